This is an optimization exercise on Yosys and OpenROAD, whose aim is small area, a short achievable clock period and few clock cycles per item, not a production implementation.
Where RTL was checked, it was by simulation tests only, not by an equivalence proof against the original.
Runs are listed by start time; runs that overlapped did not see each other's results, and the first one shown may already differ from the original design.
Some runs may be left out. An edit can pass the tests and still lose a function that they never use.
Only the layout flow was run in runs 3 to 7, 11, 17 to 20, 27 and 28; the RTL was not checked for function there.

$ cat flow/run.sh
#!/bin/bash
# synth_recipe.tcl (not shown) runs the flow's synth.tcl, then flattens the netlist and writes it again
# the make line also repeats each setting of config.mk as NAME=value (left out here)
make -C /OpenROAD-flow-scripts/flow DESIGN_CONFIG=/design/flow/config.mk WORK_HOME=/design/flow/orfs CLKGATE_MAP_FILE= SYNTH_SCRIPT=/design/flow/synth_recipe.tcl finish
$ cat flow/config.mk
export PLATFORM = sky130hd
export DESIGN_NAME = wall_grid_neighbor_smoothing_core
export DESIGN_NICKNAME = wall_grid_neighbor_smoothing_core
export VERILOG_FILES = /design/flow/design.v
export SDC_FILE = /design/flow/constraint.sdc
export NUM_CORES = 4
export LEC_CHECK = 0
export CAP_MARGIN = 20
export CORE_MARGIN = 2
export CORE_UTILIZATION = 40
export SLEW_MARGIN = 20
$ cat flow/constraint.sdc
create_clock -name core_clock -period 5.0 [get_ports {clk}]
set_input_delay 1.0000 -clock core_clock [delete_from_list [all_inputs] [get_ports {clk}]]
set_output_delay 1.0000 -clock core_clock [all_outputs]
set_load 0.01 [all_outputs]
$ cat flow/design.v
package wgns_pkg;
	localparam int MAX_WIDTH  = 256;
	localparam int MAX_HEIGHT = 256;
	localparam int COL_W      = $clog2(MAX_WIDTH);
	localparam int ROW_W      = $clog2(MAX_HEIGHT);
	localparam int SIZE_W     = 9;
	localparam int THR_W      = 4;
	localparam int CNT_W      = 4;
	localparam int CFG_IDX_W  = 2;
	localparam int CFG_DATA_W = SIZE_W;
	localparam int IN_DATA_W  = 8;
	localparam int OUT_DATA_W = 24;
	localparam int OUT_USER_W = 2;
	localparam logic [SIZE_W-1:0] MIN_SIZE    = SIZE_W'(3);
	localparam logic [SIZE_W-1:0] RST_WIDTH   = SIZE_W'(64);
	localparam logic [SIZE_W-1:0] RST_HEIGHT  = SIZE_W'(64);
	localparam logic [THR_W-1:0]  RST_KEEP    = THR_W'(5);
	localparam logic [THR_W-1:0]  RST_GROW    = THR_W'(6);
	typedef enum logic [CFG_IDX_W-1:0] {
		REG_GRID_WIDTH  = 2'd0,
		REG_GRID_HEIGHT = 2'd1,
		REG_WALL_KEEP   = 2'd2,
		REG_FLOOR_GROW  = 2'd3
	} cfg_reg_t;
	typedef struct packed {
		logic [COL_W-1:0] cell_col;
		logic [ROW_W-1:0] cell_row;
		logic             result_is_wall;
		logic             was_smoothed;
		logic             run_last;
		logic             frame_last;
	} result_t;
endpackage
module wgns_line_buf (
	input  logic                      clk,
	input  logic                      en,
	input  logic [wgns_pkg::COL_W-1:0] addr,
	input  logic                      wr_bank,
	input  logic                      wr_data,
	output logic                      bank0_q,
	output logic                      bank1_q
);
	logic mem0 [wgns_pkg::MAX_WIDTH];
	logic mem1 [wgns_pkg::MAX_WIDTH];
	always_ff @(posedge clk) begin
		if (en) begin
			bank0_q <= mem0[addr];
			if (!wr_bank) begin
				mem0[addr] <= wr_data;
			end
		end
	end
	always_ff @(posedge clk) begin
		if (en) begin
			bank1_q <= mem1[addr];
			if (wr_bank) begin
				mem1[addr] <= wr_data;
			end
		end
	end
endmodule
module wall_grid_neighbor_smoothing_core (
	input  logic                                clk,
	input  logic                                arst_n,
	input  logic                                s_axis_tvalid,
	output logic                                s_axis_tready,
	input  logic [wgns_pkg::IN_DATA_W-1:0]      s_axis_tdata,   
	output logic                                m_axis_tvalid,
	input  logic                                m_axis_tready,
	output logic [wgns_pkg::OUT_DATA_W-1:0]     m_axis_tdata,   
	output logic [wgns_pkg::OUT_USER_W-1:0]     m_axis_tuser,   
	output logic                                m_axis_tlast,   
	input  logic                                cfg_we,
	input  logic [wgns_pkg::CFG_IDX_W-1:0]      cfg_index,
	input  logic [wgns_pkg::CFG_DATA_W-1:0]     cfg_wdata
);
	localparam int COL_W = wgns_pkg::COL_W;
	localparam int ROW_W = wgns_pkg::ROW_W;
	logic [wgns_pkg::SIZE_W-1:0] width_q, height_q;
	logic [wgns_pkg::THR_W-1:0]  keep_thr_q, grow_thr_q;
	always_ff @(posedge clk or negedge arst_n) begin
		if (!arst_n) begin
			width_q    <= wgns_pkg::RST_WIDTH;
			height_q   <= wgns_pkg::RST_HEIGHT;
			keep_thr_q <= wgns_pkg::RST_KEEP;
			grow_thr_q <= wgns_pkg::RST_GROW;
		end else if (cfg_we) begin
			case (cfg_index)
				wgns_pkg::REG_GRID_WIDTH:  width_q    <= cfg_wdata;
				wgns_pkg::REG_GRID_HEIGHT: height_q   <= cfg_wdata;
				wgns_pkg::REG_WALL_KEEP:   keep_thr_q <= cfg_wdata[wgns_pkg::THR_W-1:0];
				wgns_pkg::REG_FLOOR_GROW:  grow_thr_q <= cfg_wdata[wgns_pkg::THR_W-1:0];
				default: ;
			endcase
		end
	end
	logic [COL_W-1:0] wm1;
	logic [ROW_W-1:0] hm1;
	always_comb begin
		if (width_q < wgns_pkg::MIN_SIZE)
			wm1 = COL_W'(wgns_pkg::MIN_SIZE - 1'b1);
		else if (width_q > wgns_pkg::SIZE_W'(wgns_pkg::MAX_WIDTH))
			wm1 = COL_W'(wgns_pkg::MAX_WIDTH - 1);
		else
			wm1 = COL_W'(width_q - 1'b1);
		if (height_q < wgns_pkg::MIN_SIZE)
			hm1 = ROW_W'(wgns_pkg::MIN_SIZE - 1'b1);
		else if (height_q > wgns_pkg::SIZE_W'(wgns_pkg::MAX_HEIGHT))
			hm1 = ROW_W'(wgns_pkg::MAX_HEIGHT - 1);
		else
			hm1 = ROW_W'(height_q - 1'b1);
	end
	logic s1_v_q, a_v_q, b_v_q;
	logic in_acc, s1_adv, slots_free, out_pop;
	assign out_pop       = m_axis_tvalid && m_axis_tready;
	assign slots_free    = !(a_v_q || b_v_q) || (m_axis_tready && (a_v_q != b_v_q));
	assign s1_adv        = s1_v_q && slots_free;
	assign s_axis_tready = !s1_v_q || s1_adv;
	assign in_acc        = s_axis_tvalid && s_axis_tready;
	logic [COL_W-1:0] col_q;
	logic [ROW_W-1:0] row_q;
	logic             last_col, last_row;
	assign last_col = col_q >= wm1;
	assign last_row = row_q >= hm1;
	always_ff @(posedge clk or negedge arst_n) begin
		if (!arst_n) begin
			col_q <= '0;
			row_q <= '0;
		end else if (in_acc) begin
			if (last_col) begin
				col_q <= '0;
				row_q <= last_row ? '0 : row_q + 1'b1;
			end else begin
				col_q <= col_q + 1'b1;
			end
		end
	end
	logic [2:0] row_force, col_force;
	always_comb begin
		row_force[2] = last_row;
		row_force[1] = row_q > hm1;
		row_force[0] = (row_q < ROW_W'(2)) ||
		               ({1'b0, row_q} > ({1'b0, hm1} + (ROW_W+1)'(1)));
		col_force[2] = last_col;
		col_force[1] = col_q > wm1;
		col_force[0] = (col_q < COL_W'(2)) ||
		               ({1'b0, col_q} > ({1'b0, wm1} + (COL_W+1)'(1)));
	end
	logic bank0_rd, bank1_rd;
	wgns_line_buf u_line_buf (
		.clk     (clk),
		.en      (in_acc),
		.addr    (col_q),
		.wr_bank (row_q[0]),
		.wr_data (s_axis_tdata[0]),
		.bank0_q (bank0_rd),
		.bank1_q (bank1_rd)
	);
	logic             cell_s1, par_s1, emit_a_s1, emit_b_s1, frame_s1;
	logic [COL_W-1:0] col_s1;
	logic [ROW_W-1:0] row_s1;
	logic [2:0]       row_force_s1, col_force_s1;
	always_ff @(posedge clk or negedge arst_n) begin
		if (!arst_n) begin
			s1_v_q <= 1'b0;
		end else if (s_axis_tready) begin
			s1_v_q <= s_axis_tvalid;
		end
	end
	always_ff @(posedge clk) begin
		if (in_acc) begin
			cell_s1      <= s_axis_tdata[0];
			par_s1       <= row_q[0];
			col_s1       <= col_q;
			row_s1       <= row_q;
			row_force_s1 <= row_force;
			col_force_s1 <= col_force;
			emit_a_s1    <= (row_q != '0) && (col_q != '0);
			emit_b_s1    <= last_col || last_row;
			frame_s1     <= last_col && last_row;
		end
	end
	logic [8:0] win_q, win_nxt;
	logic       top_bit, mid_bit;
	assign top_bit = par_s1 ? bank1_rd : bank0_rd;
	assign mid_bit = par_s1 ? bank0_rd : bank1_rd;
	assign win_nxt = ((win_q >> 1) & 9'h0DB) | {cell_s1, 2'b00, mid_bit, 2'b00, top_bit, 2'b00};
	always_ff @(posedge clk or negedge arst_n) begin
		if (!arst_n) begin
			win_q <= '0;
		end else if (s1_adv) begin
			win_q <= win_nxt;
		end
	end
	logic [wgns_pkg::CNT_W-1:0] wall_cnt;
	logic                       smooth_wall;
	always_comb begin
		wall_cnt = '0;
		for (int dy = 0; dy < 3; dy++) begin
			for (int dx = 0; dx < 3; dx++) begin
				if (!(dy == 1 && dx == 1)) begin
					wall_cnt = wall_cnt + wgns_pkg::CNT_W'(row_force_s1[dy] ||
					           col_force_s1[dx] || win_nxt[dy*3 + dx]);
				end
			end
		end
		smooth_wall = win_nxt[4] ? (wall_cnt >= keep_thr_q) : (wall_cnt >= grow_thr_q);
	end
	wgns_pkg::result_t a_q, b_q, res_out;
	always_ff @(posedge clk or negedge arst_n) begin
		if (!arst_n) begin
			a_v_q <= 1'b0;
			b_v_q <= 1'b0;
		end else if (s1_adv) begin
			a_v_q <= emit_a_s1;
			b_v_q <= emit_b_s1;
		end else if (out_pop) begin
			if (a_v_q)
				a_v_q <= 1'b0;
			else
				b_v_q <= 1'b0;
		end
	end
	always_ff @(posedge clk) begin
		if (s1_adv) begin
			a_q.cell_col       <= col_s1 - 1'b1;
			a_q.cell_row       <= row_s1 - 1'b1;
			a_q.result_is_wall <= smooth_wall;
			a_q.was_smoothed   <= 1'b1;
			a_q.run_last       <= !emit_b_s1;
			a_q.frame_last     <= 1'b0;
			b_q.cell_col       <= col_s1;
			b_q.cell_row       <= row_s1;
			b_q.result_is_wall <= cell_s1;
			b_q.was_smoothed   <= 1'b0;
			b_q.run_last       <= 1'b1;
			b_q.frame_last     <= frame_s1;
		end
	end
	assign res_out       = a_v_q ? a_q : b_q;
	assign m_axis_tvalid = a_v_q || b_v_q;
	assign m_axis_tdata  = {7'd0, res_out.result_is_wall, res_out.cell_row, res_out.cell_col};
	assign m_axis_tuser  = {res_out.run_last, res_out.was_smoothed};
	assign m_axis_tlast  = res_out.frame_last;
endmodule
==> results of run 1 <==
placed cells by master (no fill, tap or decap), drive strengths merged, types with 8 or more instances in the layout:
cell,count
nor2,563
buf,74
mux2,52
nor2b,26
nor4,9
clkdlybuf4s50,36
nor3b,8
dfrtp,45
xnor2,17
nand4,17
a22oi,24
mux2i,52
ha,58
edfxtp,576
a211oi,24
clkbuf,89
o21ai,31
a21o,10
xor2,15
inv,56
nand2b,15
mux4,102
or3,12
nand2,114
a21oi,35
clkinv,31
nand3,50
and3,11
nor3,26
how the worst min path moves through the flow:
stage | end
after floorplan | b_q[0]$_DFFE_PP_
after global placement | b_q[0]$_DFFE_PP_
after detailed placement | b_q[0]$_DFFE_PP_
after CTS | b_q[0]$_DFFE_PP_
after global routing | b_q[0]$_DFFE_PP_
final | b_q[0]$_DFFE_PP_
flip-flops by register name (all words and copies together) (netlist names), 3 cells and up:
signal,count
a_q,18
height_q,9
row_s1,8
row_force_s1,3
col_s1,8
win_q,6
col_q,8
col_force_s1,3
keep_thr_q,4
row_q,8
width_q,9
grow_thr_q,4
b_q,18
u_line_buf.mem1,256
u_line_buf.mem0,256
per-stage QoR:
stage	utilization [%]	std cells	hold slack [ps]	worst slack (ps)
finish	45.2	3248	405	681
global route	45.2	3248	441	427
CTS	45.2	3248	410	690
detailed placement	42.2	3123	409	699
global placement	42.2	3123	418	695
floorplan	-	2218	400	943
routing by layer:
metal	up-vias	global-route usage (%)	wire length, um
li1	8126	-	-
met1	9313	24.9	29800
met2	585	32.1	34800
met3	123	3.45	4840
met4	0	6.44	1870
met5	-	0	0
cells by family after synthesis:
group,count (synthesis),synth area share (%)
compound gates,181,4.33
simple gates,884,13.3
other cells,1,0.0128
mux,206,11.7
fa+ha+maj,62,2.75
flops,627,63.4
xor+xnor,32,0.956
buf+inv,219,3.55
Yosys cell counts, drive strengths merged (5+ instances only):
cell type  instances
nor4               9
buf               69
a22o               7
dfstp              6
o22ai              6
and2               6
clkbuf            95
nor2             563
nor3              26
a21oi             35
a211oi            24
nand4b             5
mux2i             52
nor2b             26
nor3b              8
or3               12
a22oi             24
xnor2             17
nand2b            15
xor2              15
nand2            114
a21o              10
nand4             17
edfxtp           576
mux2              52
inv               54
nand3             50
ha                58
a2111oi            7
and3              11
mux4             102
o21ai             31
dfrtp             45
layout make-up:
cell class	instances	area, um2
fillers	6457	39800
flip-flops and latches	627	18600
multi-input cells	1372	9730
clock buffers	89	1910
well taps	959	1200
repair buffers	110	971
clock inverters	36	277
inverters	55	206
critical path: stages (launching register included):
cell and delay (ps):
sky130_fd_sc_hd__edfxtp_1 470, sky130_fd_sc_hd__mux2i_1 180, sky130_fd_sc_hd__nor3b_1 170, sky130_fd_sc_hd__fa_1 480, sky130_fd_sc_hd__inv_1 60, sky130_fd_sc_hd__fa_1 520
sky130_fd_sc_hd__inv_1 50, sky130_fd_sc_hd__fa_1 530, sky130_fd_sc_hd__inv_1 40, sky130_fd_sc_hd__ha_1 210, sky130_fd_sc_hd__fa_1 490, sky130_fd_sc_hd__ha_1 300
sky130_fd_sc_hd__a21o_1 160, sky130_fd_sc_hd__a21o_1 170, sky130_fd_sc_hd__a21oi_1 140, sky130_fd_sc_hd__a22oi_1 80
==> results.txt, run 1 <==
Timing:
- At the pin with the least slew margin, the transition time is 1090 ps.
- The highest achievable clock rate is 232 MHz.
- The number of hold-slack violations in the final timing report is 0.
- Summed over all failing endpoints, the final setup total negative slack is 0 ps.
- The tightest slew margin relative to the limit is 27.4%.
- The final number of setup-violating endpoints is 0.
- The final cycle utilization of the critical path is between 80% and 90%.
- Between clock sinks in the finished design, the worst skew comes to 30.5 ps.
- Counting I/O delays and the setup requirement, the final critical path takes 4320 ps.
- The final max-slew violation count is 0.
- Setup repair after global routing left no endpoint under its margin.

Clock tree:
- The number of gates resized after CTS is 0.
- The TritonCTS clock tree is done.
- The worst-case clock buffer depth is 3.
- The clock net in this run drives a total of around 630 sinks.
- The H-tree generated during clock tree synthesis spans 3 levels.
- The clock-pin slew of the registers on the worst-case setup and hold paths is 50 ps.
- The number of setup buffers added after CTS is 0.
- The source-to-sink clock delay at the later pin of the worst-skew pair is 610 ps.
- The cts-stage hold buffer count is 0.
- The tree is rooted in a sky130_fd_sc_hd__clkbuf_16.
- The number of buffers inserted during clock tree synthesis is 70.

Critical path:
- The peak fanout along the critical path is 5.
- The reg-to-reg critical path startpoint is row_s1[0]$_DFFE_PP_.
- In this run the critical register-to-register path is captured at a_q[3]$_DFFE_PP_.
- The worst setup path is launched from a flip-flop.
- The worst reg-to-reg path cell count is 15.
- The type of the worst setup path is reg -> reg.
- The endpoint class of the critical path is a flip-flop.
- The start point of the critical path is row_s1[0]$_DFFE_PP_.
- For flop-to-flop paths, the worst setup slack is between 600 and 700 ps.
- STA puts the critical path data arrival time at 4660 ps.
- The required time at the worst-slack endpoint is between 5000 and 6000 ps.
- The capturing instance or port of the critical path is a_q[3]$_DFFE_PP_.

Drt:
- The overall via count from detail_route is approximately 18k.
- The total routed wirelength is 71.4 mm.
- After detailed routing, the number of remaining DRC violations is 0.
- After detailed routing, the average wire length per cell comes to 22.0 um.
- The number of DRC violations after detailed-routing iteration 0 is around 1.8k.
- The detail route stage leaves a number of antenna-violating nets equal to 0.
- The first TritonRoute pass finished after 5 iterations.
- The post-detailed-route via-to-cell ratio is 5.59.

Yosys:
- The cell type with the largest total area after synthesis is sky130_fd_sc_hd__edfxtp_1.
- The cell count after synthesis came out at 2212.
- The synthesized design contains 576 enable-type register cells.
- Ranked by total cell area, the synthesized netlist is headed by sky130_fd_sc_hd__edfxtp_1 59%, sky130_fd_sc_hd__mux4_2 7.2%, sky130_fd_sc_hd__nor2_1 7.2%, sky130_fd_sc_hd__dfrtp_1 3.8%, sky130_fd_sc_hd__ha_1 2.5%.
- During synthesis, Yosys emitted a total of 2 warnings.
- Synthesis inferred 627 register bits.
- The area share of the largest cell type after synthesis is approximately three fifths.
- Sequential cells were found to cover between 60% and 70% of the synthesized design area.
- The post-synthesis average cell area is ~13 um2.
- In the synthesized netlist the async set-or-reset flop fraction comes to 8.13%.
- The count of distinct cell types in the synthesized netlist is 87.
- The most used flip-flop cell after synthesis is sky130_fd_sc_hd__edfxtp_1.
- After synthesis the cells add up to 0.0293 mm2.

Floorplan:
- The initial core utilization is 40.3%.
- The height of the die is approximately 270 um.
- The core region area is 0.0727 mm2.
- 53 I/O pins were placed.
- The initialized floorplan defines 99 standard-cell rows.
- In this run the horizontal extent of the chip is approximately 270 um.
- The floorplan die area is 0.0754 mm2.

Global routing:
- Summed over all layers, the global routing overflow is 0.
- Entering global routing, the biggest net connects 179 pins.
- The wire length of the first global-routing pass is approximately 110 mm.
- The initial antenna violation count is 0.
- Global routing consumed, over all layers together, 19.1% of the routing resources.
- The via count of the first global-routing pass is 18.3k.

Place:
- During placement, the flow inserted port buffers numbering 38.
- Routability-driven placement finished with a final weighted congestion of 0.815.
- The placed instances occupy a cell area of around 0.031 mm2.
- The wire-length estimate of the detail-placed layout is about 43 mm.

Layout:
- The net count of the finished layout is 2322.
- The relative area change from synthesis to final layout is 12.2%.
- The final standard cell area without fillers is roughly 0.033 mm2.
- The post-route netlist has between 15 and 20% of its cells at a drive strength greater than 1.
- The total inserted antenna cells is 0.

Hold path:
- The worst hold path class is reg -> reg.
- Counting instances, the worst hold path has a depth of 0.
- The worst hold path begins at frame_s1$_DFFE_PP_.

Run status:
- The flow ran to the end and the layout has no timing, DRC or antenna violations.

Flow run:
- The tool flagged a number of max-cap violations equal to 0.
Testbench counts, summed over its fixed seeds: cycles 73,157, items 68,207.
Power of run 1 is not shown: the default activity estimate is doubtful for this run.
==> run 2, diff against run 1 <==
==> flow/design.v (replaced) <==
package wgns_pkg;
	localparam int MAX_WIDTH  = 256;
	localparam int MAX_HEIGHT = 256;
	localparam int COL_W      = $clog2(MAX_WIDTH);
	localparam int ROW_W      = $clog2(MAX_HEIGHT);
	localparam int SIZE_W     = 9;
	localparam int THR_W      = 4;
	localparam int CFG_IDX_W  = 2;
	localparam int CFG_DATA_W = SIZE_W;
	localparam int IN_DATA_W  = 8;
	localparam int OUT_DATA_W = 24;
	localparam int OUT_USER_W = 2;
	localparam logic [SIZE_W-1:0] RST_WIDTH   = SIZE_W'(64);
	localparam logic [SIZE_W-1:0] RST_HEIGHT  = SIZE_W'(64);
	localparam logic [THR_W-1:0]  RST_KEEP    = THR_W'(5);
	localparam logic [THR_W-1:0]  RST_GROW    = THR_W'(6);
	localparam logic [CFG_IDX_W-1:0] REG_GRID_WIDTH  = 2'd0;
	localparam logic [CFG_IDX_W-1:0] REG_GRID_HEIGHT = 2'd1;
	localparam logic [CFG_IDX_W-1:0] REG_WALL_KEEP   = 2'd2;
	localparam logic [CFG_IDX_W-1:0] REG_FLOOR_GROW  = 2'd3;
endpackage
module wgns_seg #(
	parameter int LEN = 1
) (
	input  logic clk,
	input  logic en,
	input  logic sel,
	input  logic d,
	output logic q
);
	logic [LEN-1:0] sr;
	always_ff @(posedge clk) begin
		if (en) begin
			sr <= {sr, d};
		end
	end
	assign q = sel ? sr[LEN-1] : d;
endmodule
module wgns_line_buf (
	input  logic       clk,
	input  logic       en,
	input  logic [7:0] sel,
	input  logic       d,
	output logic       q
);
	logic s126, s64, s32, s16, s8, s4, s2, s1;
	logic r1, r2;
	wgns_seg #(.LEN(126)) u_s126 (.clk(clk), .en(en), .sel(sel[7]), .d(d),    .q(s126));
	wgns_seg #(.LEN(64))  u_s64  (.clk(clk), .en(en), .sel(sel[6]), .d(s126), .q(s64));
	wgns_seg #(.LEN(32))  u_s32  (.clk(clk), .en(en), .sel(sel[5]), .d(s64),  .q(s32));
	wgns_seg #(.LEN(16))  u_s16  (.clk(clk), .en(en), .sel(sel[4]), .d(s32),  .q(s16));
	always_ff @(posedge clk) begin
		if (en) begin
			r1 <= s16;
		end
	end
	wgns_seg #(.LEN(8))   u_s8   (.clk(clk), .en(en), .sel(sel[3]), .d(r1),   .q(s8));
	wgns_seg #(.LEN(4))   u_s4   (.clk(clk), .en(en), .sel(sel[2]), .d(s8),   .q(s4));
	wgns_seg #(.LEN(2))   u_s2   (.clk(clk), .en(en), .sel(sel[1]), .d(s4),   .q(s2));
	wgns_seg #(.LEN(1))   u_s1   (.clk(clk), .en(en), .sel(sel[0]), .d(s2),   .q(s1));
	always_ff @(posedge clk) begin
		if (en) begin
			r2 <= s1;
		end
	end
	assign q = r2;
endmodule
module wall_grid_neighbor_smoothing_core (
	input  logic                                clk,
	input  logic                                arst_n,
	input  logic                                s_axis_tvalid,
	output logic                                s_axis_tready,
	input  logic [wgns_pkg::IN_DATA_W-1:0]      s_axis_tdata,   
	output logic                                m_axis_tvalid,
	input  logic                                m_axis_tready,
	output logic [wgns_pkg::OUT_DATA_W-1:0]     m_axis_tdata,   
	output logic [wgns_pkg::OUT_USER_W-1:0]     m_axis_tuser,   
	output logic                                m_axis_tlast,   
	input  logic                                cfg_we,
	input  logic [wgns_pkg::CFG_IDX_W-1:0]      cfg_index,
	input  logic [wgns_pkg::CFG_DATA_W-1:0]     cfg_wdata
);
	localparam int DEPTH = 8;    
	localparam int PTR_W = $clog2(DEPTH);
	logic [wgns_pkg::SIZE_W-1:0] width_q, height_q;
	logic [wgns_pkg::THR_W-1:0]  keep_thr_q, grow_thr_q;
	always_ff @(posedge clk or negedge arst_n) begin
		if (!arst_n) begin
			width_q    <= wgns_pkg::RST_WIDTH;
			height_q   <= wgns_pkg::RST_HEIGHT;
			keep_thr_q <= wgns_pkg::RST_KEEP;
			grow_thr_q <= wgns_pkg::RST_GROW;
		end else if (cfg_we) begin
			case (cfg_index)
				wgns_pkg::REG_GRID_WIDTH:  width_q    <= cfg_wdata;
				wgns_pkg::REG_GRID_HEIGHT: height_q   <= cfg_wdata;
				wgns_pkg::REG_WALL_KEEP:   keep_thr_q <= cfg_wdata[wgns_pkg::THR_W-1:0];
				wgns_pkg::REG_FLOOR_GROW:  grow_thr_q <= cfg_wdata[wgns_pkg::THR_W-1:0];
				default: ;
			endcase
		end
	end
	logic [8:0] wsat, hsat;
	logic [7:0] wv, dsel;
	always_comb begin
		wsat = (width_q < 9'd3) ? 9'd3 : (width_q > 9'd256) ? 9'd256 : width_q;
		hsat = (height_q < 9'd3) ? 9'd3 : (height_q > 9'd256) ? 9'd256 : height_q;
		wv   = 8'(wsat - 9'd3);    
		dsel = wv[7] ? {1'b1, 7'(wv - 8'd126)} : wv;
	end
	logic [7:0] wm1_q, wm2_q, wm3_q, hm1_q, hm2_q, hm3_q, dsel_q;
	logic [4:0] keep1_q;
	always_ff @(posedge clk) begin
		wm1_q   <= 8'(wsat - 9'd1);
		wm2_q   <= 8'(wsat - 9'd2);
		wm3_q   <= 8'(wsat - 9'd3);
		hm1_q   <= 8'(hsat - 9'd1);
		hm2_q   <= 8'(hsat - 9'd2);
		hm3_q   <= 8'(hsat - 9'd3);
		dsel_q  <= dsel;
		keep1_q <= {1'b0, keep_thr_q} + 5'd1;
	end
	logic       tready_q, iv_q, ibit_q, ok_q, adv_q, push_q;
	logic       in_acc, iv_n, ok_n;
	logic [3:0] res_q;           
	logic [3:0] res_adv;
	logic [7:0] col_q, row_q;
	logic       fc_q, fr_q, r1_q, lc_q, lr_q;    
	logic       lc_n;
	assign in_acc = s_axis_tvalid && tready_q;
	assign iv_n   = in_acc || (iv_q && !adv_q);
	logic has_a, has_b;
	assign has_a = !fr_q && !fc_q;
	assign has_b = lc_q || lr_q;
	assign res_adv = res_q + (adv_q ? 4'(has_a) + 4'(has_b) : 4'd0);
	assign ok_n    = res_adv <= 4'(DEPTH - 2);
	assign lc_n    = adv_q ? (!lc_q && (col_q == wm2_q)) : lc_q;
	assign s_axis_tready = tready_q;
	always_ff @(posedge clk or negedge arst_n) begin
		if (!arst_n) begin
			tready_q <= 1'b1;
			iv_q     <= 1'b0;
			ok_q     <= 1'b1;
			adv_q    <= 1'b0;
			push_q   <= 1'b0;
		end else begin
			tready_q <= !iv_n || ok_n;
			iv_q     <= iv_n;
			ok_q     <= ok_n;
			adv_q    <= iv_n && ok_n;
			push_q   <= iv_n && ok_n && !lc_n;
		end
	end
	always_ff @(posedge clk) begin
		if (in_acc) begin
			ibit_q <= s_axis_tdata[0];
		end
	end
	always_ff @(posedge clk or negedge arst_n) begin
		if (!arst_n) begin
			col_q <= '0;
			row_q <= '0;
			fc_q  <= 1'b1;
			fr_q  <= 1'b1;
			r1_q  <= 1'b0;
			lc_q  <= 1'b0;
			lr_q  <= 1'b0;
		end else if (adv_q) begin
			lc_q <= lc_n;
			if (lc_q) begin
				col_q <= '0;
				fc_q  <= 1'b1;
				if (lr_q) begin
					row_q <= '0;
					fr_q  <= 1'b1;
					r1_q  <= 1'b0;
					lr_q  <= 1'b0;
				end else begin
					row_q <= row_q + 1'b1;
					fr_q  <= 1'b0;
					r1_q  <= fr_q;
					lr_q  <= row_q == hm2_q;
				end
			end else begin
				col_q <= col_q + 1'b1;
				fc_q  <= 1'b0;
			end
		end
	end
	logic mid_bit, top_bit;    
	wgns_line_buf u_row1 (
		.clk (clk),
		.en  (push_q),
		.sel (dsel_q),
		.d   (ibit_q),
		.q   (mid_bit)
	);
	wgns_line_buf u_row2 (
		.clk (clk),
		.en  (push_q),
		.sel (dsel_q),
		.d   (mid_bit),
		.q   (top_bit)
	);
	logic [1:0] new_sum, s1_sum_q, s2_sum_q;
	logic [2:0] q_sum_q;        
	logic       m2_q, ctr_q;    
	logic       t_eff, b_eff;
	logic       has_a1_q, has_b1_q, bbit1_q;
	assign t_eff   = top_bit || r1_q;
	assign b_eff   = ibit_q || lr_q;
	assign new_sum = lc_q ? 2'd3 : 2'(t_eff) + 2'(mid_bit) + 2'(b_eff);
	always_ff @(posedge clk) begin
		if (adv_q) begin
			s1_sum_q <= fc_q ? 2'd3 : s2_sum_q;
			s2_sum_q <= new_sum;
			q_sum_q  <= 3'(s1_sum_q) + (fc_q ? 3'd3 : 3'(s2_sum_q));
			m2_q     <= mid_bit;
			ctr_q    <= m2_q;
			has_a1_q <= has_a;
			has_b1_q <= has_b;
			bbit1_q  <= ibit_q;
		end
	end
	logic       p1_q, p2_q;
	logic       has_a2_q, has_b2_q, bbit2_q, abit2_q;
	logic [3:0] total;
	logic [4:0] thr;
	assign total = 4'(q_sum_q) + 4'(s2_sum_q);
	assign thr   = ctr_q ? keep1_q : {1'b0, grow_thr_q};
	always_ff @(posedge clk or negedge arst_n) begin
		if (!arst_n) begin
			p1_q <= 1'b0;
			p2_q <= 1'b0;
		end else begin
			p1_q <= adv_q;
			p2_q <= p1_q;
		end
	end
	always_ff @(posedge clk) begin
		has_a2_q <= has_a1_q;
		has_b2_q <= has_b1_q;
		bbit2_q  <= bbit1_q;
		abit2_q  <= {1'b0, total} >= thr;
	end
	logic [DEPTH-1:0] fifo_q;
	logic [PTR_W-1:0] wptr_q, rptr_q, wptr1;
	logic [3:0]       cnt_q;
	logic             wr_a, wr_b, take, nonempty;
	assign wr_a     = p2_q && has_a2_q;
	assign wr_b     = p2_q && has_b2_q;
	assign wptr1    = wptr_q + 1'b1;
	assign nonempty = cnt_q != 4'd0;
	always_ff @(posedge clk) begin
		for (int k = 0; k < DEPTH; k++) begin
			if (wr_a && wptr_q == PTR_W'(k))
				fifo_q[k] <= abit2_q;
			else if (wr_b && (wr_a ? wptr1 : wptr_q) == PTR_W'(k))
				fifo_q[k] <= bbit2_q;
		end
	end
	always_ff @(posedge clk or negedge arst_n) begin
		if (!arst_n) begin
			wptr_q <= '0;
			rptr_q <= '0;
			cnt_q  <= '0;
			res_q  <= '0;
		end else begin
			wptr_q <= wptr_q + PTR_W'(wr_a) + PTR_W'(wr_b);
			if (take)
				rptr_q <= rptr_q + 1'b1;
			cnt_q  <= cnt_q + 4'(wr_a) + 4'(wr_b) - 4'(take);
			res_q  <= res_adv - 4'(take);
		end
	end
	logic       ov_q, owall_q, osm_q, orl_q, olast_q;
	logic [7:0] ocol_q, orow_q;
	logic       f_xw2_q, f_yh2_q, f_yh1_q;    
	logic       n_sm, n_rl, n_last, n_xw2, n_yh2, n_yh1;
	logic [7:0] n_col, n_row;
	logic       eq_wm3, eq_hm3;
	assign eq_wm3 = ocol_q == wm3_q;
	assign eq_hm3 = orow_q == hm3_q;
	always_comb begin
		n_sm   = 1'b0;
		n_rl   = 1'b1;
		n_last = 1'b0;
		n_xw2  = 1'b0;
		n_yh2  = 1'b0;
		n_yh1  = 1'b0;
		n_col  = ocol_q;
		n_row  = orow_q;
		if (olast_q) begin
			n_col = wm1_q;
			n_row = '0;
		end else if (!osm_q) begin
			if (f_yh1_q) begin
				n_sm  = 1'b1;
				n_rl  = 1'b0;
				n_row = hm2_q;
				n_xw2 = f_xw2_q;
				n_yh2 = 1'b1;
			end else if (f_yh2_q) begin
				n_col = '0;
				n_row = orow_q + 1'b1;
				n_yh1 = 1'b1;
			end else begin
				n_sm  = 1'b1;
				n_col = '0;
			end
		end else begin
			if (f_yh2_q) begin
				n_col  = ocol_q + 1'b1;
				n_row  = orow_q + 1'b1;
				n_xw2  = eq_wm3;
				n_yh1  = 1'b1;
				n_last = f_xw2_q;
			end else if (f_xw2_q) begin
				n_col = wm1_q;
				n_row = orow_q + 1'b1;
				n_yh2 = eq_hm3;
			end else begin
				n_sm  = 1'b1;
				n_col = ocol_q + 1'b1;
				n_xw2 = eq_wm3;
				n_rl  = !eq_wm3;
				n_yh2 = f_yh2_q;
			end
		end
	end
	assign take = nonempty && (m_axis_tready || !ov_q);
	always_ff @(posedge clk or negedge arst_n) begin
		if (!arst_n) begin
			ov_q    <= 1'b0;
			olast_q <= 1'b1;
		end else begin
			if (take) begin
				ov_q    <= 1'b1;
				olast_q <= n_last;
			end else if (m_axis_tready) begin
				ov_q    <= 1'b0;
			end
		end
	end
	always_ff @(posedge clk) begin
		if (take) begin
			owall_q <= fifo_q[rptr_q];
			osm_q   <= n_sm;
			orl_q   <= n_rl;
			ocol_q  <= n_col;
			orow_q  <= n_row;
			f_xw2_q <= n_xw2;
			f_yh2_q <= n_yh2;
			f_yh1_q <= n_yh1;
		end
	end
	assign m_axis_tvalid = ov_q;
	assign m_axis_tdata  = {7'd0, owall_q, orow_q, ocol_q};
	assign m_axis_tuser  = {orl_q, osm_q};
	assign m_axis_tlast  = olast_q;
endmodule
==> run 2 against run 1 <==
  * Highest routed layer unchanged
  * Die area down 19%
  * Critical path type unchanged
  * Design area down 17%
  * Critical endpoint is now dsel_q[4]$_DFF_P_
  * Register-to-register slack better by 1500 ps
  * Setup slack better by 1500 ps
  * First-iteration DRC count down 63%
  * Clock skew down 3.9 ps
  * Final cell count down 33%
  * Non-clock buffer count down 64
==> results.txt, run 2 <==
Global routing:
- The global-route usage over all layers is 11.7%.
- The wire length of the first global-routing pass is approximately 56 mm.
- The total overflow reported by the global router is 0.
- The via count of the first global-routing pass is 10.4k.
- Entering global routing, the biggest net connects 169 pins.
- The initial antenna violation count was 0.

Layout:
- The filler cells instantiated in the layout total 4885.
- The library cell used most frequently in the layout, excluding fill and tap cells, is sky130_fd_sc_hd__edfxtp_1.
- The largest registers in the layout are u_row1.u_s126.sr (126), u_row2.u_s126.sr (126).
- Relative to the synthesized area, the layout overhead comes to 15.1%.
- Cells fill a little under half of the core in the end.
- The final standard cell area without fillers is 0.0271 mm2.
- The register cell area after layout is about 0.02 mm2.
- The share of cells above drive strength 1 is 12.8%.
- The library cells used most frequently in the layout, excluding fill and tap cells, are 553 x sky130_fd_sc_hd__edfxtp_1, 71 x sky130_fd_sc_hd__clkbuf_16, 64 x sky130_fd_sc_hd__nand2_1.
- The total area of multi-input combinational cells is 0.00383 mm2.
- The total inserted antenna cells is 0.
- At the end of the flow, the number of nets in the layout was 1428.

Yosys:
- The leading cell type by number of instances after synthesis is sky130_fd_sc_hd__edfxtp_1.
- Among all flip-flop cells after synthesis, the most frequent one is sky130_fd_sc_hd__edfxtp_1.
- In this run the mean area of a mapped cell was 18.6 um2.
- The synthesis warning total is 10.
- Synthesis handed over a netlist of between 1k and 1.5k instances.
- The number of storage elements in the synthesis netlist is 676.
- The proportion of register bits with asynchronous set or reset after synthesis is 10.2%.
- The sequential share of the synthesized area is ~80%.
- The area share of the largest cell type after synthesis is 70.4%.
- Yosys mapped a number of flops with a built-in enable equal to 553.
- The commonest cells after synthesis are 553 x sky130_fd_sc_hd__edfxtp_1, 64 x sky130_fd_sc_hd__nand2_1, 59 x sky130_fd_sc_hd__dfrtp_1, 54 x sky130_fd_sc_hd__dfxtp_1, 52 x sky130_fd_sc_hd__mux2_2.
- Summed over all instances, the cell type with the most area after synthesis is sky130_fd_sc_hd__edfxtp_1.
- The area of the mapped netlist is 0.0236 mm2.
- The netlist uses 62 different library cells.
- After synthesis, the cell types taking the most area are sky130_fd_sc_hd__edfxtp_1 70%, sky130_fd_sc_hd__dfrtp_1 6.3%, sky130_fd_sc_hd__dfxtp_1 4.6%, sky130_fd_sc_hd__mux2_2 2.5%, sky130_fd_sc_hd__ha_1 2.0%.

Timing:
- The least setup slack across all paths after layout is 2140 ps.
- Setup total negative slack on the finished layout was measured at 0 ps.
- The transition time of the tightest slew-check pin is 958 ps.
- The tightest slew margin relative to the limit is 36.2%.
- The minimum clock period after layout is 2860 ps.
- The number of hold-slack violations in the final timing report is 0.
- The final max-slew violation count was 0.
- For this run, the top clock speed supported by timing is 349 MHz.
- The final critical path takes up 57.2% of the cycle.
- Setup repair after global routing left no endpoint under its margin.
- Setup violations remaining at the end of the flow were counted as 0.
- The clock tree skew after final layout is 26.5 ps.

Floorplan:
- The initial utilization of the core area, before any placement, comes to 40.2%.
- The core region area is 0.0587 mm2.
- The height of the die is 247 um.
- The die covers slightly above 0.06 mm2.
- The number of standard-cell rows in the floorplan is 89.
- The count of pins on the block boundary is 53.
- Measured along the x axis, the die boundary spans 247 um.

Critical path:
- The start point of the critical path is width_q[5]$_DFFE_PN0P_.
- The reg-to-reg critical path startpoint is width_q[5]$_DFFE_PN0P_.
- The type of the worst setup path is reg -> reg.
- The required time at the worst-slack endpoint is 5520 ps.
- The arrival time at the worst endpoint is about 3400 ps.
- The peak fanout along the critical path is 9.
- The endpoint class of the critical path is a flip-flop.
- The critical path startpoint category is a flip-flop.

Clock tree:
- The worst-case clock buffer depth is 3.
- The clock-pin slew of the registers on the worst-case setup and hold paths is 60 ps.
- The number of buffers inserted during clock tree synthesis is 71.
- TritonCTS built the clock tree.
- The root buffer cell chosen for the clock tree is sky130_fd_sc_hd__clkbuf_16.
- The later pin in the worst-skew pair is clocked with a latency of a little over 600 ps.
- Post-CTS repair changed the size of 0 cells.
- Buffers added to address setup during post-CTS repair amount to 0.
- The deepest level of the CTS H-tree is 3.
- Hold repair after CTS inserted 0 buffers.
- CTS saw roughly 680 sinks.

Hold path:
- The hold path startpoint is has_b1_q$_DFFE_PP_.
- In this run the worst hold path is classified as reg -> reg.

Drt:
- The total routed wirelength is 35.0 mm.
- The number of remaining DRC errors is 0.
- The number of DRC violations after detailed-routing iteration 0 is 672.
- Before antenna repair, the detailed router went through 4 iterations.
- The remaining antenna violation count is 0.
- Dividing the detail-routed wire length by the instance count gives ~16 um.
- For this block, the via count after detailed routing is 10.4k.
- In the routed layout, each cell is associated on average with a via count of 4.76.

Place:
- The placement-stage worst setup slack is 1800 ps.
- In this run the tool buffered the top-level ports with 38 buffer cells.
- The final RePlAce weighted congestion is 0.799.
- The placed instances occupy a cell area of 0.0249 mm2.
- Summed over all nets, the half-perimeter wirelength after detailed placement is 19.3 mm.

Run status:
- The run finished with no timing, DRC or antenna violations.

Flow run:
- The max-cap check violation count is 0.
==> run 2: cell count changes in the layout (fill, tap and decap cells not counted), moves of 23 or more <==
cell,delta
sky130_fd_sc_hd__a22oi_1,-23
sky130_fd_sc_hd__buf_4,-63
sky130_fd_sc_hd__dfxtp_1,+54
sky130_fd_sc_hd__edfxtp_1,-23
sky130_fd_sc_hd__mux2i_1,-47
sky130_fd_sc_hd__mux4_2,-92
sky130_fd_sc_hd__nand2_1,-47
sky130_fd_sc_hd__nand3_1,-30
sky130_fd_sc_hd__nor2_1,-521
sky130_fd_sc_hd__xor2_1,+24
==> run 2: final cells by class <==
| class | instances | area share, % |
|---|---|---|
| repair buffers | 46 | 1.74 |
| multi-input cells | 519 | 14.1 |
| well taps | 773 | 3.56 |
| clock inverters | 40 | 1.46 |
| clock buffers | 89 | 6.87 |
| inverters | 45 | 0.623 |
| flip-flops and latches | 676 | 71.6 |
==> run 2: critical path, cell delays in order (launching register included) <==
cell	delay [ps]
sky130_fd_sc_hd__dfrtp_1	490
sky130_fd_sc_hd__nor4_4	450
sky130_fd_sc_hd__a21oi_1	170
sky130_fd_sc_hd__or2_2	350
sky130_fd_sc_hd__inv_1	90
sky130_fd_sc_hd__ha_1	270
sky130_fd_sc_hd__a21o_1	210
sky130_fd_sc_hd__a311oi_1	60
sky130_fd_sc_hd__a211o_1	410
sky130_fd_sc_hd__nand4_1	150
sky130_fd_sc_hd__xnor2_1	130
==> run 2: path summary, 6_finish.rpt <==
kind	endpoint	slack (ps)	depth (start not counted)
worst max-delay path	dsel_q[4]$_DFF_P_	2140	10
worst min-delay path	has_b2_q$_DFF_P_	320	0
worst max register to register	dsel_q[4]$_DFF_P_	2140	10
worst min register to register	has_b2_q$_DFF_P_	320	0
max in group asynchronous	olast_q$_DFFE_PN1P_	3440	2
min in group asynchronous	height_q[0]$_DFFE_PN0P_	540	1
==> run 2: cells by family after synthesis <==
kind of cell / Yosys count / synth area share (%)
simple gates: 217 / 4.65
compound gates: 115 / 3.17
buf+inv: 78 / 1.46
xor+xnor: 76 / 2.82
other cells: 1 / 0.0159
fa+ha+maj: 45 / 2.61
flops: 676 / 82.4
mux: 59 / 2.89
==> run 2: metrics by stage <==
step | hold WS [ps] | std cells
2_1_floorplan | 323 | 1273
3_3_place_gp | 328 | 2059
3_5_place_dp | 331 | 2059
4_1_cts | 327 | 2188
5_1_grt | 349 | 2188
6_report | 324 | 2188
==> run 2: metal layers <==
| layer | GRT usage (%) | vias up | share of wire, % |
|---|---|---|---|
| li1 | - | 4920 | - |
| met1 | 17.5 | 5246 | 51 |
| met2 | 16.2 | 169 | 42 |
| met3 | 3.09 | 75 | 4.0 |
| met4 | 4.89 | 0 | 3.0 |
| met5 | 0 | - | 0 |
Testbench counts for the RTL of run 2, summed over its fixed seeds: cycles 72,340, items 68,207.
Power of run 2 is not shown: the default activity estimate is doubtful for this run.
==> run 3, diff against run 2 <==
--- a/flow/design.v
+++ b/flow/design.v
@@ -43,10 +43,10 @@
 	input  logic       d,
 	output logic       q
 );
-	logic s126, s64, s32, s16, s8, s4, s2, s1;
+	logic s128, s64, s32, s16, s8, s4, s2, s1;
 	logic r1, r2;
-	wgns_seg #(.LEN(126)) u_s126 (.clk(clk), .en(en), .sel(sel[7]), .d(d),    .q(s126));
-	wgns_seg #(.LEN(64))  u_s64  (.clk(clk), .en(en), .sel(sel[6]), .d(s126), .q(s64));
+	wgns_seg #(.LEN(128)) u_s128 (.clk(clk), .en(en), .sel(sel[7]), .d(d),    .q(s128));
+	wgns_seg #(.LEN(64))  u_s64  (.clk(clk), .en(en), .sel(sel[6]), .d(s128), .q(s64));
 	wgns_seg #(.LEN(32))  u_s32  (.clk(clk), .en(en), .sel(sel[5]), .d(s64),  .q(s32));
 	wgns_seg #(.LEN(16))  u_s16  (.clk(clk), .en(en), .sel(sel[4]), .d(s32),  .q(s16));
 	always_ff @(posedge clk) begin
@@ -82,49 +82,45 @@
 );
 	localparam int DEPTH = 8;    
 	localparam int PTR_W = $clog2(DEPTH);
-	logic [wgns_pkg::SIZE_W-1:0] width_q, height_q;
-	logic [wgns_pkg::THR_W-1:0]  keep_thr_q, grow_thr_q;
+	logic       cfg_we_q;
+	logic [1:0] cfg_idx_q;
+	logic [8:0] cfg_dat_q;
+	logic [7:0] sat3;
+	logic [7:0] wv_q, hv_q;    
+	logic [3:0] keep_thr_q, grow_thr_q;
+	always_ff @(posedge clk or negedge arst_n) begin
+		if (!arst_n)
+			cfg_we_q <= 1'b0;
+		else
+			cfg_we_q <= cfg_we;
+	end
+	always_ff @(posedge clk) begin
+		cfg_idx_q <= cfg_index;
+		cfg_dat_q <= cfg_wdata;
+	end
+	assign sat3 = (cfg_dat_q < 9'd3)   ? 8'd0 :
+	              (cfg_dat_q > 9'd256) ? 8'd253 : 8'(cfg_dat_q - 9'd3);
 	always_ff @(posedge clk or negedge arst_n) begin
 		if (!arst_n) begin
-			width_q    <= wgns_pkg::RST_WIDTH;
-			height_q   <= wgns_pkg::RST_HEIGHT;
+			wv_q       <= 8'(wgns_pkg::RST_WIDTH - 3);
+			hv_q       <= 8'(wgns_pkg::RST_HEIGHT - 3);
 			keep_thr_q <= wgns_pkg::RST_KEEP;
 			grow_thr_q <= wgns_pkg::RST_GROW;
-		end else if (cfg_we) begin
-			case (cfg_index)
-				wgns_pkg::REG_GRID_WIDTH:  width_q    <= cfg_wdata;
-				wgns_pkg::REG_GRID_HEIGHT: height_q   <= cfg_wdata;
-				wgns_pkg::REG_WALL_KEEP:   keep_thr_q <= cfg_wdata[wgns_pkg::THR_W-1:0];
-				wgns_pkg::REG_FLOOR_GROW:  grow_thr_q <= cfg_wdata[wgns_pkg::THR_W-1:0];
+		end else if (cfg_we_q) begin
+			case (cfg_idx_q)
+				wgns_pkg::REG_GRID_WIDTH:  wv_q       <= sat3;
+				wgns_pkg::REG_GRID_HEIGHT: hv_q       <= sat3;
+				wgns_pkg::REG_WALL_KEEP:   keep_thr_q <= cfg_dat_q[3:0];
+				wgns_pkg::REG_FLOOR_GROW:  grow_thr_q <= cfg_dat_q[3:0];
 				default: ;
 			endcase
 		end
 	end
-	logic [8:0] wsat, hsat;
-	logic [7:0] wv, dsel;
-	always_comb begin
-		wsat = (width_q < 9'd3) ? 9'd3 : (width_q > 9'd256) ? 9'd256 : width_q;
-		hsat = (height_q < 9'd3) ? 9'd3 : (height_q > 9'd256) ? 9'd256 : height_q;
-		wv   = 8'(wsat - 9'd3);    
-		dsel = wv[7] ? {1'b1, 7'(wv - 8'd126)} : wv;
-	end
-	logic [7:0] wm1_q, wm2_q, wm3_q, hm1_q, hm2_q, hm3_q, dsel_q;
-	logic [4:0] keep1_q;
-	always_ff @(posedge clk) begin
-		wm1_q   <= 8'(wsat - 9'd1);
-		wm2_q   <= 8'(wsat - 9'd2);
-		wm3_q   <= 8'(wsat - 9'd3);
-		hm1_q   <= 8'(hsat - 9'd1);
-		hm2_q   <= 8'(hsat - 9'd2);
-		hm3_q   <= 8'(hsat - 9'd3);
-		dsel_q  <= dsel;
-		keep1_q <= {1'b0, keep_thr_q} + 5'd1;
-	end
 	logic       tready_q, iv_q, ibit_q, ok_q, adv_q, push_q;
 	logic       in_acc, iv_n, ok_n;
 	logic [3:0] res_q;           
 	logic [3:0] res_adv;
-	logic [7:0] col_q, row_q;
+	logic [7:0] ck_q, rk_q;
 	logic       fc_q, fr_q, r1_q, lc_q, lr_q;    
 	logic       lc_n;
 	assign in_acc = s_axis_tvalid && tready_q;
@@ -134,7 +130,7 @@
 	assign has_b = lc_q || lr_q;
 	assign res_adv = res_q + (adv_q ? 4'(has_a) + 4'(has_b) : 4'd0);
 	assign ok_n    = res_adv <= 4'(DEPTH - 2);
-	assign lc_n    = adv_q ? (!lc_q && (col_q == wm2_q)) : lc_q;
+	assign lc_n    = adv_q ? (!lc_q && (ck_q == wv_q)) : lc_q;
 	assign s_axis_tready = tready_q;
 	always_ff @(posedge clk or negedge arst_n) begin
 		if (!arst_n) begin
@@ -158,32 +154,32 @@
 	end
 	always_ff @(posedge clk or negedge arst_n) begin
 		if (!arst_n) begin
-			col_q <= '0;
-			row_q <= '0;
-			fc_q  <= 1'b1;
-			fr_q  <= 1'b1;
-			r1_q  <= 1'b0;
-			lc_q  <= 1'b0;
-			lr_q  <= 1'b0;
+			ck_q <= '1;
+			rk_q <= '1;
+			fc_q <= 1'b1;
+			fr_q <= 1'b1;
+			r1_q <= 1'b0;
+			lc_q <= 1'b0;
+			lr_q <= 1'b0;
 		end else if (adv_q) begin
 			lc_q <= lc_n;
 			if (lc_q) begin
-				col_q <= '0;
-				fc_q  <= 1'b1;
+				ck_q <= '1;
+				fc_q <= 1'b1;
 				if (lr_q) begin
-					row_q <= '0;
-					fr_q  <= 1'b1;
-					r1_q  <= 1'b0;
-					lr_q  <= 1'b0;
+					rk_q <= '1;
+					fr_q <= 1'b1;
+					r1_q <= 1'b0;
+					lr_q <= 1'b0;
 				end else begin
-					row_q <= row_q + 1'b1;
-					fr_q  <= 1'b0;
-					r1_q  <= fr_q;
-					lr_q  <= row_q == hm2_q;
+					rk_q <= rk_q + 1'b1;
+					fr_q <= 1'b0;
+					r1_q <= fr_q;
+					lr_q <= rk_q == hv_q;
 				end
 			end else begin
-				col_q <= col_q + 1'b1;
-				fc_q  <= 1'b0;
+				ck_q <= ck_q + 1'b1;
+				fc_q <= 1'b0;
 			end
 		end
 	end
@@ -191,14 +187,14 @@
 	wgns_line_buf u_row1 (
 		.clk (clk),
 		.en  (push_q),
-		.sel (dsel_q),
+		.sel (wv_q),
 		.d   (ibit_q),
 		.q   (mid_bit)
 	);
 	wgns_line_buf u_row2 (
 		.clk (clk),
 		.en  (push_q),
-		.sel (dsel_q),
+		.sel (wv_q),
 		.d   (mid_bit),
 		.q   (top_bit)
 	);
@@ -222,41 +218,30 @@
 			bbit1_q  <= ibit_q;
 		end
 	end
-	logic       p1_q, p2_q;
-	logic       has_a2_q, has_b2_q, bbit2_q, abit2_q;
+	logic       p1_q, abit;
 	logic [3:0] total;
-	logic [4:0] thr;
 	assign total = 4'(q_sum_q) + 4'(s2_sum_q);
-	assign thr   = ctr_q ? keep1_q : {1'b0, grow_thr_q};
+	assign abit  = ctr_q ? (total > keep_thr_q) : (total >= grow_thr_q);
 	always_ff @(posedge clk or negedge arst_n) begin
-		if (!arst_n) begin
+		if (!arst_n)
 			p1_q <= 1'b0;
-			p2_q <= 1'b0;
-		end else begin
+		else
 			p1_q <= adv_q;
-			p2_q <= p1_q;
-		end
-	end
-	always_ff @(posedge clk) begin
-		has_a2_q <= has_a1_q;
-		has_b2_q <= has_b1_q;
-		bbit2_q  <= bbit1_q;
-		abit2_q  <= {1'b0, total} >= thr;
 	end
 	logic [DEPTH-1:0] fifo_q;
 	logic [PTR_W-1:0] wptr_q, rptr_q, wptr1;
 	logic [3:0]       cnt_q;
 	logic             wr_a, wr_b, take, nonempty;
-	assign wr_a     = p2_q && has_a2_q;
-	assign wr_b     = p2_q && has_b2_q;
+	assign wr_a     = p1_q && has_a1_q;
+	assign wr_b     = p1_q && has_b1_q;
 	assign wptr1    = wptr_q + 1'b1;
 	assign nonempty = cnt_q != 4'd0;
 	always_ff @(posedge clk) begin
 		for (int k = 0; k < DEPTH; k++) begin
 			if (wr_a && wptr_q == PTR_W'(k))
-				fifo_q[k] <= abit2_q;
+				fifo_q[k] <= abit;
 			else if (wr_b && (wr_a ? wptr1 : wptr_q) == PTR_W'(k))
-				fifo_q[k] <= bbit2_q;
+				fifo_q[k] <= bbit1_q;
 		end
 	end
 	always_ff @(posedge clk or negedge arst_n) begin
@@ -279,8 +264,8 @@
 	logic       n_sm, n_rl, n_last, n_xw2, n_yh2, n_yh1;
 	logic [7:0] n_col, n_row;
 	logic       eq_wm3, eq_hm3;
-	assign eq_wm3 = ocol_q == wm3_q;
-	assign eq_hm3 = orow_q == hm3_q;
+	assign eq_wm3 = ocol_q == wv_q;
+	assign eq_hm3 = orow_q == hv_q;
 	always_comb begin
 		n_sm   = 1'b0;
 		n_rl   = 1'b1;
@@ -291,13 +276,13 @@
 		n_col  = ocol_q;
 		n_row  = orow_q;
 		if (olast_q) begin
-			n_col = wm1_q;
+			n_col = wv_q + 8'd2;
 			n_row = '0;
 		end else if (!osm_q) begin
 			if (f_yh1_q) begin
 				n_sm  = 1'b1;
 				n_rl  = 1'b0;
-				n_row = hm2_q;
+				n_row = hv_q + 8'd1;
 				n_xw2 = f_xw2_q;
 				n_yh2 = 1'b1;
 			end else if (f_yh2_q) begin
@@ -316,7 +301,7 @@
 				n_yh1  = 1'b1;
 				n_last = f_xw2_q;
 			end else if (f_xw2_q) begin
-				n_col = wm1_q;
+				n_col = ocol_q + 1'b1;
 				n_row = orow_q + 1'b1;
 				n_yh2 = eq_hm3;
 			end else begin
==> run 3 against run 2 <==
  * Still clean on timing, DRC and antenna
  * Critical path type unchanged
  * Clock skew decreased by 11 ps
  * Via count fell by 8.8%
  * Non-clock buffer count is 1 lower
  * Area after synthesis shrank 5.7%
  * Core utilization grew 0.30 points
  * Maximum frequency shrank 4.9%
  * Wire length down 9.4%
  * Critical endpoint is now fifo_q[2]$_DFFE_PP_
  * First-iteration DRC count up 28%
  * Flip-flop and latch count decreased by 41
  * Synthesized cell count decreased by 9.6%
  * Setup slack lost 150 ps
  * Die area fell by 5.6%
==> results.txt, run 3 <==
Run status:
- The flow ran to the end and the layout has no timing, DRC or antenna violations.

Timing:
- The number of hold-slack violations in the final timing report is 0.
- Setup repair after global routing left no endpoint under its margin.
- The clock tree skew after final layout is 15.1 ps.
- The final max-slew violation count is 0.
- The least setup slack across all paths after layout is ~2000 ps.
- The minimum clock period after layout is 3010 ps.
- The final critical path takes up 60.2% of the cycle.
- The tightest slew margin relative to the limit is 31.8%.
- Setup violations remaining at the end of the flow were counted as 0.
- For the pin with the worst max-slew slack, the measured transition is 1010 ps.
- For the final routed database, the setup TNS stands at 0 ps.
- The highest achievable clock rate is 332 MHz.

Yosys:
- In the synthesized netlist, the cells that appear most often are 557 x sky130_fd_sc_hd__edfxtp_1, 49 x sky130_fd_sc_hd__nand2_1, 40 x sky130_fd_sc_hd__xor2_1, 36 x sky130_fd_sc_hd__ha_1, 36 x sky130_fd_sc_hd__inv_1.
- Counting flops and latches in the post-synthesis netlist gives about 640.
- By instance count, the leading cell after synthesis is sky130_fd_sc_hd__edfxtp_1.
- The sequential share of the synthesized area is 84.0%.
- Synthesis produced a netlist whose cell count is 1146.
- For this run, the leading register cell type out of synthesis is sky130_fd_sc_hd__edfxtp_1.
- The synthesized netlist occupies a cell area of 0.0222 mm2.
- The synthesized design spends more area on one cell type than any other, namely sky130_fd_sc_hd__edfxtp_1.
- Counting flops with a built-in enable in the synthesized netlist gives 557.
- Sorting the synthesized cells by area gives the leading types as sky130_fd_sc_hd__edfxtp_1 75%, sky130_fd_sc_hd__dfstp_2 4.0%, sky130_fd_sc_hd__dfrtp_1 3.7%, sky130_fd_sc_hd__ha_1 2.0%, sky130_fd_sc_hd__xor2_1 1.6%.
- The area share of the largest cell type after synthesis is ~75%.
- The count of distinct cell types in the synthesized netlist is 58.
- The post-synthesis average cell area is 19.4 um2.
- The synthesis warning total is 10.
- Of all flip-flops after synthesis, the portion carrying an async set or reset was 10.6%.

Clock tree:
- The deepest level of the CTS H-tree is 2.
- The root buffer cell is sky130_fd_sc_hd__clkbuf_16.
- Buffers inserted during clock tree synthesis total 59.
- Once the clock tree was built, the setup fixing pass inserted 0 buffers.
- The worst-case clock buffer depth is 3.
- The number of gates resized after CTS is 0.
- TritonCTS built the clock tree.
- The clock-pin slew of the registers on the worst-case setup and hold paths is 60 ps.
- For the worst-skew pair, the clock arrives at the later sink with an insertion delay of around 620 ps.
- CTS saw 635 sinks.
- The number of hold buffers added after CTS was 0.

Floorplan:
- The die covers 0.0575 mm2.
- Pin placement for this block handled between 50 and 60 I/O pins.
- In this run the horizontal extent of the chip is 240 um.
- After floorplanning, the core was sized to cover 0.0550 mm2.
- The initialized floorplan defines 86 standard-cell rows.
- The die is 240 um tall.
- The initial core utilization is 40.4%.

Critical path:
- Broken down by cell family, the worst path's largest delay share belongs to compound AO/OA/AOI/OAI gates.
- Measured in cells, the most critical reg-to-reg path has a length of 7.
- In this design, the critical path's most frequently occurring cell is sky130_fd_sc_hd__ha_1.
- The register-to-register setup slack is 1990 ps.
- STA classifies the critical path startpoint as a flip-flop.
- Along the worst path, the maximum fanout reaches 8.
- Data on the critical path is required at its endpoint by 5300 ps.
- The maximum single-stage delay on the critical path is 810 ps.
- STA puts the critical path data arrival time at 3310 ps.
- The critical path goes through ha_1 -> fa_1 -> ha_1 -> nor3b_1 -> nor2_1 -> o31ai_1 -> a41oi_1.
- The worst setup path is captured at a flip-flop.
- The number of buffers and inverters on the critical path is 0.
- The worst register-to-register path ends at fifo_q[2]$_DFFE_PP_.
- The type of the worst setup path is reg -> reg.
- The reg-to-reg critical path startpoint is s2_sum_q[0]$_SDFFCE_PP1P_.
- The library cell contributing the largest single delay on the critical path is sky130_fd_sc_hd__o31ai_1.

Hold path:
- The worst hold path terminates at u_row1.u_s32.sr[27]$_DFFE_PP_.
- The hold path startpoint is u_row1.u_s32.sr[26]$_DFFE_PP_.
- The min-delay analysis places its worst path in the category reg -> reg.
- The worst hold path was traced through 0 stages.

Layout:
- The library cell used most frequently in the layout, excluding fill and tap cells, is sky130_fd_sc_hd__edfxtp_1.
- The relative area change from synthesis to final layout is 15.1%.
- The share of the core filled with cells in the final layout is 46.5%.
- In the final layout, the registers with the most flip-flops are u_row1.u_s128.sr (128), u_row2.u_s128.sr (128).
- The top cell types in the final layout, fill and taps aside, are 557 x sky130_fd_sc_hd__edfxtp_1, 59 x sky130_fd_sc_hd__clkbuf_16, 49 x sky130_fd_sc_hd__nand2_1.
- The post-route netlist has 13.8% of its cells at a drive strength greater than 1.
- After the last flow step, the layout net total stands at 1290.
- The finished cells cover 0.0256 mm2.
- The total inserted antenna cells is 0.

Drt:
- The number of remaining DRC errors is 0.
- The overall via count from detail_route is 9496.
- The number of iterations in the first detailed-routing pass is 5.
- The total routed wirelength is approximately 32 mm.
- The number of DRC violations after detailed-routing iteration 0 is 859.
- The routed length per instance is 15.7 um.
- In the routed layout, each cell is associated on average with a via count of 4.70.
- The count of nets left with antenna violations once routing finished came out at 0.

Global routing:
- The via count of the first global-routing pass is 9308.
- The initial antenna violation count is 0.
- The total overflow reported by the global router is 0.
- The wire length of the first global-routing pass is 50.6 mm.
- Entering global routing, the biggest net connects 119 pins.
- The global-route usage over all layers is 11.1%.

Place:
- During placement, the flow inserted port buffers numbering 38.
- The area of placed instances is 0.0235 mm2.
- The final RePlAce weighted congestion is 0.788.
- The placement-stage worst setup slack is between 1500 and 2000 ps.
- After legalization and detailed placement, the total HPWL measured roughly 17 mm.

Flow run:
- The tool flagged a number of max-cap violations equal to 0.
## run 3: final cells by class
cell class,count,area [um2]
timing repair buffer,45,478
clock inverter,40,536
clock buffer,70,1590
fill,4610,29400
tap,748,936
multi-input combinational,444,3240
inverter,38,143
sequential,635,18700
## run 3: kinds of logic after synthesis
group / after synthesis / synth area share, %
DFF: 635 / 84.0
and+or+nand+nor: 190 / 4.27
AOI/OAI and AO/OA: 108 / 3.21
buffers and inverters: 73 / 1.58
xor gates and xnor gates: 69 / 2.72
adders and majority gates: 43 / 2.66
muxes: 27 / 1.60
other: 1 / 0.0169
## run 3: worst max path at each step
| stage | start | endpoint | slack, ps | depth (start not counted) |
|---|---|---|---|---|
| 2_1_floorplan | push_q$_DFF_PN0_ | u_row1.r1$_DFFE_PP_ | 790 | 0 |
| 3_3_place_gp | m_axis_tready | cnt_q[2]$_DFF_PN0_ | 1970 | 8 |
| 3_5_place_dp | m_axis_tready | orow_q[6]$_SDFFCE_PP0P_ | 1940 | 5 |
| 4_1_cts | s2_sum_q[0]$_SDFFCE_PP1P_ | fifo_q[2]$_DFFE_PP_ | 1940 | 8 |
| 5_1_grt | s2_sum_q[0]$_SDFFCE_PP1P_ | fifo_q[1]$_DFFE_PP_ | 1730 | 8 |
| 6_report | s2_sum_q[0]$_SDFFCE_PP1P_ | fifo_q[2]$_DFFE_PP_ | 1990 | 7 |
## run 3: routing by layer
| metal | share of wire, % | wire length, um | GRT usage, % |
|---|---|---|---|
| met2 | 41 | 13100 | 15.1 |
| met4 | 2.3 | 725 | 3.79 |
| met1 | 52 | 16400 | 17.1 |
| met5 | 0 | 0 | 0 |
| met3 | 4.7 | 1480 | 3.02 |
## run 3: per-stage QoR
step	hold WS, ps	instances
3_3_place_gp	402	1910
6_report	411	2020
4_1_cts	410	2020
3_5_place_dp	405	1910
2_1_floorplan	400	1152
5_1_grt	414	2020
Power of run 3 is not shown: the default activity estimate is doubtful for this run.
==> run 4, diff against run 3 <==
--- a/flow/design.v
+++ b/flow/design.v
@@ -120,7 +120,7 @@
 	logic       in_acc, iv_n, ok_n;
 	logic [3:0] res_q;           
 	logic [3:0] res_adv;
-	logic [7:0] ck_q, rk_q;
+	logic [7:0] cd_q, rd_q;
 	logic       fc_q, fr_q, r1_q, lc_q, lr_q;    
 	logic       lc_n;
 	assign in_acc = s_axis_tvalid && tready_q;
@@ -130,11 +130,11 @@
 	assign has_b = lc_q || lr_q;
 	assign res_adv = res_q + (adv_q ? 4'(has_a) + 4'(has_b) : 4'd0);
 	assign ok_n    = res_adv <= 4'(DEPTH - 2);
-	assign lc_n    = adv_q ? (!lc_q && (ck_q == wv_q)) : lc_q;
+	assign lc_n    = adv_q ? (!lc_q && (cd_q == ~wv_q)) : lc_q;
 	assign s_axis_tready = tready_q;
 	always_ff @(posedge clk or negedge arst_n) begin
 		if (!arst_n) begin
-			tready_q <= 1'b1;
+			tready_q <= 1'b0;
 			iv_q     <= 1'b0;
 			ok_q     <= 1'b1;
 			adv_q    <= 1'b0;
@@ -154,8 +154,8 @@
 	end
 	always_ff @(posedge clk or negedge arst_n) begin
 		if (!arst_n) begin
-			ck_q <= '1;
-			rk_q <= '1;
+			cd_q <= '0;
+			rd_q <= '0;
 			fc_q <= 1'b1;
 			fr_q <= 1'b1;
 			r1_q <= 1'b0;
@@ -164,21 +164,21 @@
 		end else if (adv_q) begin
 			lc_q <= lc_n;
 			if (lc_q) begin
-				ck_q <= '1;
+				cd_q <= '0;
 				fc_q <= 1'b1;
 				if (lr_q) begin
-					rk_q <= '1;
+					rd_q <= '0;
 					fr_q <= 1'b1;
 					r1_q <= 1'b0;
 					lr_q <= 1'b0;
 				end else begin
-					rk_q <= rk_q + 1'b1;
+					rd_q <= rd_q - 1'b1;
 					fr_q <= 1'b0;
 					r1_q <= fr_q;
-					lr_q <= rk_q == hv_q;
+					lr_q <= rd_q == ~hv_q;
 				end
 			end else begin
-				ck_q <= ck_q + 1'b1;
+				cd_q <= cd_q - 1'b1;
 				fc_q <= 1'b0;
 			end
 		end
@@ -199,29 +199,35 @@
 		.q   (top_bit)
 	);
 	logic [1:0] new_sum, s1_sum_q, s2_sum_q;
-	logic [2:0] q_sum_q;        
-	logic       m2_q, ctr_q;    
+	logic [2:0] q_sum;          
+	logic       m2_q;           
 	logic       t_eff, b_eff;
+	logic [3:0] ge, ge_q;
 	logic       has_a1_q, has_b1_q, bbit1_q;
 	assign t_eff   = top_bit || r1_q;
 	assign b_eff   = ibit_q || lr_q;
 	assign new_sum = lc_q ? 2'd3 : 2'(t_eff) + 2'(mid_bit) + 2'(b_eff);
+	assign q_sum   = 3'(s1_sum_q) + (fc_q ? 3'd3 : 3'(s2_sum_q));
+	logic signed [5:0] need;
+	assign need = $signed({1'b0, (m2_q ? {1'b0, keep_thr_q} + 5'd1 : {1'b0, grow_thr_q})}) -
+	              $signed({3'b0, q_sum});
+	always_comb begin
+		for (int k = 0; k < 4; k++)
+			ge[k] = need <= $signed(6'(k));
+	end
 	always_ff @(posedge clk) begin
 		if (adv_q) begin
 			s1_sum_q <= fc_q ? 2'd3 : s2_sum_q;
 			s2_sum_q <= new_sum;
-			q_sum_q  <= 3'(s1_sum_q) + (fc_q ? 3'd3 : 3'(s2_sum_q));
 			m2_q     <= mid_bit;
-			ctr_q    <= m2_q;
+			ge_q     <= ge;
 			has_a1_q <= has_a;
 			has_b1_q <= has_b;
 			bbit1_q  <= ibit_q;
 		end
 	end
-	logic       p1_q, abit;
-	logic [3:0] total;
-	assign total = 4'(q_sum_q) + 4'(s2_sum_q);
-	assign abit  = ctr_q ? (total > keep_thr_q) : (total >= grow_thr_q);
+	logic p1_q, abit;
+	assign abit = ge_q[s2_sum_q];
 	always_ff @(posedge clk or negedge arst_n) begin
 		if (!arst_n)
 			p1_q <= 1'b0;
@@ -258,7 +264,7 @@
 			res_q  <= res_adv - 4'(take);
 		end
 	end
-	logic       ov_q, owall_q, osm_q, orl_q, olast_q;
+	logic       ov_q, owall_q, osm_q, orl_q, olast_q, start_q;
 	logic [7:0] ocol_q, orow_q;
 	logic       f_xw2_q, f_yh2_q, f_yh1_q;    
 	logic       n_sm, n_rl, n_last, n_xw2, n_yh2, n_yh1;
@@ -275,7 +281,7 @@
 		n_yh1  = 1'b0;
 		n_col  = ocol_q;
 		n_row  = orow_q;
-		if (olast_q) begin
+		if (start_q || olast_q) begin
 			n_col = wv_q + 8'd2;
 			n_row = '0;
 		end else if (!osm_q) begin
@@ -317,23 +323,22 @@
 	always_ff @(posedge clk or negedge arst_n) begin
 		if (!arst_n) begin
 			ov_q    <= 1'b0;
-			olast_q <= 1'b1;
+			start_q <= 1'b1;
 		end else begin
-			if (take) begin
-				ov_q    <= 1'b1;
-				olast_q <= n_last;
-			end else if (m_axis_tready) begin
-				ov_q    <= 1'b0;
-			end
+			ov_q <= take || (ov_q && !m_axis_tready);
+			if (take)
+				start_q <= 1'b0;
 		end
 	end
+	logic [20:0] oreg_q, oreg_n;
+	assign oreg_n = ({21{take}}  & {fifo_q[rptr_q], n_row, n_col, n_rl, n_sm, n_last}) |
+	                ({21{!take}} & oreg_q);
+	always_ff @(posedge clk) begin
+		oreg_q <= oreg_n;
+	end
+	assign {owall_q, orow_q, ocol_q, orl_q, osm_q, olast_q} = oreg_q;
 	always_ff @(posedge clk) begin
 		if (take) begin
-			owall_q <= fifo_q[rptr_q];
-			osm_q   <= n_sm;
-			orl_q   <= n_rl;
-			ocol_q  <= n_col;
-			orow_q  <= n_row;
 			f_xw2_q <= n_xw2;
 			f_yh2_q <= n_yh2;
 			f_yh1_q <= n_yh1;
--- a/flow/config.mk
+++ b/flow/config.mk
@@ -7,5 +7,10 @@
 export LEC_CHECK = 0
 export CAP_MARGIN = 20
 export CORE_MARGIN = 2
-export CORE_UTILIZATION = 40
+export CORE_UTILIZATION = 60
+export CTS_BUF_LIST = sky130_fd_sc_hd__clkbuf_8
+export CTS_CLUSTER_DIAMETER = 60
+export CTS_CLUSTER_SIZE = 20
+export HOLD_SLACK_MARGIN = 0
+export SETUP_SLACK_MARGIN = 3.0
 export SLEW_MARGIN = 20
==> run 4 against run 3 <==
  * Global-route usage increased by 6.3 points
  * Hold slack got worse by 150 ps
  * Non-clock buffer count increased by 50
  * Design area decreased by 2.6%
  * Highest routed layer is now met5
  * Synthesized cell count increased by 5.3%
  * Die area decreased by 32%
  * Via count increased by 4.2%
  * Clock skew increased by 15 ps
  * Critical path type unchanged
  * Wire length increased by 5.0%
==> results.txt, run 4 <==
Drt:
- The post-detailed-route via-to-cell ratio is 5.48.
- After detailed routing, the total wire length is around 33 mm.
- The pre-antenna-repair detailed-routing pass consisted of 4 iterations.
- After detailed routing, the number of remaining DRC violations is 0.
- The first routing iteration left around 770 violations.
- Dividing the detail-routed wire length by the instance count gives 18.4 um.
- The overall via count from detail_route is 9891.
- The detail route stage leaves a number of antenna-violating nets equal to 0.

Critical path:
- The worst setup path is launched from a flip-flop.
- The register-to-register setup slack is 2480 ps.
- The worst register-to-register path ends at ge_q[0]$_DFFE_PP_.
- Of all nets on the critical path, the largest fanout is 6.
- The endpoint class of the critical path is a flip-flop.
- The reg-to-reg critical path startpoint is fc_q$_DFFE_PN1P_.
- Measured in cells, the most critical reg-to-reg path has a length of 9.
- Data arrives at the worst endpoint at roughly 3000 ps.
- The type of the worst setup path is reg -> reg.
- The required time at the worst-slack endpoint is 5460 ps.

Timing:
- The final max-slew violation count came to 0.
- The highest achievable clock rate is 397 MHz.
- Setup repair after global routing could not meet its margin everywhere.
- The worst path in the final design needs a cycle of 2520 ps, including I/O delays and setup.
- The final cycle utilization of the critical path is 50.3%.
- At the pin with the least slew margin, the transition time is 711 ps.
- The number of hold-slack violations in the final timing report was 0.
- The tightest slew margin relative to the limit is between 50% and 60%.
- On the final layout, the worst clock skew is 30.1 ps.
- Adding up every negative setup slack in the final design gives 0 ps.
- The final number of setup-violating endpoints is 0.
- The smallest hold slack is around 260 ps.

Layout:
- In the final layout, the registers with the most flip-flops are u_row1.u_s128.sr (128), u_row2.u_s128.sr (128).
- The most common cell after layout, fill and taps aside is sky130_fd_sc_hd__edfxtp_1.
- Cells with a size suffix above 1 make up a little under a fifth of the layout.
- The final standard cell area without fillers is around 0.025 mm2.
- The final layout net count is roughly 1.4k.
- The register cell area after layout is 0.0187 mm2.
- The library cells used most frequently in the layout, excluding fill and tap cells, are 558 x sky130_fd_sc_hd__edfxtp_1, 68 x sky130_fd_sc_hd__nand2_1, 52 x sky130_fd_sc_hd__o21ai_0.
- The relative area change from synthesis to final layout is 10.6%.
- After filler insertion, the fill cell instance count of the layout stands at 2457.
- The share of the core filled with cells in the final layout is 67.8%.
- The total area of multi-input combinational cells is 0.00381 mm2.

Place:
- Once detailed placement completed, the half-perimeter wirelength came to 17.8 mm.
- In this run the cell area measured after placement is 0.0235 mm2.
- The quantity of I/O buffers inserted on ports is 38.
- The congestion estimate from routability-driven global placement came to 0.825.

Yosys:
- For this run, the leading register cell type out of synthesis is sky130_fd_sc_hd__edfxtp_1.
- Counting distinct cell types in the post-synthesis netlist gives 59.
- The number of instances in the synthesized netlist is 1207.
- Summed over all instances, the cell type with the most area after synthesis is sky130_fd_sc_hd__edfxtp_1.
- Synthesis inferred 636 register bits.
- Of all flip-flops after synthesis, the portion carrying an async set or reset was 10.5%.
- By count the netlist is led by 558 x sky130_fd_sc_hd__edfxtp_1, 68 x sky130_fd_sc_hd__nand2_1, 56 x sky130_fd_sc_hd__o21ai_0, 50 x sky130_fd_sc_hd__dfrtp_1, 40 x sky130_fd_sc_hd__xnor2_1.
- In the post-synthesis netlist, the cell with the most instances is sky130_fd_sc_hd__edfxtp_1.
- The area of the mapped netlist is 0.0225 mm2.
- Sequential elements use 82.9% of the synthesized area.
- The synthesis warning total is 10.
- The post-synthesis average cell area is 18.7 um2.
- By area the synthesized netlist is led by sky130_fd_sc_hd__edfxtp_1 74%, sky130_fd_sc_hd__dfrtp_1 5.6%, sky130_fd_sc_hd__dfstp_2 2.0%, sky130_fd_sc_hd__ha_1 1.6%, sky130_fd_sc_hd__xnor2_1 1.6%.
- Of the post-synthesis cell area, the dominant cell type holds 74.4%.
- Counting flops with a built-in enable in the synthesized netlist gives 558.

Clock tree:
- The clock passes through at most 3 buffers.
- The source-to-sink clock delay at the later pin of the worst-skew pair is between 600 and 700 ps.
- For this design, the sink count on the clock tree is 636.
- The number of clock buffers added by TritonCTS is between 40 and 50.
- The deepest level of the CTS H-tree is 2.
- The TritonCTS clock tree is done.
- The root buffer cell is sky130_fd_sc_hd__clkbuf_8.
- The clock-pin slew of the registers on the worst-case setup and hold paths is about 90 ps.

Floorplan:
- The die covers 0.0391 mm2.
- In this run the standard cell core region covers around 0.037 mm2.
- The height of the die is 198 um.
- 53 I/O pins were placed.
- The initial utilization of the core area, before any placement, comes to between 60 and 70%.
- The number of standard-cell rows in the floorplan is 70.
- From left edge to right edge, the die measures 198 um.

Run status:
- The run finished with no timing, DRC or antenna violations.

Global routing:
- The initial antenna violation count came to 3.
- For this run the aggregate overflow at the end of global routing stands at 0.
- Entering global routing, the biggest net connects 95 pins.
- The via count of the first global-routing pass is about 9.6k.
- The global-route usage over all layers is 17.4%.
- The first global-routing pass estimated 52.0 mm of wire.

Flow run:
- Across the run, the number of max-cap violations was 0.

Hold path:
- In this run the worst hold path is classified as in -> async.
==> run 4: changes by cell type in the layout (fill, tap and decap cells not counted), moves of 19 or more <==
| cell | change |
|---|---|
| sky130_fd_sc_hd__nand2_1 | +19 |
| sky130_fd_sc_hd__clkdlybuf4s50_1 | -23 |
| sky130_fd_sc_hd__clkbuf_16 | -59 |
| sky130_fd_sc_hd__clkbuf_8 | +38 |
| sky130_fd_sc_hd__buf_4 | +47 |
| sky130_fd_sc_hd__o21ai_0 | +33 |
==> run 4: layout make-up <==
| type | count | share of cell area [%] |
|---|---|---|
| clock inverters | 26 | 0.798 |
| flip-flops and latches | 636 | 75.0 |
| multi-input cells | 498 | 15.3 |
| well taps | 468 | 2.35 |
| diodes | 1 | 0.0100 |
| inverters | 37 | 0.617 |
| clock buffers | 45 | 2.48 |
| repair buffers | 95 | 3.49 |
==> run 4: cell families (layout without fill, tap and decap cells) <==
kind of cell,after synthesis,count (layout),synth area share [%]
AO/OA/AOI/OAI,131,131,3.53
multiplexers,43,43,2.40
flip-flops,636,636,82.9
AND/OR/NAND/NOR,212,212,4.66
buffers and inverters,79,203,1.59
other,1,8,0.0166
XOR/XNOR,69,69,2.68
adder cells (fa/ha/maj),36,36,2.23
==> run 4: worst max path at each step <==
stage	slack [ps]	cells past startpoint	start	end
after global routing	2290	9	fc_q$_DFFE_PN1P_	ge_q[0]$_DFFE_PP_
after global placement	1640	9	m_axis_tready	cnt_q[2]$_DFF_PN0_
after floorplan	790	0	push_q$_DFF_PN0_	u_row1.r1$_DFFE_PP_
after detailed placement	1580	9	m_axis_tready	cnt_q[2]$_DFF_PN0_
after CTS	2490	8	keep_thr_q[0]$_DFFE_PN1P_	ge_q[0]$_DFFE_PP_
final	2480	9	fc_q$_DFFE_PN1P_	ge_q[0]$_DFFE_PP_
==> run 4: timing repair <==
action	in CTS	in global routing
setup buffers	38	9
hold buffers	0	0
cloned	3	0
endpoints found under the setup margin	426	202
resized for setup	127	13
pin swaps	13	5
==> run 4: worst max-delay path, cell delays in order, from the launching register on <==
cell and delay, ps:
sky130_fd_sc_hd__dfstp_2 570, sky130_fd_sc_hd__or2_4 130, sky130_fd_sc_hd__inv_2 30, sky130_fd_sc_hd__fa_2 350
sky130_fd_sc_hd__fa_2 430, sky130_fd_sc_hd__nor3b_2 210, sky130_fd_sc_hd__and3_1 200, sky130_fd_sc_hd__a211oi_2 50
sky130_fd_sc_hd__o32a_1 220, sky130_fd_sc_hd__o31ai_2 170
==> run 4: layer usage <==
metal | wire length (um) | track usage (%) | vias up
met5 | 22 | 0 | -
met4 | 846 | 6.13 | 4
met3 | 1250 | 3.12 | 52
met2 | 14300 | 25.0 | 141
met1 | 16900 | 27.2 | 4975
li1 | - | - | 4719
==> run 4: metrics by stage <==
stage | std cells | worst slack, ps
floorplan | 1213 | 791
global placement | 1684 | 1640
detailed placement | 1684 | 1580
CTS | 1796 | 2490
global route | 1806 | 2290
finish | 1806 | 2480
Power of run 4 is not shown: the default activity estimate is doubtful for this run.
==> run 5, diff against run 4 <==
--- a/flow/config.mk
+++ b/flow/config.mk
@@ -7,10 +7,7 @@
 export LEC_CHECK = 0
 export CAP_MARGIN = 20
 export CORE_MARGIN = 2
-export CORE_UTILIZATION = 60
-export CTS_BUF_LIST = sky130_fd_sc_hd__clkbuf_8
-export CTS_CLUSTER_DIAMETER = 60
-export CTS_CLUSTER_SIZE = 20
+export CORE_UTILIZATION = 40
 export HOLD_SLACK_MARGIN = 0
 export SETUP_SLACK_MARGIN = 3.0
 export SLEW_MARGIN = 20
==> run 5 against run 4 <==
  * Still clean
  * Register-to-register slack worse by 70 ps
  * Via count up 3.3%
  * Design area up 6.0%
  * First-iteration DRC count down 7.6%
  * Synthesized cell count unchanged
  * Hold slack better by 110 ps
  * Flip-flop and latch count unchanged
  * Core utilization down 20 points
  * Final cell count up 18%
  * Non-clock buffer count up 11
  * Critical endpoint is now ge_q[2]$_DFFE_PP_
==> results.txt, run 5 <==
Drt:
- The routed length per instance is 16.2 um.
- Across all layers, the routed design uses 10.2k vias.
- The number of DRC violations after detailed-routing iteration 0 is 713.
- After detailed routing, the number of remaining DRC violations is 0.
- The count of nets left with antenna violations once routing finished came out at 0.
- The detailed router put a total of ~17 mm of wire on met1.
- The total routed wirelength is 34.7 mm.
- The post-detailed-route via-to-cell ratio is 4.78.
- The met3 layer wire length in the routed design is 1.74 mm.
- The pre-antenna-repair detailed-routing pass consisted of 5 iterations.
- The met2 wire length is 14.8 mm.
- After detailed routing, no signal wire sits above met4.

Yosys:
- By area the synthesized netlist is led by sky130_fd_sc_hd__edfxtp_1 74%, sky130_fd_sc_hd__dfrtp_1 5.6%, sky130_fd_sc_hd__dfstp_2 2.0%, sky130_fd_sc_hd__ha_1 1.6%, sky130_fd_sc_hd__xnor2_1 1.6%.
- After synthesis the cells add up to roughly 0.023 mm2.
- The most common cell in the synthesized netlist is sky130_fd_sc_hd__edfxtp_1.
- Yosys mapped a number of flops with a built-in enable equal to 558.
- The synthesized design contains roughly 640 register bits.
- The primary flip-flop cell chosen by synthesis mapping is sky130_fd_sc_hd__edfxtp_1.
- Ranked by instance count, the synthesized netlist is headed by 558 x sky130_fd_sc_hd__edfxtp_1, 68 x sky130_fd_sc_hd__nand2_1, 56 x sky130_fd_sc_hd__o21ai_0, 50 x sky130_fd_sc_hd__dfrtp_1, 40 x sky130_fd_sc_hd__xnor2_1.
- The synthesis warning total is 10.
- Of the synthesized area, sequential elements account for approximately 83%.
- The number of instances in the synthesized netlist is 1207.
- The synthesized design devotes to its leading area cell type 74.4% of total area.
- The post-synthesis average cell area is 18.7 um2.
- Summed over all instances, the cell type with the most area after synthesis is sky130_fd_sc_hd__edfxtp_1.
- After synthesis, the netlist uses 59 different library cells.
- Of all flip-flops after synthesis, the portion carrying an async set or reset was 10.5%.

Global routing:
- The pin count of the biggest net entering global routing is 134.
- For this run the aggregate overflow at the end of global routing stands at 0.
- The via count of the first global-routing pass is 9736.
- The initial antenna violation count is 0.
- The global-route usage over all layers is 11.9%.
- The wire length of the first global-routing pass is around 54 mm.

Hold path:
- The worst hold path class is in -> async.

Critical path:
- In this run the critical register-to-register path is launched from fc_q$_DFFE_PN1P_.
- The start point of the critical path is fc_q$_DFFE_PN1P_.
- The worst reg-to-reg path cell count is 9.
- The worst setup path is of the reg -> reg kind.
- The critical path startpoint category is a flip-flop.
- The endpoint class of the critical path is a flip-flop.
- In this run the worst path has a maximum fanout of 5.
- Data arrives at the worst endpoint at around 3000 ps.
- STA puts the critical path data required time at ~5500 ps.

Timing:
- The final max-slew violation count is 0.
- Setup violations remaining at the end of the flow were counted as 0.
- For this run, the top clock speed supported by timing is 387 MHz.
- The minimum clock period after layout is 2580 ps.
- The tightest slew margin relative to the limit is 54.7%.
- The final cycle utilization of the critical path is 51.7%.
- For the final database, setup skew stands at 16.9 ps.
- At the pin with the least slew margin, the transition time is 679 ps.
- Setup repair after global routing could not meet its margin everywhere.
- The number of hold-slack violations in the final timing report is 0.
- Adding up every negative setup slack in the final design gives 0 ps.

Floorplan:
- The die covers 0.0582 mm2.
- The count of pins on the block boundary is 53.
- The overall die width is 241 um.
- The die is 241 um tall.
- After floorplanning, the core was sized to cover roughly 0.055 mm2.
- The number of standard-cell rows in the floorplan is 86.
- For this configuration, the core starts out at a cell density of 40.7%.

Place:
- At the end of routability-driven placement, the weighted congestion stood at 0.821.
- The quantity of I/O buffers inserted on ports is 38.
- The area of placed instances is between 0.02 and 0.025 mm2.
- The half-perimeter wire length of the detailed placement result is ~19 mm.
- The count of placed standard cells including taps is around 2k.

Layout:
- The post-route netlist has 21.6% of its cells at a drive strength greater than 1.
- The final layout contains 1399 nets.
- The largest registers in the layout are u_row1.u_s128.sr (128), u_row2.u_s128.sr (128).
- The most common cell after layout, fill and taps aside is sky130_fd_sc_hd__edfxtp_1.
- The number of non-filler instances in the completed layout is approximately 2.1k.
- Counting the fill cells in the layout gives 4612.
- The repair_antennas step left the layout with diodes totalling 0.
- For this run, the share of the core covered by cells in the final layout is 47.7%.
- The top cell types in the final layout, fill and taps aside, are 558 x sky130_fd_sc_hd__edfxtp_1, 67 x sky130_fd_sc_hd__nand2_1, 61 x sky130_fd_sc_hd__clkbuf_16.
- The relative area change from synthesis to final layout is 17.3%.
- The finished cells cover 0.0264 mm2.

Clock tree:
- The worst-case clock buffer depth is 3.
- The clock net in this run drives a total of 636 sinks.
- Clock latency on the worst-skew pair, taken at its later pin, is ~620 ps.
- In this run the clock root is driven by a sky130_fd_sc_hd__clkbuf_16.
- The TritonCTS clock tree is done.
- The clock-pin slew of the registers on the worst-case setup and hold paths is roughly 60 ps.
- Buffers inserted during clock tree synthesis total 60.
- The cts-stage hold buffer count is 0.
- The H-tree was split into 2 levels.

Flow run:
- The max-cap check violation count is 0.

Run status:
- The flow ran to the end and the layout has no timing, DRC or antenna violations.
[run 5: cell counts after synthesis]
Identical to the previous run, type by type.
[run 5: what timing repair did]
| action | in CTS | in global routing |
|---|---|---|
| gates resized for setup | 117 | 17 |
| pin swaps | 11 | 7 |
| cloned | 1 | 0 |
| hold endpoints to repair | 0 | 0 |
| setup buffers | 40 | 19 |
| endpoints found under the setup margin | 345 | 50 |
[run 5: path summary, 6_finish.rpt]
path                                             endpoint  slack [ps]
setup reg to reg                        ge_q[2]$_DFFE_PP_        2420
min in group core_clock    u_row1.u_s128.sr[26]$_DFFE_PP_         410
max in group asynchronous             hv_q[5]$_DFFE_PN1P_        3790
setup / recovery                        ge_q[2]$_DFFE_PP_        2420
hold reg to reg            u_row1.u_s128.sr[26]$_DFFE_PP_         410
hold / removal                      rptr_q[1]$_DFFE_PN0P_         380
[run 5: per-layer routing]
layer | GRT usage (%) | up-vias
li1 | - | 4806
met1 | 17.9 | 5152
met2 | 16.5 | 193
met3 | 3.12 | 68
met4 | 4.32 | 0
met5 | 0 | -
[run 5: cell families (layout without fill, tap and decap cells)]
group | after synthesis | in the layout | share of synthesized area, %
simple gates | 212 | 212 | 4.66
other cells | 1 | 7 | 0.0166
fa+ha+maj | 36 | 36 | 2.23
compound gates | 131 | 131 | 3.53
mux | 43 | 43 | 2.40
buf+inv | 79 | 257 | 1.59
xor+xnor | 69 | 69 | 2.68
flops | 636 | 636 | 82.9
[run 5: metrics by stage]
stage / hold WS (ps) / setup WS [ps]
floorplan: 400 / 791
finish: 376 / 2420
global placement: 402 / 1650
global route: 381 / 2320
detailed placement: 405 / 1610
CTS: 406 / 2440
[run 5: critical path: stages, from the launching register on]
cell and delay [ps]:
sky130_fd_sc_hd__dfstp_2 580, sky130_fd_sc_hd__or2_4 140, sky130_fd_sc_hd__inv_2 30, sky130_fd_sc_hd__fa_2 340
sky130_fd_sc_hd__fa_2 410, sky130_fd_sc_hd__buf_6 140, sky130_fd_sc_hd__or2_4 220, sky130_fd_sc_hd__a221oi_2 250
sky130_fd_sc_hd__o221ai_2 160, sky130_fd_sc_hd__o21ai_1 170
[run 5: cell type report]
class / instances / area [um2] / area share (%)
Sequential cell: 636 / 18700 / 70.7
Multi-Input combinational cell: 498 / 3810 / 14.4
Tap cell: 748 / 936 / 3.54
Clock buffer: 74 / 1620 / 6.11
Clock inverter: 40 / 334 / 1.26
Inverter: 37 / 154 / 0.582
Timing Repair Buffer: 106 / 901 / 3.41
Power of run 5 is not shown: the default activity estimate is doubtful for this run.
==> run 6, diff against run 5 <==
--- a/flow/design.v
+++ b/flow/design.v
@@ -129,7 +129,16 @@
 	assign has_a = !fr_q && !fc_q;
 	assign has_b = lc_q || lr_q;
 	assign res_adv = res_q + (adv_q ? 4'(has_a) + 4'(has_b) : 4'd0);
-	assign ok_n    = res_adv <= 4'(DEPTH - 2);
+	always_comb begin
+		if (!adv_q)
+			ok_n = res_q <= 4'(DEPTH - 2);
+		else if (has_a && has_b)
+			ok_n = res_q <= 4'(DEPTH - 4);
+		else if (has_a || has_b)
+			ok_n = res_q <= 4'(DEPTH - 3);
+		else
+			ok_n = res_q <= 4'(DEPTH - 2);
+	end
 	assign lc_n    = adv_q ? (!lc_q && (cd_q == ~wv_q)) : lc_q;
 	assign s_axis_tready = tready_q;
 	always_ff @(posedge clk or negedge arst_n) begin
@@ -199,7 +208,6 @@
 		.q   (top_bit)
 	);
 	logic [1:0] new_sum, s1_sum_q, s2_sum_q;
-	logic [2:0] q_sum;          
 	logic       m2_q;           
 	logic       t_eff, b_eff;
 	logic [3:0] ge, ge_q;
@@ -207,13 +215,15 @@
 	assign t_eff   = top_bit || r1_q;
 	assign b_eff   = ibit_q || lr_q;
 	assign new_sum = lc_q ? 2'd3 : 2'(t_eff) + 2'(mid_bit) + 2'(b_eff);
-	assign q_sum   = 3'(s1_sum_q) + (fc_q ? 3'd3 : 3'(s2_sum_q));
-	logic signed [5:0] need;
-	assign need = $signed({1'b0, (m2_q ? {1'b0, keep_thr_q} + 5'd1 : {1'b0, grow_thr_q})}) -
-	              $signed({3'b0, q_sum});
+	logic [9:0] keep_t, grow_t, thr_t, thr_s;
 	always_comb begin
-		for (int k = 0; k < 4; k++)
-			ge[k] = need <= $signed(6'(k));
+		for (int j = 0; j < 10; j++) begin
+			keep_t[j] = 4'(j) > keep_thr_q;
+			grow_t[j] = 4'(j) >= grow_thr_q;
+		end
+		thr_t = m2_q ? keep_t : grow_t;
+		thr_s = thr_t >> s1_sum_q;
+		ge    = 4'(thr_s >> (fc_q ? 2'd3 : s2_sum_q));
 	end
 	always_ff @(posedge clk) begin
 		if (adv_q) begin
@@ -235,33 +245,36 @@
 			p1_q <= adv_q;
 	end
 	logic [DEPTH-1:0] fifo_q;
-	logic [PTR_W-1:0] wptr_q, rptr_q, wptr1;
-	logic [3:0]       cnt_q;
-	logic             wr_a, wr_b, take, nonempty;
-	assign wr_a     = p1_q && has_a1_q;
-	assign wr_b     = p1_q && has_b1_q;
-	assign wptr1    = wptr_q + 1'b1;
-	assign nonempty = cnt_q != 4'd0;
+	logic [PTR_W:0]   wptr_q, rptr_q, wptr_n, rptr1;
+	logic [PTR_W-1:0] wptr1;
+	logic             wr_a, wr_b, take, ne_q, ne_n;
+	logic [3:0]       res_take;
+	assign wr_a  = p1_q && has_a1_q;
+	assign wr_b  = p1_q && has_b1_q;
+	assign wptr1 = wptr_q[PTR_W-1:0] + 1'b1;
 	always_ff @(posedge clk) begin
 		for (int k = 0; k < DEPTH; k++) begin
-			if (wr_a && wptr_q == PTR_W'(k))
+			if (wr_a && wptr_q[PTR_W-1:0] == PTR_W'(k))
 				fifo_q[k] <= abit;
-			else if (wr_b && (wr_a ? wptr1 : wptr_q) == PTR_W'(k))
+			else if (wr_b && (wr_a ? wptr1 : wptr_q[PTR_W-1:0]) == PTR_W'(k))
 				fifo_q[k] <= bbit1_q;
 		end
 	end
+	assign wptr_n   = wptr_q + (PTR_W+1)'(wr_a) + (PTR_W+1)'(wr_b);
+	assign rptr1    = rptr_q + 1'b1;
+	assign ne_n     = take ? (wptr_n != rptr1) : (wptr_n != rptr_q);
+	assign res_take = res_adv - 4'd1;
 	always_ff @(posedge clk or negedge arst_n) begin
 		if (!arst_n) begin
 			wptr_q <= '0;
 			rptr_q <= '0;
-			cnt_q  <= '0;
+			ne_q   <= 1'b0;
 			res_q  <= '0;
 		end else begin
-			wptr_q <= wptr_q + PTR_W'(wr_a) + PTR_W'(wr_b);
-			if (take)
-				rptr_q <= rptr_q + 1'b1;
-			cnt_q  <= cnt_q + 4'(wr_a) + 4'(wr_b) - 4'(take);
-			res_q  <= res_adv - 4'(take);
+			wptr_q <= wptr_n;
+			rptr_q <= take ? rptr1 : rptr_q;
+			ne_q   <= ne_n;
+			res_q  <= take ? res_take : res_adv;
 		end
 	end
 	logic       ov_q, owall_q, osm_q, orl_q, olast_q, start_q;
@@ -319,7 +332,7 @@
 			end
 		end
 	end
-	assign take = nonempty && (m_axis_tready || !ov_q);
+	assign take = ne_q && (m_axis_tready || !ov_q);
 	always_ff @(posedge clk or negedge arst_n) begin
 		if (!arst_n) begin
 			ov_q    <= 1'b0;
@@ -331,7 +344,7 @@
 		end
 	end
 	logic [20:0] oreg_q, oreg_n;
-	assign oreg_n = ({21{take}}  & {fifo_q[rptr_q], n_row, n_col, n_rl, n_sm, n_last}) |
+	assign oreg_n = ({21{take}}  & {fifo_q[rptr_q[PTR_W-1:0]], n_row, n_col, n_rl, n_sm, n_last}) |
 	                ({21{!take}} & oreg_q);
 	always_ff @(posedge clk) begin
 		oreg_q <= oreg_n;
--- a/flow/config.mk
+++ b/flow/config.mk
@@ -7,7 +7,10 @@
 export LEC_CHECK = 0
 export CAP_MARGIN = 20
 export CORE_MARGIN = 2
-export CORE_UTILIZATION = 40
+export CORE_UTILIZATION = 60
+export CTS_BUF_LIST = sky130_fd_sc_hd__clkbuf_8
+export CTS_CLUSTER_DIAMETER = 60
+export CTS_CLUSTER_SIZE = 20
 export HOLD_SLACK_MARGIN = 0
 export SETUP_SLACK_MARGIN = 3.0
 export SLEW_MARGIN = 20
==> run 6 against run 5 <==
  * Still clean
  * Sequential share of layout area up 3.9 points
  * Global-route usage grew 5.5 points
  * Setup slack better by 370 ps
  * Register-to-register slack improved by 400 ps
  * Wire length is 1.8% lower
  * Hold slack better by 26 ps
  * Maximum frequency grew 16%
  * Via count grew 2.1%
  * Synthesized cell count increased by 2.2%
  * Largest cell class unchanged
==> results.txt, run 6 <==
Run status:
- The flow ran to the end and the layout has no timing, DRC or antenna violations.

Drt:
- The post-detailed-route via-to-cell ratio is 5.53.
- The number of DRC violations after detailed-routing iteration 0 is 861.
- The final route contains 10.4k vias.
- The routed length per instance is approximately 18 um.
- The number of remaining DRC errors is 0.
- The pre-antenna-repair detailed-routing pass consisted of 5 iterations.
- The total routed wirelength is 34.0 mm.
- In this run the remaining antenna-violating nets after routing total 0.

Critical path:
- STA puts the critical path data required time at 4000 ps.
- The critical path startpoint category is a flip-flop.
- The peak fanout along the critical path is 2.
- Data on the critical path arrives at its endpoint at around 1200 ps.
- The reg-to-reg critical path startpoint is fc_q$_DFFE_PN1P_.
- Together, buffers and inverters on the worst path number 1.
- The worst setup path is captured at an output pin.
- The worst setup path is of the reg -> out kind.
- On the critical path, the stage with the largest delay is an instance of sky130_fd_sc_hd__edfxtp_1.
- The maximum single-stage delay on the critical path is 440 ps.
- Broken down by cell family, the worst path's largest delay share belongs to flip-flops.
- The register-to-register setup slack is 2820 ps.
- Traced cell by cell, the critical path runs through buf_2.

Yosys:
- Counting flops with a built-in enable in the synthesized netlist gives 558.
- The number of different library cells used by synthesis comes to 73.
- The number of instances in the synthesized netlist is between 1k and 1.5k.
- The sequential share of the synthesized area is 82.3%.
- The number of storage elements in the synthesis netlist is 635.
- The area of the mapped netlist is 0.0227 mm2.
- Dividing the synthesized area by the synthesized cell count gives roughly 18 um2.
- The area share of the largest cell type after synthesis is 73.9%.
- The proportion of register bits with asynchronous set or reset after synthesis is 10.4%.
- The cell type with the largest total area after synthesis is sky130_fd_sc_hd__edfxtp_1.
- The primary flip-flop cell chosen by synthesis mapping is sky130_fd_sc_hd__edfxtp_1.
- The leading cell type by number of instances after synthesis is sky130_fd_sc_hd__edfxtp_1.
- The synthesis warning total is 10.
- Sorting the synthesized cells by area gives the leading types as sky130_fd_sc_hd__edfxtp_1 74%, sky130_fd_sc_hd__dfrtp_1 5.4%, sky130_fd_sc_hd__dfstp_2 2.0%, sky130_fd_sc_hd__xnor2_1 1.5%, sky130_fd_sc_hd__mux2_2 1.3%.
- After synthesis, the most frequently instantiated cells are 558 x sky130_fd_sc_hd__edfxtp_1, 57 x sky130_fd_sc_hd__nand2_1, 49 x sky130_fd_sc_hd__dfrtp_1, 39 x sky130_fd_sc_hd__xnor2_1.

Layout:
- The number of antenna diodes in the final layout is 0.
- In the layout the commonest cells are 558 x sky130_fd_sc_hd__edfxtp_1, 62 x sky130_fd_sc_hd__buf_4, 53 x sky130_fd_sc_hd__nand2_1.
- The most common cell after layout, fill and taps aside is sky130_fd_sc_hd__edfxtp_1.
- The multi-input combinational cells in the finished layout cover a total of 0.00394 mm2.
- The final layout net count is 1392.
- From synthesis to final layout, the design area changed by 10.4%.
- The number of filler instances in the final layout is around 2.5k.
- The largest registers in the layout are u_row1.u_s128.sr (128), u_row2.u_s128.sr (128).
- Registers take 0.0187 mm2.
- The final standard cell area without fillers is ~0.025 mm2.
- The post-route netlist has approximately a fifth of its cells at a drive strength greater than 1.

Timing:
- The worst path needs 2220 ps of the cycle, external delays included.
- The transition time of the tightest slew-check pin is 969 ps.
- The clock tree skew after final layout is 22.8 ps.
- The highest achievable clock rate is 451 MHz.
- Summed over all failing endpoints, the final setup total negative slack is 0 ps.
- The least setup slack across all paths after layout is around 2800 ps.
- The final critical path takes up approximately 44% of the cycle.
- The final number of setup-violating endpoints is 0.
- The number of hold-slack violations in the final timing report is 0.
- The tightest slew margin relative to the limit is 35.4%.
- Setup repair after global routing could not meet its margin everywhere.
- The final max-slew violation count is 0.

Clock tree:
- The worst-case clock buffer depth is 3.
- Clock tree synthesis found a total of 635 sinks.
- The TritonCTS clock tree is done.
- After clock tree synthesis, the clock-pin slew on the worst setup and hold paths is 120 ps.
- The source-to-sink clock delay at the later pin of the worst-skew pair is 630 ps.
- Clock tree synthesis inserted a total of 42 buffers.
- The cts-stage hold buffer count is 0.
- The deepest level of the CTS H-tree is 2.
- The root buffer cell is sky130_fd_sc_hd__clkbuf_8.

Hold path:
- The worst hold path class is in -> async.

Place:
- The final RePlAce weighted congestion is 0.830.
- OpenSTA, run right after detailed placement, puts the worst setup slack at ~2300 ps.
- The half-perimeter wire length of the detailed placement result is roughly 18 mm.
- Port buffering added 38 buffers.
- Summing all placed instances gives a cell area of ~0.024 mm2.

Global routing:
- Entering global routing, the biggest net connects 183 pins.
- The global-route usage over all layers is 17.4%.
- The wire length of the first global-routing pass is around 52 mm.
- The total overflow reported by the global router is 0.
- The via count of the first global-routing pass is 9667.
- The initial antenna violation count is 0.

Floorplan:
- From bottom edge to top edge, the die measures 198 um.
- The count of pins on the block boundary is 53.
- The region available for standard cell placement spans 0.0374 mm2.
- Measured along the x axis, the die boundary spans 198 um.
- The initialized floorplan defines 71 standard-cell rows.
- The initial core utilization is 60.6%.
- The floorplan die area is 0.0393 mm2.

Flow run:
- The max-cap check violation count is 0.
[run 6: changes by cell type after synthesis, moves of 6 or more]
| cell | change |
|---|---|
| sky130_fd_sc_hd__o21ai_0 | -20 |
| sky130_fd_sc_hd__nand3_1 | +14 |
| sky130_fd_sc_hd__o21ai_1 | +12 |
| sky130_fd_sc_hd__nand2_1 | -11 |
| sky130_fd_sc_hd__ha_1 | -8 |
| sky130_fd_sc_hd__mux2_4 | -8 |
| sky130_fd_sc_hd__a21oi_1 | +7 |
| sky130_fd_sc_hd__a22o_1 | +7 |
| sky130_fd_sc_hd__nand2b_1 | +6 |
[run 6: final timing paths]
kind                                              endpoint  cells past startpoint
max in group asynchronous                 push_q$_DFF_PN0_                      2
min in group core_clock    u_row1.u_s128.sr[126]$_DFFE_PP_                      0
min                                  rptr_q[3]$_DFFE_PN0P_                      1
max                                        m_axis_tdata[4]                      1
max reg2reg                             res_q[3]$_DFF_PN0_                      8
min reg2reg                u_row1.u_s128.sr[126]$_DFFE_PP_                      0
[run 6: metal layers]
| layer | vias to the layer above | GRT usage (%) | share of wire, % |
|---|---|---|---|
| li1 | 4887 | - | - |
| met1 | 5254 | 28.7 | 52 |
| met2 | 227 | 23.7 | 41 |
| met3 | 62 | 3.54 | 4.7 |
| met4 | 0 | 4.43 | 2.0 |
| met5 | - | 0 | 0 |
[run 6: cell type report]
type | count | share of cell area, %
Sequential cell | 635 | 74.6
Multi-Input combinational cell | 524 | 15.7
Timing Repair Buffer | 105 | 3.29
Tap cell | 511 | 2.55
Clock buffer | 43 | 2.36
Clock inverter | 33 | 0.915
Inverter | 35 | 0.545
Timing Repair inverter | 1 | 0.0300
[run 6: cell families after synthesis]
family,after synthesis,share of synthesized area [%]
flip-flops,635,82.3
XOR/XNOR,72,2.78
AND/OR/NAND/NOR,233,5.44
adder cells (fa/ha/maj),24,1.42
buffers and inverters,82,1.60
multiplexers,37,2.02
AO/OA/AOI/OAI,150,4.45
other,1,0.0165
[run 6: metrics by stage]
step | std cells | hold WS (ps) | utilization, %
floorplan | 1240 | 400 | -
global placement | 1748 | 401 | 63.1
detailed placement | 1748 | 405 | 63.1
CTS | 1865 | 388 | 66.1
global route | 1887 | 428 | 66.9
finish | 1887 | 402 | 66.9
[run 6: repair_timing]
action	4_1_cts	5_1_grt
pin swaps	10	16
cloned	0	2
gates resized for setup	115	48
endpoints found under the setup margin	37	68
setup buffers	41	20
Power of run 6 is not shown: the default activity estimate is doubtful for this run.
==> run 7, diff against run 6 <==
--- a/flow/config.mk
+++ b/flow/config.mk
@@ -8,9 +8,9 @@
 export CAP_MARGIN = 20
 export CORE_MARGIN = 2
 export CORE_UTILIZATION = 60
-export CTS_BUF_LIST = sky130_fd_sc_hd__clkbuf_8
-export CTS_CLUSTER_DIAMETER = 60
-export CTS_CLUSTER_SIZE = 20
+export CTS_BUF_LIST = sky130_fd_sc_hd__clkbuf_16
+export CTS_CLUSTER_DIAMETER = 80
+export CTS_CLUSTER_SIZE = 30
 export HOLD_SLACK_MARGIN = 0
 export SETUP_SLACK_MARGIN = 3.0
 export SLEW_MARGIN = 20
==> run 7 against run 6 <==
  * Via count shrank 1.3%
  * Sequential share of layout area shrank 0.16 points
  * First-iteration DRC count shrank 0.70%
  * Register-to-register slack lost 20 ps
  * Hold slack is essentially flat
  * Area after synthesis is the same
  * Design area grew 0.20%
  * Maximum frequency grew 0.75%
  * Still clean on timing, DRC and antenna
  * Critical path depth is the same
  * Largest cell class unchanged
  * Core utilization grew 0.13 points
  * Wire length shrank 1.9%
  * Non-clock buffer count shrank 4
==> results.txt, run 7 <==
Drt:
- The total routed wirelength is about 33 mm.
- The number of DRC violations after detailed-routing iteration 0 is 855.
- For this run, design rule violations remaining after detail routing come to 0.
- The post-detailed-route via-to-cell ratio is ~5.6.
- Before antenna repair, the detailed router went through 5 iterations.
- The routed length per instance is 18.0 um.
- The remaining antenna violation count is 0.
- The overall via count from detail_route is 10.3k.

Timing:
- The final max-slew violation count is 0.
- The minimum clock period after layout is 2200 ps.
- For the final routed database, the setup TNS stands at 0 ps.
- Setup violations remaining at the end of the flow were counted as 0.
- For this run, the top clock speed supported by timing is approximately 450 MHz.
- At the pin with the least slew margin, the transition time is 899 ps.
- After layout, the worst path uses 44.0% of the clock period.
- In this run the tightest slew margin relative to its limit is about two fifths.
- The number of hold-slack violations in the final timing report is 0.
- Across the routed clock network, the largest skew measured is 29.0 ps.
- Setup repair after global routing could not meet its margin everywhere.

Yosys:
- The area of the mapped netlist is between 0.02 and 0.025 mm2.
- The area share of the largest cell type after synthesis is 73.9%.
- Counting flops with an async set or reset pin after synthesis yields a share of just over 10%.
- The synthesized netlist contains between 70 and 80 unique library cells.
- Counting every instance in the synthesized netlist gives 1234.
- Among all flip-flop cells after synthesis, the most frequent one is sky130_fd_sc_hd__edfxtp_1.
- In this run, synthesis produced a sequential element count of ~640.
- The most common cell in the synthesized netlist is sky130_fd_sc_hd__edfxtp_1.
- The synthesis warning total is 10.
- The sequential share of the synthesized area is around 82%.
- The average instance in the mapped netlist occupies 18.4 um2.
- Counting flops with a built-in enable in the synthesized netlist gives 558.
- The cell type with the largest total area after synthesis is sky130_fd_sc_hd__edfxtp_1.
- Sorting the synthesized cells by area gives the leading types as sky130_fd_sc_hd__edfxtp_1 74%, sky130_fd_sc_hd__dfrtp_1 5.4%, sky130_fd_sc_hd__dfstp_2 2.0%, sky130_fd_sc_hd__xnor2_1 1.5%, sky130_fd_sc_hd__mux2_2 1.3%.
- In the synthesized netlist, the cells that appear most often are 558 x sky130_fd_sc_hd__edfxtp_1, 57 x sky130_fd_sc_hd__nand2_1, 49 x sky130_fd_sc_hd__dfrtp_1, 39 x sky130_fd_sc_hd__xnor2_1.

Place:
- The final RePlAce weighted congestion is 0.830.
- Port buffering added 38 buffers.
- The half-perimeter wire length of the detailed placement result is 18.5 mm.

Floorplan:
- The height of the die is 198 um.
- The floorplan die area is just under 0.04 mm2.
- The initial utilization of the core area, before any placement, comes to 60.6%.
- The core region area is 0.0374 mm2.
- The overall die width is 198 um.
- 53 I/O pins were placed.
- Row generation in the floorplan step produced 71 rows.

Layout:
- In the final layout, the registers with the most flip-flops are u_row1.u_s128.sr (128), u_row2.u_s128.sr (128).
- The post-route netlist has 18.3% of its cells at a drive strength greater than 1.
- The number of filler instances in the final layout is about 2.5k.
- The register cell area after layout is 0.0187 mm2.
- The library cell used most frequently in the layout, excluding fill and tap cells, is sky130_fd_sc_hd__edfxtp_1.
- 0 antenna diodes ended up in the layout.
- The top cell types in the final layout, fill and taps aside, are 558 x sky130_fd_sc_hd__edfxtp_1, 57 x sky130_fd_sc_hd__buf_4, 53 x sky130_fd_sc_hd__nand2_1.
- The relative area change from synthesis to final layout is 10.6%.
- The final layout net count is between 1k and 1.5k.
- In the final layout, the multi-input gates occupy 0.00393 mm2.

Critical path:
- The buffer and inverter count on the worst path is 1.
- The library cell contributing the largest single delay on the critical path is sky130_fd_sc_hd__edfxtp_1.
- Data on the critical path arrives at its endpoint at 1200 ps.
- The required time at the worst-slack endpoint is 4000 ps.
- The maximum single-stage delay on the critical path is 430 ps.
- Of all nets on the critical path, the largest fanout is 2.
- The critical path is of the reg -> out type.
- Traced cell by cell, the critical path runs through buf_2.
- The endpoint class of the critical path is an output pin.
- Grouping stages by cell kind, the critical path spends the most delay in flip-flops.
- STA classifies the critical path startpoint as a flip-flop.

Run status:
- The run finished with no timing, DRC or antenna violations.

Global routing:
- The initial antenna violation count is 0.
- The wire length of the first global-routing pass is 51.6 mm.
- The via count of the first global-routing pass is 9455.
- The pin count of the biggest net entering global routing is approximately 180.
- The global-route usage over all layers is 16.9%.
- The total overflow reported by the global router is 0.

Clock tree:
- Buffers inserted to repair hold after CTS numbered 0.
- The clock-pin slew of the registers on the worst-case setup and hold paths is 100 ps.
- CTS saw 635 sinks.
- CTS built an H-tree with a depth of 1.
- The clock reaches the later pin of the worst-skew pair after 610 ps.
- The tree is rooted in a sky130_fd_sc_hd__clkbuf_16.
- The number of buffers inserted during clock tree synthesis is 28.
- No sink is reached through more buffers than the 3 on the longest clock path.
- TritonCTS built the clock tree.

Flow run:
- The max-cap check violation count is 0.

Hold path:
- The worst hold path class is reg -> reg.
[run 7: cell counts after synthesis]
Identical to the previous run, type by type.
[run 7: final cells by class]
type | count | area share, %
Sequential cell | 635 | 74.4
Multi-Input combinational cell | 523 | 15.7
Timing Repair Buffer | 101 | 3.15
Clock buffer | 28 | 2.79
Tap cell | 511 | 2.55
Clock inverter | 19 | 0.843
Inverter | 35 | 0.544
Timing Repair inverter | 1 | 0.0299
[run 7: through the flow]
step / hold WS [ps] / cells / instance area, um2 / setup WS, ps / util [%]
2_1_floorplan: 400 / 1240 / 22800 / 791 / -
3_3_place_gp: 401 / 1748 / 23600 / 2290 / 63.1
3_5_place_dp: 405 / 1748 / 23600 / 2300 / 63.1
4_1_cts: 404 / 1836 / 24800 / 2760 / 66.3
5_1_grt: 396 / 1853 / 25100 / 2730 / 67.1
6_report: 403 / 1853 / 25100 / 2800 / 67.1
[run 7: routing by layer]
layer	vias up	part of all wire, %	global-route usage, %
met5	-	0	0
met1	5178	52	28.7
li1	4843	-	-
met4	0	1.7	4.26
met3	49	4.2	2.15
met2	228	42	23.5
[run 7: timing repair]
action | in CTS | in global routing
pin swaps | 9 | 14
setup buffers | 40 | 17
setup endpoints to repair | 57 | 42
cloned | 1 | 0
gates resized for setup | 114 | 45
[run 7: cell families (layout without fill, tap and decap cells)]
| logic type | after synthesis | in the layout | share of synthesized area [%] |
|---|---|---|---|
| other cells | 1 | 7 | 0.0165 |
| simple gates | 233 | 233 | 5.44 |
| xor+xnor | 72 | 72 | 2.78 |
| fa+ha+maj | 24 | 24 | 1.42 |
| mux | 37 | 37 | 2.02 |
| buf+inv | 82 | 184 | 1.60 |
| compound gates | 150 | 150 | 4.45 |
| flops | 635 | 635 | 82.3 |
[run 7: final timing paths]
path                                          startpoint                             to  slack [ps]  depth (start not counted)
setup / recovery                               flip-flop                m_axis_tdata[4]        2800                          1
setup reg to reg                        lc_q$_DFFE_PN0P_             res_q[1]$_DFF_PN0_        2800                          9
min in group asynchronous                         arst_n            rd_q[1]$_DFFE_PN0P_         440                          1
max in group asynchronous                         arst_n               push_q$_DFF_PN0_        3560                          2
hold / removal             u_row2.u_s64.sr[16]$_DFFE_PP_  u_row2.u_s64.sr[17]$_DFFE_PP_         400                          0
hold reg to reg            u_row2.u_s64.sr[16]$_DFFE_PP_  u_row2.u_s64.sr[17]$_DFFE_PP_         400                          0
Power of run 7 is not shown: the default activity estimate is doubtful for this run.
==> run 8, diff against run 7 <==
--- a/flow/design.v
+++ b/flow/design.v
@@ -82,36 +82,23 @@
 );
 	localparam int DEPTH = 8;    
 	localparam int PTR_W = $clog2(DEPTH);
-	logic       cfg_we_q;
-	logic [1:0] cfg_idx_q;
-	logic [8:0] cfg_dat_q;
 	logic [7:0] sat3;
 	logic [7:0] wv_q, hv_q;    
 	logic [3:0] keep_thr_q, grow_thr_q;
-	always_ff @(posedge clk or negedge arst_n) begin
-		if (!arst_n)
-			cfg_we_q <= 1'b0;
-		else
-			cfg_we_q <= cfg_we;
-	end
-	always_ff @(posedge clk) begin
-		cfg_idx_q <= cfg_index;
-		cfg_dat_q <= cfg_wdata;
-	end
-	assign sat3 = (cfg_dat_q < 9'd3)   ? 8'd0 :
-	              (cfg_dat_q > 9'd256) ? 8'd253 : 8'(cfg_dat_q - 9'd3);
+	assign sat3 = (cfg_wdata < 9'd3)   ? 8'd0 :
+	              (cfg_wdata > 9'd256) ? 8'd253 : 8'(cfg_wdata - 9'd3);
 	always_ff @(posedge clk or negedge arst_n) begin
 		if (!arst_n) begin
 			wv_q       <= 8'(wgns_pkg::RST_WIDTH - 3);
 			hv_q       <= 8'(wgns_pkg::RST_HEIGHT - 3);
 			keep_thr_q <= wgns_pkg::RST_KEEP;
 			grow_thr_q <= wgns_pkg::RST_GROW;
-		end else if (cfg_we_q) begin
-			case (cfg_idx_q)
+		end else if (cfg_we) begin
+			case (cfg_index)
 				wgns_pkg::REG_GRID_WIDTH:  wv_q       <= sat3;
 				wgns_pkg::REG_GRID_HEIGHT: hv_q       <= sat3;
-				wgns_pkg::REG_WALL_KEEP:   keep_thr_q <= cfg_dat_q[3:0];
-				wgns_pkg::REG_FLOOR_GROW:  grow_thr_q <= cfg_dat_q[3:0];
+				wgns_pkg::REG_WALL_KEEP:   keep_thr_q <= cfg_wdata[3:0];
+				wgns_pkg::REG_FLOOR_GROW:  grow_thr_q <= cfg_wdata[3:0];
 				default: ;
 			endcase
 		end
@@ -129,6 +116,8 @@
 	assign has_a = !fr_q && !fc_q;
 	assign has_b = lc_q || lr_q;
 	assign res_adv = res_q + (adv_q ? 4'(has_a) + 4'(has_b) : 4'd0);
+	logic [1:0] res_inc;
+	assign res_inc = adv_q ? 2'(has_a) + 2'(has_b) : 2'd0;
 	always_comb begin
 		if (!adv_q)
 			ok_n = res_q <= 4'(DEPTH - 2);
@@ -248,7 +237,6 @@
 	logic [PTR_W:0]   wptr_q, rptr_q, wptr_n, rptr1;
 	logic [PTR_W-1:0] wptr1;
 	logic             wr_a, wr_b, take, ne_q, ne_n;
-	logic [3:0]       res_take;
 	assign wr_a  = p1_q && has_a1_q;
 	assign wr_b  = p1_q && has_b1_q;
 	assign wptr1 = wptr_q[PTR_W-1:0] + 1'b1;
@@ -263,7 +251,6 @@
 	assign wptr_n   = wptr_q + (PTR_W+1)'(wr_a) + (PTR_W+1)'(wr_b);
 	assign rptr1    = rptr_q + 1'b1;
 	assign ne_n     = take ? (wptr_n != rptr1) : (wptr_n != rptr_q);
-	assign res_take = res_adv - 4'd1;
 	always_ff @(posedge clk or negedge arst_n) begin
 		if (!arst_n) begin
 			wptr_q <= '0;
@@ -274,7 +261,7 @@
 			wptr_q <= wptr_n;
 			rptr_q <= take ? rptr1 : rptr_q;
 			ne_q   <= ne_n;
-			res_q  <= take ? res_take : res_adv;
+			res_q  <= res_q + {2'b00, res_inc} - {3'b000, take};
 		end
 	end
 	logic       ov_q, owall_q, osm_q, orl_q, olast_q, start_q;
@@ -346,8 +333,11 @@
 	logic [20:0] oreg_q, oreg_n;
 	assign oreg_n = ({21{take}}  & {fifo_q[rptr_q[PTR_W-1:0]], n_row, n_col, n_rl, n_sm, n_last}) |
 	                ({21{!take}} & oreg_q);
-	always_ff @(posedge clk) begin
-		oreg_q <= oreg_n;
+	always_ff @(posedge clk or negedge arst_n) begin
+		if (!arst_n)
+			oreg_q <= '0;
+		else
+			oreg_q <= oreg_n;
 	end
 	assign {owall_q, orow_q, ocol_q, orl_q, osm_q, olast_q} = oreg_q;
 	always_ff @(posedge clk) begin
--- a/flow/config.mk
+++ b/flow/config.mk
@@ -12,5 +12,5 @@
 export CTS_CLUSTER_DIAMETER = 80
 export CTS_CLUSTER_SIZE = 30
 export HOLD_SLACK_MARGIN = 0
-export SETUP_SLACK_MARGIN = 3.0
+export SETUP_SLACK_MARGIN = 3.2
 export SLEW_MARGIN = 20
==> run 8 against run 7 <==
  * Critical endpoint is now m_axis_tdata[0]
  * Design area up 2.6%
  * Highest routed layer unchanged
  * Die area down 1.4%
  * Global-route usage up 0.87 points
  * Largest cell class unchanged
  * Setup slack better by 39 ps
  * Hold slack better by 11 ps
  * Still clean
==> results.txt, run 8 <==
Yosys:
- By area, the combinational part of the netlist is dominated by simple AND/OR/NAND/NOR gates.
- The synthesized netlist contains 67 unique library cells.
- The post-synthesis average cell area is about 18 um2.
- The synthesis warning total is 10.
- The number of synthesized flops with an enable pin is roughly 540.
- The area of the mapped netlist is between 0.02 and 0.025 mm2.
- The share of the Yosys chip area taken by registers is around 82%.
- Summing the areas of all fa, ha and maj instances in the mapped netlist gives 1.56% of the synthesized area.
- Synthesis produced 1240 cells.
- The synthesized netlist devotes under 10% of its cell area to simple gates.
- sky130_fd_sc_hd__edfxtp_1 takes more of the synthesized area than any other cell.
- Sorting the synthesized cells by area gives the leading types as sky130_fd_sc_hd__edfxtp_1 72%, sky130_fd_sc_hd__dfrtp_1 7.6%, sky130_fd_sc_hd__dfstp_2 2.0%, sky130_fd_sc_hd__mux2_2 1.9%, sky130_fd_sc_hd__xnor2_1 1.5%.
- Measured against the total synthesized area, the mux share comes to under 10%.
- The synthesized-area fraction occupied by xor and xnor cells is 2.55%.
- The number of storage elements in the synthesis netlist is 623.
- For this run, the leading register cell type out of synthesis is sky130_fd_sc_hd__edfxtp_1.
- Summed over its instances, the top area cell type makes up 72.3% of the synthesized netlist area.
- The proportion of register bits with asynchronous set or reset after synthesis is 13.6%.
- Summing the areas of all compound-gate instances in the mapped netlist gives 4.56% of the synthesized area.
- Ranked by instance count, the synthesized netlist is headed by 538 x sky130_fd_sc_hd__edfxtp_1, 68 x sky130_fd_sc_hd__dfrtp_1, 62 x sky130_fd_sc_hd__nand2_1, 49 x sky130_fd_sc_hd__o21ai_0, 42 x sky130_fd_sc_hd__inv_1.
- sky130_fd_sc_hd__edfxtp_1 is the most common cell in the netlist.

Timing:
- The smallest clock period supported by the final layout is computed as 2160 ps.
- The clock tree skew after final layout is about 15 ps.
- Setup repair after global routing could not meet its margin everywhere.
- The tightest slew margin relative to the limit is 46.4%.
- The summed negative setup slack over all endpoints is 0 ps.
- The transition time of the tightest slew-check pin is 804 ps.
- The highest achievable clock rate is 462 MHz.
- Setup violations remaining at the end of the flow were counted as 0.
- After layout, the worst path uses a little over two fifths of the clock period.
- The number of hold-slack violations in the final timing report is 0.
- The final max-slew violation count came to 0.

Drt:
- The number of iterations in the first detailed-routing pass is 5.
- The number of DRC violations after detailed-routing iteration 0 is 766.
- After detailed routing, the average wire length per cell comes to roughly 19 um.
- The overall via count from detail_route is 10.5k.
- The remaining antenna violation count is 0.
- The number of remaining DRC errors is 0.
- After detailed routing, the number of vias per cell comes to between 5 and 6.
- The total routed wirelength is 34.9 mm.

Clock tree:
- The count of clock tree sinks is 623.
- Clock tree synthesis inserted a total of 27 buffers.
- The source-to-sink clock delay at the later pin of the worst-skew pair is 600 ps.
- Clock-pin slew was measured on the worst setup and hold paths at roughly 100 ps.
- Hold repair after CTS inserted 0 buffers.
- TritonCTS built the clock tree.
- The deepest level of the CTS H-tree is 1.
- The root buffer cell is sky130_fd_sc_hd__clkbuf_16.
- The clock passes through at most 3 buffers.

Critical path:
- The number of buffers and inverters on the critical path is 1.
- The required time at the worst-slack endpoint is 4000 ps.
- The largest single stage delay on the critical path is ~450 ps.
- The worst setup path is captured at an output pin.
- The largest individual stage delay along the critical path comes from the cell sky130_fd_sc_hd__dfrtp_2.
- The worst setup path is launched from a flip-flop.
- The cell family contributing the most delay on the critical path is flip-flops.
- Data arrives at the worst endpoint at 1160 ps.
- Along the worst path, the maximum fanout reaches 2.
- For the worst flop-to-flop path, the logic depth is 7.
- The signal on the critical path passes through buf_6.
- The register-to-register setup slack is 2940 ps.
- The startpoint identified for the worst register-to-register timing path is m2_q$_DFFE_PP_.
- The endpoint identified for the worst register-to-register timing path is ge_q[1]$_DFFE_PP_.
- The worst setup path is of the reg -> out kind.

Hold path:
- The hold path startpoint is u_row1.u_s128.sr[36]$_DFFE_PP_.
- The path with the worst hold slack has its endpoint at u_row1.u_s128.sr[37]$_DFFE_PP_.
- The min-delay analysis places its worst path in the category reg -> reg.
- Counting instances, the worst hold path has a depth of 0.

Floorplan:
- The floorplan step set the die width to 197 um.
- The number of standard-cell rows in the floorplan is 70.
- The floorplan die area is 0.0388 mm2.
- The floorplan step set the die height to 197 um.
- The region available for standard cell placement spans 0.0366 mm2.
- The count of pins on the block boundary is 53.
- The initial utilization of the core area, before any placement, comes to roughly three fifths.

Layout:
- The library cells used most frequently in the layout, excluding fill and tap cells, are 538 x sky130_fd_sc_hd__edfxtp_1, 78 x sky130_fd_sc_hd__buf_4, 56 x sky130_fd_sc_hd__nand2_1.
- The count of cells in the finished layout, fillers not included, comes to roughly 1.9k.
- Cells with a size suffix above 1 make up between 20% and 30% of the layout.
- From synthesis to final layout, the design area changed by 15.2%.
- In the final layout, the registers with the most flip-flops are u_row1.u_s128.sr (128), u_row2.u_s128.sr (128).
- The most common cell after layout, fill and taps aside is sky130_fd_sc_hd__edfxtp_1.
- The net count of the finished layout is around 1.4k.
- The repair_antennas step left the layout with diodes totalling 0.

Flow run:
- Across the run, the number of max-cap violations was 0.

Global routing:
- The total overflow reported by the global router is 0.
- The initial antenna violation count is 0.
- The via count of the first global-routing pass is 9805.
- The pin count of the biggest net entering global routing is approximately 150.
- The wire length of the first global-routing pass is 54.0 mm.
- For this run, the total global-route usage over all layers was measured as 17.8%.

Place:
- The count of placed standard cells including taps is roughly 1.7k.
- The quantity of I/O buffers inserted on ports is 38.
- The final RePlAce weighted congestion is 0.815.
- The half-perimeter wire length of the detailed placement result is between 15 and 20 mm.

Run status:
- The flow ran to the end and the layout has no timing, DRC or antenna violations.
==> run 8: cell count changes in the layout (fill, tap and decap cells not counted), sizes merged, moves of 6 or more <==
cell,delta
o311ai,+6
dfrtp,+19
nor4,+6
mux2,+8
a21oi,+7
edfxtp,-20
dfxtp,-11
clkdlybuf4s50,-6
xor2,-7
nand2,+6
buf,+42
inv,+14
==> run 8: logic make-up (layout without fill, tap and decap cells) <==
logic type	Yosys count	after routing
XOR/XNOR	65	65
flip-flops	623	623
AND/OR/NAND/NOR	228	229
adder cells (fa/ha/maj)	26	26
multiplexers	46	46
other	1	7
AO/OA/AOI/OAI	159	159
buffers and inverters	92	233
==> run 8: worst max path at each step <==
stage | to | slack, ps | cells after the start
6_report | m_axis_tdata[0] | 2840 | 1
5_1_grt | m_axis_tdata[0] | 2800 | 1
4_1_cts | m_axis_tdata[0] | 2810 | 1
3_5_place_dp | ne_q$_DFF_PN0_ | 1550 | 7
2_1_floorplan | u_row1.r1$_DFFE_PP_ | 790 | 0
3_3_place_gp | ne_q$_DFF_PN0_ | 1580 | 7
==> run 8: through the flow <==
stage	worst slack, ps	utilization (%)	hold slack [ps]	instance area, um2
after floorplan	791	-	400	22600
after global placement	1580	63.7	402	23300
after detailed placement	1550	63.7	405	23300
after CTS	2810	68.7	414	25200
after global routing	2800	70.3	423	25700
final	2840	70.3	414	25700
==> run 8: routing by layer <==
layer	routed length (um)	global-route usage (%)	vias to the layer above
li1	-	-	4950
met1	17600	30.0	5320
met2	15500	25.4	193
met3	1280	2.02	36
met4	529	3.95	0
met5	0	0	-
==> run 8: layout make-up <==
type | instances | area, um2
Sequential cell | 623 | 18300
Fill cell | 2351 | 10900
Multi-Input combinational cell | 532 | 4460
Timing Repair Buffer | 141 | 1300
Clock buffer | 27 | 676
Tap cell | 468 | 586
Clock inverter | 22 | 175
Inverter | 42 | 175
Timing Repair inverter | 1 | 8.76
==> run 8: worst reg2reg max path: cells and delay by family, from the launching register on <==
family	cells	cell delay, ps
simple gates	3	580
flops	1	490
compound gates	2	460
buf+inv	2	300
==> run 8: timing repair <==
action | in CTS | in global routing
gates resized for setup | 250 | 81
pin swaps | 35 | 27
setup buffers | 70 | 25
cloned | 2 | 1
endpoints found under the setup margin | 485 | 331
Testbench counts for the RTL of run 8, summed over its fixed seeds: cycles 72,300, items 68,207.
Power of run 8 is not shown: the default activity estimate is doubtful for this run.
==> run 9, diff against run 8 <==
--- a/flow/config.mk
+++ b/flow/config.mk
@@ -12,5 +12,5 @@
 export CTS_CLUSTER_DIAMETER = 80
 export CTS_CLUSTER_SIZE = 30
 export HOLD_SLACK_MARGIN = 0
-export SETUP_SLACK_MARGIN = 3.2
+export SETUP_SLACK_MARGIN = 2.9
 export SLEW_MARGIN = 20
==> run 9 against run 8 <==
  * Core utilization shrank 2.3 points
  * Synthesized cell count is the same
  * Critical path depth unchanged
  * Hold slack worse by 16 ps
  * Critical path type unchanged
  * Wire length decreased by 5.8%
  * Sequential share of layout area up 2.3 points
==> results.txt, run 9 <==
Critical path:
- The reg-to-reg critical path startpoint is p1_q$_DFF_PN0_.
- The library cell contributing the largest single delay on the critical path is sky130_fd_sc_hd__dfrtp_1.
- The type of the worst setup path is reg -> out.
- The critical path startpoint category is a flip-flop.
- In this run the critical register-to-register path is captured at ne_q$_DFF_PN0_.
- The most critical setup path has its startpoint at tready_q$_DFF_PN0_.
- For the worst flop-to-flop path, the logic depth is 7.
- The cell family contributing the most delay on the critical path is flip-flops.
- Following the worst setup path forward leads to its endpoint at s_axis_tready.
- STA classifies the critical path endpoint as an output pin.
- The peak fanout along the critical path is 2.
- The largest single stage delay on the critical path is 430 ps.
- The arrival time at the worst endpoint is 1200 ps.
- In this run the number of cells on the critical path is 1.
- The register-to-register setup slack is 2860 ps.
- Together, buffers and inverters on the worst path number 1.
- The required time at the worst-slack endpoint is 4000 ps.
- Traced cell by cell, the critical path runs through buf_2.

Clock tree:
- The cts-stage hold buffer count is 0.
- Clock latency on the worst-skew pair, taken at its later pin, is 610 ps.
- The clock drives approximately 620 sinks.
- CTS built an H-tree with a depth of 1.
- The root buffer cell is sky130_fd_sc_hd__clkbuf_16.
- The clock-pin slew of the registers on the worst-case setup and hold paths is 100 ps.
- The worst-case clock buffer depth is 3.
- The TritonCTS clock tree is done.
- Counting the buffers created by CTS gives 29.

Yosys:
- The proportion of register bits with asynchronous set or reset after synthesis is a little over an eighth.
- In this run, distinct cell masters in the synthesized netlist total 67.
- Counting instances in the post-synthesis netlist gives the leading cell types as 538 x sky130_fd_sc_hd__edfxtp_1, 68 x sky130_fd_sc_hd__dfrtp_1, 62 x sky130_fd_sc_hd__nand2_1, 49 x sky130_fd_sc_hd__o21ai_0, 42 x sky130_fd_sc_hd__inv_1.
- The area of the mapped netlist is 0.0223 mm2.
- In this run the mean area of a mapped cell was around 18 um2.
- The most used flip-flop cell after synthesis is sky130_fd_sc_hd__edfxtp_1.
- During synthesis, Yosys emitted a total of 10 warnings.
- Ranked by total cell area, the synthesized netlist is headed by sky130_fd_sc_hd__edfxtp_1 72%, sky130_fd_sc_hd__dfrtp_1 7.6%, sky130_fd_sc_hd__dfstp_2 2.0%, sky130_fd_sc_hd__mux2_2 1.9%, sky130_fd_sc_hd__xnor2_1 1.5%.
- sky130_fd_sc_hd__edfxtp_1 takes more of the synthesized area than any other cell.
- The area share of the largest cell type after synthesis is 72.3%.
- Synthesis produced a netlist whose cell count is 1240.
- By instance count, the leading cell after synthesis is sky130_fd_sc_hd__edfxtp_1.
- The sequential share of the synthesized area is 81.9%.
- The number of storage elements in the synthesis netlist is 623.
- Yosys mapped a number of flops with a built-in enable equal to 538.

Global routing:
- The initial antenna violation count came to 0.
- The pin count of the biggest net entering global routing is 149.
- The global-route usage over all layers is 17.0%.
- The via count of the first global-routing pass is 9593.
- The wire length of the first global-routing pass is 51.8 mm.
- The total overflow reported by the global router is 0.

Place:
- The count of placed standard cells including taps is ~1.7k.
- The quantity of I/O buffers inserted on ports is 38.
- At the end of routability-driven placement, the weighted congestion stood at 0.846.
- Once detailed placement completed, the half-perimeter wirelength came to around 18 mm.

Timing:
- Setup total negative slack on the finished layout was measured at 0 ps.
- The minimum clock period after layout is 2200 ps.
- Headroom to the max-slew limit came out at 45.8%.
- The number of hold-slack violations in the final timing report is 0.
- Setup violations remaining at the end of the flow were counted as 0.
- The final max-slew violation count came to 0.
- The transition time of the tightest slew-check pin is around 800 ps.
- The final cycle utilization of the critical path is 44.0%.
- Setup repair after global routing could not meet its margin everywhere.
- Across the routed clock network, the largest skew measured is ~27 ps.
- The highest achievable clock rate is 455 MHz.

Floorplan:
- The core region area is 0.0366 mm2.
- The floorplan die area is 0.0388 mm2.
- The initial core utilization is 61.0%.
- The count of pins on the block boundary is between 50 and 60.
- The height of the die is 197 um.
- After floorplanning, the core was divided into 70 placement rows.
- The overall die width is 197 um.

Layout:
- The library cells used most frequently in the layout, excluding fill and tap cells, are 538 x sky130_fd_sc_hd__edfxtp_1, 60 x sky130_fd_sc_hd__nand2_1, 54 x sky130_fd_sc_hd__buf_4.
- Registers take 0.0183 mm2.
- The number of filler instances in the final layout is about 2.5k.
- The share of cells above drive strength 1 is 19.4%.
- The final layout net count is 1377.
- For this run, the number of standard cells in the final layout without fillers is 1816.
- The share of the core filled with cells in the final layout is 68.0%.
- 0 antenna diodes ended up in the layout.
- The total area of multi-input combinational cells is 0.00393 mm2.
- The relative area change from synthesis to final layout is 11.4%.
- The library cell used most frequently in the layout, excluding fill and tap cells, is sky130_fd_sc_hd__edfxtp_1.
- The largest registers in the layout are u_row1.u_s128.sr (128), u_row2.u_s128.sr (128).

Hold path:
- The worst hold path class is reg -> reg.
- The hold path startpoint is u_row2.u_s64.sr[31]$_DFFE_PP_.

Drt:
- The overall via count from detail_route is 10.3k.
- The count of nets left with antenna violations once routing finished came out at 0.
- The total routed wirelength is 32.9 mm.
- In the routed layout, each cell is associated on average with a via count of 5.67.
- The number of remaining DRC errors is 0.
- Dividing the detail-routed wire length by the instance count gives 18.1 um.
- For this run, the detailed router's first-pass iteration total came to 4.
- The number of DRC violations after detailed-routing iteration 0 is 706.

Flow run:
- The tool flagged a number of max-cap violations equal to 0.

Run status:
- The run finished with no timing, DRC or antenna violations.
run 9: layout make-up:
class,count,share of cell area [%]
Inverter,42,0.684
Multi-Input combinational cell,532,15.8
Timing Repair Buffer,98,3.51
Tap cell,468,2.35
Timing Repair inverter,1,0.0352
Sequential cell,623,73.7
Clock buffer,30,3.02
Clock inverter,22,0.940
run 9: timing repair:
action	CTS	global route
endpoints found under the setup margin	69	50
setup buffers	43	10
pin swaps	6	4
cloned	2	0
gates resized for setup	160	32
run 9: worst min path at each step:
stage                     slack [ps]                               to  cells past startpoint
after global placement           400   u_row2.u_s128.sr[61]$_DFFE_PP_                      0
after floorplan                  400  u_row1.u_s128.sr[100]$_DFFE_PP_                      0
final                            400    u_row2.u_s64.sr[32]$_DFFE_PP_                      0
after detailed placement         400   u_row1.u_s128.sr[38]$_DFFE_PP_                      0
after CTS                        400    u_row2.u_s64.sr[34]$_DFFE_PP_                      0
after global routing             400    u_row1.u_s64.sr[51]$_DFFE_PP_                      0
run 9: per-stage QoR:
| step | hold WS, ps | area, um2 | setup slack, ps |
|---|---|---|---|
| after floorplan | 400 | 22500 | 791 |
| after CTS | 397 | 24700 | 2730 |
| after global routing | 398 | 24900 | 2740 |
| after global placement | 401 | 23300 | 1610 |
| final | 398 | 24900 | 2800 |
| after detailed placement | 405 | 23300 | 1610 |
run 9: layer usage:
layer | track usage (%) | wire length [um] | up-vias
met2 | 24.0 | 13800 | 203
met4 | 3.95 | 716 | 0
met5 | 0 | 0 | -
met3 | 2.79 | 1490 | 51
met1 | 28.1 | 16900 | 5176
li1 | - | - | 4869
run 9: cell families (layout without fill, tap and decap cells):
logic type	after synthesis	after routing	share of synthesized area, %
adders and majority gates	26	26	1.56
xor gates and xnor gates	65	65	2.55
AOI/OAI and AO/OA	159	159	4.56
DFF	623	623	81.9
and+or+nand+nor	228	229	5.23
other	1	7	0.0168
buffers and inverters	92	193	1.72
muxes	46	46	2.44
run 9: worst reg2reg max path, delay by kind of cell, from the launching register on:
kind	cells	cell delay [ps]
AND/OR/NAND/NOR	2	680
adder cells (fa/ha/maj)	2	630
flip-flops	1	420
XOR/XNOR	1	150
buffers and inverters	2	130
Power of run 9 is not shown: the default activity estimate is doubtful for this run.
==> run 10, diff against run 9 <==
--- a/flow/config.mk
+++ b/flow/config.mk
@@ -8,9 +8,9 @@
 export CAP_MARGIN = 20
 export CORE_MARGIN = 2
 export CORE_UTILIZATION = 60
-export CTS_BUF_LIST = sky130_fd_sc_hd__clkbuf_16
-export CTS_CLUSTER_DIAMETER = 80
-export CTS_CLUSTER_SIZE = 30
+export CTS_BUF_LIST = sky130_fd_sc_hd__clkbuf_8
+export CTS_CLUSTER_DIAMETER = 60
+export CTS_CLUSTER_SIZE = 20
 export HOLD_SLACK_MARGIN = 0
 export SETUP_SLACK_MARGIN = 2.9
 export SLEW_MARGIN = 20
==> run 10 against run 9 <==
  * Still clean
  * Wire length is 1.9% higher
  * First-iteration DRC count grew 6.4%
  * Core utilization down 0.69 points
  * Critical path type unchanged
  * Largest cell class unchanged
  * Highest routed layer unchanged
==> results.txt, run 10 <==
Hold path:
- The worst hold path class is reg -> reg.
- The worst hold path terminates at u_row1.u_s32.sr[24]$_DFFE_PP_.
- The startpoint identified for the worst hold timing path is u_row1.u_s32.sr[23]$_DFFE_PP_.
- The number of cells traversed by the worst hold path is 0.

Critical path:
- The worst reg-to-reg path cell count is 7.
- The type of the worst setup path is reg -> out.
- In this run the critical register-to-register path is launched from has_a1_q$_DFFE_PP_.
- Traced cell by cell, the critical path runs through buf_2.
- The maximum single-stage delay on the critical path is 440 ps.
- The peak fanout along the critical path is 2.
- Data arrives at the worst endpoint at 1210 ps.
- The required time at the worst-slack endpoint is around 4000 ps.
- The library cell contributing the largest single delay on the critical path is sky130_fd_sc_hd__dfrtp_1.
- The family with the most delay on the worst path is flip-flops.
- The endpoint of the lowest-slack register-to-register path is ne_q$_DFF_PN0_.
- The critical path startpoint category is a flip-flop.
- The number of buffers and inverters on the critical path is 1.
- Across all register-to-register paths, the minimum setup slack is 2880 ps.
- The endpoint class of the critical path is an output pin.

Place:
- In this run, placement finished with an instance count of 1709.
- Buffers placed on the I/O ports in this run total 38.
- Detailed placement ended at an HPWL of 18.4 mm.
- The placement-stage worst setup slack is 1610 ps.
- The final RePlAce weighted congestion is 0.846.

Timing:
- Adding up every negative setup slack in the final design gives 0 ps.
- The worst path uses 44.2% of the clock period.
- The number of hold-slack violations in the final timing report was 0.
- Setup violations remaining at the end of the flow were counted as 0.
- Between clock sinks in the finished design, the worst skew comes to about 27 ps.
- The smallest hold slack is about 420 ps.
- The tightest slew margin relative to the limit is 46.0%.
- Setup repair after global routing could not meet its margin everywhere.
- The least setup slack across all paths after layout is about 2800 ps.
- The final max-slew violation count is 0.
- The highest achievable clock rate is 453 MHz.
- For the finished layout, the period the worst path requires is 2210 ps.
- For the pin with the worst max-slew slack, the measured transition is 810 ps.

Floorplan:
- The die covers roughly 0.039 mm2.
- In this run the standard cell core region covers roughly 0.037 mm2.
- Measured along the y axis, the die boundary spans 197 um.
- The initial utilization of the core area, before any placement, comes to 61.0%.
- Pin placement for this block handled 53 I/O pins.
- From left edge to right edge, the die measures around 200 um.
- In this run the core area contains 70 standard-cell rows.

Drt:
- The post-detailed-route via-to-cell ratio is 5.66.
- The number of iterations in the first detailed-routing pass is 4.
- The number of remaining DRC errors is 0.
- The overall via count from detail_route is 10.4k.
- The routed design has between 30 and 40 mm of wire.
- The remaining antenna violation count is 0.
- The first routing iteration left 751 violations.
- The routed length per instance is 18.3 um.

Yosys:
- The leading cell type by number of instances after synthesis is sky130_fd_sc_hd__edfxtp_1.
- The sequential share of the synthesized area is 81.9%.
- The average instance in the mapped netlist occupies between 15 and 20 um2.
- The number of storage elements in the synthesis netlist is 623.
- Synthesis handed over a netlist of 1240 instances.
- The cell area that synthesis handed to floorplanning was 0.0223 mm2.
- The cell type with the largest total area after synthesis is sky130_fd_sc_hd__edfxtp_1.
- The proportion of register bits with asynchronous set or reset after synthesis is a little over an eighth.
- The primary flip-flop cell chosen by synthesis mapping is sky130_fd_sc_hd__edfxtp_1.
- By count the netlist is led by 538 x sky130_fd_sc_hd__edfxtp_1, 68 x sky130_fd_sc_hd__dfrtp_1, 62 x sky130_fd_sc_hd__nand2_1, 49 x sky130_fd_sc_hd__o21ai_0, 42 x sky130_fd_sc_hd__inv_1.
- For this run, the number of Yosys warnings is 10.
- The area share of the largest cell type after synthesis is 72.3%.
- In the post-synthesis netlist, the biggest area contributors are sky130_fd_sc_hd__edfxtp_1 72%, sky130_fd_sc_hd__dfrtp_1 7.6%, sky130_fd_sc_hd__dfstp_2 2.0%, sky130_fd_sc_hd__mux2_2 1.9%, sky130_fd_sc_hd__xnor2_1 1.5%.
- The synthesized design contains 538 enable-type register cells.
- The count of distinct cell types in the synthesized netlist is 67.

Layout:
- Across the whole layout, storage elements account for approximately 0.018 mm2.
- Cells with a size suffix above 1 make up 19.8% of the layout.
- The total inserted antenna cells is 0.
- The largest registers in the layout are u_row1.u_s128.sr (128), u_row2.u_s128.sr (128).
- The number of filler instances in the final layout is 2468.
- The relative area change from synthesis to final layout is 10.3%.
- The number of non-filler instances in the completed layout is 1834.
- The total area of multi-input combinational cells is 0.00391 mm2.
- The library cells used most frequently in the layout, excluding fill and tap cells, are 538 x sky130_fd_sc_hd__edfxtp_1, 58 x sky130_fd_sc_hd__nand2_1, 53 x sky130_fd_sc_hd__buf_4.
- The most common cell after layout, fill and taps aside is sky130_fd_sc_hd__edfxtp_1.
- The final layout net count is 1388.

Clock tree:
- The count of clock tree sinks is just over 600.
- The root buffer cell is sky130_fd_sc_hd__clkbuf_8.
- The TritonCTS clock tree is done.
- The clock tree synthesis step divided the H-tree into 2 levels.
- The source-to-sink clock delay at the later pin of the worst-skew pair is 620 ps.
- The longest clock path from root to sink contains 3 buffers.
- Buffers inserted during clock tree synthesis total 43.
- After clock tree synthesis, the clock-pin slew on the worst setup and hold paths is 110 ps.

Global routing:
- The wire length of the first global-routing pass is around 52 mm.
- The via count of the first global-routing pass is between 9k and 10k.
- The pin count of the biggest net entering global routing is between 100 and 150.
- The initial antenna violation count is 0.
- The global-route usage over all layers is 17.5%.
- After global routing the overflow that remains totals 0.

Flow run:
- Across the run, the number of max-cap violations was 0.

Run status:
- The flow ran to the end and the layout has no timing, DRC or antenna violations.
## run 10: metrics by stage
| step | cell area [um2] | utilization, % |
|---|---|---|
| after floorplan | 22500 | - |
| after global placement | 23300 | 63.6 |
| after detailed placement | 23300 | 63.6 |
| after CTS | 24500 | 66.9 |
| after global routing | 24600 | 67.3 |
| final | 24600 | 67.3 |
## run 10: worst max-delay path by stage
| stage | from | to | slack (ps) | cells past startpoint |
|---|---|---|---|---|
| global placement | m_axis_tready | ne_q$_DFF_PN0_ | 1610 | 7 |
| detailed placement | m_axis_tready | ne_q$_DFF_PN0_ | 1610 | 7 |
| floorplan | push_q$_DFF_PN0_ | u_row1.r1$_DFFE_PP_ | 790 | 0 |
| CTS | tready_q$_DFF_PN0_ | s_axis_tready | 2720 | 1 |
| finish | tready_q$_DFF_PN0_ | s_axis_tready | 2790 | 1 |
| global route | tready_q$_DFF_PN0_ | s_axis_tready | 2730 | 1 |
## run 10: repair_timing
item,CTS,global route
cloned,2,0
setup endpoints to repair,64,51
hold endpoints to repair,0,0
gates resized for setup,155,28
pin swaps,5,4
setup buffers,43,7
hold buffers,0,0
## run 10: area by class of cell
class                           count  share of cell area [%]
Clock inverter                     28                   0.691
Multi-Input combinational cell    532                    15.9
Sequential cell                   623                    74.4
Clock buffer                       45                    2.51
Tap cell                          468                    2.38
Inverter                           42                   0.691
Timing Repair inverter              1                  0.0356
Timing Repair Buffer               95                    3.41
## run 10: cells by family after synthesis
| family | count (synthesis) | synth area share, % |
|---|---|---|
| muxes | 46 | 2.44 |
| and+or+nand+nor | 228 | 5.23 |
| AOI/OAI and AO/OA | 159 | 4.56 |
| xor gates and xnor gates | 65 | 2.55 |
| DFF | 623 | 81.9 |
| other | 1 | 0.0168 |
| buffers and inverters | 92 | 1.72 |
| adders and majority gates | 26 | 1.56 |
## run 10: metal layers
layer | global-route usage (%) | wire [um] | up-vias
met3 | 3.08 | 1420 | 45
met1 | 28.5 | 17100 | 5242
met2 | 23.9 | 14200 | 212
met5 | 0 | 0 | -
li1 | - | - | 4883
met4 | 6.15 | 742 | 0
## run 10: worst reg2reg max path: stages (launching register included)
cell and delay (ps):
sky130_fd_sc_hd__edfxtp_1 400, sky130_fd_sc_hd__and2_4 170, sky130_fd_sc_hd__inv_2 60, sky130_fd_sc_hd__fa_2 350
sky130_fd_sc_hd__inv_2 70, sky130_fd_sc_hd__ha_2 280, sky130_fd_sc_hd__xor2_1 160, sky130_fd_sc_hd__or4b_1 500
Power of run 10 is not shown: the default activity estimate is doubtful for this run.
==> run 11, diff against run 10 <==
--- a/flow/design.v
+++ b/flow/design.v
@@ -80,8 +80,6 @@
 	input  logic [wgns_pkg::CFG_IDX_W-1:0]      cfg_index,
 	input  logic [wgns_pkg::CFG_DATA_W-1:0]     cfg_wdata
 );
-	localparam int DEPTH = 8;    
-	localparam int PTR_W = $clog2(DEPTH);
 	logic [7:0] sat3;
 	logic [7:0] wv_q, hv_q;    
 	logic [3:0] keep_thr_q, grow_thr_q;
@@ -103,53 +101,47 @@
 			endcase
 		end
 	end
-	logic       tready_q, iv_q, ibit_q, ok_q, adv_q, push_q;
-	logic       in_acc, iv_n, ok_n;
-	logic [3:0] res_q;           
-	logic [3:0] res_adv;
-	logic [7:0] cd_q, rd_q;
-	logic       fc_q, fr_q, r1_q, lc_q, lr_q;    
-	logic       lc_n;
-	assign in_acc = s_axis_tvalid && tready_q;
-	assign iv_n   = in_acc || (iv_q && !adv_q);
-	logic has_a, has_b;
-	assign has_a = !fr_q && !fc_q;
-	assign has_b = lc_q || lr_q;
-	assign res_adv = res_q + (adv_q ? 4'(has_a) + 4'(has_b) : 4'd0);
-	logic [1:0] res_inc;
-	assign res_inc = adv_q ? 2'(has_a) + 2'(has_b) : 2'd0;
+	logic e0_q, e1_q, v0_q, v1_q, tready_q;
+	logic in_acc, adv, push, take;
+	logic v0_n, v1_n;
+	assign in_acc        = s_axis_tvalid && tready_q;
+	assign s_axis_tready = tready_q;
 	always_comb begin
-		if (!adv_q)
-			ok_n = res_q <= 4'(DEPTH - 2);
-		else if (has_a && has_b)
-			ok_n = res_q <= 4'(DEPTH - 4);
-		else if (has_a || has_b)
-			ok_n = res_q <= 4'(DEPTH - 3);
-		else
-			ok_n = res_q <= 4'(DEPTH - 2);
+		v0_n = v0_q;
+		v1_n = v1_q;
+		if (adv) begin
+			v0_n = v1_q || in_acc;
+			v1_n = v1_q && in_acc;
+		end else if (in_acc) begin
+			v0_n = 1'b1;
+			v1_n = v0_q;
+		end
 	end
-	assign lc_n    = adv_q ? (!lc_q && (cd_q == ~wv_q)) : lc_q;
-	assign s_axis_tready = tready_q;
 	always_ff @(posedge clk or negedge arst_n) begin
 		if (!arst_n) begin
+			v0_q     <= 1'b0;
+			v1_q     <= 1'b0;
 			tready_q <= 1'b0;
-			iv_q     <= 1'b0;
-			ok_q     <= 1'b1;
-			adv_q    <= 1'b0;
-			push_q   <= 1'b0;
 		end else begin
-			tready_q <= !iv_n || ok_n;
-			iv_q     <= iv_n;
-			ok_q     <= ok_n;
-			adv_q    <= iv_n && ok_n;
-			push_q   <= iv_n && ok_n && !lc_n;
+			v0_q     <= v0_n;
+			v1_q     <= v1_n;
+			tready_q <= !v1_n;
 		end
 	end
 	always_ff @(posedge clk) begin
-		if (in_acc) begin
-			ibit_q <= s_axis_tdata[0];
-		end
+		if (adv ? !v1_q : !v0_q)
+			e0_q <= s_axis_tdata[0];
+		else if (adv)
+			e0_q <= e1_q;
+		if (in_acc)
+			e1_q <= s_axis_tdata[0];
 	end
+	logic [7:0] cd_q, rd_q;
+	logic       fc_q, fr_q, r1_q, lc_q, lr_q;    
+	logic       has_a, has_b;
+	assign has_a = !fr_q && !fc_q;
+	assign has_b = lc_q || lr_q;
+	assign push  = adv && !lc_q;
 	always_ff @(posedge clk or negedge arst_n) begin
 		if (!arst_n) begin
 			cd_q <= '0;
@@ -159,11 +151,11 @@
 			r1_q <= 1'b0;
 			lc_q <= 1'b0;
 			lr_q <= 1'b0;
-		end else if (adv_q) begin
-			lc_q <= lc_n;
+		end else if (adv) begin
 			if (lc_q) begin
 				cd_q <= '0;
 				fc_q <= 1'b1;
+				lc_q <= 1'b0;
 				if (lr_q) begin
 					rd_q <= '0;
 					fr_q <= 1'b1;
@@ -178,20 +170,21 @@
 			end else begin
 				cd_q <= cd_q - 1'b1;
 				fc_q <= 1'b0;
+				lc_q <= cd_q == ~wv_q;
 			end
 		end
 	end
 	logic mid_bit, top_bit;    
 	wgns_line_buf u_row1 (
 		.clk (clk),
-		.en  (push_q),
+		.en  (push),
 		.sel (wv_q),
-		.d   (ibit_q),
+		.d   (e0_q),
 		.q   (mid_bit)
 	);
 	wgns_line_buf u_row2 (
 		.clk (clk),
-		.en  (push_q),
+		.en  (push),
 		.sel (wv_q),
 		.d   (mid_bit),
 		.q   (top_bit)
@@ -200,9 +193,8 @@
 	logic       m2_q;           
 	logic       t_eff, b_eff;
 	logic [3:0] ge, ge_q;
-	logic       has_a1_q, has_b1_q, bbit1_q;
 	assign t_eff   = top_bit || r1_q;
-	assign b_eff   = ibit_q || lr_q;
+	assign b_eff   = e0_q || lr_q;
 	assign new_sum = lc_q ? 2'd3 : 2'(t_eff) + 2'(mid_bit) + 2'(b_eff);
 	logic [9:0] keep_t, grow_t, thr_t, thr_s;
 	always_comb begin
@@ -215,56 +207,44 @@
 		ge    = 4'(thr_s >> (fc_q ? 2'd3 : s2_sum_q));
 	end
 	always_ff @(posedge clk) begin
-		if (adv_q) begin
+		if (adv) begin
 			s1_sum_q <= fc_q ? 2'd3 : s2_sum_q;
 			s2_sum_q <= new_sum;
 			m2_q     <= mid_bit;
 			ge_q     <= ge;
-			has_a1_q <= has_a;
-			has_b1_q <= has_b;
-			bbit1_q  <= ibit_q;
 		end
 	end
-	logic p1_q, abit;
+	logic pa_q, pb_q, bbit_q, abit, ov_q, r_free;
 	assign abit = ge_q[s2_sum_q];
-	always_ff @(posedge clk or negedge arst_n) begin
-		if (!arst_n)
-			p1_q <= 1'b0;
+	assign take = (pa_q || pb_q) && (m_axis_tready || !ov_q);
+	always_comb begin
+		if (has_a || has_b)
+			r_free = !(pa_q || pb_q) || (take && (pa_q != pb_q));
 		else
-			p1_q <= adv_q;
+			r_free = !pa_q || take;
 	end
-	logic [DEPTH-1:0] fifo_q;
-	logic [PTR_W:0]   wptr_q, rptr_q, wptr_n, rptr1;
-	logic [PTR_W-1:0] wptr1;
-	logic             wr_a, wr_b, take, ne_q, ne_n;
-	assign wr_a  = p1_q && has_a1_q;
-	assign wr_b  = p1_q && has_b1_q;
-	assign wptr1 = wptr_q[PTR_W-1:0] + 1'b1;
-	always_ff @(posedge clk) begin
-		for (int k = 0; k < DEPTH; k++) begin
-			if (wr_a && wptr_q[PTR_W-1:0] == PTR_W'(k))
-				fifo_q[k] <= abit;
-			else if (wr_b && (wr_a ? wptr1 : wptr_q[PTR_W-1:0]) == PTR_W'(k))
-				fifo_q[k] <= bbit1_q;
-		end
-	end
-	assign wptr_n   = wptr_q + (PTR_W+1)'(wr_a) + (PTR_W+1)'(wr_b);
-	assign rptr1    = rptr_q + 1'b1;
-	assign ne_n     = take ? (wptr_n != rptr1) : (wptr_n != rptr_q);
+	assign adv = v0_q && r_free;
 	always_ff @(posedge clk or negedge arst_n) begin
 		if (!arst_n) begin
-			wptr_q <= '0;
-			rptr_q <= '0;
-			ne_q   <= 1'b0;
-			res_q  <= '0;
+			pa_q <= 1'b0;
+			pb_q <= 1'b0;
 		end else begin
-			wptr_q <= wptr_n;
-			rptr_q <= take ? rptr1 : rptr_q;
-			ne_q   <= ne_n;
-			res_q  <= res_q + {2'b00, res_inc} - {3'b000, take};
+			if (adv && (has_a || has_b)) begin
+				pa_q <= has_a;
+				pb_q <= has_b;
+			end else if (take) begin
+				if (pa_q)
+					pa_q <= 1'b0;
+				else
+					pb_q <= 1'b0;
+			end
 		end
 	end
-	logic       ov_q, owall_q, osm_q, orl_q, olast_q, start_q;
+	always_ff @(posedge clk) begin
+		if (adv && has_b)
+			bbit_q <= e0_q;
+	end
+	logic       owall_q, osm_q, orl_q, olast_q, start_q;
 	logic [7:0] ocol_q, orow_q;
 	logic       f_xw2_q, f_yh2_q, f_yh1_q;    
 	logic       n_sm, n_rl, n_last, n_xw2, n_yh2, n_yh1;
@@ -319,7 +299,6 @@
 			end
 		end
 	end
-	assign take = ne_q && (m_axis_tready || !ov_q);
 	always_ff @(posedge clk or negedge arst_n) begin
 		if (!arst_n) begin
 			ov_q    <= 1'b0;
@@ -331,7 +310,7 @@
 		end
 	end
 	logic [20:0] oreg_q, oreg_n;
-	assign oreg_n = ({21{take}}  & {fifo_q[rptr_q[PTR_W-1:0]], n_row, n_col, n_rl, n_sm, n_last}) |
+	assign oreg_n = ({21{take}}  & {pa_q ? abit : bbit_q, n_row, n_col, n_rl, n_sm, n_last}) |
 	                ({21{!take}} & oreg_q);
 	always_ff @(posedge clk or negedge arst_n) begin
 		if (!arst_n)
==> run 11 against run 10 <==
  * Final cell count down 1.5%
  * Hold slack worse by 3.4 ps
  * Critical path depth rose by 9
  * Area after synthesis fell by 5.6%
  * Maximum frequency fell by 1.2%
  * Flip-flop and latch count shrank 22
  * Sequential share of layout area down 3.9 points
  * Setup slack lost 27 ps
  * Clock skew rose by 0.88 ps
  * Critical path type is now in -> reg
  * Largest cell class unchanged
==> results.txt, run 11 <==
Timing:
- The highest achievable clock rate is about 450 MHz.
- The clock tree skew after final layout is approximately 28 ps.
- The number of hold-slack violations in the final timing report came to 0.
- The minimum clock period after layout is 2230 ps.
- The final number of setup-violating endpoints is 0.
- Setup repair after global routing could not meet its margin everywhere.
- The final max-slew violation count is 0.
- The worst path uses 44.7% of the clock period.
- The transition time of the tightest slew-check pin is 959 ps.
- Headroom to the max-slew limit came out at 36.0%.

Clock tree:
- Clock-pin slew was measured on the worst setup and hold paths at 110 ps.
- The clock passes through at most 3 buffers.
- For the worst-skew pair, the clock arrives at the later sink with an insertion delay of 590 ps.
- The cts-stage hold buffer count is 0.
- The count of clock tree sinks is 601.
- The TritonCTS clock tree is done.
- The root buffer cell chosen for the clock tree is sky130_fd_sc_hd__clkbuf_8.
- Counting the buffers created by CTS gives 40.
- The H-tree was split into 2 levels.

Yosys:
- After synthesis the netlist holds a flip-flop and latch count of 601.
- Among all cell types in the netlist, the one instantiated most often is sky130_fd_sc_hd__edfxtp_1.
- The post-synthesis average cell area is roughly 18 um2.
- Ranked by instance count, the synthesized netlist is headed by 529 x sky130_fd_sc_hd__edfxtp_1, 69 x sky130_fd_sc_hd__nand2_1, 62 x sky130_fd_sc_hd__o21ai_0, 55 x sky130_fd_sc_hd__dfrtp_1, 48 x sky130_fd_sc_hd__nor2_1.
- Ranked by total cell area, the synthesized netlist is headed by sky130_fd_sc_hd__edfxtp_1 75%, sky130_fd_sc_hd__dfrtp_1 6.5%, sky130_fd_sc_hd__dfstp_2 2.1%, sky130_fd_sc_hd__o21ai_0 1.5%, sky130_fd_sc_hd__xnor2_1 1.2%.
- The sequential share of the synthesized area is a little over four fifths.
- Synthesis handed over a netlist of 1150 instances.
- For this run, the number of Yosys warnings is 10.
- Summing every instance area after synthesis gives around 0.021 mm2.
- In this run, distinct cell masters in the synthesized netlist total 65.
- The number of synthesized flops with an enable pin is 529.
- The primary flip-flop cell chosen by synthesis mapping is sky130_fd_sc_hd__edfxtp_1.
- In the synthesized netlist the async set-or-reset flop fraction comes to 12.0%.
- The synthesized design devotes to its leading area cell type 75.3% of total area.
- Of all cell types, the one taking the most synthesized area is sky130_fd_sc_hd__edfxtp_1.

Flow run:
- The tool flagged a number of max-cap violations equal to 0.

Global routing:
- The via count of the first global-routing pass was 9425.
- The pin count of the biggest net entering global routing is 73.
- The wire length of the first global-routing pass is 52.1 mm.
- The initial antenna violation count is 1.
- The total overflow reported by the global router is 0.
- Global routing used about 18% of the available tracks across all layers.

Critical path:
- The type of the worst setup path is in -> reg.
- The required time at the worst-slack endpoint is ~5400 ps.
- The reg-to-reg critical path startpoint is m2_q$_DFFE_PN_.
- The endpoint class of the critical path is a flip-flop.
- The register-to-register setup slack is 2780 ps.
- In this run the critical register-to-register path is captured at ge_q[1]$_DFFE_PN_.
- The peak fanout along the critical path is 7.
- For the worst flop-to-flop path, the logic depth is 5.
- The arrival time at the worst endpoint is around 2600 ps.
- The most critical setup path has its startpoint at m_axis_tready.
- The critical path startpoint category is a primary input.

Layout:
- The most common cell after layout, fill and taps aside is sky130_fd_sc_hd__edfxtp_1.
- The largest registers in the layout are u_row1.u_s128.sr (128), u_row2.u_s128.sr (128).
- 0 antenna diodes ended up in the layout.
- In the final layout, the share of cells above drive strength 1 is about a quarter.
- In the layout the commonest cells are 529 x sky130_fd_sc_hd__edfxtp_1, 61 x sky130_fd_sc_hd__nand2_1, 53 x sky130_fd_sc_hd__buf_4.
- Relative to the synthesized area, the layout overhead comes to 19.2%.
- The layout has 2061 filler cells.
- With fillers left out, the area of the finished cells amounts to 0.0252 mm2.
- The final layout net count is 1362.

Run status:
- The flow ran to the end and the layout has no timing, DRC or antenna violations.

Drt:
- The number of DRC violations after detailed-routing iteration 0 is 779.
- After detailed routing, the number of vias per cell comes to 5.67.
- After detailed routing, the total wire length is 36.4 mm.
- The number of remaining DRC errors is 0.
- After detailed routing, the average wire length per cell comes to 20.2 um.
- The routed layout has 10.2k vias.
- The first detailed-routing pass took 5 iterations.
- The detail route stage leaves a number of antenna-violating nets equal to 0.

Floorplan:
- The die is 192 um tall.
- The count of pins on the block boundary is 53.
- The overall die width is 192 um.
- After floorplanning, the core was sized to cover 0.0346 mm2.
- The floorplan die area is 0.0367 mm2.
- Once the floorplan was initialized, standard cells occupied 60.9% of the core.
- The floorplan has slightly below 70 rows.

Hold path:
- The worst hold path class is reg -> reg.
- The number of cells traversed by the worst hold path is 0.
- In this run the most critical hold path is launched from u_row1.u_s128.sr[52]$_DFFE_PP_.
- The end of the worst hold path is u_row1.u_s128.sr[53]$_DFFE_PP_.

Place:
- At the end of routability-driven placement, the weighted congestion stood at roughly 0.8.
- The area of placed instances is 0.0221 mm2.
- Once detailed placement completed, the half-perimeter wirelength came to 17.2 mm.
- Port buffering added 38 buffers.
[run 11: cell types whose count changed after synthesis, moves of 12 or more]
cell,change
sky130_fd_sc_hd__nand3_1,-12
sky130_fd_sc_hd__mux2_2,-15
sky130_fd_sc_hd__inv_1,-21
sky130_fd_sc_hd__o21ai_0,+13
sky130_fd_sc_hd__dfrtp_1,-13
sky130_fd_sc_hd__ha_1,-14
[run 11: cells by family (layout without fill, tap and decap cells)]
kind of cell    count (synthesis)  in the layout  share of synthesized area, %
mux                            30             30                          1.70
fa+ha+maj                      10             10                         0.629
other cells                     1              7                        0.0178
compound gates                158            158                          4.72
simple gates                  224            224                          5.13
xor+xnor                       54             54                          2.24
flops                         601            601                          83.9
buf+inv                        72            267                          1.64
[run 11: through the flow]
step	instances	utilization, %	hold WS, ps	setup WS, ps	setup TNS (ps)
floorplan	1156	-	400	-4560	-2346930
global placement	1612	63.7	401	1400	0
detailed placement	1612	63.7	405	1390	0
CTS	1753	69.4	412	2770	0
global route	1806	72.7	427	2730	0
finish	1806	72.7	415	2770	0
[run 11: metal layers]
layer,part of all wire (%),vias up,track usage [%]
li1,-,4721,-
met1,49,5186,30.5
met2,44,274,25.9
met3,5.1,57,2.75
met4,1.9,0,5.12
met5,0,-,0
[run 11: timing repair]
| item | in CTS | in global routing |
|---|---|---|
| resized for setup | 189 | 54 |
| setup buffers | 56 | 13 |
| gates cloned | 20 | 40 |
| pin swaps | 7 | 9 |
| hold endpoints to repair | 0 | 0 |
| endpoints found under the setup margin | 607 | 555 |
[run 11: area by class of cell]
cell class                 instances  area (um2)  share of cell area [%]
clock inverter                    24         180                   0.716
clock buffer                      41         564                    2.24
sequential                       601       17700                    70.5
timing repair buffer             180        2790                    11.1
inverter                          22        90.1                   0.358
tap                              455         569                    2.26
multi-input combinational        483        3240                    12.9
[run 11: worst max-delay path by stage]
stage,endpoint,slack (ps),depth (start not counted)
3_3_place_gp,u_row2.u_s64.sr[46]$_DFFE_PP_,1400,7
3_5_place_dp,u_row2.u_s64.sr[42]$_DFFE_PP_,1390,7
4_1_cts,ge_q[1]$_DFFE_PN_,2770,5
5_1_grt,ge_q[3]$_DFFE_PN_,2730,6
6_report,u_row2.u_s64.sr[42]$_DFFE_PP_,2770,10
2_1_floorplan,u_row1.r1$_DFFE_PP_,-4560,5
[run 11: worst max-delay path: stages]
cell and delay, ps:
sky130_fd_sc_hd__buf_2 110, sky130_fd_sc_hd__nand2b_4 130, sky130_fd_sc_hd__a221o_1 370, sky130_fd_sc_hd__o211ai_1 180
sky130_fd_sc_hd__nor2_4 60, sky130_fd_sc_hd__buf_12 140, sky130_fd_sc_hd__buf_12 120, sky130_fd_sc_hd__buf_16 140
sky130_fd_sc_hd__buf_12 160, sky130_fd_sc_hd__clkbuf_16 170
Power of run 11 is not shown: the default activity estimate is doubtful for this run.
==> run 12, diff against run 11 <==
--- a/flow/design.v
+++ b/flow/design.v
@@ -102,14 +102,14 @@
 		end
 	end
 	logic e0_q, e1_q, v0_q, v1_q, tready_q;
-	logic in_acc, adv, push, take;
+	logic in_acc, adv_q, push_q, take;
 	logic v0_n, v1_n;
 	assign in_acc        = s_axis_tvalid && tready_q;
 	assign s_axis_tready = tready_q;
 	always_comb begin
 		v0_n = v0_q;
 		v1_n = v1_q;
-		if (adv) begin
+		if (adv_q) begin
 			v0_n = v1_q || in_acc;
 			v1_n = v1_q && in_acc;
 		end else if (in_acc) begin
@@ -129,19 +129,52 @@
 		end
 	end
 	always_ff @(posedge clk) begin
-		if (adv ? !v1_q : !v0_q)
+		if (adv_q ? !v1_q : !v0_q)
 			e0_q <= s_axis_tdata[0];
-		else if (adv)
+		else if (adv_q)
 			e0_q <= e1_q;
 		if (in_acc)
 			e1_q <= s_axis_tdata[0];
 	end
-	logic [7:0] cd_q, rd_q;
+	logic [7:0] cd_q, rd_q, cd_n, rd_n;
 	logic       fc_q, fr_q, r1_q, lc_q, lr_q;    
-	logic       has_a, has_b;
-	assign has_a = !fr_q && !fc_q;
-	assign has_b = lc_q || lr_q;
-	assign push  = adv && !lc_q;
+	logic       fc_n, fr_n, r1_n, lc_n, lr_n;
+	logic       has_a, has_b, has_a_n, has_b_n;
+	assign has_a   = !fr_q && !fc_q;
+	assign has_b   = lc_q || lr_q;
+	assign has_a_n = !fr_n && !fc_n;
+	assign has_b_n = lc_n || lr_n;
+	always_comb begin
+		cd_n = cd_q;
+		rd_n = rd_q;
+		fc_n = fc_q;
+		fr_n = fr_q;
+		r1_n = r1_q;
+		lc_n = lc_q;
+		lr_n = lr_q;
+		if (adv_q) begin
+			if (lc_q) begin
+				cd_n = '0;
+				fc_n = 1'b1;
+				lc_n = 1'b0;
+				if (lr_q) begin
+					rd_n = '0;
+					fr_n = 1'b1;
+					r1_n = 1'b0;
+					lr_n = 1'b0;
+				end else begin
+					rd_n = rd_q - 1'b1;
+					fr_n = 1'b0;
+					r1_n = fr_q;
+					lr_n = rd_q == ~hv_q;
+				end
+			end else begin
+				cd_n = cd_q - 1'b1;
+				fc_n = 1'b0;
+				lc_n = cd_q == ~wv_q;
+			end
+		end
+	end
 	always_ff @(posedge clk or negedge arst_n) begin
 		if (!arst_n) begin
 			cd_q <= '0;
@@ -151,40 +184,27 @@
 			r1_q <= 1'b0;
 			lc_q <= 1'b0;
 			lr_q <= 1'b0;
-		end else if (adv) begin
-			if (lc_q) begin
-				cd_q <= '0;
-				fc_q <= 1'b1;
-				lc_q <= 1'b0;
-				if (lr_q) begin
-					rd_q <= '0;
-					fr_q <= 1'b1;
-					r1_q <= 1'b0;
-					lr_q <= 1'b0;
-				end else begin
-					rd_q <= rd_q - 1'b1;
-					fr_q <= 1'b0;
-					r1_q <= fr_q;
-					lr_q <= rd_q == ~hv_q;
-				end
-			end else begin
-				cd_q <= cd_q - 1'b1;
-				fc_q <= 1'b0;
-				lc_q <= cd_q == ~wv_q;
-			end
+		end else begin
+			cd_q <= cd_n;
+			rd_q <= rd_n;
+			fc_q <= fc_n;
+			fr_q <= fr_n;
+			r1_q <= r1_n;
+			lc_q <= lc_n;
+			lr_q <= lr_n;
 		end
 	end
 	logic mid_bit, top_bit;    
 	wgns_line_buf u_row1 (
 		.clk (clk),
-		.en  (push),
+		.en  (push_q),
 		.sel (wv_q),
 		.d   (e0_q),
 		.q   (mid_bit)
 	);
 	wgns_line_buf u_row2 (
 		.clk (clk),
-		.en  (push),
+		.en  (push_q),
 		.sel (wv_q),
 		.d   (mid_bit),
 		.q   (top_bit)
@@ -207,42 +227,74 @@
 		ge    = 4'(thr_s >> (fc_q ? 2'd3 : s2_sum_q));
 	end
 	always_ff @(posedge clk) begin
-		if (adv) begin
+		if (adv_q) begin
 			s1_sum_q <= fc_q ? 2'd3 : s2_sum_q;
 			s2_sum_q <= new_sum;
 			m2_q     <= mid_bit;
 			ge_q     <= ge;
 		end
 	end
-	logic pa_q, pb_q, bbit_q, abit, ov_q, r_free;
-	assign abit = ge_q[s2_sum_q];
-	assign take = (pa_q || pb_q) && (m_axis_tready || !ov_q);
+	logic pa_q, pb_q, bbit_q, abit, ov_q, mv, mv_bit;
+	logic pa_n, pb_n;
+	logic q0_q, q1_q, qv0_q, qv1_q, qv0_n, qv1_n;
+	logic adv_n, free_n;
+	assign abit   = ge_q[s2_sum_q];
+	assign mv     = (pa_q || pb_q) && !qv1_q;
+	assign mv_bit = pa_q ? abit : bbit_q;
+	assign take   = qv0_q && (m_axis_tready || !ov_q);
 	always_comb begin
-		if (has_a || has_b)
-			r_free = !(pa_q || pb_q) || (take && (pa_q != pb_q));
+		pa_n = pa_q;
+		pb_n = pb_q;
+		if (adv_q && (has_a || has_b)) begin
+			pa_n = has_a;
+			pb_n = has_b;
+		end else if (mv) begin
+			if (pa_q)
+				pa_n = 1'b0;
+			else
+				pb_n = 1'b0;
+		end
+		qv0_n = qv0_q;
+		qv1_n = qv1_q;
+		if (take) begin
+			qv0_n = qv1_q || mv;
+			qv1_n = 1'b0;
+		end else if (mv) begin
+			qv0_n = 1'b1;
+			qv1_n = qv0_q;
+		end
+		if (has_a_n || has_b_n)
+			free_n = !(pa_n || pb_n) || (!qv1_n && (pa_n != pb_n));
 		else
-			r_free = !pa_q || take;
+			free_n = !pa_n || !qv1_n;
+		adv_n = v0_n && free_n;
 	end
-	assign adv = v0_q && r_free;
 	always_ff @(posedge clk or negedge arst_n) begin
 		if (!arst_n) begin
-			pa_q <= 1'b0;
-			pb_q <= 1'b0;
+			pa_q   <= 1'b0;
+			pb_q   <= 1'b0;
+			qv0_q  <= 1'b0;
+			qv1_q  <= 1'b0;
+			adv_q  <= 1'b0;
+			push_q <= 1'b0;
 		end else begin
-			if (adv && (has_a || has_b)) begin
-				pa_q <= has_a;
-				pb_q <= has_b;
-			end else if (take) begin
-				if (pa_q)
-					pa_q <= 1'b0;
-				else
-					pb_q <= 1'b0;
-			end
+			pa_q   <= pa_n;
+			pb_q   <= pb_n;
+			qv0_q  <= qv0_n;
+			qv1_q  <= qv1_n;
+			adv_q  <= adv_n;
+			push_q <= adv_n && !lc_n;
 		end
 	end
 	always_ff @(posedge clk) begin
-		if (adv && has_b)
+		if (adv_q && has_b)
 			bbit_q <= e0_q;
+		if (take ? !qv1_q : !qv0_q)
+			q0_q <= mv_bit;
+		else if (take)
+			q0_q <= q1_q;
+		if (mv && qv0_q && !take)
+			q1_q <= mv_bit;
 	end
 	logic       owall_q, osm_q, orl_q, olast_q, start_q;
 	logic [7:0] ocol_q, orow_q;
@@ -310,7 +362,7 @@
 		end
 	end
 	logic [20:0] oreg_q, oreg_n;
-	assign oreg_n = ({21{take}}  & {pa_q ? abit : bbit_q, n_row, n_col, n_rl, n_sm, n_last}) |
+	assign oreg_n = ({21{take}}  & {q0_q, n_row, n_col, n_rl, n_sm, n_last}) |
 	                ({21{!take}} & oreg_q);
 	always_ff @(posedge clk or negedge arst_n) begin
 		if (!arst_n)
--- a/flow/config.mk
+++ b/flow/config.mk
@@ -12,5 +12,5 @@
 export CTS_CLUSTER_DIAMETER = 60
 export CTS_CLUSTER_SIZE = 20
 export HOLD_SLACK_MARGIN = 0
-export SETUP_SLACK_MARGIN = 2.9
+export SETUP_SLACK_MARGIN = 3.0
 export SLEW_MARGIN = 20
==> run 12 against run 11 <==
  * First-iteration DRC count shrank 19%
  * Clock skew down 12 ps
  * Core utilization decreased by 5.6 points
  * Clock-buffer cell count up 2
  * Hold slack gained 3.9 ps
  * Maximum frequency rose by 0.32%
  * Wire length shrank 11%
  * Die area is 1.5% higher
  * Via count fell by 4.3%
  * Flip-flop and latch count grew 6
  * Largest cell class unchanged
  * Non-clock buffer count fell by 79
==> results.txt, run 12 <==
Run status:
- The flow ran to the end and the layout has no timing, DRC or antenna violations.

Layout:
- In the final layout, the registers with the most flip-flops are u_row1.u_s128.sr (128), u_row2.u_s128.sr (128).
- The top cell types in the final layout, fill and taps aside, are 531 x sky130_fd_sc_hd__edfxtp_1, 67 x sky130_fd_sc_hd__nand2_1, 54 x sky130_fd_sc_hd__buf_4.
- The total area of multi-input combinational cells is 0.00342 mm2.
- The library cell used most frequently in the layout, excluding fill and tap cells, is sky130_fd_sc_hd__edfxtp_1.
- Relative to the synthesized area, the layout overhead comes to 10.8%.
- The post-route netlist has about a fifth of its cells at a drive strength greater than 1.
- In the final design database the tool counted 1299 nets.
- The number of filler instances in the final layout is 2391.
- The number of non-filler instances in the completed layout is ~1.8k.
- Registers take roughly 0.018 mm2.

Clock tree:
- Buffers inserted during clock tree synthesis total 41.
- The clock passes through at most 3 buffers.
- TritonCTS built the clock tree.
- The tree is rooted in a sky130_fd_sc_hd__clkbuf_8.
- The count of clock tree sinks is 607.
- In this run the number of H-tree levels came out at 2.
- Clock latency on the worst-skew pair, taken at its later pin, is 630 ps.
- Clock-pin slew was measured on the worst setup and hold paths at 110 ps.

Critical path:
- On the worst path, the slowest cell contributes a delay of 440 ps.
- Walking the worst path, the cells encountered are buf_2.
- Of all nets on the critical path, the largest fanout is 2.
- For the worst setup path, the data arrival time is 1230 ps.
- Together, buffers and inverters on the worst path number 1.
- The required time at the worst-slack endpoint is 4000 ps.
- The cell family contributing the most delay on the critical path is flip-flops.
- The endpoint class of the critical path is an output pin.
- Among all stages on the critical path, the largest delay is contributed by sky130_fd_sc_hd__dfrtp_1.
- The worst setup path is launched from a flip-flop.
- The type of the worst setup path is reg -> out.

Global routing:
- The initial antenna violation count is 1.
- The first global-routing pass estimated 49.0 mm of wire.
- Entering global routing, the biggest net connects between 100 and 150 pins.
- Global routing consumed, over all layers together, 17.3% of the routing resources.
- After global routing the overflow that remains totals 0.
- The via count of the first global-routing pass is 8952.

Floorplan:
- Row generation in the floorplan step produced 69 rows.
- The floorplan die area is 0.0372 mm2.
- The initial utilization of the core area, before any placement, comes to 60.5%.
- The count of pins on the block boundary is 53.
- The core region area is 0.0354 mm2.
- The overall die width is 193 um.
- The height of the die is 193 um.

Drt:
- The final route contains 9799 vias.
- The remaining antenna violation count is 0.
- The first TritonRoute pass finished after 5 iterations.
- Wire segments on met3 add up to approximately 1.5 mm in the final route.
- Dividing the detail-routed via count by the number of cells gives 5.57.
- The highest metal layer carrying signal wires in the routed design is met4.
- The routed length per instance is approximately 18 um.
- The met2 wire length is 13.7 mm.
- The detailed-route wire length on metal 1 is 16.4 mm.
- The total routed wirelength is approximately 32 mm.
- The number of remaining DRC errors is 0.
- After the first detailed-routing iteration, the DRC count stood at about 630.

Timing:
- The final cycle utilization of the critical path is 44.6%.
- Setup total negative slack on the finished layout was measured at 0 ps.
- The minimum clock period after layout is 2230 ps.
- The transition time of the tightest slew-check pin is 997 ps.
- The final max-slew violation count came to 0.
- The clock arrives with ~16 ps of skew.
- The number of hold-slack violations in the final timing report is 0.
- The smallest hold slack is about 420 ps.
- Setup repair after global routing could not meet its margin everywhere.
- Setup violations remaining at the end of the flow were counted as 0.
- The highest achievable clock rate is roughly 450 MHz.
- The tightest slew margin relative to the limit is 33.5%.

Place:
- Once placement completed, the tool counted placed cells totaling 1625.
- After legalization and detailed placement, the total HPWL measured 16.6 mm.
- The quantity of I/O buffers inserted on ports is 38.
- At the end of routability-driven placement, the weighted congestion stood at between 0.8 and 0.9.

Yosys:
- The area share of the largest cell type after synthesis is 74.4%.
- The synthesized netlist occupies a cell area of 0.0214 mm2.
- The number of synthesized flops with an enable pin is 531.
- For this run, the number of Yosys warnings is 10.
- The proportion of register bits with asynchronous set or reset after synthesis is 12.5%.
- The largest total area in the synthesized netlist belongs to sky130_fd_sc_hd__edfxtp_1.
- The number of storage elements in the synthesis netlist is 607.
- The count of distinct cell types in the synthesized netlist is 66.
- Counting instances in the post-synthesis netlist gives the leading cell types as 531 x sky130_fd_sc_hd__edfxtp_1, 72 x sky130_fd_sc_hd__nand2_1, 62 x sky130_fd_sc_hd__o21ai_0, 59 x sky130_fd_sc_hd__dfrtp_1, 34 x sky130_fd_sc_hd__nor2_1.
- Sorting the synthesized cells by area gives the leading types as sky130_fd_sc_hd__edfxtp_1 74%, sky130_fd_sc_hd__dfrtp_1 6.9%, sky130_fd_sc_hd__dfstp_2 2.1%, sky130_fd_sc_hd__o21ai_0 1.4%, sky130_fd_sc_hd__mux2_2 1.4%.
- The number of instances in the synthesized netlist is 1164.
- For this run, the register share of the synthesized area comes to a little over four fifths.
- Averaged over all synthesized cells, the footprint is 18.4 um2.
- The leading cell type by number of instances after synthesis is sky130_fd_sc_hd__edfxtp_1.
- The most used flip-flop cell after synthesis is sky130_fd_sc_hd__edfxtp_1.

Flow run:
- The max-cap check violation count is 0.

Hold path:
- The min-delay analysis places its worst path in the category reg -> reg.
-- run 12: changes by cell type after synthesis, sizes merged, moves of 6 or more --
cell,delta
o221ai,-6
a21oi,-7
nor2,-14
o31ai,-6
clkbuf,-9
nor3b,+6
xor2,+8
buf,+9
a22o,+10
-- run 12: what timing repair did --
item,CTS,global route
hold buffers,0,0
pin swaps,5,8
resized for setup,142,38
setup endpoints to repair,254,114
setup buffers,36,21
gates cloned,1,0
-- run 12: worst paths after layout --
kind | from | to | slack [ps] | depth (start not counted)
hold reg to reg | u_row2.u_s128.sr[75]$_DFFE_PP_ | u_row2.u_s128.sr[76]$_DFFE_PP_ | 420 | 0
setup / recovery | tready_q$_DFF_PN0_ | s_axis_tready | 2770 | 1
max in group asynchronous | arst_n | push_q$_DFF_PN0_ | 3730 | 1
setup reg to reg | wv_q[3]$_DFFE_PN1P_ | u_row2.r2$_DFFE_PP_ | 2990 | 4
hold / removal | u_row2.u_s128.sr[75]$_DFFE_PP_ | u_row2.u_s128.sr[76]$_DFFE_PP_ | 420 | 0
min in group asynchronous | arst_n | async pin | 530 | 1
-- run 12: metal layers --
layer	track usage (%)	up-vias
met5	0	-
met4	5.27	0
met3	3.95	52
met2	23.5	199
met1	28.2	4944
li1	-	4604
-- run 12: layout make-up --
class	instances	area share (%)
clock inverter	33	1.03
clock buffer	43	2.49
multi-input combinational	492	14.4
sequential	607	75.4
antenna	1	0.0105
inverter	22	0.364
tap	461	2.43
timing repair buffer	101	3.84
-- run 12: cell families after synthesis --
logic type                 share of synthesized area [%]
AOI/OAI and AO/OA                                   4.77
xor gates and xnor gates                            2.41
adders and majority gates                          0.619
buffers and inverters                               1.57
DFF                                                 83.4
muxes                                               1.81
other                                             0.0175
and+or+nand+nor                                     5.37
-- run 12: through the flow --
stage | util (%) | worst slack (ps) | instance area, um2
global route | 67.1 | 2700 | 23700
global placement | 62.9 | 1680 | 22300
floorplan | - | 791 | 21500
finish | 67.1 | 2770 | 23700
detailed placement | 62.9 | 1600 | 22300
CTS | 66.3 | 2720 | 23500
Testbench counts for the RTL of run 12, summed over its fixed seeds: cycles 72,316, items 68,207.
Power of run 12 is not shown: the default activity estimate is doubtful for this run.
==> run 13, diff against run 12 <==
--- a/flow/config.mk
+++ b/flow/config.mk
@@ -12,5 +12,5 @@
 export CTS_CLUSTER_DIAMETER = 60
 export CTS_CLUSTER_SIZE = 20
 export HOLD_SLACK_MARGIN = 0
-export SETUP_SLACK_MARGIN = 3.0
+export SETUP_SLACK_MARGIN = 2.9
 export SLEW_MARGIN = 20
==> run 13 against run 12 <==
  * Die area is the same
  * Flip-flop and latch count is the same
  * Sequential share of layout area grew 0.48 points
  * Final cell count shrank 1.0%
  * Clock skew grew 5.5 ps
  * Wire length shrank 0.69%
  * Critical path depth is the same
  * Maximum frequency is essentially flat
  * Synthesized cell count is the same
  * Clock-buffer cell count grew 1
  * Design area shrank 0.63%
  * Critical endpoint unchanged
==> results.txt, run 13 <==
Yosys:
- The primary flip-flop cell chosen by synthesis mapping is sky130_fd_sc_hd__edfxtp_1.
- By area the synthesized netlist is led by sky130_fd_sc_hd__edfxtp_1 74%, sky130_fd_sc_hd__dfrtp_1 6.9%, sky130_fd_sc_hd__dfstp_2 2.1%, sky130_fd_sc_hd__o21ai_0 1.4%, sky130_fd_sc_hd__mux2_2 1.4%.
- For this run, the number of Yosys warnings is 10.
- The area share of the largest cell type after synthesis is between 70% and 80%.
- The number of storage elements in the synthesis netlist is 607.
- By instance count, the leading cell after synthesis is sky130_fd_sc_hd__edfxtp_1.
- The post-synthesis average cell area is approximately 18 um2.
- The area of the mapped netlist is ~0.021 mm2.
- The count of distinct cell types in the synthesized netlist is 66.
- Yosys mapped a number of flops with a built-in enable equal to between 500 and 600.
- sky130_fd_sc_hd__edfxtp_1 takes more of the synthesized area than any other cell.
- After technology mapping, the gate count stands at 1164.
- After synthesis, flip-flops and latches occupy 83.4% of the total area.
- The commonest cells after synthesis are 531 x sky130_fd_sc_hd__edfxtp_1, 72 x sky130_fd_sc_hd__nand2_1, 62 x sky130_fd_sc_hd__o21ai_0, 59 x sky130_fd_sc_hd__dfrtp_1, 34 x sky130_fd_sc_hd__nor2_1.
- The proportion of register bits with asynchronous set or reset after synthesis is between 10% and 20%.

Critical path:
- The critical path goes through buf_2.
- The peak fanout along the critical path is 2.
- The maximum single-stage delay on the critical path is around 450 ps.
- The endpoint class of the critical path is an output pin.
- The number of cells on the worst reg-to-reg path is 7.
- The library cell contributing the largest single delay on the critical path is sky130_fd_sc_hd__dfrtp_1.
- The family with the most delay on the worst path is flip-flops.
- The number of buffers and inverters on the critical path is 1.
- The worst setup path is launched from a flip-flop.
- At the worst endpoint, the arrival time is ~1200 ps.
- In this run the number of cells on the critical path is 1.
- In this run the worst setup path begins at tready_q$_DFF_PN0_.
- The required time at the worst-slack endpoint is approximately 4000 ps.
- The worst setup path is of the reg -> out kind.

Clock tree:
- The number of hold buffers added after CTS was 0.
- The deepest level of the CTS H-tree is 2.
- Clock-pin slew was measured on the worst setup and hold paths at 110 ps.
- The root buffer cell is sky130_fd_sc_hd__clkbuf_8.
- For this design, the sink count on the clock tree is about 610.
- The worst-case clock buffer depth is 3.
- The source-to-sink clock delay at the later pin of the worst-skew pair is 620 ps.
- TritonCTS built the clock tree.
- The number of buffers inserted during clock tree synthesis is 41.

Layout:
- The share of the core filled with cells in the final layout is 66.6%.
- The relative area change from synthesis to final layout is 10.1%.
- In the final layout, the registers with the most flip-flops are u_row1.u_s128.sr (128), u_row2.u_s128.sr (128).
- The final layout net count is 1293.
- Leaving out fill and tap cells, the most frequent cell in the layout is sky130_fd_sc_hd__edfxtp_1.
- The number of non-filler instances in the completed layout is 1742.
- The post-route netlist has 19.1% of its cells at a drive strength greater than 1.
- The filler cells instantiated in the layout total 2379.
- The library cells used most frequently in the layout, excluding fill and tap cells, are 531 x sky130_fd_sc_hd__edfxtp_1, 68 x sky130_fd_sc_hd__nand2_1, 54 x sky130_fd_sc_hd__o21ai_0.

Timing:
- The final max-slew violation count is 0.
- The number of hold-slack violations in the final timing report is 0.
- Setup repair after global routing could not meet its margin everywhere.
- The summed negative setup slack over all endpoints is 0 ps.
- Based on the critical path, the design can be clocked at up to 449 MHz.
- The final cycle utilization of the critical path is 44.6%.
- The final number of setup-violating endpoints is 0.
- The least setup slack across all paths after layout is ~2800 ps.
- For the pin with the worst max-slew slack, the measured transition is 984 ps.
- Between clock sinks in the finished design, the worst skew comes to 21.2 ps.
- The minimum clock period after layout is between 2000 and 2500 ps.
- Headroom to the max-slew limit came out at 34.4%.

Floorplan:
- After floorplanning, the core was divided into 69 placement rows.
- The count of pins on the block boundary is 53.
- The initial utilization of the core area, before any placement, comes to roughly 60%.
- The die covers about 0.037 mm2.
- The overall die width is between 150 and 200 um.
- Measured along the y axis, the die boundary spans 193 um.
- The core region area is between 0.03 and 0.04 mm2.

Drt:
- The total routed wirelength is 32.2 mm.
- The routed length per instance is about 19 um.
- The number of iterations in the first detailed-routing pass is 5.
- In the routed design, unresolved DRC markers number 0.
- In this run the remaining antenna-violating nets after routing total 0.
- The post-detailed-route via-to-cell ratio is 5.58.
- The overall via count from detail_route is 9712.
- For this block, the initial DRC count from the detailed router was about 640.

Flow run:
- The max-cap check violation count is 0.

Hold path:
- The worst hold path begins at u_row2.u_s16.sr[1]$_DFFE_PP_.
- The worst hold path class is reg -> reg.
- The worst hold path was traced through 0 stages.

Global routing:
- Entering global routing, the biggest net connects 138 pins.
- The first global-routing pass estimated ~50 mm of wire.
- The via count of the first global-routing pass was 9059.
- The total overflow reported by the global router is 0.
- The initial antenna violation count came to 1.
- Global routing used between 10% and 20% of the available tracks across all layers.

Place:
- The final RePlAce weighted congestion is 0.798.
- The count of placed standard cells including taps is 1626.
- The half-perimeter wire length of the detailed placement result is 16.7 mm.
- Before CTS, the worst setup slack after placement is 1750 ps.
- The count of buffers added on input and output ports is 38.

Run status:
- The run finished with no timing, DRC or antenna violations.
## run 13: cell counts after synthesis
Identical to the previous run, type by type.
## run 13: metrics by stage
step / hold WS [ps] / instance area, um2
after floorplan: 400 / 21500
after global placement: 400 / 22200
after detailed placement: 405 / 22200
after CTS: 404 / 23300
after global routing: 425 / 23600
final: 415 / 23600
## run 13: repair_timing
item / CTS / global route
setup buffers: 31 / 18
setup endpoints to repair: 441 / 50
resized for setup: 128 / 31
pin swaps: 4 / 3
gates cloned: 1 / 1
## run 13: kinds of logic after synthesis
family / synth area share [%]
DFF: 83.4
and+or+nand+nor: 5.37
AOI/OAI and AO/OA: 4.77
buffers and inverters: 1.57
xor gates and xnor gates: 2.41
muxes: 1.81
adders and majority gates: 0.619
other: 0.0175
## run 13: path summary, 6_finish.rpt
kind	to	slack, ps
worst min register to register	u_row2.u_s16.sr[2]$_DFFE_PP_	410
worst max register to register	flip-flop	2960
worst max-delay path	s_axis_tready	2770
worst min-delay path	u_row2.u_s16.sr[2]$_DFFE_PP_	410
min in group asynchronous	async pin	510
max in group asynchronous	push_q$_DFF_PN0_	3730
## run 13: final cells by class
cell class	instances	area (um2)	share of cell area [%]
well taps	461	577	2.45
flip-flops and latches	607	17900	75.9
diodes	1	2.50	0.0106
repair buffers	96	880	3.73
clock inverters	20	144	0.610
clock buffers	44	606	2.57
multi-input cells	491	3390	14.4
inverters	22	86.3	0.366
## run 13: per-layer routing
metal  up-vias  part of all wire [%]  routed length (um)  track usage, %
li1       4575                     -                   -               -
met1      4915                    51               16400            28.8
met2       168                    43               13800            23.9
met3        54                   4.0                1290            3.55
met4         0                   2.2                 714            5.45
met5         -                     0                   0               0
Power of run 13 is not shown: the default activity estimate is doubtful for this run.
==> run 14, diff against run 13 <==
--- a/flow/design.v
+++ b/flow/design.v
@@ -119,16 +119,17 @@
 	end
 	always_ff @(posedge clk or negedge arst_n) begin
 		if (!arst_n) begin
-			v0_q     <= 1'b0;
-			v1_q     <= 1'b0;
-			tready_q <= 1'b0;
+			v0_q <= 1'b0;
+			v1_q <= 1'b0;
 		end else begin
-			v0_q     <= v0_n;
-			v1_q     <= v1_n;
-			tready_q <= !v1_n;
+			v0_q <= v0_n;
+			v1_q <= v1_n;
 		end
 	end
 	always_ff @(posedge clk) begin
+		tready_q <= !v1_n;
+	end
+	always_ff @(posedge clk) begin
 		if (adv_q ? !v1_q : !v0_q)
 			e0_q <= s_axis_tdata[0];
 		else if (adv_q)
--- a/flow/config.mk
+++ b/flow/config.mk
@@ -7,9 +7,9 @@
 export LEC_CHECK = 0
 export CAP_MARGIN = 20
 export CORE_MARGIN = 2
-export CORE_UTILIZATION = 60
+export CORE_UTILIZATION = 70
 export CTS_BUF_LIST = sky130_fd_sc_hd__clkbuf_8
-export CTS_CLUSTER_DIAMETER = 60
+export CTS_CLUSTER_DIAMETER = 50
 export CTS_CLUSTER_SIZE = 20
 export HOLD_SLACK_MARGIN = 0
 export SETUP_SLACK_MARGIN = 2.9
==> run 14 against run 13 <==
  * Global-route usage is 1.9 points higher
  * Non-clock buffer count down 13
  * Clock skew increased by 1.0 ps
  * First-iteration DRC count up 36%
  * Critical path type unchanged
  * Critical endpoint is now m_axis_tuser[0]
  * Largest cell class unchanged
==> results.txt, run 14 <==
Layout:
- The relative area change from synthesis to final layout is 10.2%.
- In the layout the commonest cells are 531 x sky130_fd_sc_hd__edfxtp_1, 60 x sky130_fd_sc_hd__o21ai_0, 58 x sky130_fd_sc_hd__nand2_1.
- The final layout contains 1286 nets.
- The number of filler instances in the final layout is around 1.6k.
- In the final layout, the multi-input gates occupy 0.00335 mm2.
- In the final layout, the registers with the most flip-flops are u_row1.u_s128.sr (128), u_row2.u_s128.sr (128).
- Summing all flip-flop and latch instances after layout gives 0.0179 mm2.
- The library cell used most frequently in the layout, excluding fill and tap cells, is sky130_fd_sc_hd__edfxtp_1.
- The number of antenna diodes in the final layout is 0.
- The final standard cell area without fillers is 0.0236 mm2.
- In the final layout, the share of cells above drive strength 1 is ~18%.

Place:
- The final RePlAce weighted congestion is ~0.8.
- The area of placed instances is 0.0221 mm2.
- The half-perimeter wire length of the detailed placement result is 16.5 mm.
- Buffers placed on the I/O ports in this run total 38.

Critical path:
- The cell family contributing the most delay on the critical path is flip-flops.
- The worst setup path is launched from a flip-flop.
- The signal on the critical path passes through buf_6.
- The reg-to-reg critical path startpoint is wv_q[3]$_DFFE_PN1P_.
- The peak fanout along the critical path is 2.
- The worst setup path is of the reg -> out kind.
- Counting cells, the worst reg-to-reg path comes to 4.
- For the worst setup path, the data arrival time is 1190 ps.
- The endpoint class of the critical path is an output pin.
- The required time at the worst-slack endpoint is 4000 ps.
- The slowest stage of the critical path is the sky130_fd_sc_hd__dfrtp_4 cell.
- The endpoint of the lowest-slack register-to-register path is u_row2.r2$_DFFE_PP_.
- The buffer and inverter count on the worst path is 1.
- On the worst path, the slowest cell contributes a delay of 490 ps.
- The worst register-to-register path has a setup slack of 2970 ps.

Global routing:
- The via count of the first global-routing pass came to 8950.
- The initial antenna violation count was 0.
- The wire length of the first global-routing pass is 47.5 mm.
- The total overflow reported by the global router is 0.
- The global-route usage over all layers is 19.5%.
- The pin count of the biggest net entering global routing is 186.

Drt:
- Dividing the detail-routed wire length by the instance count gives 18.5 um.
- After the first detailed-routing iteration, the DRC count stood at between 800 and 900.
- The number of iterations in the first detailed-routing pass is 6.
- The met3 layer wire length in the routed design is 1.48 mm.
- The total routed wirelength is slightly above 30 mm.
- After detailed routing, no signal wire sits above met4.
- The post-detailed-route via-to-cell ratio is 5.79.
- The number of remaining DRC errors is 0.
- Summed over all nets, wire length on met2 after detailed routing comes to 13.5 mm.
- The remaining antenna violation count is 0.
- The detailed-route wire length on metal 1 is 15.4 mm.
- The detailed router placed 9739 vias in this run.

Clock tree:
- The worst-case clock buffer depth is 3.
- The tree is rooted in a sky130_fd_sc_hd__clkbuf_8.
- Counting the buffers created by CTS gives 44.
- The H-tree generated during clock tree synthesis spans 2 levels.
- The TritonCTS clock tree is done.
- At the later pin of the worst-skew pair, clock insertion delay measures about 590 ps.
- Clock-pin slew was measured on the worst setup and hold paths at 110 ps.
- The count of clock tree sinks is 607.

Timing:
- The summed negative setup slack over all endpoints is 0 ps.
- Setup violations remaining at the end of the flow were counted as 0.
- In this run the tightest slew margin relative to its limit is 32.3%.
- The smallest clock period supported by the final layout is computed as between 2000 and 2500 ps.
- At the pin with the least slew margin, the transition time is 1010 ps.
- Setup repair after global routing could not meet its margin everywhere.
- The final cycle utilization of the critical path is between 40 and 50%.
- The number of hold-slack violations in the final timing report is 0.
- The highest achievable clock rate is 456 MHz.
- The clock tree skew after final layout is roughly 22 ps.
- The final max-slew violation count is 0.

Floorplan:
- The height of the die is around 180 um.
- Once the floorplan was initialized, standard cells occupied 70.5% of the core.
- The floorplan step defined a core boundary enclosing 0.0303 mm2.
- The overall die width is about 180 um.
- The floorplan has 64 rows.
- The floorplan step defined a die boundary enclosing 0.0320 mm2.
- The count of pins on the block boundary is 53.

Run status:
- The run finished with no timing, DRC or antenna violations.

Yosys:
- The cell type with the largest total area after synthesis is sky130_fd_sc_hd__edfxtp_1.
- By instance count, the leading cell after synthesis is sky130_fd_sc_hd__edfxtp_1.
- The synthesized design contains approximately 600 register bits.
- For this run, the number of Yosys warnings is 10.
- The number of synthesized flops with an enable pin is 531.
- In the synthesized netlist, the number of instances is 1168.
- Yosys attributes the largest share of cell area to sky130_fd_sc_hd__edfxtp_1 75%, sky130_fd_sc_hd__dfrtp_1 6.8%, sky130_fd_sc_hd__dfstp_2 2.1%, sky130_fd_sc_hd__o21ai_0 1.6%, sky130_fd_sc_hd__mux2_2 1.3%.
- The commonest cells after synthesis are 531 x sky130_fd_sc_hd__edfxtp_1, 70 x sky130_fd_sc_hd__o21ai_0, 65 x sky130_fd_sc_hd__nand2_1, 58 x sky130_fd_sc_hd__dfrtp_1, 36 x sky130_fd_sc_hd__nor2_1.
- Of the post-synthesis cell area, the dominant cell type holds 74.5%.
- For this run, the register share of the synthesized area comes to 83.5%.
- For this run, the leading register cell type out of synthesis is sky130_fd_sc_hd__edfxtp_1.
- Each instance of the synthesized netlist takes up on average 18.3 um2.
- The area of the mapped netlist is 0.0214 mm2.
- The proportion of register bits with asynchronous set or reset after synthesis is 12.4%.
- In this run, distinct cell masters in the synthesized netlist total 67.

Hold path:
- Counting instances, the worst hold path has a depth of 0.
- The hold path startpoint is u_row1.u_s64.sr[20]$_DFFE_PP_.
- The worst hold path class is reg -> reg.
- For hold timing, the worst endpoint is u_row1.u_s64.sr[21]$_DFFE_PP_.

Flow run:
- The max-cap check violation count is 0.
[run 14: changes by cell type in the layout (fill, tap and decap cells not counted), moves of 4 or more]
cell,change
sky130_fd_sc_hd__a22o_1,-8
sky130_fd_sc_hd__buf_6,+5
sky130_fd_sc_hd__inv_1,+5
sky130_fd_sc_hd__o21ai_0,+6
sky130_fd_sc_hd__and3_1,-4
sky130_fd_sc_hd__mux2i_1,+4
sky130_fd_sc_hd__nor3_1,+4
sky130_fd_sc_hd__clkinvlp_4,-5
sky130_fd_sc_hd__a21oi_1,+7
sky130_fd_sc_hd__clkinv_8,+4
sky130_fd_sc_hd__o31ai_1,+4
sky130_fd_sc_hd__clkbuf_8,+4
sky130_fd_sc_hd__buf_4,-12
sky130_fd_sc_hd__nand2_1,-10
[run 14: layer usage]
metal  track usage (%)  vias up
met5                 0        -
met4              5.66        0
met3              3.35       52
met2              27.3      227
met1              32.1     4882
li1                  -     4578
[run 14: metrics by stage]
step	util (%)	setup slack, ps	cells	hold WS [ps]
final	77.7	2810	1681	410
after global routing	77.7	2780	1681	415
after CTS	77.1	2780	1668	418
after detailed placement	72.9	1560	1560	405
after global placement	72.9	1590	1560	402
after floorplan	-	791	1174	400
[run 14: worst max-delay path by stage]
stage                startpoint             endpoint  slack, ps  cells after the start
6_report              flip-flop      m_axis_tuser[0]       2810                      1
5_1_grt               flip-flop      m_axis_tuser[0]       2780                      1
4_1_cts               flip-flop      m_axis_tuser[0]       2780                      1
3_5_place_dp      m_axis_tready            flip-flop       1560                      8
3_3_place_gp      m_axis_tready            flip-flop       1590                      8
2_1_floorplan  push_q$_DFF_PN0_  u_row1.r1$_DFFE_PP_        790                      0
[run 14: final cells by class]
type | instances | area share, %
clock buffer | 48 | 2.80
clock inverter | 31 | 1.35
inverter | 22 | 0.366
multi-input combinational | 494 | 14.2
sequential | 607 | 75.9
tap | 396 | 2.10
timing repair buffer | 83 | 3.22
[run 14: logic make-up (layout without fill, tap and decap cells)]
| logic type | after synthesis | after routing | share of synthesized area [%] |
|---|---|---|---|
| AOI/OAI and AO/OA | 167 | 167 | 4.91 |
| xor gates and xnor gates | 59 | 59 | 2.42 |
| adders and majority gates | 10 | 10 | 0.620 |
| buffers and inverters | 74 | 184 | 1.60 |
| DFF | 607 | 607 | 83.5 |
| muxes | 37 | 37 | 1.96 |
| other | 1 | 7 | 0.0175 |
| and+or+nand+nor | 213 | 214 | 4.97 |
[run 14: timing repair]
action                     4_1_cts  5_1_grt
setup endpoints to repair      147      406
pin swaps                        5        7
setup buffers                   28       13
hold buffers                     0        0
resized for setup              138       28
cloned                           1        0
Testbench counts for the RTL of run 14, summed over its fixed seeds: cycles 72,316, items 68,207.
Power of run 14 is not shown: the default activity estimate is doubtful for this run.
==> run 15, diff against run 14 <==
--- a/flow/config.mk
+++ b/flow/config.mk
@@ -7,9 +7,9 @@
 export LEC_CHECK = 0
 export CAP_MARGIN = 20
 export CORE_MARGIN = 2
-export CORE_UTILIZATION = 70
+export CORE_UTILIZATION = 60
 export CTS_BUF_LIST = sky130_fd_sc_hd__clkbuf_8
-export CTS_CLUSTER_DIAMETER = 50
+export CTS_CLUSTER_DIAMETER = 60
 export CTS_CLUSTER_SIZE = 20
 export HOLD_SLACK_MARGIN = 0
 export SETUP_SLACK_MARGIN = 2.9
==> run 15 against run 14 <==
  * First-iteration DRC count down 16%
  * Wire length down 0.41%
  * Highest routed layer unchanged
  * Flip-flop and latch count unchanged
  * Critical endpoint unchanged
  * Still clean
  * Sequential share of layout area up 0.88 points
  * Setup slack better by 14 ps
  * Critical path depth unchanged
==> results.txt, run 15 <==
Hold path:
- The min-delay analysis places its worst path in the category reg -> reg.

Yosys:
- Yosys printed 10 warnings.
- The sequential share of the synthesized area is 83.5%.
- After synthesis the netlist holds a flip-flop and latch count of just over 600.
- sky130_fd_sc_hd__edfxtp_1 is the most common cell in the netlist.
- Synthesis produced 1168 cells.
- Sorting the synthesized cells by area gives the leading types as sky130_fd_sc_hd__edfxtp_1 75%, sky130_fd_sc_hd__dfrtp_1 6.8%, sky130_fd_sc_hd__dfstp_2 2.1%, sky130_fd_sc_hd__o21ai_0 1.6%, sky130_fd_sc_hd__mux2_2 1.3%.
- The area of the mapped netlist is 0.0214 mm2.
- Sorting the synthesized cells by how often they occur yields 531 x sky130_fd_sc_hd__edfxtp_1, 70 x sky130_fd_sc_hd__o21ai_0, 65 x sky130_fd_sc_hd__nand2_1, 58 x sky130_fd_sc_hd__dfrtp_1, 36 x sky130_fd_sc_hd__nor2_1.
- The cell type with the largest total area after synthesis is sky130_fd_sc_hd__edfxtp_1.
- The top cell type by area accounts for 74.5% of the synthesized area.
- A synthesized cell averages about 18 um2.
- The proportion of register bits with asynchronous set or reset after synthesis is around 12%.
- Yosys mapped a number of flops with a built-in enable equal to 531.
- In this run, distinct cell masters in the synthesized netlist total 67.
- The primary flip-flop cell chosen by synthesis mapping is sky130_fd_sc_hd__edfxtp_1.

Floorplan:
- The core region area is 0.0353 mm2.
- For this design the top-level I/O count stands at 53.
- Once the floorplan was initialized, standard cells occupied 60.6% of the core.
- The height of the die is 193 um.
- In this run the horizontal extent of the chip is 193 um.
- The floorplan die area is 0.0372 mm2.
- The floorplan has 69 rows.

Clock tree:
- The worst-case clock buffer depth is 3.
- The number of buffers inserted during clock tree synthesis is 41.
- The count of clock tree sinks is between 600 and 700.
- The TritonCTS clock tree is done.
- The root buffer cell is sky130_fd_sc_hd__clkbuf_8.
- The deepest level of the CTS H-tree is 2.
- The later pin in the worst-skew pair is clocked with a latency of ~620 ps.
- After clock tree synthesis, the clock-pin slew on the worst setup and hold paths is approximately 90 ps.
- For this design, the CTS-stage hold fixing added 0 buffers.

Global routing:
- The initial antenna violation count is 2.
- The via count of the first global-routing pass is 8801.
- The first global-routing pass estimated ~48 mm of wire.
- The total overflow reported by the global router is 0.
- Entering global routing, the biggest net connects 167 pins.
- Global routing consumed, over all layers together, approximately 17% of the routing resources.

Timing:
- The least setup slack across all paths after layout is 2820 ps.
- The minimum clock period after layout is 2180 ps.
- Setup violations remaining at the end of the flow were counted as 0.
- The clock tree skew after final layout is 31.3 ps.
- The number of hold-slack violations in the final timing report is 0.
- Setup repair after global routing could not meet its margin everywhere.
- Timing would allow up to 459 MHz.
- The worst path uses 43.6% of the clock period.
- For the pin with the worst max-slew slack, the measured transition is 981 ps.
- The final max-slew violation count is 0.
- After routing, the total negative slack on setup checks comes to 0 ps.
- In this run the tightest slew margin relative to its limit is 34.6%.

Layout:
- Leaving out fill and tap cells, the most frequent cell in the layout is sky130_fd_sc_hd__edfxtp_1.
- The final layout net count is 1277.
- The largest registers in the layout are u_row1.u_s128.sr (128), u_row2.u_s128.sr (128).
- Fill cells in the final layout number 2378.
- The share of cells above drive strength 1 is 16.6%.
- In the layout the commonest cells are 531 x sky130_fd_sc_hd__edfxtp_1, 60 x sky130_fd_sc_hd__nand2_1, 60 x sky130_fd_sc_hd__o21ai_0.
- The relative area change from synthesis to final layout is 8.93%.

Critical path:
- The family with the most delay on the worst path is flip-flops.
- The signal on the critical path passes through buf_6.
- The required time at the worst-slack endpoint is 4000 ps.
- Of all nets on the critical path, the largest fanout is 2.
- STA classifies the critical path endpoint as an output pin.
- The type of the worst setup path is reg -> out.
- The maximum single-stage delay on the critical path is around 480 ps.
- The buffer and inverter count on the worst path is 1.
- At the worst endpoint, the arrival time is roughly 1200 ps.
- The library cell contributing the largest single delay on the critical path is sky130_fd_sc_hd__dfrtp_4.
- The critical path startpoint category is a flip-flop.

Place:
- Summed over all nets, the half-perimeter wirelength after detailed placement is 16.3 mm.
- The congestion estimate from routability-driven global placement came to approximately 0.82.
- Port buffering added 38 buffers.
- OpenSTA, run right after detailed placement, puts the worst setup slack at 1910 ps.

Drt:
- After detailed routing, the average wire length per cell comes to approximately 18 um.
- In the routed layout, each cell is associated on average with a via count of 5.51.
- After the first detailed-routing iteration, the DRC count stood at 733.
- The total routed wirelength is 31.0 mm.
- The number of iterations in the first detailed-routing pass is 5.
- The overall via count from detail_route is 9503.
- For this run, design rule violations remaining after detail routing come to 0.
- The remaining antenna violation count is 0.

Run status:
- The flow ran to the end and the layout has no timing, DRC or antenna violations.

Flow run:
- The max-cap check violation count is 0.
run 15: routing by layer:
layer  wire, um  part of all wire (%)  up-vias  global-route usage [%]
li1           -                     -     4542                       -
met1      16100                    52     4753                    27.8
met2      12800                    41      160                    22.3
met3       1380                   4.5       48                    3.31
met4        703                   2.3        0                    6.08
met5          0                     0        -                       0
run 15: final timing paths:
check                                            start                          end  slack (ps)  cells past startpoint
setup / recovery                             flip-flop              m_axis_tuser[0]        2820                      1
hold / removal             u_row2.u_s8.sr[6]$_DFFE_PP_  u_row2.u_s8.sr[7]$_DFFE_PP_         420                      0
setup reg to reg                   wv_q[3]$_DFFE_PN1P_          u_row2.r2$_DFFE_PP_        2930                      4
hold reg to reg            u_row2.u_s8.sr[6]$_DFFE_PP_  u_row2.u_s8.sr[7]$_DFFE_PP_         420                      0
max in group asynchronous                       arst_n                    async pin        3690                      1
min in group asynchronous                       arst_n                    async pin         530                      1
run 15: metrics by stage:
step	instances	utilization [%]	area (um2)	hold slack [ps]
floorplan	1174	-	21500	400
global placement	1626	63.0	22200	402
detailed placement	1626	63.0	22200	405
CTS	1715	65.7	23200	390
global route	1724	66.0	23300	410
finish	1725	66.0	23300	417
run 15: final cells by class:
type	instances	area [um2]	area share [%]
diodes	1	2.50	0.0107
clock buffers	43	592	2.54
clock inverters	20	126	0.542
inverters	22	86.3	0.370
multi-input cells	493	3300	14.1
flip-flops and latches	607	17900	76.8
well taps	461	577	2.48
repair buffers	78	723	3.10
run 15: what timing repair did:
| item | CTS | global route |
|---|---|---|
| endpoints found under the setup margin | 62 | 50 |
| resized for setup | 136 | 18 |
| pin swaps | 3 | 3 |
| setup buffers | 26 | 9 |
run 15: cells by family (layout without fill, tap and decap cells):
group / count (synthesis) / after routing / synth area share [%]
AOI/OAI and AO/OA: 167 / 167 / 4.91
xor gates and xnor gates: 59 / 59 / 2.42
adders and majority gates: 10 / 10 / 0.620
buffers and inverters: 74 / 163 / 1.60
DFF: 607 / 607 / 83.5
muxes: 37 / 37 / 1.96
other: 1 / 8 / 0.0175
and+or+nand+nor: 213 / 213 / 4.97
Power of run 15 is not shown: the default activity estimate is doubtful for this run.
==> run 16, diff against run 15 <==
--- a/flow/config.mk
+++ b/flow/config.mk
@@ -5,6 +5,7 @@
 export SDC_FILE = /design/flow/constraint.sdc
 export NUM_CORES = 4
 export LEC_CHECK = 0
+export ABC_AREA = 1
 export CAP_MARGIN = 20
 export CORE_MARGIN = 2
 export CORE_UTILIZATION = 60
==> run 16 against run 15 <==
  * First-iteration DRC count increased by 7.4%
  * Setup slack better by 10 ps
  * Non-clock buffer count is 7 lower
  * Die area barely moved
  * Global-route usage up 1.3 points
  * Area after synthesis about the same
  * Critical endpoint is now m_axis_tlast
==> results.txt, run 16 <==
Critical path:
- Together, buffers and inverters on the worst path number 1.
- The worst setup path is captured at an output pin.
- For this run, the slowest stage of the critical path takes approximately 420 ps.
- The required time at the worst-slack endpoint is 4000 ps.
- For this design, the slowest cell found on the critical path is sky130_fd_sc_hd__dfrtp_1.
- The startpoint identified for the worst register-to-register timing path is push_q$_DFF_PN0_.
- Broken down by cell family, the worst path's largest delay share belongs to flip-flops.
- Data arrives at the worst endpoint at 1170 ps.
- The type of the worst setup path is reg -> out.
- The critical path goes through buf_2.
- Along the worst path, the maximum fanout reaches 3.
- The worst setup path is launched from a flip-flop.

Drt:
- The total routed wirelength is roughly 34 mm.
- The overall via count from detail_route is 10.4k.
- The post-detailed-route via-to-cell ratio is 5.44.
- The routed length per instance is around 18 um.
- The first routing iteration left 787 violations.
- In the routed design, unresolved DRC markers number 0.
- The count of nets left with antenna violations once routing finished came out at 0.
- The first detailed-routing pass took 5 iterations.

Yosys:
- The area of the mapped netlist is approximately 0.021 mm2.
- The multiplexer area fraction after synthesis is less than 1%.
- The primary flip-flop cell chosen by synthesis mapping is sky130_fd_sc_hd__edfxtp_1.
- In the post-synthesis netlist, the cell with the most instances is sky130_fd_sc_hd__edfxtp_1.
- The sequential share of the synthesized area is 83.6%.
- After Yosys synthesis, full adders, half adders and majority gates account for 0.620% of the synthesized area.
- Counting flops with a built-in enable in the synthesized netlist gives 531.
- The cell type with the largest total area after synthesis is sky130_fd_sc_hd__edfxtp_1.
- The area share of the largest cell type after synthesis is 74.6%.
- Synthesis produced a netlist whose cell count is ~1.3k.
- Sorting the synthesized cells by area gives the leading types as sky130_fd_sc_hd__edfxtp_1 75%, sky130_fd_sc_hd__dfrtp_1 6.8%, sky130_fd_sc_hd__nand2_1 3.7%, sky130_fd_sc_hd__dfstp_2 2.1%, sky130_fd_sc_hd__o21ai_0 1.9%.
- A synthesized cell averages 16.0 um2.
- For this run, asynchronously set or reset flops after synthesis account for around an eighth.
- The fraction of the mapped netlist area in compound gates is 4.30%.
- The combinational family with the most area after synthesis is simple AND/OR/NAND/NOR gates.
- By count the netlist is led by 531 x sky130_fd_sc_hd__edfxtp_1, 211 x sky130_fd_sc_hd__nand2_1, 89 x sky130_fd_sc_hd__inv_1, 81 x sky130_fd_sc_hd__o21ai_0, 71 x sky130_fd_sc_hd__nor2_1.
- The area share of and/or/nand/nor cells after synthesis is 7.70%.
- In this run, distinct cell masters in the synthesized netlist total 45.
- The number of storage elements in the synthesis netlist is 607.
- The synthesis warning total is 10.
- The synthesized-area fraction occupied by xor and xnor cells is less than 1%.

Place:
- The congestion estimate from routability-driven global placement came to approximately 0.86.
- The quantity of I/O buffers inserted on ports is 38.
- Counting tap cells, the placed design contains a total of 1813 instances.
- The half-perimeter wire length of the detailed placement result is ~19 mm.

Timing:
- Headroom to the max-slew limit came out at 49.8%.
- The summed negative setup slack over all endpoints is 0 ps.
- The final number of setup-violating endpoints is 0.
- Setup repair after global routing could not meet its margin everywhere.
- The transition time of the tightest slew-check pin is around 750 ps.
- The highest achievable clock rate is 461 MHz.
- The final max-slew violation count was 0.
- The final cycle utilization of the critical path is 43.4%.
- The clock tree skew after final layout is 24.9 ps.
- After layout, the minimum clock period comes to 2170 ps.
- The number of hold-slack violations in the final timing report was 0.

Clock tree:
- At the later pin of the worst-skew pair, clock insertion delay measures 600 ps.
- TritonCTS created 41 clock buffers.
- The TritonCTS clock tree is done.
- The root buffer cell is sky130_fd_sc_hd__clkbuf_8.
- The count of clock tree sinks is 607.
- The clock-pin slew of the registers on the worst-case setup and hold paths is 110 ps.
- The deepest level of the CTS H-tree is 2.
- Buffers inserted to repair hold after CTS numbered 0.
- The worst-case clock buffer depth is 3.

Global routing:
- The initial antenna violation count is 0.
- The pin count of the biggest net entering global routing is 148.
- The wire length of the first global-routing pass is 51.6 mm.
- The via count of the first global-routing pass is just under 10k.
- The global-route usage over all layers is 18.2%.
- The total overflow reported by the global router is 0.

Floorplan:
- For this design the top-level I/O count stands at between 50 and 60.
- Measured along the y axis, the die boundary spans 193 um.
- The initial core utilization is 60.5%.
- The floorplan die area is between 0.03 and 0.04 mm2.
- After floorplanning, the core was sized to cover 0.0353 mm2.
- The number of standard-cell rows in the floorplan is 69.
- The overall die width is between 150 and 200 um.

Layout:
- The total inserted antenna cells is 0.
- The share of the core filled with cells in the final layout is 66.4%.
- The largest registers in the layout are u_row1.u_s128.sr (128), u_row2.u_s128.sr (128).
- In the final layout, the share of cells above drive strength 1 is around 13%.
- In the final layout, flip-flops and latches occupy 0.0179 mm2.
- The top cell types in the final layout, fill and taps aside, are 531 x sky130_fd_sc_hd__edfxtp_1, 209 x sky130_fd_sc_hd__nand2_1, 96 x sky130_fd_sc_hd__inv_1.
- Leaving out fill and tap cells, the most frequent cell in the layout is sky130_fd_sc_hd__edfxtp_1.
- The total area of multi-input combinational cells is 0.00302 mm2.
- The relative area change from synthesis to final layout is 9.66%.
- The final layout net count is 1456.
- The number of non-filler instances in the completed layout is 1906.
- Fill cells in the final layout number 2411.

Hold path:
- The tightest min-delay check is of the in -> async type.

Flow run:
- The max-cap check violation count is 0.

Run status:
- The run finished with no timing, DRC or antenna violations.
-- run 16: logic make-up after synthesis --
group	Yosys count
XOR/XNOR	24
AO/OA/AOI/OAI	170
other	1
multiplexers	3
flip-flops	607
buffers and inverters	133
adder cells (fa/ha/maj)	10
AND/OR/NAND/NOR	385
-- run 16: repair_timing --
item,CTS,global route
resized for setup,130,15
setup endpoints to repair,188,47
setup buffers,21,4
endpoints found under the hold margin,0,0
pin swaps,0,4
gates cloned,0,1
-- run 16: through the flow --
stage	area [um2]	hold WS (ps)	worst slack, ps
2_1_floorplan	21400	400	791
3_3_place_gp	22300	401	1990
3_5_place_dp	22300	405	1990
4_1_cts	23300	412	2720
5_1_grt	23400	238	2760
6_report	23400	276	2830
-- run 16: worst paths after layout --
check	endpoint	slack, ps	cells past startpoint
min	async pin	280	1
min reg2reg	u_row1.u_s64.sr[7]$_DFFE_PP_	410	0
max in group asynchronous	hv_q[5]$_DFFE_PN1P_	4080	2
min in group core_clock	u_row1.u_s64.sr[7]$_DFFE_PP_	410	0
max	m_axis_tlast	2830	1
max reg2reg	u_row2.u_s128.sr[55]$_DFFE_PP_	3020	1
-- run 16: cell type report --
class,count,area share (%)
Clock buffer,43,2.52
Clock inverter,23,0.987
Inverter,102,1.68
Multi-Input combinational cell,599,12.9
Sequential cell,607,76.3
Tap cell,461,2.46
Timing Repair Buffer,71,3.16
-- run 16: metal layers --
metal	track usage [%]	routed length (um)	up-vias
li1	-	-	4957
met1	30.1	17500	5152
met2	25.2	14100	204
met3	3.09	1600	47
met4	4.52	539	0
met5	0	0	-
Power of run 16 is not shown: the default activity estimate is doubtful for this run.
==> run 17, diff against run 16 <==
--- a/flow/design.v
+++ b/flow/design.v
@@ -276,18 +276,18 @@
 			pb_q   <= 1'b0;
 			qv0_q  <= 1'b0;
 			qv1_q  <= 1'b0;
-			adv_q  <= 1'b0;
-			push_q <= 1'b0;
 		end else begin
 			pa_q   <= pa_n;
 			pb_q   <= pb_n;
 			qv0_q  <= qv0_n;
 			qv1_q  <= qv1_n;
-			adv_q  <= adv_n;
-			push_q <= adv_n && !lc_n;
 		end
 	end
 	always_ff @(posedge clk) begin
+		adv_q  <= adv_n;
+		push_q <= adv_n && !lc_n;
+	end
+	always_ff @(posedge clk) begin
 		if (adv_q && has_b)
 			bbit_q <= e0_q;
 		if (take ? !qv1_q : !qv0_q)
--- a/flow/config.mk
+++ b/flow/config.mk
@@ -5,7 +5,6 @@
 export SDC_FILE = /design/flow/constraint.sdc
 export NUM_CORES = 4
 export LEC_CHECK = 0
-export ABC_AREA = 1
 export CAP_MARGIN = 20
 export CORE_MARGIN = 2
 export CORE_UTILIZATION = 60
==> run 17 against run 16 <==
  * Final cell count decreased by 8.6%
  * Largest cell class unchanged
  * Still clean on timing, DRC and antenna
  * Clock-buffer cell count unchanged
  * Non-clock buffer count increased by 30
  * Register-to-register slack got worse by 80 ps
==> results.txt, run 17 <==
Drt:
- For this block, the routed nets add up to 31.5 mm of wire.
- After detailed routing, the number of remaining DRC violations is 0.
- The number of iterations in the first detailed-routing pass is 4.
- The post-detailed-route via-to-cell ratio is 5.58.
- In this run, the number of DRC markers left after iteration 0 of detailed routing was 684.
- After detailed routing, the average wire length per cell comes to 18.1 um.
- The overall via count from detail_route is 9727.
- The count of nets left with antenna violations once routing finished came out at 0.

Run status:
- The run finished with no timing, DRC or antenna violations.

Critical path:
- The number of buffers and inverters on the critical path is 1.
- Walking the worst path, the cells encountered are buf_6.
- STA classifies the critical path startpoint as a flip-flop.
- The endpoint class of the critical path is an output pin.
- The cell family contributing the most delay on the critical path is flip-flops.
- Along the worst path, the maximum fanout reaches 2.
- Among all stages on the critical path, the largest delay is contributed by sky130_fd_sc_hd__dfrtp_4.
- In this run the critical register-to-register path is launched from e0_q$_DFFE_PP_.
- Data arrives at the worst endpoint at 1220 ps.
- By startpoint and endpoint, the worst setup path is classified as reg -> out.
- For the worst setup path, the data required time is around 4000 ps.
- For this run, the slowest stage of the critical path takes a little under 500 ps.

Global routing:
- Entering global routing, the biggest net connects 174 pins.
- The global-route usage over all layers is 17.1%.
- The initial antenna violation count was 1.
- Summed over all layers, the global routing overflow is 0.
- The via count of the first global-routing pass is 8972.
- The first global-routing pass estimated 48.6 mm of wire.

Place:
- The final RePlAce weighted congestion is 0.784.
- The count of buffers added on input and output ports is 38.
- The half-perimeter wire length of the detailed placement result is 16.7 mm.

Layout:
- The library cell used most frequently in the layout, excluding fill and tap cells, is sky130_fd_sc_hd__edfxtp_1.
- The largest registers in the layout are u_row1.u_s128.sr (128), u_row2.u_s128.sr (128).
- At the end of the flow, the number of nets in the layout was 1294.
- The share of cells above drive strength 1 is 18.8%.
- The area growth from synthesis to layout is 10.3%.
- The total area of multi-input combinational cells is 0.00333 mm2.
- The register cell area after layout is approximately 0.018 mm2.
- The library cells used most frequently in the layout, excluding fill and tap cells, are 531 x sky130_fd_sc_hd__edfxtp_1, 57 x sky130_fd_sc_hd__o21ai_0, 54 x sky130_fd_sc_hd__buf_4.
- The layout has 2343 filler cells.

Clock tree:
- The source-to-sink clock delay at the later pin of the worst-skew pair is between 600 and 700 ps.
- The deepest level of the CTS H-tree is 2.
- The count of clock tree sinks is 607.
- The TritonCTS clock tree is done.
- The longest clock path from root to sink contains 3 buffers.
- After clock tree synthesis, the clock-pin slew on the worst setup and hold paths is between 100 and 150 ps.
- Counting the buffers created by CTS gives 40.
- The cts-stage hold buffer count is 0.
- The tree is rooted in a sky130_fd_sc_hd__clkbuf_8.

Timing:
- Setup violations remaining at the end of the flow were counted as 0.
- The worst path needs 2220 ps of the cycle, external delays included.
- In this run the tightest slew margin relative to its limit is 36.3%.
- For the pin with the worst max-slew slack, the measured transition is 955 ps.
- For the final routed database, the setup TNS stands at 0 ps.
- The highest achievable clock rate is about 450 MHz.
- Setup repair after global routing could not meet its margin everywhere.
- The number of hold-slack violations in the final timing report is 0.
- The clock tree skew after final layout is 30.8 ps.
- The final cycle utilization of the critical path is 44.4%.
- The final max-slew violation count was 0.

Yosys:
- The primary flip-flop cell chosen by synthesis mapping is sky130_fd_sc_hd__edfxtp_1.
- The most common cell in the synthesized netlist is sky130_fd_sc_hd__edfxtp_1.
- Sequential elements use 83.6% of the synthesized area.
- The largest total area in the synthesized netlist belongs to sky130_fd_sc_hd__edfxtp_1.
- The area share of the largest cell type after synthesis is 74.6%.
- By count the netlist is led by 531 x sky130_fd_sc_hd__edfxtp_1, 65 x sky130_fd_sc_hd__o21ai_0, 56 x sky130_fd_sc_hd__dfrtp_1, 52 x sky130_fd_sc_hd__nand2_1, 39 x sky130_fd_sc_hd__clkbuf_1.
- Ranked by total cell area, the synthesized netlist is headed by sky130_fd_sc_hd__edfxtp_1 75%, sky130_fd_sc_hd__dfrtp_1 6.6%, sky130_fd_sc_hd__dfstp_2 2.1%, sky130_fd_sc_hd__mux2_2 1.7%, sky130_fd_sc_hd__o21ai_0 1.5%.
- The count of distinct cell types in the synthesized netlist is 69.
- In the synthesized netlist the async set-or-reset flop fraction comes to 12.0%.
- The post-synthesis average cell area is 18.4 um2.
- Counting flops with a built-in enable in the synthesized netlist gives approximately 530.
- The cell area that synthesis handed to floorplanning was 0.0214 mm2.
- The Yosys step of the flow raised 10 warnings.
- Counting flops and latches in the post-synthesis netlist gives 607.
- The number of instances in the synthesized netlist is approximately 1.2k.

Hold path:
- The hold path startpoint is u_row2.u_s16.sr[3]$_DFFE_PP_.
- The tightest min-delay check is of the reg -> reg type.

Flow run:
- The max-cap check violation count is 0.

Floorplan:
- The number of standard-cell rows in the floorplan is 69.
- The die is a little under 200 um wide.
- The count of pins on the block boundary is 53.
- The floorplan step set the die height to 193 um.
- The core region is ~0.035 mm2.
- The floorplan step defined a die boundary enclosing 0.0371 mm2.
- Once the floorplan was initialized, standard cells occupied 60.5% of the core.
## run 17: cell count changes in the layout (fill, tap and decap cells not counted), sizes merged, moves of 23 or more
cell,change
inv,-75
mux2,+31
xnor2,+23
o21ai,-33
nand2,-162
buf,+32
nor2,-42
nand3,-43
## run 17: final timing paths
check | end | cells after the start | slack, ps
worst max register to register | u_row1.r1$_DFFE_PP_ | 4 | 2940
worst max-delay path | m_axis_tuser[0] | 1 | 2780
worst min-delay path | u_row2.u_s16.sr[4]$_DFFE_PP_ | 0 | 420
worst min register to register | u_row2.u_s16.sr[4]$_DFFE_PP_ | 0 | 420
max in group asynchronous | async pin | 1 | 3780
min in group asynchronous | async pin | 1 | 510
## run 17: metal layers
metal,vias to the layer above,track usage (%),wire (um)
met2,200,22.9,13400
li1,4570,-,-
met4,0,6.52,793
met1,4898,28.1,16000
met5,-,0,0
met3,59,2.89,1390
## run 17: cells by family after synthesis
| family | share of synthesized area [%] |
|---|---|
| xor+xnor | 2.50 |
| compound gates | 4.56 |
| other cells | 0.0176 |
| simple gates | 5.09 |
| fa+ha+maj | 0.621 |
| mux | 2.13 |
| flops | 83.6 |
| buf+inv | 1.53 |
## run 17: layout make-up
cell class	instances	area share, %
sequential	607	75.9
multi-input combinational	484	14.1
tap	461	2.45
inverter	26	0.430
antenna	1	0.0106
timing repair buffer	101	4.02
clock buffer	43	2.51
clock inverter	20	0.589
## run 17: worst reg2reg max path, cell delays in order (launching register included)
cell and delay (ps):
sky130_fd_sc_hd__edfxtp_1 540, sky130_fd_sc_hd__mux2_2 360, sky130_fd_sc_hd__mux2_2 330, sky130_fd_sc_hd__mux2_2 340
sky130_fd_sc_hd__mux2_2 270
## run 17: timing repair
| item | CTS | global route |
|---|---|---|
| gates resized for setup | 159 | 21 |
| cloned | 0 | 3 |
| setup endpoints to repair | 99 | 94 |
| setup buffers | 28 | 26 |
| pin swaps | 3 | 7 |
| hold endpoints to repair | 0 | 0 |
## run 17: stage by stage
step           utilization (%)  hold WS [ps]  cells  cell area [um2]  setup slack [ps]
5_1_grt                   66.8           431   1742            23600              2730
2_1_floorplan                -           400   1167            21400               786
4_1_cts                   65.8           412   1713            23200              2720
3_3_place_gp              62.9           400   1622            22200              1760
6_report                  66.8           417   1743            23600              2780
3_5_place_dp              62.9           405   1622            22200              1730
Power of run 17 is not shown: the default activity estimate is doubtful for this run.
==> run 18, diff against run 17 <==
--- a/flow/design.v
+++ b/flow/design.v
@@ -365,11 +365,8 @@
 	logic [20:0] oreg_q, oreg_n;
 	assign oreg_n = ({21{take}}  & {q0_q, n_row, n_col, n_rl, n_sm, n_last}) |
 	                ({21{!take}} & oreg_q);
-	always_ff @(posedge clk or negedge arst_n) begin
-		if (!arst_n)
-			oreg_q <= '0;
-		else
-			oreg_q <= oreg_n;
+	always_ff @(posedge clk) begin
+		oreg_q <= oreg_n;
 	end
 	assign {owall_q, orow_q, ocol_q, orl_q, osm_q, olast_q} = oreg_q;
 	always_ff @(posedge clk) begin
==> run 18 against run 17 <==
  * Hold slack worse by 38 ps
  * Wire length down 1.5%
  * Still clean
  * Clock skew increased by 17 ps
  * Highest routed layer is now met5
  * Design area shrank 0.83%
  * Largest cell class unchanged
  * Critical path depth unchanged
  * Area after synthesis decreased by 0.15%
  * Register-to-register slack lost 90 ps
  * Non-clock buffer count is 11 lower
  * Via count decreased by 2.0%
  * First-iteration DRC count up 4.1%
==> results.txt, run 18 <==
Run status:
- The run finished with no timing, DRC or antenna violations.

Yosys:
- After synthesis, the largest family of logic cells by area is simple AND/OR/NAND/NOR gates.
- The primary flip-flop cell chosen by synthesis mapping is sky130_fd_sc_hd__edfxtp_1.
- Synthesis produced a netlist whose cell count is 1122.
- The proportion of register bits with asynchronous set or reset after synthesis is between 8 and 9%.
- The most common cell in the synthesized netlist is sky130_fd_sc_hd__edfxtp_1.
- After synthesis the cells add up to 0.0213 mm2.
- In the post-synthesis netlist, the biggest area contributors are sky130_fd_sc_hd__edfxtp_1 78%, sky130_fd_sc_hd__dfrtp_1 4.2%, sky130_fd_sc_hd__dfstp_2 2.1%, sky130_fd_sc_hd__mux2_2 1.4%, sky130_fd_sc_hd__xnor2_1 1.3%.
- The synthesized-area fraction occupied by xor and xnor cells is 2.50%.
- The largest total area in the synthesized netlist belongs to sky130_fd_sc_hd__edfxtp_1.
- The count of distinct cell types in the synthesized netlist is 72.
- The synthesized netlist devotes 4.54% of its cell area to compound gates.
- The share of synthesized cell area in full adder, half adder and majority cells is 0.622%.
- A synthesized cell averages about 19 um2.
- The area share of the largest cell type after synthesis is 77.6%.
- Of the post-synthesis cell area, the part taken by muxes is between 2 and 2.5%.
- The number of synthesized flops with an enable pin is 551.
- Ranked by instance count, the synthesized netlist is headed by 551 x sky130_fd_sc_hd__edfxtp_1, 49 x sky130_fd_sc_hd__nand2_1, 36 x sky130_fd_sc_hd__dfrtp_1, 36 x sky130_fd_sc_hd__o21ai_0, 34 x sky130_fd_sc_hd__nor2_1.
- Of the total synthesized cell area, the portion taken by AND, OR, NAND and NOR gates is 4.69%.
- After synthesis the netlist holds a flip-flop and latch count of 607.
- Yosys printed 10 warnings.
- After synthesis, flip-flops and latches occupy 84.1% of the total area.

Timing:
- Setup repair after global routing could not meet its margin everywhere.
- The number of hold-slack violations in the final timing report is 0.
- At the pin with the least slew margin, the transition time is roughly 800 ps.
- Of the available clock period, the critical path in the final layout requires 44.2%.
- The tightest slew margin relative to the limit is 46.7%.
- Adding up every negative setup slack in the final design gives 0 ps.
- The final number of setup-violating endpoints is 0.
- The highest achievable clock rate is ~450 MHz.
- The final max-slew violation count is 0.
- Across the routed clock network, the largest skew measured is 47.3 ps.
- The routed design could run at a clock period as short as between 2000 and 2500 ps.

Drt:
- For this block, the routed nets add up to 31.0 mm of wire.
- After detailed routing, the number of vias per cell comes to 5.58.
- The overall via count from detail_route is 9534.
- The number of DRC violations after detailed-routing iteration 0 is 712.
- The number of iterations in the first detailed-routing pass is 5.
- The remaining antenna violation count is 0.
- The number of remaining DRC errors is 0.
- The routed length per instance is 18.2 um.

Critical path:
- The peak fanout along the critical path is 2.
- The endpoint class of the critical path is an output pin.
- The type of the worst setup path is reg -> out.
- The arrival time at the worst endpoint is 1210 ps.
- Setup slack on the worst reg-to-reg path comes out at 2850 ps.
- The startpoint identified for the worst register-to-register timing path is grow_thr_q[2]$_DFFE_PN1P_.
- The required time at the worst-slack endpoint is 4000 ps.
- The buffer and inverter count on the worst path is 1.
- The worst reg-to-reg path cell count is 5.
- The slowest stage of the critical path belongs to the cell sky130_fd_sc_hd__edfxtp_1.
- The endpoint of the lowest-slack register-to-register path is ge_q[3]$_DFFE_PP_.
- Broken down by cell family, the worst path's largest delay share belongs to flip-flops.
- The critical path startpoint category is a flip-flop.
- On the worst path, the slowest cell contributes a delay of 430 ps.
- The critical path goes through buf_2.

Hold path:
- The hold path startpoint is u_row1.u_s16.sr[5]$_DFFE_PP_.
- The end of the worst hold path is u_row1.u_s16.sr[6]$_DFFE_PP_.
- The worst hold path class is reg -> reg.
- The number of cells traversed by the worst hold path is 0.

Layout:
- The number of non-filler instances in the completed layout is 1709.
- The most common cell after layout, fill and taps aside is sky130_fd_sc_hd__edfxtp_1.
- The relative area change from synthesis to final layout is 9.57%.
- In the final layout, the registers with the most flip-flops are u_row1.u_s128.sr (128), u_row2.u_s128.sr (128).
- Leaving out fill and tap cells, the most frequent cells in the layout are 551 x sky130_fd_sc_hd__edfxtp_1, 49 x sky130_fd_sc_hd__nand2_1, 46 x sky130_fd_sc_hd__buf_4.
- Cells with a size suffix above 1 make up between 10% and 20% of the layout.
- The total inserted antenna cells is 0.
- The final layout net count is 1257.
- The number of filler instances in the final layout is 2365.

Clock tree:
- The worst-case clock buffer depth is 3.
- The source-to-sink clock delay at the later pin of the worst-skew pair is 640 ps.
- TritonCTS built the clock tree.
- The deepest level of the CTS H-tree is 2.
- The clock drives 607 sinks.
- The number of buffers inserted during clock tree synthesis is 41.
- The root buffer cell is sky130_fd_sc_hd__clkbuf_8.
- Clock-pin slew was measured on the worst setup and hold paths at 120 ps.

Floorplan:
- The height of the die is about 190 um.
- The initial core utilization is 60.4%.
- The floorplan step defined a core boundary enclosing 0.0353 mm2.
- From left edge to right edge, the die measures 193 um.
- The count of pins on the block boundary is 53.
- Row generation in the floorplan step produced 69 rows.
- The floorplan die area is 0.0371 mm2.

Global routing:
- For this run, the total global-route usage over all layers was measured as 17.1%.
- The total overflow reported by the global router is 0.
- The first global-routing pass estimated around 48 mm of wire.
- The initial antenna violation count is 2.
- Entering global routing, the biggest net connects 170 pins.
- The via count of the first global-routing pass came to 8843.

Place:
- Routability-driven placement finished with a final weighted congestion of approximately 0.84.
- The count of buffers added on input and output ports is 38.
- Detailed placement ended at an HPWL of 16.5 mm.
- The count of placed standard cells including taps is 1593.

Flow run:
- Max-cap violations in this run came to 0.
## run 18: cell type report
| type | count | area [um2] | share of cell area (%) |
|---|---|---|---|
| clock inverter | 25 | 195 | 0.835 |
| inverter | 31 | 120 | 0.514 |
| tap | 461 | 577 | 2.47 |
| clock buffer | 43 | 592 | 2.53 |
| multi-input combinational | 451 | 3190 | 13.6 |
| sequential | 607 | 18000 | 76.9 |
| timing repair buffer | 90 | 728 | 3.11 |
| timing repair inverter | 1 | 7.51 | 0.0321 |
## run 18: cells by family (layout without fill, tap and decap cells)
group                      count (synthesis)  count (layout)
DFF                                      607             607
xor gates and xnor gates                  61              61
muxes                                     36              36
and+or+nand+nor                          194             194
AOI/OAI and AO/OA                        143             143
adders and majority gates                 10              10
other                                      1               7
buffers and inverters                     70             190
## run 18: per-layer routing
metal	up-vias	track usage, %	part of all wire, %
li1	4486	-	-
met1	4769	27.7	50
met2	216	23.1	42
met3	61	3.18	4.6
met4	2	6.40	2.5
met5	-	0	0.042
## run 18: metrics by stage
stage | utilization, % | hold slack, ps | worst slack (ps) | area (um2)
after floorplan | - | 400 | 786 | 21400
after global placement | 63.0 | 400 | 2070 | 22200
after detailed placement | 63.0 | 405 | 2050 | 22200
after CTS | 65.8 | 390 | 2740 | 23200
after global routing | 66.2 | 394 | 2730 | 23400
final | 66.2 | 379 | 2790 | 23400
## run 18: repair_timing
item	4_1_cts	5_1_grt
pin swaps	7	4
hold buffers	0	0
gates cloned	1	0
setup endpoints to repair	245	51
gates resized for setup	109	16
setup buffers	33	14
## run 18: how the worst max path moves through the flow
stage	startpoint	end	slack, ps	cells past startpoint
after floorplan	push_q$_DFF_P_	u_row1.r1$_DFFE_PP_	790	0
after global placement	cfg_wdata[2]	hv_q[7]$_DFFE_PN0P_	2070	6
after detailed placement	m_axis_tready	flip-flop	2050	4
after CTS	flip-flop	m_axis_tlast	2740	1
after global routing	flip-flop	m_axis_tdata[0]	2730	1
final	flip-flop	m_axis_tlast	2790	1
Power of run 18 is not shown: the default activity estimate is doubtful for this run.
==> run 19, diff against run 18 <==
--- a/flow/design.v
+++ b/flow/design.v
@@ -276,18 +276,18 @@
 			pb_q   <= 1'b0;
 			qv0_q  <= 1'b0;
 			qv1_q  <= 1'b0;
+			adv_q  <= 1'b0;
+			push_q <= 1'b0;
 		end else begin
 			pa_q   <= pa_n;
 			pb_q   <= pb_n;
 			qv0_q  <= qv0_n;
 			qv1_q  <= qv1_n;
+			adv_q  <= adv_n;
+			push_q <= adv_n && !lc_n;
 		end
 	end
 	always_ff @(posedge clk) begin
-		adv_q  <= adv_n;
-		push_q <= adv_n && !lc_n;
-	end
-	always_ff @(posedge clk) begin
 		if (adv_q && has_b)
 			bbit_q <= e0_q;
 		if (take ? !qv1_q : !qv0_q)
@@ -362,11 +362,12 @@
 				start_q <= 1'b0;
 		end
 	end
-	logic [20:0] oreg_q, oreg_n;
-	assign oreg_n = ({21{take}}  & {q0_q, n_row, n_col, n_rl, n_sm, n_last}) |
-	                ({21{!take}} & oreg_q);
+	logic [19:0] oreg_q, oreg_n, port_q;
+	assign oreg_n = {q0_q, n_row, n_col, n_rl, n_sm, n_last};
 	always_ff @(posedge clk) begin
-		oreg_q <= oreg_n;
+		if (take)
+			oreg_q <= oreg_n;
+		port_q <= ({20{take}} & oreg_n) | ({20{!take}} & oreg_q);
 	end
 	assign {owall_q, orow_q, ocol_q, orl_q, osm_q, olast_q} = oreg_q;
 	always_ff @(posedge clk) begin
@@ -377,7 +378,7 @@
 		end
 	end
 	assign m_axis_tvalid = ov_q;
-	assign m_axis_tdata  = {7'd0, owall_q, orow_q, ocol_q};
-	assign m_axis_tuser  = {orl_q, osm_q};
-	assign m_axis_tlast  = olast_q;
+	assign m_axis_tdata  = {7'd0, port_q[19:3]};
+	assign m_axis_tuser  = port_q[2:1];
+	assign m_axis_tlast  = port_q[0];
 endmodule
==> run 19 against run 18 <==
  * Still clean on timing, DRC and antenna
  * Non-clock buffer count down 15
  * Register-to-register slack better by 70 ps
  * Via count up 3.4%
  * Wire length up 2.5%
  * Critical path type unchanged
  * Critical endpoint is now m_axis_tvalid
==> results.txt, run 19 <==
Floorplan:
- The count of pins on the block boundary is 53.
- The number of standard-cell rows in the floorplan is 70.
- The initial utilization of the core area, before any placement, comes to 60.6%.
- The floorplan die area is 0.0384 mm2.
- In this run the vertical extent of the chip is 196 um.
- The core region area is 0.0364 mm2.
- Measured along the x axis, the die boundary spans 196 um.

Critical path:
- Setup slack on the worst reg-to-reg path comes out at 2920 ps.
- The required time at the worst-slack endpoint is 4000 ps.
- The signal on the critical path passes through buf_6.
- Along the worst path, the maximum fanout reaches 2.
- STA classifies the critical path startpoint as a flip-flop.
- The worst setup path is captured at an output pin.
- The number of buffers and inverters on the critical path is 1.
- The family with the most delay on the worst path is flip-flops.
- The critical path is of the reg -> out type.
- The slowest stage of the critical path belongs to the cell sky130_fd_sc_hd__dfrtp_1.
- Measured in cells, the most critical reg-to-reg path has a length of 4.
- In this design, the stage delay of the slowest critical-path cell is 410 ps.
- STA puts the critical path data arrival time at 1150 ps.
- The cell depth of the worst setup path is 1.

Global routing:
- The initial antenna violation count is 1.
- The total overflow left after global routing is 0.
- The wire length of the first global-routing pass is 49.9 mm.
- The global-route usage over all layers is 16.6%.
- The pin count of the biggest net entering global routing is ~120.
- The via count of the first global-routing pass came to 9227.

Timing:
- The minimum clock period after layout is 2150 ps.
- The smallest hold slack is 400 ps.
- The summed negative setup slack over all endpoints is 0 ps.
- Setup repair after global routing could not meet its margin everywhere.
- The number of hold-slack violations in the final timing report is 0.
- Between clock sinks in the finished design, the worst skew comes to 22.8 ps.
- The final max-slew violation count is 0.
- For the pin with the worst max-slew slack, the measured transition is 853 ps.
- Of the available clock period, the critical path in the final layout requires 43.0%.
- Based on the critical path, the design can be clocked at up to 465 MHz.
- Headroom to the max-slew limit came out at 43.2%.
- Setup violations remaining at the end of the flow were counted as 0.

Yosys:
- After synthesis the cells add up to roughly 0.022 mm2.
- The synthesis warning total is 10.
- The biggest area contributor in the post-synthesis netlist is sky130_fd_sc_hd__edfxtp_1.
- The sequential share of the synthesized area is 83.1%.
- Counting every instance in the synthesized netlist gives 1190.
- The primary flip-flop cell chosen by synthesis mapping is sky130_fd_sc_hd__edfxtp_1.
- The most common cell in the synthesized netlist is sky130_fd_sc_hd__edfxtp_1.
- The proportion of register bits with asynchronous set or reset after synthesis is 8.77%.
- Of the post-synthesis cell area, the part taken by muxes is 2.76%.
- The number of synthesized flops with an enable pin is 551.
- The count of distinct cell types in the synthesized netlist is 73.
- After Yosys synthesis, XOR and XNOR cells account for 2.30% of the synthesized area.
- After synthesis the netlist holds a flip-flop and latch count of 627.
- By area the synthesized netlist is led by sky130_fd_sc_hd__edfxtp_1 75%, sky130_fd_sc_hd__dfrtp_1 4.3%, sky130_fd_sc_hd__mux2_2 2.0%, sky130_fd_sc_hd__dfstp_2 2.0%, sky130_fd_sc_hd__dfxtp_1 1.9%.
- The share of synthesized cell area in full adder, half adder and majority cells is 0.600%.
- Summing the areas of all and, or, nand and nor instances in the mapped netlist gives 4.76% of the synthesized area.
- Ranked by instance count, the synthesized netlist is headed by 551 x sky130_fd_sc_hd__edfxtp_1, 58 x sky130_fd_sc_hd__nand2_1, 50 x sky130_fd_sc_hd__o21ai_0, 40 x sky130_fd_sc_hd__mux2_2.
- The combinational family with the most area after synthesis is simple AND/OR/NAND/NOR gates.
- After synthesis, the mean cell area works out to 18.6 um2.
- The synthesized netlist devotes 4.71% of its cell area to compound gates.
- Of the post-synthesis cell area, the dominant cell type holds approximately three quarters.

Drt:
- After detailed routing, the number of vias per cell comes to 5.62.
- For this run, the detailed router's first-pass iteration total came to 5.
- The detail route stage leaves a number of antenna-violating nets equal to 0.
- Dividing the detail-routed wire length by the instance count gives 18.1 um.
- Across all layers, the routed design uses 9861 vias.
- The total routed wirelength is 31.8 mm.
- In this run, the number of DRC markers left after iteration 0 of detailed routing was 611.
- After detailed routing, the number of remaining DRC violations is 0.

Clock tree:
- The source-to-sink clock delay at the later pin of the worst-skew pair is 610 ps.
- TritonCTS built the clock tree.
- The count of clock tree sinks is 627.
- After clock tree synthesis, the clock-pin slew on the worst setup and hold paths is 110 ps.
- The root buffer cell is sky130_fd_sc_hd__clkbuf_8.
- The deepest level of the CTS H-tree is 2.
- The worst-case clock buffer depth is 3.
- Counting the buffers created by CTS gives 42.
- The cts-stage hold buffer count is 0.

Layout:
- The post-route netlist has 18.2% of its cells at a drive strength greater than 1.
- From synthesis to final layout, the design area changed by 8.79%.
- Leaving out fill and tap cells, the most frequent cells in the layout are 551 x sky130_fd_sc_hd__edfxtp_1, 56 x sky130_fd_sc_hd__nand2_1, 44 x sky130_fd_sc_hd__clkbuf_8.
- The largest registers in the layout are u_row1.u_s128.sr (128), u_row2.u_s128.sr (128).
- The most common cell after layout, fill and taps aside is sky130_fd_sc_hd__edfxtp_1.
- Summing all non-filler instances in the final layout gives an area of 0.0240 mm2.
- At the end of the flow, the number of nets in the layout was 1298.
- The repair_antennas step left the layout with diodes totalling 0.

Flow run:
- The max-cap check violation count is 0.

Run status:
- The run finished with no timing, DRC or antenna violations.

Hold path:
- The worst hold path passes through 0 cells.
- The path class of the tightest hold or removal check is reg -> reg.

Place:
- The final RePlAce weighted congestion is approximately 0.8.
- Buffers placed on the I/O ports in this run total 38.
- Summing all placed instances gives a cell area of 0.0229 mm2.
- The half-perimeter wire length of the detailed placement result is 17.2 mm.
run 19: cell count changes after synthesis, moves of 7 or more:
cell                       change
sky130_fd_sc_hd__nor2b_1       +8
sky130_fd_sc_hd__xnor2_1       -9
sky130_fd_sc_hd__nand3_1       -7
sky130_fd_sc_hd__nand2_1       +9
sky130_fd_sc_hd__o21ai_0      +14
sky130_fd_sc_hd__nand2b_1      -8
sky130_fd_sc_hd__dfxtp_1      +18
sky130_fd_sc_hd__mux2_2       +13
run 19: cell families after synthesis:
group	after synthesis
compound gates	156
mux	53
other cells	1
fa+ha+maj	10
xor+xnor	58
buf+inv	78
flops	627
simple gates	207
run 19: routing by layer:
metal  global-route usage (%)  routed length (um)  vias up
met5                        0                   0        -
met4                     6.37                 867        0
met3                     2.77                1130       56
met2                     22.3               13200      152
met1                     27.6               16600     4995
li1                         -                   -     4658
run 19: area by class of cell:
class	instances	area [um2]
repair buffers	75	652
clock buffers	44	606
clock inverters	24	191
flip-flops and latches	627	18400
fillers	2487	12400
inverters	27	114
multi-input cells	491	3490
well taps	468	586
run 19: worst paths after layout:
check | startpoint | to
max | ov_q$_DFF_PN0_ | m_axis_tvalid
min | u_row2.u_s64.sr[6]$_DFFE_PP_ | u_row2.u_s64.sr[7]$_DFFE_PP_
max reg2reg | wv_q[3]$_DFFE_PN1P_ | u_row1.r2$_DFFE_PP_
min reg2reg | u_row2.u_s64.sr[6]$_DFFE_PP_ | u_row2.u_s64.sr[7]$_DFFE_PP_
max in group asynchronous | arst_n | hv_q[2]$_DFFE_PN1P_
min in group asynchronous | arst_n | push_q$_DFF_PN0_
run 19: per-stage QoR:
step,setup slack [ps],utilization (%),std cells
6_report,2850,66.0,1756
5_1_grt,2780,66.0,1756
4_1_cts,2750,65.3,1739
3_5_place_dp,1960,62.9,1658
3_3_place_gp,1990,62.9,1658
2_1_floorplan,791,-,1196
run 19: timing repair:
item,CTS,global route
pin swaps,3,12
resized for setup,114,42
endpoints found under the setup margin,259,37
setup buffers,13,17
Power of run 19 is not shown: the default activity estimate is doubtful for this run.
==> run 20, diff against run 19 <==
--- a/flow/config.mk
+++ b/flow/config.mk
@@ -12,5 +12,5 @@
 export CTS_CLUSTER_DIAMETER = 60
 export CTS_CLUSTER_SIZE = 20
 export HOLD_SLACK_MARGIN = 0
-export SETUP_SLACK_MARGIN = 2.9
+export SETUP_SLACK_MARGIN = 3.05
 export SLEW_MARGIN = 20
==> run 20 against run 19 <==
  * Critical endpoint unchanged
  * Non-clock buffer count up 29
  * Wire length up 1.3%
  * Still clean on timing, DRC and antenna
  * Core utilization up 0.93 points
  * Flip-flop and latch count unchanged
  * Global-route usage up 0.13 points
  * Design area up 1.4%
  * Final cell count up 1.5%
  * Clock-buffer cell count down 2
  * Clock skew down 0.89 ps
==> results.txt, run 20 <==
Run status:
- The flow ran to the end and the layout has no timing, DRC or antenna violations.

Clock tree:
- The number of hold buffers added after CTS was 0.
- The root buffer cell is sky130_fd_sc_hd__clkbuf_8.
- The number of buffers inserted during clock tree synthesis is 41.
- The H-tree generated during clock tree synthesis spans 2 levels.
- The clock-pin slew of the registers on the worst-case setup and hold paths is roughly 110 ps.
- For the worst-skew pair, the clock arrives at the later sink with an insertion delay of ~630 ps.
- The tree built by TritonCTS fans out to 627 sinks.
- The clock passes through at most 3 buffers.
- The TritonCTS clock tree is done.

Global routing:
- The via count of the first global-routing pass was 9217.
- The global-route usage over all layers is 16.8%.
- The initial antenna violation count is 0.
- The wire length of the first global-routing pass is around 50 mm.
- Global routing finished with a remaining overflow of 0.
- Entering global routing, the biggest net connects 192 pins.

Floorplan:
- The core region area is 0.0364 mm2.
- The die covers about 0.038 mm2.
- The count of pins on the block boundary is 53.
- The number of standard-cell rows in the floorplan is 70.
- The floorplan step set the die height to just under 200 um.
- From left edge to right edge, the die measures 196 um.
- The initial core utilization is 60.6%.

Critical path:
- The critical path startpoint category is a flip-flop.
- In this run the critical register-to-register path is launched from wv_q[3]$_DFFE_PN1P_.
- The critical path ends at m_axis_tvalid.
- The worst setup path is captured at an output pin.
- The type of the worst setup path is reg -> out.
- Tracing the worst setup path back leads to its startpoint at ov_q$_DFF_PN0_.
- The slowest stage of the critical path is the sky130_fd_sc_hd__dfrtp_1 cell.
- For the worst setup path, the data required time is 4000 ps.
- The family with the most delay on the worst path is flip-flops.
- Walking the worst path, the cells encountered are buf_6.
- For flop-to-flop paths, the worst setup slack is 2910 ps.
- The number of buffers and inverters on the critical path is 1.
- Of all nets on the critical path, the largest fanout is 2.
- STA puts the critical path data arrival time at between 1000 and 1500 ps.
- The worst reg-to-reg path cell count is 4.
- For this run, the slowest stage of the critical path takes about 400 ps.
- The cell depth of the worst setup path is 1.
- The endpoint of the lowest-slack register-to-register path is u_row1.r2$_DFFE_PP_.

Place:
- The quantity of I/O buffers inserted on ports is 38.
- Summed over all nets, the half-perimeter wirelength after detailed placement is 16.9 mm.
- The final RePlAce weighted congestion is 0.806.

Drt:
- The final layout contains routed wiring with a total length of 32.2 mm.
- Across all layers, the routed design uses 9929 vias.
- The count of nets left with antenna violations once routing finished came out at 0.
- For this block, the initial DRC count from the detailed router was 640.
- In the routed design, unresolved DRC markers number 0.
- The number of iterations in the first detailed-routing pass is 4.
- Dividing the detail-routed wire length by the instance count gives 18.1 um.
- Dividing the detail-routed via count by the number of cells gives 5.57.

Hold path:
- The worst hold path class is reg -> reg.

Layout:
- For this run, the post-layout net count is 1326.
- In the layout the commonest cells are 551 x sky130_fd_sc_hd__edfxtp_1, 56 x sky130_fd_sc_hd__nand2_1, 54 x sky130_fd_sc_hd__buf_4.
- The largest registers in the layout are u_row1.u_s128.sr (128), u_row2.u_s128.sr (128).
- Leaving out fill and tap cells, the most frequent cell in the layout is sky130_fd_sc_hd__edfxtp_1.
- Cells with a size suffix above 1 make up 20.9% of the layout.
- The number of antenna diodes in the final layout is 0.
- At the end of the flow the core is filled with cells to 66.9%.
- The relative area change from synthesis to final layout is 10.3%.

Timing:
- In the finished design, the share of the clock period the worst path needs comes to 42.7%.
- The clock tree skew after final layout is 22.0 ps.
- The number of hold-slack violations in the final timing report is 0.
- The final number of setup-violating endpoints is 0.
- Setup repair after global routing could not meet its margin everywhere.
- Setup total negative slack on the finished layout was measured at 0 ps.
- The final max-slew violation count came to 0.
- The transition time of the tightest slew-check pin is between 900 and 1000 ps.
- Counting I/O delays and the setup requirement, the final critical path takes 2130 ps.
- The tightest slew margin relative to the limit is 35.5%.
- Derived from the worst setup path, the maximum achievable clock frequency is 469 MHz.

Yosys:
- By count the netlist is led by 551 x sky130_fd_sc_hd__edfxtp_1, 58 x sky130_fd_sc_hd__nand2_1, 50 x sky130_fd_sc_hd__o21ai_0, 40 x sky130_fd_sc_hd__mux2_2.
- In this run, synthesis produced a sequential element count of 627.
- The post-synthesis average cell area is 18.6 um2.
- Summed over its instances, the top area cell type makes up 74.9% of the synthesized netlist area.
- The biggest area contributor in the post-synthesis netlist is sky130_fd_sc_hd__edfxtp_1.
- The synthesized netlist occupies a cell area of ~0.022 mm2.
- The number of instances in the synthesized netlist is 1190.
- By area the synthesized netlist is led by sky130_fd_sc_hd__edfxtp_1 75%, sky130_fd_sc_hd__dfrtp_1 4.3%, sky130_fd_sc_hd__mux2_2 2.0%, sky130_fd_sc_hd__dfstp_2 2.0%, sky130_fd_sc_hd__dfxtp_1 1.9%.
- For this run, the number of Yosys warnings is 10.
- In the synthesized netlist the async set-or-reset flop fraction comes to 8.77%.
- The leading cell type by number of instances after synthesis is sky130_fd_sc_hd__edfxtp_1.
- The sequential share of the synthesized area is 83.1%.
- The primary flip-flop cell chosen by synthesis mapping is sky130_fd_sc_hd__edfxtp_1.
- The number of synthesized flops with an enable pin is ~550.
- The count of distinct cell types in the synthesized netlist is 73.

Flow run:
- The tool flagged a number of max-cap violations equal to 0.
-- run 20: cell count changes in the layout (fill, tap and decap cells not counted), sizes merged, moves of 2 or more --
cell,previous run,this run
buf,61,91
clkbuf,46,44
clkinv,12,9
clkinvlp,4,2
inv,33,38
-- run 20: cells by family (layout without fill, tap and decap cells) --
kind of cell | after synthesis | after routing | share of synthesized area [%]
compound gates | 156 | 156 | 4.71
xor+xnor | 58 | 58 | 2.30
fa+ha+maj | 10 | 10 | 0.600
buf+inv | 78 | 196 | 1.71
flops | 627 | 627 | 83.1
mux | 53 | 53 | 2.76
other cells | 1 | 7 | 0.0170
simple gates | 207 | 207 | 4.76
-- run 20: final cells by class --
class / instances / area (um2)
clock buffer: 42 / 578
clock inverter: 23 / 161
fill: 2475 / 12100
inverter: 27 / 128
multi-input combinational: 491 / 3650
sequential: 627 / 18400
tap: 468 / 586
timing repair buffer: 104 / 875
-- run 20: how the worst min path moves through the flow --
| stage | to | start | cells after the start |
|---|---|---|---|
| final | u_row1.u_s128.sr[97]$_DFFE_PP_ | u_row1.u_s128.sr[96]$_DFFE_PP_ | 0 |
| after global routing | u_row1.u_s16.sr[11]$_DFFE_PP_ | u_row1.u_s16.sr[10]$_DFFE_PP_ | 0 |
| after global placement | u_row1.u_s8.sr[3]$_DFFE_PP_ | u_row1.u_s8.sr[2]$_DFFE_PP_ | 0 |
| after detailed placement | u_row1.u_s128.sr[120]$_DFFE_PP_ | u_row1.u_s128.sr[119]$_DFFE_PP_ | 0 |
| after CTS | u_row2.u_s64.sr[51]$_DFFE_PP_ | u_row2.u_s64.sr[50]$_DFFE_PP_ | 0 |
| after floorplan | u_row1.u_s128.sr[100]$_DFFE_PP_ | u_row1.u_s128.sr[99]$_DFFE_PP_ | 0 |
-- run 20: per-stage QoR --
step	std cells	hold slack (ps)	worst slack [ps]	area, um2
global placement	1657	401	1990	23000
detailed placement	1657	405	1980	23000
global route	1782	425	2800	24400
finish	1782	420	2870	24400
floorplan	1196	400	791	22200
CTS	1750	423	2790	23900
-- run 20: what timing repair did --
item                       CTS  global route
pin swaps                   13            16
gates resized for setup    154            39
setup buffers               28            32
setup endpoints to repair   76            61
-- run 20: worst reg2reg max path, cell delays in order, from the launching register on --
cell	delay, ps
sky130_fd_sc_hd__dfstp_2	660
sky130_fd_sc_hd__mux2_4	330
sky130_fd_sc_hd__mux2_4	280
sky130_fd_sc_hd__mux2_4	280
sky130_fd_sc_hd__mux2_4	290
-- run 20: metal layers --
metal / vias to the layer above / share of wire (%) / global-route usage (%)
met5: - / 0 / 0
met4: 0 / 2.1 / 4.63
met3: 45 / 4.1 / 3.47
met2: 178 / 42 / 22.8
met1: 4999 / 52 / 27.7
li1: 4707 / - / -
Power of run 20 is not shown: the default activity estimate is doubtful for this run.
==> run 21, diff against run 20 <==
--- a/flow/design.v
+++ b/flow/design.v
@@ -362,12 +362,14 @@
 				start_q <= 1'b0;
 		end
 	end
-	logic [19:0] oreg_q, oreg_n, port_q;
-	assign oreg_n = {q0_q, n_row, n_col, n_rl, n_sm, n_last};
-	always_ff @(posedge clk) begin
-		if (take)
+	logic [20:0] oreg_q, oreg_n;
+	assign oreg_n = ({21{take}}  & {q0_q, n_row, n_col, n_rl, n_sm, n_last}) |
+	                ({21{!take}} & oreg_q);
+	always_ff @(posedge clk or negedge arst_n) begin
+		if (!arst_n)
+			oreg_q <= '0;
+		else
 			oreg_q <= oreg_n;
-		port_q <= ({20{take}} & oreg_n) | ({20{!take}} & oreg_q);
 	end
 	assign {owall_q, orow_q, ocol_q, orl_q, osm_q, olast_q} = oreg_q;
 	always_ff @(posedge clk) begin
@@ -378,7 +380,7 @@
 		end
 	end
 	assign m_axis_tvalid = ov_q;
-	assign m_axis_tdata  = {7'd0, port_q[19:3]};
-	assign m_axis_tuser  = port_q[2:1];
-	assign m_axis_tlast  = port_q[0];
+	assign m_axis_tdata  = {7'd0, owall_q, orow_q, ocol_q};
+	assign m_axis_tuser  = {orl_q, osm_q};
+	assign m_axis_tlast  = olast_q;
 endmodule
--- a/flow/config.mk
+++ b/flow/config.mk
@@ -12,5 +12,5 @@
 export CTS_CLUSTER_DIAMETER = 60
 export CTS_CLUSTER_SIZE = 20
 export HOLD_SLACK_MARGIN = 0
-export SETUP_SLACK_MARGIN = 3.05
+export SETUP_SLACK_MARGIN = 2.8
 export SLEW_MARGIN = 20
==> run 21 against run 20 <==
  * Clock skew rose by 14 ps
  * Core utilization fell by 1.5 points
  * Sequential share of layout area rose by 2.0 points
  * Global-route usage barely moved
  * Design area fell by 5.2%
  * Still clean on timing, DRC and antenna
  * Flip-flop and latch count fell by 20
  * First-iteration DRC count fell by 8.1%
  * Non-clock buffer count fell by 38
  * Highest routed layer unchanged
  * Via count fell by 3.9%
  * Setup slack got worse by 61 ps
  * Clock-buffer cell count fell by 1
  * Synthesized cell count fell by 1.8%
==> results.txt, run 21 <==
Run status:
- The run finished with no timing, DRC or antenna violations.

Timing:
- The number of hold-slack violations in the final timing report is 0.
- At the pin with the least slew margin, the transition time is 985 ps.
- In this run the tightest slew margin relative to its limit is 34.4%.
- Adding up every negative setup slack in the final design gives 0 ps.
- The final max-slew violation count came to 0.
- The minimum clock period after layout is roughly 2200 ps.
- Setup repair after global routing could not meet its margin everywhere.
- Across the routed clock network, the largest skew measured is 36.0 ps.
- The final number of setup-violating endpoints is 0.
- The highest achievable clock rate is 456 MHz.
- The final cycle utilization of the critical path is 43.9%.

Place:
- Port buffering added 38 buffers.
- Summed over all nets, the half-perimeter wirelength after detailed placement is 16.6 mm.
- The area of placed instances is 0.0222 mm2.
- The number of placed instances, taps included, is between 1.5k and 2k.
- At the end of routability-driven placement, the weighted congestion stood at 0.817.

Yosys:
- The primary flip-flop cell chosen by synthesis mapping is sky130_fd_sc_hd__edfxtp_1.
- The sequential share of the synthesized area is a little over four fifths.
- The synthesized design contains 607 register bits.
- A synthesized cell averages 18.3 um2.
- For this run, the number of Yosys warnings is 10.
- The synthesized design devotes to its leading area cell type approximately three quarters of total area.
- Summed over all instances, the cell type with the most area after synthesis is sky130_fd_sc_hd__edfxtp_1.
- The count of distinct cell types in the synthesized netlist is 67.
- Synthesis produced 1168 cells.
- In the synthesized netlist, the cells that appear most often are 531 x sky130_fd_sc_hd__edfxtp_1, 70 x sky130_fd_sc_hd__o21ai_0, 65 x sky130_fd_sc_hd__nand2_1, 58 x sky130_fd_sc_hd__dfrtp_1, 36 x sky130_fd_sc_hd__nor2_1.
- Yosys attributes the largest share of cell area to sky130_fd_sc_hd__edfxtp_1 75%, sky130_fd_sc_hd__dfrtp_1 6.8%, sky130_fd_sc_hd__dfstp_2 2.1%, sky130_fd_sc_hd__o21ai_0 1.6%, sky130_fd_sc_hd__mux2_2 1.3%.
- The area of the mapped netlist is 0.0214 mm2.
- The leading cell type by number of instances after synthesis is sky130_fd_sc_hd__edfxtp_1.
- The proportion of register bits with asynchronous set or reset after synthesis is between 10% and 20%.
- The number of synthesized flops with an enable pin is approximately 530.

Clock tree:
- After clock tree synthesis, the clock-pin slew on the worst setup and hold paths is 110 ps.
- The source-to-sink clock delay at the later pin of the worst-skew pair is 620 ps.
- TritonCTS built the clock tree.
- The longest clock path from root to sink contains 3 buffers.
- Buffers inserted to repair hold after CTS numbered 0.
- The H-tree was split into 2 levels.
- The root buffer cell is sky130_fd_sc_hd__clkbuf_8.
- Clock tree synthesis inserted a total of 40 buffers.
- Counting every sink on the clock net gives roughly 600.

Layout:
- The post-route netlist has 15.5% of its cells at a drive strength greater than 1.
- The number of filler instances in the final layout is 2373.
- The largest registers in the layout are u_row1.u_s128.sr (128), u_row2.u_s128.sr (128).
- Compared with the post-synthesis result, the final layout area differs by 7.95%.
- The library cells used most frequently in the layout, excluding fill and tap cells, are 531 x sky130_fd_sc_hd__edfxtp_1, 67 x sky130_fd_sc_hd__o21ai_0, 60 x sky130_fd_sc_hd__nand2_1.
- The share of the core filled with cells in the final layout is 65.4%.
- The finished cells cover 0.0231 mm2.
- The number of non-filler instances in the completed layout is 1707.
- The most common cell after layout, fill and taps aside is sky130_fd_sc_hd__edfxtp_1.
- The final layout net count is 1264.
- Summing all multi-input logic gate instances after layout gives 0.00329 mm2.
- The sequential cells in the finished layout cover a total of 0.0179 mm2.

Drt:
- The number of DRC violations after detailed-routing iteration 0 is between 500 and 600.
- Summed over all layers, the routed wires come to about 31 mm.
- The remaining antenna violation count is 0.
- The first detailed-routing pass took 5 iterations.
- The routed length per instance is 18.1 um.
- After detailed routing, the number of remaining DRC violations is 0.
- The overall via count from detail_route is 9545.
- Dividing the detail-routed via count by the number of cells gives 5.59.

Floorplan:
- The number of standard-cell rows in the floorplan is 69.
- The overall die width is 193 um.
- 53 I/O pins were placed.
- Once the floorplan was initialized, standard cells occupied 60.6% of the core.
- The core region is 0.0353 mm2.
- The floorplan die area is 0.0372 mm2.
- The height of the die is 193 um.

Critical path:
- The endpoint class of the critical path is an output pin.
- The library cell contributing the largest single delay on the critical path is sky130_fd_sc_hd__dfrtp_4.
- Walking the worst path, the cells encountered are buf_6.
- The peak fanout along the critical path is 2.
- The worst setup path is launched from a flip-flop.
- Together, buffers and inverters on the worst path number 1.
- The register-to-register setup slack is 2830 ps.
- On the worst path, the slowest cell contributes a delay of 490 ps.
- For the worst setup path, the data arrival time is 1200 ps.
- Data on the critical path is required at its endpoint by around 4000 ps.
- The family with the most delay on the worst path is flip-flops.
- The setup path with the least slack is of type reg -> out.

Global routing:
- Entering global routing, the biggest net connects 153 pins.
- The total overflow reported by the global router is 0.
- The initial antenna violation count is 1.
- The via count of the first global-routing pass is between 8k and 9k.
- The global-route usage over all layers is 16.8%.
- The first global-routing pass estimated 47.8 mm of wire.

Flow run:
- The tool flagged a number of max-cap violations equal to 0.

Hold path:
- The tightest min-delay check is of the reg -> reg type.
==> run 21: area by class of cell <==
type | count | share of cell area [%]
antenna | 1 | 0.0108
clock buffer | 41 | 2.44
clock inverter | 16 | 0.585
inverter | 22 | 0.358
multi-input combinational | 493 | 14.2
sequential | 607 | 77.5
tap | 461 | 2.50
timing repair buffer | 66 | 2.38
==> run 21: metal layers <==
metal / up-vias / global-route usage, % / wire (um)
li1: 4511 / - / -
met1: 4843 / 27.8 / 16100
met2: 147 / 22.4 / 13000
met3: 44 / 3.15 / 1200
met4: 0 / 5.58 / 648
met5: - / 0 / 0
==> run 21: timing repair <==
action                     4_1_cts  5_1_grt
setup buffers                   21        1
setup endpoints to repair       47       25
gates resized for setup        110       18
pin swaps                        0        4
==> run 21: stage by stage <==
step | setup WS, ps | hold slack (ps)
floorplan | 791 | 400
global placement | 2020 | 402
detailed placement | 1960 | 405
CTS | 2660 | 383
global route | 2750 | 392
finish | 2800 | 394
==> run 21: kinds of logic (layout without fill, tap and decap cells) <==
kind of cell / Yosys count / in the layout / synth area share (%)
AOI/OAI and AO/OA: 167 / 167 / 4.91
and+or+nand+nor: 213 / 213 / 4.97
muxes: 37 / 37 / 1.96
buffers and inverters: 74 / 145 / 1.60
other: 1 / 8 / 0.0175
DFF: 607 / 607 / 83.5
xor gates and xnor gates: 59 / 59 / 2.42
adders and majority gates: 10 / 10 / 0.620
==> run 21: worst paths after layout <==
kind	endpoint	cells past startpoint	startpoint
worst max-delay path	m_axis_tuser[0]	1	flip-flop
worst min-delay path	u_row1.u_s4.sr[3]$_DFFE_PP_	0	u_row1.u_s4.sr[2]$_DFFE_PP_
worst max register to register	u_row2.r2$_DFFE_PP_	4	wv_q[3]$_DFFE_PN1P_
worst min register to register	u_row1.u_s4.sr[3]$_DFFE_PP_	0	u_row1.u_s4.sr[2]$_DFFE_PP_
max in group asynchronous	adv_q$_DFF_PN0_	1	arst_n
min in group asynchronous	async pin	1	arst_n
Testbench counts for the RTL of run 21, summed over its fixed seeds: cycles 72,316, items 68,207.
Power of run 21 is not shown: the default activity estimate is doubtful for this run.
==> run 22, diff against run 21 <==
--- a/flow/config.mk
+++ b/flow/config.mk
@@ -12,5 +12,5 @@
 export CTS_CLUSTER_DIAMETER = 60
 export CTS_CLUSTER_SIZE = 20
 export HOLD_SLACK_MARGIN = 0
-export SETUP_SLACK_MARGIN = 2.8
+export SETUP_SLACK_MARGIN = 3.0
 export SLEW_MARGIN = 20
==> run 22 against run 21 <==
  * Synthesized cell count did not move
  * Critical path type unchanged
  * Non-clock buffer count up 37
  * Register-to-register slack better by 120 ps
==> results.txt, run 22 <==
Timing:
- The final cycle utilization of the critical path is 43.9%.
- The number of hold-slack violations in the final timing report came to 0.
- The transition time of the tightest slew-check pin is around 980 ps.
- Setup repair after global routing could not meet its margin everywhere.
- The clock tree skew after final layout is 16.4 ps.
- The minimum clock period after layout is approximately 2200 ps.
- The final number of setup-violating endpoints is 0.
- The final max-slew violation count came to 0.
- The summed negative setup slack over all endpoints is 0 ps.
- Headroom to the max-slew limit came out at 35.0%.
- Derived from the worst setup path, the maximum achievable clock frequency is 456 MHz.

Global routing:
- The total overflow reported by the global router is 0.
- In the global route stage, overall resource usage came out at 17.2%.
- The via count of the first global-routing pass is 8954.
- The pin count of the biggest net entering global routing is 175.
- The initial antenna violation count is 1.
- The wire length of the first global-routing pass is 49.1 mm.

Clock tree:
- The root buffer cell is sky130_fd_sc_hd__clkbuf_8.
- The deepest level of the CTS H-tree is 2.
- The count of clock tree sinks is 607.
- The clock reaches the later pin of the worst-skew pair after approximately 600 ps.
- The worst-case clock buffer depth is 3.
- The cts-stage hold buffer count is 0.
- The number of buffers inserted during clock tree synthesis is 41.
- The clock-pin slew of the registers on the worst-case setup and hold paths is around 100 ps.
- The TritonCTS clock tree is done.

Floorplan:
- The floorplan die area is 0.0372 mm2.
- The initialized floorplan defines 69 standard-cell rows.
- Measured along the x axis, the die boundary spans 193 um.
- The height of the die is between 150 and 200 um.
- Once the floorplan was initialized, standard cells occupied approximately three fifths of the core.
- The core region area is 0.0353 mm2.
- The count of pins on the block boundary is 53.

Yosys:
- The Yosys step of the flow raised 10 warnings.
- After synthesis the netlist holds a flip-flop and latch count of 607.
- After Yosys synthesis, and, or, nand and nor cells account for 4.97% of the synthesized area.
- Counting every instance in the synthesized netlist gives 1168.
- Summing the sequential cell areas from Yosys gives 83.5% of the chip area.
- The area share of the largest cell type after synthesis is 74.5%.
- The primary flip-flop cell chosen by synthesis mapping is sky130_fd_sc_hd__edfxtp_1.
- In this run the cell area of the synthesized design comes to 0.0214 mm2.
- The number of synthesized flops with an enable pin is 531.
- The portion of synthesized area spent on multiplexers is 1.96%.
- The proportion of register bits with asynchronous set or reset after synthesis is about 12%.
- The synthesized netlist devotes less than 1% of its cell area to adder and majority cells.
- Ranked by instance count, the synthesized netlist is headed by 531 x sky130_fd_sc_hd__edfxtp_1, 70 x sky130_fd_sc_hd__o21ai_0, 65 x sky130_fd_sc_hd__nand2_1, 58 x sky130_fd_sc_hd__dfrtp_1, 36 x sky130_fd_sc_hd__nor2_1.
- The count of distinct cell types in the synthesized netlist is 67.
- Ranked by total cell area, the synthesized netlist is headed by sky130_fd_sc_hd__edfxtp_1 75%, sky130_fd_sc_hd__dfrtp_1 6.8%, sky130_fd_sc_hd__dfstp_2 2.1%, sky130_fd_sc_hd__o21ai_0 1.6%, sky130_fd_sc_hd__mux2_2 1.3%.
- The cell type with the largest total area after synthesis is sky130_fd_sc_hd__edfxtp_1.
- A synthesized cell averages around 18 um2.
- The synthesized-area fraction occupied by xor and xnor cells is under 10%.
- The combinational family with the most area after synthesis is simple AND/OR/NAND/NOR gates.
- The leading cell type by number of instances after synthesis is sky130_fd_sc_hd__edfxtp_1.
- The fraction of the mapped netlist area in compound gates is 4.91%.

Critical path:
- For the worst setup path, the data arrival time is 1190 ps.
- In this design, the stage delay of the slowest critical-path cell is around 490 ps.
- The endpoint class of the critical path is an output pin.
- The library cell contributing the largest single delay on the critical path is sky130_fd_sc_hd__dfrtp_4.
- In this run the number of cells on the critical path is 1.
- Data on the critical path is required at its endpoint by roughly 4000 ps.
- The endpoint identified for the worst register-to-register timing path is u_row1.r2$_DFFE_PP_.
- The worst setup path is launched from a flip-flop.
- In this run the register-to-register setup slack is 2950 ps.
- The signal on the critical path passes through buf_6.
- The reg-to-reg critical path startpoint is wv_q[3]$_DFFE_PN1P_.
- The setup path with the least slack is of type reg -> out.
- The buffer and inverter count on the worst path is 1.
- The family with the most delay on the worst path is flip-flops.
- The capturing instance or port of the critical path is m_axis_tuser[0].
- The worst reg-to-reg path cell count is 4.
- The peak fanout along the critical path is 2.

Drt:
- The number of remaining DRC errors is 0.
- The remaining antenna violation count is 0.
- Dividing the detail-routed via count by the number of cells gives 5.52.
- After detailed routing, the average wire length per cell comes to around 18 um.
- The number of DRC violations after detailed-routing iteration 0 is 577.
- The routed layout has 9690 vias.
- Wires add up to 31.8 mm.
- The first detailed-routing pass took 5 iterations.

Layout:
- The repair_antennas step left the layout with diodes totalling 0.
- In the final layout, the share of cells above drive strength 1 is 19.3%.
- The largest registers in the layout are u_row1.u_s128.sr (128), u_row2.u_s128.sr (128).
- From synthesis to final layout, the design area changed by 10.6%.
- Counting the fill cells in the layout gives about 2.4k.
- In the layout the commonest cells are 531 x sky130_fd_sc_hd__edfxtp_1, 60 x sky130_fd_sc_hd__nand2_1, 56 x sky130_fd_sc_hd__o21ai_0, 56 x sky130_fd_sc_hd__buf_4, 44 x sky130_fd_sc_hd__clkbuf_8.
- The final layout contains 1302 nets.
- The library cell used most frequently in the layout, excluding fill and tap cells, is sky130_fd_sc_hd__edfxtp_1.

Place:
- The quantity of I/O buffers inserted on ports is 38.
- The final RePlAce weighted congestion is 0.795.
- The half-perimeter wire length of the detailed placement result is 16.5 mm.

Flow run:
- Max-cap violations in this run came to 0.

Run status:
- The flow ran to the end and the layout has no timing, DRC or antenna violations.

Hold path:
- The worst hold path belongs to the class reg -> reg.
run 22: cell count changes in the layout (fill, tap and decap cells not counted), moves of 9 or more:
cell                      previous run  this run
sky130_fd_sc_hd__buf_2              17         7
sky130_fd_sc_hd__buf_4              25        56
sky130_fd_sc_hd__buf_6               6        21
sky130_fd_sc_hd__o21ai_0            67        56
sky130_fd_sc_hd__o21ai_1             3        12
run 22: final cells by class:
class | instances | area, um2 | share of cell area, %
clock inverters | 25 | 134 | 0.566
multi-input cells | 493 | 3430 | 14.5
clock buffers | 44 | 606 | 2.56
flip-flops and latches | 607 | 17900 | 75.6
well taps | 461 | 577 | 2.44
inverters | 22 | 90.1 | 0.381
repair buffers | 103 | 936 | 3.95
run 22: timing repair:
item,CTS,global route
gates cloned,0,1
setup endpoints to repair,272,178
gates resized for setup,157,45
setup buffers,36,20
pin swaps,7,6
run 22: cells by family (layout without fill, tap and decap cells):
| group | after synthesis | count (layout) |
|---|---|---|
| other | 1 | 7 |
| adders and majority gates | 10 | 10 |
| DFF | 607 | 607 |
| and+or+nand+nor | 213 | 213 |
| muxes | 37 | 37 |
| AOI/OAI and AO/OA | 167 | 167 |
| buffers and inverters | 74 | 194 |
| xor gates and xnor gates | 59 | 59 |
run 22: worst min path at each step:
stage,endpoint,cells after the start,from
floorplan,u_row1.u_s128.sr[100]$_DFFE_PP_,0,u_row1.u_s128.sr[99]$_DFFE_PP_
global placement,u_row1.u_s16.sr[8]$_DFFE_PP_,0,u_row1.u_s16.sr[7]$_DFFE_PP_
detailed placement,u_row1.u_s128.sr[108]$_DFFE_PP_,0,u_row1.u_s128.sr[107]$_DFFE_PP_
CTS,u_row1.u_s16.sr[13]$_DFFE_PP_,0,u_row1.u_s16.sr[12]$_DFFE_PP_
global route,u_row1.u_s16.sr[13]$_DFFE_PP_,0,u_row1.u_s16.sr[12]$_DFFE_PP_
finish,u_row1.u_s16.sr[13]$_DFFE_PP_,0,u_row1.u_s16.sr[12]$_DFFE_PP_
run 22: per-stage QoR:
step / cell area (um2) / instances / hold WS [ps] / setup slack, ps / utilization, %
floorplan: 21500 / 1174 / 400 / 791 / -
global placement: 22200 / 1629 / 400 / 2010 / 63.0
detailed placement: 22200 / 1629 / 405 / 2000 / 63.0
CTS: 23300 / 1734 / 399 / 2770 / 66.1
global route: 23700 / 1755 / 396 / 2770 / 67.0
finish: 23700 / 1755 / 409 / 2810 / 67.0
run 22: routing by layer:
layer / part of all wire [%] / vias up / GRT usage [%] / wire (um)
li1: - / 4596 / - / -
met1: 52 / 4871 / 28.7 / 16500
met2: 42 / 177 / 23.4 / 13400
met3: 3.8 / 46 / 2.84 / 1200
met4: 2.2 / 0 / 5.34 / 714
met5: 0 / - / 0 / 0
Power of run 22 is not shown: the default activity estimate is doubtful for this run.
==> run 23, diff against run 22 <==
--- a/flow/config.mk
+++ b/flow/config.mk
@@ -12,5 +12,6 @@
 export CTS_CLUSTER_DIAMETER = 60
 export CTS_CLUSTER_SIZE = 20
 export HOLD_SLACK_MARGIN = 0
-export SETUP_SLACK_MARGIN = 3.0
+export SETUP_SLACK_MARGIN = 2.9
 export SLEW_MARGIN = 20
+export TNS_END_PERCENT = 30
==> run 23 against run 22 <==
  * Register-to-register slack got worse by 140 ps
  * Clock skew grew 8.6 ps
  * Die area did not move
  * Synthesized cell count stayed put
  * Via count decreased by 1.9%
  * Critical path depth up 3
  * Area after synthesis unchanged
  * Hold slack improved by 10 ps
  * Non-clock buffer count down 34
  * Core utilization shrank 1.2 points
  * First-iteration DRC count grew 14%
  * Setup slack improved by 5.5 ps
==> results.txt, run 23 <==
Hold path:
- The worst hold path class is reg -> reg.
- The startpoint identified for the worst hold timing path is u_row2.u_s64.sr[28]$_DFFE_PP_.
- Counting instances, the worst hold path has a depth of 0.
- The end of the worst hold path is u_row2.u_s64.sr[29]$_DFFE_PP_.

Yosys:
- After synthesis the netlist holds a flip-flop and latch count of 607.
- Counting instances in the post-synthesis netlist gives the leading cell types as 531 x sky130_fd_sc_hd__edfxtp_1, 70 x sky130_fd_sc_hd__o21ai_0, 65 x sky130_fd_sc_hd__nand2_1, 58 x sky130_fd_sc_hd__dfrtp_1, 36 x sky130_fd_sc_hd__nor2_1.
- Summed over all instances, the cell type with the most area after synthesis is sky130_fd_sc_hd__edfxtp_1.
- After synthesis, flip-flops and latches occupy 83.5% of the total area.
- Synthesis handed over a netlist of roughly 1.2k instances.
- The synthesized design contains 531 enable-type register cells.
- Of all flip-flops after synthesis, the portion carrying an async set or reset was between 10% and 20%.
- The post-synthesis average cell area is approximately 18 um2.
- The primary flip-flop cell chosen by synthesis mapping is sky130_fd_sc_hd__edfxtp_1.
- The synthesis warning total is 10.
- Sorting the synthesized cells by area gives the leading types as sky130_fd_sc_hd__edfxtp_1 75%, sky130_fd_sc_hd__dfrtp_1 6.8%, sky130_fd_sc_hd__dfstp_2 2.1%, sky130_fd_sc_hd__o21ai_0 1.6%, sky130_fd_sc_hd__mux2_2 1.3%.
- Counting distinct cell types in the post-synthesis netlist gives 67.
- The area share of the largest cell type after synthesis is 74.5%.
- The cell area that synthesis handed to floorplanning was approximately 0.021 mm2.
- The most common cell in the synthesized netlist is sky130_fd_sc_hd__edfxtp_1.

Drt:
- The remaining antenna violation count is 0.
- The overall via count from detail_route is 9502.
- After detailed routing, the average wire length per cell comes to ~18 um.
- Summed over all layers, the routed wires come to 31.1 mm.
- The first detailed-routing pass ran for 4 iterations.
- The post-detailed-route via-to-cell ratio is ~5.5.
- The number of DRC violations after detailed-routing iteration 0 is 660.
- After detailed routing, the number of remaining DRC violations is 0.

Run status:
- The flow ran to the end and the layout has no timing, DRC or antenna violations.

Timing:
- The highest achievable clock rate is 457 MHz.
- For the pin with the worst max-slew slack, the measured transition is 1030 ps.
- The number of hold-slack violations in the final timing report came to 0.
- Setup repair after global routing could not meet its margin everywhere.
- The final max-slew violation count was 0.
- After routing, the total negative slack on setup checks comes to 0 ps.
- Headroom to the max-slew limit came out at 31.6%.
- Clock skew on the completed layout was measured at 25.0 ps.
- Setup violations remaining at the end of the flow were counted as 0.
- The minimum clock period after layout is ~2200 ps.
- The final cycle utilization of the critical path is approximately 44%.

Critical path:
- For the worst flop-to-flop path, the logic depth is 4.
- The family with the most delay on the worst path is multiplexers.
- The required time at the worst-slack endpoint is 5350 ps.
- The reg-to-reg critical path startpoint is wv_q[7]$_DFFE_PN0P_.
- Walking the worst path, the cells encountered are mux2_2 -> mux2_2 -> mux2_2 -> mux2_2.
- The peak fanout along the critical path is 7.
- The largest single stage delay on the critical path is 620 ps.
- The endpoint of the lowest-slack register-to-register path is u_row1.r1$_DFFE_PP_.
- The critical path in this run is classified as reg -> reg.
- The worst setup path is captured at a flip-flop.
- Data on the critical path arrives at its endpoint at 2540 ps.
- The worst register-to-register path has a setup slack of approximately 2800 ps.
- The library cell contributing the largest single delay on the critical path is sky130_fd_sc_hd__dfrtp_1.
- The buffer and inverter count on the worst path is 0.
- The cell type with the highest occurrence count on the critical path is sky130_fd_sc_hd__mux2_2.
- The worst setup path is launched from a flip-flop.

Flow run:
- The tool flagged a number of max-cap violations equal to 0.

Floorplan:
- The core region is 0.0353 mm2.
- The die covers about 0.037 mm2.
- The initial core utilization is between 60 and 70%.
- The count of pins on the block boundary is 53.
- The height of the die is 193 um.
- The die is 193 um wide.
- In this run the core area contains 69 standard-cell rows.

Layout:
- The relative area change from synthesis to final layout is 8.57%.
- Leaving out fill and tap cells, the most frequent cell in the layout is sky130_fd_sc_hd__edfxtp_1.
- Counting the fill cells in the layout gives between 2k and 2.5k.
- The largest registers in the layout are u_row1.u_s128.sr (128), u_row2.u_s128.sr (128).
- With fillers left out, the area of the finished cells amounts to about 0.023 mm2.
- In the layout the commonest cells are 531 x sky130_fd_sc_hd__edfxtp_1, 69 x sky130_fd_sc_hd__o21ai_0, 62 x sky130_fd_sc_hd__nand2_1.
- The share of cells above drive strength 1 is 15.4%.
- At the end of the flow, the number of nets in the layout was roughly 1.3k.
- The share of the core filled with cells in the final layout is between 60% and 70%.

Global routing:
- The via count of the first global-routing pass is 8775.
- Global routing finished with a remaining overflow of 0.
- The initial antenna violation count was 1.
- The global-route usage over all layers is roughly 17%.
- Entering global routing, the biggest net connects about 190 pins.
- The first global-routing pass estimated 48.2 mm of wire.

Clock tree:
- The deepest level of the CTS H-tree is 2.
- Clock-pin slew was measured on the worst setup and hold paths at 110 ps.
- For the worst-skew pair, the clock arrives at the later sink with an insertion delay of 590 ps.
- The cts-stage hold buffer count is 0.
- The number of buffers inserted during clock tree synthesis is 42.
- The cell sitting at the root of the clock tree is a sky130_fd_sc_hd__clkbuf_8.
- The clock net in this run drives a total of 607 sinks.
- No sink is reached through more buffers than the 3 on the longest clock path.
- TritonCTS built the clock tree.

Place:
- The half-perimeter wire length of the detailed placement result is around 17 mm.
- The quantity of I/O buffers inserted on ports is 38.
- The final RePlAce weighted congestion is 0.817.
- Once placement finished, the instance area stood at 0.0222 mm2.
## run 23: cell counts after synthesis
Identical to the previous run, type by type.
## run 23: logic make-up after synthesis
logic type,after synthesis,share of synthesized area [%]
AOI/OAI and AO/OA,167,4.91
xor gates and xnor gates,59,2.42
adders and majority gates,10,0.620
buffers and inverters,74,1.60
DFF,607,83.5
muxes,37,1.96
other,1,0.0175
and+or+nand+nor,213,4.97
## run 23: per-layer routing
layer | vias up | part of all wire, % | wire (um) | GRT usage, %
met2 | 173 | 42 | 12900 | 22.6
met3 | 50 | 4.6 | 1430 | 3.24
li1 | 4527 | - | - | -
met1 | 4752 | 51 | 15900 | 28.0
met4 | 0 | 2.4 | 760 | 5.34
met5 | - | 0 | 0 | 0
## run 23: repair_timing
action / 4_1_cts / 5_1_grt
gates resized for setup: 137 / 9
setup buffers: 23 / 1
endpoints found under the setup margin: 321 / 460
pin swaps: 2 / 0
hold endpoints to repair: 0 / 0
## run 23: how the worst max path moves through the flow
stage / startpoint / endpoint / slack (ps) / cells past startpoint
after floorplan: push_q$_DFF_PN0_ / u_row1.r1$_DFFE_PP_ / 790 / 0
after detailed placement: cfg_wdata[2] / hv_q[5]$_DFFE_PN1P_ / 1910 / 7
after CTS: flip-flop / m_axis_tuser[0] / 2780 / 1
after global placement: cfg_wdata[2] / wv_q[0]$_DFFE_PN1P_ / 1950 / 7
after global routing: m_axis_tready / flip-flop / 2760 / 8
final: wv_q[7]$_DFFE_PN0P_ / u_row1.r1$_DFFE_PP_ / 2810 / 4
## run 23: layout make-up
type                            count  area, um2  area share (%)
Inverter                           22       86.3           0.372
Antenna cell                        1       2.50          0.0108
Tap cell                          461        577            2.48
Clock inverter                     23        171           0.738
Sequential cell                   607      17900            77.0
Clock buffer                       42        578            2.49
Timing Repair Buffer               69        649            2.80
Multi-Input combinational cell    493       3270            14.1
## run 23: metrics by stage
stage | worst slack, ps | hold slack, ps | cells
CTS | 2780 | 412 | 1716
global route | 2760 | 422 | 1717
detailed placement | 1910 | 405 | 1628
finish | 2810 | 419 | 1718
floorplan | 791 | 400 | 1174
global placement | 1950 | 401 | 1628
Power of run 23 is not shown: the default activity estimate is doubtful for this run.
==> run 24, diff against run 23 <==
--- a/flow/config.mk
+++ b/flow/config.mk
@@ -7,11 +7,10 @@
 export LEC_CHECK = 0
 export CAP_MARGIN = 20
 export CORE_MARGIN = 2
-export CORE_UTILIZATION = 60
+export CORE_UTILIZATION = 55
 export CTS_BUF_LIST = sky130_fd_sc_hd__clkbuf_8
-export CTS_CLUSTER_DIAMETER = 60
-export CTS_CLUSTER_SIZE = 20
+export CTS_CLUSTER_DIAMETER = 55
+export CTS_CLUSTER_SIZE = 18
 export HOLD_SLACK_MARGIN = 0
 export SETUP_SLACK_MARGIN = 2.9
 export SLEW_MARGIN = 20
-export TNS_END_PERCENT = 30
==> run 24 against run 23 <==
  * Critical path depth fell by 3
  * Clock skew decreased by 1.9 ps
  * Still clean
  * Hold slack worse by 10 ps
  * Flip-flop and latch count unchanged
  * Largest cell class unchanged
  * Sequential share of layout area down 1.7 points
  * Non-clock buffer count rose by 18
  * Area after synthesis stayed put
==> results.txt, run 24 <==
Critical path:
- The critical path is of the reg -> out type.
- STA puts the critical path data arrival time at 1220 ps.
- The library cell contributing the largest single delay on the critical path is sky130_fd_sc_hd__dfrtp_4.
- The required time at the worst-slack endpoint is 4000 ps.
- The worst setup path is launched from a flip-flop.
- The signal on the critical path passes through buf_6.
- The largest single stage delay on the critical path is 480 ps.
- The endpoint class of the critical path is an output pin.
- The buffer and inverter count on the worst path is 1.
- The family with the most delay on the worst path is flip-flops.
- The peak fanout along the critical path is 2.

Drt:
- For this run, design rule violations remaining after detail routing come to 0.
- The routed length per instance is roughly 18 um.
- For this run, the detailed router's first-pass iteration total came to 5.
- The total routed wirelength is 31.9 mm.
- The post-detailed-route via-to-cell ratio is roughly 5.4.
- The detail route stage leaves a number of antenna-violating nets equal to 0.
- After the first detailed-routing iteration, the DRC count stood at 637.
- Across all layers, the routed design uses 9720 vias.

Floorplan:
- 53 I/O pins were placed.
- The overall die width is 201 um.
- The total area inside the core boundary comes to 0.0386 mm2.
- For this configuration, the core starts out at a cell density of 55.5%.
- The height of the die is between 200 and 250 um.
- The number of standard-cell rows in the floorplan is 72.
- The floorplan step defined a die boundary enclosing about 0.040 mm2.

Layout:
- The top cell types in the final layout, fill and taps aside, are 531 x sky130_fd_sc_hd__edfxtp_1, 61 x sky130_fd_sc_hd__o21ai_0, 60 x sky130_fd_sc_hd__nand2_1.
- The total inserted antenna cells is 0.
- The total area of multi-input combinational cells is roughly 0.0033 mm2.
- The relative area change from synthesis to final layout is 11.0%.
- Counting the fill cells in the layout gives about 2.9k.
- Cells with a size suffix above 1 make up 18.0% of the layout.
- The largest registers in the layout are u_row1.u_s128.sr (128), u_row2.u_s128.sr (128).
- The library cell used most frequently in the layout, excluding fill and tap cells, is sky130_fd_sc_hd__edfxtp_1.
- In the final layout, flip-flops and latches occupy 0.0179 mm2.
- The final layout net count is 1293.

Clock tree:
- The number of buffers inserted during clock tree synthesis is 47.
- The source-to-sink clock delay at the later pin of the worst-skew pair is around 630 ps.
- The deepest level of the CTS H-tree is 2.
- Buffers inserted to repair hold after CTS numbered 0.
- The cell sitting at the root of the clock tree is a sky130_fd_sc_hd__clkbuf_8.
- The clock-pin slew of the registers on the worst-case setup and hold paths is roughly 100 ps.
- The TritonCTS clock tree is done.
- The clock passes through at most 3 buffers.
- The count of clock tree sinks is about 600.

Run status:
- The flow ran to the end and the layout has no timing, DRC or antenna violations.

Timing:
- The transition time of the tightest slew-check pin is roughly 970 ps.
- The worst path needs 2220 ps of the cycle, external delays included.
- The final cycle utilization of the critical path is between 40% and 50%.
- The final number of setup-violating endpoints is 0.
- The clock tree skew after final layout is 23.0 ps.
- For the final routed database, the setup TNS stands at 0 ps.
- Setup repair after global routing could not meet its margin everywhere.
- The number of hold-slack violations in the final timing report is 0.
- The final max-slew violation count came to 0.
- The tightest slew margin relative to the limit is 35.0%.
- The highest achievable clock rate is 450 MHz.

Yosys:
- The primary flip-flop cell chosen by synthesis mapping is sky130_fd_sc_hd__edfxtp_1.
- Each instance of the synthesized netlist takes up on average roughly 18 um2.
- The number of storage elements in the synthesis netlist is 607.
- Summed over all instances, the cell type with the most area after synthesis is sky130_fd_sc_hd__edfxtp_1.
- The count of distinct cell types in the synthesized netlist is 67.
- The synthesized design contains 531 enable-type register cells.
- After synthesis, flip-flops and latches occupy 83.5% of the total area.
- Yosys printed 10 warnings.
- For this run, asynchronously set or reset flops after synthesis account for 12.4%.
- The mapped netlist covers 0.0214 mm2.
- The synthesized design devotes to its leading area cell type 74.5% of total area.
- The leading cell type by number of instances after synthesis is sky130_fd_sc_hd__edfxtp_1.
- Ranked by instance count, the synthesized netlist is headed by 531 x sky130_fd_sc_hd__edfxtp_1, 70 x sky130_fd_sc_hd__o21ai_0, 65 x sky130_fd_sc_hd__nand2_1, 58 x sky130_fd_sc_hd__dfrtp_1, 36 x sky130_fd_sc_hd__nor2_1.
- By area the synthesized netlist is led by sky130_fd_sc_hd__edfxtp_1 75%, sky130_fd_sc_hd__dfrtp_1 6.8%, sky130_fd_sc_hd__dfstp_2 2.1%, sky130_fd_sc_hd__o21ai_0 1.6%, sky130_fd_sc_hd__mux2_2 1.3%.
- The number of instances in the synthesized netlist is 1168.

Place:
- At the end of routability-driven placement, the weighted congestion stood at 0.814.
- Buffers placed on the I/O ports in this run total 38.
- The half-perimeter wire length of the detailed placement result is 16.3 mm.

Flow run:
- Across the run, the number of max-cap violations was 0.

Global routing:
- The pin count of the biggest net entering global routing is about 170.
- The total overflow left after global routing is 0.
- Across every metal layer, demand over resource in global routing totals 15.6%.
- The via count of the first global-routing pass is approximately 9k.
- The wire length of the first global-routing pass is 50.0 mm.
- The initial antenna violation count is 0.

Hold path:
- The worst hold path class is reg -> reg.
run 24: cell counts after synthesis:
No cell type changed its count.
run 24: metal layers:
| layer | track usage (%) | share of wire (%) | routed length (um) |
|---|---|---|---|
| met1 | 25.7 | 53 | 16800 |
| met4 | 5.23 | 2.6 | 824 |
| met3 | 3.84 | 4.5 | 1440 |
| met5 | 0 | 0 | 0 |
| met2 | 20.4 | 40 | 12800 |
run 24: cell families after synthesis:
family / Yosys count / synth area share (%)
muxes: 37 / 1.96
buffers and inverters: 74 / 1.60
DFF: 607 / 83.5
xor gates and xnor gates: 59 / 2.42
AOI/OAI and AO/OA: 167 / 4.91
adders and majority gates: 10 / 0.620
and+or+nand+nor: 213 / 4.97
other: 1 / 0.0175
run 24: layout make-up:
type                            count  area share (%)
Clock buffer                       49            2.84
Inverter                           22           0.364
Multi-Input combinational cell    494            14.0
Clock inverter                     28            1.25
Timing Repair Buffer               87            3.43
Tap cell                          518            2.73
Sequential cell                   607            75.4
run 24: path summary, 6_finish.rpt:
path	from	endpoint	slack [ps]	cells after the start
min	u_row1.u_s16.sr[3]$_DFFE_PP_	u_row1.u_s16.sr[4]$_DFFE_PP_	410	0
min in group asynchronous	arst_n	async pin	520	1
max in group asynchronous	arst_n	push_q$_DFF_PN0_	3730	1
max reg2reg	m2_q$_DFFE_PP_	ge_q[3]$_DFFE_PP_	2920	7
max	flip-flop	m_axis_tuser[0]	2780	1
min reg2reg	u_row1.u_s16.sr[3]$_DFFE_PP_	u_row1.u_s16.sr[4]$_DFFE_PP_	410	0
run 24: through the flow:
| stage | hold WS [ps] | setup slack (ps) | utilization (%) | cells | area [um2] |
|---|---|---|---|---|---|
| detailed placement | 405 | 1480 | 57.8 | 1683 | 22300 |
| CTS | 413 | 2710 | 61.1 | 1786 | 23600 |
| floorplan | 400 | 791 | - | 1174 | 21500 |
| global route | 404 | 2710 | 61.6 | 1805 | 23700 |
| finish | 409 | 2780 | 61.6 | 1805 | 23700 |
| global placement | 403 | 1480 | 57.8 | 1683 | 22300 |
run 24: timing repair:
action	4_1_cts	5_1_grt
setup endpoints to repair	241	49
resized for setup	140	12
gates cloned	0	1
pin swaps	3	2
setup buffers	26	18
Power of run 24 is not shown: the default activity estimate is doubtful for this run.
==> run 25, diff against run 24 <==
--- a/flow/config.mk
+++ b/flow/config.mk
@@ -7,10 +7,10 @@
 export LEC_CHECK = 0
 export CAP_MARGIN = 20
 export CORE_MARGIN = 2
-export CORE_UTILIZATION = 55
+export CORE_UTILIZATION = 60
 export CTS_BUF_LIST = sky130_fd_sc_hd__clkbuf_8
-export CTS_CLUSTER_DIAMETER = 55
-export CTS_CLUSTER_SIZE = 18
+export CTS_CLUSTER_DIAMETER = 60
+export CTS_CLUSTER_SIZE = 20
 export HOLD_SLACK_MARGIN = 0
-export SETUP_SLACK_MARGIN = 2.9
+export SETUP_SLACK_MARGIN = 2.85
 export SLEW_MARGIN = 20
==> run 25 against run 24 <==
  * Clock-buffer cell count decreased by 7
  * Non-clock buffer count decreased by 10
  * Synthesized cell count unchanged
  * Final cell count decreased by 4.2%
  * Global-route usage increased by 1.2 points
  * Via count decreased by 1.2%
  * Critical path type unchanged
  * Largest cell class unchanged
  * First-iteration DRC count increased by 18%
  * Critical path depth unchanged
==> results.txt, run 25 <==
Yosys:
- The number of instances in the synthesized netlist is 1168.
- The cell type with the largest total area after synthesis is sky130_fd_sc_hd__edfxtp_1.
- The share of synthesized area in the top cell type comes to 74.5%.
- After synthesis, the most frequently instantiated cells are 531 x sky130_fd_sc_hd__edfxtp_1, 70 x sky130_fd_sc_hd__o21ai_0, 65 x sky130_fd_sc_hd__nand2_1, 58 x sky130_fd_sc_hd__dfrtp_1, 36 x sky130_fd_sc_hd__nor2_1.
- The post-synthesis average cell area is 18.3 um2.
- Sequential cells were found to cover 83.5% of the synthesized design area.
- During synthesis, Yosys emitted a total of 10 warnings.
- The number of synthesized flops with an enable pin is 531.
- The area of the mapped netlist is about 0.021 mm2.
- For this run, the leading register cell type out of synthesis is sky130_fd_sc_hd__edfxtp_1.
- The number of storage elements in the synthesis netlist is between 600 and 700.
- The proportion of register bits with asynchronous set or reset after synthesis is 12.4%.
- The leading cell type by number of instances after synthesis is sky130_fd_sc_hd__edfxtp_1.
- Counting distinct cell types in the post-synthesis netlist gives 67.
- Ranked by total cell area, the synthesized netlist is headed by sky130_fd_sc_hd__edfxtp_1 75%, sky130_fd_sc_hd__dfrtp_1 6.8%, sky130_fd_sc_hd__dfstp_2 2.1%, sky130_fd_sc_hd__o21ai_0 1.6%, sky130_fd_sc_hd__mux2_2 1.3%.

Critical path:
- The worst setup path is launched from a flip-flop.
- The arrival time at the worst endpoint is 1200 ps.
- In this design, the largest share of critical-path delay is due to flip-flops.
- The slowest stage of the critical path is the sky130_fd_sc_hd__dfrtp_4 cell.
- At the worst endpoint, the required time is 4000 ps.
- Walking the worst path, the cells encountered are buf_6.
- The maximum single-stage delay on the critical path is approximately 480 ps.
- The buffer and inverter count on the worst path is 1.
- The worst setup path is of the reg -> out kind.
- The endpoint class of the critical path is an output pin.
- The peak fanout along the critical path is 2.

Drt:
- The routed length per instance is 17.9 um.
- The number of remaining DRC errors is 0.
- The number of iterations in the first detailed-routing pass is 4.
- The top routing layer in use is met4.
- The number of DRC violations after detailed-routing iteration 0 is roughly 750.
- The met2 wire length is ~13 mm.
- The overall via count from detail_route is 9599.
- The post-detailed-route via-to-cell ratio is 5.55.
- In the final routing, the length of wire on met1 measures roughly 16 mm.
- In this run the remaining antenna-violating nets after routing total 0.
- Summed over all layers, the routed wires come to 30.9 mm.
- The met3 layer wire length in the routed design is 1.23 mm.

Timing:
- The summed negative setup slack over all endpoints is 0 ps.
- The number of hold-slack violations in the final timing report came to 0.
- The final number of setup-violating endpoints is 0.
- Timing would allow up to 455 MHz.
- Between clock sinks in the finished design, the worst skew comes to 30.9 ps.
- Headroom to the max-slew limit came out at 36.0%.
- The final max-slew violation count is 0.
- For the pin with the worst max-slew slack, the measured transition is 960 ps.
- The minimum clock period after layout is approximately 2200 ps.
- In the post-route analysis, the smallest setup slack over all paths is 2800 ps.
- The final cycle utilization of the critical path is 44.0%.
- Setup repair after global routing could not meet its margin everywhere.

Clock tree:
- The deepest level of the CTS H-tree is 2.
- The tree is rooted in a sky130_fd_sc_hd__clkbuf_8.
- The count of clock tree sinks is 607.
- The number of buffers inserted during clock tree synthesis is 40.
- The clock-pin slew of the registers on the worst-case setup and hold paths is ~110 ps.
- The clock passes through at most 3 buffers.
- For this design, the CTS-stage hold fixing added 0 buffers.
- TritonCTS built the clock tree.
- For the worst-skew pair, the clock arrives at the later sink with an insertion delay of 630 ps.

Global routing:
- The via count of the first global-routing pass is between 8k and 9k.
- For this run the aggregate overflow at the end of global routing stands at 0.
- The initial antenna violation count came to 0.
- The wire length of the first global-routing pass is about 48 mm.
- The global-route usage over all layers is 16.8%.
- The pin count of the biggest net entering global routing is 136.

Flow run:
- Across the run, the number of max-cap violations was 0.

Floorplan:
- During I/O placement, the number of pins put on the boundary was 53.
- The core region is 0.0353 mm2.
- In this run the horizontal extent of the chip is 193 um.
- The height of the die is 193 um.
- The die covers 0.0372 mm2.
- The initial utilization of the core area, before any placement, comes to 60.6%.
- The floorplan has 69 rows.

Place:
- The HPWL after detailed placement is 16.2 mm.
- The placement-stage worst setup slack is ~2000 ps.
- Summing all placed instances gives a cell area of 0.0222 mm2.
- The final RePlAce weighted congestion is 0.847.
- In this run the tool buffered the top-level ports with 38 buffer cells.

Layout:
- After the last flow step, the layout net total stands at roughly 1.3k.
- The most common cell after layout, fill and taps aside is sky130_fd_sc_hd__edfxtp_1.
- The total inserted antenna cells is 0.
- After routing the design area is 0.0234 mm2.
- In the final layout, the registers with the most flip-flops are u_row1.u_s128.sr (128), u_row2.u_s128.sr (128).
- In the final layout, the share of cells above drive strength 1 is 16.7%.
- Leaving out fill and tap cells, the most frequent cells in the layout are 531 x sky130_fd_sc_hd__edfxtp_1, 64 x sky130_fd_sc_hd__o21ai_0, 56 x sky130_fd_sc_hd__nand2_1.
- Cells fill 66.2% of the core in the end.
- Compared with the post-synthesis result, the final layout area differs by 9.32%.

Hold path:
- The worst hold path class is reg -> reg.

Run status:
- The flow ran to the end and the layout has no timing, DRC or antenna violations.
==> run 25: cell counts after synthesis <==
No cell type changed its count.
==> run 25: cells by family (layout without fill, tap and decap cells) <==
family / count (synthesis) / count (layout) / synth area share [%]
AOI/OAI and AO/OA: 167 / 167 / 4.91
xor gates and xnor gates: 59 / 59 / 2.42
adders and majority gates: 10 / 10 / 0.620
buffers and inverters: 74 / 168 / 1.60
DFF: 607 / 607 / 83.5
muxes: 37 / 37 / 1.96
other: 1 / 7 / 0.0175
and+or+nand+nor: 213 / 213 / 4.97
==> run 25: per-stage QoR <==
step | cells | hold WS [ps]
floorplan | 1174 | 400
global placement | 1628 | 403
detailed placement | 1628 | 405
CTS | 1720 | 415
global route | 1729 | 418
finish | 1729 | 415
==> run 25: final cells by class <==
class | instances | area [um2]
well taps | 461 | 577
fillers | 2385 | 11900
clock buffers | 42 | 578
repair buffers | 77 | 704
multi-input cells | 493 | 3300
inverters | 22 | 82.6
flip-flops and latches | 607 | 17900
clock inverters | 27 | 246
==> run 25: final timing paths <==
path / from / endpoint / slack (ps) / cells past startpoint
worst max-delay path: flip-flop / m_axis_tuser[0] / 2800 / 1
worst min-delay path: u_row1.u_s64.sr[36]$_DFFE_PP_ / u_row1.u_s64.sr[37]$_DFFE_PP_ / 420 / 0
worst max register to register: wv_q[3]$_DFFE_PN1P_ / u_row1.r2$_DFFE_PP_ / 2960 / 4
worst min register to register: u_row1.u_s64.sr[36]$_DFFE_PP_ / u_row1.u_s64.sr[37]$_DFFE_PP_ / 420 / 0
max in group asynchronous: arst_n / adv_q$_DFF_PN0_ / 3730 / 1
min in group asynchronous: arst_n / async pin / 520 / 1
==> run 25: layer usage <==
metal	track usage [%]	vias to the layer above
met5	0	-
met4	5.75	0
met3	2.89	45
met2	22.5	167
met1	28.0	4842
li1	-	4545
==> run 25: what timing repair did <==
item	CTS	global route
endpoints found under the setup margin	49	113
setup buffers	23	9
hold endpoints to repair	0	0
pin swaps	2	4
resized for setup	130	21
Power of run 25 is not shown: the default activity estimate is doubtful for this run.
==> run 26, diff against run 25 <==
--- a/flow/config.mk
+++ b/flow/config.mk
@@ -7,10 +7,10 @@
 export LEC_CHECK = 0
 export CAP_MARGIN = 20
 export CORE_MARGIN = 2
-export CORE_UTILIZATION = 60
+export CORE_UTILIZATION = 65
 export CTS_BUF_LIST = sky130_fd_sc_hd__clkbuf_8
 export CTS_CLUSTER_DIAMETER = 60
 export CTS_CLUSTER_SIZE = 20
 export HOLD_SLACK_MARGIN = 0
-export SETUP_SLACK_MARGIN = 2.85
+export SETUP_SLACK_MARGIN = 2.9
 export SLEW_MARGIN = 20
==> run 26 against run 25 <==
  * Still clean on timing, DRC and antenna
  * Wire length shrank 1.4%
  * Flip-flop and latch count stayed put
  * Clock skew grew 4.6 ps
  * Highest routed layer unchanged
==> results.txt, run 26 <==
Yosys:
- The proportion of register bits with asynchronous set or reset after synthesis is around 12%.
- After synthesis, the largest family of logic cells by area is simple AND/OR/NAND/NOR gates.
- The post-synthesis average cell area is 18.3 um2.
- Counting every instance in the synthesized netlist gives 1168.
- Yosys instantiated no cell more often than sky130_fd_sc_hd__edfxtp_1.
- The primary flip-flop cell chosen by synthesis mapping is sky130_fd_sc_hd__edfxtp_1.
- The synthesized-area fraction occupied by xor and xnor cells is around 2.4%.
- The number of synthesized flops with an enable pin is 531.
- The synthesized netlist devotes 4.91% of its cell area to compound gates.
- The share of synthesized cell area in full adder, half adder and majority cells is 0.620%.
- During synthesis, Yosys emitted a total of 10 warnings.
- The synthesized netlist devotes 4.97% of its cell area to simple gates.
- After synthesis, the most frequently instantiated cells are 531 x sky130_fd_sc_hd__edfxtp_1, 70 x sky130_fd_sc_hd__o21ai_0, 65 x sky130_fd_sc_hd__nand2_1, 58 x sky130_fd_sc_hd__dfrtp_1, 36 x sky130_fd_sc_hd__nor2_1.
- The area share of the largest cell type after synthesis is around three quarters.
- The count of distinct cell types in the synthesized netlist is 67.
- The portion of synthesized area spent on multiplexers is 1.96%.
- sky130_fd_sc_hd__edfxtp_1 takes more of the synthesized area than any other cell.
- The synthesized design contains 607 register bits.
- After synthesis the cells add up to about 0.021 mm2.
- The share of the Yosys chip area taken by registers is 83.5%.
- By area the synthesized netlist is led by sky130_fd_sc_hd__edfxtp_1 75%, sky130_fd_sc_hd__dfrtp_1 6.8%, sky130_fd_sc_hd__dfstp_2 2.1%, sky130_fd_sc_hd__o21ai_0 1.6%, sky130_fd_sc_hd__mux2_2 1.3%.

Run status:
- The flow ran to the end and the layout has no timing, DRC or antenna violations.

Layout:
- The repair_antennas step left the layout with diodes totalling 0.
- The largest registers in the layout are u_row1.u_s128.sr (128), u_row2.u_s128.sr (128).
- The relative area change from synthesis to final layout is 9.39%.
- The final layout contains 1288 nets.
- The most common cell after layout, fill and taps aside is sky130_fd_sc_hd__edfxtp_1.
- The share of cells above drive strength 1 is between 10% and 20%.
- In the layout the commonest cells are 531 x sky130_fd_sc_hd__edfxtp_1, 61 x sky130_fd_sc_hd__o21ai_0, 60 x sky130_fd_sc_hd__nand2_1.
- Counting the fill cells in the layout gives 2021.

Timing:
- Setup repair after global routing could not meet its margin everywhere.
- After routing, the total negative slack on setup checks comes to 0 ps.
- The clock arrives with 35.6 ps of skew.
- The transition time of the tightest slew-check pin is between 900 and 1000 ps.
- The final cycle utilization of the critical path is 43.1%.
- The tightest slew margin relative to the limit is a little under two fifths.
- The worst path in the final design needs a cycle of 2160 ps, including I/O delays and setup.
- Derived from the worst setup path, the maximum achievable clock frequency is between 400 and 500 MHz.
- The final number of setup-violating endpoints is 0.
- The final max-slew violation count is 0.
- The number of hold-slack violations in the final timing report is 0.

Floorplan:
- The overall die width is 185 um.
- The floorplan die area is 0.0344 mm2.
- The initial core utilization is 65.9%.
- The count of pins on the block boundary is 53.
- The height of the die is about 190 um.
- The core region area is 0.0325 mm2.
- The floorplan has between 60 and 70 rows.

Critical path:
- The signal on the critical path passes through buf_6.
- The arrival time at the worst endpoint is 1160 ps.
- The worst setup path is captured at an output pin.
- The peak fanout along the critical path is 2.
- The register-to-register setup slack is 2950 ps.
- The cell family contributing the most delay on the critical path is flip-flops.
- The worst setup path is of the reg -> out kind.
- In this run the critical register-to-register path is captured at u_row1.r1$_DFFE_PP_.
- For the worst flop-to-flop path, the logic depth is 4.
- The reg-to-reg critical path startpoint is wv_q[7]$_DFFE_PN0P_.
- The maximum single-stage delay on the critical path is 480 ps.
- The buffer and inverter count on the worst path is 1.
- The library cell contributing the largest single delay on the critical path is sky130_fd_sc_hd__dfrtp_4.
- The critical path startpoint category is a flip-flop.
- The cell depth of the worst setup path is 1.
- The capturing instance or port of the critical path is m_axis_tuser[0].
- For the worst setup path, the data required time is ~4000 ps.

Clock tree:
- The TritonCTS clock tree is done.
- The deepest level of the CTS H-tree is 2.
- The clock-pin slew of the registers on the worst-case setup and hold paths is 110 ps.
- Counting along the longest clock path gives a buffer depth of 3.
- The count of clock tree sinks is 607.
- In this run the clock root is driven by a sky130_fd_sc_hd__clkbuf_8.
- TritonCTS created 40 clock buffers.
- The source-to-sink clock delay at the later pin of the worst-skew pair is between 500 and 600 ps.
- Buffers inserted to repair hold after CTS numbered 0.

Global routing:
- The initial antenna violation count is 0.
- The global-route usage over all layers is 17.7%.
- The via count of the first global-routing pass was 8707.
- For this run the aggregate overflow at the end of global routing stands at 0.
- The pin count of the biggest net entering global routing is 152.
- The first global-routing pass estimated 47.1 mm of wire.

Drt:
- After detailed routing, the number of remaining DRC violations is 0.
- The total routed wirelength is 30.4 mm.
- The overall via count from detail_route is 9712.
- After the first detailed-routing iteration, the DRC count stood at 675.
- The remaining antenna violation count is 0.
- The number of iterations in the first detailed-routing pass is 5.
- Dividing the detail-routed via count by the number of cells gives between 5 and 6.
- After detailed routing, the average wire length per cell comes to ~18 um.

Hold path:
- The worst hold path begins at u_row1.u_s64.sr[6]$_DFFE_PP_.
- The worst hold path class is reg -> reg.

Place:
- The final RePlAce weighted congestion is 0.812.
- The half-perimeter wire length of the detailed placement result is ~16 mm.
- During placement, the flow inserted port buffers numbering 38.

Flow run:
- Max-cap violations in this run came to 0.
[run 26: metal layers]
layer / up-vias / share of wire, % / track usage (%)
li1: 4580 / - / -
met1: 4915 / 52 / 29.9
met2: 173 / 42 / 24.1
met3: 44 / 3.5 / 2.56
met4: 0 / 2.1 / 5.11
met5: - / 0 / 0
[run 26: through the flow]
stage / area (um2) / utilization [%] / cells / worst slack [ps] / hold WS (ps)
finish: 23400 / 72.1 / 1721 / 2840 / 418
global route: 23400 / 72.1 / 1721 / 2800 / 420
CTS: 23200 / 71.5 / 1703 / 2800 / 414
detailed placement: 22200 / 68.5 / 1608 / 1900 / 405
global placement: 22200 / 68.5 / 1608 / 1890 / 402
floorplan: 21500 / - / 1174 / 791 / 400
[run 26: layout make-up]
class,count,area [um2],share of cell area [%]
clock inverters,25,175,0.749
multi-input cells,493,3300,14.1
repair buffers,90,813,3.48
clock buffers,42,578,2.47
well taps,442,553,2.36
flip-flops and latches,607,17900,76.5
inverters,22,86.3,0.369
[run 26: cells by family after synthesis]
family | count (synthesis)
AND/OR/NAND/NOR | 213
AO/OA/AOI/OAI | 167
flip-flops | 607
XOR/XNOR | 59
adder cells (fa/ha/maj) | 10
other | 1
buffers and inverters | 74
multiplexers | 37
[run 26: what timing repair did]
action                                  CTS  global route
gates cloned                              0             0
pin swaps                                 5             3
resized for setup                       138            13
endpoints found under the setup margin   62           255
setup buffers                            28            18
[run 26: worst reg2reg max path: stages (launching register included)]
cell and delay, ps:
sky130_fd_sc_hd__dfrtp_2 520, sky130_fd_sc_hd__mux2_2 420, sky130_fd_sc_hd__mux2_2 300, sky130_fd_sc_hd__mux2_2 320, sky130_fd_sc_hd__mux2_2 270
[run 26: how the worst min path moves through the flow]
stage / slack, ps / cells past startpoint / end
after CTS: 410 / 0 / u_row1.u_s128.sr[95]$_DFFE_PP_
after global routing: 420 / 0 / u_row2.u_s128.sr[4]$_DFFE_PP_
after global placement: 400 / 0 / u_row2.u_s4.sr[1]$_DFFE_PP_
after detailed placement: 400 / 0 / u_row1.u_s128.sr[114]$_DFFE_PP_
after floorplan: 400 / 0 / u_row1.u_s128.sr[100]$_DFFE_PP_
final: 420 / 0 / u_row1.u_s64.sr[7]$_DFFE_PP_
Power of run 26 is not shown: the default activity estimate is doubtful for this run.
==> run 27, diff against run 26 <==
--- a/flow/design.v
+++ b/flow/design.v
@@ -105,7 +105,6 @@
 	logic in_acc, adv_q, push_q, take;
 	logic v0_n, v1_n;
 	assign in_acc        = s_axis_tvalid && tready_q;
-	assign s_axis_tready = tready_q;
 	always_comb begin
 		v0_n = v0_q;
 		v1_n = v1_q;
@@ -126,9 +125,12 @@
 			v1_q <= v1_n;
 		end
 	end
+	logic tready_port_q;
 	always_ff @(posedge clk) begin
-		tready_q <= !v1_n;
+		tready_q      <= !v1_n;
+		tready_port_q <= adv_q ? !(v1_q && in_acc) : !(in_acc && v0_q) && !v1_q;
 	end
+	assign s_axis_tready = tready_port_q;
 	always_ff @(posedge clk) begin
 		if (adv_q ? !v1_q : !v0_q)
 			e0_q <= s_axis_tdata[0];
@@ -235,7 +237,7 @@
 			ge_q     <= ge;
 		end
 	end
-	logic pa_q, pb_q, bbit_q, abit, ov_q, mv, mv_bit;
+	logic pa_q, pb_q, bbit_q, abit, ov_q, ov_port_q, mv, mv_bit;
 	logic pa_n, pb_n;
 	logic q0_q, q1_q, qv0_q, qv1_q, qv0_n, qv1_n;
 	logic adv_n, free_n;
@@ -354,22 +356,22 @@
 	end
 	always_ff @(posedge clk or negedge arst_n) begin
 		if (!arst_n) begin
-			ov_q    <= 1'b0;
-			start_q <= 1'b1;
+			ov_q      <= 1'b0;
+			ov_port_q <= 1'b0;
+			start_q   <= 1'b1;
 		end else begin
-			ov_q <= take || (ov_q && !m_axis_tready);
+			ov_q      <= take || (ov_q && !m_axis_tready);
+			ov_port_q <= take || (ov_port_q && !m_axis_tready);
 			if (take)
 				start_q <= 1'b0;
 		end
 	end
-	logic [20:0] oreg_q, oreg_n;
-	assign oreg_n = ({21{take}}  & {q0_q, n_row, n_col, n_rl, n_sm, n_last}) |
-	                ({21{!take}} & oreg_q);
-	always_ff @(posedge clk or negedge arst_n) begin
-		if (!arst_n)
-			oreg_q <= '0;
-		else
+	logic [19:0] oreg_q, oreg_n, port_q;
+	assign oreg_n = {q0_q, n_row, n_col, n_rl, n_sm, n_last};
+	always_ff @(posedge clk) begin
+		if (take)
 			oreg_q <= oreg_n;
+		port_q <= ({20{take}} & oreg_n) | ({20{!take}} & oreg_q);
 	end
 	assign {owall_q, orow_q, ocol_q, orl_q, osm_q, olast_q} = oreg_q;
 	always_ff @(posedge clk) begin
@@ -379,8 +381,8 @@
 			f_yh1_q <= n_yh1;
 		end
 	end
-	assign m_axis_tvalid = ov_q;
-	assign m_axis_tdata  = {7'd0, owall_q, orow_q, ocol_q};
-	assign m_axis_tuser  = {orl_q, osm_q};
-	assign m_axis_tlast  = olast_q;
+	assign m_axis_tvalid = ov_port_q;
+	assign m_axis_tdata  = {7'd0, port_q[19:3]};
+	assign m_axis_tuser  = port_q[2:1];
+	assign m_axis_tlast  = port_q[0];
 endmodule
--- a/flow/config.mk
+++ b/flow/config.mk
@@ -7,10 +7,10 @@
 export LEC_CHECK = 0
 export CAP_MARGIN = 20
 export CORE_MARGIN = 2
-export CORE_UTILIZATION = 65
+export CORE_UTILIZATION = 60
 export CTS_BUF_LIST = sky130_fd_sc_hd__clkbuf_8
 export CTS_CLUSTER_DIAMETER = 60
 export CTS_CLUSTER_SIZE = 20
 export HOLD_SLACK_MARGIN = 0
-export SETUP_SLACK_MARGIN = 2.9
+export SETUP_SLACK_MARGIN = 3.0
 export SLEW_MARGIN = 20
==> run 27 against run 26 <==
  * Non-clock buffer count grew 19
  * Sequential share of layout area shrank 1.4 points
  * Highest routed layer is now met5
  * Maximum frequency is 0.62% higher
  * Still clean
  * Clock skew is 16 ps lower
  * First-iteration DRC count grew 9.0%
  * Register-to-register slack worse by 30 ps
  * Design area grew 4.9%
  * Flip-flop and latch count is 22 higher
  * Die area up 12%
  * Setup slack better by 13 ps
==> results.txt, run 27 <==
Critical path:
- Grouping stages by cell kind, the critical path spends the most delay in flip-flops.
- The buffer and inverter count on the worst path is 1.
- The arrival time at the worst endpoint is 1140 ps.
- Along the worst path, the maximum fanout reaches 2.
- The type of the worst setup path is reg -> out.
- The endpoint class of the critical path is an output pin.
- The critical path startpoint category is a flip-flop.
- Walking the worst path, the cells encountered are buf_2.
- The required time at the worst-slack endpoint is 4000 ps.
- On the worst path, the slowest cell contributes a delay of 380 ps.
- The library cell contributing the largest single delay on the critical path is sky130_fd_sc_hd__dfrtp_1.

Yosys:
- After synthesis, the largest area contributor takes up 74.8% of total cell area.
- The synthesis warning total is 10.
- The area of the mapped netlist is approximately 0.022 mm2.
- The synthesized netlist contains 72 unique library cells.
- The synthesized-area fraction occupied by xor and xnor cells is 2.14%.
- The synthesized netlist devotes 4.95% of its cell area to compound gates.
- The number of instances in the synthesized netlist is between 1k and 1.5k.
- The synthesized netlist devotes 4.88% of its cell area to simple gates.
- The post-synthesis average cell area is 18.5 um2.
- The multiplexer area fraction after synthesis is 2.56%.
- After synthesis, the largest family of logic cells by area is compound AO/OA/AOI/OAI gates.
- The share of synthesized cell area in full adder, half adder and majority cells is less than 1%.
- The biggest area contributor in the post-synthesis netlist is sky130_fd_sc_hd__edfxtp_1.
- After synthesis, the most frequently instantiated cells are 551 x sky130_fd_sc_hd__edfxtp_1, 51 x sky130_fd_sc_hd__nand2_1, 45 x sky130_fd_sc_hd__o21ai_0, 41 x sky130_fd_sc_hd__mux2_2, 39 x sky130_fd_sc_hd__dfrtp_1.
- The synthesized design contains 629 register bits.
- The leading cell type by number of instances after synthesis is sky130_fd_sc_hd__edfxtp_1.
- The primary flip-flop cell chosen by synthesis mapping is sky130_fd_sc_hd__edfxtp_1.
- Ranked by total cell area, the synthesized netlist is headed by sky130_fd_sc_hd__edfxtp_1 75%, sky130_fd_sc_hd__dfrtp_1 4.4%, sky130_fd_sc_hd__mux2_2 2.1%, sky130_fd_sc_hd__dfstp_2 2.0%, sky130_fd_sc_hd__dfxtp_1 2.0%.
- The proportion of register bits with asynchronous set or reset after synthesis is approximately 9%.
- The number of synthesized flops with an enable pin is approximately 550.
- The sequential share of the synthesized area is 83.3%.

Place:
- The congestion estimate from routability-driven global placement came to 0.799.
- Detailed placement ended at an HPWL of 17.7 mm.
- Input and output buffers added on the ports amount to 38.
- OpenSTA, run right after detailed placement, puts the worst setup slack at approximately 1700 ps.

Timing:
- Counting I/O delays and the setup requirement, the final critical path takes about 2100 ps.
- At the pin with the least slew margin, the transition time is 960 ps.
- The clock arrives with 19.7 ps of skew.
- The tightest slew margin relative to the limit is 36.0%.
- The highest achievable clock rate is 467 MHz.
- The summed negative setup slack over all endpoints is 0 ps.
- The final cycle utilization of the critical path is 42.9%.
- The final number of setup-violating endpoints is 0.
- The final max-slew violation count was 0.
- The number of hold-slack violations in the final timing report is 0.
- Setup slack closes at around 2900 ps.
- Setup repair after global routing could not meet its margin everywhere.

Drt:
- The remaining antenna violation count is 0.
- In the routed layout, each cell is associated on average with a via count of 5.58.
- After detailed routing, the average wire length per cell comes to ~19 um.
- The first TritonRoute pass finished after 4 iterations.
- The first routing iteration left 736 violations.
- The number of remaining DRC errors is 0.
- The overall via count from detail_route is 10.0k.
- The total routed wirelength is roughly 33 mm.

Run status:
- The flow ran to the end and the layout has no timing, DRC or antenna violations.

Global routing:
- For this run, the total global-route usage over all layers was measured as between 15 and 20%.
- The total overflow reported by the global router is 0.
- The initial antenna violation count came to 1.
- The wire length of the first global-routing pass is a little over 50 mm.
- Entering global routing, the biggest net connects approximately 170 pins.
- The via count of the first global-routing pass is around 9.4k.

Clock tree:
- The H-tree generated during clock tree synthesis spans 2 levels.
- The count of clock tree sinks is 629.
- The worst-case clock buffer depth is 3.
- The tree is rooted in a sky130_fd_sc_hd__clkbuf_8.
- The number of buffers inserted during clock tree synthesis is 42.
- The TritonCTS clock tree is done.
- The cts-stage hold buffer count is 0.
- After clock tree synthesis, the clock-pin slew on the worst setup and hold paths is 110 ps.
- At the later pin of the worst-skew pair, clock insertion delay measures 630 ps.

Floorplan:
- The floorplan die area is 0.0384 mm2.
- Measured along the x axis, the die boundary spans 196 um.
- The number of standard-cell rows in the floorplan is 70.
- The initial utilization of the core area, before any placement, comes to 60.7%.
- The count of pins on the block boundary is 53.
- The core region area is 0.0364 mm2.
- The floorplan step set the die height to ~200 um.

Layout:
- 0 antenna diodes ended up in the layout.
- After filler insertion, the fill cell instance count of the layout stands at 2444.
- Relative to the synthesized area, the layout overhead comes to 11.0%.
- The most common cell after layout, fill and taps aside is sky130_fd_sc_hd__edfxtp_1.
- In the layout the commonest cells are 551 x sky130_fd_sc_hd__edfxtp_1, 58 x sky130_fd_sc_hd__buf_4, 49 x sky130_fd_sc_hd__nand2_1.
- The multi-input combinational cells in the finished layout cover a total of 0.00364 mm2.
- The register cell area after layout is approximately 0.018 mm2.
- The share of cells above drive strength 1 is 21.2%.
- At the end of the flow, the number of nets in the layout was 1341.
- The largest registers in the layout are u_row1.u_s128.sr (128), u_row2.u_s128.sr (128).

Flow run:
- The tool flagged a number of max-cap violations equal to 0.

Hold path:
- The worst hold path class is reg -> reg.
-- run 27: what timing repair did --
| item | in CTS | in global routing |
|---|---|---|
| gates cloned | 1 | 1 |
| setup buffers | 35 | 29 |
| endpoints found under the setup margin | 260 | 217 |
| gates resized for setup | 153 | 47 |
| pin swaps | 9 | 17 |
-- run 27: cell type report --
cell class | count | area share, %
clock buffer | 46 | 2.58
timing repair inverter | 1 | 0.0357
clock inverter | 23 | 0.775
sequential | 629 | 75.1
multi-input combinational | 491 | 14.8
inverter | 33 | 0.556
timing repair buffer | 109 | 3.75
tap | 468 | 2.39
-- run 27: logic make-up after synthesis --
kind of cell / count (synthesis)
adder cells (fa/ha/maj): 10
XOR/XNOR: 54
other: 1
AO/OA/AOI/OAI: 164
buffers and inverters: 83
multiplexers: 49
AND/OR/NAND/NOR: 207
flip-flops: 629
-- run 27: final timing paths --
kind                                               startpoint                       endpoint  slack, ps  cells after the start
worst max-delay path                      ov_port_q$_DFF_PN0_                  m_axis_tvalid       2860                      1
worst min register to register  u_row2.u_s128.sr[8]$_DFFE_PP_  u_row2.u_s128.sr[9]$_DFFE_PP_        420                      0
max in group asynchronous                              arst_n      keep_thr_q[2]$_DFFE_PN1P_       3630                      2
worst max register to register            wv_q[3]$_DFFE_PN1P_            u_row2.r2$_DFFE_PP_       2920                      5
worst min-delay path            u_row2.u_s128.sr[8]$_DFFE_PP_  u_row2.u_s128.sr[9]$_DFFE_PP_        420                      0
min in group asynchronous                              arst_n            ov_port_q$_DFF_PN0_        510                      1
-- run 27: per-stage QoR --
stage	cells	cell area, um2	hold slack (ps)	utilization (%)
after floorplan	1203	22200	400	-
after global placement	1665	23000	403	63.1
after detailed placement	1665	23000	405	63.1
after CTS	1770	24100	411	66.2
after global routing	1800	24500	415	67.4
final	1800	24500	416	67.4
-- run 27: metal layers --
| metal | track usage (%) | share of wire, % | vias up |
|---|---|---|---|
| li1 | - | - | 4764 |
| met1 | 28.7 | 52 | 5057 |
| met2 | 23.3 | 42 | 163 |
| met3 | 3.76 | 3.8 | 58 |
| met4 | 5.27 | 2.2 | 2 |
| met5 | 0 | 0.039 | - |
Power of run 27 is not shown: the default activity estimate is doubtful for this run.
==> run 28, diff against run 27 <==
--- a/flow/config.mk
+++ b/flow/config.mk
@@ -12,5 +12,5 @@
 export CTS_CLUSTER_DIAMETER = 60
 export CTS_CLUSTER_SIZE = 20
 export HOLD_SLACK_MARGIN = 0
-export SETUP_SLACK_MARGIN = 3.0
+export SETUP_SLACK_MARGIN = 3.1
 export SLEW_MARGIN = 20
==> run 28 against run 27 <==
  * Still clean
  * Via count is 0.54% higher
  * Area after synthesis stayed put
  * Core utilization is 0.70 points higher
  * Design area is 1.0% higher
  * First-iteration DRC count is 22% lower
  * Critical endpoint unchanged
  * Largest cell class unchanged
  * Highest routed layer unchanged
==> results.txt, run 28 <==
Global routing:
- The via count of the first global-routing pass is between 9k and 10k.
- The total overflow reported by the global router is 0.
- Global routing used 17.1% of the available tracks.
- The initial antenna violation count was 2.
- The wire length of the first global-routing pass is 51.1 mm.
- Entering global routing, the biggest net connects 160 pins.

Yosys:
- The synthesis warning total is 10.
- The post-synthesis average cell area is 18.5 um2.
- Counting flops with an async set or reset pin after synthesis yields a share of 8.90%.
- The mapped netlist covers between 0.02 and 0.025 mm2.
- Sorting the synthesized cells by how often they occur yields 551 x sky130_fd_sc_hd__edfxtp_1, 51 x sky130_fd_sc_hd__nand2_1, 45 x sky130_fd_sc_hd__o21ai_0, 41 x sky130_fd_sc_hd__mux2_2, 39 x sky130_fd_sc_hd__dfrtp_1.
- The primary flip-flop cell chosen by synthesis mapping is sky130_fd_sc_hd__edfxtp_1.
- The leading cell type by number of instances after synthesis is sky130_fd_sc_hd__edfxtp_1.
- After synthesis, the largest area contributor takes up between 70% and 80% of total cell area.
- By area the synthesized netlist is led by sky130_fd_sc_hd__edfxtp_1 75%, sky130_fd_sc_hd__dfrtp_1 4.4%, sky130_fd_sc_hd__mux2_2 2.1%, sky130_fd_sc_hd__dfstp_2 2.0%, sky130_fd_sc_hd__dfxtp_1 2.0%.
- The largest total area in the synthesized netlist belongs to sky130_fd_sc_hd__edfxtp_1.
- After synthesis the netlist holds a flip-flop and latch count of around 630.
- The count of distinct cell types in the synthesized netlist is 72.
- The number of synthesized flops with an enable pin is 551.
- Synthesis produced 1197 cells.
- The sequential share of the synthesized area is 83.3%.

Floorplan:
- The overall die width is 196 um.
- The initial core utilization is 60.7%.
- In this run the vertical extent of the chip is 196 um.
- The core region area is ~0.036 mm2.
- The number of standard-cell rows in the floorplan is 70.
- The floorplan die area is 0.0384 mm2.
- 53 I/O pins were placed.

Timing:
- The worst path uses 42.6% of the clock period.
- The least setup slack across all paths after layout is 2870 ps.
- The transition time of the tightest slew-check pin is just under 900 ps.
- Hold timing on the final database bottoms out at a slack of 373 ps.
- The tightest slew margin relative to the limit is between 40% and 50%.
- The final number of setup-violating endpoints is 0.
- The final max-slew violation count is 0.
- After routing, the total negative slack on setup checks comes to 0 ps.
- The number of hold-slack violations in the final timing report is 0.
- Setup repair after global routing could not meet its margin everywhere.
- Based on the critical path, the design can be clocked at up to 469 MHz.
- The minimum clock period after layout is around 2100 ps.
- The clock tree skew after final layout is between 30 and 40 ps.

Layout:
- The layout has 2394 filler cells.
- Cells with a size suffix above 1 make up 23.1% of the layout.
- In the layout the commonest cells are 551 x sky130_fd_sc_hd__edfxtp_1, 60 x sky130_fd_sc_hd__buf_4, 48 x sky130_fd_sc_hd__nand2_1.
- Compared with the post-synthesis result, the final layout area differs by 12.1%.
- The number of antenna diodes in the final layout is 0.
- The most common cell after layout, fill and taps aside is sky130_fd_sc_hd__edfxtp_1.
- The final layout net count is 1346.
- The number of non-filler instances in the completed layout is 1808.
- The largest registers in the layout are u_row1.u_s128.sr (128), u_row2.u_s128.sr (128).

Drt:
- Summed over all layers, the routed wires come to 32.8 mm.
- The detailed router placed 10.1k vias in this run.
- The number of iterations in the first detailed-routing pass is 7.
- The number of DRC violations after detailed-routing iteration 0 is 573.
- For this run, design rule violations remaining after detail routing come to 0.
- The post-detailed-route via-to-cell ratio is approximately 5.6.
- The count of nets left with antenna violations once routing finished came out at 0.
- Dividing the detail-routed wire length by the instance count gives 18.1 um.

Clock tree:
- The TritonCTS clock tree is done.
- The tree is rooted in a sky130_fd_sc_hd__clkbuf_8.
- The clock-pin slew of the registers on the worst-case setup and hold paths is 90 ps.
- The worst-case clock buffer depth is 3.
- The number of clock buffers added by TritonCTS is 43.
- Counting every sink on the clock net gives 629.
- After clock tree synthesis, the flow added hold-fix buffers numbering 0.
- CTS built an H-tree with a depth of 2.
- Clock latency on the worst-skew pair, taken at its later pin, is 650 ps.

Place:
- Once placement completed, the tool counted placed cells totaling 1666.
- The quantity of I/O buffers inserted on ports is 38.
- Prior to clock tree synthesis, the placed netlist has a worst setup slack of roughly 2000 ps.
- The final RePlAce weighted congestion is 0.798.
- The half-perimeter wire length of the detailed placement result is between 15 and 20 mm.

Flow run:
- The max-cap check violation count is 0.

Run status:
- The flow ran to the end and the layout has no timing, DRC or antenna violations.

Critical path:
- The buffer and inverter count on the worst path is 1.
- The register-to-register setup slack is 2940 ps.
- The most critical setup path has its startpoint at ov_port_q$_DFF_PN0_.
- The worst setup path is launched from a flip-flop.
- Along the worst path, the maximum fanout reaches 2.
- The startpoint identified for the worst register-to-register timing path is wv_q[3]$_DFFE_PN1P_.
- Counting cells, the worst reg-to-reg path comes to 4.
- The library cell contributing the largest single delay on the critical path is sky130_fd_sc_hd__dfrtp_1.
- The cell depth of the worst setup path is 1.
- STA puts the critical path data arrival time at 1130 ps.
- The critical path is of the reg -> out type.
- The critical path goes through buf_2.
- Among cell families on the critical path, the largest total delay comes from flip-flops.
- The capturing instance or port of the critical path is m_axis_tvalid.
- STA classifies the critical path endpoint as an output pin.
- The largest single stage delay on the critical path is 380 ps.
- The endpoint identified for the worst register-to-register timing path is u_row1.r2$_DFFE_PP_.
- The required time at the worst-slack endpoint is around 4000 ps.

Hold path:
- The path class of the tightest hold or removal check is in -> async.
[run 28: cell types whose count changed in the layout (fill, tap and decap cells not counted), sizes merged]
| cell | change |
|---|---|
| clkinv | -4 |
| dlymetal6s2s | +1 |
| clkdlybuf4s50 | -1 |
| clkdlybuf4s15 | -1 |
| dlygate4sd2 | -1 |
| clkinvlp | -1 |
| inv | +10 |
| buf | +5 |
[run 28: cell type report]
class / count / area, um2 / area share [%]
Inverter: 33 / 150 / 0.605
Timing Repair Buffer: 113 / 931 / 3.75
Tap cell: 468 / 586 / 2.36
Sequential cell: 629 / 18400 / 74.3
Timing Repair inverter: 1 / 8.76 / 0.0353
Clock inverter: 28 / 221 / 0.893
Multi-Input combinational cell: 491 / 3850 / 15.5
Clock buffer: 45 / 619 / 2.50
[run 28: worst min-delay path by stage]
stage	start	end	slack, ps	cells after the start
3_3_place_gp	u_row2.u_s128.sr[23]$_DFFE_PP_	u_row2.u_s128.sr[24]$_DFFE_PP_	400	0
3_5_place_dp	u_row1.u_s128.sr[112]$_DFFE_PP_	u_row1.u_s128.sr[113]$_DFFE_PP_	400	0
4_1_cts	arst_n	grow_thr_q[0]$_DFFE_PN0P_	330	1
2_1_floorplan	u_row1.u_s128.sr[99]$_DFFE_PP_	u_row1.u_s128.sr[100]$_DFFE_PP_	400	0
5_1_grt	arst_n	ov_port_q$_DFF_PN0_	390	1
6_report	arst_n	ov_port_q$_DFF_PN0_	370	1
[run 28: per-stage QoR]
| stage | util [%] | area, um2 |
|---|---|---|
| 2_1_floorplan | - | 22300 |
| 3_3_place_gp | 63.3 | 23100 |
| 3_5_place_dp | 63.3 | 23100 |
| 4_1_cts | 66.6 | 24300 |
| 5_1_grt | 68.1 | 24800 |
| 6_report | 68.1 | 24800 |
[run 28: routing by layer]
metal	GRT usage [%]	up-vias	wire, um
li1	-	4778	-
met1	28.5	5093	16800
met2	23.0	165	13900
met3	2.82	60	1190
met4	6.06	2	794
met5	0	-	16
[run 28: kinds of logic (layout without fill, tap and decap cells)]
group	after synthesis	count (layout)	share of synthesized area [%]
xor gates and xnor gates	54	54	2.14
adders and majority gates	10	10	0.600
buffers and inverters	83	220	1.60
DFF	629	629	83.3
and+or+nand+nor	207	207	4.88
AOI/OAI and AO/OA	164	164	4.95
other	1	7	0.0170
muxes	49	49	2.56
[run 28: timing repair]
| item | CTS | global route |
|---|---|---|
| setup buffers | 34 | 33 |
| setup endpoints to repair | 106 | 66 |
| pin swaps | 13 | 26 |
| gates cloned | 2 | 0 |
| gates resized for setup | 161 | 65 |
Power of run 28 is not shown: the default activity estimate is doubtful for this run.
==> run 29, diff against run 28 <==
--- a/flow/design.v
+++ b/flow/design.v
@@ -105,6 +105,7 @@
 	logic in_acc, adv_q, push_q, take;
 	logic v0_n, v1_n;
 	assign in_acc        = s_axis_tvalid && tready_q;
+	assign s_axis_tready = tready_q;
 	always_comb begin
 		v0_n = v0_q;
 		v1_n = v1_q;
@@ -125,12 +126,9 @@
 			v1_q <= v1_n;
 		end
 	end
-	logic tready_port_q;
 	always_ff @(posedge clk) begin
-		tready_q      <= !v1_n;
-		tready_port_q <= adv_q ? !(v1_q && in_acc) : !(in_acc && v0_q) && !v1_q;
+		tready_q <= !v1_n;
 	end
-	assign s_axis_tready = tready_port_q;
 	always_ff @(posedge clk) begin
 		if (adv_q ? !v1_q : !v0_q)
 			e0_q <= s_axis_tdata[0];
@@ -237,7 +235,7 @@
 			ge_q     <= ge;
 		end
 	end
-	logic pa_q, pb_q, bbit_q, abit, ov_q, ov_port_q, mv, mv_bit;
+	logic pa_q, pb_q, bbit_q, abit, ov_q, mv, mv_bit;
 	logic pa_n, pb_n;
 	logic q0_q, q1_q, qv0_q, qv1_q, qv0_n, qv1_n;
 	logic adv_n, free_n;
@@ -356,22 +354,22 @@
 	end
 	always_ff @(posedge clk or negedge arst_n) begin
 		if (!arst_n) begin
-			ov_q      <= 1'b0;
-			ov_port_q <= 1'b0;
-			start_q   <= 1'b1;
+			ov_q    <= 1'b0;
+			start_q <= 1'b1;
 		end else begin
-			ov_q      <= take || (ov_q && !m_axis_tready);
-			ov_port_q <= take || (ov_port_q && !m_axis_tready);
+			ov_q <= take || (ov_q && !m_axis_tready);
 			if (take)
 				start_q <= 1'b0;
 		end
 	end
-	logic [19:0] oreg_q, oreg_n, port_q;
-	assign oreg_n = {q0_q, n_row, n_col, n_rl, n_sm, n_last};
-	always_ff @(posedge clk) begin
-		if (take)
+	logic [20:0] oreg_q, oreg_n;
+	assign oreg_n = ({21{take}}  & {q0_q, n_row, n_col, n_rl, n_sm, n_last}) |
+	                ({21{!take}} & oreg_q);
+	always_ff @(posedge clk or negedge arst_n) begin
+		if (!arst_n)
+			oreg_q <= '0;
+		else
 			oreg_q <= oreg_n;
-		port_q <= ({20{take}} & oreg_n) | ({20{!take}} & oreg_q);
 	end
 	assign {owall_q, orow_q, ocol_q, orl_q, osm_q, olast_q} = oreg_q;
 	always_ff @(posedge clk) begin
@@ -381,8 +379,8 @@
 			f_yh1_q <= n_yh1;
 		end
 	end
-	assign m_axis_tvalid = ov_port_q;
-	assign m_axis_tdata  = {7'd0, port_q[19:3]};
-	assign m_axis_tuser  = port_q[2:1];
-	assign m_axis_tlast  = port_q[0];
+	assign m_axis_tvalid = ov_q;
+	assign m_axis_tdata  = {7'd0, owall_q, orow_q, ocol_q};
+	assign m_axis_tuser  = {orl_q, osm_q};
+	assign m_axis_tlast  = olast_q;
 endmodule
--- a/flow/config.mk
+++ b/flow/config.mk
@@ -9,8 +9,8 @@
 export CORE_MARGIN = 2
 export CORE_UTILIZATION = 60
 export CTS_BUF_LIST = sky130_fd_sc_hd__clkbuf_8
-export CTS_CLUSTER_DIAMETER = 60
-export CTS_CLUSTER_SIZE = 20
+export CTS_CLUSTER_DIAMETER = 80
+export CTS_CLUSTER_SIZE = 16
 export HOLD_SLACK_MARGIN = 0
-export SETUP_SLACK_MARGIN = 3.1
+export SETUP_SLACK_MARGIN = 2.9
 export SLEW_MARGIN = 20
==> run 29 against run 28 <==
  * Synthesized cell count decreased by 2.4%
  * Register-to-register slack barely moved
  * Clock skew is 4.9 ps higher
  * Maximum frequency decreased by 4.3%
  * Critical path depth stayed put
  * Critical endpoint is now m_axis_tuser[0]
==> results.txt, run 29 <==
Run status:
- The flow ran to the end and the layout has no timing, DRC or antenna violations.

Yosys:
- The number of synthesized flops with an enable pin is approximately 530.
- Among all flip-flop cells after synthesis, the most frequent one is sky130_fd_sc_hd__edfxtp_1.
- The number of instances in the synthesized netlist is 1168.
- sky130_fd_sc_hd__edfxtp_1 is the most common cell in the netlist.
- By count the netlist is led by 531 x sky130_fd_sc_hd__edfxtp_1, 70 x sky130_fd_sc_hd__o21ai_0, 65 x sky130_fd_sc_hd__nand2_1, 58 x sky130_fd_sc_hd__dfrtp_1, 36 x sky130_fd_sc_hd__nor2_1.
- In the post-synthesis netlist, the biggest area contributors are sky130_fd_sc_hd__edfxtp_1 75%, sky130_fd_sc_hd__dfrtp_1 6.8%, sky130_fd_sc_hd__dfstp_2 2.1%, sky130_fd_sc_hd__o21ai_0 1.6%, sky130_fd_sc_hd__mux2_2 1.3%.
- The post-synthesis average cell area is 18.3 um2.
- The area share of the largest cell type after synthesis is 74.5%.
- The proportion of register bits with asynchronous set or reset after synthesis is between 10% and 20%.
- The sequential share of the synthesized area is 83.5%.
- The area of the mapped netlist is roughly 0.021 mm2.
- The number of storage elements in the synthesis netlist is 607.
- The cell type with the largest total area after synthesis is sky130_fd_sc_hd__edfxtp_1.
- Counting distinct cell types in the post-synthesis netlist gives 67.
- Yosys printed 10 warnings.

Timing:
- The final cycle utilization of the critical path is between 40% and 50%.
- The final max-slew violation count was 0.
- The highest achievable clock rate is 449 MHz.
- Setup repair after global routing could not meet its margin everywhere.
- Summed over all failing endpoints, the final setup total negative slack is 0 ps.
- The tightest slew margin relative to the limit is 35.3%.
- The final number of setup-violating endpoints is 0.
- The number of hold-slack violations in the final timing report was 0.
- The transition time of the tightest slew-check pin is 970 ps.
- Counting I/O delays and the setup requirement, the final critical path takes 2230 ps.
- The clock tree skew after final layout is around 42 ps.

Drt:
- The count of nets left with antenna violations once routing finished came out at 0.
- The overall via count from detail_route is 9573.
- The number of iterations in the first detailed-routing pass is 4.
- After detailed routing, the number of remaining DRC violations is 0.
- After detailed routing, the average wire length per cell comes to 17.9 um.
- Summed over all layers, the routed wires come to roughly 31 mm.
- After the first detailed-routing iteration, the DRC count stood at 738.
- Using the TritonRoute via totals, the vias-per-cell ratio works out to 5.50.

Place:
- Once detailed placement completed, the half-perimeter wirelength came to 16.3 mm.
- Buffers placed on the I/O ports in this run total 38.
- At the end of routability-driven placement, the weighted congestion stood at 0.825.
- In this run, placement finished with an instance count of 1626.

Clock tree:
- The worst-case clock buffer depth is 3.
- The TritonCTS clock tree is done.
- The clock-pin slew of the registers on the worst-case setup and hold paths is 90 ps.
- For this design, the sink count on the clock tree is between 600 and 700.
- The cts-stage hold buffer count is 0.
- CTS placed an instance of sky130_fd_sc_hd__clkbuf_8 at the clock tree root.
- The source-to-sink clock delay at the later pin of the worst-skew pair is 640 ps.
- The H-tree was split into 2 levels.
- Counting the buffers created by CTS gives 45.

Floorplan:
- The initial core utilization is between 60% and 70%.
- The count of pins on the block boundary is 53.
- The height of the die is 193 um.
- The number of standard-cell rows in the floorplan is 69.
- The core region area is 0.0353 mm2.
- Measured along the x axis, the die boundary spans slightly below 200 um.
- The floorplan die area is 0.0372 mm2.

Critical path:
- Among cell families on the critical path, the largest total delay comes from flip-flops.
- Along the worst path, the maximum fanout reaches 2.
- The library cell contributing the largest single delay on the critical path is sky130_fd_sc_hd__dfrtp_4.
- The maximum single-stage delay on the critical path is about 480 ps.
- The endpoint class of the critical path is an output pin.
- The type of the worst setup path is reg -> out.
- The buffer and inverter count on the worst path is 1.
- The critical path goes through buf_6.
- Data on the critical path arrives at its endpoint at 1230 ps.
- The required time at the worst-slack endpoint is 4000 ps.
- The critical path startpoint category is a flip-flop.

Flow run:
- Across the run, the number of max-cap violations was 0.

Layout:
- Once layout is complete, the cells apart from fillers number between 1.5k and 2k.
- The largest registers in the layout are u_row1.u_s128.sr (128), u_row2.u_s128.sr (128).
- Leaving out fill and tap cells, the most frequent cell in the layout is sky130_fd_sc_hd__edfxtp_1.
- Leaving out fill and tap cells, the most frequent cells in the layout are 531 x sky130_fd_sc_hd__edfxtp_1, 61 x sky130_fd_sc_hd__o21ai_0, 60 x sky130_fd_sc_hd__nand2_1.
- The share of the core filled with cells in the final layout is 66.2%.
- The final layout net count is 1282.
- Cells with a size suffix above 1 make up approximately 16% of the layout.
- The relative area change from synthesis to final layout is 9.30%.

Global routing:
- Global routing used approximately 17% of the available tracks.
- The via count of the first global-routing pass is between 8k and 9k.
- Summed over all layers, the global routing overflow is 0.
- The wire length of the first global-routing pass is 48.3 mm.
- The initial antenna violation count was 2.
- The pin count of the biggest net entering global routing is 167.

Hold path:
- The worst hold path class is reg -> reg.
[run 29: cell types whose count changed in the layout (fill, tap and decap cells not counted), sizes merged, moves of 8 or more]
cell	before	now
o21ai	45	70
xnor2	36	28
buf	101	64
edfxtp	551	531
nand2	51	65
dfxtp	22	1
dfrtp	39	58
mux2	41	26
xor2	18	31
inv	53	45
[run 29: area by class of cell]
class / instances / area [um2]
well taps: 461 / 577
clock buffers: 45 / 619
diodes: 1 / 2.50
flip-flops and latches: 607 / 17900
inverters: 22 / 86.3
fillers: 2367 / 11900
repair buffers: 79 / 738
clock inverters: 31 / 174
multi-input cells: 493 / 3290
[run 29: worst paths after layout]
path	startpoint	to	slack (ps)	cells past startpoint
worst max register to register	wv_q[3]$_DFFE_PN1P_	u_row2.r2$_DFFE_PP_	2930	4
min in group asynchronous	arst_n	async pin	490	1
worst min register to register	u_row2.u_s64.sr[27]$_DFFE_PP_	u_row2.u_s64.sr[28]$_DFFE_PP_	390	0
worst min-delay path	u_row2.u_s64.sr[27]$_DFFE_PP_	u_row2.u_s64.sr[28]$_DFFE_PP_	390	0
worst max-delay path	flip-flop	m_axis_tuser[0]	2770	1
max in group asynchronous	arst_n	push_q$_DFF_PN0_	3750	1
[run 29: cells by family (layout without fill, tap and decap cells)]
group / count (synthesis) / in the layout / share of synthesized area (%)
fa+ha+maj: 10 / 10 / 0.620
xor+xnor: 59 / 59 / 2.42
mux: 37 / 37 / 1.96
compound gates: 167 / 167 / 4.91
simple gates: 213 / 213 / 4.97
buf+inv: 74 / 177 / 1.60
flops: 607 / 607 / 83.5
other cells: 1 / 8 / 0.0175
[run 29: repair_timing]
action	in CTS	in global routing
setup endpoints to repair	54	50
setup buffers	27	9
pin swaps	3	4
gates resized for setup	133	17
cloned	0	0
[run 29: stage by stage]
step / hold WS (ps) / area (um2) / setup WS, ps
after global routing: 395 / 23400 / 2720
after CTS: 390 / 23300 / 2720
after global placement: 402 / 22200 / 1900
after detailed placement: 405 / 22200 / 1910
after floorplan: 400 / 21500 / 791
final: 395 / 23400 / 2770
[run 29: routing by layer]
layer,wire [um],up-vias,global-route usage (%)
met5,0,-,0
met4,776,0,5.99
met3,1370,52,3.31
met2,12800,166,22.3
met1,16200,4791,28.2
li1,-,4564,-
Testbench counts for the RTL of run 29, summed over its fixed seeds: cycles 72,316, items 68,207.
Power of run 29 is not shown: the default activity estimate is doubtful for this run.
==> run 30, diff against run 29 <==
--- a/flow/config.mk
+++ b/flow/config.mk
@@ -9,8 +9,9 @@
 export CORE_MARGIN = 2
 export CORE_UTILIZATION = 60
 export CTS_BUF_LIST = sky130_fd_sc_hd__clkbuf_8
-export CTS_CLUSTER_DIAMETER = 80
-export CTS_CLUSTER_SIZE = 16
+export CTS_CLUSTER_DIAMETER = 60
+export CTS_CLUSTER_SIZE = 20
+export GPL_ROUTABILITY_DRIVEN = 0
 export HOLD_SLACK_MARGIN = 0
 export SETUP_SLACK_MARGIN = 2.9
 export SLEW_MARGIN = 20
==> run 30 against run 29 <==
  * Still clean
  * Critical path depth unchanged
  * Final cell count decreased by 0.40%
  * Non-clock buffer count increased by 2
  * Setup slack improved by 9.9 ps
==> results.txt, run 30 <==
Run status:
- The run finished with no timing, DRC or antenna violations.

Layout:
- The total area of multi-input combinational cells is ~0.0033 mm2.
- From synthesis to final layout, the design area changed by 9.10%.
- The largest registers in the layout are u_row1.u_s128.sr (128), u_row2.u_s128.sr (128).
- The number of filler instances in the final layout is between 2k and 2.5k.
- In the layout the commonest cells are 531 x sky130_fd_sc_hd__edfxtp_1, 60 x sky130_fd_sc_hd__nand2_1, 56 x sky130_fd_sc_hd__o21ai_0.
- Of the cells placed in the final design, the portion with a size suffix greater than 1 is between 10% and 20%.
- In the final design database the tool counted 1279 nets.
- The register cell area after layout is 0.0179 mm2.
- The total inserted antenna cells is 0.
- The most common cell after layout, fill and taps aside is sky130_fd_sc_hd__edfxtp_1.
- Cells fill 66.1% of the core in the end.

Floorplan:
- The initial core utilization is about three fifths.
- The overall die width is 193 um.
- The die covers 0.0372 mm2.
- The height of the die is 193 um.
- The floorplan step defined a core boundary enclosing around 0.035 mm2.
- The number of standard-cell rows in the floorplan is approximately 70.
- For this design the top-level I/O count stands at 53.

Critical path:
- In this design, the largest share of critical-path delay is due to flip-flops.
- The number of cells on the worst reg-to-reg path is 4.
- The maximum single-stage delay on the critical path is roughly 480 ps.
- The startpoint identified for the worst register-to-register timing path is wv_q[3]$_DFFE_PN1P_.
- The critical path is of the reg -> out type.
- The arrival time at the worst endpoint is 1220 ps.
- The library cell contributing the largest single delay on the critical path is sky130_fd_sc_hd__dfrtp_4.
- The peak fanout along the critical path is 2.
- The endpoint of the lowest-slack register-to-register path is u_row1.r2$_DFFE_PP_.
- The register-to-register setup slack is 2950 ps.
- The critical path goes through buf_6.
- The buffer and inverter count on the worst path is 1.
- The required time at the worst-slack endpoint is 4000 ps.
- The critical path startpoint category is a flip-flop.
- STA classifies the critical path endpoint as an output pin.

Clock tree:
- The number of buffers inserted during clock tree synthesis is 40.
- The count of clock tree sinks is 607.
- The TritonCTS clock tree is done.
- After clock tree synthesis, the clock-pin slew on the worst setup and hold paths is between 100 and 150 ps.
- For this design, the CTS-stage hold fixing added 0 buffers.
- The longest clock path from root to sink contains 3 buffers.
- The deepest level of the CTS H-tree is 2.
- For the worst-skew pair, the clock arrives at the later sink with an insertion delay of 620 ps.
- The root buffer cell is sky130_fd_sc_hd__clkbuf_8.

Drt:
- After detailed routing, the number of remaining DRC violations is 0.
- For this block, the via count after detailed routing is 9662.
- The remaining antenna violation count is 0.
- The routed length per instance is approximately 18 um.
- The post-detailed-route via-to-cell ratio is between 5 and 6.
- For this run, the detailed router's first-pass iteration total came to 5.
- The routed design has 31.4 mm of wire.
- For this block, the initial DRC count from the detailed router was 747.

Timing:
- Setup repair after global routing could not meet its margin everywhere.
- The final max-slew violation count is 0.
- The least setup slack across all paths after layout is about 2800 ps.
- The clock tree skew after final layout is 26.5 ps.
- Setup violations remaining at the end of the flow were counted as 0.
- The final critical path takes up 44.3% of the cycle.
- The number of hold-slack violations in the final timing report is 0.
- The smallest clock period supported by the final layout is computed as 2220 ps.
- For this run, the top clock speed supported by timing is 451 MHz.
- The summed negative setup slack over all endpoints is 0 ps.
- In this run the tightest slew margin relative to its limit is 36.1%.
- The transition time of the tightest slew-check pin is between 900 and 1000 ps.

Yosys:
- The proportion of register bits with asynchronous set or reset after synthesis is between 10 and 15%.
- Measured against the total synthesized area, the mux share comes to 1.96%.
- The cell type with the largest total area after synthesis is sky130_fd_sc_hd__edfxtp_1.
- After synthesis, the largest family of logic cells by area is simple AND/OR/NAND/NOR gates.
- The count of distinct cell types in the synthesized netlist is 67.
- The share of synthesized cell area in full adder, half adder and majority cells is 0.620%.
- In this run, synthesis produced a sequential element count of 607.
- The fraction of the mapped netlist area in compound gates is 4.91%.
- In the synthesized netlist, the cells that appear most often are 531 x sky130_fd_sc_hd__edfxtp_1, 70 x sky130_fd_sc_hd__o21ai_0, 65 x sky130_fd_sc_hd__nand2_1, 58 x sky130_fd_sc_hd__dfrtp_1, 36 x sky130_fd_sc_hd__nor2_1.
- The primary flip-flop cell chosen by synthesis mapping is sky130_fd_sc_hd__edfxtp_1.
- After synthesis, the cell types taking the most area are sky130_fd_sc_hd__edfxtp_1 75%, sky130_fd_sc_hd__dfrtp_1 6.8%, sky130_fd_sc_hd__dfstp_2 2.1%, sky130_fd_sc_hd__o21ai_0 1.6%, sky130_fd_sc_hd__mux2_2 1.3%.
- In the post-synthesis netlist, the cell with the most instances is sky130_fd_sc_hd__edfxtp_1.
- Summing the areas of all and, or, nand and nor instances in the mapped netlist gives 4.97% of the synthesized area.
- Synthesis produced about 1.2k cells.
- For this run, the register share of the synthesized area comes to between 80 and 90%.
- The cell area that synthesis handed to floorplanning was 0.0214 mm2.
- The area share of the largest cell type after synthesis is ~75%.
- For this run, the number of Yosys warnings is 10.
- The number of synthesized flops with an enable pin is 531.
- The synthesized netlist devotes 2.42% of its cell area to XOR and XNOR gates.
- A synthesized cell averages about 18 um2.

Global routing:
- The first global-routing pass estimated between 40 and 50 mm of wire.
- The initial antenna violation count was 0.
- The pin count of the biggest net entering global routing is 185.
- The total overflow reported by the global router is 0.
- The via count of the first global-routing pass is 8904.
- Global routing used 17.3% of the available tracks across all layers.

Hold path:
- The path class of the tightest hold or removal check is reg -> reg.
- The worst hold path passes through 0 cells.
- The hold path startpoint is u_row1.u_s16.sr[7]$_DFFE_PP_.
- For hold timing, the worst endpoint is u_row1.u_s16.sr[8]$_DFFE_PP_.

Place:
- During placement, the flow inserted port buffers numbering 38.
- The half-perimeter wire length of the detailed placement result is 16.6 mm.
- The placement-stage worst setup slack is 1860 ps.

Flow run:
- Max-cap violations in this run came to 0.
[run 30: worst reg2reg max path, cell delays in order (launching register included)]
cell and delay [ps]:
sky130_fd_sc_hd__dfstp_2 640, sky130_fd_sc_hd__mux2_2 370, sky130_fd_sc_hd__mux2_2 270, sky130_fd_sc_hd__mux2_2 270, sky130_fd_sc_hd__mux2_2 260
[run 30: area by class of cell]
type	instances	area share, %
Tap cell	461	2.47
Multi-Input combinational cell	493	14.1
Timing Repair Buffer	81	3.13
Clock inverter	25	0.681
Clock buffer	43	2.54
Sequential cell	607	76.7
Inverter	22	0.370
[run 30: what timing repair did]
action	in CTS	in global routing
pin swaps	3	5
endpoints found under the setup margin	54	47
gates cloned	0	0
setup buffers	27	11
resized for setup	132	22
[run 30: routing by layer]
| metal | GRT usage, % | vias to the layer above | wire, um |
|---|---|---|---|
| met5 | 0 | - | 0 |
| met4 | 5.61 | 0 | 682 |
| met3 | 3.02 | 48 | 1150 |
| met2 | 23.0 | 157 | 13200 |
| met1 | 28.9 | 4897 | 16300 |
| li1 | - | 4560 | - |
[run 30: how the worst max path moves through the flow]
stage | slack (ps) | cells past startpoint | from | to
2_1_floorplan | 790 | 0 | push_q$_DFF_PN0_ | u_row1.r1$_DFFE_PP_
4_1_cts | 2740 | 1 | flip-flop | m_axis_tuser[0]
6_report | 2780 | 1 | flip-flop | m_axis_tuser[0]
3_3_place_gp | 1910 | 8 | m_axis_tready | flip-flop
3_5_place_dp | 1860 | 8 | m_axis_tready | flip-flop
5_1_grt | 2750 | 1 | flip-flop | m_axis_tuser[0]
[run 30: kinds of logic after synthesis]
family                     count (synthesis)
DFF                                      607
and+or+nand+nor                          213
AOI/OAI and AO/OA                        167
buffers and inverters                     74
xor gates and xnor gates                  59
muxes                                     37
adders and majority gates                 10
other                                      1
[run 30: metrics by stage]
stage / hold WS [ps] / cell area, um2 / instances
after floorplan: 400 / 21500 / 1174
after global placement: 403 / 22200 / 1626
after detailed placement: 405 / 22200 / 1626
after CTS: 393 / 23200 / 1721
after global routing: 403 / 23300 / 1732
final: 411 / 23300 / 1732
Power of run 30 is not shown: the default activity estimate is doubtful for this run.

## what the ideal ports hide
Ports are ideal in the flow. The routed layouts listed here were re-timed in OpenROAD. Step 1 sets driving cells, clkbuf_16 on the clock port and buf_2 on the other inputs (assumed; they add their load-dependent delay and slew). Step 2 adds t to the input delays and takes it off the output delays; t is the mean of the earliest and latest rising clock arrival at the registers after step 1. Input paths then give back, and output paths get back, about the clock's delay inside the block. Slacks: ideal / step 1 / step 2; pairs: ideal / step 1.
run | t (ns) | setup slack, ns | hold slack, ns | worst setup path at the end | cell pins on the clock port's net
run 1 | 0.665 | 0.681 / 0.681 / 0.681 | 0.405 / 0.405 / 0.405 | register to register | 1
run 2 | 0.651 | 2.138 / 2.090 / 1.782 | 0.324 / 0.324 / 0.324 | input to register | 1
run 3 | 0.657 | 1.990 / 1.990 / 1.936 | 0.411 / 0.411 / 0.411 | input to register | 1
run 4 | 0.669 | 2.484 / 2.484 / 2.167 | 0.264 / 0.238 / 0.401 | input to register | 1
run 5 | 0.667 | 2.415 / 2.415 / 2.104 | 0.376 / 0.346 / 0.412 | input to register | 1
run 6 | 0.671 | 2.781 / 2.727 / 2.517 | 0.402 / 0.376 / 0.418 | input to register | 1
run 7 | 0.647 | 2.798 / 2.746 / 2.495 | 0.403 / 0.403 / 0.403 | input to register | 1
run 8 | 0.639 | 2.837 / 2.785 / 2.330 | 0.414 / 0.414 / 0.414 | input to register | 1
run 9 | 0.651 | 2.800 / 2.747 / 2.264 | 0.398 / 0.398 / 0.398 | input to register | 1
run 10 | 0.659 | 2.792 / 2.744 / 2.305 | 0.419 / 0.404 / 0.419 | input to register | 1
run 11 | 0.621 | 2.765 / 2.777 / 2.176 | 0.415 / 0.415 / 0.415 | input to register | 1
run 12 | 0.670 | 2.772 / 2.722 / 2.375 | 0.419 / 0.419 / 0.419 | input to register | 1
run 13 | 0.663 | 2.772 / 2.722 / 2.310 | 0.415 / 0.415 / 0.415 | input to register | 1
run 14 | 0.635 | 2.806 / 2.756 / 2.335 | 0.410 / 0.410 / 0.410 | input to register | 1
run 15 | 0.651 | 2.820 / 2.770 / 2.332 | 0.417 / 0.417 / 0.417 | input to register | 1
run 16 | 0.637 | 2.830 / 2.778 / 2.361 | 0.276 / 0.248 / 0.414 | input to register | 1
run 17 | 0.660 | 2.779 / 2.728 / 2.217 | 0.417 / 0.417 / 0.417 | input to register | 1
run 18 | 0.669 | 2.791 / 2.739 / 2.339 | 0.379 / 0.379 / 0.379 | input to register | 1
run 19 | 0.651 | 2.848 / 2.800 / 2.227 | 0.400 / 0.400 / 0.400 | input to register | 1
run 20 | 0.663 | 2.866 / 2.818 / 2.425 | 0.420 / 0.420 / 0.420 | input to register | 1
run 21 | 0.650 | 2.805 / 2.754 / 2.244 | 0.394 / 0.394 / 0.394 | input to register | 1
run 22 | 0.635 | 2.806 / 2.756 / 2.415 | 0.409 / 0.409 / 0.409 | input to register | 1
run 23 | 0.630 | 2.812 / 2.778 / 2.241 | 0.419 / 0.419 / 0.419 | input to register | 1
run 24 | 0.667 | 2.779 / 2.729 / 2.276 | 0.409 / 0.409 / 0.409 | input to register | 1
run 25 | 0.659 | 2.802 / 2.751 / 2.256 | 0.415 / 0.415 / 0.415 | input to register | 1
run 26 | 0.617 | 2.844 / 2.796 / 2.332 | 0.418 / 0.418 / 0.418 | input to register | 1
run 27 | 0.674 | 2.857 / 2.808 / 2.371 | 0.416 / 0.416 / 0.416 | input to register | 1
run 28 | 0.676 | 2.869 / 2.819 / 2.413 | 0.373 / 0.344 / 0.409 | input to register | 1
run 29 | 0.663 | 2.775 / 2.726 / 2.262 | 0.395 / 0.395 / 0.395 | input to register | 1
run 30 | 0.663 | 2.784 / 2.734 / 2.314 | 0.411 / 0.411 / 0.411 | input to register | 1
After both steps setup and hold are still met in every run listed. For run 19, which loses most, drivers alone change the setup slack by -0.048 ns; drivers and shift together by -0.621 ns.
